This design comes from an exercise in tuning for small area, a short achievable clock period and few clock cycles on the open sky130 flow, not from production work.
RTL that was checked went through simulation tests only; none was proved equivalent to the original.
Runs are listed by start time; runs that overlapped did not see each other's results, and the first one shown may already differ from the original design.
Some runs may be left out. An edit can pass the tests and still lose a function that they never use.
Function not checked in runs 16, 26, 36, 37, 43 to 47, 53, 54, 57 and 61 to 64: the RTL went through the layout flow alone.
Power figures rest on the tool's default switching activity, not on a simulated workload.

--- flow/config.mk ---
export PLATFORM = sky130hd
export DESIGN_NAME = inst_cache
export DESIGN_NICKNAME = inst_cache
export VERILOG_FILES = /design/flow/design.v
export SDC_FILE = /design/flow/constraint.sdc
export NUM_CORES = 4
export LEC_CHECK = 0
export CAP_MARGIN = 20
export CORE_MARGIN = 2
export CORE_UTILIZATION = 40
export SLEW_MARGIN = 20
--- flow/constraint.sdc ---
create_clock -name core_clock -period 5.5 [get_ports {clk}]
set_input_delay 1.1000 -clock core_clock [delete_from_list [all_inputs] [get_ports {clk}]]
set_output_delay 1.1000 -clock core_clock [all_outputs]
set_load 0.01 [all_outputs]
--- flow/design.v ---
module inst_cache #(
  parameter int unsigned INDEX_BITS  = 5,
  parameter int unsigned OFFSET_BITS = 2
) (
  input  logic        clk,
  input  logic        rst,
  input  logic [15:0] instAddr,
  output logic        hit,
  output logic [15:0] instruction,
  output logic        memReq,
  output logic [15:0] memAddr,
  input  logic [15:0] memData,
  input  logic        memReady
);
  localparam int unsigned TAG_BITS = 16 - INDEX_BITS - OFFSET_BITS;
  localparam int unsigned LINES    = 1 << INDEX_BITS;
  localparam int unsigned WORDS    = 1 << OFFSET_BITS;
  typedef enum logic {IDLE, REFILL} state_t;
  state_t                 state_q, state_d;
  logic [LINES-1:0]       valid_q;
  logic [TAG_BITS-1:0]    tagArr [LINES];
  logic [15:0]            dataArr [LINES][WORDS];
  logic [TAG_BITS-1:0]    refTag_q, refTag_d;
  logic [INDEX_BITS-1:0]  refIdx_q, refIdx_d;
  logic [OFFSET_BITS-1:0] cnt_q, cnt_d;
  logic [15:0]            memAddr_q, memAddr_d;
  logic [TAG_BITS-1:0]    reqTag;
  logic [INDEX_BITS-1:0]  reqIdx;
  logic [OFFSET_BITS-1:0] reqOff;
  logic                   lookupHit;
  logic                   startRefill;
  logic                   acceptWord;
  logic                   lastWord;
  assign reqTag = instAddr[15 -: TAG_BITS];
  assign reqIdx = instAddr[OFFSET_BITS +: INDEX_BITS];
  assign reqOff = instAddr[0 +: OFFSET_BITS];
  assign lookupHit   = (state_q == IDLE) && valid_q[reqIdx] && (tagArr[reqIdx] == reqTag);
  assign hit         = lookupHit;
  assign instruction = lookupHit ? dataArr[reqIdx][reqOff] : '0;
  assign memReq      = (state_q == REFILL);
  assign memAddr     = memAddr_q;
  always_comb begin
    state_d     = state_q;
    refTag_d    = refTag_q;
    refIdx_d    = refIdx_q;
    cnt_d       = cnt_q;
    memAddr_d   = memAddr_q;
    startRefill = 1'b0;
    acceptWord  = 1'b0;
    lastWord    = 1'b0;
    case (state_q)
      IDLE: begin
        if (!lookupHit) begin
          startRefill = 1'b1;
          refTag_d    = reqTag;
          refIdx_d    = reqIdx;
          cnt_d       = '0;
          memAddr_d   = {reqTag, reqIdx, {OFFSET_BITS{1'b0}}};
          state_d     = REFILL;
        end
      end
      REFILL: begin
        if (memReady) begin
          acceptWord = 1'b1;
          cnt_d      = cnt_q + 1'b1;
          memAddr_d  = memAddr_q + 16'd1;
          if (cnt_q == '1) begin
            lastWord = 1'b1;
            cnt_d    = '0;
            state_d  = IDLE;
          end
        end
      end
      default: state_d = IDLE;
    endcase
  end
  always_ff @(posedge clk or posedge rst) begin
    if (rst) begin
      state_q   <= IDLE;
      valid_q   <= '0;
      refTag_q  <= '0;
      refIdx_q  <= '0;
      cnt_q     <= '0;
      memAddr_q <= '0;
    end else begin
      state_q   <= state_d;
      refTag_q  <= refTag_d;
      refIdx_q  <= refIdx_d;
      cnt_q     <= cnt_d;
      memAddr_q <= memAddr_d;
      if (startRefill) valid_q[reqIdx] <= 1'b0;
      if (lastWord)    valid_q[refIdx_q] <= 1'b1;
    end
  end
  always_ff @(posedge clk) begin
    if (acceptWord) dataArr[refIdx_q][cnt_q] <= memData;
    if (lastWord)   tagArr[refIdx_q] <= refTag_q;
  end
endmodule
--- flow/run.sh ---
#!/bin/bash
# synth_recipe.tcl (not shown) runs the flow's synth.tcl, then flattens the netlist and writes it again
# the make line also repeats each setting of config.mk as NAME=value (left out here)
make -C /OpenROAD-flow-scripts/flow DESIGN_CONFIG=/design/flow/config.mk WORK_HOME=/design/flow/orfs CLKGATE_MAP_FILE= SYNTH_SCRIPT=/design/flow/synth_recipe.tcl finish
==> results.toml, run 1 <==
[finish]
layout-drive-gt1-share_pct = 31.7
nFillCells = 19200
regArea_mm2 = 0.0718
multiInputGateArea_mm2 = 0.0209
area_delta_synth_final_pct = 16.0
nNetsFinal = 4726

[setup_path]
crit_top_cell = "mux4_2"
required_ns = 4.40
r2r_start = "tagArr[6][2]"
rrSetupSlack_ns = 1.88
crit_type = "input port to output port"
arrival_ns = 4.34
endpoint_kind = "output port"
crit_path_start = "instAddr[0]"
crit_family = "multiplexers"
path_buf_inv = 6
crit_path_max_fanout = 13
slowest_delay_ns = 0.58
worstPathCellList = "buf_12 -> buf_16 -> buf_12 -> buf_4 -> buf_4 -> mux4_2 -> mux4_2 -> mux4_2 -> a21oi_1 -> nor2b_1 -> clkdlybuf4s50_1"
start_kind = "input port"
crit_slowest_cell = "mux4_2"

[logic_synthesis]
ys_types = 68
synthCells = 4182
yosysWarnings = 1
netlist_area_mm2 = 0.0937
synth_area_per_cell_um2 = 22.4
yosysSeqAreaShare_pct = 76.6
syn_nets = 4228
async_reset_ff_share_pct = 2.71
synth-edff-count = 2336
ys_ff_latch = 2401
synthFlopType = "edfxtp_1"

[floorplan]
row_count = 177
fp.dieH_um = 488
die-area_mm2 = 0.238
pin_count = 69
dieWidth_um = 488
core_area_mm2 = 0.233
initial_utilization_pct = 40.3

[detailed_routing]
viasPerCell = 5.76
wl_mm = 243
dr.pass1.iters = 5
vias = 46100
drt_iter0_markers = 5767
wl_per_cell_um = 30.4
ant_nets = 0
drc_errors = 0

[timing]
drv_slew = 0
rsz0062_at_grt = "false"
hold_viol_final = 0
layout_worst_path_cycle_share_pct = 98.9
worstMarginPinSlew_ns = 1.17
timing.slew.headroom_pct = 21.7
max_freq_mhz = 184
period_minus_slack_ns = 5.44
fin_setup_tns_ns = 0
fin_ws_ns = 0.0613
finalSetupViolCount = 0
clock_skew_ns = 0.0445

[grt]
grt_pass1_wl_mm = 346
grt_pass1_vias = 45900
grtUsageTotal_pct = 20.3
grt.overflow.total = 0
antenna_found_initial = 14
grt_max_degree = 86

[run]
maxCapViolCount = 0

[cts]
clock-sinks = 2401
clk_pin_slew_ns = 0.06
cts_tree = "done"
cts_made_buffers = 227
clock_path_buffers = 3
clockRootBuffer = "clkbuf_16"
clk_latency_ns = 0.86
cts_max_level = 4

[placement]
portBuffers = 68
globalplace.congestion = 0.858
dp_slack_ns = -0.271
hpwl_mm = 151

[hold_path]
hold_start = "valid_q[21]"
hold_path_class = "register to register"

[power_and_ir_drop]
p_leak_nw = 34.8
peakVddDrop_mv = 0.269
power_density_mw_per_mm2 = 371

[status]
status = "finished clean"
metrics by stage:
step	total power (W)	instances	hold slack (ns)	util (%)	instance area [um2]
3_3_place_gp	0.0254	7574	0.481	43.5	101000
4_1_cts	0.0406	7998	0.508	46.6	109000
5_1_grt	0.0416	8000	0.539	46.7	109000
6_report	0.0404	8001	0.509	46.7	109000
3_5_place_dp	0.0255	7575	0.493	43.5	101000
2_1_floorplan	0.0236	4182	0.462	-	93700
power by group:
part / leakage (nW) / switching [W] / internal [W]
clock: 3.50 / 0.00671 / 0.00847
combinational: 9.49 / 0.00224 / 0.00140
sequential: 21.8 / 0.000604 / 0.0209
total: 34.8 / 0.00955 / 0.0308
layout make-up:
| type | count | area share, % |
|---|---|---|
| Sequential cell | 2401 | 66.1 |
| Antenna cell | 1 | 0.00230 |
| Timing Repair Buffer | 507 | 4.48 |
| Multi-Input combinational cell | 1533 | 19.2 |
| Clock buffer | 289 | 5.61 |
| Tap cell | 3132 | 3.61 |
| Clock inverter | 128 | 0.978 |
| Inverter | 10 | 0.0415 |
worst paths after layout:
| check | end | cells past startpoint |
|---|---|---|
| min in group asynchronous | memAddr_q[12] | 3 |
| max in group asynchronous | refTag_q[3] | 3 |
| worst min-delay path | valid_q[21] | 2 |
| worst min register to register | valid_q[21] | 2 |
| worst max-delay path | instruction[1] | 11 |
| worst max register to register | refTag_q[2] | 11 |
tightest hold or removal path: cells and delay by family (launching register included):
kind           cells  cell delay [ns]
AO/OA/AOI/OAI      2             0.13
flip-flops         1             0.34
sequential cells by signal, indices dropped and copies added (netlist names):
signal and count:
memAddr_q 16, cnt_q 2, refTag_q 9, state_q 1
dataArr 2048, valid_q 32, tagArr 288, refIdx_q 5
layer usage:
metal  part of all wire [%]  track usage [%]  vias to the layer above
li1                       -                -                    18700
met1                     42             29.4                    25100
met2                     48             31.9                     1952
met3                    8.2             3.82                      319
met4                    2.3             5.19                        4
met5                  0.010                0                        -
Yosys cell counts (9+ instances only):
master     instances  area [um2]
edfxtp_1        2336       70100
mux4_2           671       15100
nor2_1           207         777
nand2_1          115         432
mux2i_1          111        1110
clkbuf_1          92         345
o21ai_0           81         405
buf_2             78         390
dfrtp_1           65        1630
nand3_1           38         190
buf_4             26         195
a21oi_1           23         115
buf_1             23        86.3
a221oi_1          21         184
nor2b_1           18         113
a22oi_1           15         113
xnor2_1           15         131
buf_6             14         158
nand2b_1          13        81.3
o211ai_1          12        90.1
and2_1            11        68.8
ha_1              11         138
nand4_1           11        68.8
a211o_1           10        87.6
and3_1            10        62.6
xor2_1            10        87.6
a32oi_1            9        78.8
mux4_1             9         236
o2111ai_1          9        78.8
cell families (layout without fill, tap and decap cells):
logic type	Yosys count	in the layout	share of synthesized area, %
multiplexers	805	805	17.8
buffers and inverters	248	934	1.34
XOR/XNOR	25	25	0.234
flip-flops	2401	2401	76.6
other	0	1	0
AO/OA/AOI/OAI	236	236	1.72
AND/OR/NAND/NOR	456	456	2.19
adder cells (fa/ha/maj)	11	11	0.147
timing repair:
action	in CTS	in global routing
setup buffers	6	0
setup endpoints to repair	16	14
pin swaps	5	3
cloned	1	0
gates resized for setup	20	14
hold buffers	0	0
layout by cell type (no fill, tap or decap), types with 9 or more instances in the layout:
master              n
clkdlybuf4s50_1    31
nand4_1            11
nor2_1            162
xnor2_1            15
clkbuf_16         232
a22oi_1            15
nor2_2             42
nand2b_1           13
clkinvlp_4          9
ha_1               11
clkbuf_1           49
edfxtp_1         2336
buf_12             60
a211o_1            10
dlymetal6s2s_1     13
o21ai_0            81
xor2_1             10
a21oi_1            21
and2_1             11
clkinv_2           41
mux4_2            671
a32oi_1             9
mux4_1              9
dfrtp_1            59
buf_4             388
clkinv_1           51
a221oi_1           20
mux2i_1           110
nand2_1           114
o211ai_1           12
nand3_1            36
bufinv_16          14
nor2b_1            17
and3_1             10
Testbench counts, summed over its fixed seeds: cycles 34,712.
==> inputs of run 2 (changes only) <==
==> flow/design.v (replaced) <==
module inst_cache #(
  parameter int unsigned INC_BITS = 6
) (
  input  logic        clk,
  input  logic        rst,
  input  logic [15:0] instAddr,
  output logic        hit,
  output logic [15:0] instruction,
  output logic        memReq,
  output logic [15:0] memAddr,
  input  logic [15:0] memData,
  input  logic        memReady
);
  logic        act_q;       
  logic [15:0] memAddr_q;
  assign hit         = act_q && memReady && (memAddr_q == instAddr);
  assign instruction = memData;
  assign memReq      = act_q;
  assign memAddr     = memAddr_q;
  always_ff @(posedge clk or posedge rst) begin
    if (rst) act_q <= 1'b0;
    else     act_q <= 1'b1;
  end
  always_ff @(posedge clk) begin
    memAddr_q <= {instAddr[15:INC_BITS], instAddr[INC_BITS-1:0] + INC_BITS'(hit)};
  end
endmodule
--- a/flow/config.mk
+++ b/flow/config.mk
@@ -8,4 +8,5 @@
 export CAP_MARGIN = 20
-export CORE_MARGIN = 2
-export CORE_UTILIZATION = 40
+export CORE_AREA = 3 3 47 47
+export DIE_AREA = 0 0 50 50
+export SETUP_SLACK_MARGIN = 2
 export SLEW_MARGIN = 20
==> run 2 against run 1 <==
  * Sequential share of layout area shrank 35 points
  * Critical path type unchanged
  * Synthesized area shrank 99%
  * Cell count shrank 99%
  * Core utilization grew 15 points
  * Synthesized cell count shrank 98%
  * Critical path depth shrank 5
  * Still clean
  * First-iteration DRC count shrank 100%
  * Largest power group unchanged
==> results.toml, run 2 <==
[floorplan]
core_area_mm2 = 0.00178
initial_utilization_pct = 41.5
die-area_mm2 = 0.00250
row_count = 15
fp.dieH_um = 50
pin_count = 69
dieWidth_um = 50

[cts]
clk_latency_ns = 0.28
cts_hold_buffers = 0
clock-sinks = 17
cts_max_level = 1
cts_made_buffers = 3
clk_pin_slew_ns = 0.10
clock_path_buffers = 2
clockRootBuffer = "clkbuf_4"
cts_tree = "done"

[finish]
final_area_mm2 = 0.00110
largest_register_ffs = 16
post-route-util_pct = 61.5
diodes = 0
final_cell_count_no_fill = 116
mostFrequentLayoutCells = "clkdlybuf4s50_1, dfxtp_1, xnor2_2"
area_delta_synth_final_pct = 48.1
layout-drive-gt1-share_pct = 30.8
nNetsFinal = 129

[grt]
grt_max_degree = 10
grt.overflow.total = 0
grtUsageTotal_pct = 12.4
busiest_layer = "met2"
antenna_found_initial = 0
met1_usage_pct = 14.4
met2_usage_pct = 18.3

[logic_synthesis]
synthCells = 66
synth_common_cells = "buf_4, dfxtp_1, xnor2_1"
synth_area_per_cell_um2 = 11.2
synth_top_area_share_pct = 43.2
synth-edff-count = 0
ys_types = 14
async_reset_ff_share_pct = 5.88
synthFlopType = "dfxtp_1"
synthTopCellsByArea = "dfxtp_1, xnor2_1, buf_4"
yosysWarnings = 1
ys_ff_latch = 17
netlist_area_um2 = 741

[setup_path]
crit_top_cell = "buf_2"
crit_family = "simple AND/OR/NAND/NOR gates"
start_kind = "input port"
crit_slowest_cell = "or4_4"
r2r_start = "memAddr_q[12]"
arrival_ns = 2.35
slowest_delay_ns = 0.56
rrSetupSlack_ns = 3.38
reg2reg_depth = 8
r2r_end = "memAddr_q[5]"
endpoint_kind = "output port"
crit_path_start = "instAddr[0]"
crit_type = "input port to output port"
path_buf_inv = 2
crit_path_max_fanout = 2
required_ns = 4.40

[timing]
drv_slew = 0
fin_setup_tns_ns = 0
max_freq_mhz = 290
fin_ws_ns = 2.05
layout_worst_path_cycle_share_pct = 62.8
clock_skew_ns = 0.00483
period_minus_slack_ns = 3.45
fin_hold_ws_ns = 0.859
rsz0062_at_grt = "true"
hold_viol_final = 0
finalSetupViolCount = 0

[power_and_ir_drop]
power_frac_comb_pct = 20.3
power.switching_w = 0.0000583
p_leak_nw = 0.471
peakVddDrop_mv = 0.107
power_density_mw_per_mm2 = 227
internal-power_w = 0.000191
p_seq_share_pct = 54.2
power_frac_clock_pct = 25.6

[detailed_routing]
met3_length_um = 184
wl_met2_um = 598
viasPerCell = 4.34
dr.pass1.iters = 2
wl_mm = 1.38
drt_iter0_markers = 2
top_layer_used = "met4"
drc_errors = 0
ant_nets = 0
met1_length_um = 592
vias = 503

[hold_path]
hold_start = "memAddr_q[8]"
whs_path_depth = 3
hold_end = "memAddr_q[0]"
hold_path_class = "register to register"

[placement]
globalplace.congestion = 0.624
placed_area_mm2 = 0.00101
dp_slack_ns = 1.20
dpl.cell_count = 111
hpwl_mm = 1.07
portBuffers = 36

[run]
maxCapViolCount = 0

[status]
status = "finished clean"
## run 2: cell types whose count changed after synthesis, moves of 21 or more
cell,previous run,this run
nand3_1,38,3
buf_1,23,0
dfrtp_1,65,1
nor2_1,207,0
mux4_2,671,0
clkbuf_1,92,0
a221oi_1,21,0
nand2_1,115,0
buf_2,78,0
edfxtp_1,2336,0
o21ai_0,81,0
mux2i_1,111,0
a21oi_1,23,0
## run 2: worst max path at each step
stage | end | cells past startpoint
2_1_floorplan | hit | 4
3_3_place_gp | hit | 6
3_5_place_dp | hit | 6
4_1_cts | hit | 6
5_1_grt | hit | 6
6_report | hit | 6
## run 2: power by group through the flow
stage / logic [W] / clock network [W] / registers [W]
global placement: 0.0000467 / 0 / 0.000137
CTS: 0.0000467 / 0.0000673 / 0.000135
finish: 0.0000505 / 0.0000638 / 0.000135
global route: 0.0000547 / 0.0000750 / 0.000136
detailed placement: 0.0000465 / 0 / 0.000137
floorplan: 0.0000245 / 0 / 0.000140
## run 2: area by class of cell
cell class	instances	area [um2]
Fill cell	151	686
Timing Repair Buffer	37	354
Sequential cell	17	345
Multi-Input combinational cell	32	337
Tap cell	25	31.3
Clock buffer	4	26.3
Inverter	1	3.75
## run 2: cells by family (layout without fill, tap and decap cells)
logic type,after synthesis,count (layout),share of synthesized area (%)
XOR/XNOR,20,20,24.7
adder cells (fa/ha/maj),2,2,3.38
buffers and inverters,17,42,16.7
flip-flops,17,17,46.6
other,1,1,0.506
AND/OR/NAND/NOR,9,9,8.11
## run 2: timing repair
action,CTS,global route
setup buffers,1,0
gates resized for setup,67,10
hold endpoints to repair,0,0
setup endpoints to repair,1,1
pin swaps,19,5
## run 2: tightest hold or removal path, cell delays in order (launching register included)
cell	delay (ns)
dfxtp_1	0.36
xor2_1	0.10
nor4_4	0.23
ha_1	0.15
Testbench counts for the RTL of run 2, summed over its fixed seeds: cycles 33,817.
==> inputs of run 3 (changes only) <==
--- a/flow/config.mk
+++ b/flow/config.mk
@@ -10,3 +10,3 @@
 export DIE_AREA = 0 0 50 50
-export SETUP_SLACK_MARGIN = 2
+export SETUP_SLACK_MARGIN = 2.5
 export SLEW_MARGIN = 20
==> run 3 against run 2 <==
  * Cell count is the same
  * Routed wire length shrank 3.8%
  * Sequential share of layout area grew 0.11 points
  * Synthesized cell count is the same
  * Largest cell class unchanged
  * Largest power group unchanged
==> results.toml, run 3 <==
[logic_synthesis]
yosysWarnings = 1
synth-edff-count = 0
synth_common_cells = "buf_4, dfxtp_1, xnor2_1"
ys_ff_latch = 17
syn_nets = 103
synth_top_cell_by_area = "dfxtp_1"
yosysSeqAreaShare_pct = 46.6
synthCells = 66
ys_types = 14
synthTopCellsByArea = "dfxtp_1, xnor2_1, buf_4"
synthFlopType = "dfxtp_1"
synth_area_per_cell_um2 = 11.2
async_reset_ff_share_pct = 5.88
netlist_area_um2 = 741
synth_top_area_share_pct = 43.2

[detailed_routing]
met3_length_um = 203
met1_length_um = 545
top_layer_used = "met4"
wl_per_cell_um = 11.4
dr.pass1.iters = 4
wl_mm = 1.33
drc_errors = 0
ant_nets = 0
drt_iter0_markers = 1
wl_met2_um = 558
viasPerCell = 4.38
vias = 508

[timing]
clock_skew_ns = 0.00605
fin_setup_tns_ns = 0
fin_ws_ns = 2.10
drv_slew = 0
layout_worst_path_cycle_share_pct = 61.8
finalSetupViolCount = 0
max_freq_mhz = 294
hold_viol_final = 0
period_minus_slack_ns = 3.40
rsz0062_at_grt = "true"

[placement]
globalplace.congestion = 0.647
dp_slack_ns = 1.18
hpwl_mm = 1.12
portBuffers = 36

[power_and_ir_drop]
power.switching_w = 0.0000577
power_frac_comb_pct = 20.2
peakVddDrop_mv = 0.119
switching_share_pct = 23.2
p_leak_nw = 0.471
p_seq_share_pct = 54.3
power_frac_clock_pct = 25.6
power_density_mw_per_mm2 = 228
internal-power_w = 0.000191

[hold_path]
hold_end = "memAddr_q[0]"
hold_start = "memAddr_q[8]"
hold_path_class = "register to register"
whs_path_depth = 3

[floorplan]
row_count = 15
core_area_mm2 = 0.00178
pin_count = 69
fp.dieH_um = 50
initial_utilization_pct = 41.5
die-area_mm2 = 0.00250
dieWidth_um = 50

[setup_path]
reg2reg_depth = 8
rrSetupSlack_ns = 3.41
endpoint_kind = "output port"
r2r_end = "memAddr_q[5]"
arrival_ns = 2.30
crit_type = "input port to output port"
r2r_start = "memAddr_q[4]"
critPathCapture = "hit"
start_kind = "input port"
crit_path_start = "instAddr[4]"
required_ns = 4.40
crit_path_max_fanout = 3

[grt]
grt.overflow.total = 0
grt_max_degree = 10
use_met3_pct = 6.04
met1_usage_pct = 11.5
antenna_found_initial = 0
grtUsageTotal_pct = 10.9
grt_pass1_vias = 511
met2_usage_pct = 16.5
grt_pass1_wl_mm = 2.09
busiest_layer = "met2"

[finish]
nNetsFinal = 129
diodes = 0
mostFrequentLayoutCells = "clkdlybuf4s50_1, dfxtp_1, xnor2_2"
nFillCells = 156
final_common_cell = "clkdlybuf4s50_1"
area_delta_synth_final_pct = 47.6
largest_register_ffs = 16
layout-drive-gt1-share_pct = 30.8

[cts]
cts_max_level = 1
clock_path_buffers = 2
cts_tree = "done"
clk_latency_ns = 0.28
cts_made_buffers = 3
clockRootBuffer = "clkbuf_4"
clk_pin_slew_ns = 0.10
cts_hold_buffers = 0
clock-sinks = 17

[run]
maxCapViolCount = 0

[status]
status = "finished clean"
## run 3: cell type report
cell class | count | area [um2] | area share [%]
repair buffers | 37 | 350 | 32.0
flip-flops and latches | 17 | 345 | 31.6
multi-input cells | 32 | 337 | 30.8
well taps | 25 | 31.3 | 2.86
clock buffers | 4 | 26.3 | 2.40
inverters | 1 | 3.75 | 0.343
## run 3: stage by stage
| stage | instance area (um2) | util [%] | instances | hold WS, ns | power (W) |
|---|---|---|---|---|---|
| 2_1_floorplan | 749 | - | 66 | 0.829 | 0.000166 |
| 3_3_place_gp | 1020 | 57.3 | 111 | 0.847 | 0.000184 |
| 3_5_place_dp | 1020 | 57.3 | 111 | 0.828 | 0.000184 |
| 4_1_cts | 1040 | 58.4 | 116 | 0.774 | 0.000249 |
| 5_1_grt | 1090 | 61.3 | 116 | 0.902 | 0.000262 |
| 6_report | 1090 | 61.3 | 116 | 0.829 | 0.000249 |
## run 3: kinds of logic after synthesis
kind of cell             after synthesis  share of synthesized area, %
buffers and inverters                 17                          16.7
other                                  1                         0.506
flip-flops                            17                          46.6
adder cells (fa/ha/maj)                2                          3.38
AND/OR/NAND/NOR                        9                          8.11
XOR/XNOR                              20                          24.7
## run 3: critical path, stage by stage
cell     delay (ns)
buf_6          0.10
xnor2_2        0.11
nand3_1        0.10
or4_4          0.55
nor4_4         0.15
buf_2          0.17
## run 3: power groups by stage
stage          clock (W)  sequential, W  combinational [W]
2_1_floorplan          0       0.000140          0.0000254
3_3_place_gp           0       0.000137          0.0000474
3_5_place_dp           0       0.000137          0.0000472
4_1_cts        0.0000673       0.000135          0.0000469
5_1_grt        0.0000724       0.000136          0.0000540
6_report       0.0000636       0.000135          0.0000501
## run 3: repair_timing
action,4_1_cts,5_1_grt
resized for setup,66,12
pin swaps,19,12
setup buffers,1,0
endpoints found under the setup margin,3,1
hold endpoints to repair,0,0
==> inputs of run 4 (changes only) <==
--- a/flow/config.mk
+++ b/flow/config.mk
@@ -8,5 +8,5 @@
 export CAP_MARGIN = 20
-export CORE_AREA = 3 3 47 47
-export DIE_AREA = 0 0 50 50
-export SETUP_SLACK_MARGIN = 2.5
+export CORE_AREA = 3 3 67 67
+export DIE_AREA = 0 0 70 70
+export SETUP_SLACK_MARGIN = 2
 export SLEW_MARGIN = 20
==> run 4 against run 3 <==
  * Worst setup slack worse by 0.087 ns
  * Global-route usage is 3.7 points lower
  * Cell count is 27% higher
  * Synthesized area stayed put
  * Non-clock buffer count is 8 higher
  * Largest power group unchanged
==> results.toml, run 4 <==
[status]
status = "finished clean"

[grt]
grt_pass1_vias = 597
grt_max_degree = 11
grt_pass1_wl_mm = 2.72
antenna_found_initial = 0
grt.overflow.total = 0
grtUsageTotal_pct = 7.16

[logic_synthesis]
yosysWarnings = 1
synthTopCellsByArea = "dfxtp_1, xnor2_1, buf_4"
netlist_area_um2 = 741
synth-edff-count = 0
ys_ff_latch = 17
yosysSeqAreaShare_pct = 46.6
synth_top_cell_by_area = "dfxtp_1"
synth_common_cells = "buf_4, dfxtp_1, xnor2_1"
syn_nets = 103
synth_top_area_share_pct = 43.2
async_reset_ff_share_pct = 5.88
synthCells = 66
ys_types = 14
synth_area_per_cell_um2 = 11.2
synthFlopType = "dfxtp_1"

[setup_path]
r2r_start = "memAddr_q[13]"
critPathCapture = "hit"
cp.depth = 6
crit_family = "simple AND/OR/NAND/NOR gates"
crit_path_max_fanout = 2
slowest_delay_ns = 0.57
reg2reg_depth = 17
r2r_end = "memAddr_q[4]"
required_ns = 4.40
crit_path_start = "instAddr[9]"
crit_type = "input port to output port"
crit_slowest_cell = "or4_4"
endpoint_kind = "output port"
arrival_ns = 2.38
worstPathCellList = "buf_8 -> xnor2_2 -> nand4_1 -> or4_4 -> nor4_4 -> buf_2"
start_kind = "input port"
path_buf_inv = 2
rrSetupSlack_ns = 2.63

[finish]
mostFrequentLayoutCells = "clkdlybuf4s50_1, dfxtp_1, xnor2_2, buf_6, buf_4"
layout-drive-gt1-share_pct = 44.4
diodes = 0
largest_register_ffs = 16
area_delta_synth_final_pct = 70.9
nNetsFinal = 137
post-route-util_pct = 33.3
final_common_cell = "clkdlybuf4s50_1"

[floorplan]
row_count = 22
initial_utilization_pct = 19.5
pin_count = 69
die-area_mm2 = 0.00490
core_area_mm2 = 0.00380
dieWidth_um = 70
fp.dieH_um = 70

[timing]
hold_viol_final = 0
max_freq_mhz = 287
drv_slew = 0
clock_skew_ns = 0.00503
period_minus_slack_ns = 3.48
fin_setup_tns_ns = 0
finalSetupViolCount = 0
rsz0062_at_grt = "true"
layout_worst_path_cycle_share_pct = 63.3

[hold_path]
hold_end = "memAddr_q[6]"
hold_start = "instAddr[6]"
hold_path_class = "input port to register"
whs_path_depth = 1

[cts]
clk_latency_ns = 0.25
cts_max_level = 1
cts_made_buffers = 3
clk_pin_slew_ns = 0.07
clock_path_buffers = 2
cts_tree = "done"
clock-sinks = 17
clockRootBuffer = "clkbuf_8"

[placement]
globalplace.congestion = 0.729
hpwl_mm = 1.39
portBuffers = 36

[detailed_routing]
ant_nets = 0
drc_errors = 0
vias = 542
dr.pass1.iters = 2
wl_mm = 1.90
wl_per_cell_um = 12.9
viasPerCell = 3.69
drt_iter0_markers = 1

[run]
maxCapViolCount = 0

[power_and_ir_drop]
peakVddDrop_mv = 0.0795
p_leak_nw = 0.544
power_density_mw_per_mm2 = 224
-- run 4: what timing repair did --
action	CTS	global route
setup endpoints to repair	1	5
pin swaps	19	10
setup buffers	9	0
resized for setup	72	21
hold buffers	0	0
-- run 4: power by group --
group	internal, W	switching, W	leakage [nW]
Sequential	0.000130	0.00000589	0.147
Clock	0.0000502	0.0000445	0.0255
Combinational	0.0000339	0.0000188	0.372
Total	0.000214	0.0000692	0.544
-- run 4: cell families (layout without fill, tap and decap cells) --
kind of cell               count (synthesis)  in the layout  synth area share, %
xor gates and xnor gates                  20             20                 24.7
adders and majority gates                  2              2                 3.38
buffers and inverters                     17             50                 16.7
DFF                                       17             17                 46.6
other                                      1              1                0.506
and+or+nand+nor                            9              9                 8.11
-- run 4: layer usage --
metal | vias to the layer above | wire length [um] | global-route usage (%)
li1 | 259 | - | -
met1 | 254 | 713 | 7.44
met2 | 23 | 1020 | 12.7
met3 | 6 | 141 | 2.45
met4 | 0 | 24 | 3.62
met5 | - | 0 | 0
-- run 4: per-stage QoR --
step	area (um2)	setup WS [ns]	power [W]	hold WS, ns	cells
after floorplan	741	2.27	0.000165	0.829	66
after global placement	1040	1.15	0.000184	0.818	134
after detailed placement	1040	1.14	0.000185	0.837	134
after CTS	1200	1.96	0.000284	0.943	147
after global routing	1270	1.98	0.000296	0.937	147
final	1270	2.02	0.000283	0.951	147
-- run 4: area by class of cell --
cell class,count,area (um2)
Inverter,1,3.75
Tap cell,48,60.1
Fill cell,406,2530
Timing Repair Buffer,45,427
Sequential cell,17,345
Clock inverter,1,5.00
Multi-Input combinational cell,32,384
Clock buffer,3,41.3
==> inputs of run 5 (changes only) <==
--- a/flow/config.mk
+++ b/flow/config.mk
@@ -8,4 +8,4 @@
 export CAP_MARGIN = 20
-export CORE_AREA = 3 3 67 67
-export DIE_AREA = 0 0 70 70
+export CORE_AREA = 3 3 87 87
+export DIE_AREA = 0 0 90 90
 export SETUP_SLACK_MARGIN = 2
==> run 5 against run 4 <==
  * Core utilization shrank 14 points
  * Highest routed layer is now met3
  * Routed wire length is 4.2% higher
  * Global-route usage down 2.0 points
  * Clock power up 1%
  * First-iteration DRC count grew to 15 times the previous value
==> results.toml, run 5 <==
[finish]
regArea_um2 = 345
multiInputGateArea_um2 = 388
post-route-util_pct = 19.5
final_area_mm2 = 0.00129
nFillCells = 757
layout-drive-gt1-share_pct = 39.8
final_common_cell = "clkdlybuf4s50_1"
diodes = 0
largest_register_ffs = 16
mostFrequentLayoutCells = "clkdlybuf4s50_1, dfxtp_1, buf_4"
area_delta_synth_final_pct = 73.6
nNetsFinal = 136

[logic_synthesis]
synth_common_cells = "buf_4, dfxtp_1, xnor2_1"
synthFlopType = "dfxtp_1"
synth_top_cell_by_area = "dfxtp_1"
ys_types = 14
yosysSeqAreaShare_pct = 46.6
synth-edff-count = 0
synthTopCellsByArea = "dfxtp_1, xnor2_1, buf_4"
synth_area_per_cell_um2 = 11.2
netlist_area_um2 = 741
async_reset_ff_share_pct = 5.88
yosysWarnings = 1
synthCells = 66
synth_top_area_share_pct = 43.2
syn_nets = 103
ys_ff_latch = 17

[setup_path]
r2r_start = "memAddr_q[13]"
path_buf_inv = 2
cp.depth = 6
endpoint_kind = "output port"
start_kind = "input port"
worstPathCellList = "buf_8 -> xnor2_4 -> nand4_1 -> or4_4 -> nor4_4 -> buf_2"
reg2reg_depth = 15
crit_slowest_cell = "or4_4"
arrival_ns = 2.38
crit_family = "simple AND/OR/NAND/NOR gates"
required_ns = 4.40
crit_path_start = "instAddr[13]"
crit_type = "input port to output port"
crit_path_max_fanout = 2
rrSetupSlack_ns = 2.68
critPathCapture = "hit"
r2r_end = "memAddr_q[5]"
slowest_delay_ns = 0.57

[timing]
rsz0062_at_grt = "true"
max_freq_mhz = 287
drv_slew = 0
clock_skew_ns = 0.00343
layout_worst_path_cycle_share_pct = 63.3
fin_ws_ns = 2.02
fin_setup_tns_ns = 0
hold_viol_final = 0
finalSetupViolCount = 0
period_minus_slack_ns = 3.48

[grt]
antenna_found_initial = 0
grtUsageTotal_pct = 5.21
grt_max_degree = 10
grt_pass1_vias = 587
grt_pass1_wl_mm = 3.19
grt.overflow.total = 0

[detailed_routing]
vias = 518
drt_iter0_markers = 15
wl_mm = 1.98
wl_per_cell_um = 10.4
dr.pass1.iters = 2
drc_errors = 0
ant_nets = 0
viasPerCell = 2.71

[hold_path]
hold_path_class = "input port to register"
hold_start = "instAddr[12]"
whs_path_depth = 1

[run]
maxCapViolCount = 0

[cts]
clock_path_buffers = 2
cts_max_level = 1
clk_pin_slew_ns = 0.07
clk_latency_ns = 0.25
clock-sinks = 17
cts_hold_buffers = 0
cts_made_buffers = 3
cts_tree = "done"
clockRootBuffer = "clkbuf_8"

[status]
status = "finished clean"

[power_and_ir_drop]
p_leak_nw = 0.514
power_density_mw_per_mm2 = 223
p_total_w = 0.000287
peakVddDrop_mv = 0.118

[placement]
dp_slack_ns = 1.04
placed_area_mm2 = 0.00110
hpwl_mm = 1.57
globalplace.congestion = 0.613
portBuffers = 36

[floorplan]
row_count = 29
die-area_mm2 = 0.00810
core_area_mm2 = 0.00660
fp.dieH_um = 90
initial_utilization_pct = 11.2
pin_count = 69
dieWidth_um = 90
==> run 5: metrics by stage <==
step                      instances  hold WS (ns)
after floorplan                  66         0.829
after global placement          179         0.841
after detailed placement        179         0.834
after CTS                       191         0.955
after global routing            191         0.937
final                           191         0.952
==> run 5: area by class of cell <==
class	instances	area share, %
inverter	1	0.292
clock buffer	4	3.50
multi-input combinational	32	30.2
sequential	17	26.8
timing repair buffer	44	30.2
tap	93	9.05
==> run 5: worst min-delay path by stage <==
stage	end
finish	memAddr_q[12]
global route	memAddr_q[12]
CTS	memAddr_q[10]
detailed placement	memAddr_q[0]
global placement	memAddr_q[0]
floorplan	act_q
==> run 5: cells by family (layout without fill, tap and decap cells) <==
logic type | count (synthesis) | count (layout) | share of synthesized area (%)
xor gates and xnor gates | 20 | 20 | 24.7
DFF | 17 | 17 | 46.6
buffers and inverters | 17 | 49 | 16.7
and+or+nand+nor | 9 | 9 | 8.11
adders and majority gates | 2 | 2 | 3.38
other | 1 | 1 | 0.506
==> run 5: timing repair <==
item                       in CTS  in global routing
pin swaps                      17                 11
setup endpoints to repair       1                  5
resized for setup              57                 25
setup buffers                   8                  0
==> run 5: where the power goes <==
| group | switching, W | internal, W | leakage (nW) | total [W] |
|---|---|---|---|---|
| combinational | 0.0000197 | 0.0000350 | 0.345 | 0.0000546 |
| clock | 0.0000445 | 0.0000514 | 0.0228 | 0.0000959 |
| sequential | 0.00000603 | 0.000130 | 0.147 | 0.000136 |
==> run 5: metal layers <==
| layer | global-route usage (%) | vias up | share of wire [%] |
|---|---|---|---|
| met1 | 5.66 | 237 | 39 |
| met2 | 8.90 | 22 | 52 |
| met5 | 0 | - | 0 |
| met3 | 3.01 | 0 | 8.4 |
| li1 | - | 259 | - |
| met4 | 0.893 | 0 | 0 |
==> inputs of run 6 (changes only) <==
--- a/flow/design.v
+++ b/flow/design.v
@@ -1,3 +1,4 @@
 module inst_cache #(
-  parameter int unsigned INC_BITS = 6
+  parameter int unsigned INDEX_BITS  = 2,
+  parameter int unsigned OFFSET_BITS = 2
 ) (
@@ -13,6 +14,25 @@
 );
-  logic        act_q;       
-  logic [15:0] memAddr_q;
-  assign hit         = act_q && memReady && (memAddr_q == instAddr);
-  assign instruction = memData;
+  localparam int unsigned TAG_BITS = 16 - INDEX_BITS - OFFSET_BITS;
+  localparam int unsigned LINES    = 1 << INDEX_BITS;
+  localparam int unsigned WORDS    = 1 << OFFSET_BITS;
+  logic                   act_q;                  
+  logic [15:0]            memAddr_q;
+  logic [WORDS-1:0]       valid_q [LINES];
+  logic [TAG_BITS-1:0]    tagArr  [LINES];
+  logic [15:0]            dataArr [LINES][WORDS];
+  logic [TAG_BITS-1:0]    reqTag, fillTag;
+  logic [INDEX_BITS-1:0]  reqIdx, fillIdx;
+  logic [OFFSET_BITS-1:0] reqOff, fillOff;
+  logic                   cacheHit, fwdHit, fill;
+  assign reqTag  = instAddr[15 -: TAG_BITS];
+  assign reqIdx  = instAddr[OFFSET_BITS +: INDEX_BITS];
+  assign reqOff  = instAddr[0 +: OFFSET_BITS];
+  assign fillTag = memAddr_q[15 -: TAG_BITS];
+  assign fillIdx = memAddr_q[OFFSET_BITS +: INDEX_BITS];
+  assign fillOff = memAddr_q[0 +: OFFSET_BITS];
+  assign cacheHit    = valid_q[reqIdx][reqOff] && (tagArr[reqIdx] == reqTag);
+  assign fwdHit      = act_q && memReady && (memAddr_q == instAddr);
+  assign fill        = act_q && memReady;
+  assign hit         = cacheHit || fwdHit;
+  assign instruction = cacheHit ? dataArr[reqIdx][reqOff] : memData;
   assign memReq      = act_q;
@@ -24,3 +44,18 @@
   always_ff @(posedge clk) begin
-    memAddr_q <= {instAddr[15:INC_BITS], instAddr[INC_BITS-1:0] + INC_BITS'(hit)};
+    if (!hit)      memAddr_q <= instAddr;
+    else if (fill) memAddr_q <= memAddr_q + 16'd1;
+  end
+  always_ff @(posedge clk or posedge rst) begin
+    if (rst) begin
+      for (int i = 0; i < LINES; i++) valid_q[i] <= '0;
+    end else if (fill) begin
+      if (tagArr[fillIdx] != fillTag) valid_q[fillIdx] <= WORDS'(1) << fillOff;
+      else                            valid_q[fillIdx][fillOff] <= 1'b1;
+    end
+  end
+  always_ff @(posedge clk) begin
+    if (fill) begin
+      tagArr[fillIdx]           <= fillTag;
+      dataArr[fillIdx][fillOff] <= memData;
+    end
   end
==> run 6 against run 5 <==
  * The flow now stops in 3_1_place_gp_skip_io
  * Synthesized cell count increased to 11 times the previous value
  * Synthesized area increased to 19 times the previous value
==> results.toml, run 6 <==
[status]
status = "stopped before the end"
stop_stage = "3_1_place_gp_skip_io"
first-error = "[ERROR GPL-0301] Utilization 235.962 % exceeds 100%."

[logic_synthesis]
synthCells = 712
synth_top_cell_by_area = "edfxtp_1"
synth_area_per_cell_um2 = 20.2
synth_top_area_share_pct = 66.7
netlist_area_mm2 = 0.0144
synth_most_common_cell = "edfxtp_1"
ys_types = 48
synthFlopType = "edfxtp_1"
synthTopCellsByArea = "edfxtp_1, mux4_2, dfrtp_1"
yosysWarnings = 2
yosysSeqAreaShare_pct = 70.0
async_reset_ff_share_pct = 5.01
synth-edff-count = 320
synth_common_cells = "edfxtp_1, mux4_2, xnor2_1"
syn_nets = 751
ys_ff_latch = 339

[floorplan]
dieWidth_um = 90
fp.dieH_um = 90
row_count = 29
initial_utilization_pct = 218
[run 6: logic make-up after synthesis]
family / share of synthesized area, %
DFF: 70.0
muxes: 19.3
and+or+nand+nor: 3.83
xor gates and xnor gates: 3.22
buffers and inverters: 1.54
AOI/OAI and AO/OA: 1.79
adders and majority gates: 0.348
other: 0.0260
Testbench counts for the RTL of run 6, summed over its fixed seeds: cycles 31,103.
==> inputs of run 7 (changes only) <==
==> flow/design.v (replaced) <==
module inst_cache #(
  parameter int unsigned INC_BITS = 6
) (
  input  logic        clk,
  input  logic        rst,
  input  logic [15:0] instAddr,
  output logic        hit,
  output logic [15:0] instruction,
  output logic        memReq,
  output logic [15:0] memAddr,
  input  logic [15:0] memData,
  input  logic        memReady
);
  logic        act_q;       
  logic [15:0] memAddr_q;
  assign hit         = act_q && memReady && (memAddr_q == instAddr);
  assign instruction = memData;
  assign memReq      = act_q;
  assign memAddr     = memAddr_q;
  always_ff @(posedge clk or posedge rst) begin
    if (rst) act_q <= 1'b0;
    else     act_q <= 1'b1;
  end
  always_ff @(posedge clk) begin
    memAddr_q <= {instAddr[15:INC_BITS], instAddr[INC_BITS-1:0] + INC_BITS'(hit)};
  end
endmodule
--- a/flow/config.mk
+++ b/flow/config.mk
@@ -7,2 +7,3 @@
 export LEC_CHECK = 0
+export ABC_CLOCK_PERIOD_IN_PS = 1000
 export CAP_MARGIN = 20
==> run 7 against run 6 <==
  * Synthesized cell count is 91% lower
  * Synthesized area is 95% lower
  * Now clean on timing, DRC and antenna
==> results.toml, run 7 <==
[timing]
layout_worst_path_cycle_share_pct = 63.3
period_minus_slack_ns = 3.48
finalSetupViolCount = 0
fin_ws_ns = 2.02
hold_viol_final = 0
drv_slew = 0
fin_setup_tns_ns = 0
rsz0062_at_grt = "true"
clock_skew_ns = 0.00343
max_freq_mhz = 287
fin_hold_ws_ns = 0.952

[logic_synthesis]
synthTopCellsByArea = "dfxtp_1, xnor2_1, buf_4"
synth_top_cell_by_area = "dfxtp_1"
synthFlopType = "dfxtp_1"
yosysSeqAreaShare_pct = 46.6
synthCells = 66
synth-edff-count = 0
synth_top_area_share_pct = 43.2
netlist_area_um2 = 741
synth_common_cells = "buf_4, dfxtp_1, xnor2_1"
synth_area_per_cell_um2 = 11.2
ys_ff_latch = 17
async_reset_ff_share_pct = 5.88
syn_nets = 103
ys_types = 14
yosysWarnings = 1

[setup_path]
slowest_delay_ns = 0.57
crit_path_max_fanout = 2
endpoint_kind = "output port"
crit_type = "input port to output port"
worstPathCellList = "buf_8 -> xnor2_4 -> nand4_1 -> or4_4 -> nor4_4 -> buf_2"
crit_family = "simple AND/OR/NAND/NOR gates"
path_buf_inv = 2
start_kind = "input port"
arrival_ns = 2.38
required_ns = 4.40
crit_slowest_cell = "or4_4"

[power_and_ir_drop]
internal-power_w = 0.000216
power.switching_w = 0.0000702
p_seq_share_pct = 47.5
p_leak_nw = 0.514
power_frac_clock_pct = 33.5
power_frac_comb_pct = 19.1
power_density_mw_per_mm2 = 223
peakVddDrop_mv = 0.118
switching_share_pct = 24.5
p_total_w = 0.000287

[finish]
largest_class = "multi-input combinational cells"
multi_input_comb_cells = 32
clock_area_share_pct = 3.50
mostFrequentLayoutCells = "clkdlybuf4s50_1, dfxtp_1, buf_4"
nFillCells = 757
bufAreaShareNonClock_pct = 30.2
post-route-util_pct = 19.5
seq_area_share_pct = 26.8
area_delta_synth_final_pct = 73.6
multi_input_area_share_pct = 30.2
largest_register_ffs = 16
buffers = 44
n_all_inverters = 1
regArea_um2 = 345
final_common_cell = "clkdlybuf4s50_1"
layout-drive-gt1-share_pct = 39.8
final_cell_count_no_fill = 191
nNetsFinal = 136
multiInputGateArea_um2 = 388
seq_cell_count = 17
nClkBuffers = 4
diodes = 0
final_area_mm2 = 0.00129

[grt]
grt_pass1_vias = 587
grt.overflow.total = 0
grt_pass1_wl_mm = 3.19
grt_max_degree = 10
antenna_found_initial = 0
grtUsageTotal_pct = 5.21

[cts]
cts_max_level = 1
clock_path_buffers = 2
clockRootBuffer = "clkbuf_8"
clock-sinks = 17
cts_made_buffers = 3
clk_latency_ns = 0.25
clk_pin_slew_ns = 0.07
cts_tree = "done"

[floorplan]
fp.dieH_um = 90
pin_count = 69
taps = 93
dieWidth_um = 90
die-area_mm2 = 0.00810
initial_utilization_pct = 11.2
core_area_mm2 = 0.00660
row_count = 29

[detailed_routing]
drt_iter0_markers = 15
ant_nets = 0
dr.pass1.iters = 2
vias = 518
drc_errors = 0
viasPerCell = 2.71
wl_mm = 1.98
wl_per_cell_um = 10.4

[placement]
globalplace.congestion = 0.613
portBuffers = 36
dpl.cell_count = 179
hpwl_mm = 1.57
dp_slack_ns = 1.04
placed_area_mm2 = 0.00110

[status]
status = "finished clean"

[hold_path]
hold_path_class = "input port to register"

[run]
maxCapViolCount = 0
==> run 7: cell types whose count changed after synthesis, sizes merged, moves of 15 or more <==
cell / before / now
and2: 17 / 0
a21o: 16 / 0
nor2: 15 / 0
edfxtp: 320 / 0
mux2: 31 / 0
clkbuf: 17 / 0
mux4: 104 / 0
dfrtp: 17 / 1
xnor2: 40 / 15
==> run 7: power by group through the flow <==
stage | logic, W | clock network (W) | registers, W
6_report | 0.0000546 | 0.0000959 | 0.000136
5_1_grt | 0.0000592 | 0.000109 | 0.000137
4_1_cts | 0.0000497 | 0.000105 | 0.000135
3_5_place_dp | 0.0000484 | 0 | 0.000137
3_3_place_gp | 0.0000480 | 0 | 0.000137
2_1_floorplan | 0.0000245 | 0 | 0.000140
==> run 7: routing by layer <==
metal / up-vias / global-route usage [%] / part of all wire [%]
met5: - / 0 / 0
met4: 0 / 0.893 / 0
met3: 0 / 3.01 / 8.4
met2: 22 / 8.90 / 52
met1: 237 / 5.66 / 39
li1: 259 / - / -
==> run 7: logic make-up after synthesis <==
family	synth area share (%)
xor gates and xnor gates	24.7
adders and majority gates	3.38
buffers and inverters	16.7
DFF	46.6
other	0.506
and+or+nand+nor	8.11
==> run 7: path summary, 6_finish.rpt <==
kind / startpoint / to / slack, ns / depth (start not counted)
min reg2reg: memAddr_q[8] / memAddr_q[0] / 1.49 / 10
max reg2reg: memAddr_q[13] / memAddr_q[5] / 2.68 / 15
max: instAddr[13] / hit / 2.02 / 6
min in group asynchronous: rst / act_q / 0.98 / 2
min: instAddr[12] / memAddr_q[12] / 0.95 / 1
max in group asynchronous: rst / act_q / 4.43 / 2
==> run 7: timing repair <==
action	in CTS	in global routing
hold buffers	0	0
pin swaps	17	11
setup buffers	8	0
gates resized for setup	57	25
cloned	0	0
setup endpoints to repair	1	5
Testbench counts for the RTL of run 7, summed over its fixed seeds: cycles 33,817.
==> inputs of run 8 (changes only) <==
--- a/flow/config.mk
+++ b/flow/config.mk
@@ -7,3 +7,2 @@
 export LEC_CHECK = 0
-export ABC_CLOCK_PERIOD_IN_PS = 1000
 export CAP_MARGIN = 20
@@ -11,3 +10,3 @@
 export DIE_AREA = 0 0 90 90
-export SETUP_SLACK_MARGIN = 2
+export SETUP_SLACK_MARGIN = 3
 export SLEW_MARGIN = 20
==> run 8 against run 7 <==
  * Still clean on timing, DRC and antenna
  * Critical path depth unchanged
  * Clock skew increased by 0.0012 ns
  * Synthesized area unchanged
  * Worst setup slack better by 0.042 ns
  * Sequential share of layout area is 0.18 points lower
  * Routed wire length down 2.6%
  * Non-clock buffer count shrank 4
  * Critical path type unchanged
  * Largest cell class unchanged
==> results.toml, run 8 <==
[grt]
use_met3_pct = 3.17
grt.overflow.total = 0
grt_pass1_vias = 594
met1_usage_pct = 5.36
grtUsageTotal_pct = 4.96
busiest_layer = "met2"
grt_max_degree = 10
antenna_found_initial = 0
met2_usage_pct = 7.90
grt_pass1_wl_mm = 3.08

[finish]
diodes = 0
layout-drive-gt1-share_pct = 40.4
mostFrequentLayoutCells = "clkdlybuf4s50_1, dfxtp_1, xnor2_2, buf_2"
final_common_cell = "clkdlybuf4s50_1"
largest_register_ffs = 16
area_delta_synth_final_pct = 74.8
nNetsFinal = 132

[detailed_routing]
met1_length_um = 791
top_layer_used = "met4"
dr.pass1.iters = 2
drc_errors = 0
wl_per_cell_um = 10.3
drt_iter0_markers = 10
vias = 515
wl_met2_um = 909
viasPerCell = 2.75
met3_length_um = 217
ant_nets = 0
wl_mm = 1.93

[logic_synthesis]
async_reset_ff_share_pct = 5.88
yosysWarnings = 1
synth_area_per_cell_um2 = 11.2
syn_nets = 103
ys_ff_latch = 17
netlist_area_um2 = 741
synthCells = 66
synthFlopType = "dfxtp_1"
synthTopCellsByArea = "dfxtp_1, xnor2_1, buf_4"
ys_types = 14
yosysSeqAreaShare_pct = 46.6
synth_common_cells = "buf_4, dfxtp_1, xnor2_1"
synth_top_area_share_pct = 43.2
synth-edff-count = 0
synth_top_cell_by_area = "dfxtp_1"

[floorplan]
core_area_mm2 = 0.00660
dieWidth_um = 90
row_count = 29
pin_count = 69
initial_utilization_pct = 11.2
fp.dieH_um = 90
die-area_mm2 = 0.00810

[timing]
hold_viol_final = 0
max_freq_mhz = 291
fin_setup_tns_ns = 0
finalSetupViolCount = 0
clock_skew_ns = 0.00462
layout_worst_path_cycle_share_pct = 62.6
fin_hold_ws_ns = 0.950
drv_slew = 0
rsz0062_at_grt = "true"
period_minus_slack_ns = 3.44

[power_and_ir_drop]
power_density_mw_per_mm2 = 222
maxPowerGroup = "registers"
p_seq_share_pct = 47.3
seq_power_w = 0.000136
internal-power_w = 0.000216
p_clk_w = 0.0000962
power_frac_clock_pct = 33.5
peakVddDrop_mv = 0.0683
p_leak_nw = 0.513
pg_comb_w = 0.0000550
switching_share_pct = 24.6
power_frac_comb_pct = 19.1
power.switching_w = 0.0000707

[setup_path]
crit_type = "input port to output port"
start_kind = "input port"
slowest_delay_ns = 0.54
endpoint_kind = "output port"
crit_path_max_fanout = 2
required_ns = 4.40
reg2reg_depth = 10
crit_slowest_cell = "or4_4"
worstPathCellList = "buf_8 -> xnor2_4 -> nand4_1 -> or4_4 -> nor4_4 -> buf_2"
arrival_ns = 2.34

[cts]
cts_hold_buffers = 0
clock-sinks = 17
cts_max_level = 1
clock_path_buffers = 2
clk_latency_ns = 0.25
clockRootBuffer = "clkbuf_8"
cts_made_buffers = 3
cts_tree = "done"
clk_pin_slew_ns = 0.07

[hold_path]
whs_path_depth = 1
hold_path_class = "input port to register"

[run]
maxCapViolCount = 0

[status]
status = "finished clean"

[placement]
portBuffers = 36
hpwl_mm = 1.57
globalplace.congestion = 0.613
-- run 8: timing repair --
action	4_1_cts	5_1_grt
setup buffers	3	1
pin swaps	20	8
gates resized for setup	66	10
endpoints found under the setup margin	7	6
-- run 8: logic make-up (layout without fill, tap and decap cells) --
kind of cell,Yosys count,count (layout),synth area share [%]
AND/OR/NAND/NOR,9,9,8.11
adder cells (fa/ha/maj),2,2,3.38
other,1,1,0.506
XOR/XNOR,20,20,24.7
flip-flops,17,17,46.6
buffers and inverters,17,45,16.7
-- run 8: metrics by stage --
| step | total power [W] | util [%] | setup slack [ns] | std cells | instance area (um2) |
|---|---|---|---|---|---|
| after detailed placement | 0.000189 | 17.6 | 1.08 | 179 | 1160 |
| after floorplan | 0.000168 | - | 2.34 | 66 | 806 |
| after CTS | 0.000293 | 18.8 | 1.96 | 186 | 1240 |
| after global routing | 0.000308 | 19.6 | 2.02 | 187 | 1290 |
| after global placement | 0.000189 | 17.6 | 1.10 | 179 | 1160 |
| final | 0.000287 | 19.6 | 2.06 | 187 | 1290 |
-- run 8: area by class of cell --
class                   instances  area [um2]
clock buffers                   4        45.0
fillers                       761        5310
multi-input cells              32         414
flip-flops and latches         17         345
repair buffers                 40         370
inverters                       1        3.75
well taps                      93         116
-- run 8: path summary, 6_finish.rpt --
| check | start | endpoint | slack [ns] |
|---|---|---|---|
| min in group asynchronous | rst | act_q | 0.98 |
| worst min-delay path | instAddr[7] | memAddr_q[7] | 0.95 |
| worst min register to register | memAddr_q[8] | memAddr_q[0] | 1.03 |
| max in group asynchronous | rst | act_q | 4.43 |
| worst max-delay path | instAddr[2] | hit | 2.06 |
| worst max register to register | memAddr_q[2] | memAddr_q[5] | 3.28 |
-- run 8: critical path: cells and delay by family --
family,cells,cell delay [ns]
simple gates,3,0.80
buf+inv,2,0.29
xor+xnor,1,0.15
==> inputs of run 9 (changes only) <==
--- a/flow/design.v
+++ b/flow/design.v
@@ -1,3 +1,4 @@
 module inst_cache #(
-  parameter int unsigned INC_BITS = 6
+  parameter int unsigned INDEX_BITS  = 2,
+  parameter int unsigned OFFSET_BITS = 2
 ) (
@@ -13,6 +14,25 @@
 );
-  logic        act_q;       
-  logic [15:0] memAddr_q;
-  assign hit         = act_q && memReady && (memAddr_q == instAddr);
-  assign instruction = memData;
+  localparam int unsigned TAG_BITS = 16 - INDEX_BITS - OFFSET_BITS;
+  localparam int unsigned LINES    = 1 << INDEX_BITS;
+  localparam int unsigned WORDS    = 1 << OFFSET_BITS;
+  logic                   act_q;                  
+  logic [15:0]            memAddr_q;
+  logic [WORDS-1:0]       valid_q [LINES];
+  logic [TAG_BITS-1:0]    tagArr  [LINES];
+  logic [15:0]            dataArr [LINES][WORDS];
+  logic [TAG_BITS-1:0]    reqTag, fillTag;
+  logic [INDEX_BITS-1:0]  reqIdx, fillIdx;
+  logic [OFFSET_BITS-1:0] reqOff, fillOff;
+  logic                   cacheHit, fwdHit, fill;
+  assign reqTag  = instAddr[15 -: TAG_BITS];
+  assign reqIdx  = instAddr[OFFSET_BITS +: INDEX_BITS];
+  assign reqOff  = instAddr[0 +: OFFSET_BITS];
+  assign fillTag = memAddr_q[15 -: TAG_BITS];
+  assign fillIdx = memAddr_q[OFFSET_BITS +: INDEX_BITS];
+  assign fillOff = memAddr_q[0 +: OFFSET_BITS];
+  assign cacheHit    = valid_q[reqIdx][reqOff] && (tagArr[reqIdx] == reqTag);
+  assign fwdHit      = act_q && memReady && (memAddr_q == instAddr);
+  assign fill        = act_q && memReady;
+  assign hit         = cacheHit || fwdHit;
+  assign instruction = cacheHit ? dataArr[reqIdx][reqOff] : memData;
   assign memReq      = act_q;
@@ -24,3 +44,18 @@
   always_ff @(posedge clk) begin
-    memAddr_q <= {instAddr[15:INC_BITS], instAddr[INC_BITS-1:0] + INC_BITS'(hit)};
+    if (!hit)      memAddr_q <= instAddr;
+    else if (fill) memAddr_q <= memAddr_q + 16'd1;
+  end
+  always_ff @(posedge clk or posedge rst) begin
+    if (rst) begin
+      for (int i = 0; i < LINES; i++) valid_q[i] <= '0;
+    end else if (fill) begin
+      if (tagArr[fillIdx] != fillTag) valid_q[fillIdx] <= WORDS'(1) << fillOff;
+      else                            valid_q[fillIdx][fillOff] <= 1'b1;
+    end
+  end
+  always_ff @(posedge clk) begin
+    if (fill) begin
+      tagArr[fillIdx]           <= fillTag;
+      dataArr[fillIdx][fillOff] <= memData;
+    end
   end
--- a/flow/config.mk
+++ b/flow/config.mk
@@ -8,5 +8,5 @@
 export CAP_MARGIN = 20
-export CORE_AREA = 3 3 87 87
-export DIE_AREA = 0 0 90 90
-export SETUP_SLACK_MARGIN = 3
+export CORE_MARGIN = 2
+export CORE_UTILIZATION = 40
+export SETUP_SLACK_MARGIN = 2
 export SLEW_MARGIN = 20
==> run 9 against run 8 <==
  * Critical path depth is 5 higher
  * Sequential cell count is 322 higher
  * Fmax is 22% lower
  * Combinational power grew to 7.2 times the previous value
  * Register-to-register slack worse by 0.78 ns
  * Core utilization is 29 points higher
  * Hold slack worse by 0.47 ns
==> results.toml, run 9 <==
[setup_path]
crit_top_cell = "buf_12"
worstPathCellList = "buf_12 -> buf_16 -> mux4_2 -> xnor2_2 -> nand2_1 -> and4bb_4 -> buf_12 -> buf_12 -> nand2_8 -> mux2_2 -> buf_2"
arrival_ns = 3.33
crit_path_max_fanout = 14
required_ns = 4.40
endpoint_kind = "output port"
crit_slowest_cell = "mux4_2"
start_kind = "input port"
rrSetupSlack_ns = 2.50
slowest_delay_ns = 0.54
crit_type = "input port to output port"

[cts]
clock_path_buffers = 3
cts_resized = 107
clock-sinks = 339
clockRootBuffer = "clkbuf_16"
cts_max_level = 2
clk_latency_ns = 0.52
cts_setup_buffers = 16
cts_hold_buffers = 0
clk_pin_slew_ns = 0.05
cts_tree = "done"
cts_made_buffers = 37

[floorplan]
die-area_mm2 = 0.0375
fp.dieH_um = 194
dieWidth_um = 194
initial_utilization_pct = 40.6
row_count = 69
pin_count = 69
core_area_mm2 = 0.0355

[finish]
regArea_mm2 = 0.0101
area_delta_synth_final_pct = 20.9
largest_register_ffs = 256
mostFrequentLayoutCells = "edfxtp_1, mux4_2, clkdlybuf4s50_1"
multiInputGateArea_mm2 = 0.00428
nNetsFinal = 876
final_cell_count_no_fill = 1327
nFillCells = 2869
diodes = 0
layout-drive-gt1-share_pct = 33.1
final_common_cell = "edfxtp_1"
post-route-util_pct = 49.1

[power_and_ir_drop]
peakVddDrop_mv = 0.285
seq_power_w = 0.00291
p_leak_nw = 5.92
internal-power_w = 0.00458
power_frac_clock_pct = 43.1
power_frac_comb_pct = 6.8
p_seq_share_pct = 50.1
power_density_mw_per_mm2 = 334
p_clk_w = 0.00250
maxPowerGroup = "registers"
power.switching_w = 0.00123
pg_comb_w = 0.000397
switching_share_pct = 21.2

[detailed_routing]
drt_iter0_markers = 546
ant_nets = 0
wl_per_cell_um = 26.3
vias = 7546
drc_errors = 0
dr.pass1.iters = 5
viasPerCell = 5.69
wl_mm = 34.9

[logic_synthesis]
synth-edff-count = 320
synthTopCellsByArea = "edfxtp_1, mux4_2, dfrtp_1"
synthCells = 712
ys_types = 48
ys_ff_latch = 339
synth_most_common_cell = "edfxtp_1"
syn_nets = 751
synth_area_per_cell_um2 = 20.2
synthFlopType = "edfxtp_1"
synth_top_area_share_pct = 66.7
netlist_area_mm2 = 0.0144
synth_top_cell_by_area = "edfxtp_1"
yosysWarnings = 2
yosysSeqAreaShare_pct = 70.0
async_reset_ff_share_pct = 5.01
synth_common_cells = "edfxtp_1, mux4_2, xnor2_1"

[run]
maxCapViolCount = 0

[placement]
portBuffers = 68
hpwl_mm = 19.8
globalplace.congestion = 0.891
dpl.cell_count = 1236

[grt]
grt_pass1_vias = 7948
grt_max_degree = 32
grt_pass1_wl_mm = 51.5
grt.overflow.total = 0
antenna_found_initial = 0
grtUsageTotal_pct = 18.6

[status]
status = "finished clean"

[timing]
drv_slew = 0
hold_viol_final = 0
clock_skew_ns = 0.0200
finalSetupViolCount = 0
max_freq_mhz = 226
period_minus_slack_ns = 4.43
timing.slew.headroom_pct = 32.0
worstMarginPinSlew_ns = 1.02
fin_setup_tns_ns = 0
rsz0062_at_grt = "true"
layout_worst_path_cycle_share_pct = 80.6

[hold_path]
hold_path_class = "register to register"
run 9: critical path: cells and delay by family:
family	cells	cell delay, ns
mux	2	0.82
buf+inv	5	0.64
simple gates	3	0.54
xor+xnor	1	0.20
run 9: worst paths after layout:
kind                                    start               to  cells after the start
worst min register to register  valid_q[3][3]    valid_q[3][3]                      1
worst max-delay path              instAddr[2]  instruction[14]                     11
worst min-delay path            valid_q[3][3]    valid_q[3][3]                      1
min in group asynchronous                 rst    valid_q[1][2]                      2
worst max register to register       register    valid_q[1][1]                      6
max in group asynchronous                 rst    valid_q[0][3]                      2
run 9: area by class of cell:
cell class | count | area share, %
Clock inverter | 20 | 1.26
Sequential cell | 339 | 57.9
Timing Repair Buffer | 120 | 7.00
Tap cell | 461 | 3.31
Multi-Input combinational cell | 331 | 24.6
Clock buffer | 48 | 5.85
Inverter | 8 | 0.172
run 9: cells by family (layout without fill, tap and decap cells):
group           Yosys count  in the layout  share of synthesized area, %
compound gates           34             34                          1.79
other cells               1              1                        0.0260
xor+xnor                 53             53                          3.22
buf+inv                  44            196                          1.54
mux                     138            138                          19.3
flops                   339            339                          70.0
simple gates             99            101                          3.83
fa+ha+maj                 4              4                         0.348
run 9: metal layers:
layer  GRT usage, %  vias up  wire [um]
met1           24.2     4000      14000
met3           3.30       73       2100
met5              0        -          0
met4           5.99        0       1020
li1               -     3185          -
met2           31.7      288      17800
run 9: through the flow:
| stage | area (um2) | hold slack (ns) | total power (W) | setup WS [ns] |
|---|---|---|---|---|
| after floorplan | 14500 | 0.441 | 0.00319 | 1.57 |
| after global placement | 15800 | 0.453 | 0.00332 | 0.499 |
| after detailed placement | 15800 | 0.468 | 0.00334 | 0.463 |
| after CTS | 17400 | 0.480 | 0.00586 | 1.11 |
| after global routing | 17400 | 0.497 | 0.00600 | 1.00 |
| final | 17400 | 0.477 | 0.00581 | 1.07 |
Testbench counts for the RTL of run 9, summed over its fixed seeds: cycles 31,103.
==> inputs of run 10 (changes only) <==
==> flow/design.v (replaced) <==
module inst_cache #(
  parameter int unsigned INC_BITS = 6
) (
  input  logic        clk,
  input  logic        rst,
  input  logic [15:0] instAddr,
  output logic        hit,
  output logic [15:0] instruction,
  output logic        memReq,
  output logic [15:0] memAddr,
  input  logic [15:0] memData,
  input  logic        memReady
);
  logic        act_q;       
  logic [15:0] memAddr_q;
  assign hit         = act_q && memReady && (memAddr_q == instAddr);
  assign instruction = memData;
  assign memReq      = act_q;
  assign memAddr     = memAddr_q;
  always_ff @(posedge clk or posedge rst) begin
    if (rst) act_q <= 1'b0;
    else     act_q <= 1'b1;
  end
  always_ff @(posedge clk) begin
    memAddr_q <= {instAddr[15:INC_BITS], instAddr[INC_BITS-1:0] + INC_BITS'(hit)};
  end
endmodule
==> flow/flow/run.sh (new file) <==
#!/bin/bash
# Standard ORFS layout, with the port buffers inserted as the smallest plain
# buffer (sky130_fd_sc_hd__buf_1) so the resizer can size them like any other
# buffer.  make's full output goes to flow_make.log.
set -euo pipefail
bash standard.sh "BUFFER_PORTS_ARGS=-buffer_cell sky130_fd_sc_hd__buf_1" finish > flow_make.log 2>&1
==> flow/standard.sh (new file) <==
#!/bin/bash
# synth_recipe.tcl (not shown) runs the flow's synth.tcl, then flattens the netlist and writes it again
# the make line also repeats each setting of config.mk as NAME=value (left out here)
make -C /OpenROAD-flow-scripts/flow DESIGN_CONFIG=/design/flow/config.mk WORK_HOME=/design/flow/orfs CLKGATE_MAP_FILE= SYNTH_SCRIPT=/design/flow/synth_recipe.tcl "${@:-finish}"
--- a/flow/config.mk
+++ b/flow/config.mk
@@ -8,4 +8,4 @@
 export CAP_MARGIN = 20
-export CORE_MARGIN = 2
-export CORE_UTILIZATION = 40
+export CORE_AREA = 3 3 87 87
+export DIE_AREA = 0 0 90 90
 export SETUP_SLACK_MARGIN = 2
removed: flow/run.sh
==> run 10 against run 9 <==
  * Sequential cell count down 322
  * Routed wire length fell by 94%
  * Register-to-register slack better by 0.18 ns
  * Critical path depth decreased by 5
  * Via count fell by 93%
  * First-iteration DRC count shrank 99%
  * Clock-buffer cell count down 44
  * Hold slack improved by 0.16 ns
  * Core utilization shrank 33 points
  * Clock power shrank 96%
  * Critical path type unchanged
  * Critical endpoint is now hit
  * Largest power group unchanged
  * Highest routed layer is now met3
==> results.toml, run 10 <==
[setup_path]
crit_slowest_cell = "or4_4"
slowest_delay_ns = 0.58
endpoint_kind = "output port"
crit_family = "simple AND/OR/NAND/NOR gates"
required_ns = 4.40
start_kind = "input port"
arrival_ns = 2.43
worstPathCellList = "buf_4 -> xnor2_1 -> nand4_1 -> or4_4 -> nor4_4 -> buf_2"
crit_type = "input port to output port"
crit_path_max_fanout = 2
path_buf_inv = 2

[power_and_ir_drop]
internal-power_w = 0.000199
power_frac_comb_pct = 13.6
maxPowerGroup = "registers"
pg_comb_w = 0.0000363
peakVddDrop_mv = 0.0556
p_seq_share_pct = 50.3
p_clk_w = 0.0000970
power.switching_w = 0.0000688
power_frac_clock_pct = 36.2
power_density_mw_per_mm2 = 255
p_total_w = 0.000268
p_leak_nw = 0.397
switching_share_pct = 25.7
seq_power_w = 0.000135

[finish]
area_delta_synth_final_pct = 41.9
final_area_mm2 = 0.00105
largest_register_ffs = 16
final_common_cell = "buf_1"
mostFrequentLayoutCells = "buf_1, dfxtp_1, xnor2_1"
final_cell_count_no_fill = 190
layout-drive-gt1-share_pct = 26.8
diodes = 0
nNetsFinal = 135

[cts]
cts_setup_buffers = 7
clock_path_buffers = 2
clock-sinks = 17
cts_max_level = 1
cts_made_buffers = 3
cts_tree = "done"
cts_resized = 9
cts_hold_buffers = 0
clk_pin_slew_ns = 0.07
clk_latency_ns = 0.25
clockRootBuffer = "clkbuf_8"

[run]
maxCapViolCount = 0

[floorplan]
core_area_mm2 = 0.00660
dieWidth_um = 90
fp.dieH_um = 90
initial_utilization_pct = 11.2
row_count = 29
die-area_mm2 = 0.00810
pin_count = 69

[grt]
grtUsageTotal_pct = 5.06
grt.overflow.total = 0
grt_pass1_vias = 560
antenna_found_initial = 0
grt_pass1_wl_mm = 3.06
grt_max_degree = 10

[placement]
hpwl_mm = 1.60
dpl.cell_count = 179
portBuffers = 36
placed_area_um2 = 872
globalplace.congestion = 0.690

[detailed_routing]
vias = 505
wl_mm = 2.03
ant_nets = 0
wl_per_cell_um = 10.7
drc_errors = 0
drt_iter0_markers = 5
viasPerCell = 2.66
dr.pass1.iters = 3

[timing]
fin_setup_tns_ns = 0
rsz0062_at_grt = "true"
clock_skew_ns = 0.00396
max_freq_mhz = 283
finalSetupViolCount = 0
hold_viol_final = 0
layout_worst_path_cycle_share_pct = 64.2
period_minus_slack_ns = 3.53
drv_slew = 0

[logic_synthesis]
synth-edff-count = 0
synth-simple-area-share_pct = 8.11
yosys.area_share.adder_pct = 3.38
ys_ff_latch = 17
synth_comb_area_leader = "XOR/XNOR gates"
synth_common_cells = "buf_4, dfxtp_1, xnor2_1"
synthTopCellsByArea = "dfxtp_1, xnor2_1, buf_4"
synth_compound_area_share_pct = 0
synthCells = 66
synth_top_cell_by_area = "dfxtp_1"
synth_top_area_share_pct = 43.2
netlist_area_um2 = 741
synth_area_per_cell_um2 = 11.2
yosysWarnings = 1
synth_xor_area_share_pct = 24.7
async_reset_ff_share_pct = 5.88
syn_nets = 103
ys_types = 14
yosysSeqAreaShare_pct = 46.6
synthMuxAreaShare_pct = 0
synthFlopType = "dfxtp_1"

[hold_path]
hold_path_class = "input port to asynchronous set/reset pin"

[status]
status = "finished clean"
## run 10: cell types whose count changed after synthesis, moves of 17 or more
| cell | change |
|---|---|
| edfxtp_1 | -320 |
| xnor2_1 | -26 |
| clkbuf_1 | -17 |
| mux4_2 | -104 |
| and2_1 | -17 |
| mux2_2 | -17 |
## run 10: per-stage QoR
step	util (%)	hold slack (ns)	setup slack (ns)
2_1_floorplan	-	0.829	2.27
3_3_place_gp	13.2	0.827	1.88
3_5_place_dp	13.2	0.837	1.86
4_1_cts	15.2	0.622	1.88
5_1_grt	15.9	0.634	1.92
6_report	15.9	0.634	1.97
## run 10: metal layers
layer | part of all wire, % | track usage [%] | vias up | routed length [um]
met3 | 8.5 | 2.42 | 0 | 172
met4 | 0 | 1.66 | 0 | 0
met2 | 51 | 8.84 | 20 | 1030
met5 | 0 | 0 | - | 0
li1 | - | - | 257 | -
met1 | 41 | 5.34 | 228 | 829
## run 10: cell families after synthesis
| family | Yosys count |
|---|---|
| fa+ha+maj | 2 |
| xor+xnor | 20 |
| other cells | 1 |
| flops | 17 |
| simple gates | 9 |
| buf+inv | 17 |
## run 10: area by class of cell
cell class / instances / area [um2]
clock buffer: 4 / 45.0
fill: 773 / 5550
inverter: 1 / 3.75
multi-input combinational: 32 / 332
sequential: 17 / 345
tap: 93 / 116
timing repair buffer: 43 / 209
## run 10: worst paths after layout
check	cells past startpoint	end	slack (ns)	start
max in group asynchronous	2	act_q	4.78	rst
worst max register to register	15	memAddr_q[5]	2.68	memAddr_q[13]
min in group core_clock	1	memAddr_q[12]	0.95	instAddr[12]
worst min register to register	10	memAddr_q[0]	1.53	memAddr_q[8]
worst min-delay path	2	act_q	0.63	rst
worst max-delay path	6	hit	1.97	instAddr[0]
Testbench counts for the RTL of run 10, summed over its fixed seeds: cycles 33,817.
==> inputs of run 11 (changes only) <==
--- a/flow/config.mk
+++ b/flow/config.mk
@@ -10,3 +10,3 @@
 export DIE_AREA = 0 0 90 90
-export SETUP_SLACK_MARGIN = 2
+export SETUP_SLACK_MARGIN = 2.5
 export SLEW_MARGIN = 20
==> run 11 against run 10 <==
  * Still clean on timing, DRC and antenna
  * First-iteration DRC count grew to 8.0 times the previous value
  * Routed wire length shrank 8.4%
  * Sequential cell count is the same
  * Critical path type unchanged
  * Critical endpoint unchanged
==> results.toml, run 11 <==
[power_and_ir_drop]
p_leak_nw = 0.403
power_frac_clock_pct = 35.4
p_total_w = 0.000276
peakVddDrop_mv = 0.0685
pg_comb_w = 0.0000426
power_density_mw_per_mm2 = 258
maxPowerGroup = "registers"
switching_share_pct = 26.3
p_clk_w = 0.0000977
p_seq_share_pct = 49.2
seq_power_w = 0.000136
power.switching_w = 0.0000725
internal-power_w = 0.000203
power_frac_comb_pct = 15.4

[logic_synthesis]
synthFlopType = "dfxtp_1"
async_reset_ff_share_pct = 5.88
ys_types = 14
yosysSeqAreaShare_pct = 46.6
synth-simple-area-share_pct = 8.11
synthCells = 66
synth_xor_area_share_pct = 24.7
yosys.area_share.adder_pct = 3.38
synthTopCellsByArea = "dfxtp_1, xnor2_1, buf_4"
synth_comb_area_leader = "XOR/XNOR gates"
yosysWarnings = 1
synth_top_cell_by_area = "dfxtp_1"
synth_common_cells = "buf_4, dfxtp_1, xnor2_1"
synthMuxAreaShare_pct = 0
synth_compound_area_share_pct = 0
ys_ff_latch = 17
synth_area_per_cell_um2 = 11.2
syn_nets = 103
synth-edff-count = 0
netlist_area_um2 = 741
synth_top_area_share_pct = 43.2

[timing]
drv_slew = 0
fin_setup_tns_ns = 0
clock_skew_ns = 0.00384
rsz0062_at_grt = "true"
period_minus_slack_ns = 3.51
finalSetupViolCount = 0
fin_ws_ns = 1.99
layout_worst_path_cycle_share_pct = 63.9
hold_viol_final = 0
max_freq_mhz = 285
fin_hold_ws_ns = 0.634

[floorplan]
row_count = 29
initial_utilization_pct = 11.2
die-area_mm2 = 0.00810
pin_count = 69
fp.dieH_um = 90
core_area_mm2 = 0.00660
dieWidth_um = 90

[setup_path]
crit_slowest_cell = "or4_4"
reg2reg_depth = 9
crit_path_max_fanout = 3
start_kind = "input port"
path_buf_inv = 2
r2r_end = "memAddr_q[5]"
critPathCapture = "hit"
r2r_start = "memAddr_q[7]"
arrival_ns = 2.41
required_ns = 4.40
cp.depth = 6
worstPathCellList = "buf_6 -> xnor2_2 -> nand3_2 -> or4_4 -> nor4_4 -> buf_2"
endpoint_kind = "output port"
rrSetupSlack_ns = 3.14
crit_type = "input port to output port"
crit_path_start = "instAddr[4]"
crit_family = "simple AND/OR/NAND/NOR gates"
slowest_delay_ns = 0.54

[detailed_routing]
viasPerCell = 2.65
drt_iter0_markers = 40
drc_errors = 0
wl_mm = 1.86
wl_per_cell_um = 10.1
vias = 487
dr.pass1.iters = 2
ant_nets = 0

[finish]
mostFrequentLayoutCells = "buf_1, dfxtp_1, xnor2_1"
nNetsFinal = 129
layout-drive-gt1-share_pct = 27.5
final_common_cell = "buf_1"
area_delta_synth_final_pct = 44.4
largest_register_ffs = 16
final_cell_count_no_fill = 184
diodes = 0

[grt]
grt_pass1_wl_mm = 2.66
grtUsageTotal_pct = 4.45
grt.overflow.total = 0
antenna_found_initial = 0
grt_max_degree = 11
grt_pass1_vias = 489

[placement]
portBuffers = 36
dp_slack_ns = 1.88
globalplace.congestion = 0.645
dpl.cell_count = 179
hpwl_mm = 1.53

[cts]
cts_hold_buffers = 0
clk_latency_ns = 0.25
cts_max_level = 1
clockRootBuffer = "clkbuf_8"
cts_made_buffers = 3
clk_pin_slew_ns = 0.07
clock_path_buffers = 2
cts_tree = "done"
clock-sinks = 17

[run]
maxCapViolCount = 0

[hold_path]
hold_path_class = "input port to asynchronous set/reset pin"

[status]
status = "finished clean"
run 11: cell counts after synthesis:
Identical to the previous run, type by type.
run 11: layout make-up:
type | instances | area, um2
multi-input combinational | 32 | 368
clock inverter | 1 | 5.00
timing repair buffer | 37 | 190
tap | 93 | 116
clock buffer | 3 | 41.3
sequential | 17 | 345
inverter | 1 | 3.75
fill | 769 | 5530
run 11: kinds of logic after synthesis:
| kind of cell | after synthesis |
|---|---|
| XOR/XNOR | 20 |
| other | 1 |
| adder cells (fa/ha/maj) | 2 |
| flip-flops | 17 |
| buffers and inverters | 17 |
| AND/OR/NAND/NOR | 9 |
run 11: timing repair:
item | CTS | global route
resized for setup | 3 | 30
setup buffers | 0 | 1
pin swaps | 2 | 13
setup endpoints to repair | 1 | 1
run 11: worst min path at each step:
stage	depth (start not counted)	endpoint	start	slack [ns]
floorplan	1	act_q	rst	0.83
finish	2	act_q	rst	0.63
global route	2	act_q	rst	0.63
CTS	2	act_q	rst	0.63
detailed placement	3	memAddr_q[0]	memAddr_q[8]	0.85
global placement	3	memAddr_q[0]	memAddr_q[8]	0.84
run 11: metrics by stage:
step                util [%]  area (um2)
finish                  16.2        1070
global route            16.2        1070
CTS                     14.1         933
detailed placement      13.3         881
global placement        13.3         881
floorplan                  -         749
run 11: layer usage:
layer  vias up  global-route usage [%]  part of all wire (%)
li1        248                       -                     -
met1       220                    5.13                    43
met2        19                    6.97                    48
met3         0                    2.09                   8.7
met4         0                    2.04                     0
met5         -                       0                     0
run 11: worst reg2reg max path, delay by kind of cell, from the launching register on:
family,cells,cell delay (ns)
simple gates,5,1.21
fa+ha+maj,1,0.17
flops,1,0.43
buf+inv,1,0.15
xor+xnor,2,0.29
==> inputs of run 12 (changes only) <==
--- a/flow/config.mk
+++ b/flow/config.mk
@@ -10,3 +10,3 @@
 export DIE_AREA = 0 0 90 90
-export SETUP_SLACK_MARGIN = 2.5
+export SETUP_SLACK_MARGIN = 3
 export SLEW_MARGIN = 20
==> run 12 against run 11 <==
  * Cell count is the same
  * Largest cell class unchanged
  * Final area shrank 2.0%
  * Highest routed layer is now met4
  * First-iteration DRC count shrank 90%
  * Combinational power shrank 11%
==> results.toml, run 12 <==
[detailed_routing]
wl_met2_um = 846
drt_iter0_markers = 4
top_layer_used = "met4"
ant_nets = 0
viasPerCell = 2.62
wl_per_cell_um = 10.3
drc_errors = 0
wl_mm = 1.90
dr.pass1.iters = 2
met3_length_um = 175
vias = 482
met1_length_um = 867

[power_and_ir_drop]
peakVddDrop_mv = 0.0884
power.switching_w = 0.0000721
power_density_mw_per_mm2 = 259
switching_share_pct = 26.6
p_leak_nw = 0.380
p_seq_share_pct = 49.7
internal-power_w = 0.000199
power_frac_clock_pct = 36.4
power_frac_comb_pct = 13.9
p_total_w = 0.000271

[timing]
max_freq_mhz = 290
clock_skew_ns = 0.00857
fin_setup_tns_ns = 0
drv_slew = 0
fin_ws_ns = 2.06
rsz0062_at_grt = "true"
hold_viol_final = 0
period_minus_slack_ns = 3.44
finalSetupViolCount = 0
layout_worst_path_cycle_share_pct = 62.6
fin_hold_ws_ns = 0.641

[setup_path]
crit_path_start = "instAddr[12]"
rrSetupSlack_ns = 3.38
crit_path_max_fanout = 2
r2r_start = "memAddr_q[6]"
start_kind = "input port"
reg2reg_depth = 9
critPathCapture = "hit"
endpoint_kind = "output port"
required_ns = 4.40
arrival_ns = 2.34
r2r_end = "memAddr_q[5]"
crit_type = "input port to output port"

[finish]
post-route-util_pct = 15.9
nNetsFinal = 129
final_cell_count_no_fill = 184
layout-drive-gt1-share_pct = 28.6
largest_register_ffs = 16
final_common_cell = "buf_1"
final_area_mm2 = 0.00105
mostFrequentLayoutCells = "buf_1, dfxtp_1, xnor2_1"
area_delta_synth_final_pct = 41.6
diodes = 0

[grt]
grt_pass1_wl_mm = 2.93
grt_max_degree = 11
busiest_layer = "met2"
antenna_found_initial = 0
grt_pass1_vias = 517
use_met3_pct = 2.25
grt.overflow.total = 0
met2_usage_pct = 7.09
met1_usage_pct = 6.09
grtUsageTotal_pct = 4.90

[cts]
clock_path_buffers = 2
clk_pin_slew_ns = 0.07
clockRootBuffer = "clkbuf_8"
clk_latency_ns = 0.26
cts_max_level = 1
cts_tree = "done"
cts_made_buffers = 3
clock-sinks = 17

[logic_synthesis]
ys_ff_latch = 17
synthFlopType = "dfxtp_1"
netlist_area_um2 = 741
yosysSeqAreaShare_pct = 46.6
synth_common_cells = "buf_4, dfxtp_1, xnor2_1"
synthCells = 66
synth_area_per_cell_um2 = 11.2
synthTopCellsByArea = "dfxtp_1, xnor2_1, buf_4"
synth_top_area_share_pct = 43.2
ys_types = 14
synth_top_cell_by_area = "dfxtp_1"
synth-edff-count = 0
async_reset_ff_share_pct = 5.88
syn_nets = 103
yosysWarnings = 1

[placement]
hpwl_mm = 1.62
dp_slack_ns = 1.89
placed_area_um2 = 937
portBuffers = 36
dpl.cell_count = 179
globalplace.congestion = 0.676

[status]
status = "finished clean"

[floorplan]
die-area_mm2 = 0.00810
fp.dieH_um = 90
initial_utilization_pct = 11.2
core_area_mm2 = 0.00660
row_count = 29
pin_count = 69
dieWidth_um = 90

[run]
maxCapViolCount = 0

[hold_path]
hold_path_class = "input port to asynchronous set/reset pin"
==> run 12: changes by cell type in the layout (fill, tap and decap cells not counted), sizes merged <==
cell	previous run	this run
buf	33	37
clkbuf	7	3
==> run 12: area by class of cell <==
cell class / count / area, um2
Tap cell: 93 / 116
Sequential cell: 17 / 345
Inverter: 1 / 3.75
Clock inverter: 1 / 5.00
Fill cell: 765 / 5560
Multi-Input combinational cell: 32 / 362
Timing Repair Buffer: 37 / 175
Clock buffer: 3 / 41.3
==> run 12: worst min-delay path by stage <==
stage,startpoint,end,slack [ns],depth (start not counted)
floorplan,rst,act_q,0.83,1
detailed placement,rst,act_q,0.91,2
global placement,rst,act_q,0.91,2
CTS,rst,act_q,0.63,2
finish,rst,act_q,0.64,2
global route,rst,act_q,0.62,2
==> run 12: worst max-delay path, cell delays in order <==
cell     delay, ns
buf_8         0.10
xnor2_2       0.13
nand4_1       0.13
or4_4         0.54
nor4_4        0.15
buf_2         0.19
==> run 12: power by group through the flow <==
stage	combinational (W)	clock, W	sequential (W)
2_1_floorplan	0.0000269	0	0.000141
3_3_place_gp	0.0000352	0	0.000137
3_5_place_dp	0.0000353	0	0.000138
4_1_cts	0.0000380	0.000107	0.000135
5_1_grt	0.0000419	0.000114	0.000136
6_report	0.0000379	0.0000988	0.000135
==> run 12: timing repair <==
action,4_1_cts,5_1_grt
hold endpoints to repair,0,0
pin swaps,6,4
hold buffers,0,0
setup buffers,1,0
resized for setup,13,4
setup endpoints to repair,6,6
==> run 12: kinds of logic after synthesis <==
family	after synthesis	synth area share (%)
xor+xnor	20	24.7
flops	17	46.6
fa+ha+maj	2	3.38
other cells	1	0.506
buf+inv	17	16.7
simple gates	9	8.11
==> inputs of run 13 (changes only) <==
--- a/flow/design.v
+++ b/flow/design.v
@@ -15,3 +15,15 @@
   logic [15:0] memAddr_q;
-  assign hit         = act_q && memReady && (memAddr_q == instAddr);
+  logic [15:0] same;        
+  logic [3:0]  nibNe;       
+  logic        notReady;    
+  logic        loHit, hiSame;
+  ic_xnor16 u_same (.a(memAddr_q), .b(instAddr), .y(same));
+  ic_nand4  u_ne0  (.a(same[3:0]),   .y(nibNe[0]));
+  ic_nand4  u_ne1  (.a(same[7:4]),   .y(nibNe[1]));
+  ic_nand4  u_ne2  (.a(same[11:8]),  .y(nibNe[2]));
+  ic_nand4  u_ne3  (.a(same[15:12]), .y(nibNe[3]));
+  ic_nand2  u_nrdy (.a(act_q), .b(memReady), .y(notReady));
+  ic_nor3   u_lo   (.a(nibNe[0]), .b(nibNe[1]), .c(notReady), .y(loHit));
+  ic_nor2   u_hi   (.a(nibNe[2]), .b(nibNe[3]), .y(hiSame));
+  ic_and2   u_hit  (.a(loHit), .b(hiSame), .y(hit));
   assign instruction = memData;
@@ -27 +39,43 @@
 endmodule
+module ic_xnor16 (
+  input  logic [15:0] a,
+  input  logic [15:0] b,
+  output logic [15:0] y
+);
+  assign y = ~(a ^ b);
+endmodule
+module ic_nand4 (
+  input  logic [3:0] a,
+  output logic       y
+);
+  assign y = ~&a;
+endmodule
+module ic_nand2 (
+  input  logic a,
+  input  logic b,
+  output logic y
+);
+  assign y = ~(a & b);
+endmodule
+module ic_nor3 (
+  input  logic a,
+  input  logic b,
+  input  logic c,
+  output logic y
+);
+  assign y = ~(a | b | c);
+endmodule
+module ic_nor2 (
+  input  logic a,
+  input  logic b,
+  output logic y
+);
+  assign y = ~(a | b);
+endmodule
+module ic_and2 (
+  input  logic a,
+  input  logic b,
+  output logic y
+);
+  assign y = a & b;
+endmodule
--- a/flow/config.mk
+++ b/flow/config.mk
@@ -12 +12,3 @@
 export SLEW_MARGIN = 20
+export SYNTH_HIERARCHICAL = 1
+export SYNTH_MINIMUM_KEEP_SIZE = 0
==> run 13 against run 12 <==
  * Final area up 0.24%
  * Largest cell class is now flip-flops and latches
  * Clock skew fell by 0.0052 ns
  * Hold slack improved by 0.0036 ns
  * Global-route usage decreased by 0.85 points
  * Register-to-register slack better by 0.34 ns
  * Largest power group unchanged
  * Clock-buffer cell count increased by 1
  * Cell count grew 1.6%
  * Combinational power about the same
  * Sequential share of layout area fell by 0.078 points
  * Still clean on timing, DRC and antenna
==> results.toml, run 13 <==
[detailed_routing]
wl_mm = 1.60
wl_per_cell_um = 8.56
viasPerCell = 2.73
dr.pass1.iters = 3
drc_errors = 0
ant_nets = 0
vias = 510
drt_iter0_markers = 9

[logic_synthesis]
yosysWarnings = 7
synthTopCellsByArea = "dfxtp_1, xnor2_1, buf_4"
synth-simple-area-share_pct = 10.0
synth_top_area_share_pct = 42.8
synthMuxAreaShare_pct = 0
yosys.area_share.adder_pct = 3.34
async_reset_ff_share_pct = 5.88
synth_common_cells = "xnor2_1, buf_4, dfxtp_1"
yosysSeqAreaShare_pct = 46.2
ys_ff_latch = 17
synth-edff-count = 0
synth_xor_area_share_pct = 23.4
synth_comb_area_leader = "XOR/XNOR gates"
synth_top_cell_by_area = "dfxtp_1"
synth_compound_area_share_pct = 0
syn_nets = 105
synthFlopType = "dfxtp_1"
netlist_area_um2 = 748
synth_area_per_cell_um2 = 11.0
synth_most_common_cell = "xnor2_1"
ys_types = 16
synthCells = 68

[power_and_ir_drop]
power.switching_w = 0.0000637
power_frac_clock_pct = 35.1
power_density_mw_per_mm2 = 254
maxPowerGroup = "registers"
p_total_w = 0.000266
pg_comb_w = 0.0000379
switching_share_pct = 23.9
peakVddDrop_mv = 0.0691
p_seq_share_pct = 50.7
p_leak_nw = 0.387
p_clk_w = 0.0000935
seq_power_w = 0.000135
internal-power_w = 0.000203
power_frac_comb_pct = 14.2

[finish]
final_cell_count_no_fill = 187
nNetsFinal = 132
post-route-util_pct = 15.9
nFillCells = 774
largest_register_ffs = 16
final_common_cell = "buf_1"
area_delta_synth_final_pct = 40.5
diodes = 0
mostFrequentLayoutCells = "buf_1, dfxtp_1, xnor2_1"
layout-drive-gt1-share_pct = 26.6

[timing]
fin_hold_ws_ns = 0.644
drv_slew = 0
fin_setup_tns_ns = 0
max_freq_mhz = 333
finalSetupViolCount = 0
layout_worst_path_cycle_share_pct = 54.6
hold_viol_final = 0
clock_skew_ns = 0.00339
rsz0062_at_grt = "true"
period_minus_slack_ns = 3.00

[cts]
cts_tree = "done"
cts_max_level = 1
clock-sinks = 17
cts_hold_buffers = 0
clk_pin_slew_ns = 0.06
cts_made_buffers = 3
clockRootBuffer = "clkbuf_8"
clock_path_buffers = 2
clk_latency_ns = 0.25

[grt]
antenna_found_initial = 0
grt.overflow.total = 0
grtUsageTotal_pct = 4.05
grt_pass1_vias = 541
grt_max_degree = 10
grt_pass1_wl_mm = 2.55

[floorplan]
row_count = 29
fp.dieH_um = 90
dieWidth_um = 90
pin_count = 69
initial_utilization_pct = 11.3
core_area_mm2 = 0.00660
die-area_mm2 = 0.00810

[setup_path]
crit_path_max_fanout = 3
required_ns = 4.40
r2r_end = "memAddr_q[4]"
reg2reg_depth = 9
crit_type = "input port to output port"
r2r_start = "memAddr_q[4]"
rrSetupSlack_ns = 3.72
start_kind = "input port"
arrival_ns = 1.90
crit_path_start = "instAddr[4]"
endpoint_kind = "output port"
critPathCapture = "hit"

[hold_path]
hold_path_class = "input port to asynchronous set/reset pin"

[placement]
dpl.cell_count = 181
globalplace.congestion = 0.675
hpwl_mm = 1.38
portBuffers = 36

[status]
status = "finished clean"

[run]
maxCapViolCount = 0
[run 13: metal layers]
layer  wire (um)  part of all wire [%]  global-route usage [%]  vias to the layer above
met1         575                    36                    4.04                      227
met2         795                    50                    6.91                       30
met4           0                     0                    1.02                        0
met3         229                    14                    2.75                        0
met5           0                     0                       0                        -
li1            -                     -                       -                      253
[run 13: through the flow]
step	cell area, um2	setup WS, ns
global route	1050	2.41
CTS	1010	2.43
floorplan	781	2.78
detailed placement	912	2.25
global placement	912	2.23
finish	1050	2.50
[run 13: what timing repair did]
item                       4_1_cts  5_1_grt
gates resized for setup         16       12
setup endpoints to repair        2        3
pin swaps                        7        7
setup buffers                    1        1
[run 13: critical path, cell delays in order]
cell	delay, ns
buf_4	0.14
xnor2_2	0.11
nand4_1	0.15
nor3_2	0.14
and2_4	0.17
buf_6	0.10
[run 13: area by class of cell]
type / count / area, um2 / share of cell area (%)
inverters: 1 / 3.75 / 0.357
clock buffers: 4 / 45.0 / 4.29
well taps: 93 / 116 / 11.1
repair buffers: 38 / 204 / 19.4
multi-input cells: 34 / 337 / 32.0
flip-flops and latches: 17 / 345 / 32.9
[run 13: modules after synthesis, one instance, submodules excluded, a selection]
| module | copies in the design | area [um2] | flip-flops and latches | cells inside |
|---|---|---|---|---|
| ic_nor3 | 1 | 10.0 | 0 | 1 |
| inst_cache | 1 | 559 | 17 | 44 |
| ic_nand2 | 1 | 3.75 | 0 | 1 |
| ic_xnor16 | 1 | 140 | 0 | 16 |
| ic_nor2 | 1 | 3.75 | 0 | 1 |
| ic_and2 | 1 | 6.26 | 0 | 1 |
[run 13: kinds of logic (layout without fill, tap and decap cells)]
family | count (synthesis) | in the layout
xor+xnor | 20 | 20
fa+ha+maj | 2 | 2
buf+inv | 17 | 43
flops | 17 | 17
other cells | 1 | 1
simple gates | 11 | 11
Testbench counts for the RTL of run 13, summed over its fixed seeds: cycles 33,817.
==> inputs of run 14 (changes only) <==
--- a/flow/config.mk
+++ b/flow/config.mk
@@ -8,4 +8,4 @@
 export CAP_MARGIN = 20
-export CORE_AREA = 3 3 87 87
-export DIE_AREA = 0 0 90 90
+export CORE_AREA = 3 3 67 67
+export DIE_AREA = 0 0 70 70
 export SETUP_SLACK_MARGIN = 3
==> run 14 against run 13 <==
  * Still clean on timing, DRC and antenna
  * Clock skew up 0.0010 ns
  * Register-to-register slack better by 0.15 ns
  * Critical path depth unchanged
  * Sequential power about the same
  * Synthesized cell count unchanged
  * Clock-buffer cell count down 1
  * Hold slack worse by 0.0042 ns
  * Combinational power up about 10%
==> results.toml, run 14 <==
[grt]
grt_pass1_wl_mm = 2.69
busiest_layer = "met2"
met2_usage_pct = 11.0
antenna_found_initial = 0
grtUsageTotal_pct = 6.87
met1_usage_pct = 7.88
grt_pass1_vias = 584
use_met3_pct = 3.31
grt.overflow.total = 0
grt_max_degree = 11

[timing]
hold_viol_final = 0
fin_hold_ws_ns = 0.640
period_minus_slack_ns = 2.99
drv_slew = 0
finalSetupViolCount = 0
max_freq_mhz = 335
layout_worst_path_cycle_share_pct = 54.3
rsz0062_at_grt = "true"
clock_skew_ns = 0.00443
fin_setup_tns_ns = 0

[finish]
post-route-util_pct = 27.0
buffers = 36
largest_register_ffs = 16
nNetsFinal = 130
bufAreaShareNonClock_pct = 20.0
largest_class = "multi-input combinational cells"
seq_area_share_pct = 33.6
seq_cell_count = 17
nFillCells = 419
area_delta_synth_final_pct = 37.3
multi_input_comb_cells = 34
multi_input_area_share_pct = 35.7
layout-drive-gt1-share_pct = 35.9
regArea_um2 = 345
clock_area_share_pct = 4.51
nClkBuffers = 3
diodes = 0
n_all_inverters = 1
multiInputGateArea_um2 = 367
final_common_cell = "buf_1"
mostFrequentLayoutCells = "buf_1, dfxtp_1, xnor2_2"

[setup_path]
path_buf_inv = 2
start_kind = "input port"
crit_type = "input port to output port"
crit_top_cell = "buf_6"
required_ns = 4.40
worstPathCellList = "buf_6 -> xnor2_2 -> nand4_1 -> nor3_2 -> and2_4 -> buf_6"
crit_family = "simple AND/OR/NAND/NOR gates"
crit_slowest_cell = "nor3_2"
slowest_delay_ns = 0.16
endpoint_kind = "output port"
crit_path_max_fanout = 4
crit_path_start = "instAddr[2]"
r2r_start = "memAddr_q[5]"
arrival_ns = 1.89

[detailed_routing]
drt_iter0_markers = 19
viasPerCell = 3.55
wl_met2_um = 798
drc_errors = 0
dr.pass1.iters = 2
ant_nets = 0
top_layer_used = "met4"
met1_length_um = 663
wl_mm = 1.64
met3_length_um = 174
wl_per_cell_um = 11.7
vias = 497

[logic_synthesis]
synth_area_per_cell_um2 = 11.0
synth-edff-count = 0
synth_common_cells = "xnor2_1, buf_4, dfxtp_1"
ys_types = 16
yosysSeqAreaShare_pct = 46.2
syn_nets = 105
synthCells = 68
netlist_area_um2 = 748
async_reset_ff_share_pct = 5.88
synth_top_cell_by_area = "dfxtp_1"
synth_top_area_share_pct = 42.8
ys_ff_latch = 17
synthFlopType = "dfxtp_1"
synth_most_common_cell = "xnor2_1"
synthTopCellsByArea = "dfxtp_1, xnor2_1, buf_4"
yosysWarnings = 7

[placement]
hpwl_mm = 1.36
portBuffers = 36
globalplace.congestion = 0.671

[cts]
clock-sinks = 17
cts_hold_buffers = 0
clock_path_buffers = 2
cts_max_level = 1
clk_pin_slew_ns = 0.07
cts_resized = 19
clk_latency_ns = 0.25
cts_tree = "done"
clockRootBuffer = "clkbuf_8"
cts_setup_buffers = 0
cts_made_buffers = 3

[run]
maxCapViolCount = 0

[floorplan]
row_count = 22
die-area_mm2 = 0.00490
initial_utilization_pct = 19.7
dieWidth_um = 70
pin_count = 69
core_area_mm2 = 0.00380
fp.dieH_um = 70
taps = 48

[power_and_ir_drop]
p_leak_nw = 0.422
peakVddDrop_mv = 0.0823
power_density_mw_per_mm2 = 264

[status]
status = "finished clean"

[hold_path]
hold_path_class = "input port to asynchronous set/reset pin"
-- run 14: power breakdown --
part / internal (W) / leakage (nW) / switching, W / total, W
clock network: 0.0000502 / 0.0255 / 0.0000436 / 0.0000938
registers: 0.000130 / 0.147 / 0.00000574 / 0.000136
logic: 0.0000240 / 0.250 / 0.0000177 / 0.0000418
total: 0.000204 / 0.422 / 0.0000671 / 0.000271
-- run 14: stage by stage --
stage                     std cells  area, um2  setup slack, ns  total power (W)
after floorplan                  68        781             2.78         0.000167
after CTS                       140        976             2.46         0.000273
after global routing            140       1030             2.47         0.000286
after detailed placement        136        856             2.32         0.000171
final                           140       1030             2.51         0.000271
after global placement          136        856             2.34         0.000169
-- run 14: final timing paths --
path                                endpoint  slack (ns)  cells after the start
worst max-delay path                     hit        2.51                      6
worst min-delay path                   act_q        0.64                      2
worst max register to register  memAddr_q[4]        3.87                      8
worst min register to register  memAddr_q[0]        0.90                      4
max in group asynchronous              act_q        4.77                      2
min in group core_clock         memAddr_q[0]        0.90                      4
-- run 14: per-module statistics from Yosys, one instance, submodules excluded --
module | times used | cells inside | flip-flops and latches | area, um2
ic_and2 | 1 | 1 | 0 | 6.26
ic_nand2 | 1 | 1 | 0 | 3.75
ic_nand4 | 4 | 1 | 0 | 6.26
ic_nor2 | 1 | 1 | 0 | 3.75
ic_nor3 | 1 | 1 | 0 | 10.0
ic_xnor16 | 1 | 16 | 0 | 140
inst_cache | 1 | 44 | 17 | 559
-- run 14: cell families (layout without fill, tap and decap cells) --
family	after synthesis	after routing	synth area share (%)
other	1	1	0.501
adder cells (fa/ha/maj)	2	2	3.34
XOR/XNOR	20	20	23.4
buffers and inverters	17	41	16.6
flip-flops	17	17	46.2
AND/OR/NAND/NOR	11	11	10.0
==> inputs of run 15 (changes only) <==
--- a/flow/config.mk
+++ b/flow/config.mk
@@ -8,4 +8,6 @@
 export CAP_MARGIN = 20
-export CORE_AREA = 3 3 67 67
-export DIE_AREA = 0 0 70 70
+export CORE_AREA = 3 3 87 87
+export CTS_CLUSTER_DIAMETER = 100
+export CTS_CLUSTER_SIZE = 30
+export DIE_AREA = 0 0 90 90
 export SETUP_SLACK_MARGIN = 3
==> run 15 against run 14 <==
  * Critical endpoint unchanged
  * Largest power group unchanged
  * Largest cell class is now flip-flops and latches
  * Core utilization shrank 11 points
  * Cell count grew 34%
  * Via count grew 2.6%
  * Sequential cell count is the same
  * Final area grew 2.3%
==> results.toml, run 15 <==
[grt]
met2_usage_pct = 6.91
grt.overflow.total = 0
use_met3_pct = 2.75
grt_pass1_vias = 541
busiest_layer = "met2"
grt_pass1_wl_mm = 2.55
met1_usage_pct = 4.04
antenna_found_initial = 0
grtUsageTotal_pct = 4.05
grt_max_degree = 10

[logic_synthesis]
synth-edff-count = 0
synth_top_cell_by_area = "dfxtp_1"
synth_compound_area_share_pct = 0
yosysSeqAreaShare_pct = 46.2
ys_types = 16
synth-simple-area-share_pct = 10.0
synth_most_common_cell = "xnor2_1"
synth_area_per_cell_um2 = 11.0
netlist_area_um2 = 748
synthTopCellsByArea = "dfxtp_1, xnor2_1, buf_4"
synthCells = 68
synth_xor_area_share_pct = 23.4
synthMuxAreaShare_pct = 0
synth_top_area_share_pct = 42.8
yosys.area_share.adder_pct = 3.34
yosysWarnings = 7
ys_ff_latch = 17
synth_comb_area_leader = "XOR/XNOR gates"
synthFlopType = "dfxtp_1"
syn_nets = 105
synth_common_cells = "xnor2_1, buf_4, dfxtp_1"
async_reset_ff_share_pct = 5.88

[cts]
cts_tree = "done"
clock_path_buffers = 2
clockRootBuffer = "clkbuf_8"
cts_made_buffers = 3
clock-sinks = 17
clk_latency_ns = 0.25
cts_max_level = 1
clk_pin_slew_ns = 0.06

[setup_path]
crit_type = "input port to output port"
rrSetupSlack_ns = 3.72
r2r_end = "memAddr_q[4]"
reg2reg_depth = 9
crit_path_max_fanout = 3
required_ns = 4.40
endpoint_kind = "output port"
arrival_ns = 1.90
start_kind = "input port"
r2r_start = "memAddr_q[4]"

[hold_path]
hold_path_class = "input port to asynchronous set/reset pin"

[status]
status = "finished clean"

[timing]
max_freq_mhz = 333
finalSetupViolCount = 0
rsz0062_at_grt = "true"
drv_slew = 0
clock_skew_ns = 0.00339
fin_setup_tns_ns = 0
hold_viol_final = 0
layout_worst_path_cycle_share_pct = 54.6
period_minus_slack_ns = 3.00

[floorplan]
pin_count = 69
fp.dieH_um = 90
core_area_mm2 = 0.00660
die-area_mm2 = 0.00810
row_count = 29
initial_utilization_pct = 11.3
dieWidth_um = 90

[detailed_routing]
ant_nets = 0
met3_length_um = 229
drt_iter0_markers = 9
top_layer_used = "met3"
drc_errors = 0
viasPerCell = 2.73
wl_met2_um = 795
vias = 510
dr.pass1.iters = 3
wl_mm = 1.60
met1_length_um = 575
wl_per_cell_um = 8.56

[finish]
final_cell_count_no_fill = 187
final_area_mm2 = 0.00105
regArea_um2 = 345
layout-drive-gt1-share_pct = 26.6
nNetsFinal = 132
area_delta_synth_final_pct = 40.5
mostFrequentLayoutCells = "buf_1, dfxtp_1, xnor2_1"
final_common_cell = "buf_1"
multiInputGateArea_um2 = 337
largest_register_ffs = 16
diodes = 0
nFillCells = 774

[placement]
portBuffers = 36
hpwl_mm = 1.38
placed_area_um2 = 912
globalplace.congestion = 0.675
dpl.cell_count = 181

[power_and_ir_drop]
p_total_w = 0.000266
p_leak_nw = 0.387
peakVddDrop_mv = 0.0691
power_density_mw_per_mm2 = 254

[run]
maxCapViolCount = 0
==> run 15: cell counts after synthesis <==
Identical to the previous run, type by type.
==> run 15: stage by stage <==
step,hold WS [ns],setup WS (ns),utilization [%]
after floorplan,0.829,2.78,-
after global placement,0.907,2.23,13.8
after detailed placement,0.911,2.25,13.8
after CTS,0.630,2.43,15.3
after global routing,0.646,2.41,15.9
final,0.644,2.50,15.9
==> run 15: report_power, final <==
part | leakage, nW | switching [W] | internal, W
Combinational | 0.217 | 0.0000164 | 0.0000215
Sequential | 0.147 | 0.00000509 | 0.000130
Clock | 0.0228 | 0.0000422 | 0.0000513
==> run 15: critical path: stages <==
cell	delay, ns
buf_4	0.14
xnor2_2	0.11
nand4_1	0.15
nor3_2	0.14
and2_4	0.17
buf_6	0.10
==> run 15: repair_timing <==
item                                    in CTS  in global routing
setup buffers                                1                  1
pin swaps                                    7                  7
gates resized for setup                     16                 12
endpoints found under the setup margin       2                  3
hold buffers                                 0                  0
==> run 15: kinds of logic after synthesis <==
family	Yosys count
xor gates and xnor gates	20
adders and majority gates	2
buffers and inverters	17
DFF	17
other	1
and+or+nand+nor	11
==> run 15: worst max-delay path by stage <==
stage                      startpoint  slack, ns  cells past startpoint   to
after detailed placement  instAddr[3]       2.25                      6  hit
final                     instAddr[4]       2.50                      6  hit
after CTS                 instAddr[6]       2.43                      6  hit
after floorplan           instAddr[1]       2.78                      4  hit
after global routing      instAddr[2]       2.41                      6  hit
after global placement    instAddr[3]       2.23                      6  hit
==> run 15: final cells by class <==
cell class	count	area share, %
Tap cell	93	11.1
Clock buffer	4	4.29
Multi-Input combinational cell	34	32.0
Inverter	1	0.357
Sequential cell	17	32.9
Timing Repair Buffer	38	19.4
==> inputs of run 16 (changes only) <==
--- a/flow/design.v
+++ b/flow/design.v
@@ -1,3 +1,3 @@
 module inst_cache #(
-  parameter int unsigned INC_BITS = 6
+  parameter int unsigned INC_BITS = 5
 ) (
--- a/flow/config.mk
+++ b/flow/config.mk
@@ -9,4 +9,2 @@
 export CORE_AREA = 3 3 87 87
-export CTS_CLUSTER_DIAMETER = 100
-export CTS_CLUSTER_SIZE = 30
 export DIE_AREA = 0 0 90 90
==> run 16 against run 15 <==
  * Clock-buffer cell count shrank 1
  * Worst setup slack worse by 0.025 ns
  * Via count fell by 2.0%
  * Clock power up 7%
  * Register-to-register slack got worse by 0.06 ns
  * Final area is 1.8% lower
  * Largest power group unchanged
  * Combinational power up 1%
  * Sequential power about the same
  * Cell count decreased by 0.53%
  * Critical path type unchanged
  * Critical endpoint unchanged
  * Sequential share of layout area grew 0.60 points
  * First-iteration DRC count grew 89%
  * Global-route usage increased by 0.24 points
==> results.toml, run 16 <==
[status]
status = "finished clean"

[logic_synthesis]
synth_compound_area_share_pct = 0
synthTopCellsByArea = "dfxtp_1, xnor2_1, buf_4"
synth_area_per_cell_um2 = 11.0
synth_xor_area_share_pct = 23.0
ys_ff_latch = 17
synthCells = 66
synthMuxAreaShare_pct = 0
synth_top_cell_by_area = "dfxtp_1"
synth_most_common_cell = "xnor2_1"
yosysWarnings = 7
synth_common_cells = "xnor2_1, buf_4, dfxtp_1"
yosys.area_share.adder_pct = 3.46
synthFlopType = "dfxtp_1"
synth-simple-area-share_pct = 8.13
async_reset_ff_share_pct = 5.88
netlist_area_um2 = 723
ys_types = 14
synth_top_area_share_pct = 44.3
syn_nets = 103
synth-edff-count = 0
synth_comb_area_leader = "XOR/XNOR gates"
yosysSeqAreaShare_pct = 47.8

[floorplan]
dieWidth_um = 90
die-area_mm2 = 0.00810
core_area_mm2 = 0.00660
pin_count = 69
initial_utilization_pct = 11.0
fp.dieH_um = 90
row_count = 29

[timing]
finalSetupViolCount = 0
drv_slew = 0
clock_skew_ns = 0.00568
layout_worst_path_cycle_share_pct = 55.1
hold_viol_final = 0
fin_setup_tns_ns = 0
fin_hold_ws_ns = 0.635
max_freq_mhz = 330
rsz0062_at_grt = "true"
fin_ws_ns = 2.47
period_minus_slack_ns = 3.03

[finish]
mostFrequentLayoutCells = "buf_1, dfxtp_1, xnor2_1"
nFillCells = 763
nNetsFinal = 131
area_delta_synth_final_pct = 42.7
largest_register_ffs = 16
final_common_cell = "buf_1"
diodes = 0
layout-drive-gt1-share_pct = 26.9

[cts]
clock_path_buffers = 2
cts_made_buffers = 3
cts_tree = "done"
clockRootBuffer = "clkbuf_8"
clock-sinks = 17
clk_pin_slew_ns = 0.08
cts_hold_buffers = 0
cts_max_level = 1
clk_latency_ns = 0.26

[power_and_ir_drop]
peakVddDrop_mv = 0.0701
power_density_mw_per_mm2 = 265
p_leak_nw = 0.383

[setup_path]
crit_type = "input port to output port"
crit_slowest_cell = "nor3_2"
start_kind = "input port"
required_ns = 4.40
crit_path_max_fanout = 2
path_buf_inv = 2
worstPathCellList = "buf_2 -> xnor2_2 -> nand4_1 -> nor3_2 -> and2_4 -> buf_6"
crit_family = "simple AND/OR/NAND/NOR gates"
endpoint_kind = "output port"
slowest_delay_ns = 0.18
arrival_ns = 1.93

[grt]
grtUsageTotal_pct = 4.30
busiest_layer = "met2"
antenna_found_initial = 0
grt_pass1_wl_mm = 2.59
met1_usage_pct = 4.15
grt_pass1_vias = 542
use_met3_pct = 2.84
grt.overflow.total = 0
grt_max_degree = 12
met2_usage_pct = 7.22

[placement]
dp_slack_ns = 2.28
globalplace.congestion = 0.648
portBuffers = 36
hpwl_mm = 1.37

[detailed_routing]
met3_length_um = 180
wl_mm = 1.65
wl_met2_um = 838
met1_length_um = 617
drt_iter0_markers = 17
wl_per_cell_um = 8.88
viasPerCell = 2.69
dr.pass1.iters = 2
drc_errors = 0
vias = 500
top_layer_used = "met4"
ant_nets = 0

[run]
maxCapViolCount = 0

[hold_path]
hold_path_class = "input port to asynchronous set/reset pin"
## run 16: report_power, final
part           internal (W)  switching (W)  total (W)
combinational     0.0000213      0.0000171  0.0000384
clock             0.0000510      0.0000490   0.000100
sequential         0.000130     0.00000514   0.000135
## run 16: repair_timing
item | CTS | global route
setup buffers | 2 | 1
gates resized for setup | 10 | 12
setup endpoints to repair | 1 | 2
pin swaps | 7 | 6
hold endpoints to repair | 0 | 0
## run 16: final timing paths
| path | start | to | slack, ns | cells after the start |
|---|---|---|---|---|
| max reg2reg | memAddr_q[0] | memAddr_q[4] | 3.66 | 9 |
| min reg2reg | act_q | memAddr_q[0] | 1.00 | 5 |
| min in group core_clock | instAddr[12] | memAddr_q[12] | 0.98 | 1 |
| max in group asynchronous | rst | act_q | 4.78 | 2 |
| max | instAddr[0] | hit | 2.47 | 6 |
| min | rst | act_q | 0.63 | 2 |
## run 16: through the flow
step                      instances  util [%]  power, W  area [um2]
after floorplan                  66         -  0.000167         756
after global placement          179      13.4  0.000170         887
after detailed placement        179      13.4  0.000171         887
after CTS                       185      14.8  0.000280         980
after global routing            186      15.6  0.000292        1030
final                           186      15.6  0.000273        1030
## run 16: cell type report
cell class | count | area [um2] | area share [%]
clock inverter | 1 | 7.51 | 0.727
clock buffer | 3 | 41.3 | 4.00
tap | 93 | 116 | 11.3
inverter | 1 | 3.75 | 0.364
sequential | 17 | 345 | 33.5
multi-input combinational | 32 | 319 | 30.9
timing repair buffer | 39 | 199 | 19.3
## run 16: Yosys stat by module, one instance, submodules excluded
module | times used | cells | cell area, um2
inst_cache | 1 | 42 | 534
ic_nor2 | 1 | 1 | 3.75
ic_xnor16 | 1 | 16 | 140
ic_nand2 | 1 | 1 | 3.75
ic_and2 | 1 | 1 | 6.26
ic_nor3 | 1 | 1 | 10.0
ic_nand4 | 4 | 1 | 6.26
==> inputs of run 17 (changes only) <==
--- a/flow/design.v
+++ b/flow/design.v
@@ -1,3 +1,3 @@
 module inst_cache #(
-  parameter int unsigned INC_BITS = 5
+  parameter int unsigned INC_BITS = 6
 ) (
--- a/flow/config.mk
+++ b/flow/config.mk
@@ -9,2 +9,3 @@
 export CORE_AREA = 3 3 87 87
+export CTS_BUF_LIST = sky130_fd_sc_hd__clkbuf_4
 export DIE_AREA = 0 0 90 90
==> run 17 against run 16 <==
  * Core utilization about the same
  * Critical endpoint unchanged
  * First-iteration DRC count shrank 100%
  * Register-to-register slack improved by 0.05 ns
  * Non-clock buffer count is 1 lower
  * Sequential share of layout area is essentially flat
  * Highest routed layer is now met3
  * Combinational power is 2% lower
  * Die area unchanged
==> results.toml, run 17 <==
[finish]
final_area_mm2 = 0.00103
mostFrequentLayoutCells = "buf_1, dfxtp_1, xnor2_1"
diodes = 0
largest_register_ffs = 16
post-route-util_pct = 15.6
layout-drive-gt1-share_pct = 26.6
area_delta_synth_final_pct = 38.1
final_common_cell = "buf_1"
final_cell_count_no_fill = 187
nNetsFinal = 132

[floorplan]
dieWidth_um = 90
initial_utilization_pct = 11.3
die-area_mm2 = 0.00810
pin_count = 69
core_area_mm2 = 0.00660
row_count = 29
fp.dieH_um = 90

[run]
maxCapViolCount = 0

[timing]
clock_skew_ns = 0.00670
max_freq_mhz = 333
fin_ws_ns = 2.50
drv_slew = 0
layout_worst_path_cycle_share_pct = 54.6
period_minus_slack_ns = 3.00
hold_viol_final = 0
fin_hold_ws_ns = 0.595
rsz0062_at_grt = "true"
finalSetupViolCount = 0
fin_setup_tns_ns = 0

[setup_path]
crit_path_max_fanout = 3
endpoint_kind = "output port"
required_ns = 4.40
start_kind = "input port"
crit_type = "input port to output port"
arrival_ns = 1.90

[grt]
grt_max_degree = 10
use_met3_pct = 2.50
grt_pass1_vias = 535
met2_usage_pct = 7.03
grt_pass1_wl_mm = 2.52
grt.overflow.total = 0
met1_usage_pct = 3.99
busiest_layer = "met2"
grtUsageTotal_pct = 3.91
antenna_found_initial = 0

[detailed_routing]
viasPerCell = 2.72
dr.pass1.iters = 1
wl_per_cell_um = 8.62
ant_nets = 0
wl_mm = 1.61
drc_errors = 0
vias = 509
drt_iter0_markers = 0

[logic_synthesis]
synth_top_area_share_pct = 42.8
synth_top_cell_by_area = "dfxtp_1"
synthCells = 68
synth_most_common_cell = "xnor2_1"
ys_types = 16
netlist_area_um2 = 748
synth_area_per_cell_um2 = 11.0
async_reset_ff_share_pct = 5.88
syn_nets = 105
synth-edff-count = 0
yosysWarnings = 7
ys_ff_latch = 17
synth_common_cells = "xnor2_1, buf_4, dfxtp_1"
synthFlopType = "dfxtp_1"
yosysSeqAreaShare_pct = 46.2
synthTopCellsByArea = "dfxtp_1, xnor2_1, buf_4"

[power_and_ir_drop]
p_total_w = 0.000248
p_leak_nw = 0.385
peakVddDrop_mv = 0.0860
power_density_mw_per_mm2 = 240

[hold_path]
hold_path_class = "input port to asynchronous set/reset pin"

[status]
status = "finished clean"

[placement]
hpwl_mm = 1.38
dpl.cell_count = 181
placed_area_um2 = 912
portBuffers = 36
globalplace.congestion = 0.675
dp_slack_ns = 2.25

[cts]
clock_path_buffers = 2
cts_hold_buffers = 0
cts_resized = 16
clk_pin_slew_ns = 0.10
cts_max_level = 1
cts_made_buffers = 3
clock-sinks = 17
clockRootBuffer = "clkbuf_4"
clk_latency_ns = 0.29
cts_setup_buffers = 1
cts_tree = "done"
-- run 17: critical path: stages --
cell	delay [ns]
buf_8	0.10
xnor2_2	0.14
nand4_1	0.12
nor3_2	0.17
and2_4	0.17
buf_6	0.10
-- run 17: layout make-up --
type                       count  area [um2]
inverter                       1        3.75
multi-input combinational     34         334
sequential                    17         345
timing repair buffer          38         204
fill                         773        5570
tap                           93         116
clock buffer                   4        30.0
-- run 17: routing by layer --
metal  share of wire [%]  wire, um  up-vias
li1                    -         -      253
met1                  36       587      228
met2                  50       811       28
met3                  13       213        0
met4                   0         0        0
met5                   0         0        -
-- run 17: cells by family after synthesis --
logic type | Yosys count | synth area share [%]
other | 1 | 0.501
adders and majority gates | 2 | 3.34
xor gates and xnor gates | 20 | 23.4
and+or+nand+nor | 11 | 10.0
buffers and inverters | 17 | 16.6
DFF | 17 | 46.2
-- run 17: per-module statistics from Yosys, one instance, submodules excluded --
module,flops+latches,area [um2],times used
inst_cache,17,559,1
ic_xnor16,0,140,1
ic_nor3,0,10.0,1
ic_and2,0,6.26,1
ic_nand4,0,6.26,4
ic_nand2,0,3.75,1
ic_nor2,0,3.75,1
-- run 17: worst paths after layout --
path / from / to / slack (ns) / cells after the start
worst min register to register: act_q / memAddr_q[0] / 1.00 / 5
max in group asynchronous: rst / act_q / 4.82 / 2
worst min-delay path: rst / act_q / 0.59 / 2
worst max-delay path: instAddr[2] / hit / 2.50 / 6
worst max register to register: memAddr_q[0] / memAddr_q[4] / 3.71 / 9
min in group core_clock: instAddr[7] / memAddr_q[7] / 0.91 / 1
-- run 17: power by group --
| group | switching [W] | internal, W |
|---|---|---|
| clock | 0.0000419 | 0.0000331 |
| combinational | 0.0000163 | 0.0000215 |
| sequential | 0.00000511 | 0.000130 |
Testbench counts for the RTL of run 17, summed over its fixed seeds: cycles 33,817.
==> inputs of run 18 (changes only) <==
==> flow/design.v (replaced) <==
module inst_cache #(
  parameter int unsigned INDEX_BITS  = 1,
  parameter int unsigned OFFSET_BITS = 2
) (
  input  logic        clk,
  input  logic        rst,
  input  logic [15:0] instAddr,
  output logic        hit,
  output logic [15:0] instruction,
  output logic        memReq,
  output logic [15:0] memAddr,
  input  logic [15:0] memData,
  input  logic        memReady
);
  localparam int unsigned TAG_BITS = 16 - INDEX_BITS - OFFSET_BITS;
  localparam int unsigned LINES    = 1 << INDEX_BITS;
  localparam int unsigned WORDS    = 1 << OFFSET_BITS;
  logic                   act_q;                  
  logic [15:0]            memAddr_q;
  logic [WORDS-1:0]       valid_q [LINES];
  logic [TAG_BITS-1:0]    tagArr  [LINES];
  logic [15:0]            dataArr [LINES][WORDS];
  logic [TAG_BITS-1:0]    reqTag, fillTag;
  logic [INDEX_BITS-1:0]  reqIdx, fillIdx;
  logic [OFFSET_BITS-1:0] reqOff, fillOff;
  logic                   cacheHit, fwdHit, fill;
  assign reqTag  = instAddr[15 -: TAG_BITS];
  assign reqIdx  = instAddr[OFFSET_BITS +: INDEX_BITS];
  assign reqOff  = instAddr[0 +: OFFSET_BITS];
  assign fillTag = memAddr_q[15 -: TAG_BITS];
  assign fillIdx = memAddr_q[OFFSET_BITS +: INDEX_BITS];
  assign fillOff = memAddr_q[0 +: OFFSET_BITS];
  assign cacheHit    = valid_q[reqIdx][reqOff] && (tagArr[reqIdx] == reqTag);
  assign fwdHit      = act_q && memReady && (memAddr_q == instAddr);
  assign fill        = act_q && memReady;
  assign hit         = cacheHit || fwdHit;
  assign instruction = cacheHit ? dataArr[reqIdx][reqOff] : memData;
  assign memReq      = act_q;
  assign memAddr     = memAddr_q;
  always_ff @(posedge clk or posedge rst) begin
    if (rst) act_q <= 1'b0;
    else     act_q <= 1'b1;
  end
  always_ff @(posedge clk) begin
    if (!hit)      memAddr_q <= instAddr;
    else if (fill) memAddr_q <= memAddr_q + 16'd1;
  end
  always_ff @(posedge clk or posedge rst) begin
    if (rst) begin
      for (int i = 0; i < LINES; i++) valid_q[i] <= '0;
    end else if (fill) begin
      if (tagArr[fillIdx] != fillTag) valid_q[fillIdx] <= WORDS'(1) << fillOff;
      else                            valid_q[fillIdx][fillOff] <= 1'b1;
    end
  end
  always_ff @(posedge clk) begin
    if (fill) begin
      tagArr[fillIdx]           <= fillTag;
      dataArr[fillIdx][fillOff] <= memData;
    end
  end
endmodule
==> flow/config.mk (replaced) <==
export PLATFORM = sky130hd
export DESIGN_NAME = inst_cache
export DESIGN_NICKNAME = inst_cache
export VERILOG_FILES = /design/flow/design.v
export SDC_FILE = /design/flow/constraint.sdc
export NUM_CORES = 4
export LEC_CHECK = 0
export CAP_MARGIN = 20
export CORE_MARGIN = 2
export CORE_UTILIZATION = 40
export SETUP_SLACK_MARGIN = 3
export SLEW_MARGIN = 20
==> run 18 against run 17 <==
  * Critical path depth up 5
  * Combinational power grew to 7.2 times the previous value
  * Total power grew to 13 times the previous value
  * Clock-buffer cell count is 13 higher
  * Synthesized cell count rose to 7.3 times the previous value
  * Routed wire length grew to 12 times the previous value
  * Sequential share of layout area increased by 19 points
  * Cell count rose to 4.7 times the previous value
  * Sequential power grew to 12 times the previous value
  * Hold slack lost 0.086 ns
  * Largest power group unchanged
==> results.toml, run 18 <==
[status]
status = "finished clean"

[cts]
cts_max_level = 4
clk_pin_slew_ns = 0.08
clockRootBuffer = "clkbuf_16"
cts_made_buffers = 17
clock_path_buffers = 2
cts_tree = "done"
clk_latency_ns = 0.44
clock-sinks = 180

[placement]
portBuffers = 68
hpwl_mm = 11.3
dp_slack_ns = 0.593
globalplace.congestion = 0.817

[logic_synthesis]
yosysSeqAreaShare_pct = 66.7
synth_most_common_cell = "edfxtp_1"
synthTopCellsByArea = "edfxtp_1, mux4_2, mux2i_1"
synth-edff-count = 170
synthFlopType = "edfxtp_1"
netlist_area_mm2 = 0.00802
yosysWarnings = 2
synth_common_cells = "edfxtp_1, mux2i_1, xnor2_1"
synthCells = 498
ys_ff_latch = 180
synth_top_area_share_pct = 63.7
syn_nets = 537
async_reset_ff_share_pct = 5.00
synth_area_per_cell_um2 = 16.1
ys_types = 33

[timing]
rsz0062_at_grt = "true"
fin_ws_ns = 1.47
layout_worst_path_cycle_share_pct = 73.3
max_freq_mhz = 248
fin_setup_tns_ns = 0
drv_slew = 0
period_minus_slack_ns = 4.03
hold_viol_final = 0
worstMarginPinSlew_ns = 0.586
finalSetupViolCount = 0
clock_skew_ns = 0.0207
timing.slew.headroom_pct = 60.5

[grt]
grt_pass1_vias = 4987
met2_usage_pct = 32.0
use_met3_pct = 3.20
grtUsageTotal_pct = 18.8
grt_max_degree = 35
met1_usage_pct = 25.0
grt_pass1_wl_mm = 29.7
antenna_found_initial = 0
grt.overflow.total = 0
busiest_layer = "met2"

[floorplan]
die-area_mm2 = 0.0212
fp.dieH_um = 146
initial_utilization_pct = 40.9
core_area_mm2 = 0.0196
dieWidth_um = 146
row_count = 51
pin_count = 69

[detailed_routing]
top_layer_used = "met4"
drc_errors = 0
drt_iter0_markers = 380
wl_per_cell_um = 22.4
wl_met2_mm = 9.96
met3_length_mm = 1.09
ant_nets = 0
wl_mm = 19.8
dr.pass1.iters = 5
met1_length_mm = 8.36
viasPerCell = 5.47
vias = 4828

[setup_path]
worstPathCellList = "clkbuf_16 -> buf_12 -> buf_4 -> mux2i_4 -> xnor2_4 -> nor4_4 -> buf_4 -> buf_4 -> nand4_4 -> o21ai_2 -> buf_2"
arrival_ns = 2.93
slowest_delay_ns = 0.29
crit_top_cell = "buf_4"
start_kind = "input port"
crit_path_max_fanout = 8
required_ns = 4.40
crit_family = "buffers and inverters"
path_buf_inv = 6
crit_slowest_cell = "mux2i_4"

[power_and_ir_drop]
switching_share_pct = 26.2
power.switching_w = 0.000812
pg_comb_w = 0.000271
power_frac_clock_pct = 41.0
p_clk_w = 0.00127
power_density_mw_per_mm2 = 301
seq_power_w = 0.00156
power_frac_comb_pct = 8.8
maxPowerGroup = "registers"
internal-power_w = 0.00229
peakVddDrop_mv = 0.224
p_seq_share_pct = 50.2
p_total_w = 0.00310

[finish]
layout-drive-gt1-share_pct = 35.3
area_delta_synth_final_pct = 28.5
mostFrequentLayoutCells = "edfxtp_1, buf_1, mux2i_1, mux4_2, xnor2_1"
final_common_cell = "edfxtp_1"
diodes = 0
nNetsFinal = 643
post-route-util_pct = 52.6
largest_register_ffs = 128

[hold_path]
hold_path_class = "register to register"

[run]
maxCapViolCount = 0
-- run 18: worst paths after layout --
check | startpoint | to | slack [ns] | cells after the start
worst max register to register | memAddr_q[0] | memAddr_q[14] | 3.10 | 6
min in group asynchronous | rst | valid_q[1][0] | 0.59 | 2
worst max-delay path | instAddr[2] | instruction[5] | 1.47 | 11
max in group asynchronous | rst | valid_q[1][3] | 4.66 | 2
worst min register to register | valid_q[0][2] | valid_q[0][2] | 0.51 | 1
worst min-delay path | valid_q[0][2] | valid_q[0][2] | 0.51 | 1
-- run 18: kinds of logic (layout without fill, tap and decap cells) --
| group | count (synthesis) | after routing | synth area share, % |
|---|---|---|---|
| buffers and inverters | 36 | 150 | 2.15 |
| xor gates and xnor gates | 56 | 56 | 6.12 |
| adders and majority gates | 4 | 4 | 0.624 |
| AOI/OAI and AO/OA | 41 | 41 | 2.96 |
| DFF | 180 | 180 | 66.7 |
| other | 1 | 1 | 0.0468 |
| muxes | 79 | 79 | 15.2 |
| and+or+nand+nor | 101 | 106 | 6.19 |
-- run 18: layout make-up --
type	instances	area, um2
Fill cell	1603	9290
Sequential cell	180	5350
Multi-Input combinational cell	287	3120
Timing Repair Buffer	112	832
Clock buffer	17	425
Tap cell	265	332
Clock inverter	15	214
Inverter	6	30.0
-- run 18: what timing repair did --
action                                  4_1_cts  5_1_grt
endpoints found under the setup margin       58       67
gates cloned                                  6        2
pin swaps                                    20       11
setup buffers                                18       10
gates resized for setup                      98        9
hold buffers                                  0        0
-- run 18: through the flow --
stage / hold WS [ns] / area [um2] / instances
after floorplan: 0.461 / 8240 / 498
after global placement: 0.479 / 8740 / 813
after detailed placement: 0.494 / 8760 / 814
after CTS: 0.513 / 10100 / 870
after global routing: 0.533 / 10300 / 882
final: 0.509 / 10300 / 882
Testbench counts for the RTL of run 18, summed over its fixed seeds: cycles 33,104.
==> inputs of run 19 (changes only) <==
==> flow/design.v (replaced) <==
module inst_cache #(
  parameter int unsigned INC_BITS = 6
) (
  input  logic        clk,
  input  logic        rst,
  input  logic [15:0] instAddr,
  output logic        hit,
  output logic [15:0] instruction,
  output logic        memReq,
  output logic [15:0] memAddr,
  input  logic [15:0] memData,
  input  logic        memReady
);
  logic        act_q;       
  logic [15:0] memAddr_q;
  logic [15:0] same;        
  logic [3:0]  nibNe;       
  logic        notReady;    
  logic        loHit, hiSame;
  ic_xnor16 u_same (.a(memAddr_q), .b(instAddr), .y(same));
  ic_nand4  u_ne0  (.a(same[3:0]),   .y(nibNe[0]));
  ic_nand4  u_ne1  (.a(same[7:4]),   .y(nibNe[1]));
  ic_nand4  u_ne2  (.a(same[11:8]),  .y(nibNe[2]));
  ic_nand4  u_ne3  (.a(same[15:12]), .y(nibNe[3]));
  ic_nand2  u_nrdy (.a(act_q), .b(memReady), .y(notReady));
  ic_nor3   u_lo   (.a(nibNe[0]), .b(nibNe[1]), .c(notReady), .y(loHit));
  ic_nor2   u_hi   (.a(nibNe[2]), .b(nibNe[3]), .y(hiSame));
  ic_and2   u_hit  (.a(loHit), .b(hiSame), .y(hit));
  assign instruction = memData;
  assign memReq      = act_q;
  assign memAddr     = memAddr_q;
  always_ff @(posedge clk or posedge rst) begin
    if (rst) act_q <= 1'b0;
    else     act_q <= 1'b1;
  end
  always_ff @(posedge clk) begin
    memAddr_q <= {instAddr[15:INC_BITS], instAddr[INC_BITS-1:0] + INC_BITS'(hit)};
  end
endmodule
module ic_xnor16 (
  input  logic [15:0] a,
  input  logic [15:0] b,
  output logic [15:0] y
);
  assign y = ~(a ^ b);
endmodule
module ic_nand4 (
  input  logic [3:0] a,
  output logic       y
);
  assign y = ~&a;
endmodule
module ic_nand2 (
  input  logic a,
  input  logic b,
  output logic y
);
  assign y = ~(a & b);
endmodule
module ic_nor3 (
  input  logic a,
  input  logic b,
  input  logic c,
  output logic y
);
  assign y = ~(a | b | c);
endmodule
module ic_nor2 (
  input  logic a,
  input  logic b,
  output logic y
);
  assign y = ~(a | b);
endmodule
module ic_and2 (
  input  logic a,
  input  logic b,
  output logic y
);
  assign y = a & b;
endmodule
--- a/flow/config.mk
+++ b/flow/config.mk
@@ -8,5 +8,8 @@
 export CAP_MARGIN = 20
-export CORE_MARGIN = 2
-export CORE_UTILIZATION = 40
-export SETUP_SLACK_MARGIN = 3
+export CORE_AREA = 3 3 87 87
+export CTS_BUF_LIST = sky130_fd_sc_hd__clkbuf_4
+export DIE_AREA = 0 0 90 90
+export SETUP_SLACK_MARGIN = 2.4
 export SLEW_MARGIN = 20
+export SYNTH_HIERARCHICAL = 1
+export SYNTH_MINIMUM_KEEP_SIZE = 0
==> run 19 against run 18 <==
  * Still clean on timing, DRC and antenna
  * Synthesized cell count fell by 86%
  * Cell count decreased by 78%
  * Worst setup slack gained 0.96 ns
  * Critical path type unchanged
  * Critical endpoint is now hit
  * Largest cell class unchanged
==> results.toml, run 19 <==
[logic_synthesis]
async_reset_ff_share_pct = 5.88
yosysWarnings = 7
synthCells = 68
yosys.area_share.adder_pct = 3.34
yosysSeqAreaShare_pct = 46.2
synth-simple-area-share_pct = 10.0
ys_types = 16
synth_comb_area_leader = "XOR/XNOR gates"
synth_compound_area_share_pct = 0
synth_top_area_share_pct = 42.8
synth_common_cells = "xnor2_1, buf_4, dfxtp_1"
synth_most_common_cell = "xnor2_1"
synthTopCellsByArea = "dfxtp_1, xnor2_1, buf_4"
synth_xor_area_share_pct = 23.4
netlist_area_um2 = 748
synthFlopType = "dfxtp_1"
synth_top_cell_by_area = "dfxtp_1"
ys_ff_latch = 17
synthMuxAreaShare_pct = 0
syn_nets = 105
synth_area_per_cell_um2 = 11.0
synth-edff-count = 0

[placement]
portBuffers = 36
globalplace.congestion = 0.736
hpwl_mm = 1.28
dpl.cell_count = 181

[cts]
clockRootBuffer = "clkbuf_4"
clock-sinks = 17
cts_tree = "done"
clk_pin_slew_ns = 0.10
cts_made_buffers = 3
clock_path_buffers = 2
cts_max_level = 1
clk_latency_ns = 0.29

[setup_path]
cp.depth = 6
path_buf_inv = 2
crit_path_max_fanout = 2
critPathCapture = "hit"
start_kind = "input port"
arrival_ns = 1.97
crit_family = "simple AND/OR/NAND/NOR gates"
endpoint_kind = "output port"
r2r_end = "memAddr_q[4]"
crit_slowest_cell = "nor3_2"
crit_path_start = "instAddr[6]"
slowest_delay_ns = 0.22
crit_type = "input port to output port"
rrSetupSlack_ns = 3.11
reg2reg_depth = 15
worstPathCellList = "buf_6 -> xnor2_2 -> nand4_1 -> nor3_2 -> and2_4 -> buf_6"
crit_top_cell = "buf_6"
required_ns = 4.40
r2r_start = "memAddr_q[6]"

[timing]
clock_skew_ns = 0.00106
rsz0062_at_grt = "true"
layout_worst_path_cycle_share_pct = 55.8
fin_hold_ws_ns = 0.597
finalSetupViolCount = 0
period_minus_slack_ns = 3.07
drv_slew = 0
fin_setup_tns_ns = 0
max_freq_mhz = 326
hold_viol_final = 0

[floorplan]
row_count = 29
initial_utilization_pct = 11.3
fp.dieH_um = 90
pin_count = 69
core_area_mm2 = 0.00660
dieWidth_um = 90
die-area_mm2 = 0.00810

[grt]
grt_pass1_vias = 584
antenna_found_initial = 0
grt.overflow.total = 0
grtUsageTotal_pct = 4.14
grt_max_degree = 10
grt_pass1_wl_mm = 2.62

[power_and_ir_drop]
p_seq_share_pct = 54.8
maxPowerGroup = "registers"
power.switching_w = 0.0000617
p_total_w = 0.000246
power_density_mw_per_mm2 = 229
p_leak_nw = 0.412
seq_power_w = 0.000135
peakVddDrop_mv = 0.0821
power_frac_clock_pct = 29.9
power_frac_comb_pct = 15.3
internal-power_w = 0.000184
p_clk_w = 0.0000735
pg_comb_w = 0.0000377
switching_share_pct = 25.1

[status]
status = "finished clean"

[finish]
largest_register_ffs = 16
final_common_cell = "buf_1"
mostFrequentLayoutCells = "buf_1, dfxtp_1, xnor2_1"
area_delta_synth_final_pct = 43.5
layout-drive-gt1-share_pct = 30.3
final_cell_count_no_fill = 192
nNetsFinal = 137
diodes = 0

[detailed_routing]
wl_mm = 1.65
drt_iter0_markers = 2
vias = 520
ant_nets = 0
drc_errors = 0
wl_per_cell_um = 8.60
dr.pass1.iters = 2
viasPerCell = 2.71

[hold_path]
hold_path_class = "input port to asynchronous set/reset pin"

[run]
maxCapViolCount = 0
==> run 19: cell types whose count changed in the layout (fill, tap and decap cells not counted), sizes merged, moves of 15 or more <==
cell,before,now
dfxtp,1,16
o21ai,16,0
clkbuf,22,4
xor2,17,2
a21oi,16,0
nand2,34,1
edfxtp,170,0
mux2i,44,0
xnor2,39,18
mux4,34,0
nor2,27,1
buf,106,43
==> run 19: routing by layer <==
layer / vias up / global-route usage [%] / wire length [um]
li1: 264 / - / -
met5: - / 0 / 0
met2: 32 / 7.47 / 837
met1: 222 / 3.79 / 592
met3: 2 / 2.84 / 214
met4: 0 / 1.02 / 8
==> run 19: repair_timing <==
| action | 4_1_cts | 5_1_grt |
|---|---|---|
| setup buffers | 7 | 0 |
| hold endpoints to repair | 0 | 0 |
| pin swaps | 8 | 7 |
| gates resized for setup | 13 | 21 |
| endpoints found under the setup margin | 1 | 1 |
| hold buffers | 0 | 0 |
==> run 19: through the flow <==
stage | util, % | worst slack (ns) | area, um2
floorplan | - | 2.71 | 748
global placement | 13.3 | 2.18 | 880
detailed placement | 13.3 | 2.19 | 880
CTS | 15.2 | 2.41 | 1010
global route | 16.3 | 2.35 | 1070
finish | 16.3 | 2.43 | 1070
==> run 19: final cells by class <==
class | count | area (um2)
Fill cell | 762 | 5530
Sequential cell | 17 | 345
Multi-Input combinational cell | 34 | 327
Timing Repair Buffer | 43 | 251
Tap cell | 93 | 116
Clock buffer | 4 | 30.0
Inverter | 1 | 3.75
==> run 19: modules after synthesis (local to each module, per instance) <==
module	flip-flops and latches	area, um2	copies in the design
ic_nand4	0	6.26	4
ic_nor3	0	10.0	1
ic_nand2	0	3.75	1
ic_nor2	0	3.75	1
inst_cache	17	559	1
ic_and2	0	6.26	1
ic_xnor16	0	140	1
Testbench counts for the RTL of run 19, summed over its fixed seeds: cycles 33,817.
==> inputs of run 20 (changes only) <==
--- a/flow/config.mk
+++ b/flow/config.mk
@@ -11,3 +11,3 @@
 export DIE_AREA = 0 0 90 90
-export SETUP_SLACK_MARGIN = 2.4
+export SETUP_SLACK_MARGIN = 2.6
 export SLEW_MARGIN = 20
==> run 20 against run 19 <==
  * Synthesized area is the same
  * First-iteration DRC count grew to 2.5 times the previous value
  * Fmax down 0.92%
  * Sequential power is essentially flat
  * Clock power is essentially flat
  * Clock skew hardly changed
  * Synthesized cell count stayed put
  * Worst setup slack worse by 0.028 ns
  * Via count grew 2.3%
==> results.toml, run 20 <==
[logic_synthesis]
syn_nets = 105
synthFlopType = "dfxtp_1"
ys_types = 16
synth-edff-count = 0
synthTopCellsByArea = "dfxtp_1, xnor2_1, buf_4"
synth_most_common_cell = "xnor2_1"
synth_area_per_cell_um2 = 11.0
yosysSeqAreaShare_pct = 46.2
netlist_area_um2 = 748
async_reset_ff_share_pct = 5.88
yosysWarnings = 7
synthCells = 68
synth_common_cells = "xnor2_1, buf_4, dfxtp_1"
synth_top_area_share_pct = 42.8
ys_ff_latch = 17
synth_top_cell_by_area = "dfxtp_1"

[detailed_routing]
dr.pass1.iters = 2
drt_iter0_markers = 5
drc_errors = 0
ant_nets = 0
viasPerCell = 2.76
wl_per_cell_um = 8.83
wl_mm = 1.70
vias = 532

[timing]
hold_viol_final = 0
fin_hold_ws_ns = 0.597
clock_skew_ns = 0.00120
layout_worst_path_cycle_share_pct = 56.3
finalSetupViolCount = 0
fin_ws_ns = 2.40
period_minus_slack_ns = 3.10
fin_setup_tns_ns = 0
rsz0062_at_grt = "true"
drv_slew = 0
max_freq_mhz = 323

[grt]
grt_pass1_wl_mm = 2.78
grt.overflow.total = 0
grtUsageTotal_pct = 4.37
grt_max_degree = 10
antenna_found_initial = 0
grt_pass1_vias = 611

[setup_path]
crit_family = "simple AND/OR/NAND/NOR gates"
crit_slowest_cell = "nor3_2"
arrival_ns = 2.00
slowest_delay_ns = 0.20
required_ns = 4.40
crit_path_start = "instAddr[3]"
r2r_start = "memAddr_q[2]"
start_kind = "input port"
crit_path_max_fanout = 4
endpoint_kind = "output port"
path_buf_inv = 2
crit_type = "input port to output port"
worstPathCellList = "buf_6 -> xnor2_2 -> nand4_1 -> nor3_2 -> and2_1 -> buf_2"

[finish]
final_cell_count_no_fill = 193
post-route-util_pct = 16.3
largest_register_ffs = 16
layout-drive-gt1-share_pct = 32.0
diodes = 0
area_delta_synth_final_pct = 44.1
final_common_cell = "buf_1"
nNetsFinal = 138
final_area_mm2 = 0.00108
mostFrequentLayoutCells = "buf_1, dfxtp_1, xnor2_1"

[floorplan]
pin_count = 69
initial_utilization_pct = 11.3
row_count = 29
core_area_mm2 = 0.00660
fp.dieH_um = 90
dieWidth_um = 90
die-area_mm2 = 0.00810

[placement]
dp_slack_ns = 2.19
dpl.cell_count = 181
globalplace.congestion = 0.736
portBuffers = 36
hpwl_mm = 1.28
placed_area_um2 = 880

[status]
status = "finished clean"

[cts]
clock_path_buffers = 2
cts_made_buffers = 3
clock-sinks = 17
clockRootBuffer = "clkbuf_4"
clk_pin_slew_ns = 0.10
clk_latency_ns = 0.29
cts_tree = "done"
cts_max_level = 1
cts_hold_buffers = 0

[power_and_ir_drop]
power_density_mw_per_mm2 = 228
p_total_w = 0.000246
peakVddDrop_mv = 0.0833
p_leak_nw = 0.410

[run]
maxCapViolCount = 0

[hold_path]
hold_path_class = "input port to asynchronous set/reset pin"
-- run 20: cell count changes in the layout (fill, tap and decap cells not counted), sizes merged --
cell  change
buf       +1
-- run 20: Yosys stat by module, one instance, submodules excluded --
module      cells inside  copies in the design  cell area, um2
ic_and2                1                     1            6.26
ic_nand2               1                     1            3.75
ic_nand4               1                     4            6.26
ic_nor2                1                     1            3.75
ic_nor3                1                     1            10.0
ic_xnor16             16                     1             140
inst_cache            44                     1             559
-- run 20: layout make-up --
cell class                      instances  area (um2)
Inverter                                1        3.75
Tap cell                               93         116
Multi-Input combinational cell         34         347
Clock buffer                            4        30.0
Fill cell                             764        5530
Timing Repair Buffer                   44         236
Sequential cell                        17         345
-- run 20: worst paths after layout --
path                       cells past startpoint  slack, ns             to
setup / recovery                               6       2.40            hit
min in group core_clock                        1       0.94  memAddr_q[13]
max in group asynchronous                      2       4.82          act_q
setup reg to reg                              15       3.17   memAddr_q[5]
hold / removal                                 2       0.60          act_q
hold reg to reg                               11       1.57   memAddr_q[0]
-- run 20: report_power, final --
group          switching, W  internal, W
clock             0.0000401    0.0000331
sequential       0.00000520     0.000130
combinational     0.0000169    0.0000212
total             0.0000622     0.000184
-- run 20: cells by family after synthesis --
logic type / Yosys count / share of synthesized area, %
xor+xnor: 20 / 23.4
buf+inv: 17 / 16.6
flops: 17 / 46.2
simple gates: 11 / 10.0
fa+ha+maj: 2 / 3.34
other cells: 1 / 0.501
-- run 20: layer usage --
metal / GRT usage, % / part of all wire [%] / vias up
li1: - / - / 266
met1: 4.04 / 36 / 224
met2: 7.41 / 48 / 36
met3: 2.84 / 13 / 6
met4: 2.17 / 3.9 / 0
met5: 0 / 0 / -
-- run 20: timing repair --
item | CTS | global route
setup buffers | 8 | 0
pin swaps | 11 | 2
setup endpoints to repair | 1 | 4
gates resized for setup | 22 | 4
==> inputs of run 21 (changes only) <==
--- a/flow/config.mk
+++ b/flow/config.mk
@@ -11,3 +11,3 @@
 export DIE_AREA = 0 0 90 90
-export SETUP_SLACK_MARGIN = 2.6
+export SETUP_SLACK_MARGIN = 2.8
 export SLEW_MARGIN = 20
==> run 21 against run 20 <==
  * Via count fell by 4.3%
  * Largest cell class is now flip-flops and latches
  * Critical path type unchanged
  * Die area did not move
  * Hold slack got worse by 0.0027 ns
  * Clock skew rose by 0.0055 ns
  * Sequential share of layout area rose by 1.4 points
  * Sequential cell count did not move
  * Final area fell by 4.2%
==> results.toml, run 21 <==
[detailed_routing]
wl_mm = 1.61
drt_iter0_markers = 0
wl_per_cell_um = 8.62
viasPerCell = 2.72
met1_length_um = 587
met3_length_um = 213
vias = 509
drc_errors = 0
dr.pass1.iters = 1
ant_nets = 0

[timing]
drv_slew = 0
clock_skew_ns = 0.00670
period_minus_slack_ns = 3.00
fin_ws_ns = 2.50
finalSetupViolCount = 0
max_freq_mhz = 333
rsz0062_at_grt = "true"

[power_and_ir_drop]
pg_comb_w = 0.0000378
power_density_mw_per_mm2 = 240
maxPowerGroup = "registers"
p_clk_w = 0.0000750
p_leak_nw = 0.385
power.switching_w = 0.0000633
power_frac_clock_pct = 30.3
internal-power_w = 0.000184
seq_power_w = 0.000135
p_seq_share_pct = 54.5
peakVddDrop_mv = 0.0860
switching_share_pct = 25.6

[floorplan]
fp.dieH_um = 90
dieWidth_um = 90
core_area_mm2 = 0.00660
pin_count = 69
die-area_mm2 = 0.00810
initial_utilization_pct = 11.3

[setup_path]
crit_family = "simple AND/OR/NAND/NOR gates"
worstPathCellList = "buf_8 -> xnor2_2 -> nand4_1 -> nor3_2 -> and2_4 -> buf_6"
arrival_ns = 1.90
path_buf_inv = 2
crit_path_max_fanout = 3
crit_type = "input port to output port"
crit_slowest_cell = "nor3_2"

[grt]
grt.overflow.total = 0
antenna_found_initial = 0
busiest_layer = "met2"
grt_max_degree = 10
met1_usage_pct = 3.99
grt_pass1_vias = 535
grtUsageTotal_pct = 3.91
grt_pass1_wl_mm = 2.52
met2_usage_pct = 7.03
use_met3_pct = 2.50

[finish]
layout-drive-gt1-share_pct = 26.6
nClkBuffers = 4
nNetsFinal = 132
largest_register_ffs = 16
post-route-util_pct = 15.6
final_common_cell = "buf_1"
seq_cell_count = 17
multi_input_area_share_pct = 32.3
multi_input_comb_cells = 34
largest_class = "flip-flops and latches"
mostFrequentLayoutCells = "buf_1, dfxtp_1, xnor2_1"
diodes = 0
multiInputGateArea_um2 = 334
bufAreaShareNonClock_pct = 19.7
area_delta_synth_final_pct = 38.1
n_all_inverters = 1
clock_area_share_pct = 2.91
regArea_um2 = 345
nFillCells = 773

[logic_synthesis]
netlist_area_um2 = 748
async_reset_ff_share_pct = 5.88
synthFlopType = "dfxtp_1"
synth_top_area_share_pct = 42.8
synth_common_cells = "xnor2_1, buf_4, dfxtp_1"
synthTopCellsByArea = "dfxtp_1, xnor2_1, buf_4"
ys_types = 16
synth_area_per_cell_um2 = 11.0
syn_nets = 105
ys_ff_latch = 17
synth_most_common_cell = "xnor2_1"
synth-edff-count = 0
yosysWarnings = 7
synthCells = 68
yosysSeqAreaShare_pct = 46.2

[status]
status = "finished clean"

[placement]
portBuffers = 36
dp_slack_ns = 2.25
globalplace.congestion = 0.675
hpwl_mm = 1.38

[cts]
clock_path_buffers = 2
cts_hold_buffers = 0
clock-sinks = 17
clockRootBuffer = "clkbuf_4"
cts_tree = "done"
clk_pin_slew_ns = 0.10
cts_max_level = 1
cts_made_buffers = 3
cts_setup_buffers = 1

[hold_path]
hold_path_class = "input port to asynchronous set/reset pin"

[run]
maxCapViolCount = 0
==> run 21: worst reg2reg max path: cells and delay by family, from the launching register on <==
kind,cells,cell delay [ns]
XOR/XNOR,2,0.26
AND/OR/NAND/NOR,4,0.59
flip-flops,1,0.40
buffers and inverters,1,0.09
adder cells (fa/ha/maj),2,0.35
==> run 21: logic make-up (layout without fill, tap and decap cells) <==
| logic type | count (synthesis) | after routing | synth area share, % |
|---|---|---|---|
| and+or+nand+nor | 11 | 11 | 10.0 |
| xor gates and xnor gates | 20 | 20 | 23.4 |
| buffers and inverters | 17 | 43 | 16.6 |
| DFF | 17 | 17 | 46.2 |
| adders and majority gates | 2 | 2 | 3.34 |
| other | 1 | 1 | 0.501 |
==> run 21: modules after synthesis (local to each module, per instance) <==
module,cells,copies in the design,flops+latches
ic_xnor16,16,1,0
inst_cache,44,1,17
ic_nand4,1,4,0
ic_nor2,1,1,0
ic_nor3,1,1,0
ic_nand2,1,1,0
ic_and2,1,1,0
==> run 21: path summary, 6_finish.rpt <==
check / from / end / slack (ns) / depth (start not counted)
hold reg to reg: act_q / memAddr_q[0] / 1.00 / 5
min in group core_clock: instAddr[7] / memAddr_q[7] / 0.91 / 1
setup reg to reg: memAddr_q[0] / memAddr_q[4] / 3.71 / 9
hold / removal: rst / act_q / 0.59 / 2
max in group asynchronous: rst / act_q / 4.82 / 2
setup / recovery: instAddr[2] / hit / 2.50 / 6
==> run 21: per-stage QoR <==
| step | power [W] | hold slack, ns | std cells |
|---|---|---|---|
| after detailed placement | 0.000171 | 0.911 | 181 |
| after CTS | 0.000253 | 0.574 | 186 |
| after global routing | 0.000262 | 0.588 | 187 |
| final | 0.000248 | 0.595 | 187 |
| after floorplan | 0.000167 | 0.829 | 68 |
| after global placement | 0.000170 | 0.907 | 181 |
==> inputs of run 22 (changes only) <==
==> flow/flow/run.sh (replaced) <==
#!/bin/bash
# Standard ORFS layout, with the port buffers inserted as the smallest plain
# buffer (sky130_fd_sc_hd__buf_1) so the resizer can size them like any other
# buffer, and a clock tree of clkbuf_4 cells without dummy loads.  make's full
# output goes to flow_make.log; ORFS's per-step logs stay under orfs/logs.
set -euo pipefail
bash standard.sh "BUFFER_PORTS_ARGS=-buffer_cell sky130_fd_sc_hd__buf_1" \
  "CTS_ARGS=-sink_clustering_enable -sink_clustering_size 30 -buf_list sky130_fd_sc_hd__clkbuf_4 -root_buf sky130_fd_sc_hd__clkbuf_4 -dont_use_dummy_load -repair_clock_nets" \
  finish > flow_make.log 2>&1
--- a/flow/config.mk
+++ b/flow/config.mk
@@ -9,5 +9,4 @@
 export CORE_AREA = 3 3 87 87
-export CTS_BUF_LIST = sky130_fd_sc_hd__clkbuf_4
 export DIE_AREA = 0 0 90 90
-export SETUP_SLACK_MARGIN = 2.8
+export SETUP_SLACK_MARGIN = 3
 export SLEW_MARGIN = 20
==> run 22 against run 21 <==
  * Still clean on timing, DRC and antenna
  * Cell count shrank 0.53%
  * Total power shrank 3.7%
  * Register-to-register slack barely moved
  * Sequential cell count unchanged
  * Synthesized cell count stayed put
  * Clock power is 12% lower
  * Critical path depth unchanged
  * Combinational power hardly changed
  * Sequential share of layout area is 0.24 points higher
  * First-iteration DRC count unchanged
  * Final area shrank 0.73%
  * Via count stayed put
  * Largest cell class unchanged
==> results.toml, run 22 <==
[setup_path]
reg2reg_depth = 9
endpoint_kind = "output port"
worstPathCellList = "buf_8 -> xnor2_2 -> nand4_1 -> nor3_2 -> and2_4 -> buf_6"
crit_path_max_fanout = 3
crit_type = "input port to output port"
crit_slowest_cell = "nor3_2"
required_ns = 4.40
arrival_ns = 1.91
slowest_delay_ns = 0.18

[finish]
largest_register_ffs = 16
diodes = 0
layout-drive-gt1-share_pct = 25.8
largest_class = "flip-flops and latches"
nClkBuffers = 3
n_all_inverters = 1
regArea_um2 = 345
clock_area_share_pct = 2.20
seq_cell_count = 17
seq_area_share_pct = 33.7
multi_input_comb_cells = 34
mostFrequentLayoutCells = "buf_1, dfxtp_1, xnor2_1"
post-route-util_pct = 15.5
nNetsFinal = 132
area_delta_synth_final_pct = 37.1
final_cell_count_no_fill = 186
multiInputGateArea_um2 = 334
multi_input_area_share_pct = 32.6
final_area_mm2 = 0.00103
final_common_cell = "buf_1"
bufAreaShareNonClock_pct = 19.9

[logic_synthesis]
synth_most_common_cell = "xnor2_1"
yosysSeqAreaShare_pct = 46.2
synth_top_area_share_pct = 42.8
synthFlopType = "dfxtp_1"
syn_nets = 105
synth_area_per_cell_um2 = 11.0
synthTopCellsByArea = "dfxtp_1, xnor2_1, buf_4"
netlist_area_um2 = 748
ys_ff_latch = 17
synth-edff-count = 0
ys_types = 16
yosysWarnings = 7
synthCells = 68
synth_top_cell_by_area = "dfxtp_1"
synth_common_cells = "xnor2_1, buf_4, dfxtp_1"
async_reset_ff_share_pct = 5.88

[timing]
period_minus_slack_ns = 3.01
layout_worst_path_cycle_share_pct = 54.7
clock_skew_ns = 0.000804
rsz0062_at_grt = "true"
max_freq_mhz = 333
fin_setup_tns_ns = 0
fin_hold_ws_ns = 0.594
fin_ws_ns = 2.49
drv_slew = 0
hold_viol_final = 0
finalSetupViolCount = 0

[detailed_routing]
drt_iter0_markers = 0
wl_mm = 1.61
dr.pass1.iters = 1
wl_per_cell_um = 8.63
drc_errors = 0
vias = 509
ant_nets = 0

[power_and_ir_drop]
internal-power_w = 0.000177
p_seq_share_pct = 56.5
power_frac_comb_pct = 15.8
p_total_w = 0.000239
power.switching_w = 0.0000620
power_frac_clock_pct = 27.6
p_leak_nw = 0.380
peakVddDrop_mv = 0.0859
switching_share_pct = 26.0

[cts]
cts_max_level = 1
cts_tree = "done"
clk_latency_ns = 0.29
clockRootBuffer = "clkbuf_4"
clock-sinks = 17
clk_pin_slew_ns = 0.10
cts_made_buffers = 3
clock_path_buffers = 2

[floorplan]
pin_count = 69
dieWidth_um = 90
fp.dieH_um = 90
row_count = 29
initial_utilization_pct = 11.3
taps = 93
die-area_mm2 = 0.00810
core_area_mm2 = 0.00660

[grt]
grtUsageTotal_pct = 3.95
antenna_found_initial = 0
grt.overflow.total = 0
grt_pass1_wl_mm = 2.52
grt_pass1_vias = 533

[placement]
hpwl_mm = 1.38
globalplace.congestion = 0.675
dp_slack_ns = 2.25
dpl.cell_count = 181
portBuffers = 36

[hold_path]
hold_path_class = "input port to asynchronous set/reset pin"

[status]
status = "finished clean"

[run]
maxCapViolCount = 0
==> run 22: worst max-delay path, delay by kind of cell <==
| family | cells | cell delay, ns |
|---|---|---|
| xor+xnor | 1 | 0.14 |
| buf+inv | 2 | 0.20 |
| simple gates | 3 | 0.47 |
==> run 22: routing by layer <==
metal  up-vias  GRT usage (%)  wire length, um
li1        253              -                -
met1       226           3.99              575
met2        30           6.97              813
met3         0           2.50              216
met4         0          0.638                0
met5         -              0                0
==> run 22: kinds of logic after synthesis <==
group | share of synthesized area (%)
xor gates and xnor gates | 23.4
adders and majority gates | 3.34
buffers and inverters | 16.6
DFF | 46.2
other | 0.501
and+or+nand+nor | 10.0
==> run 22: power groups by stage <==
stage	clock network, W	logic [W]	registers (W)
floorplan	0	0.0000264	0.000141
global placement	0	0.0000326	0.000138
finish	0.0000659	0.0000378	0.000135
global route	0.0000748	0.0000413	0.000136
detailed placement	0	0.0000329	0.000138
CTS	0.0000727	0.0000361	0.000135
==> run 22: per-module statistics from Yosys (local to each module, per instance), a selection <==
| module | flip-flops and latches | cells inside | copies in the design |
|---|---|---|---|
| ic_and2 | 0 | 1 | 1 |
| inst_cache | 17 | 44 | 1 |
| ic_xnor16 | 0 | 16 | 1 |
| ic_nand4 | 0 | 1 | 4 |
| ic_nand2 | 0 | 1 | 1 |
| ic_nor3 | 0 | 1 | 1 |
==> run 22: final timing paths <==
kind | start | to | slack, ns
hold / removal | rst | act_q | 0.59
hold reg to reg | act_q | memAddr_q[0] | 1.01
setup / recovery | instAddr[2] | hit | 2.49
max in group asynchronous | rst | act_q | 4.82
setup reg to reg | memAddr_q[0] | memAddr_q[4] | 3.71
min in group core_clock | instAddr[7] | memAddr_q[7] | 0.91
==> run 22: timing repair <==
action,4_1_cts,5_1_grt
gates resized for setup,16,11
hold buffers,0,0
setup buffers,1,1
setup endpoints to repair,1,1
pin swaps,7,7
==> inputs of run 23 (changes only) <==
--- a/flow/flow/run.sh
+++ b/flow/flow/run.sh
@@ -7,3 +7,3 @@
 bash standard.sh "BUFFER_PORTS_ARGS=-buffer_cell sky130_fd_sc_hd__buf_1" \
-  "CTS_ARGS=-sink_clustering_enable -sink_clustering_size 30 -buf_list sky130_fd_sc_hd__clkbuf_4 -root_buf sky130_fd_sc_hd__clkbuf_4 -dont_use_dummy_load -repair_clock_nets" \
+  "CTS_ARGS=-buf_list sky130_fd_sc_hd__clkbuf_4 -root_buf sky130_fd_sc_hd__clkbuf_4 -dont_use_dummy_load -repair_clock_nets" \
   finish > flow_make.log 2>&1
==> run 23 against run 22 <==
  * Clock power about the same
  * Synthesized area unchanged
  * Clock skew unchanged
  * Still clean
  * Largest cell class unchanged
  * Synthesized cell count did not move
  * Fmax unchanged
  * First-iteration DRC count unchanged
  * Highest routed layer unchanged
  * Largest power group unchanged
  * Critical path depth unchanged
  * Sequential share of layout area unchanged
  * Cell count is the same
  * Register-to-register slack is essentially flat
  * Hold slack is the same
==> results.toml, run 23 <==
[finish]
final_common_cell = "buf_1"
area_delta_synth_final_pct = 37.1
post-route-util_pct = 15.5
mostFrequentLayoutCells = "buf_1, dfxtp_1, xnor2_1"
final_area_mm2 = 0.00103
nFillCells = 773
largest_register_ffs = 16
diodes = 0
nNetsFinal = 132
layout-drive-gt1-share_pct = 25.8

[setup_path]
crit_type = "input port to output port"
rrSetupSlack_ns = 3.71
endpoint_kind = "output port"
crit_slowest_cell = "nor3_2"
crit_path_max_fanout = 3
crit_family = "simple AND/OR/NAND/NOR gates"
slowest_delay_ns = 0.18
worstPathCellList = "buf_8 -> xnor2_2 -> nand4_1 -> nor3_2 -> and2_4 -> buf_6"
arrival_ns = 1.91
path_buf_inv = 2
start_kind = "input port"
required_ns = 4.40

[floorplan]
die-area_mm2 = 0.00810
fp.dieH_um = 90
dieWidth_um = 90
core_area_mm2 = 0.00660
row_count = 29
initial_utilization_pct = 11.3
pin_count = 69

[timing]
fin_hold_ws_ns = 0.594
period_minus_slack_ns = 3.01
layout_worst_path_cycle_share_pct = 54.7
hold_viol_final = 0
max_freq_mhz = 333
drv_slew = 0
rsz0062_at_grt = "true"
fin_ws_ns = 2.49
fin_setup_tns_ns = 0
clock_skew_ns = 0.000804
finalSetupViolCount = 0

[logic_synthesis]
netlist_area_um2 = 748
synth_area_per_cell_um2 = 11.0
synth-simple-area-share_pct = 10.0
synth_common_cells = "xnor2_1, buf_4, dfxtp_1"
ys_ff_latch = 17
async_reset_ff_share_pct = 5.88
synth_compound_area_share_pct = 0
synthTopCellsByArea = "dfxtp_1, xnor2_1, buf_4"
syn_nets = 105
synth_top_area_share_pct = 42.8
synthCells = 68
yosys.area_share.adder_pct = 3.34
synthMuxAreaShare_pct = 0
synth_most_common_cell = "xnor2_1"
synth-edff-count = 0
synthFlopType = "dfxtp_1"
synth_top_cell_by_area = "dfxtp_1"
synth_xor_area_share_pct = 23.4
ys_types = 16
yosysWarnings = 7
yosysSeqAreaShare_pct = 46.2
synth_comb_area_leader = "XOR/XNOR gates"

[grt]
grt_pass1_vias = 533
grt_pass1_wl_mm = 2.52
antenna_found_initial = 0
grt_max_degree = 10
grtUsageTotal_pct = 3.95
grt.overflow.total = 0

[hold_path]
hold_path_class = "input port to asynchronous set/reset pin"

[cts]
clk_pin_slew_ns = 0.10
clockRootBuffer = "clkbuf_4"
clock-sinks = 17
cts_made_buffers = 3
cts_max_level = 1
cts_tree = "done"
clk_latency_ns = 0.29
cts_hold_buffers = 0
clock_path_buffers = 2

[detailed_routing]
wl_per_cell_um = 8.63
drc_errors = 0
ant_nets = 0
wl_mm = 1.61
dr.pass1.iters = 1
vias = 509
viasPerCell = 2.74
drt_iter0_markers = 0

[power_and_ir_drop]
p_leak_nw = 0.380
power_frac_clock_pct = 27.6
peakVddDrop_mv = 0.0859
power_density_mw_per_mm2 = 233
power_frac_comb_pct = 15.8
power.switching_w = 0.0000620
p_seq_share_pct = 56.5
internal-power_w = 0.000177
switching_share_pct = 26.0

[placement]
portBuffers = 36
dp_slack_ns = 2.25
globalplace.congestion = 0.675
placed_area_um2 = 912
hpwl_mm = 1.38

[status]
status = "finished clean"

[run]
maxCapViolCount = 0
[run 23: cell counts after synthesis]
Identical to the previous run, type by type.
[run 23: per-stage QoR]
step	power [W]	instances
floorplan	0.000167	68
global placement	0.000170	181
detailed placement	0.000171	181
CTS	0.000244	185
global route	0.000252	186
finish	0.000239	186
[run 23: worst paths after layout]
kind / startpoint / endpoint / cells past startpoint
setup / recovery: instAddr[2] / hit / 6
hold / removal: rst / act_q / 2
setup reg to reg: memAddr_q[0] / memAddr_q[4] / 9
hold reg to reg: act_q / memAddr_q[0] / 5
max in group asynchronous: rst / act_q / 2
min in group core_clock: instAddr[7] / memAddr_q[7] / 1
[run 23: power by group through the flow]
stage	sequential, W	clock (W)	combinational (W)
6_report	0.000135	0.0000659	0.0000378
5_1_grt	0.000136	0.0000748	0.0000413
4_1_cts	0.000135	0.0000727	0.0000361
3_5_place_dp	0.000138	0	0.0000329
3_3_place_gp	0.000138	0	0.0000326
2_1_floorplan	0.000141	0	0.0000264
[run 23: logic make-up after synthesis]
group	after synthesis
xor gates and xnor gates	20
buffers and inverters	17
DFF	17
and+or+nand+nor	11
adders and majority gates	2
other	1
[run 23: metal layers]
layer / track usage, % / share of wire, % / up-vias
li1: - / - / 253
met5: 0 / 0 / -
met3: 2.50 / 13 / 0
met1: 3.99 / 36 / 226
met2: 6.97 / 51 / 30
met4: 0.638 / 0 / 0
[run 23: cell type report]
cell class              instances  area, um2  area share, %
flip-flops and latches         17        345           33.7
multi-input cells              34        334           32.6
repair buffers                 38        204           19.9
well taps                      93        116           11.3
clock buffers                   3       22.5           2.20
inverters                       1       3.75          0.366
[run 23: repair_timing]
item                       in CTS  in global routing
setup endpoints to repair       1                  1
pin swaps                       7                  7
setup buffers                   1                  1
resized for setup              16                 11
==> inputs of run 24 (changes only) <==
==> flow/design.v (replaced) <==
module inst_cache #(
  parameter int unsigned INC_BITS = 6
) (
  input  logic        clk,
  input  logic        rst,
  input  logic [15:0] instAddr,
  output logic        hit,
  output logic [15:0] instruction,
  output logic        memReq,
  output logic [15:0] memAddr,
  input  logic [15:0] memData,
  input  logic        memReady
);
  logic        act_q;             
  logic [15:0] memAddr_q;
  logic [3:0]  valid_q;
  logic [13:0] lineTag_q;
  logic [15:0] lineData [4];
  logic        cacheHit, fwdHit, fill;
  logic [15:0] nextAddr;
  assign cacheHit    = valid_q[instAddr[1:0]] && (lineTag_q == instAddr[15:2]);
  assign fwdHit      = act_q && memReady && (memAddr_q == instAddr);
  assign fill        = act_q && memReady;
  assign hit         = cacheHit || fwdHit;
  assign instruction = cacheHit ? lineData[instAddr[1:0]] : memData;
  assign memReq      = act_q;
  assign memAddr     = memAddr_q;
  assign nextAddr    = {memAddr_q[15:INC_BITS], memAddr_q[INC_BITS-1:0] + 1'b1};
  always_ff @(posedge clk or posedge rst) begin
    if (rst) act_q <= 1'b0;
    else     act_q <= 1'b1;
  end
  always_ff @(posedge clk) begin
    if (!hit)      memAddr_q <= instAddr;
    else if (fill) memAddr_q <= nextAddr;
  end
  always_ff @(posedge clk or posedge rst) begin
    if (rst) begin
      valid_q <= '0;
    end else if (fill) begin
      if (lineTag_q != memAddr_q[15:2]) valid_q <= 4'b0001 << memAddr_q[1:0];
      else                              valid_q[memAddr_q[1:0]] <= 1'b1;
    end
  end
  always_ff @(posedge clk) begin
    if (fill) begin
      lineTag_q                 <= memAddr_q[15:2];
      lineData[memAddr_q[1:0]] <= memData;
    end
  end
endmodule
==> flow/flow/run.sh (replaced) <==
#!/bin/bash
# Standard ORFS layout, with the port buffers inserted as the smallest plain
# buffer (sky130_fd_sc_hd__buf_1) so the resizer can size them like any other
# buffer.  make's full output goes to flow_make.log.
set -euo pipefail
bash standard.sh "BUFFER_PORTS_ARGS=-buffer_cell sky130_fd_sc_hd__buf_1" finish > flow_make.log 2>&1
--- a/flow/config.mk
+++ b/flow/config.mk
@@ -8,7 +8,5 @@
 export CAP_MARGIN = 20
-export CORE_AREA = 3 3 87 87
-export DIE_AREA = 0 0 90 90
+export CORE_AREA = 3 3 97 97
+export DIE_AREA = 0 0 100 100
 export SETUP_SLACK_MARGIN = 3
 export SLEW_MARGIN = 20
-export SYNTH_HIERARCHICAL = 1
-export SYNTH_MINIMUM_KEEP_SIZE = 0
==> run 24 against run 23 <==
  * Non-clock buffer count increased by 48
  * Still clean on timing, DRC and antenna
  * Highest routed layer is now met4
  * Clock-buffer cell count increased by 6
  * Cell count increased by 150%
  * Clock skew increased by 0.0070 ns
  * Combinational power increased to 4.3 times the previous value
  * Core utilization increased by 53 points
  * Synthesized area increased to 6.1 times the previous value
  * Fmax decreased by 19%
  * Synthesized cell count increased to 3.9 times the previous value
  * Total power increased to 6.1 times the previous value
==> results.toml, run 24 <==
[grt]
grt.overflow.total = 0
antenna_found_initial = 0
grt_pass1_wl_mm = 14.6
grt_max_degree = 20
grt_pass1_vias = 2638
grtUsageTotal_pct = 19.7

[finish]
final_cell_count_no_fill = 464
mostFrequentLayoutCells = "edfxtp_1, buf_1, xor2_1"
diodes = 0
nFillCells = 619
final_common_cell = "edfxtp_1"
layout-drive-gt1-share_pct = 32.3
nNetsFinal = 394
largest_register_ffs = 64
post-route-util_pct = 68.4
area_delta_synth_final_pct = 25.0

[setup_path]
crit_slowest_cell = "mux4_2"
slowest_delay_ns = 0.50
crit_type = "input port to output port"
r2r_start = "valid_q[3]"
endpoint_kind = "output port"
arrival_ns = 2.62
start_kind = "input port"
required_ns = 4.40
crit_path_max_fanout = 8
rrSetupSlack_ns = 3.24
worstPathCellList = "buf_8 -> buf_12 -> mux4_2 -> and4_4 -> nand2_8 -> mux2_4 -> buf_6"
path_buf_inv = 3
r2r_end = "memAddr_q[3]"
reg2reg_depth = 5
crit_family = "multiplexers"

[power_and_ir_drop]
p_leak_nw = 2.16
peakVddDrop_mv = 0.159
power_density_mw_per_mm2 = 256

[placement]
portBuffers = 68
hpwl_mm = 6.06
globalplace.congestion = 0.779
dpl.cell_count = 431

[detailed_routing]
ant_nets = 0
wl_per_cell_um = 20.3
vias = 2586
drt_iter0_markers = 130
dr.pass1.iters = 5
viasPerCell = 5.57
wl_mm = 9.42
drc_errors = 0

[logic_synthesis]
synthTopCellsByArea = "edfxtp_1, xor2_1, mux2_2"
ys_types = 38
synth-edff-count = 94
synth_common_cells = "edfxtp_1, xor2_1, mux2_2"
synthCells = 264
synth_most_common_cell = "edfxtp_1"
yosysWarnings = 1
synth_top_cell_by_area = "edfxtp_1"
synth_top_area_share_pct = 61.5
syn_nets = 304
async_reset_ff_share_pct = 5.05
yosysSeqAreaShare_pct = 64.2
synth_area_per_cell_um2 = 17.4
synthFlopType = "edfxtp_1"
netlist_area_mm2 = 0.00459
ys_ff_latch = 99

[floorplan]
die-area_mm2 = 0.0100
dieWidth_um = 100
core_area_mm2 = 0.00838
initial_utilization_pct = 54.7
fp.dieH_um = 100
pin_count = 69
row_count = 33

[timing]
clock_skew_ns = 0.00779
drv_slew = 0
timing.slew.headroom_pct = 36.9
worstMarginPinSlew_ns = 0.946
finalSetupViolCount = 0
max_freq_mhz = 269
period_minus_slack_ns = 3.72
hold_viol_final = 0
fin_hold_ws_ns = 0.491
rsz0062_at_grt = "true"
fin_setup_tns_ns = 0
layout_worst_path_cycle_share_pct = 67.6

[status]
status = "finished clean"

[cts]
cts_made_buffers = 9
clk_latency_ns = 0.36
clock_path_buffers = 2
cts_hold_buffers = 0
clk_pin_slew_ns = 0.10
cts_max_level = 3
cts_tree = "done"
clockRootBuffer = "clkbuf_8"
clock-sinks = 99

[run]
maxCapViolCount = 0

[hold_path]
hold_end = "valid_q[0]"
hold_path_class = "register to register"
hold_start = "valid_q[0]"
whs_path_depth = 1
-- run 24: per-stage QoR --
stage	cell area, um2	setup WS (ns)	power [W]
detailed placement	5000	1.29	0.00101
global placement	5000	1.34	0.00101
finish	5730	1.78	0.00147
global route	5730	1.75	0.00153
floorplan	4690	1.92	0.000962
CTS	5490	1.76	0.00146
-- run 24: repair_timing --
item	4_1_cts	5_1_grt
resized for setup	45	55
pin swaps	11	12
gates cloned	1	0
setup buffers	9	7
setup endpoints to repair	49	37
-- run 24: cell type report --
type                       count  area, um2  share of cell area (%)
sequential                    99       2950                    51.4
multi-input combinational    153       1860                    32.4
timing repair buffer          86        588                    10.3
tap                          105        131                    2.29
clock buffer                   9        124                    2.16
clock inverter                 7       63.8                    1.11
inverter                       5       22.5                   0.393
-- run 24: metal layers --
layer | routed length, um | vias to the layer above | GRT usage (%)
li1 | - | 1207 | -
met1 | 4290 | 1298 | 29.4
met2 | 4510 | 69 | 30.0
met3 | 512 | 12 | 3.61
met4 | 111 | 0 | 5.60
met5 | 0 | - | 0
-- run 24: worst max-delay path by stage --
stage                      endpoint          from  cells after the start  slack, ns
finish               instruction[7]   instAddr[0]                      7       1.78
global route         instruction[3]  instAddr[15]                      8       1.75
CTS                  instruction[4]   instAddr[0]                      7       1.76
detailed placement   instruction[4]   instAddr[0]                      7       1.29
global placement    instruction[15]   instAddr[0]                      7       1.34
floorplan           instruction[10]   instAddr[0]                      6       1.92
-- run 24: cells by family after synthesis --
family	synth area share, %
buf+inv	2.26
flops	64.2
xor+xnor	9.16
fa+ha+maj	1.36
compound gates	1.66
simple gates	6.90
mux	14.3
other cells	0.0817
-- run 24: power by group --
group	total [W]	internal, W	switching (W)
combinational	0.000163	0.0000803	0.0000825
clock	0.000440	0.000172	0.000267
sequential	0.000864	0.000847	0.0000171
Testbench counts for the RTL of run 24, summed over its fixed seeds: cycles 33,799.
==> inputs of run 25 (changes only) <==
==> flow/design.v (replaced) <==
module inst_cache #(
  parameter int unsigned INC_BITS = 6
) (
  input  logic        clk,
  input  logic        rst,
  input  logic [15:0] instAddr,
  output logic        hit,
  output logic [15:0] instruction,
  output logic        memReq,
  output logic [15:0] memAddr,
  input  logic [15:0] memData,
  input  logic        memReady
);
  logic        act_q;       
  logic [15:0] memAddr_q;
  logic [15:0] same;        
  logic [3:0]  nibNe;       
  logic        notReady;    
  logic        loHit, hiSame;
  ic_xnor16 u_same (.a(memAddr_q), .b(instAddr), .y(same));
  ic_nand4  u_ne0  (.a(same[3:0]),   .y(nibNe[0]));
  ic_nand4  u_ne1  (.a(same[7:4]),   .y(nibNe[1]));
  ic_nand4  u_ne2  (.a(same[11:8]),  .y(nibNe[2]));
  ic_nand4  u_ne3  (.a(same[15:12]), .y(nibNe[3]));
  ic_nand2  u_nrdy (.a(act_q), .b(memReady), .y(notReady));
  ic_nor3   u_lo   (.a(nibNe[0]), .b(nibNe[1]), .c(notReady), .y(loHit));
  ic_nor2   u_hi   (.a(nibNe[2]), .b(nibNe[3]), .y(hiSame));
  ic_and2   u_hit  (.a(loHit), .b(hiSame), .y(hit));
  assign instruction = memData;
  assign memReq      = act_q;
  assign memAddr     = memAddr_q;
  always_ff @(posedge clk or posedge rst) begin
    if (rst) act_q <= 1'b0;
    else     act_q <= 1'b1;
  end
  always_ff @(posedge clk) begin
    memAddr_q <= {instAddr[15:INC_BITS], instAddr[INC_BITS-1:0] + INC_BITS'(hit)};
  end
endmodule
module ic_xnor16 (
  input  logic [15:0] a,
  input  logic [15:0] b,
  output logic [15:0] y
);
  assign y = ~(a ^ b);
endmodule
module ic_nand4 (
  input  logic [3:0] a,
  output logic       y
);
  assign y = ~&a;
endmodule
module ic_nand2 (
  input  logic a,
  input  logic b,
  output logic y
);
  assign y = ~(a & b);
endmodule
module ic_nor3 (
  input  logic a,
  input  logic b,
  input  logic c,
  output logic y
);
  assign y = ~(a | b | c);
endmodule
module ic_nor2 (
  input  logic a,
  input  logic b,
  output logic y
);
  assign y = ~(a | b);
endmodule
module ic_and2 (
  input  logic a,
  input  logic b,
  output logic y
);
  assign y = a & b;
endmodule
==> flow/flow/run.sh (replaced) <==
#!/bin/bash
# Standard ORFS layout, with the port buffers inserted as the smallest plain
# buffer (sky130_fd_sc_hd__buf_1) so the resizer can size them like any other
# buffer, and a clock tree of clkbuf_4 cells without dummy loads.  make's full
# output goes to flow_make.log; ORFS's per-step logs stay under orfs/logs.
set -euo pipefail
bash standard.sh "BUFFER_PORTS_ARGS=-buffer_cell sky130_fd_sc_hd__buf_1" \
  "CTS_ARGS=-sink_clustering_enable -sink_clustering_size 30 -buf_list sky130_fd_sc_hd__clkbuf_4 -root_buf sky130_fd_sc_hd__clkbuf_4 -dont_use_dummy_load -repair_clock_nets" \
  finish > flow_make.log 2>&1
--- a/flow/config.mk
+++ b/flow/config.mk
@@ -8,5 +8,8 @@
 export CAP_MARGIN = 20
-export CORE_AREA = 3 3 97 97
-export DIE_AREA = 0 0 100 100
+export CORE_AREA = 3 3 87 87
+export DIE_AREA = 0 0 90 90
+export PLACE_DENSITY = 0.7
 export SETUP_SLACK_MARGIN = 3
 export SLEW_MARGIN = 20
+export SYNTH_HIERARCHICAL = 1
+export SYNTH_MINIMUM_KEEP_SIZE = 0
==> run 25 against run 24 <==
  * Still clean
  * Critical path depth fell by 1
  * Total power fell by 84%
  * Die area fell by 19%
  * First-iteration DRC count fell by 92%
  * Cell count fell by 60%
  * Worst setup slack improved by 0.69 ns
  * Synthesized area fell by 84%
  * Via count fell by 81%
==> results.toml, run 25 <==
[cts]
clock_path_buffers = 2
cts_tree = "done"
clockRootBuffer = "clkbuf_4"
clk_latency_ns = 0.30
cts_made_buffers = 3
clock-sinks = 17
cts_max_level = 1
clk_pin_slew_ns = 0.12

[logic_synthesis]
synth_most_common_cell = "xnor2_1"
synth_common_cells = "xnor2_1, buf_4, dfxtp_1"
netlist_area_um2 = 748
synthTopCellsByArea = "dfxtp_1, xnor2_1, buf_4"
ys_ff_latch = 17
synth-edff-count = 0
synth_area_per_cell_um2 = 11.0
synthCells = 68
yosysWarnings = 7
synth_top_cell_by_area = "dfxtp_1"
synth_top_area_share_pct = 42.8
ys_types = 16
synthFlopType = "dfxtp_1"
async_reset_ff_share_pct = 5.88
yosysSeqAreaShare_pct = 46.2
syn_nets = 105

[finish]
diodes = 0
final_cell_count_no_fill = 185
final_common_cell = "buf_1"
area_delta_synth_final_pct = 37.0
mostFrequentLayoutCells = "buf_1, dfxtp_1, xnor2_1"
post-route-util_pct = 15.5
final_area_mm2 = 0.00102
layout-drive-gt1-share_pct = 27.2
largest_register_ffs = 16
nNetsFinal = 131

[grt]
met2_usage_pct = 7.41
busiest_layer = "met2"
grtUsageTotal_pct = 4.47
met1_usage_pct = 4.24
grt_max_degree = 12
grt.overflow.total = 0
grt_pass1_wl_mm = 2.75
antenna_found_initial = 0
use_met3_pct = 3.34
grt_pass1_vias = 572

[placement]
portBuffers = 36
placed_area_um2 = 912
globalplace.congestion = 0.605
hpwl_mm = 1.49
dp_slack_ns = 2.29
dpl.cell_count = 181

[power_and_ir_drop]
power_frac_clock_pct = 27.3
seq_power_w = 0.000136
pg_comb_w = 0.0000390
maxPowerGroup = "registers"
internal-power_w = 0.000177
power.switching_w = 0.0000631
p_seq_share_pct = 56.5
peakVddDrop_mv = 0.0600
switching_share_pct = 26.3
p_clk_w = 0.0000654
p_leak_nw = 0.380
p_total_w = 0.000240
power_frac_comb_pct = 16.2
power_density_mw_per_mm2 = 234

[timing]
rsz0062_at_grt = "true"
hold_viol_final = 0
period_minus_slack_ns = 3.03
fin_ws_ns = 2.47
drv_slew = 0
fin_setup_tns_ns = 0
finalSetupViolCount = 0
max_freq_mhz = 331
layout_worst_path_cycle_share_pct = 55.0
clock_skew_ns = 0.0335
fin_hold_ws_ns = 0.587

[floorplan]
row_count = 29
pin_count = 69
dieWidth_um = 90
fp.dieH_um = 90
die-area_mm2 = 0.00810
initial_utilization_pct = 11.3
core_area_mm2 = 0.00660

[detailed_routing]
vias = 491
wl_per_cell_um = 9.54
dr.pass1.iters = 2
drt_iter0_markers = 10
drc_errors = 0
viasPerCell = 2.65
ant_nets = 0
wl_mm = 1.76

[setup_path]
required_ns = 4.40
endpoint_kind = "output port"
arrival_ns = 1.93
crit_family = "simple AND/OR/NAND/NOR gates"
path_buf_inv = 2
crit_slowest_cell = "nor3_2"
crit_type = "input port to output port"
crit_path_max_fanout = 2
slowest_delay_ns = 0.17
worstPathCellList = "buf_8 -> xnor2_4 -> nand4_1 -> nor3_2 -> and2_4 -> buf_6"
start_kind = "input port"

[hold_path]
hold_path_class = "input port to asynchronous set/reset pin"

[status]
status = "finished clean"

[run]
maxCapViolCount = 0
==> run 25: cell count changes after synthesis, moves of 4 or more <==
cell / change
and3_1: -5
dfrtp_1: -4
mux4_2: -10
nor4_1: -6
buf_4: +15
mux4_1: -7
and2_1: -10
buf_6: -4
mux2_2: -22
inv_1: -4
xor2_1: -29
dfxtp_1: +16
edfxtp_1: -94
==> run 25: routing by layer <==
layer / share of wire [%] / routed length, um
met1: 39 / 694
met2: 46 / 812
met3: 13 / 229
met4: 1.5 / 27
met5: 0 / 0
==> run 25: layout make-up <==
| type | instances | area (um2) |
|---|---|---|
| Clock buffer | 3 | 22.5 |
| Fill cell | 772 | 5580 |
| Tap cell | 93 | 116 |
| Multi-Input combinational cell | 34 | 353 |
| Sequential cell | 17 | 345 |
| Inverter | 1 | 3.75 |
| Timing Repair Buffer | 37 | 184 |
==> run 25: worst paths after layout <==
check	startpoint	endpoint	slack (ns)	cells past startpoint
setup / recovery	instAddr[7]	hit	2.47	6
hold / removal	rst	act_q	0.59	2
setup reg to reg	memAddr_q[4]	memAddr_q[5]	3.72	9
hold reg to reg	act_q	memAddr_q[0]	0.99	5
max in group asynchronous	rst	act_q	4.82	2
min in group core_clock	instAddr[14]	memAddr_q[14]	0.92	1
==> run 25: timing repair <==
action | in CTS | in global routing
pin swaps | 2 | 7
endpoints found under the hold margin | 0 | 0
resized for setup | 6 | 19
endpoints found under the setup margin | 1 | 1
hold buffers | 0 | 0
setup buffers | 0 | 1
==> run 25: cells by family after synthesis <==
group | count (synthesis) | synth area share (%)
adders and majority gates | 2 | 3.34
buffers and inverters | 17 | 16.6
xor gates and xnor gates | 20 | 23.4
and+or+nand+nor | 11 | 10.0
DFF | 17 | 46.2
other | 1 | 0.501
Testbench counts for the RTL of run 25, summed over its fixed seeds: cycles 33,817.
==> inputs of run 26 (changes only) <==
--- a/flow/design.v
+++ b/flow/design.v
@@ -1,3 +1,3 @@
 module inst_cache #(
-  parameter int unsigned INC_BITS = 6
+  parameter int unsigned INC_BITS = 7
 ) (
--- a/flow/config.mk
+++ b/flow/config.mk
@@ -10,3 +10,2 @@
 export DIE_AREA = 0 0 90 90
-export PLACE_DENSITY = 0.7
 export SETUP_SLACK_MARGIN = 3
==> run 26 against run 25 <==
  * Synthesized area increased by 2.7%
  * Sequential cell count unchanged
  * Sequential power about the same
  * Clock power decreased by 2%
  * Largest cell class unchanged
  * Non-clock buffer count decreased by 1
  * Combinational power increased by 7.2%
  * Sequential share of layout area decreased by 1.2 points
  * Die area unchanged
==> results.toml, run 26 <==
[status]
status = "finished clean"

[logic_synthesis]
synthCells = 71
yosysSeqAreaShare_pct = 45.0
synth-edff-count = 0
ys_types = 17
yosysWarnings = 7
synth_top_cell_by_area = "dfxtp_1"
synthTopCellsByArea = "dfxtp_1, xnor2_1, buf_4"
synth_area_per_cell_um2 = 10.8
async_reset_ff_share_pct = 5.88
syn_nets = 108
synth_top_area_share_pct = 41.7
synth_common_cells = "xnor2_1, buf_4, dfxtp_1"
synth_most_common_cell = "xnor2_1"
ys_ff_latch = 17
netlist_area_um2 = 768
synthFlopType = "dfxtp_1"

[finish]
area_delta_synth_final_pct = 38.1
post-route-util_pct = 16.1
final_common_cell = "buf_1"
largest_register_ffs = 16
mostFrequentLayoutCells = "buf_1, dfxtp_1, xnor2_1"
layout-drive-gt1-share_pct = 26.6
diodes = 0
nFillCells = 768
nNetsFinal = 133
final_cell_count_no_fill = 187

[grt]
grt_max_degree = 10
grtUsageTotal_pct = 4.65
antenna_found_initial = 0
grt_pass1_wl_mm = 2.84
grt_pass1_vias = 572
grt.overflow.total = 0

[setup_path]
critPathCapture = "hit"
endpoint_kind = "output port"
reg2reg_depth = 9
slowest_delay_ns = 0.19
required_ns = 4.40
rrSetupSlack_ns = 3.61
start_kind = "input port"
arrival_ns = 1.91
crit_type = "input port to output port"
r2r_end = "memAddr_q[6]"
crit_path_start = "instAddr[2]"
crit_slowest_cell = "nor3_2"
crit_path_max_fanout = 5
r2r_start = "memAddr_q[3]"
worstPathCellList = "buf_8 -> xnor2_2 -> nand4_1 -> nor3_2 -> and2_4 -> buf_6"

[detailed_routing]
drc_errors = 0
vias = 508
wl_mm = 1.81
ant_nets = 0
wl_per_cell_um = 9.68
drt_iter0_markers = 9
dr.pass1.iters = 2
viasPerCell = 2.72

[floorplan]
row_count = 29
fp.dieH_um = 90
core_area_mm2 = 0.00660
dieWidth_um = 90
initial_utilization_pct = 11.6
pin_count = 69
die-area_mm2 = 0.00810

[timing]
clock_skew_ns = 0.00808
period_minus_slack_ns = 3.01
fin_setup_tns_ns = 0
drv_slew = 0
max_freq_mhz = 332
hold_viol_final = 0
rsz0062_at_grt = "true"
finalSetupViolCount = 0
layout_worst_path_cycle_share_pct = 54.7

[cts]
cts_max_level = 1
clock_path_buffers = 2
cts_tree = "done"
clk_pin_slew_ns = 0.10
cts_made_buffers = 3
clk_latency_ns = 0.29
cts_hold_buffers = 0
clock-sinks = 17
clockRootBuffer = "clkbuf_4"
cts_setup_buffers = 0

[placement]
hpwl_mm = 1.55
globalplace.congestion = 0.592
dpl.cell_count = 184
portBuffers = 36

[run]
maxCapViolCount = 0

[power_and_ir_drop]
p_leak_nw = 0.388
peakVddDrop_mv = 0.0372
power_density_mw_per_mm2 = 228

[hold_path]
hold_path_class = "input port to asynchronous set/reset pin"
==> run 26: where the power goes <==
part | internal, W | leakage (nW) | switching (W)
clock | 0.0000254 | 0.0138 | 0.0000389
sequential | 0.000130 | 0.147 | 0.00000555
combinational | 0.0000233 | 0.228 | 0.0000185
==> run 26: cells by family (layout without fill, tap and decap cells) <==
family	count (synthesis)	in the layout	synth area share [%]
XOR/XNOR	21	21	23.9
flip-flops	17	17	45.0
buffers and inverters	17	40	16.1
AND/OR/NAND/NOR	13	13	11.2
adder cells (fa/ha/maj)	2	2	3.26
other	1	1	0.488
==> run 26: stage by stage <==
stage	power, W	instance area, um2	hold WS (ns)	setup slack [ns]
2_1_floorplan	0.000167	801	0.829	2.78
3_3_place_gp	0.000172	932	0.879	2.30
4_1_cts	0.000244	970	0.584	2.42
3_5_place_dp	0.000172	932	0.885	2.31
5_1_grt	0.000262	1060	0.590	2.40
6_report	0.000242	1060	0.605	2.49
==> run 26: cell type report <==
class | instances | area (um2) | share of cell area, %
Timing Repair Buffer | 36 | 186 | 17.6
Tap cell | 93 | 116 | 11.0
Multi-Input combinational cell | 37 | 387 | 36.4
Inverter | 1 | 3.75 | 0.354
Clock buffer | 3 | 22.5 | 2.12
Sequential cell | 17 | 345 | 32.5
==> run 26: critical path: cells and delay by family <==
kind          cells  cell delay (ns)
simple gates      3             0.48
buf+inv           2             0.21
xor+xnor          1             0.14
==> run 26: repair_timing <==
item | 4_1_cts | 5_1_grt
pin swaps | 2 | 10
resized for setup | 7 | 24
setup endpoints to repair | 2 | 2
==> run 26: layer usage <==
metal,vias to the layer above,global-route usage (%),part of all wire [%]
li1,261,-,-
met1,229,4.85,38
met2,16,7.47,50
met3,2,2.09,9.9
met4,0,3.19,1.9
met5,-,0,0
==> inputs of run 27 (changes only) <==
--- a/flow/design.v
+++ b/flow/design.v
@@ -1,3 +1,3 @@
 module inst_cache #(
-  parameter int unsigned INC_BITS = 7
+  parameter int unsigned INC_BITS = 6
 ) (
==> flow/flow/run.sh (replaced) <==
#!/bin/bash
# Standard ORFS layout, with the port buffers inserted as the smallest plain
# buffer (sky130_fd_sc_hd__buf_1) so the resizer can size them like any other
# buffer.  make's full output goes to flow_make.log; ORFS's per-step logs stay
# under orfs/logs.
set -euo pipefail
bash standard.sh "BUFFER_PORTS_ARGS=-buffer_cell sky130_fd_sc_hd__buf_1" finish > flow_make.log 2>&1
--- a/flow/config.mk
+++ b/flow/config.mk
@@ -9,4 +9,5 @@
 export CORE_AREA = 3 3 87 87
+export CTS_BUF_LIST = sky130_fd_sc_hd__clkbuf_4
 export DIE_AREA = 0 0 90 90
-export SETUP_SLACK_MARGIN = 3
+export SETUP_SLACK_MARGIN = 1.5
 export SLEW_MARGIN = 20
==> run 27 against run 26 <==
  * Still clean on timing, DRC and antenna
  * Fmax shrank 7.7%
  * Hold slack lost 0.0089 ns
  * Critical path depth is the same
  * Global-route usage shrank 0.82 points
  * Final area shrank 14%
  * Routed wire length shrank 18%
  * Clock power grew 14%
  * Register-to-register slack gained 0.17 ns
  * Worst setup slack lost 0.25 ns
  * Critical endpoint unchanged
  * Largest cell class is now flip-flops and latches
  * Largest power group unchanged
==> results.toml, run 27 <==
[detailed_routing]
met3_length_um = 200
met1_length_um = 571
wl_per_cell_um = 8.00
drt_iter0_markers = 2
top_layer_used = "met4"
vias = 474
wl_met2_um = 700
ant_nets = 0
viasPerCell = 2.56
wl_mm = 1.48
drc_errors = 0
dr.pass1.iters = 2

[finish]
final_common_cell = "buf_1"
nFillCells = 773
area_delta_synth_final_pct = 21.6
diodes = 0
mostFrequentLayoutCells = "buf_1, xnor2_1, dfxtp_1"
layout-drive-gt1-share_pct = 7.61
largest_register_ffs = 16
nNetsFinal = 130

[setup_path]
arrival_ns = 2.16
crit_type = "input port to output port"
endpoint_kind = "output port"
required_ns = 4.40
crit_path_max_fanout = 3
start_kind = "input port"

[grt]
grt_pass1_vias = 543
busiest_layer = "met2"
grt_max_degree = 10
met2_usage_pct = 6.41
grt_pass1_wl_mm = 2.40
antenna_found_initial = 0
use_met3_pct = 2.84
met1_usage_pct = 3.73
grt.overflow.total = 0
grtUsageTotal_pct = 3.82

[cts]
cts_made_buffers = 3
clock_path_buffers = 2
cts_tree = "done"
clk_pin_slew_ns = 0.10
cts_resized = 0
cts_max_level = 1
clk_latency_ns = 0.29
clockRootBuffer = "clkbuf_4"
clock-sinks = 17
cts_setup_buffers = 0
cts_hold_buffers = 0

[timing]
rsz0062_at_grt = "false"
period_minus_slack_ns = 3.26
drv_slew = 0
layout_worst_path_cycle_share_pct = 59.3
fin_hold_ws_ns = 0.596
hold_viol_final = 0
max_freq_mhz = 307
finalSetupViolCount = 0
fin_setup_tns_ns = 0
clock_skew_ns = 0.00207

[floorplan]
fp.dieH_um = 90
dieWidth_um = 90
row_count = 29
core_area_mm2 = 0.00660
pin_count = 69
initial_utilization_pct = 11.3
die-area_mm2 = 0.00810

[logic_synthesis]
ys_types = 16
synthFlopType = "dfxtp_1"
synthTopCellsByArea = "dfxtp_1, xnor2_1, buf_4"
async_reset_ff_share_pct = 5.88
synth_top_cell_by_area = "dfxtp_1"
synthCells = 68
netlist_area_um2 = 748
synth_area_per_cell_um2 = 11.0
synth_common_cells = "xnor2_1, buf_4, dfxtp_1"
syn_nets = 105
synth_most_common_cell = "xnor2_1"
ys_ff_latch = 17
synth-edff-count = 0
yosysWarnings = 7
yosysSeqAreaShare_pct = 46.2
synth_top_area_share_pct = 42.8

[placement]
portBuffers = 36
globalplace.congestion = 0.736
hpwl_mm = 1.28

[hold_path]
hold_path_class = "input port to asynchronous set/reset pin"

[power_and_ir_drop]
p_leak_nw = 0.296
peakVddDrop_mv = 0.0840
power_density_mw_per_mm2 = 261

[status]
status = "finished clean"

[run]
maxCapViolCount = 0
## run 27: area by class of cell
type	instances	area, um2	area share, %
flip-flops and latches	17	345	38.0
multi-input cells	34	279	30.7
repair buffers	36	135	14.9
well taps	93	116	12.8
clock buffers	4	30.0	3.30
inverters	1	3.75	0.413
## run 27: metrics by stage
step | setup slack (ns) | instance area, um2 | total power, W | std cells | util, %
CTS | 2.17 | 910 | 0.000244 | 185 | 13.8
floorplan | 2.71 | 748 | 0.000165 | 68 | -
detailed placement | 2.19 | 880 | 0.000168 | 181 | 13.3
global placement | 2.18 | 880 | 0.000167 | 181 | 13.3
finish | 2.24 | 910 | 0.000238 | 185 | 13.8
global route | 2.09 | 910 | 0.000254 | 185 | 13.8
## run 27: power by group
| part | leakage (nW) | internal [W] | switching (W) | total, W |
|---|---|---|---|---|
| Combinational | 0.131 | 0.0000145 | 0.0000154 | 0.0000299 |
| Clock | 0.0184 | 0.0000331 | 0.0000405 | 0.0000736 |
| Sequential | 0.147 | 0.000130 | 0.00000420 | 0.000134 |
## run 27: path summary, 6_finish.rpt
path	endpoint	slack [ns]	startpoint	cells after the start
setup / recovery	hit	2.24	instAddr[4]	6
min in group core_clock	memAddr_q[0]	0.86	act_q	4
max in group asynchronous	act_q	4.82	rst	2
hold reg to reg	memAddr_q[0]	0.86	act_q	4
hold / removal	act_q	0.60	rst	2
setup reg to reg	memAddr_q[4]	3.78	memAddr_q[6]	8
## run 27: cells by family (layout without fill, tap and decap cells)
kind of cell  after synthesis  in the layout  synth area share, %
xor+xnor                   20             20                 23.4
flops                      17             17                 46.2
fa+ha+maj                   2              2                 3.34
other cells                 1              1                0.501
simple gates               11             11                 10.0
buf+inv                    17             41                 16.6
## run 27: worst max-delay path: stages
cell	delay (ns)
buf_1	0.21
xnor2_1	0.15
nand4_1	0.15
nor3_2	0.19
and2_1	0.17
buf_1	0.19
Testbench counts for the RTL of run 27, summed over its fixed seeds: cycles 33,817.
==> inputs of run 28 (changes only) <==
--- a/flow/config.mk
+++ b/flow/config.mk
@@ -11,3 +11,3 @@
 export DIE_AREA = 0 0 90 90
-export SETUP_SLACK_MARGIN = 1.5
+export SETUP_SLACK_MARGIN = 1.0
 export SLEW_MARGIN = 20
==> run 28 against run 27 <==
  * Critical path type unchanged
  * Core utilization stayed put
  * Clock skew stayed put
  * Register-to-register slack hardly changed
  * Clock power hardly changed
  * Cell count stayed put
  * Synthesized area stayed put
==> results.toml, run 28 <==
[status]
status = "finished clean"

[floorplan]
initial_utilization_pct = 11.3
fp.dieH_um = 90
dieWidth_um = 90
pin_count = 69
core_area_mm2 = 0.00660
row_count = 29
die-area_mm2 = 0.00810

[logic_synthesis]
synth_common_cells = "xnor2_1, buf_4, dfxtp_1"
synth_top_area_share_pct = 42.8
yosysSeqAreaShare_pct = 46.2
synthTopCellsByArea = "dfxtp_1, xnor2_1, buf_4"
synthCells = 68
ys_types = 16
netlist_area_um2 = 748
ys_ff_latch = 17
synth_top_cell_by_area = "dfxtp_1"
synth_most_common_cell = "xnor2_1"
synth_area_per_cell_um2 = 11.0
async_reset_ff_share_pct = 5.88
synth-edff-count = 0
synthFlopType = "dfxtp_1"
syn_nets = 105
yosysWarnings = 7

[grt]
busiest_layer = "met2"
grt_pass1_wl_mm = 2.40
met2_usage_pct = 6.41
grtUsageTotal_pct = 3.82
antenna_found_initial = 0
grt.overflow.total = 0
use_met3_pct = 2.84
grt_pass1_vias = 543
met1_usage_pct = 3.73
grt_max_degree = 10

[detailed_routing]
top_layer_used = "met4"
drc_errors = 0
dr.pass1.iters = 2
met3_length_um = 200
drt_iter0_markers = 2
viasPerCell = 2.56
ant_nets = 0
wl_mm = 1.48
wl_met2_um = 700
vias = 474
met1_length_um = 571
wl_per_cell_um = 8.00

[setup_path]
crit_type = "input port to output port"
worstPathCellList = "buf_1 -> xnor2_1 -> nand4_1 -> nor3_2 -> and2_1 -> buf_1"
crit_slowest_cell = "buf_1"
endpoint_kind = "output port"
r2r_start = "memAddr_q[6]"
reg2reg_depth = 8
arrival_ns = 2.16
path_buf_inv = 2
start_kind = "input port"
crit_path_max_fanout = 3
crit_family = "simple AND/OR/NAND/NOR gates"
rrSetupSlack_ns = 3.78
r2r_end = "memAddr_q[4]"
crit_top_cell = "buf_1"
crit_path_start = "instAddr[4]"
slowest_delay_ns = 0.21
required_ns = 4.40

[cts]
cts_hold_buffers = 0
clk_latency_ns = 0.29
cts_resized = 0
cts_max_level = 1
clk_pin_slew_ns = 0.10
clock_path_buffers = 2
clockRootBuffer = "clkbuf_4"
cts_tree = "done"
cts_made_buffers = 3
clock-sinks = 17
cts_setup_buffers = 0

[power_and_ir_drop]
power_density_mw_per_mm2 = 261
p_leak_nw = 0.296
peakVddDrop_mv = 0.0840

[timing]
max_freq_mhz = 307
finalSetupViolCount = 0
layout_worst_path_cycle_share_pct = 59.3
clock_skew_ns = 0.00207
rsz0062_at_grt = "false"
hold_viol_final = 0
period_minus_slack_ns = 3.26
drv_slew = 0
fin_setup_tns_ns = 0

[finish]
area_delta_synth_final_pct = 21.6
mostFrequentLayoutCells = "buf_1, xnor2_1, dfxtp_1"
diodes = 0
final_common_cell = "buf_1"
largest_register_ffs = 16
nNetsFinal = 130
nFillCells = 773
multiInputGateArea_um2 = 279
regArea_um2 = 345
layout-drive-gt1-share_pct = 7.61
final_area_um2 = 910

[placement]
globalplace.congestion = 0.736
placed_area_um2 = 880
portBuffers = 36
hpwl_mm = 1.28

[run]
maxCapViolCount = 0

[hold_path]
hold_path_class = "input port to asynchronous set/reset pin"
-- run 28: cell counts in the layout (fill, tap and decap cells not counted) --
Identical to the previous run, type by type.
-- run 28: final cells by class --
class                           instances  area share [%]
Sequential cell                        17            38.0
Multi-Input combinational cell         34            30.7
Timing Repair Buffer                   36            14.9
Tap cell                               93            12.8
Clock buffer                            4            3.30
Inverter                                1           0.413
-- run 28: per-stage QoR --
| stage | total power, W | hold slack, ns | std cells | setup slack, ns | utilization, % |
|---|---|---|---|---|---|
| final | 0.000238 | 0.596 | 185 | 2.24 | 13.8 |
| after global routing | 0.000254 | 0.565 | 185 | 2.09 | 13.8 |
| after global placement | 0.000167 | 0.833 | 181 | 2.18 | 13.3 |
| after CTS | 0.000244 | 0.581 | 185 | 2.17 | 13.8 |
| after floorplan | 0.000165 | 0.829 | 68 | 2.71 | - |
| after detailed placement | 0.000168 | 0.867 | 181 | 2.19 | 13.3 |
-- run 28: worst max-delay path by stage --
stage / end / slack, ns / cells after the start
after detailed placement: hit / 2.19 / 6
after floorplan: hit / 2.71 / 4
after global routing: hit / 2.09 / 6
final: hit / 2.24 / 6
after global placement: hit / 2.18 / 6
after CTS: hit / 2.17 / 6
-- run 28: kinds of logic after synthesis --
family	synth area share, %
xor gates and xnor gates	23.4
buffers and inverters	16.6
DFF	46.2
and+or+nand+nor	10.0
adders and majority gates	3.34
other	0.501
-- run 28: report_power, final --
group / leakage [nW] / switching [W] / internal (W)
Combinational: 0.131 / 0.0000154 / 0.0000145
Sequential: 0.147 / 0.00000420 / 0.000130
Clock: 0.0184 / 0.0000405 / 0.0000331
-- run 28: modules after synthesis, one instance, submodules excluded --
module,copies in the design,flops+latches,cells
ic_nand4,4,0,1
ic_nand2,1,0,1
ic_nor2,1,0,1
inst_cache,1,17,44
ic_nor3,1,0,1
ic_and2,1,0,1
ic_xnor16,1,0,16
==> inputs of run 29 (changes only) <==
--- a/flow/config.mk
+++ b/flow/config.mk
@@ -11,3 +11,3 @@
 export DIE_AREA = 0 0 90 90
-export SETUP_SLACK_MARGIN = 1.0
+export SETUP_SLACK_MARGIN = 2.0
 export SLEW_MARGIN = 20
==> run 29 against run 28 <==
  * First-iteration DRC count stayed put
  * Sequential power barely moved
  * Clock power hardly changed
  * Hold slack unchanged
  * Highest routed layer unchanged
  * Via count stayed put
  * Critical path depth unchanged
  * Global-route usage did not move
  * Clock skew stayed put
  * Worst setup slack stayed put
  * Largest cell class unchanged
  * Combinational power about the same
==> results.toml, run 29 <==
[logic_synthesis]
ys_ff_latch = 17
netlist_area_um2 = 748
yosysWarnings = 7
ys_types = 16
synth_common_cells = "xnor2_1, buf_4, dfxtp_1"
synthCells = 68
async_reset_ff_share_pct = 5.88
synth_top_cell_by_area = "dfxtp_1"
synth_top_area_share_pct = 42.8
synth_area_per_cell_um2 = 11.0
synthTopCellsByArea = "dfxtp_1, xnor2_1, buf_4"
synthFlopType = "dfxtp_1"
synth-edff-count = 0
synth_most_common_cell = "xnor2_1"
syn_nets = 105
yosysSeqAreaShare_pct = 46.2

[timing]
rsz0062_at_grt = "false"
clock_skew_ns = 0.00207
layout_worst_path_cycle_share_pct = 59.3
hold_viol_final = 0
period_minus_slack_ns = 3.26
finalSetupViolCount = 0
fin_setup_tns_ns = 0
max_freq_mhz = 307
drv_slew = 0

[finish]
diodes = 0
layout-drive-gt1-share_pct = 7.61
nNetsFinal = 130
largest_register_ffs = 16
nFillCells = 773
mostFrequentLayoutCells = "buf_1, xnor2_1, dfxtp_1"
area_delta_synth_final_pct = 21.6
final_common_cell = "buf_1"

[grt]
grt_pass1_vias = 543
antenna_found_initial = 0
grt.overflow.total = 0
grt_pass1_wl_mm = 2.40
grtUsageTotal_pct = 3.82
grt_max_degree = 10

[power_and_ir_drop]
power_frac_comb_pct = 12.6
peakVddDrop_mv = 0.0840
switching_share_pct = 25.3
power_frac_clock_pct = 31.0
power_density_mw_per_mm2 = 261
power.switching_w = 0.0000602
p_leak_nw = 0.296
p_total_w = 0.000238
p_seq_share_pct = 56.4
internal-power_w = 0.000177

[setup_path]
worstPathCellList = "buf_1 -> xnor2_1 -> nand4_1 -> nor3_2 -> and2_1 -> buf_1"
required_ns = 4.40
arrival_ns = 2.16
crit_slowest_cell = "buf_1"
slowest_delay_ns = 0.21
start_kind = "input port"
crit_path_max_fanout = 3
critPathCapture = "hit"
path_buf_inv = 2
cp.depth = 6
endpoint_kind = "output port"
crit_type = "input port to output port"
crit_family = "simple AND/OR/NAND/NOR gates"
reg2reg_depth = 8
r2r_start = "memAddr_q[6]"
rrSetupSlack_ns = 3.78
crit_top_cell = "buf_1"
crit_path_start = "instAddr[4]"
r2r_end = "memAddr_q[4]"

[cts]
cts_tree = "done"
clk_pin_slew_ns = 0.10
cts_max_level = 1
cts_resized = 0
cts_made_buffers = 3
clockRootBuffer = "clkbuf_4"
clock-sinks = 17
cts_setup_buffers = 0
clk_latency_ns = 0.29
clock_path_buffers = 2
cts_hold_buffers = 0

[status]
status = "finished clean"

[floorplan]
pin_count = 69
initial_utilization_pct = 11.3
die-area_mm2 = 0.00810
core_area_mm2 = 0.00660
dieWidth_um = 90
row_count = 29
fp.dieH_um = 90

[detailed_routing]
wl_mm = 1.48
drt_iter0_markers = 2
wl_per_cell_um = 8.00
viasPerCell = 2.56
dr.pass1.iters = 2
drc_errors = 0
vias = 474
ant_nets = 0

[placement]
globalplace.congestion = 0.736
hpwl_mm = 1.28
portBuffers = 36

[hold_path]
hold_path_class = "input port to asynchronous set/reset pin"

[run]
maxCapViolCount = 0
-- run 29: metal layers --
metal	track usage, %	share of wire [%]	wire length (um)
met1	3.73	39	571
met2	6.41	47	700
met3	2.84	14	200
met4	1.02	0.54	8
met5	0	0	0
-- run 29: cell type report --
cell class,instances,area (um2),area share [%]
flip-flops and latches,17,345,38.0
multi-input cells,34,279,30.7
repair buffers,36,135,14.9
well taps,93,116,12.8
clock buffers,4,30.0,3.30
inverters,1,3.75,0.413
-- run 29: power groups by stage --
stage | logic (W) | registers [W] | clock network, W
2_1_floorplan | 0.0000246 | 0.000140 | 0
3_3_place_gp | 0.0000303 | 0.000137 | 0
3_5_place_dp | 0.0000307 | 0.000137 | 0
4_1_cts | 0.0000309 | 0.000134 | 0.0000792
5_1_grt | 0.0000334 | 0.000135 | 0.0000852
6_report | 0.0000299 | 0.000134 | 0.0000736
-- run 29: Yosys stat by module, one instance, submodules excluded, excerpt --
module,cell area [um2],times used,flip-flops and latches
ic_nand4,6.26,4,0
inst_cache,559,1,17
ic_and2,6.26,1,0
ic_nor2,3.75,1,0
ic_nand2,3.75,1,0
ic_xnor16,140,1,0
-- run 29: cells by family after synthesis --
logic type	after synthesis	share of synthesized area, %
buffers and inverters	17	16.6
adder cells (fa/ha/maj)	2	3.34
other	1	0.501
XOR/XNOR	20	23.4
flip-flops	17	46.2
AND/OR/NAND/NOR	11	10.0
-- run 29: metrics by stage --
step | setup slack, ns | instances | instance area (um2) | utilization, % | hold slack (ns)
floorplan | 2.71 | 68 | 748 | - | 0.829
global placement | 2.18 | 181 | 880 | 13.3 | 0.833
detailed placement | 2.19 | 181 | 880 | 13.3 | 0.867
CTS | 2.17 | 185 | 910 | 13.8 | 0.581
global route | 2.09 | 185 | 910 | 13.8 | 0.565
finish | 2.24 | 185 | 910 | 13.8 | 0.596
==> inputs of run 30 (changes only) <==
==> flow/design.v (replaced) <==
module inst_cache #(
  parameter int unsigned INC_BITS = 6
) (
  input  logic        clk,
  input  logic        rst,
  input  logic [15:0] instAddr,
  output logic        hit,
  output logic [15:0] instruction,
  output logic        memReq,
  output logic [15:0] memAddr,
  input  logic [15:0] memData,
  input  logic        memReady
);
  logic        act_q;       
  logic [15:0] memAddr_q;
  assign hit         = act_q && memReady && (memAddr_q == instAddr);
  assign instruction = memData;
  assign memReq      = act_q;
  assign memAddr     = memAddr_q;
  always_ff @(posedge clk or posedge rst) begin
    if (rst) act_q <= 1'b0;
    else     act_q <= 1'b1;
  end
  always_ff @(posedge clk) begin
    memAddr_q <= {instAddr[15:INC_BITS], instAddr[INC_BITS-1:0] + INC_BITS'(hit)};
  end
endmodule
--- a/flow/config.mk
+++ b/flow/config.mk
@@ -11,5 +11,2 @@
 export DIE_AREA = 0 0 90 90
-export SETUP_SLACK_MARGIN = 2.0
 export SLEW_MARGIN = 20
-export SYNTH_HIERARCHICAL = 1
-export SYNTH_MINIMUM_KEEP_SIZE = 0
==> run 30 against run 29 <==
  * Worst setup slack got worse by 0.31 ns
  * Sequential share of layout area rose by 0.32 points
  * Cell count fell by 1.1%
  * Critical path depth did not move
==> results.toml, run 30 <==
[timing]
fin_hold_ws_ns = 0.577
fin_setup_tns_ns = 0
finalSetupViolCount = 0
drv_slew = 0
max_freq_mhz = 280
period_minus_slack_ns = 3.57
clock_skew_ns = 0.00942
hold_viol_final = 0
rsz0062_at_grt = "false"
layout_worst_path_cycle_share_pct = 65.0

[cts]
cts_hold_buffers = 0
clk_pin_slew_ns = 0.12
clk_latency_ns = 0.30
cts_setup_buffers = 0
cts_max_level = 1
cts_resized = 0
clockRootBuffer = "clkbuf_4"
cts_made_buffers = 3
clock-sinks = 17
cts_tree = "done"
clock_path_buffers = 2

[setup_path]
crit_top_cell = "buf_1"
crit_family = "simple AND/OR/NAND/NOR gates"
crit_type = "input port to output port"
endpoint_kind = "output port"
r2r_end = "memAddr_q[5]"
rrSetupSlack_ns = 3.26
arrival_ns = 2.47
worstPathCellList = "buf_1 -> xnor2_2 -> nand4_1 -> or4_1 -> nor4_2 -> buf_1"
crit_path_max_fanout = 2
path_buf_inv = 2
r2r_start = "memAddr_q[13]"
required_ns = 4.40
start_kind = "input port"
slowest_delay_ns = 0.57
reg2reg_depth = 8
crit_slowest_cell = "or4_1"
cp.depth = 6

[logic_synthesis]
async_reset_ff_share_pct = 5.88
synthTopCellsByArea = "dfxtp_1, xnor2_1, buf_4"
synth_common_cells = "buf_4, dfxtp_1, xnor2_1"
syn_nets = 103
synth-edff-count = 0
synth_top_cell_by_area = "dfxtp_1"
synth_top_area_share_pct = 43.2
netlist_area_um2 = 741
synthFlopType = "dfxtp_1"
yosysWarnings = 1
synth_area_per_cell_um2 = 11.2
ys_types = 14
yosysSeqAreaShare_pct = 46.6
synthCells = 66
ys_ff_latch = 17

[detailed_routing]
drt_iter0_markers = 9
wl_per_cell_um = 10.1
dr.pass1.iters = 2
viasPerCell = 2.58
vias = 472
wl_mm = 1.86
drc_errors = 0
ant_nets = 0

[finish]
nNetsFinal = 128
diodes = 0
layout-drive-gt1-share_pct = 6.67
area_delta_synth_final_pct = 21.8
mostFrequentLayoutCells = "buf_1, dfxtp_1, xnor2_1"
largest_register_ffs = 16
final_common_cell = "buf_1"
final_area_um2 = 902

[power_and_ir_drop]
peakVddDrop_mv = 0.0612
p_leak_nw = 0.306
power_density_mw_per_mm2 = 269

[status]
status = "finished clean"

[floorplan]
row_count = 29
pin_count = 69
fp.dieH_um = 90
core_area_mm2 = 0.00660
dieWidth_um = 90
initial_utilization_pct = 11.2
die-area_mm2 = 0.00810

[grt]
grt_pass1_vias = 525
grt.overflow.total = 0
grtUsageTotal_pct = 4.76
grt_max_degree = 10
grt_pass1_wl_mm = 2.83
antenna_found_initial = 0

[placement]
placed_area_um2 = 872
globalplace.congestion = 0.690
portBuffers = 36
hpwl_mm = 1.60

[run]
maxCapViolCount = 0

[hold_path]
hold_path_class = "input port to asynchronous set/reset pin"
-- run 30: kinds of logic (layout without fill, tap and decap cells) --
group	after synthesis	after routing	share of synthesized area (%)
adder cells (fa/ha/maj)	2	2	3.38
XOR/XNOR	20	20	24.7
AND/OR/NAND/NOR	9	9	8.11
other	1	1	0.506
flip-flops	17	17	46.6
buffers and inverters	17	41	16.7
-- run 30: metrics by stage --
step           power [W]  setup WS [ns]  cells  utilization (%)
6_report        0.000243           1.93    183             13.7
5_1_grt         0.000260           1.76    183             13.7
4_1_cts         0.000250           1.86    183             13.7
3_5_place_dp    0.000169           1.86    179             13.2
3_3_place_gp    0.000168           1.88    179             13.2
2_1_floorplan   0.000165           2.27     66                -
-- run 30: layout make-up --
type | instances | area, um2
Sequential cell | 17 | 345
Multi-Input combinational cell | 32 | 272
Timing Repair Buffer | 36 | 135
Fill cell | 785 | 5700
Tap cell | 93 | 116
Inverter | 1 | 3.75
Clock buffer | 4 | 30.0
-- run 30: per-layer routing --
layer  up-vias  part of all wire (%)  GRT usage, %  wire length (um)
li1        242                     -             -                 -
met5         -                     0             0                 0
met4         0                  0.70          2.04                13
met1       208                    44          5.34               818
met2        20                    46          7.59               849
met3         2                   9.5          2.42               176
-- run 30: how the worst max path moves through the flow --
stage	start	to	slack, ns
final	instAddr[13]	hit	1.93
after global routing	instAddr[6]	hit	1.76
after CTS	instAddr[12]	hit	1.86
after detailed placement	instAddr[12]	hit	1.86
after global placement	instAddr[12]	hit	1.88
after floorplan	instAddr[0]	hit	2.27
-- run 30: power by group --
part           total [W]  internal, W  switching [W]
logic          0.0000312    0.0000143      0.0000169
clock network  0.0000773    0.0000331      0.0000441
registers       0.000134     0.000130     0.00000418
Testbench counts for the RTL of run 30, summed over its fixed seeds: cycles 33,817.
==> inputs of run 31 (changes only) <==
--- a/flow/design.v
+++ b/flow/design.v
@@ -15,3 +15,15 @@
   logic [15:0] memAddr_q;
-  assign hit         = act_q && memReady && (memAddr_q == instAddr);
+  logic [15:0] same;        
+  logic [3:0]  nibNe;       
+  logic        notReady;    
+  logic        loHit, hiSame;
+  ic_xnor16 u_same (.a(memAddr_q), .b(instAddr), .y(same));
+  ic_nand4  u_ne0  (.a(same[3:0]),   .y(nibNe[0]));
+  ic_nand4  u_ne1  (.a(same[7:4]),   .y(nibNe[1]));
+  ic_nand4  u_ne2  (.a(same[11:8]),  .y(nibNe[2]));
+  ic_nand4  u_ne3  (.a(same[15:12]), .y(nibNe[3]));
+  ic_nand2  u_nrdy (.a(act_q), .b(memReady), .y(notReady));
+  ic_nor3   u_lo   (.a(nibNe[0]), .b(nibNe[1]), .c(notReady), .y(loHit));
+  ic_nor2   u_hi   (.a(nibNe[2]), .b(nibNe[3]), .y(hiSame));
+  ic_and2   u_hit  (.a(loHit), .b(hiSame), .y(hit));
   assign instruction = memData;
@@ -27 +39,43 @@
 endmodule
+module ic_xnor16 (
+  input  logic [15:0] a,
+  input  logic [15:0] b,
+  output logic [15:0] y
+);
+  assign y = ~(a ^ b);
+endmodule
+module ic_nand4 (
+  input  logic [3:0] a,
+  output logic       y
+);
+  assign y = ~&a;
+endmodule
+module ic_nand2 (
+  input  logic a,
+  input  logic b,
+  output logic y
+);
+  assign y = ~(a & b);
+endmodule
+module ic_nor3 (
+  input  logic a,
+  input  logic b,
+  input  logic c,
+  output logic y
+);
+  assign y = ~(a | b | c);
+endmodule
+module ic_nor2 (
+  input  logic a,
+  input  logic b,
+  output logic y
+);
+  assign y = ~(a | b);
+endmodule
+module ic_and2 (
+  input  logic a,
+  input  logic b,
+  output logic y
+);
+  assign y = a & b;
+endmodule
--- a/flow/config.mk
+++ b/flow/config.mk
@@ -7,2 +7,3 @@
 export LEC_CHECK = 0
+export ABC_AREA = 1
 export CAP_MARGIN = 20
@@ -12 +13,3 @@
 export SLEW_MARGIN = 20
+export SYNTH_HIERARCHICAL = 1
+export SYNTH_MINIMUM_KEEP_SIZE = 0
==> run 31 against run 30 <==
  * Die area did not move
  * Sequential power hardly changed
  * Non-clock buffer count unchanged
  * Fmax rose by 12%
  * Worst setup slack better by 0.39 ns
  * Still clean
  * Register-to-register slack improved by 0.54 ns
  * Critical endpoint unchanged
  * Routed wire length grew 7.5%
  * Clock power fell by 8.3%
  * Global-route usage increased by 0.25 points
  * Core utilization up 3.7 points
  * Clock-buffer cell count fell by 1
==> results.toml, run 31 <==
[status]
status = "finished clean"

[floorplan]
initial_utilization_pct = 15.0
row_count = 29
pin_count = 69
fp.dieH_um = 90
core_area_mm2 = 0.00660
dieWidth_um = 90
die-area_mm2 = 0.00810

[grt]
grtUsageTotal_pct = 5.01
busiest_layer = "met2"
grt_pass1_vias = 788
met2_usage_pct = 8.77
grt_max_degree = 11
grt_pass1_wl_mm = 3.34
grt.overflow.total = 0
use_met3_pct = 1.84

[logic_synthesis]
ys_ff_latch = 17
synthCells = 159
synth_top_cell_by_area = "dfxtp_1"
synth_most_common_cell = "nand2_1"
ys_types = 14
synthFlopType = "dfxtp_1"
synth-edff-count = 0
yosysSeqAreaShare_pct = 34.9
netlist_area_um2 = 990
synth_top_area_share_pct = 32.4
async_reset_ff_share_pct = 5.88
synthTopCellsByArea = "dfxtp_1, nand2_1, inv_1"
synth_common_cells = "nand2_1, inv_1, buf_4, dfxtp_1"
yosysWarnings = 7
synth_area_per_cell_um2 = 6.22
syn_nets = 196

[detailed_routing]
dr.pass1.iters = 4
ant_nets = 0
vias = 831
wl_mm = 2.00
drt_iter0_markers = 21
viasPerCell = 3.01
wl_per_cell_um = 7.24
drc_errors = 0

[power_and_ir_drop]
pg_comb_w = 0.0000370
power_frac_clock_pct = 29.3
power.switching_w = 0.0000712
power_density_mw_per_mm2 = 211
maxPowerGroup = "registers"
p_leak_nw = 0.701
internal-power_w = 0.000171
seq_power_w = 0.000134
switching_share_pct = 29.4
p_seq_share_pct = 55.5
power_frac_comb_pct = 15.3
peakVddDrop_mv = 0.0653

[placement]
dp_slack_ns = 2.30
portBuffers = 36
globalplace.congestion = 0.696
hpwl_mm = 1.71

[setup_path]
crit_family = "buffers and inverters"
r2r_start = "memAddr_q[4]"
reg2reg_depth = 14
crit_type = "input port to output port"
r2r_end = "memAddr_q[4]"
worstPathCellList = "buf_1 -> nand2_1 -> nand2_1 -> nand2_1 -> inv_1 -> nand2_1 -> inv_1 -> nand2_1 -> nor2_2 -> nand2_1 -> inv_1 -> buf_1"
rrSetupSlack_ns = 3.80
cp.depth = 12
arrival_ns = 2.08
slowest_delay_ns = 0.23
crit_slowest_cell = "buf_1"
required_ns = 4.40
endpoint_kind = "output port"
crit_path_start = "instAddr[2]"
start_kind = "input port"
crit_path_max_fanout = 6

[cts]
cts_max_level = 1
clk_pin_slew_ns = 0.11
cts_made_buffers = 3
cts_setup_buffers = 0
cts_tree = "done"
cts_hold_buffers = 0
clock-sinks = 17
cts_resized = 0
clk_latency_ns = 0.29
clock_path_buffers = 2

[timing]
clock_skew_ns = 0.00371
rsz0062_at_grt = "false"
drv_slew = 0
layout_worst_path_cycle_share_pct = 57.8
fin_ws_ns = 2.32
fin_hold_ws_ns = 0.602
period_minus_slack_ns = 3.18
max_freq_mhz = 315
hold_viol_final = 0
finalSetupViolCount = 0
fin_setup_tns_ns = 0

[hold_path]
hold_path_class = "input port to asynchronous set/reset pin"

[finish]
mostFrequentLayoutCells = "nand2_1, inv_1, buf_1"
nNetsFinal = 221
final_common_cell = "nand2_1"
diodes = 0
largest_register_ffs = 16
layout-drive-gt1-share_pct = 3.83
area_delta_synth_final_pct = 16.1

[run]
maxCapViolCount = 0
run 31: cell count changes in the layout (fill, tap and decap cells not counted), sizes merged, moves of 3 or more:
cell | before | now
nand2 | 0 | 66
inv | 1 | 47
nor2 | 0 | 3
xnor2 | 15 | 2
xor2 | 5 | 1
nand4 | 3 | 0
run 31: per-layer routing:
metal	routed length [um]	share of wire [%]
met5	0	0
met4	0	0
met3	172	8.6
met2	959	48
met1	865	43
run 31: cell type report:
class	instances	area (um2)
Clock buffer	3	22.5
Clock inverter	1	5.00
Fill cell	808	5460
Inverter	47	176
Multi-Input combinational cell	79	348
Sequential cell	17	345
Tap cell	93	116
Timing Repair Buffer	36	135
run 31: logic make-up after synthesis:
logic type               after synthesis  synth area share [%]
other                                  1                 0.379
buffers and inverters                 63                  30.0
XOR/XNOR                               3                  2.66
adder cells (fa/ha/maj)                2                  2.53
AO/OA/AOI/OAI                          1                  1.14
flip-flops                            17                  34.9
AND/OR/NAND/NOR                       72                  28.4
run 31: Yosys stat by module (local to each module, per instance):
| module | cells | cell area (um2) | copies in the design | flip-flops and latches |
|---|---|---|---|---|
| inst_cache | 51 | 582 | 1 | 17 |
| ic_xnor16 | 80 | 300 | 1 | 0 |
| ic_nand4 | 5 | 18.8 | 4 | 0 |
| ic_nor3 | 4 | 17.5 | 1 | 0 |
| ic_and2 | 2 | 7.51 | 1 | 0 |
| ic_nand2 | 1 | 3.75 | 1 | 0 |
| ic_nor2 | 1 | 3.75 | 1 | 0 |
run 31: stage by stage:
stage / instances / total power, W / instance area [um2]
6_report: 276 / 0.000242 / 1150
2_1_floorplan: 159 / 0.000170 / 990
4_1_cts: 276 / 0.000252 / 1150
5_1_grt: 276 / 0.000260 / 1150
3_5_place_dp: 272 / 0.000175 / 1120
3_3_place_gp: 272 / 0.000174 / 1120
Testbench counts for the RTL of run 31, summed over its fixed seeds: cycles 33,817.
==> inputs of run 32 (changes only) <==
--- a/flow/config.mk
+++ b/flow/config.mk
@@ -7,3 +7,2 @@
 export LEC_CHECK = 0
-export ABC_AREA = 1
 export CAP_MARGIN = 20
@@ -12,2 +11,3 @@
 export DIE_AREA = 0 0 90 90
+export SETUP_SLACK_MARGIN = 2.35
 export SLEW_MARGIN = 20
==> run 32 against run 31 <==
  * Hold slack got worse by 0.0043 ns
  * Sequential share of layout area up 6.5 points
  * Critical path type unchanged
  * Sequential cell count did not move
  * Total power decreased by 1.5%
  * Largest power group unchanged
  * Clock skew shrank 0.0029 ns
  * First-iteration DRC count down 86%
==> results.toml, run 32 <==
[status]
status = "finished clean"

[logic_synthesis]
synth-edff-count = 0
netlist_area_um2 = 748
synthFlopType = "dfxtp_1"
synthCells = 68
async_reset_ff_share_pct = 5.88
yosysSeqAreaShare_pct = 46.2
synth_most_common_cell = "xnor2_1"
ys_types = 16
syn_nets = 105
synth_top_area_share_pct = 42.8
synth_common_cells = "xnor2_1, buf_4, dfxtp_1"
ys_ff_latch = 17
yosysWarnings = 7
synthTopCellsByArea = "dfxtp_1, xnor2_1, buf_4"
synth_area_per_cell_um2 = 11.0
synth_top_cell_by_area = "dfxtp_1"

[finish]
final_common_cell = "buf_1"
diodes = 0
largest_register_ffs = 16
mostFrequentLayoutCells = "buf_1, xnor2_1, dfxtp_1"
nFillCells = 770
nNetsFinal = 131
regArea_um2 = 345
final_cell_count_no_fill = 186
area_delta_synth_final_pct = 26.1
multiInputGateArea_um2 = 289
layout-drive-gt1-share_pct = 17.2

[floorplan]
core_area_mm2 = 0.00660
pin_count = 69
row_count = 29
fp.dieH_um = 90
die-area_mm2 = 0.00810
initial_utilization_pct = 11.3
dieWidth_um = 90

[timing]
period_minus_slack_ns = 3.07
clock_skew_ns = 0.000771
max_freq_mhz = 325
fin_setup_tns_ns = 0
layout_worst_path_cycle_share_pct = 55.9
fin_hold_ws_ns = 0.598
rsz0062_at_grt = "false"
hold_viol_final = 0
finalSetupViolCount = 0
drv_slew = 0

[detailed_routing]
wl_met2_um = 705
top_layer_used = "met4"
dr.pass1.iters = 2
met1_length_um = 555
met3_length_um = 214
drt_iter0_markers = 3
wl_per_cell_um = 7.97
viasPerCell = 2.60
wl_mm = 1.48
ant_nets = 0
drc_errors = 0
vias = 484

[setup_path]
crit_path_max_fanout = 2
crit_slowest_cell = "nor3_2"
endpoint_kind = "output port"
crit_type = "input port to output port"
start_kind = "input port"
slowest_delay_ns = 0.19
worstPathCellList = "buf_1 -> xnor2_1 -> nand4_1 -> nor3_2 -> and2_4 -> buf_6"
arrival_ns = 1.97
required_ns = 4.40

[cts]
cts_tree = "done"
cts_made_buffers = 3
cts_resized = 4
clock-sinks = 17
cts_hold_buffers = 0
clockRootBuffer = "clkbuf_4"
clock_path_buffers = 2
clk_pin_slew_ns = 0.10
cts_setup_buffers = 1
clk_latency_ns = 0.29
cts_max_level = 1

[run]
maxCapViolCount = 0

[grt]
grt_max_degree = 10
grt_pass1_vias = 543
grt.overflow.total = 0
grt_pass1_wl_mm = 2.39
grtUsageTotal_pct = 3.81
antenna_found_initial = 0

[placement]
dpl.cell_count = 181
globalplace.congestion = 0.736
hpwl_mm = 1.28
portBuffers = 36

[power_and_ir_drop]
peakVddDrop_mv = 0.0826
power_density_mw_per_mm2 = 253
p_leak_nw = 0.329
p_total_w = 0.000239

[hold_path]
hold_path_class = "input port to asynchronous set/reset pin"
-- run 32: per-stage QoR --
step                cell area (um2)  util [%]  worst slack, ns
global route                    943      14.3             2.35
CTS                             922      14.0             2.36
global placement                880      13.3             2.18
detailed placement              880      13.3             2.19
finish                          943      14.3             2.43
floorplan                       748         -             2.71
-- run 32: worst paths after layout --
kind	from	endpoint	slack, ns	cells after the start
max in group asynchronous	rst	act_q	4.82	2
worst min register to register	act_q	memAddr_q[0]	1.02	5
worst max register to register	memAddr_q[4]	memAddr_q[4]	3.71	9
min in group core_clock	instAddr[13]	memAddr_q[13]	0.94	1
worst min-delay path	rst	act_q	0.60	2
worst max-delay path	instAddr[6]	hit	2.43	6
-- run 32: cell type report --
cell class | count | area share, %
Sequential cell | 17 | 36.6
Multi-Input combinational cell | 34 | 30.6
Timing Repair Buffer | 37 | 16.8
Tap cell | 93 | 12.3
Clock buffer | 4 | 3.18
Inverter | 1 | 0.398
-- run 32: routing by layer --
metal / global-route usage, % / up-vias
met2: 6.41 / 32
li1: - / 252
met5: 0 / -
met1: 3.68 / 198
met4: 1.02 / 0
met3: 2.84 / 2
-- run 32: logic make-up (layout without fill, tap and decap cells) --
logic type    after synthesis  in the layout  share of synthesized area [%]
xor+xnor                   20             20                           23.4
flops                      17             17                           46.2
buf+inv                    17             42                           16.6
simple gates               11             11                           10.0
fa+ha+maj                   2              2                           3.34
other cells                 1              1                          0.501
-- run 32: power by group --
| part | switching, W | leakage, nW | internal [W] |
|---|---|---|---|
| Combinational | 0.0000155 | 0.164 | 0.0000156 |
| Sequential | 0.00000434 | 0.147 | 0.000130 |
| Clock | 0.0000402 | 0.0184 | 0.0000331 |
| Total | 0.0000600 | 0.329 | 0.000179 |
-- run 32: critical path, delay by kind of cell --
kind	cells	cell delay, ns
simple gates	3	0.51
buf+inv	2	0.19
xor+xnor	1	0.17
==> inputs of run 33 (changes only) <==
--- a/flow/config.mk
+++ b/flow/config.mk
@@ -11,3 +11,3 @@
 export DIE_AREA = 0 0 90 90
-export SETUP_SLACK_MARGIN = 2.35
+export SETUP_SLACK_MARGIN = 2.45
 export SLEW_MARGIN = 20
==> run 33 against run 32 <==
  * Combinational power grew 19%
  * Highest routed layer unchanged
  * Core utilization grew 1.7 points
  * Sequential power is essentially flat
==> results.toml, run 33 <==
[status]
status = "finished clean"

[detailed_routing]
met3_length_um = 217
wl_mm = 1.68
wl_met2_um = 807
viasPerCell = 2.73
drt_iter0_markers = 4
met1_length_um = 586
ant_nets = 0
drc_errors = 0
wl_per_cell_um = 8.69
dr.pass1.iters = 2
top_layer_used = "met4"
vias = 526

[finish]
final_area_mm2 = 0.00106
post-route-util_pct = 16.0
diodes = 0
layout-drive-gt1-share_pct = 29.0
mostFrequentLayoutCells = "buf_1, dfxtp_1, xnor2_1"
final_common_cell = "buf_1"
final_cell_count_no_fill = 193
area_delta_synth_final_pct = 41.1
nNetsFinal = 138
largest_register_ffs = 16

[setup_path]
crit_path_start = "instAddr[2]"
endpoint_kind = "output port"
start_kind = "input port"
crit_family = "simple AND/OR/NAND/NOR gates"
r2r_start = "memAddr_q[2]"
required_ns = 4.40
crit_type = "input port to output port"
crit_slowest_cell = "nor3_2"
crit_path_max_fanout = 2
worstPathCellList = "buf_8 -> xnor2_2 -> nand4_1 -> nor3_2 -> and2_1 -> buf_2"
arrival_ns = 1.99
path_buf_inv = 2
slowest_delay_ns = 0.19

[power_and_ir_drop]
switching_share_pct = 25.2
p_clk_w = 0.0000734
pg_comb_w = 0.0000371
p_leak_nw = 0.408
maxPowerGroup = "registers"
peakVddDrop_mv = 0.0833
power.switching_w = 0.0000618
p_total_w = 0.000245
internal-power_w = 0.000184
p_seq_share_pct = 55.0
power_frac_clock_pct = 29.9
seq_power_w = 0.000135
power_density_mw_per_mm2 = 232
power_frac_comb_pct = 15.1

[cts]
clock_path_buffers = 2
cts_made_buffers = 3
cts_hold_buffers = 0
cts_tree = "done"
clk_latency_ns = 0.29
clock-sinks = 17
clk_pin_slew_ns = 0.10
cts_max_level = 1
clockRootBuffer = "clkbuf_4"

[timing]
fin_setup_tns_ns = 0
fin_hold_ws_ns = 0.597
rsz0062_at_grt = "true"
period_minus_slack_ns = 3.09
fin_ws_ns = 2.41
clock_skew_ns = 0.00100
layout_worst_path_cycle_share_pct = 56.2
finalSetupViolCount = 0
hold_viol_final = 0
drv_slew = 0
max_freq_mhz = 323

[logic_synthesis]
synthCells = 68
yosysSeqAreaShare_pct = 46.2
synth_area_per_cell_um2 = 11.0
netlist_area_um2 = 748
synthTopCellsByArea = "dfxtp_1, xnor2_1, buf_4"
syn_nets = 105
synth_top_cell_by_area = "dfxtp_1"
synthFlopType = "dfxtp_1"
yosysWarnings = 7
synth_common_cells = "xnor2_1, buf_4, dfxtp_1"
async_reset_ff_share_pct = 5.88
synth-edff-count = 0
ys_types = 16
synth_top_area_share_pct = 42.8
synth_most_common_cell = "xnor2_1"
ys_ff_latch = 17

[grt]
grt_max_degree = 10
grt.overflow.total = 0
antenna_found_initial = 0
grtUsageTotal_pct = 4.37
grt_pass1_vias = 611
grt_pass1_wl_mm = 2.78

[floorplan]
fp.dieH_um = 90
dieWidth_um = 90
row_count = 29
pin_count = 69
initial_utilization_pct = 11.3
core_area_mm2 = 0.00660
die-area_mm2 = 0.00810

[run]
maxCapViolCount = 0

[placement]
dpl.cell_count = 181
placed_area_um2 = 880
dp_slack_ns = 2.19
portBuffers = 36
globalplace.congestion = 0.736
hpwl_mm = 1.28

[hold_path]
hold_path_class = "input port to asynchronous set/reset pin"
==> run 33: changes by cell type in the layout (fill, tap and decap cells not counted), sizes merged <==
cell / change
clkbuf: -3
buf: +10
==> run 33: Yosys stat by module, one instance, submodules excluded <==
module      copies in the design  cell area [um2]  flops+latches  cells inside
inst_cache                     1              559             17            44
ic_xnor16                      1              140              0            16
ic_nor3                        1             10.0              0             1
ic_and2                        1             6.26              0             1
ic_nand2                       1             3.75              0             1
ic_nor2                        1             3.75              0             1
ic_nand4                       4             6.26              0             1
==> run 33: cell families after synthesis <==
logic type / after synthesis / synth area share (%)
AND/OR/NAND/NOR: 11 / 10.0
other: 1 / 0.501
XOR/XNOR: 20 / 23.4
adder cells (fa/ha/maj): 2 / 3.34
buffers and inverters: 17 / 16.6
flip-flops: 17 / 46.2
==> run 33: worst paths after layout <==
path	end	slack [ns]	depth (start not counted)
worst max-delay path	hit	2.41	6
worst min register to register	memAddr_q[0]	1.56	11
min in group core_clock	memAddr_q[13]	0.94	1
worst max register to register	memAddr_q[4]	3.12	15
worst min-delay path	act_q	0.60	2
max in group asynchronous	act_q	4.82	2
==> run 33: area by class of cell <==
type,count,area [um2]
tap,93,116
sequential,17,345
timing repair buffer,44,236
multi-input combinational,34,324
clock buffer,4,30.0
fill,769,5550
inverter,1,3.75
==> run 33: routing by layer <==
layer / vias to the layer above / global-route usage [%]
li1: 265 / -
met1: 219 / 4.04
met2: 36 / 7.41
met3: 6 / 2.84
met4: 0 / 2.17
met5: - / 0
==> run 33: what timing repair did <==
item,CTS,global route
gates cloned,0,0
gates resized for setup,22,0
pin swaps,11,1
endpoints found under the setup margin,1,1
setup buffers,8,0
==> inputs of run 34 (changes only) <==
--- a/flow/config.mk
+++ b/flow/config.mk
@@ -11,3 +11,3 @@
 export DIE_AREA = 0 0 90 90
-export SETUP_SLACK_MARGIN = 2.45
+export SETUP_SLACK_MARGIN = 2.5
 export SLEW_MARGIN = 20
==> run 34 against run 33 <==
  * Cell count did not move
  * Clock power barely moved
  * Global-route usage did not move
  * Worst setup slack barely moved
  * Largest cell class unchanged
  * Largest power group unchanged
  * Highest routed layer unchanged
==> results.toml, run 34 <==
[finish]
largest_register_ffs = 16
nNetsFinal = 138
multiInputGateArea_um2 = 329
layout-drive-gt1-share_pct = 31.0
final_cell_count_no_fill = 193
regArea_um2 = 345
area_delta_synth_final_pct = 41.8
mostFrequentLayoutCells = "buf_1, dfxtp_1, xnor2_1"
diodes = 0
nFillCells = 766
final_common_cell = "buf_1"

[detailed_routing]
viasPerCell = 2.73
vias = 526
wl_met2_um = 808
wl_mm = 1.68
wl_per_cell_um = 8.70
top_layer_used = "met4"
met1_length_um = 586
drt_iter0_markers = 4
drc_errors = 0
dr.pass1.iters = 2
met3_length_um = 217
ant_nets = 0

[timing]
max_freq_mhz = 323
layout_worst_path_cycle_share_pct = 56.2
hold_viol_final = 0
period_minus_slack_ns = 3.09
drv_slew = 0
rsz0062_at_grt = "true"
fin_ws_ns = 2.41
clock_skew_ns = 0.000915
finalSetupViolCount = 0
fin_setup_tns_ns = 0
fin_hold_ws_ns = 0.597

[logic_synthesis]
netlist_area_um2 = 748
synth_top_cell_by_area = "dfxtp_1"
async_reset_ff_share_pct = 5.88
syn_nets = 105
synth_area_per_cell_um2 = 11.0
synth_most_common_cell = "xnor2_1"
synthMuxAreaShare_pct = 0
ys_types = 16
synthCells = 68
synth_top_area_share_pct = 42.8
yosys.area_share.adder_pct = 3.34
synth-simple-area-share_pct = 10.0
synthFlopType = "dfxtp_1"
synth-edff-count = 0
synth_xor_area_share_pct = 23.4
yosysWarnings = 7
ys_ff_latch = 17
synthTopCellsByArea = "dfxtp_1, xnor2_1, buf_4"
yosysSeqAreaShare_pct = 46.2
synth_common_cells = "xnor2_1, buf_4, dfxtp_1"
synth_compound_area_share_pct = 0
synth_comb_area_leader = "XOR/XNOR gates"

[floorplan]
pin_count = 69
fp.dieH_um = 90
initial_utilization_pct = 11.3
row_count = 29
dieWidth_um = 90
core_area_mm2 = 0.00660
die-area_mm2 = 0.00810

[placement]
portBuffers = 36
hpwl_mm = 1.28
dp_slack_ns = 2.19
globalplace.congestion = 0.736
dpl.cell_count = 181

[grt]
grt_max_degree = 10
grtUsageTotal_pct = 4.37
grt_pass1_wl_mm = 2.78
antenna_found_initial = 0
grt.overflow.total = 0
grt_pass1_vias = 611

[setup_path]
endpoint_kind = "output port"
critPathCapture = "hit"
required_ns = 4.40
rrSetupSlack_ns = 3.12
crit_type = "input port to output port"
crit_path_max_fanout = 2
reg2reg_depth = 15
arrival_ns = 1.99
r2r_start = "memAddr_q[2]"
start_kind = "input port"
crit_path_start = "instAddr[2]"
r2r_end = "memAddr_q[5]"

[cts]
clk_pin_slew_ns = 0.10
clk_latency_ns = 0.29
cts_resized = 22
cts_tree = "done"
cts_made_buffers = 3
cts_setup_buffers = 8
clock-sinks = 17
clockRootBuffer = "clkbuf_4"
cts_max_level = 1
clock_path_buffers = 2
cts_hold_buffers = 0

[run]
maxCapViolCount = 0

[power_and_ir_drop]
peakVddDrop_mv = 0.0832
p_leak_nw = 0.403
power_density_mw_per_mm2 = 231

[status]
status = "finished clean"

[hold_path]
hold_path_class = "input port to asynchronous set/reset pin"
==> run 34: cell counts after synthesis <==
Identical to the previous run, type by type.
==> run 34: per-layer routing <==
layer	global-route usage (%)	vias to the layer above
li1	-	265
met1	4.04	219
met2	7.41	36
met3	2.84	6
met4	2.17	0
met5	0	-
==> run 34: power by group <==
part           internal [W]   total, W  switching (W)
combinational     0.0000207  0.0000372      0.0000165
clock             0.0000331  0.0000732      0.0000401
sequential         0.000130   0.000135     0.00000504
total              0.000184   0.000245      0.0000616
==> run 34: how the worst min path moves through the flow <==
stage	endpoint	slack, ns	cells past startpoint
after global placement	memAddr_q[0]	0.83	4
after global routing	act_q	0.57	2
final	act_q	0.60	2
after detailed placement	memAddr_q[0]	0.87	4
after floorplan	act_q	0.83	1
after CTS	act_q	0.58	2
==> run 34: through the flow <==
| step | cell area [um2] | utilization [%] | power (W) |
|---|---|---|---|
| floorplan | 748 | - | 0.000165 |
| global placement | 880 | 13.3 | 0.000167 |
| detailed placement | 880 | 13.3 | 0.000168 |
| CTS | 1060 | 16.0 | 0.000252 |
| global route | 1060 | 16.1 | 0.000262 |
| finish | 1060 | 16.1 | 0.000245 |
==> run 34: area by class of cell <==
type	count	area share, %
Inverter	1	0.354
Clock buffer	4	2.83
Tap cell	93	11.0
Multi-Input combinational cell	34	31.0
Timing Repair Buffer	44	22.3
Sequential cell	17	32.5
==> run 34: per-module statistics from Yosys, one instance, submodules excluded <==
module / copies in the design / area (um2)
ic_and2: 1 / 6.26
ic_nand2: 1 / 3.75
ic_nand4: 4 / 6.26
ic_nor2: 1 / 3.75
ic_nor3: 1 / 10.0
ic_xnor16: 1 / 140
inst_cache: 1 / 559
==> run 34: critical path, cell delays in order <==
cell,delay (ns)
buf_8,0.10
xnor2_2,0.12
nand4_1,0.17
nor3_2,0.19
and2_1,0.16
buf_2,0.14
==> inputs of run 35 (changes only) <==
--- a/flow/config.mk
+++ b/flow/config.mk
@@ -11,3 +11,3 @@
 export DIE_AREA = 0 0 90 90
-export SETUP_SLACK_MARGIN = 2.5
+export SETUP_SLACK_MARGIN = 2.3
 export SLEW_MARGIN = 20
==> run 35 against run 34 <==
  * Highest routed layer unchanged
  * Routed wire length decreased by 12%
  * Largest cell class unchanged
  * Still clean
  * First-iteration DRC count decreased by 75%
  * Fmax decreased by 0.84%
  * Die area unchanged
  * Sequential share of layout area increased by 4.7 points
  * Non-clock buffer count decreased by 8
  * Critical path depth unchanged
  * Total power decreased by 2.6%
  * Combinational power decreased by 16%
  * Global-route usage decreased by 0.54 points
==> results.toml, run 35 <==
[logic_synthesis]
async_reset_ff_share_pct = 5.88
synth_compound_area_share_pct = 0
synth_area_per_cell_um2 = 11.0
synth_comb_area_leader = "XOR/XNOR gates"
synth_top_cell_by_area = "dfxtp_1"
yosys.area_share.adder_pct = 3.34
yosysWarnings = 7
ys_ff_latch = 17
synth_top_area_share_pct = 42.8
ys_types = 16
synthFlopType = "dfxtp_1"
synthTopCellsByArea = "dfxtp_1, xnor2_1, buf_4"
syn_nets = 105
synth-edff-count = 0
synth-simple-area-share_pct = 10.0
synthMuxAreaShare_pct = 0
synth_xor_area_share_pct = 23.4
netlist_area_um2 = 748
synth_most_common_cell = "xnor2_1"
synthCells = 68
yosysSeqAreaShare_pct = 46.2
synth_common_cells = "xnor2_1, buf_4, dfxtp_1"

[setup_path]
crit_family = "simple AND/OR/NAND/NOR gates"
endpoint_kind = "output port"
crit_top_cell = "buf_2"
required_ns = 4.40
slowest_delay_ns = 0.19
rrSetupSlack_ns = 3.80
crit_path_max_fanout = 4
crit_type = "input port to output port"
worstPathCellList = "buf_2 -> xnor2_2 -> nand4_1 -> nor3_2 -> and2_4 -> buf_2"
path_buf_inv = 2
arrival_ns = 2.02
r2r_start = "memAddr_q[2]"
start_kind = "input port"
reg2reg_depth = 8
r2r_end = "memAddr_q[4]"
crit_slowest_cell = "nor3_2"

[floorplan]
core_area_mm2 = 0.00660
fp.dieH_um = 90
pin_count = 69
dieWidth_um = 90
row_count = 29
die-area_mm2 = 0.00810
initial_utilization_pct = 11.3

[power_and_ir_drop]
p_leak_nw = 0.322
p_total_w = 0.000239
power_density_mw_per_mm2 = 258
peakVddDrop_mv = 0.0840

[timing]
fin_ws_ns = 2.38
hold_viol_final = 0
rsz0062_at_grt = "false"
drv_slew = 0
period_minus_slack_ns = 3.12
clock_skew_ns = 0.00169
layout_worst_path_cycle_share_pct = 56.7
fin_hold_ws_ns = 0.596
max_freq_mhz = 321
finalSetupViolCount = 0
fin_setup_tns_ns = 0

[grt]
antenna_found_initial = 0
grt.overflow.total = 0
grt_max_degree = 10
grt_pass1_wl_mm = 2.40
grtUsageTotal_pct = 3.82
grt_pass1_vias = 543

[cts]
cts_setup_buffers = 0
cts_tree = "done"
cts_made_buffers = 3
clk_pin_slew_ns = 0.10
clock_path_buffers = 2
clockRootBuffer = "clkbuf_4"
cts_hold_buffers = 0
clk_latency_ns = 0.29
cts_max_level = 1
clock-sinks = 17

[finish]
post-route-util_pct = 14.0
mostFrequentLayoutCells = "buf_1, xnor2_1, dfxtp_1"
diodes = 0
layout-drive-gt1-share_pct = 16.3
largest_register_ffs = 16
final_cell_count_no_fill = 185
nNetsFinal = 130
final_common_cell = "buf_1"
final_area_um2 = 927

[detailed_routing]
dr.pass1.iters = 2
ant_nets = 0
drc_errors = 0
wl_per_cell_um = 8.03
drt_iter0_markers = 1
viasPerCell = 2.56
wl_mm = 1.49
vias = 473

[placement]
hpwl_mm = 1.28
placed_area_um2 = 880
globalplace.congestion = 0.736
dpl.cell_count = 181
portBuffers = 36
dp_slack_ns = 2.19

[status]
status = "finished clean"

[run]
maxCapViolCount = 0

[hold_path]
hold_path_class = "input port to asynchronous set/reset pin"
## run 35: cell counts after synthesis
Identical to the previous run, type by type.
## run 35: how the worst max path moves through the flow
stage           startpoint   to  slack, ns  cells past startpoint
3_5_place_dp   instAddr[4]  hit       2.19                      6
6_report       instAddr[2]  hit       2.38                      6
2_1_floorplan  instAddr[6]  hit       2.71                      4
3_3_place_gp   instAddr[4]  hit       2.18                      6
4_1_cts        instAddr[4]  hit       2.31                      6
5_1_grt        instAddr[3]  hit       2.30                      6
## run 35: layout make-up
type | count | area (um2)
Timing Repair Buffer | 36 | 143
Fill cell | 770 | 5680
Sequential cell | 17 | 345
Multi-Input combinational cell | 34 | 289
Clock buffer | 4 | 30.0
Tap cell | 93 | 116
Inverter | 1 | 3.75
## run 35: Yosys stat by module (local to each module, per instance)
module | cells inside | cell area (um2) | flip-flops and latches
ic_and2 | 1 | 6.26 | 0
ic_nand2 | 1 | 3.75 | 0
ic_nand4 | 1 | 6.26 | 0
ic_nor2 | 1 | 3.75 | 0
ic_nor3 | 1 | 10.0 | 0
ic_xnor16 | 16 | 140 | 0
inst_cache | 44 | 559 | 17
## run 35: routing by layer
layer,share of wire [%],wire [um],vias to the layer above,GRT usage (%)
met5,0,0,-,0
met4,0.54,8,0,1.02
met3,13,199,2,2.84
met2,47,698,30,6.41
met1,39,579,191,3.73
li1,-,-,250,-
## run 35: logic make-up (layout without fill, tap and decap cells)
family / Yosys count / in the layout
buffers and inverters: 17 / 41
DFF: 17 / 17
other: 1 / 1
adders and majority gates: 2 / 2
and+or+nand+nor: 11 / 11
xor gates and xnor gates: 20 / 20
## run 35: power by group
part | internal [W] | switching [W] | leakage (nW) | total, W
clock | 0.0000331 | 0.0000406 | 0.0184 | 0.0000737
combinational | 0.0000155 | 0.0000156 | 0.157 | 0.0000311
sequential | 0.000130 | 0.00000431 | 0.147 | 0.000134
==> inputs of run 36 (changes only) <==
--- a/flow/design.v
+++ b/flow/design.v
@@ -1,3 +1,3 @@
 module inst_cache #(
-  parameter int unsigned INC_BITS = 6
+  parameter int unsigned INC_BITS = 5
 ) (
==> run 36 against run 35 <==
  * Critical path type unchanged
  * Non-clock buffer count up 1
  * Synthesized area down 3.3%
  * Via count up 2.5%
  * Clock skew up 0.014 ns
  * Still clean
  * Sequential cell count unchanged
  * First-iteration DRC count rose to 4.0 times the previous value
  * Synthesized cell count down 2.9%
  * Sequential share of layout area up 0.77 points
  * Largest cell class unchanged
==> results.toml, run 36 <==
[hold_path]
hold_path_class = "input port to asynchronous set/reset pin"

[grt]
met2_usage_pct = 6.78
grt_pass1_vias = 522
met1_usage_pct = 4.33
busiest_layer = "met2"
grt.overflow.total = 0
grt_max_degree = 12
grt_pass1_wl_mm = 2.48
grtUsageTotal_pct = 3.96
antenna_found_initial = 0
use_met3_pct = 2.42

[floorplan]
initial_utilization_pct = 11.0
dieWidth_um = 90
die-area_mm2 = 0.00810
pin_count = 69
core_area_mm2 = 0.00660
fp.dieH_um = 90
row_count = 29

[cts]
cts_hold_buffers = 0
clock_path_buffers = 2
cts_made_buffers = 3
cts_tree = "done"
clk_pin_slew_ns = 0.12
cts_max_level = 1
clockRootBuffer = "clkbuf_4"
clock-sinks = 17
clk_latency_ns = 0.30

[timing]
fin_ws_ns = 2.40
max_freq_mhz = 322
drv_slew = 0
period_minus_slack_ns = 3.10
clock_skew_ns = 0.0161
hold_viol_final = 0
fin_setup_tns_ns = 0
rsz0062_at_grt = "false"
layout_worst_path_cycle_share_pct = 56.4
finalSetupViolCount = 0

[logic_synthesis]
yosysSeqAreaShare_pct = 47.8
synth-edff-count = 0
syn_nets = 103
async_reset_ff_share_pct = 5.88
synthFlopType = "dfxtp_1"
synth_top_cell_by_area = "dfxtp_1"
netlist_area_um2 = 723
ys_ff_latch = 17
ys_types = 14
synth_area_per_cell_um2 = 11.0
synth_common_cells = "xnor2_1, buf_4, dfxtp_1"
synth_most_common_cell = "xnor2_1"
synthTopCellsByArea = "dfxtp_1, xnor2_1, buf_4"
synthCells = 66
yosysWarnings = 7
synth_top_area_share_pct = 44.3

[setup_path]
crit_type = "input port to output port"
worstPathCellList = "buf_1 -> xnor2_1 -> nand4_1 -> nor3_2 -> and2_4 -> buf_2"
r2r_end = "memAddr_q[4]"
critPathCapture = "hit"
endpoint_kind = "output port"
start_kind = "input port"
arrival_ns = 2.00
slowest_delay_ns = 0.20
crit_path_start = "instAddr[5]"
reg2reg_depth = 9
crit_slowest_cell = "nor3_2"
r2r_start = "memAddr_q[5]"
required_ns = 4.40
rrSetupSlack_ns = 3.67
crit_path_max_fanout = 2

[detailed_routing]
met3_length_um = 149
wl_met2_um = 774
drt_iter0_markers = 4
vias = 485
wl_per_cell_um = 8.67
wl_mm = 1.60
viasPerCell = 2.64
drc_errors = 0
dr.pass1.iters = 2
met1_length_um = 664
ant_nets = 0
top_layer_used = "met4"

[power_and_ir_drop]
p_leak_nw = 0.312
power_density_mw_per_mm2 = 261
peakVddDrop_mv = 0.0901

[placement]
portBuffers = 36
globalplace.congestion = 0.610
placed_area_um2 = 855
dp_slack_ns = 2.25
dpl.cell_count = 179
hpwl_mm = 1.36

[finish]
layout-drive-gt1-share_pct = 14.3
mostFrequentLayoutCells = "buf_1, xnor2_1, dfxtp_1"
area_delta_synth_final_pct = 25.6
largest_register_ffs = 16
final_cell_count_no_fill = 184
regArea_um2 = 345
multiInputGateArea_um2 = 264
diodes = 0
post-route-util_pct = 13.8
final_area_um2 = 908
nFillCells = 784
final_common_cell = "buf_1"
nNetsFinal = 129

[status]
status = "finished clean"

[run]
maxCapViolCount = 0
## run 36: layout make-up
| class | count | share of cell area [%] |
|---|---|---|
| timing repair buffer | 37 | 16.4 |
| sequential | 17 | 38.0 |
| tap | 93 | 12.8 |
| clock inverter | 1 | 0.826 |
| inverter | 1 | 0.413 |
| clock buffer | 3 | 2.48 |
| multi-input combinational | 32 | 29.1 |
## run 36: power by group
part | internal [W] | switching [W] | leakage, nW | total, W
combinational | 0.0000152 | 0.0000158 | 0.151 | 0.0000310
clock | 0.0000277 | 0.0000444 | 0.0139 | 0.0000720
sequential | 0.000130 | 0.00000429 | 0.147 | 0.000134
## run 36: critical path, delay by kind of cell
kind          cells  cell delay (ns)
buf+inv           2             0.21
xor+xnor          1             0.18
simple gates      3             0.51
## run 36: per-stage QoR
stage | power, W | hold slack (ns)
floorplan | 0.000164 | 0.829
global placement | 0.000167 | 0.914
detailed placement | 0.000168 | 0.920
CTS | 0.000245 | 0.569
global route | 0.000253 | 0.568
finish | 0.000237 | 0.585
## run 36: cell families (layout without fill, tap and decap cells)
logic type               after synthesis  in the layout  synth area share [%]
flip-flops                            17             17                  47.8
other                                  1              1                 0.519
buffers and inverters                 17             42                  17.1
XOR/XNOR                              19             19                  23.0
AND/OR/NAND/NOR                       10             10                  8.13
adder cells (fa/ha/maj)                2              2                  3.46
## run 36: modules after synthesis (local to each module, per instance)
module	flops+latches	cells	times used
inst_cache	17	42	1
ic_xnor16	0	16	1
ic_nor3	0	1	1
ic_and2	0	1	1
ic_nand4	0	1	4
ic_nand2	0	1	1
ic_nor2	0	1	1
## run 36: timing repair
action                                  in CTS  in global routing
endpoints found under the setup margin       1                  1
endpoints found under the hold margin        0                  0
setup buffers                                0                  1
resized for setup                            3                  4
pin swaps                                    2                  5
==> inputs of run 37 (changes only) <==
--- a/flow/design.v
+++ b/flow/design.v
@@ -1,3 +1,3 @@
 module inst_cache #(
-  parameter int unsigned INC_BITS = 5
+  parameter int unsigned INC_BITS = 7
 ) (
==> run 37 against run 36 <==
  * Still clean on timing, DRC and antenna
  * Sequential share of layout area is 2.2 points lower
  * Total power is 3.2% higher
  * Clock skew is 0.015 ns lower
  * Via count is 7.0% higher
  * Clock power is 6.3% higher
  * Clock-buffer cell count is 1 higher
  * Register-to-register slack worse by 0.08 ns
  * Sequential power hardly changed
  * Hold slack better by 0.0035 ns
  * Critical path depth stayed put
  * Worst setup slack worse by 0.0052 ns
  * Final area is 6.1% higher
  * Critical endpoint unchanged
==> results.toml, run 37 <==
[grt]
grtUsageTotal_pct = 4.19
grt.overflow.total = 0
met1_usage_pct = 5.16
met2_usage_pct = 5.97
busiest_layer = "met2"
grt_pass1_vias = 527
grt_max_degree = 10
use_met3_pct = 2.17
grt_pass1_wl_mm = 2.59
antenna_found_initial = 0

[logic_synthesis]
netlist_area_um2 = 768
synth_most_common_cell = "xnor2_1"
ys_types = 17
synthTopCellsByArea = "dfxtp_1, xnor2_1, buf_4"
async_reset_ff_share_pct = 5.88
ys_ff_latch = 17
synth-edff-count = 0
synthFlopType = "dfxtp_1"
yosysWarnings = 7
yosysSeqAreaShare_pct = 45.0
synth_top_area_share_pct = 41.7
synthCells = 71
synth_area_per_cell_um2 = 10.8
synth_top_cell_by_area = "dfxtp_1"
synth_common_cells = "xnor2_1, buf_4, dfxtp_1"
syn_nets = 108

[placement]
dp_slack_ns = 2.25
placed_area_um2 = 900
portBuffers = 36
globalplace.congestion = 0.693
hpwl_mm = 1.39

[timing]
layout_worst_path_cycle_share_pct = 56.5
finalSetupViolCount = 0
drv_slew = 0
clock_skew_ns = 0.00158
hold_viol_final = 0
max_freq_mhz = 322
fin_ws_ns = 2.39
rsz0062_at_grt = "false"
fin_setup_tns_ns = 0
period_minus_slack_ns = 3.11

[detailed_routing]
drt_iter0_markers = 15
vias = 519
met3_length_um = 235
dr.pass1.iters = 2
wl_mm = 1.69
drc_errors = 0
wl_per_cell_um = 8.98
top_layer_used = "met4"
ant_nets = 0
viasPerCell = 2.76
met1_length_um = 755
wl_met2_um = 685

[finish]
mostFrequentLayoutCells = "buf_1, xnor2_1, dfxtp_1"
area_delta_synth_final_pct = 25.4
nFillCells = 777
multiInputGateArea_um2 = 324
regArea_um2 = 345
diodes = 0
nNetsFinal = 133
largest_register_ffs = 16
final_common_cell = "buf_1"
layout-drive-gt1-share_pct = 18.9
final_area_um2 = 963

[cts]
clk_pin_slew_ns = 0.11
clockRootBuffer = "clkbuf_4"
clock-sinks = 17
cts_made_buffers = 3
cts_tree = "done"
cts_hold_buffers = 0
clock_path_buffers = 2
cts_max_level = 1
clk_latency_ns = 0.29

[setup_path]
crit_slowest_cell = "nor3_2"
worstPathCellList = "clkbuf_2 -> xnor2_1 -> nand4_1 -> nor3_2 -> and2_4 -> buf_2"
required_ns = 4.40
crit_path_max_fanout = 5
path_buf_inv = 2
crit_family = "simple AND/OR/NAND/NOR gates"
crit_type = "input port to output port"
arrival_ns = 2.01
slowest_delay_ns = 0.19
endpoint_kind = "output port"
start_kind = "input port"

[floorplan]
pin_count = 69
dieWidth_um = 90
die-area_mm2 = 0.00810
core_area_mm2 = 0.00660
fp.dieH_um = 90
initial_utilization_pct = 11.6
row_count = 29

[power_and_ir_drop]
p_leak_nw = 0.346
peakVddDrop_mv = 0.0736
power_density_mw_per_mm2 = 254

[hold_path]
hold_path_class = "input port to asynchronous set/reset pin"

[run]
maxCapViolCount = 0

[status]
status = "finished clean"
## run 37: changes by cell type after synthesis, sizes merged
| cell | previous run | this run |
|---|---|---|
| and3 | 0 | 2 |
| xnor2 | 18 | 19 |
| xor2 | 1 | 2 |
| nand3 | 2 | 3 |
## run 37: repair_timing
item / 4_1_cts / 5_1_grt
setup buffers: 0 / 0
pin swaps: 1 / 5
resized for setup: 4 / 7
setup endpoints to repair: 1 / 1
## run 37: cell type report
class / count / area share [%]
clock buffers: 4 / 3.12
inverters: 1 / 0.390
multi-input cells: 37 / 33.6
flip-flops and latches: 17 / 35.8
well taps: 93 / 12.1
repair buffers: 36 / 14.9
## run 37: cells by family (layout without fill, tap and decap cells)
group	after synthesis	after routing	synth area share (%)
xor gates and xnor gates	21	21	23.9
adders and majority gates	2	2	3.26
other	1	1	0.488
and+or+nand+nor	13	13	11.2
DFF	17	17	45.0
buffers and inverters	17	41	16.1
## run 37: through the flow
step | cells | power [W] | utilization, % | hold WS, ns
6_report | 188 | 0.000245 | 14.6 | 0.588
3_5_place_dp | 184 | 0.000169 | 13.6 | 0.867
3_3_place_gp | 184 | 0.000169 | 13.6 | 0.864
4_1_cts | 188 | 0.000250 | 14.2 | 0.569
2_1_floorplan | 71 | 0.000165 | - | 0.829
5_1_grt | 188 | 0.000261 | 14.6 | 0.564
## run 37: final timing paths
kind	start	to	slack [ns]	cells past startpoint
max in group asynchronous	rst	act_q	4.82	2
min in group core_clock	act_q	memAddr_q[0]	0.92	4
max reg2reg	memAddr_q[1]	memAddr_q[6]	3.59	9
max	instAddr[2]	hit	2.39	6
min reg2reg	act_q	memAddr_q[0]	0.92	4
min	rst	act_q	0.59	2
## run 37: where the power goes
group          internal [W]  switching, W  leakage [nW]
clock             0.0000331     0.0000434        0.0184
sequential         0.000130    0.00000469         0.147
combinational     0.0000167     0.0000171         0.181
==> inputs of run 38 (changes only) <==
--- a/flow/design.v
+++ b/flow/design.v
@@ -1,3 +1,3 @@
 module inst_cache #(
-  parameter int unsigned INC_BITS = 7
+  parameter int unsigned INC_BITS = 6
 ) (
@@ -13,3 +13,2 @@
 );
-  logic        act_q;       
   logic [15:0] memAddr_q;
@@ -24,3 +23,3 @@
   ic_nand4  u_ne3  (.a(same[15:12]), .y(nibNe[3]));
-  ic_nand2  u_nrdy (.a(act_q), .b(memReady), .y(notReady));
+  ic_nrdy   u_nrdy (.rst(rst), .ready(memReady), .y(notReady));
   ic_nor3   u_lo   (.a(nibNe[0]), .b(nibNe[1]), .c(notReady), .y(loHit));
@@ -29,8 +28,4 @@
   assign instruction = memData;
-  assign memReq      = act_q;
+  assign memReq      = !rst;
   assign memAddr     = memAddr_q;
-  always_ff @(posedge clk or posedge rst) begin
-    if (rst) act_q <= 1'b0;
-    else     act_q <= 1'b1;
-  end
   always_ff @(posedge clk) begin
@@ -52,8 +47,8 @@
 endmodule
-module ic_nand2 (
-  input  logic a,
-  input  logic b,
+module ic_nrdy (
+  input  logic rst,
+  input  logic ready,
   output logic y
 );
-  assign y = ~(a & b);
+  assign y = rst | ~ready;
 endmodule
--- a/flow/config.mk
+++ b/flow/config.mk
@@ -11,3 +11,2 @@
 export DIE_AREA = 0 0 90 90
-export SETUP_SLACK_MARGIN = 2.3
 export SLEW_MARGIN = 20
==> run 38 against run 37 <==
  * Critical path depth is the same
  * Highest routed layer unchanged
  * Clock power shrank about 20%
  * Via count shrank 5.8%
  * Critical path type unchanged
  * Sequential power shrank 7%
  * Clock-buffer cell count shrank 1
  * Non-clock buffer count is the same
  * First-iteration DRC count shrank 27%
  * Synthesized cell count shrank 7.0%
==> results.toml, run 38 <==
[logic_synthesis]
yosysWarnings = 7
yosysSeqAreaShare_pct = 44.4
synth_common_cells = "xnor2_1, buf_4, dfxtp_1"
synthTopCellsByArea = "dfxtp_1, xnor2_1, buf_4"
netlist_area_um2 = 722
async_reset_ff_share_pct = 0
synth_most_common_cell = "xnor2_1"
syn_nets = 103
synth-edff-count = 0
synthCells = 66
synthFlopType = "dfxtp_1"
ys_ff_latch = 16
synth_top_cell_by_area = "dfxtp_1"
synth_area_per_cell_um2 = 10.9
synth_top_area_share_pct = 44.4
ys_types = 14

[power_and_ir_drop]
peakVddDrop_mv = 0.0856
power_density_mw_per_mm2 = 249
p_leak_nw = 0.277
p_total_w = 0.000218

[detailed_routing]
wl_mm = 1.64
dr.pass1.iters = 2
drt_iter0_markers = 11
viasPerCell = 2.69
vias = 489
drc_errors = 0
ant_nets = 0
wl_per_cell_um = 9.02

[cts]
cts_hold_buffers = 0
clock-sinks = 16
clk_latency_ns = 0.28
cts_made_buffers = 3
clk_pin_slew_ns = 0.10
cts_resized = 0
clock_path_buffers = 2
cts_tree = "done"
clockRootBuffer = "clkbuf_4"
cts_max_level = 1
cts_setup_buffers = 0

[floorplan]
core_area_mm2 = 0.00660
dieWidth_um = 90
initial_utilization_pct = 10.9
pin_count = 69
taps = 93
row_count = 29
fp.dieH_um = 90
die-area_mm2 = 0.00810

[hold_path]
hold_path_class = "register to register"

[setup_path]
required_ns = 4.40
crit_path_max_fanout = 4
arrival_ns = 2.16
start_kind = "input port"
crit_type = "input port to output port"
crit_top_cell = "buf_1"
slowest_delay_ns = 0.20
crit_family = "simple AND/OR/NAND/NOR gates"
path_buf_inv = 2
worstPathCellList = "buf_1 -> xnor2_1 -> nand4_1 -> nor3_2 -> and2_1 -> buf_1"
endpoint_kind = "output port"
crit_slowest_cell = "buf_1"

[finish]
clock_area_share_pct = 2.57
nNetsFinal = 128
seq_area_share_pct = 36.6
multi_input_comb_cells = 33
buffers = 36
layout-drive-gt1-share_pct = 6.74
mostFrequentLayoutCells = "buf_1, xnor2_1, dfxtp_1"
n_all_inverters = 1
multi_input_area_share_pct = 31.7
final_area_um2 = 876
largest_register_ffs = 16
nFillCells = 793
diodes = 0
final_common_cell = "buf_1"
multiInputGateArea_um2 = 278
regArea_um2 = 320
seq_cell_count = 16
area_delta_synth_final_pct = 21.3
largest_class = "flip-flops and latches"
nClkBuffers = 3
bufAreaShareNonClock_pct = 15.4

[placement]
placed_area_um2 = 853
dp_slack_ns = 2.20
portBuffers = 36
globalplace.congestion = 0.613
hpwl_mm = 1.45

[timing]
rsz0062_at_grt = "false"
fin_ws_ns = 2.24
period_minus_slack_ns = 3.26
fin_hold_ws_ns = 0.915
max_freq_mhz = 306
clock_skew_ns = 0.00771
hold_viol_final = 0
worstMarginPinSlew_ns = 0.236
fin_setup_tns_ns = 0
drv_slew = 0
finalSetupViolCount = 0
layout_worst_path_cycle_share_pct = 59.4
timing.slew.headroom_pct = 84.3

[grt]
grt_pass1_vias = 500
grt_pass1_wl_mm = 2.50
antenna_found_initial = 0
grt_max_degree = 9
grt.overflow.total = 0
grtUsageTotal_pct = 4.05

[run]
maxCapViolCount = 0

[status]
status = "finished clean"
==> run 38: Yosys stat by module (local to each module, per instance) <==
module	flip-flops and latches	cell area (um2)
ic_nrdy	0	6.26
ic_nor3	0	10.0
ic_xnor16	0	140
ic_and2	0	6.26
inst_cache	16	531
ic_nor2	0	3.75
ic_nand4	0	6.26
==> run 38: power breakdown <==
group | total [W] | leakage, nW | switching (W) | internal [W]
Clock | 0.0000612 | 0.0138 | 0.0000359 | 0.0000254
Sequential | 0.000126 | 0.135 | 0.00000405 | 0.000122
Combinational | 0.0000307 | 0.128 | 0.0000161 | 0.0000146
Total | 0.000218 | 0.277 | 0.0000561 | 0.000162
==> run 38: cell families (layout without fill, tap and decap cells) <==
kind of cell | Yosys count | in the layout | synth area share [%]
buffers and inverters | 17 | 40 | 17.2
xor gates and xnor gates | 20 | 20 | 24.3
and+or+nand+nor | 11 | 11 | 10.7
adders and majority gates | 2 | 2 | 3.47
DFF | 16 | 16 | 44.4
==> run 38: metal layers <==
metal | vias to the layer above | track usage, % | share of wire, %
met5 | - | 0 | 0
met2 | 32 | 6.41 | 44
met4 | 0 | 0.255 | 0.73
met3 | 4 | 3.09 | 13
met1 | 211 | 4.54 | 41
li1 | 242 | - | -
==> run 38: final timing paths <==
path,from,to,slack (ns),cells past startpoint
hold reg to reg,memAddr_q[9],memAddr_q[0],0.92,5
setup / recovery,instAddr[3],hit,2.24,6
setup reg to reg,memAddr_q[3],memAddr_q[4],3.73,8
hold / removal,memAddr_q[9],memAddr_q[0],0.92,5
==> run 38: stage by stage <==
| stage | std cells | util [%] |
|---|---|---|
| finish | 182 | 13.3 |
| global route | 182 | 13.3 |
| CTS | 182 | 13.3 |
| detailed placement | 179 | 12.9 |
| global placement | 179 | 12.9 |
| floorplan | 66 | - |
Testbench counts for the RTL of run 38, summed over its fixed seeds: cycles 33,817.
==> inputs of run 39 (changes only) <==
--- a/flow/config.mk
+++ b/flow/config.mk
@@ -11,2 +11,3 @@
 export DIE_AREA = 0 0 90 90
+export SETUP_SLACK_MARGIN = 2.3
 export SLEW_MARGIN = 20
==> run 39 against run 38 <==
  * Critical path type unchanged
  * Largest cell class unchanged
  * Sequential cell count stayed put
  * Largest power group unchanged
  * Non-clock buffer count did not move
  * Final area is 3.9% higher
  * Routed wire length rose by 0.24%
  * Clock power about the same
  * Global-route usage unchanged
  * Critical endpoint unchanged
==> results.toml, run 39 <==
[cts]
clock-sinks = 16
cts_max_level = 1
clk_pin_slew_ns = 0.09
clk_latency_ns = 0.28
cts_hold_buffers = 0
clock_path_buffers = 2
cts_made_buffers = 3
clockRootBuffer = "clkbuf_4"
cts_tree = "done"

[logic_synthesis]
synth-edff-count = 0
synth_most_common_cell = "xnor2_1"
synthFlopType = "dfxtp_1"
yosysWarnings = 7
synthCells = 66
synth_top_cell_by_area = "dfxtp_1"
netlist_area_um2 = 722
synth_common_cells = "xnor2_1, buf_4, dfxtp_1"
synth_top_area_share_pct = 44.4
ys_ff_latch = 16
synthTopCellsByArea = "dfxtp_1, xnor2_1, buf_4"
yosysSeqAreaShare_pct = 44.4
ys_types = 14
async_reset_ff_share_pct = 0
syn_nets = 103
synth_area_per_cell_um2 = 10.9

[timing]
period_minus_slack_ns = 3.11
drv_slew = 0
rsz0062_at_grt = "false"
fin_ws_ns = 2.39
max_freq_mhz = 321
clock_skew_ns = 0.00498
layout_worst_path_cycle_share_pct = 56.6
timing.slew.headroom_pct = 86.6
hold_viol_final = 0
finalSetupViolCount = 0
fin_setup_tns_ns = 0
worstMarginPinSlew_ns = 0.202

[detailed_routing]
dr.pass1.iters = 2
ant_nets = 0
wl_mm = 1.65
wl_per_cell_um = 9.04
vias = 490
drt_iter0_markers = 10
drc_errors = 0
viasPerCell = 2.69

[finish]
diodes = 0
nNetsFinal = 128
largest_register_ffs = 16
final_cell_count_no_fill = 182
layout-drive-gt1-share_pct = 16.9
final_common_cell = "buf_1"
mostFrequentLayoutCells = "buf_1, dfxtp_1, xnor2_1"
area_delta_synth_final_pct = 26.0

[power_and_ir_drop]
seq_power_w = 0.000127
p_leak_nw = 0.311
power_density_mw_per_mm2 = 243
p_clk_w = 0.0000612
power_frac_clock_pct = 27.7
peakVddDrop_mv = 0.0874
maxPowerGroup = "registers"
pg_comb_w = 0.0000328
internal-power_w = 0.000164
power.switching_w = 0.0000568
power_frac_comb_pct = 14.9
switching_share_pct = 25.7
p_seq_share_pct = 57.4

[placement]
hpwl_mm = 1.45
dpl.cell_count = 179
portBuffers = 36
dp_slack_ns = 2.20
globalplace.congestion = 0.613

[setup_path]
crit_type = "input port to output port"
crit_path_max_fanout = 2
arrival_ns = 2.01
endpoint_kind = "output port"
reg2reg_depth = 8
start_kind = "input port"
required_ns = 4.40

[floorplan]
row_count = 29
initial_utilization_pct = 10.9
pin_count = 69
die-area_mm2 = 0.00810
dieWidth_um = 90
fp.dieH_um = 90
core_area_mm2 = 0.00660

[grt]
antenna_found_initial = 0
grt.overflow.total = 0
grt_pass1_vias = 500
grtUsageTotal_pct = 4.05
grt_pass1_wl_mm = 2.50
grt_max_degree = 9

[hold_path]
hold_path_class = "register to register"
whs_path_depth = 5

[run]
maxCapViolCount = 0

[status]
status = "finished clean"
## run 39: final timing paths
path / slack [ns] / startpoint / to
worst max-delay path: 2.39 / instAddr[5] / hit
worst max register to register: 3.76 / memAddr_q[2] / memAddr_q[4]
worst min register to register: 0.91 / memAddr_q[9] / memAddr_q[0]
worst min-delay path: 0.91 / memAddr_q[9] / memAddr_q[0]
## run 39: logic make-up (layout without fill, tap and decap cells)
kind of cell | after synthesis | after routing | share of synthesized area (%)
adder cells (fa/ha/maj) | 2 | 2 | 3.47
flip-flops | 16 | 16 | 44.4
XOR/XNOR | 20 | 20 | 24.3
buffers and inverters | 17 | 40 | 17.2
AND/OR/NAND/NOR | 11 | 11 | 10.7
## run 39: final cells by class
type | count | area (um2)
Sequential cell | 16 | 320
Fill cell | 792 | 5690
Inverter | 1 | 3.75
Timing Repair Buffer | 36 | 144
Multi-Input combinational cell | 33 | 303
Tap cell | 93 | 116
Clock buffer | 3 | 22.5
## run 39: what timing repair did
action,in CTS,in global routing
setup buffers,0,0
resized for setup,4,6
gates cloned,0,0
pin swaps,0,5
endpoints found under the setup margin,1,1
## run 39: critical path: stages
cell and delay (ns):
buf_1 0.10, xnor2_1 0.20, nand4_1 0.12, nor3_2 0.20, and2_4 0.17, buf_4 0.12
## run 39: per-stage QoR
step	power (W)	cell area (um2)	util [%]	hold WS, ns
detailed placement	0.000161	853	12.9	0.934
floorplan	0.000157	722	-	0.929
finish	0.000221	910	13.8	0.909
CTS	0.000226	887	13.4	0.933
global placement	0.000160	853	12.9	0.955
global route	0.000235	910	13.8	0.930
## run 39: per-layer routing
layer	track usage, %	part of all wire [%]	vias up
met3	3.09	14	4
met5	0	0	-
li1	-	-	244
met4	0.255	0.73	0
met1	4.54	41	210
met2	6.41	45	32
==> inputs of run 40 (changes only) <==
==> flow/flow/run.sh (replaced) <==
#!/bin/bash
# Standard ORFS layout, with the port buffers inserted as the smallest plain
# buffer (sky130_fd_sc_hd__buf_1) so the resizer can size them like any other
# buffer, and a small clock tree.  make's full output goes to flow_make.log;
# ORFS's per-step logs stay under orfs/logs.
set -euo pipefail
bash standard.sh "BUFFER_PORTS_ARGS=-buffer_cell sky130_fd_sc_hd__buf_1" \
  "CTS_ARGS=-buf_list sky130_fd_sc_hd__clkbuf_8 -root_buf sky130_fd_sc_hd__clkbuf_8 -dont_use_dummy_load -repair_clock_nets" \
  finish > flow_make.log 2>&1
--- a/flow/config.mk
+++ b/flow/config.mk
@@ -9,3 +9,2 @@
 export CORE_AREA = 3 3 87 87
-export CTS_BUF_LIST = sky130_fd_sc_hd__clkbuf_4
 export DIE_AREA = 0 0 90 90
==> run 40 against run 39 <==
  * Cell count unchanged
  * Synthesized area is the same
  * Global-route usage hardly changed
  * Non-clock buffer count unchanged
  * Sequential share of layout area decreased by 0.43 points
  * Final area is 1.2% higher
  * Routed wire length grew 0.61%
  * Clock-buffer cell count unchanged
  * Worst setup slack worse by 0.017 ns
  * Sequential power about the same
  * Clock skew about the same
==> results.toml, run 40 <==
[detailed_routing]
wl_mm = 1.66
wl_met2_um = 736
drc_errors = 0
met1_length_um = 695
drt_iter0_markers = 4
met3_length_um = 210
viasPerCell = 2.71
vias = 494
ant_nets = 0
dr.pass1.iters = 2
top_layer_used = "met4"
wl_per_cell_um = 9.09

[finish]
layout-drive-gt1-share_pct = 15.7
nNetsFinal = 128
mostFrequentLayoutCells = "buf_1, xnor2_1, dfxtp_1"
diodes = 0
final_area_um2 = 921
area_delta_synth_final_pct = 27.6
post-route-util_pct = 13.9
final_cell_count_no_fill = 182
final_common_cell = "buf_1"
largest_register_ffs = 16

[setup_path]
crit_type = "input port to output port"
r2r_start = "memAddr_q[2]"
critPathCapture = "hit"
r2r_end = "memAddr_q[4]"
start_kind = "input port"
arrival_ns = 2.03
rrSetupSlack_ns = 3.74
crit_path_max_fanout = 4
crit_path_start = "instAddr[3]"
required_ns = 4.40
reg2reg_depth = 8
endpoint_kind = "output port"

[power_and_ir_drop]
power_frac_clock_pct = 35.2
p_total_w = 0.000245
peakVddDrop_mv = 0.103
internal-power_w = 0.000187
p_seq_share_pct = 51.7
power_density_mw_per_mm2 = 266
switching_share_pct = 23.8
power.switching_w = 0.0000584
power_frac_comb_pct = 13.2
p_leak_nw = 0.313

[grt]
grtUsageTotal_pct = 4.07
grt.overflow.total = 0
use_met3_pct = 3.09
met2_usage_pct = 6.41
antenna_found_initial = 0
busiest_layer = "met2"
grt_pass1_vias = 500
met1_usage_pct = 4.59
grt_pass1_wl_mm = 2.50
grt_max_degree = 9

[floorplan]
initial_utilization_pct = 10.9
fp.dieH_um = 90
pin_count = 69
die-area_mm2 = 0.00810
row_count = 29
core_area_mm2 = 0.00660
dieWidth_um = 90

[timing]
clock_skew_ns = 0.00487
timing.slew.headroom_pct = 86.6
layout_worst_path_cycle_share_pct = 56.9
period_minus_slack_ns = 3.13
rsz0062_at_grt = "false"
max_freq_mhz = 320
fin_setup_tns_ns = 0
fin_hold_ws_ns = 0.906
finalSetupViolCount = 0
worstMarginPinSlew_ns = 0.202
hold_viol_final = 0
fin_ws_ns = 2.37
drv_slew = 0

[hold_path]
hold_end = "memAddr_q[0]"
hold_path_class = "register to register"
whs_path_depth = 5
hold_start = "memAddr_q[9]"

[placement]
globalplace.congestion = 0.613
dp_slack_ns = 2.20
placed_area_um2 = 853
hpwl_mm = 1.45
portBuffers = 36
dpl.cell_count = 179

[logic_synthesis]
synth-edff-count = 0
synthCells = 66
yosysSeqAreaShare_pct = 44.4
synth_most_common_cell = "xnor2_1"
ys_ff_latch = 16
synth_top_area_share_pct = 44.4
yosysWarnings = 7
synthFlopType = "dfxtp_1"
ys_types = 14
synthTopCellsByArea = "dfxtp_1, xnor2_1, buf_4"
synth_area_per_cell_um2 = 10.9
synth_common_cells = "xnor2_1, buf_4, dfxtp_1"
async_reset_ff_share_pct = 0
syn_nets = 103
synth_top_cell_by_area = "dfxtp_1"
netlist_area_um2 = 722

[cts]
cts_tree = "done"
cts_max_level = 1
clk_latency_ns = 0.24
clock_path_buffers = 2
cts_hold_buffers = 0
clockRootBuffer = "clkbuf_8"
cts_setup_buffers = 0
clk_pin_slew_ns = 0.06
cts_made_buffers = 3
clock-sinks = 16

[status]
status = "finished clean"

[run]
maxCapViolCount = 0
==> run 40: cell counts after synthesis <==
Identical to the previous run, type by type.
==> run 40: timing repair <==
action / in CTS / in global routing
resized for setup: 4 / 5
cloned: 0 / 0
endpoints found under the setup margin: 1 / 1
pin swaps: 1 / 5
==> run 40: power by group through the flow <==
| stage | clock, W | sequential (W) | combinational, W |
|---|---|---|---|
| after floorplan | 0 | 0.000132 | 0.0000249 |
| final | 0.0000862 | 0.000127 | 0.0000322 |
| after CTS | 0.0000922 | 0.000127 | 0.0000325 |
| after detailed placement | 0 | 0.000129 | 0.0000315 |
| after global routing | 0.0000968 | 0.000127 | 0.0000358 |
| after global placement | 0 | 0.000129 | 0.0000315 |
==> run 40: logic make-up (layout without fill, tap and decap cells) <==
kind of cell | after synthesis | count (layout) | synth area share [%]
buffers and inverters | 17 | 40 | 17.2
XOR/XNOR | 20 | 20 | 24.3
AND/OR/NAND/NOR | 11 | 11 | 10.7
adder cells (fa/ha/maj) | 2 | 2 | 3.47
flip-flops | 16 | 16 | 44.4
==> run 40: area by class of cell <==
class                           count  area (um2)
Fill cell                         787        5680
Sequential cell                    16         320
Multi-Input combinational cell     33         295
Timing Repair Buffer               36         144
Tap cell                           93         116
Clock buffer                        3        41.3
Inverter                            1        3.75
==> run 40: modules after synthesis (local to each module, per instance), a selection <==
module      cells inside  copies in the design  flip-flops and latches  cell area (um2)
ic_nor3                1                     1                       0             10.0
ic_nrdy                1                     1                       0             6.26
inst_cache            42                     1                      16              531
ic_and2                1                     1                       0             6.26
ic_nor2                1                     1                       0             3.75
ic_xnor16             16                     1                       0              140
==> run 40: critical path, stage by stage <==
cell and delay, ns:
buf_2 0.14, xnor2_2 0.15, nand4_1 0.12, nor3_2 0.23, and2_4 0.18, buf_4 0.12
==> inputs of run 41 (changes only) <==
--- a/flow/flow/run.sh
+++ b/flow/flow/run.sh
@@ -7,3 +7,3 @@
 bash standard.sh "BUFFER_PORTS_ARGS=-buffer_cell sky130_fd_sc_hd__buf_1" \
-  "CTS_ARGS=-buf_list sky130_fd_sc_hd__clkbuf_8 -root_buf sky130_fd_sc_hd__clkbuf_8 -dont_use_dummy_load -repair_clock_nets" \
+  "CTS_ARGS=-sink_clustering_enable -sink_clustering_size 50 -sink_clustering_max_diameter 500 -buf_list sky130_fd_sc_hd__clkbuf_8 -root_buf sky130_fd_sc_hd__clkbuf_8 -dont_use_dummy_load -repair_clock_nets" \
   finish > flow_make.log 2>&1
==> run 41 against run 40 <==
  * Global-route usage stayed put
  * Critical endpoint unchanged
  * Clock power about the same
  * Die area unchanged
  * Final area unchanged
  * Sequential power about the same
  * First-iteration DRC count stayed put
  * Sequential cell count did not move
  * Synthesized area stayed put
  * Still clean
  * Routed wire length stayed put
  * Combinational power is essentially flat
==> results.toml, run 41 <==
[status]
status = "finished clean"

[cts]
clock-sinks = 16
cts_made_buffers = 3
clock_path_buffers = 2
cts_resized = 4
clockRootBuffer = "clkbuf_8"
cts_max_level = 1
cts_tree = "done"
clk_latency_ns = 0.24
clk_pin_slew_ns = 0.06
cts_setup_buffers = 0
cts_hold_buffers = 0

[setup_path]
crit_family = "simple AND/OR/NAND/NOR gates"
arrival_ns = 2.03
required_ns = 4.40
path_buf_inv = 2
worstPathCellList = "buf_2 -> xnor2_2 -> nand4_1 -> nor3_2 -> and2_4 -> buf_4"
crit_path_max_fanout = 4
endpoint_kind = "output port"
crit_slowest_cell = "nor3_2"
start_kind = "input port"
crit_type = "input port to output port"
slowest_delay_ns = 0.23

[grt]
grt.overflow.total = 0
grt_pass1_vias = 500
grt_pass1_wl_mm = 2.50
grt_max_degree = 9
antenna_found_initial = 0
grtUsageTotal_pct = 4.07

[logic_synthesis]
synth_most_common_cell = "xnor2_1"
synthTopCellsByArea = "dfxtp_1, xnor2_1, buf_4"
yosys.area_share.adder_pct = 3.47
synth_area_per_cell_um2 = 10.9
yosysWarnings = 7
synth_top_area_share_pct = 44.4
async_reset_ff_share_pct = 0
synthCells = 66
synth_xor_area_share_pct = 24.3
synth_common_cells = "xnor2_1, buf_4, dfxtp_1"
synth_comb_area_leader = "XOR/XNOR gates"
synth-simple-area-share_pct = 10.7
synthMuxAreaShare_pct = 0
synth_compound_area_share_pct = 0
ys_types = 14
synthFlopType = "dfxtp_1"
ys_ff_latch = 16
yosysSeqAreaShare_pct = 44.4
syn_nets = 103
synth-edff-count = 0
netlist_area_um2 = 722
synth_top_cell_by_area = "dfxtp_1"

[hold_path]
hold_path_class = "register to register"

[finish]
largest_register_ffs = 16
final_area_um2 = 921
diodes = 0
post-route-util_pct = 13.9
area_delta_synth_final_pct = 27.6
nNetsFinal = 128
layout-drive-gt1-share_pct = 15.7
final_common_cell = "buf_1"
mostFrequentLayoutCells = "buf_1, xnor2_1, dfxtp_1"

[placement]
placed_area_um2 = 853
globalplace.congestion = 0.613
portBuffers = 36
hpwl_mm = 1.45

[timing]
fin_setup_tns_ns = 0
worstMarginPinSlew_ns = 0.202
period_minus_slack_ns = 3.13
rsz0062_at_grt = "false"
timing.slew.headroom_pct = 86.6
finalSetupViolCount = 0
clock_skew_ns = 0.00487
layout_worst_path_cycle_share_pct = 56.9
hold_viol_final = 0
max_freq_mhz = 320
drv_slew = 0

[detailed_routing]
wl_mm = 1.66
drt_iter0_markers = 4
vias = 494
viasPerCell = 2.71
wl_per_cell_um = 9.09
ant_nets = 0
drc_errors = 0
dr.pass1.iters = 2

[power_and_ir_drop]
p_leak_nw = 0.313
power_density_mw_per_mm2 = 266
p_total_w = 0.000245
peakVddDrop_mv = 0.103

[floorplan]
die-area_mm2 = 0.00810
pin_count = 69
initial_utilization_pct = 10.9
row_count = 29
dieWidth_um = 90
core_area_mm2 = 0.00660
fp.dieH_um = 90

[run]
maxCapViolCount = 0
run 41: cell counts after synthesis:
Identical to the previous run, type by type.
run 41: metal layers:
metal	wire, um	vias to the layer above	GRT usage (%)	part of all wire [%]
li1	-	244	-	-
met1	695	215	4.59	42
met2	736	31	6.41	44
met3	210	4	3.09	13
met4	12	0	0.255	0.73
met5	0	-	0	0
run 41: path summary, 6_finish.rpt:
path	from	slack, ns	cells past startpoint	end
setup / recovery	instAddr[3]	2.37	6	hit
hold / removal	memAddr_q[9]	0.91	5	memAddr_q[0]
setup reg to reg	memAddr_q[2]	3.74	8	memAddr_q[4]
hold reg to reg	memAddr_q[9]	0.91	5	memAddr_q[0]
run 41: Yosys stat by module, one instance, submodules excluded, a selection:
| module | copies in the design | cells | flip-flops and latches | area, um2 |
|---|---|---|---|---|
| inst_cache | 1 | 42 | 16 | 531 |
| ic_xnor16 | 1 | 16 | 0 | 140 |
| ic_nor3 | 1 | 1 | 0 | 10.0 |
| ic_nand4 | 4 | 1 | 0 | 6.26 |
| ic_and2 | 1 | 1 | 0 | 6.26 |
| ic_nor2 | 1 | 1 | 0 | 3.75 |
run 41: through the flow:
step                      hold slack (ns)  setup WS [ns]  std cells
final                               0.906           2.37        182
after global placement              0.955           2.20        179
after CTS                           0.941           2.30        182
after global routing                0.986           2.31        182
after detailed placement            0.934           2.20        179
after floorplan                     0.929           2.71         66
run 41: where the power goes:
| part | internal, W | switching, W |
|---|---|---|
| clock | 0.0000484 | 0.0000378 |
| sequential | 0.000122 | 0.00000430 |
| combinational | 0.0000159 | 0.0000164 |
run 41: cell type report:
cell class / instances / area (um2)
inverter: 1 / 3.75
multi-input combinational: 33 / 295
sequential: 16 / 320
tap: 93 / 116
timing repair buffer: 36 / 144
fill: 787 / 5680
clock buffer: 3 / 41.3
==> inputs of run 42 (changes only) <==
--- a/flow/flow/run.sh
+++ b/flow/flow/run.sh
@@ -7,3 +7,3 @@
 bash standard.sh "BUFFER_PORTS_ARGS=-buffer_cell sky130_fd_sc_hd__buf_1" \
-  "CTS_ARGS=-sink_clustering_enable -sink_clustering_size 50 -sink_clustering_max_diameter 500 -buf_list sky130_fd_sc_hd__clkbuf_8 -root_buf sky130_fd_sc_hd__clkbuf_8 -dont_use_dummy_load -repair_clock_nets" \
+  "CTS_ARGS=-sink_clustering_enable -sink_clustering_size 50 -sink_clustering_max_diameter 500 -sink_clustering_levels 1 -buf_list sky130_fd_sc_hd__clkbuf_4 -root_buf sky130_fd_sc_hd__clkbuf_4 -dont_use_dummy_load -repair_clock_nets" \
   finish > flow_make.log 2>&1
==> run 42 against run 41 <==
  * Register-to-register slack gained 0.02 ns
  * Clock skew is essentially flat
  * Critical path depth is the same
  * Largest cell class unchanged
  * Still clean
  * Fmax grew 0.55%
  * Sequential share of layout area grew 0.43 points
  * Sequential power is essentially flat
  * Highest routed layer unchanged
  * Worst setup slack gained 0.017 ns
  * Routed wire length shrank 0.60%
==> results.toml, run 42 <==
[setup_path]
slowest_delay_ns = 0.20
cp.depth = 6
required_ns = 4.40
crit_slowest_cell = "xnor2_1"
start_kind = "input port"
r2r_start = "memAddr_q[2]"
arrival_ns = 2.01
crit_path_max_fanout = 2
worstPathCellList = "buf_1 -> xnor2_1 -> nand4_1 -> nor3_2 -> and2_4 -> buf_4"
crit_path_start = "instAddr[5]"
crit_type = "input port to output port"
r2r_end = "memAddr_q[4]"
path_buf_inv = 2
endpoint_kind = "output port"
crit_family = "simple AND/OR/NAND/NOR gates"
reg2reg_depth = 8
rrSetupSlack_ns = 3.76

[finish]
nNetsFinal = 128
final_common_cell = "buf_1"
diodes = 0
final_cell_count_no_fill = 182
largest_register_ffs = 16
layout-drive-gt1-share_pct = 16.9
nFillCells = 792
area_delta_synth_final_pct = 26.0
final_area_um2 = 910
mostFrequentLayoutCells = "buf_1, dfxtp_1, xnor2_1"
post-route-util_pct = 13.8

[power_and_ir_drop]
power_density_mw_per_mm2 = 243
p_leak_nw = 0.311
peakVddDrop_mv = 0.0874
p_total_w = 0.000221

[timing]
max_freq_mhz = 321
fin_hold_ws_ns = 0.909
clock_skew_ns = 0.00498
drv_slew = 0
worstMarginPinSlew_ns = 0.202
fin_ws_ns = 2.39
period_minus_slack_ns = 3.11
finalSetupViolCount = 0
layout_worst_path_cycle_share_pct = 56.6
timing.slew.headroom_pct = 86.6
hold_viol_final = 0
rsz0062_at_grt = "false"
fin_setup_tns_ns = 0

[placement]
hpwl_mm = 1.45
portBuffers = 36
dp_slack_ns = 2.20
dpl.cell_count = 179
globalplace.congestion = 0.613
placed_area_um2 = 853

[floorplan]
pin_count = 69
core_area_mm2 = 0.00660
row_count = 29
die-area_mm2 = 0.00810
fp.dieH_um = 90
dieWidth_um = 90
initial_utilization_pct = 10.9

[detailed_routing]
wl_per_cell_um = 9.04
vias = 490
wl_mm = 1.65
dr.pass1.iters = 2
ant_nets = 0
drc_errors = 0
drt_iter0_markers = 10
viasPerCell = 2.69

[cts]
clock_path_buffers = 2
clock-sinks = 16
cts_hold_buffers = 0
clk_latency_ns = 0.28
clk_pin_slew_ns = 0.09
cts_tree = "done"
cts_setup_buffers = 0
cts_max_level = 1
cts_made_buffers = 3
clockRootBuffer = "clkbuf_4"

[hold_path]
whs_path_depth = 5
hold_start = "memAddr_q[9]"
hold_path_class = "register to register"
hold_end = "memAddr_q[0]"

[run]
maxCapViolCount = 0

[grt]
grt_pass1_wl_mm = 2.50
grt_pass1_vias = 500
grt.overflow.total = 0
grt_max_degree = 9
grtUsageTotal_pct = 4.05
antenna_found_initial = 0

[logic_synthesis]
synthCells = 66
async_reset_ff_share_pct = 0
synthTopCellsByArea = "dfxtp_1, xnor2_1, buf_4"
synthFlopType = "dfxtp_1"
syn_nets = 103
synth_top_area_share_pct = 44.4
synth_most_common_cell = "xnor2_1"
ys_ff_latch = 16
synth_area_per_cell_um2 = 10.9
netlist_area_um2 = 722
ys_types = 14
yosysSeqAreaShare_pct = 44.4
synth_top_cell_by_area = "dfxtp_1"
synth_common_cells = "xnor2_1, buf_4, dfxtp_1"
yosysWarnings = 7
synth-edff-count = 0

[status]
status = "finished clean"
-- run 42: changes by cell type in the layout (fill, tap and decap cells not counted) --
cell,delta
xnor2_2,+1
clkbuf_4,+3
clkbuf_8,-3
xnor2_1,-1
-- run 42: what timing repair did --
action,4_1_cts,5_1_grt
gates resized for setup,4,6
pin swaps,0,5
setup endpoints to repair,1,1
-- run 42: report_power, final --
part | leakage, nW | internal, W | total [W] | switching [W]
sequential | 0.135 | 0.000122 | 0.000127 | 0.00000440
clock | 0.0138 | 0.0000254 | 0.0000612 | 0.0000358
combinational | 0.162 | 0.0000163 | 0.0000328 | 0.0000165
-- run 42: worst max-delay path by stage --
stage / end / slack [ns]
6_report: hit / 2.39
5_1_grt: hit / 2.32
4_1_cts: hit / 2.31
3_5_place_dp: hit / 2.20
3_3_place_gp: hit / 2.20
2_1_floorplan: hit / 2.71
-- run 42: area by class of cell --
class | count | area [um2] | share of cell area [%]
sequential | 16 | 320 | 35.2
multi-input combinational | 33 | 303 | 33.3
timing repair buffer | 36 | 144 | 15.8
tap | 93 | 116 | 12.8
clock buffer | 3 | 22.5 | 2.48
inverter | 1 | 3.75 | 0.413
-- run 42: cell families after synthesis --
logic type / share of synthesized area (%)
XOR/XNOR: 24.3
buffers and inverters: 17.2
flip-flops: 44.4
AND/OR/NAND/NOR: 10.7
adder cells (fa/ha/maj): 3.47
-- run 42: worst register-to-register path: stages, from the launching register on --
cell	delay (ns)
dfxtp_1	0.39
xnor2_2	0.13
nand4_1	0.12
nor3_2	0.22
and2_4	0.17
ha_1	0.17
ha_1	0.20
nand3_1	0.12
xnor2_1	0.13
-- run 42: metal layers --
metal / vias up / share of wire (%) / global-route usage (%)
li1: 244 / - / -
met4: 0 / 0.73 / 0.255
met1: 210 / 41 / 4.54
met3: 4 / 14 / 3.09
met2: 32 / 45 / 6.41
met5: - / 0 / 0
==> inputs of run 43 (changes only) <==
==> flow/design.v (replaced) <==
module inst_cache #(
  parameter int unsigned INC_BITS = 6
) (
  input  logic        clk,
  input  logic        rst,
  input  logic [15:0] instAddr,
  output logic        hit,
  output logic [15:0] instruction,
  output logic        memReq,
  output logic [15:0] memAddr,
  input  logic [15:0] memData,
  input  logic        memReady
);
  logic [15:0] memAddr_q;
  logic [15:0] diff;        
  logic [3:0]  nibEq;       
  logic        anyDiff;     
  logic        notReady;    
  ic_xor16  u_diff (.a(memAddr_q), .b(instAddr), .y(diff));
  ic_nor4   u_eq0  (.a(diff[3:0]),   .y(nibEq[0]));
  ic_nor4   u_eq1  (.a(diff[7:4]),   .y(nibEq[1]));
  ic_nor4   u_eq2  (.a(diff[11:8]),  .y(nibEq[2]));
  ic_nor4   u_eq3  (.a(diff[15:12]), .y(nibEq[3]));
  ic_nand4  u_ne   (.a(nibEq),       .y(anyDiff));
  ic_nrdy   u_nrdy (.rst(rst), .ready(memReady), .y(notReady));
  ic_nor2   u_hit  (.a(anyDiff), .b(notReady), .y(hit));
  assign instruction = memData;
  assign memReq      = !rst;
  assign memAddr     = memAddr_q;
  always_ff @(posedge clk) begin
    memAddr_q <= {instAddr[15:INC_BITS], instAddr[INC_BITS-1:0] + INC_BITS'(hit)};
  end
endmodule
module ic_xor16 (
  input  logic [15:0] a,
  input  logic [15:0] b,
  output logic [15:0] y
);
  assign y = a ^ b;
endmodule
module ic_nor4 (
  input  logic [3:0] a,
  output logic       y
);
  assign y = ~|a;
endmodule
module ic_nand4 (
  input  logic [3:0] a,
  output logic       y
);
  assign y = ~&a;
endmodule
module ic_nrdy (
  input  logic rst,
  input  logic ready,
  output logic y
);
  assign y = rst | ~ready;
endmodule
module ic_nor2 (
  input  logic a,
  input  logic b,
  output logic y
);
  assign y = ~(a | b);
endmodule
==> flow/flow/run.sh (replaced) <==
#!/bin/bash
# Standard ORFS layout, with the port buffers inserted as the smallest plain
# buffer (sky130_fd_sc_hd__buf_1) so the resizer can size them like any other
# buffer.  make's full output goes to flow_make.log; ORFS's per-step logs stay
# under orfs/logs.
set -euo pipefail
bash standard.sh "BUFFER_PORTS_ARGS=-buffer_cell sky130_fd_sc_hd__buf_1" finish > flow_make.log 2>&1
--- a/flow/config.mk
+++ b/flow/config.mk
@@ -9,2 +9,3 @@
 export CORE_AREA = 3 3 87 87
+export CTS_BUF_LIST = sky130_fd_sc_hd__clkbuf_4
 export DIE_AREA = 0 0 90 90
==> run 43 against run 42 <==
  * Die area unchanged
  * Clock skew increased by 0.0043 ns
  * Hold slack got worse by 0.012 ns
  * Worst setup slack got worse by 0.15 ns
  * Combinational power increased by 14%
  * Synthesized cell count decreased by 1.5%
  * Cell count increased by 4.4%
  * First-iteration DRC count increased by 30%
  * Critical endpoint unchanged
  * Largest power group unchanged
  * Still clean
==> results.toml, run 43 <==
[grt]
grt.overflow.total = 0
grt_pass1_vias = 556
grt_pass1_wl_mm = 2.86
antenna_found_initial = 0
grt_max_degree = 10
use_met3_pct = 1.42
grtUsageTotal_pct = 4.65
met2_usage_pct = 7.34
met1_usage_pct = 5.61

[finish]
area_delta_synth_final_pct = 45.8
largest_register_ffs = 16
diodes = 0
nNetsFinal = 135
layout-drive-gt1-share_pct = 27.8
final_area_mm2 = 0.00107
mostFrequentLayoutCells = "buf_1, xor2_1, dfxtp_1"
final_common_cell = "buf_1"
final_cell_count_no_fill = 190
post-route-util_pct = 16.3

[cts]
clk_pin_slew_ns = 0.11
clk_latency_ns = 0.29
clockRootBuffer = "clkbuf_4"
clock-sinks = 16
cts_max_level = 1
clock_path_buffers = 2
cts_hold_buffers = 0
cts_made_buffers = 3

[hold_path]
hold_path_class = "input port to register"
hold_end = "memAddr_q[15]"

[setup_path]
endpoint_kind = "output port"
slowest_delay_ns = 0.34
crit_family = "simple AND/OR/NAND/NOR gates"
r2r_end = "memAddr_q[5]"
worstPathCellList = "buf_8 -> xor2_4 -> nor4_4 -> nand4_1 -> nor2_1 -> buf_2"
crit_type = "input port to output port"
path_buf_inv = 2
required_ns = 4.40
r2r_start = "memAddr_q[10]"
reg2reg_depth = 16
rrSetupSlack_ns = 2.90

[power_and_ir_drop]
pg_comb_w = 0.0000374
maxPowerGroup = "registers"
seq_power_w = 0.000127
p_clk_w = 0.0000675
switching_share_pct = 28.8
peakVddDrop_mv = 0.0694
p_total_w = 0.000232
power.switching_w = 0.0000667
power_frac_clock_pct = 29.1
p_leak_nw = 0.392
p_seq_share_pct = 54.7
power_density_mw_per_mm2 = 216
power_frac_comb_pct = 16.1
internal-power_w = 0.000165

[timing]
fin_hold_ws_ns = 0.897
max_freq_mhz = 306
layout_worst_path_cycle_share_pct = 59.4
finalSetupViolCount = 0
fin_ws_ns = 2.23
timing.slew.headroom_pct = 81.2
drv_slew = 0
hold_viol_final = 0
fin_setup_tns_ns = 0
clock_skew_ns = 0.00925
rsz0062_at_grt = "true"
period_minus_slack_ns = 3.27

[logic_synthesis]
netlist_area_um2 = 737
async_reset_ff_share_pct = 0
synthFlopType = "dfxtp_1"
yosysSeqAreaShare_pct = 43.5
synth_area_per_cell_um2 = 11.3
synthTopCellsByArea = "dfxtp_1, xor2_1, buf_4"
yosysWarnings = 7
syn_nets = 102
ys_types = 13
synth_top_area_share_pct = 43.5
synth_most_common_cell = "xor2_1"
ys_ff_latch = 16
synthCells = 65
synth_top_cell_by_area = "dfxtp_1"
synth-edff-count = 0

[detailed_routing]
top_layer_used = "met4"
dr.pass1.iters = 4
viasPerCell = 2.78
wl_mm = 1.80
wl_per_cell_um = 9.45
wl_met2_um = 867
vias = 528

[placement]
dp_slack_ns = 2.10
dpl.cell_count = 178
placed_area_um2 = 868
portBuffers = 36
globalplace.congestion = 0.601
hpwl_mm = 1.39

[floorplan]
dieWidth_um = 90
die-area_mm2 = 0.00810
initial_utilization_pct = 11.2
fp.dieH_um = 90
pin_count = 69
core_area_mm2 = 0.00660

[run]
maxCapViolCount = 0

[status]
status = "finished clean"
[run 43: cell count changes in the layout (fill, tap and decap cells not counted), sizes merged]
cell / change
and2: -1
xnor2: -16
nand4: -3
buf: +8
nor4: +4
nor3: -1
clkinv: +1
xor2: +16
[run 43: modules after synthesis (local to each module, per instance)]
module	area [um2]	flops+latches	cells inside	times used
ic_nor4	12.5	0	1	4
ic_xor16	140	0	16	1
inst_cache	531	16	42	1
ic_nor2	3.75	0	1	1
ic_nrdy	6.26	0	1	1
ic_nand4	6.26	0	1	1
[run 43: layout make-up]
class	instances	area (um2)
Tap cell	93	116
Multi-Input combinational cell	32	364
Sequential cell	16	320
Fill cell	765	5530
Inverter	1	3.75
Timing Repair Buffer	44	244
Clock buffer	3	22.5
Clock inverter	1	3.75
[run 43: cell families (layout without fill, tap and decap cells)]
kind of cell | after synthesis | after routing | share of synthesized area, %
flip-flops | 16 | 16 | 43.5
AND/OR/NAND/NOR | 10 | 10 | 12.6
adder cells (fa/ha/maj) | 2 | 2 | 3.40
buffers and inverters | 17 | 49 | 16.8
XOR/XNOR | 20 | 20 | 23.8
[run 43: what timing repair did]
action,4_1_cts,5_1_grt
setup buffers,8,0
resized for setup,5,21
endpoints found under the setup margin,1,6
pin swaps,6,8
[run 43: how the worst max path moves through the flow]
| stage | cells after the start | startpoint | endpoint | slack (ns) |
|---|---|---|---|---|
| 5_1_grt | 6 | instAddr[10] | hit | 2.15 |
| 6_report | 6 | instAddr[10] | hit | 2.23 |
| 3_5_place_dp | 6 | instAddr[9] | hit | 2.10 |
| 3_3_place_gp | 6 | instAddr[9] | hit | 2.12 |
| 2_1_floorplan | 4 | instAddr[9] | hit | 2.58 |
| 4_1_cts | 6 | instAddr[13] | hit | 2.20 |
==> inputs of run 44 (changes only) <==
--- a/flow/config.mk
+++ b/flow/config.mk
@@ -11,3 +11,2 @@
 export DIE_AREA = 0 0 90 90
-export SETUP_SLACK_MARGIN = 2.3
 export SLEW_MARGIN = 20
==> run 44 against run 43 <==
  * Still clean on timing, DRC and antenna
  * Register-to-register slack improved by 0.66 ns
  * Cell count fell by 4.2%
  * Final area fell by 17%
  * Sequential share of layout area rose by 6.0 points
  * Global-route usage fell by 0.44 points
  * Clock skew fell by 0.0037 ns
  * Routed wire length fell by 11%
  * Clock-buffer cell count did not move
  * Combinational power fell by 17%
  * Critical endpoint unchanged
  * Largest power group unchanged
==> results.toml, run 44 <==
[finish]
largest_register_ffs = 16
mostFrequentLayoutCells = "buf_1, xor2_1, dfxtp_1"
diodes = 0
area_delta_synth_final_pct = 21.4
final_common_cell = "buf_1"
nNetsFinal = 127
layout-drive-gt1-share_pct = 10.1
regArea_um2 = 320
multiInputGateArea_um2 = 293
post-route-util_pct = 13.5
nFillCells = 774

[floorplan]
core_area_mm2 = 0.00660
die-area_mm2 = 0.00810
initial_utilization_pct = 11.2
row_count = 29
dieWidth_um = 90
pin_count = 69
fp.dieH_um = 90

[detailed_routing]
wl_per_cell_um = 8.81
dr.pass1.iters = 3
met1_length_um = 720
vias = 485
drc_errors = 0
wl_mm = 1.60
drt_iter0_markers = 14
met3_length_um = 142
top_layer_used = "met4"
ant_nets = 0
viasPerCell = 2.66
wl_met2_um = 699

[logic_synthesis]
yosys.area_share.adder_pct = 3.40
synth_area_per_cell_um2 = 11.3
synth-simple-area-share_pct = 12.6
yosysSeqAreaShare_pct = 43.5
synth_most_common_cell = "xor2_1"
synthCells = 65
async_reset_ff_share_pct = 0
yosysWarnings = 7
synthMuxAreaShare_pct = 0
ys_ff_latch = 16
syn_nets = 102
synth_top_cell_by_area = "dfxtp_1"
netlist_area_um2 = 737
synth_top_area_share_pct = 43.5
synth-edff-count = 0
synthTopCellsByArea = "dfxtp_1, xor2_1, buf_4"
synthFlopType = "dfxtp_1"
ys_types = 13
synth_compound_area_share_pct = 0
synth_common_cells = "xor2_1, buf_4, dfxtp_1"
synth_comb_area_leader = "XOR/XNOR gates"
synth_xor_area_share_pct = 23.8

[placement]
globalplace.congestion = 0.601
portBuffers = 36
hpwl_mm = 1.39

[power_and_ir_drop]
p_total_w = 0.000224
power_density_mw_per_mm2 = 250
p_leak_nw = 0.313
peakVddDrop_mv = 0.0681

[timing]
timing.slew.headroom_pct = 77.8
finalSetupViolCount = 0
period_minus_slack_ns = 3.34
rsz0062_at_grt = "false"
clock_skew_ns = 0.00552
fin_setup_tns_ns = 0
hold_viol_final = 0
layout_worst_path_cycle_share_pct = 60.7
worstMarginPinSlew_ns = 0.330
max_freq_mhz = 299
drv_slew = 0

[run]
maxCapViolCount = 0

[grt]
antenna_found_initial = 0
grt_max_degree = 10
grt.overflow.total = 0
grt_pass1_vias = 513
grtUsageTotal_pct = 4.21
grt_pass1_wl_mm = 2.58

[setup_path]
worstPathCellList = "buf_1 -> xor2_1 -> nor4_2 -> nand4_1 -> nor2_1 -> buf_1"
crit_family = "simple AND/OR/NAND/NOR gates"
crit_type = "input port to output port"
slowest_delay_ns = 0.37
start_kind = "input port"
crit_path_max_fanout = 2
crit_slowest_cell = "nor4_2"
arrival_ns = 2.24
required_ns = 4.40
crit_top_cell = "buf_1"
rrSetupSlack_ns = 3.56
endpoint_kind = "output port"
path_buf_inv = 2

[cts]
clock_path_buffers = 2
clock-sinks = 16
cts_tree = "done"
clk_latency_ns = 0.29
cts_hold_buffers = 0
cts_resized = 0
cts_setup_buffers = 0
clk_pin_slew_ns = 0.10
cts_max_level = 1
clockRootBuffer = "clkbuf_4"
cts_made_buffers = 3

[hold_path]
hold_path_class = "input port to register"

[status]
status = "finished clean"
==> run 44: layer usage <==
layer | global-route usage (%) | up-vias
met5 | 0 | -
met4 | 2.55 | 0
met3 | 1.42 | 4
met2 | 6.35 | 30
met1 | 5.15 | 206
li1 | - | 245
==> run 44: final cells by class <==
type,instances,share of cell area (%)
clock buffer,3,2.52
clock inverter,1,0.420
inverter,1,0.420
multi-input combinational,32,32.7
sequential,16,35.8
tap,93,13.0
timing repair buffer,36,15.1
==> run 44: through the flow <==
step	area, um2	instances	worst slack, ns	hold WS (ns)
6_report	895	182	2.16	0.939
5_1_grt	895	182	1.95	0.917
4_1_cts	895	182	2.09	0.913
3_3_place_gp	868	178	2.12	0.982
3_5_place_dp	868	178	2.10	0.985
2_1_floorplan	737	65	2.58	0.953
==> run 44: worst register-to-register path, cell delays in order, from the launching register on <==
cell	delay (ns)
dfxtp_1	0.33
xor2_1	0.15
nor4_2	0.37
nand4_1	0.17
nor2_1	0.16
ha_1	0.23
ha_1	0.20
nand3_1	0.10
xnor2_1	0.14
==> run 44: final timing paths <==
| kind | from | end | cells past startpoint |
|---|---|---|---|
| max | instAddr[9] | hit | 6 |
| min | instAddr[12] | memAddr_q[12] | 1 |
| max reg2reg | memAddr_q[9] | memAddr_q[4] | 8 |
| min reg2reg | memAddr_q[2] | memAddr_q[0] | 5 |
==> run 44: kinds of logic after synthesis <==
kind of cell / Yosys count
XOR/XNOR: 20
adder cells (fa/ha/maj): 2
buffers and inverters: 17
flip-flops: 16
AND/OR/NAND/NOR: 10
==> run 44: report_power, final <==
part           leakage (nW)  switching (W)  internal (W)
clock network        0.0154      0.0000404     0.0000264
registers             0.135     0.00000379      0.000122
logic                 0.163      0.0000183     0.0000125
==> inputs of run 45 (changes only) <==
==> flow/design.v (replaced) <==
module inst_cache #(
  parameter int unsigned INC_BITS = 6
) (
  input  logic        clk,
  input  logic        rst,
  input  logic [15:0] instAddr,
  output logic        hit,
  output logic [15:0] instruction,
  output logic        memReq,
  output logic [15:0] memAddr,
  input  logic [15:0] memData,
  input  logic        memReady
);
  logic [15:0] memAddr_q;
  logic [3:0]  valid_q;
  logic [13:0] lineTag_q;
  logic [15:0] lineData [4];
  logic        cacheHit, fwdHit, fill;
  logic [15:0] nextAddr;
  assign cacheHit    = valid_q[instAddr[1:0]] && (lineTag_q == instAddr[15:2]);
  assign fwdHit      = !rst && memReady && (memAddr_q == instAddr);
  assign fill        = !rst && memReady;
  assign hit         = cacheHit || fwdHit;
  assign instruction = cacheHit ? lineData[instAddr[1:0]] : memData;
  assign memReq      = !rst;
  assign memAddr     = memAddr_q;
  assign nextAddr    = {memAddr_q[15:INC_BITS], memAddr_q[INC_BITS-1:0] + 1'b1};
  always_ff @(posedge clk) begin
    if (!hit)      memAddr_q <= instAddr;
    else if (fill) memAddr_q <= nextAddr;
  end
  always_ff @(posedge clk or posedge rst) begin
    if (rst) begin
      valid_q <= '0;
    end else if (fill) begin
      if (lineTag_q != memAddr_q[15:2]) valid_q <= 4'b0001 << memAddr_q[1:0];
      else                              valid_q[memAddr_q[1:0]] <= 1'b1;
    end
  end
  always_ff @(posedge clk) begin
    if (fill) begin
      lineTag_q                 <= memAddr_q[15:2];
      lineData[memAddr_q[1:0]] <= memData;
    end
  end
endmodule
==> flow/config.mk (replaced) <==
export PLATFORM = sky130hd
export DESIGN_NAME = inst_cache
export DESIGN_NICKNAME = inst_cache
export VERILOG_FILES = /design/flow/design.v
export SDC_FILE = /design/flow/constraint.sdc
export NUM_CORES = 4
export LEC_CHECK = 0
export CAP_MARGIN = 20
export CORE_AREA = 3 3 97 97
export DIE_AREA = 0 0 100 100
export SLEW_MARGIN = 20
==> run 45 against run 44 <==
  * Register-to-register slack got worse by 0.38 ns
  * Sequential cell count increased by 82
  * Sequential share of layout area increased by 21 points
  * Largest power group unchanged
  * Via count increased to 5.2 times the previous value
  * Final area increased to 5.7 times the previous value
  * Synthesized cell count increased to 4.0 times the previous value
==> results.toml, run 45 <==
[setup_path]
rrSetupSlack_ns = 3.18
worstPathCellList = "buf_1 -> buf_4 -> mux4_2 -> and4_4 -> nand2_2 -> mux2_2 -> buf_1"
start_kind = "input port"
path_buf_inv = 3
crit_slowest_cell = "mux2_2"
crit_top_cell = "buf_1"
arrival_ns = 2.91
crit_type = "input port to output port"
endpoint_kind = "output port"
crit_path_max_fanout = 19
required_ns = 4.40
slowest_delay_ns = 0.41
crit_family = "multiplexers"

[logic_synthesis]
synth_most_common_cell = "edfxtp_1"
ys_ff_latch = 98
async_reset_ff_share_pct = 4.08
ys_types = 35
synth-edff-count = 94
synth_top_cell_by_area = "edfxtp_1"
synth_common_cells = "edfxtp_1, xor2_1, mux2_2"
syn_nets = 302
synth_top_area_share_pct = 61.7
yosysWarnings = 1
netlist_area_mm2 = 0.00457
synthTopCellsByArea = "edfxtp_1, xor2_1, mux2_2"
synthCells = 262
synth_area_per_cell_um2 = 17.4
synthFlopType = "edfxtp_1"
yosysSeqAreaShare_pct = 63.9

[grt]
grt_pass1_wl_mm = 13.8
grt_pass1_vias = 2540
antenna_found_initial = 0
grtUsageTotal_pct = 18.5
grt.overflow.total = 0
grt_max_degree = 22

[timing]
clock_skew_ns = 0.00761
rsz0062_at_grt = "false"
finalSetupViolCount = 0
fin_hold_ws_ns = 0.488
worstMarginPinSlew_ns = 0.893
drv_slew = 0
max_freq_mhz = 249
timing.slew.headroom_pct = 40.5
hold_viol_final = 0
fin_ws_ns = 1.49
fin_setup_tns_ns = 0
period_minus_slack_ns = 4.01
layout_worst_path_cycle_share_pct = 72.9

[detailed_routing]
dr.pass1.iters = 4
drt_iter0_markers = 110
ant_nets = 0
wl_mm = 8.65
viasPerCell = 5.66
drc_errors = 0
wl_per_cell_um = 19.4
vias = 2525

[cts]
cts_made_buffers = 9
clock-sinks = 98
clockRootBuffer = "clkbuf_8"
cts_setup_buffers = 0
cts_hold_buffers = 0
clock_path_buffers = 2
cts_tree = "done"
clk_latency_ns = 0.36
clk_pin_slew_ns = 0.09
cts_max_level = 3
cts_resized = 0

[run]
maxCapViolCount = 0

[finish]
final_cell_count_no_fill = 446
final_area_mm2 = 0.00512
mostFrequentLayoutCells = "edfxtp_1, buf_1, xor2_1"
layout-drive-gt1-share_pct = 17.6
area_delta_synth_final_pct = 12.0
final_common_cell = "edfxtp_1"
nFillCells = 637
post-route-util_pct = 61.1
largest_register_ffs = 64
diodes = 0
nNetsFinal = 376

[placement]
portBuffers = 68
dpl.cell_count = 430
hpwl_mm = 5.93
placed_area_mm2 = 0.00491
dp_slack_ns = 1.48
globalplace.congestion = 0.820

[floorplan]
initial_utilization_pct = 54.5
row_count = 33
die-area_mm2 = 0.0100
dieWidth_um = 100
pin_count = 69
fp.dieH_um = 100
core_area_mm2 = 0.00838

[status]
status = "finished clean"

[power_and_ir_drop]
peakVddDrop_mv = 0.187
power_density_mw_per_mm2 = 289
p_total_w = 0.00148
p_leak_nw = 1.77

[hold_path]
hold_path_class = "register to register"
[run 45: per-layer routing]
layer | share of wire [%] | GRT usage, % | routed length (um) | vias up
met1 | 48 | 28.0 | 4180 | 1268
met4 | 1.5 | 6.42 | 129 | 0
met2 | 45 | 26.8 | 3900 | 81
met3 | 5.1 | 3.96 | 442 | 12
li1 | - | - | - | 1164
met5 | 0 | 0 | 0 | -
[run 45: final timing paths]
path                               from        endpoint  depth (start not counted)
max                         instAddr[1]  instruction[1]                          7
max in group asynchronous           rst      valid_q[0]                          2
max reg2reg                memAddr_q[2]    memAddr_q[5]                          5
min reg2reg                  valid_q[1]      valid_q[1]                          1
min                          valid_q[1]      valid_q[1]                          1
min in group asynchronous           rst      valid_q[3]                          2
[run 45: power by group]
part | total [W] | switching, W | leakage [nW] | internal [W]
logic | 0.000128 | 0.0000725 | 0.727 | 0.0000557
clock network | 0.000494 | 0.000270 | 0.110 | 0.000224
registers | 0.000858 | 0.0000168 | 0.933 | 0.000841
total | 0.00148 | 0.000359 | 1.77 | 0.00112
[run 45: layout make-up]
| class | instances | area (um2) | share of cell area, % |
|---|---|---|---|
| Sequential cell | 98 | 2920 | 57.1 |
| Timing Repair Buffer | 71 | 278 | 5.42 |
| Tap cell | 105 | 131 | 2.57 |
| Clock buffer | 9 | 124 | 2.42 |
| Multi-Input combinational cell | 152 | 1560 | 30.5 |
| Clock inverter | 7 | 90.1 | 1.76 |
| Inverter | 4 | 15.0 | 0.293 |
[run 45: cells by family after synthesis]
| group | Yosys count | synth area share (%) |
|---|---|---|
| AOI/OAI and AO/OA | 8 | 1.72 |
| buffers and inverters | 12 | 2.11 |
| adders and majority gates | 5 | 1.37 |
| DFF | 98 | 63.9 |
| and+or+nand+nor | 51 | 7.20 |
| xor gates and xnor gates | 49 | 9.39 |
| muxes | 39 | 14.3 |
==> inputs of run 46 (changes only) <==
--- a/flow/config.mk
+++ b/flow/config.mk
@@ -10,2 +10,3 @@
 export DIE_AREA = 0 0 100 100
+export SETUP_SLACK_MARGIN = 2
 export SLEW_MARGIN = 20
==> run 46 against run 45 <==
  * Critical path depth stayed put
  * Via count is 3.3% higher
  * Clock skew is 0.0041 ns higher
  * Fmax is 8.5% higher
  * Register-to-register slack worse by 0.07 ns
  * Highest routed layer unchanged
==> results.toml, run 46 <==
[status]
status = "finished clean"

[logic_synthesis]
ys_ff_latch = 98
yosysWarnings = 1
synth-edff-count = 94
netlist_area_mm2 = 0.00457
ys_types = 35
async_reset_ff_share_pct = 4.08
synth_common_cells = "edfxtp_1, xor2_1, mux2_2"
syn_nets = 302
synth_top_area_share_pct = 61.7
synthFlopType = "edfxtp_1"
synth_top_cell_by_area = "edfxtp_1"
synth_area_per_cell_um2 = 17.4
yosysSeqAreaShare_pct = 63.9
synthCells = 262
synthTopCellsByArea = "edfxtp_1, xor2_1, mux2_2"
synth_most_common_cell = "edfxtp_1"

[cts]
clockRootBuffer = "clkbuf_8"
clock-sinks = 98
cts_resized = 55
cts_tree = "done"
cts_hold_buffers = 0
cts_max_level = 3
cts_made_buffers = 9
cts_setup_buffers = 5
clock_path_buffers = 2
clk_pin_slew_ns = 0.09
clk_latency_ns = 0.36

[floorplan]
die-area_mm2 = 0.0100
fp.dieH_um = 100
pin_count = 69
initial_utilization_pct = 54.5
core_area_mm2 = 0.00838
dieWidth_um = 100
row_count = 33

[detailed_routing]
ant_nets = 0
vias = 2609
wl_met2_mm = 4.22
dr.pass1.iters = 4
top_layer_used = "met4"
met3_length_um = 550
drt_iter0_markers = 111
wl_mm = 9.17
viasPerCell = 5.62
drc_errors = 0
met1_length_mm = 4.28
wl_per_cell_um = 19.8

[timing]
clock_skew_ns = 0.0117
fin_ws_ns = 1.80
max_freq_mhz = 270
hold_viol_final = 0
layout_worst_path_cycle_share_pct = 67.2
finalSetupViolCount = 0
drv_slew = 0
period_minus_slack_ns = 3.70
fin_hold_ws_ns = 0.479
rsz0062_at_grt = "true"
fin_setup_tns_ns = 0
timing.slew.headroom_pct = 37.8
worstMarginPinSlew_ns = 0.933

[placement]
dp_slack_ns = 1.31
globalplace.congestion = 0.868
hpwl_mm = 5.93
portBuffers = 68

[power_and_ir_drop]
p_clk_w = 0.000427
power_frac_comb_pct = 11.3
p_seq_share_pct = 59.2
power.switching_w = 0.000358
p_leak_nw = 2.09
maxPowerGroup = "registers"
peakVddDrop_mv = 0.121
power_density_mw_per_mm2 = 259
power_frac_clock_pct = 29.4
p_total_w = 0.00145
switching_share_pct = 24.7
internal-power_w = 0.00109
seq_power_w = 0.000859
pg_comb_w = 0.000164

[grt]
use_met3_pct = 5.21
met2_usage_pct = 28.2
grt_pass1_vias = 2681
antenna_found_initial = 0
busiest_layer = "met1"
met1_usage_pct = 29.3
grtUsageTotal_pct = 19.6
grt_pass1_wl_mm = 14.6
grt_max_degree = 21
grt.overflow.total = 0

[finish]
mostFrequentLayoutCells = "edfxtp_1, buf_1, xor2_1"
post-route-util_pct = 66.7
diodes = 0
largest_register_ffs = 64
area_delta_synth_final_pct = 22.3
nNetsFinal = 395
layout-drive-gt1-share_pct = 32.6
final_common_cell = "edfxtp_1"

[setup_path]
start_kind = "input port"
r2r_start = "valid_q[3]"
crit_type = "input port to output port"
rrSetupSlack_ns = 3.11
required_ns = 4.40
reg2reg_depth = 5
r2r_end = "memAddr_q[3]"
worstPathCellList = "buf_6 -> buf_12 -> mux4_2 -> and4_4 -> nand2_8 -> mux2_4 -> buf_6"
crit_top_cell = "buf_6"
crit_slowest_cell = "mux4_2"
slowest_delay_ns = 0.50
arrival_ns = 2.60
endpoint_kind = "output port"
crit_path_max_fanout = 8

[hold_path]
whs_path_depth = 1
hold_start = "valid_q[1]"
hold_end = "valid_q[1]"
hold_path_class = "register to register"

[run]
maxCapViolCount = 0
-- run 46: cell types whose count changed in the layout (fill, tap and decap cells not counted), moves of 3 or more --
cell      previous run  this run
buf_1               68        43
mux2_2              22         6
mux2_4               0        16
buf_4                3        17
buf_6                0        14
clkbuf_2             0         8
xnor2_1             18        12
xnor2_2              0         5
buf_2                0         4
buf_12               0         3
inv_8                3         0
xor2_1              31        28
-- run 46: area by class of cell --
class	count	area, um2
Clock buffer	9	124
Clock inverter	6	50.0
Fill cell	608	2790
Inverter	4	15.0
Multi-Input combinational cell	153	1780
Sequential cell	98	2920
Tap cell	105	131
Timing Repair Buffer	89	567
-- run 46: worst max path at each step --
stage                            from              end  slack, ns  cells after the start
after floorplan           instAddr[0]  instruction[10]       1.92                      6
after global placement    instAddr[0]   instruction[2]       1.33                      7
after detailed placement  instAddr[0]   instruction[3]       1.31                      7
after CTS                 instAddr[0]   instruction[3]       1.79                      7
after global routing      instAddr[0]   instruction[0]       1.75                      7
final                     instAddr[0]  instruction[15]       1.80                      7
-- run 46: critical path, delay by kind of cell --
family	cells	cell delay (ns)
multiplexers	2	0.82
AND/OR/NAND/NOR	2	0.39
buffers and inverters	3	0.28
-- run 46: cells by family (layout without fill, tap and decap cells) --
group,count (synthesis),in the layout,synth area share (%)
muxes,39,39,14.3
AOI/OAI and AO/OA,8,8,1.72
adders and majority gates,5,5,1.37
buffers and inverters,12,108,2.11
xor gates and xnor gates,49,49,9.39
and+or+nand+nor,51,52,7.20
DFF,98,98,63.9
-- run 46: metrics by stage --
stage               std cells  instance area (um2)
floorplan                 262                 4630
global placement          431                 4950
detailed placement        431                 4950
CTS                       452                 5430
global route              464                 5590
finish                    464                 5590
==> inputs of run 47 (changes only) <==
--- a/flow/config.mk
+++ b/flow/config.mk
@@ -10,3 +10,3 @@
 export DIE_AREA = 0 0 100 100
-export SETUP_SLACK_MARGIN = 2
+export SETUP_SLACK_MARGIN = 3
 export SLEW_MARGIN = 20
==> run 47 against run 46 <==
  * Highest routed layer unchanged
  * Cell count unchanged
  * Sequential cell count unchanged
  * Hold slack improved by 0.013 ns
  * Still clean on timing, DRC and antenna
  * Clock skew decreased by 0.0011 ns
==> results.toml, run 47 <==
[power_and_ir_drop]
peakVddDrop_mv = 0.132
power_density_mw_per_mm2 = 254
p_leak_nw = 2.15
p_total_w = 0.00146

[detailed_routing]
wl_mm = 9.35
met3_length_um = 532
wl_met2_mm = 4.24
drt_iter0_markers = 96
drc_errors = 0
met1_length_mm = 4.50
wl_per_cell_um = 20.2
ant_nets = 0
top_layer_used = "met4"
vias = 2614
dr.pass1.iters = 5
viasPerCell = 5.63

[finish]
multi_input_comb_cells = 153
diodes = 0
nClkBuffers = 9
final_cell_count_no_fill = 464
seq_area_share_pct = 50.9
multi_input_area_share_pct = 32.5
n_all_inverters = 5
clock_area_share_pct = 3.23
layout-drive-gt1-share_pct = 36.2
bufAreaShareNonClock_pct = 10.6
buffers = 87
regArea_mm2 = 0.00292
nNetsFinal = 394
final_common_cell = "edfxtp_1"
nFillCells = 595
final_area_mm2 = 0.00574
largest_class = "flip-flops and latches"
multiInputGateArea_mm2 = 0.00186
mostFrequentLayoutCells = "edfxtp_1, buf_1, xor2_1"
area_delta_synth_final_pct = 25.5
largest_register_ffs = 64
seq_cell_count = 98

[setup_path]
arrival_ns = 2.56
crit_type = "input port to output port"
worstPathCellList = "buf_1 -> xor2_1 -> nor2_1 -> and4_4 -> nand2_8 -> mux2_4 -> buf_6"
r2r_start = "memAddr_q[2]"
crit_slowest_cell = "and4_4"
crit_path_max_fanout = 8
slowest_delay_ns = 0.37
required_ns = 4.40
crit_path_start = "instAddr[10]"
start_kind = "input port"
endpoint_kind = "output port"

[logic_synthesis]
synthMuxAreaShare_pct = 14.3
syn_nets = 302
synthCells = 262
synthTopCellsByArea = "edfxtp_1, xor2_1, mux2_2"
synth_top_cell_by_area = "edfxtp_1"
synth_comb_area_leader = "multiplexers"
synth_common_cells = "edfxtp_1, xor2_1, mux2_2"
synth-edff-count = 94
synth_area_per_cell_um2 = 17.4
synthFlopType = "edfxtp_1"
async_reset_ff_share_pct = 4.08
netlist_area_mm2 = 0.00457
synth_top_area_share_pct = 61.7
synth_most_common_cell = "edfxtp_1"
yosysSeqAreaShare_pct = 63.9
synth_compound_area_share_pct = 1.72
synth_xor_area_share_pct = 9.39
yosys.area_share.adder_pct = 1.37
synth-simple-area-share_pct = 7.20
yosysWarnings = 1
ys_ff_latch = 98
ys_types = 35

[timing]
drv_slew = 0
max_freq_mhz = 273
timing.slew.headroom_pct = 58.8
period_minus_slack_ns = 3.66
rsz0062_at_grt = "true"
clock_skew_ns = 0.0106
worstMarginPinSlew_ns = 0.615
fin_ws_ns = 1.84
finalSetupViolCount = 0
hold_viol_final = 0
fin_setup_tns_ns = 0
layout_worst_path_cycle_share_pct = 66.6

[grt]
grt.overflow.total = 0
grt_max_degree = 19
grtUsageTotal_pct = 19.4
antenna_found_initial = 0
grt_pass1_vias = 2616
grt_pass1_wl_mm = 14.5

[cts]
clk_pin_slew_ns = 0.09
clock-sinks = 98
cts_hold_buffers = 0
cts_max_level = 3
clockRootBuffer = "clkbuf_8"
clock_path_buffers = 2
clk_latency_ns = 0.35
cts_made_buffers = 9
cts_tree = "done"

[floorplan]
dieWidth_um = 100
row_count = 33
die-area_mm2 = 0.0100
taps = 105
pin_count = 69
core_area_mm2 = 0.00838
initial_utilization_pct = 54.5
fp.dieH_um = 100

[placement]
globalplace.congestion = 0.799
dp_slack_ns = 1.47
hpwl_mm = 6.00
portBuffers = 68
dpl.cell_count = 429
placed_area_mm2 = 0.00500

[run]
maxCapViolCount = 0

[hold_path]
hold_path_class = "register to register"
hold_start = "valid_q[1]"

[status]
status = "finished clean"
-- run 47: cell counts after synthesis --
Identical to the previous run, type by type.
-- run 47: worst paths after layout --
check	end	slack, ns	depth (start not counted)
worst max-delay path	instruction[10]	1.84	7
worst min-delay path	valid_q[1]	0.49	1
worst max register to register	memAddr_q[5]	3.18	6
worst min register to register	valid_q[1]	0.49	1
max in group asynchronous	valid_q[1]	4.61	4
min in group asynchronous	valid_q[0]	0.77	4
-- run 47: layer usage --
| layer | GRT usage [%] | up-vias |
|---|---|---|
| li1 | - | 1197 |
| met1 | 30.6 | 1331 |
| met2 | 28.0 | 77 |
| met3 | 2.92 | 9 |
| met4 | 6.22 | 0 |
| met5 | 0 | - |
-- run 47: timing repair --
item | 4_1_cts | 5_1_grt
pin swaps | 12 | 10
endpoints found under the hold margin | 0 | 0
gates cloned | 4 | 0
gates resized for setup | 41 | 43
setup buffers | 13 | 2
endpoints found under the setup margin | 50 | 34
-- run 47: critical path: cells and delay by family --
kind | cells | cell delay, ns
AND/OR/NAND/NOR | 3 | 0.75
multiplexers | 1 | 0.32
buffers and inverters | 2 | 0.23
XOR/XNOR | 1 | 0.15
-- run 47: report_power, final --
| part | switching [W] | leakage (nW) | internal, W |
|---|---|---|---|
| Combinational | 0.0000844 | 1.13 | 0.0000847 |
| Clock | 0.000258 | 0.0953 | 0.000173 |
| Sequential | 0.0000185 | 0.933 | 0.000841 |
-- run 47: metrics by stage --
step | hold slack [ns] | utilization [%]
detailed placement | 0.471 | 59.6
floorplan | 0.444 | -
global route | 0.505 | 68.5
global placement | 0.454 | 59.6
finish | 0.492 | 68.5
CTS | 0.492 | 66.5
==> inputs of run 48 (changes only) <==
==> flow/design.v (replaced) <==
module inst_cache #(
  parameter int unsigned INC_BITS = 6
) (
  input  logic        clk,
  input  logic        rst,
  input  logic [15:0] instAddr,
  output logic        hit,
  output logic [15:0] instruction,
  output logic        memReq,
  output logic [15:0] memAddr,
  input  logic [15:0] memData,
  input  logic        memReady
);
  logic [15:0] memAddr_q;
  logic [15:0] same;        
  logic [3:0]  nibNe;       
  logic        notReady;    
  logic        loHit, hiSame;
  ic_xnor16 u_same (.a(memAddr_q), .b(instAddr), .y(same));
  ic_nand4  u_ne0  (.a(same[3:0]),   .y(nibNe[0]));
  ic_nand4  u_ne1  (.a(same[7:4]),   .y(nibNe[1]));
  ic_nand4  u_ne2  (.a(same[11:8]),  .y(nibNe[2]));
  ic_nand4  u_ne3  (.a(same[15:12]), .y(nibNe[3]));
  ic_nrdy   u_nrdy (.rst(rst), .ready(memReady), .y(notReady));
  ic_nor3   u_lo   (.a(nibNe[0]), .b(nibNe[1]), .c(notReady), .y(loHit));
  ic_nor2   u_hi   (.a(nibNe[2]), .b(nibNe[3]), .y(hiSame));
  ic_and2   u_hit  (.a(loHit), .b(hiSame), .y(hit));
  assign instruction = memData;
  assign memReq      = !rst;
  assign memAddr     = memAddr_q;
  always_ff @(posedge clk) begin
    memAddr_q <= {instAddr[15:INC_BITS], instAddr[INC_BITS-1:0] + INC_BITS'(hit)};
  end
endmodule
module ic_xnor16 (
  input  logic [15:0] a,
  input  logic [15:0] b,
  output logic [15:0] y
);
  assign y = ~(a ^ b);
endmodule
module ic_nand4 (
  input  logic [3:0] a,
  output logic       y
);
  assign y = ~&a;
endmodule
module ic_nrdy (
  input  logic rst,
  input  logic ready,
  output logic y
);
  assign y = rst | ~ready;
endmodule
module ic_nor3 (
  input  logic a,
  input  logic b,
  input  logic c,
  output logic y
);
  assign y = ~(a | b | c);
endmodule
module ic_nor2 (
  input  logic a,
  input  logic b,
  output logic y
);
  assign y = ~(a | b);
endmodule
module ic_and2 (
  input  logic a,
  input  logic b,
  output logic y
);
  assign y = a & b;
endmodule
==> flow/run.sh (new file) <==
#!/bin/bash
# synth_recipe.tcl (not shown) runs the flow's synth.tcl, then flattens the netlist and writes it again
# the make line also repeats each setting of config.mk as NAME=value (left out here)
make -C /OpenROAD-flow-scripts/flow DESIGN_CONFIG=/design/flow/config.mk WORK_HOME=/design/flow/orfs CLKGATE_MAP_FILE= SYNTH_SCRIPT=/design/flow/synth_recipe.tcl finish
--- a/flow/config.mk
+++ b/flow/config.mk
@@ -8,5 +8,8 @@
 export CAP_MARGIN = 20
-export CORE_AREA = 3 3 97 97
-export DIE_AREA = 0 0 100 100
+export CORE_AREA = 3 3 87 87
+export CTS_BUF_LIST = sky130_fd_sc_hd__clkbuf_4
+export DIE_AREA = 0 0 90 90
 export SETUP_SLACK_MARGIN = 3
 export SLEW_MARGIN = 20
+export SYNTH_HIERARCHICAL = 1
+export SYNTH_MINIMUM_KEEP_SIZE = 0
removed: flow/flow/run.sh
removed: flow/standard.sh
==> run 48 against run 47 <==
  * Still clean on timing, DRC and antenna
  * Cell count is 60% lower
  * Hold slack better by 0.42 ns
  * Via count is 80% lower
  * Fmax is 18% higher
  * Synthesized cell count is 75% lower
  * Global-route usage is 15 points lower
  * Die area is 19% lower
  * Total power is 83% lower
  * Worst setup slack better by 0.57 ns
  * Clock power is 85% lower
  * Critical path type unchanged
  * Largest cell class is now multi-input combinational cells
  * Highest routed layer is now met3
==> results.toml, run 48 <==
[status]
status = "finished clean"

[power_and_ir_drop]
p_total_w = 0.000244
p_leak_nw = 0.479
peakVddDrop_mv = 0.0860
power_density_mw_per_mm2 = 204

[logic_synthesis]
synth_area_per_cell_um2 = 10.9
ys_ff_latch = 16
synth-edff-count = 0
yosysSeqAreaShare_pct = 44.4
yosysWarnings = 7
synthCells = 66
async_reset_ff_share_pct = 0
synth_top_cell_by_area = "dfxtp_1"
syn_nets = 103
synth_most_common_cell = "xnor2_1"
synth_top_area_share_pct = 44.4
synthTopCellsByArea = "dfxtp_1, xnor2_1, buf_4"
synthFlopType = "dfxtp_1"
synth_common_cells = "xnor2_1, buf_4, dfxtp_1"

[finish]
final_area_mm2 = 0.00119
area_delta_synth_final_pct = 65.5
multiInputGateArea_um2 = 372
largest_register_ffs = 16
nFillCells = 747
layout-drive-gt1-share_pct = 35.9
diodes = 0
regArea_um2 = 320
mostFrequentLayoutCells = "dfxtp_1, clkdlybuf4s50_1, xnor2_1, xnor2_2, dlygate4sd2_1"
post-route-util_pct = 18.1
final_cell_count_no_fill = 185
nNetsFinal = 130

[detailed_routing]
wl_per_cell_um = 8.90
wl_met2_um = 768
top_layer_used = "met3"
dr.pass1.iters = 3
drt_iter0_markers = 10
ant_nets = 0
met3_length_um = 234
drc_errors = 0
met1_length_um = 643
viasPerCell = 2.79

[setup_path]
slowest_delay_ns = 0.23
crit_type = "input port to output port"
worstPathCellList = "buf_8 -> xnor2_2 -> nand4_1 -> nor3_4 -> and2_4 -> buf_6"
required_ns = 4.40
crit_path_start = "instAddr[4]"
cp.depth = 6
arrival_ns = 2.00
crit_family = "simple AND/OR/NAND/NOR gates"
endpoint_kind = "output port"
crit_slowest_cell = "nor3_4"
start_kind = "input port"
path_buf_inv = 2
crit_path_max_fanout = 3
r2r_start = "memAddr_q[5]"
rrSetupSlack_ns = 3.65
reg2reg_depth = 9
critPathCapture = "hit"

[timing]
fin_ws_ns = 2.40
fin_setup_tns_ns = 0
max_freq_mhz = 323
finalSetupViolCount = 0
hold_viol_final = 0
fin_hold_ws_ns = 0.914
worstMarginPinSlew_ns = 0.176
clock_skew_ns = 0.00509
drv_slew = 0
period_minus_slack_ns = 3.10
timing.slew.headroom_pct = 88.2
rsz0062_at_grt = "true"
layout_worst_path_cycle_share_pct = 56.3

[placement]
dp_slack_ns = 1.51
hpwl_mm = 1.32
globalplace.congestion = 0.660
portBuffers = 36
dpl.cell_count = 179
placed_area_mm2 = 0.00111

[hold_path]
hold_path_class = "input port to register"
hold_end = "memAddr_q[7]"
hold_start = "instAddr[7]"
whs_path_depth = 1

[run]
maxCapViolCount = 0

[floorplan]
dieWidth_um = 90
pin_count = 69
row_count = 29
fp.dieH_um = 90
initial_utilization_pct = 10.9

[grt]
grt_max_degree = 10
grt_pass1_vias = 555
grt.overflow.total = 0
met1_usage_pct = 4.35
grtUsageTotal_pct = 4.26
grt_pass1_wl_mm = 2.69
met2_usage_pct = 6.78
use_met3_pct = 3.42
antenna_found_initial = 0

[cts]
clk_latency_ns = 0.29
cts_tree = "done"
clk_pin_slew_ns = 0.10
clockRootBuffer = "clkbuf_4"
clock_path_buffers = 2
clock-sinks = 16
[run 48: cell types whose count changed in the layout (fill, tap and decap cells not counted), sizes merged, moves of 4 or more]
| cell | before | now |
|---|---|---|
| xor2 | 31 | 2 |
| mux4 | 17 | 0 |
| mux2 | 22 | 0 |
| dlygate4sd2 | 0 | 9 |
| dfrtp | 4 | 0 |
| nor4 | 5 | 0 |
| clkbuf | 21 | 3 |
| buf | 73 | 11 |
| dfxtp | 0 | 16 |
| edfxtp | 94 | 0 |
| inv | 6 | 1 |
| clkdlybuf4s50 | 0 | 16 |
| and2 | 15 | 1 |
| nand2 | 7 | 0 |
[run 48: cell type report]
cell class              count  share of cell area [%]
multi-input cells          33                    31.1
inverters                   1                   0.314
clock buffers               3                    1.88
flip-flops and latches     16                    26.8
repair buffers             38                    29.8
well taps                  93                    9.74
clock inverters             1                   0.314
[run 48: power by group]
group	internal, W	switching (W)
clock network	0.0000264	0.0000403
logic	0.0000320	0.0000177
registers	0.000122	0.00000533
total	0.000181	0.0000633
[run 48: per-module statistics from Yosys, one instance, submodules excluded]
| module | area, um2 | cells |
|---|---|---|
| ic_and2 | 6.26 | 1 |
| ic_nand4 | 6.26 | 1 |
| ic_nor2 | 3.75 | 1 |
| ic_nor3 | 10.0 | 1 |
| ic_nrdy | 6.26 | 1 |
| ic_xnor16 | 140 | 16 |
| inst_cache | 531 | 42 |
[run 48: cells by family (layout without fill, tap and decap cells)]
kind of cell	after synthesis	after routing	share of synthesized area (%)
xor gates and xnor gates	20	20	24.3
buffers and inverters	17	43	17.2
DFF	16	16	44.4
and+or+nand+nor	11	11	10.7
adders and majority gates	2	2	3.47
[run 48: repair_timing]
item                                    4_1_cts  5_1_grt
pin swaps                                    13        7
endpoints found under the setup margin        7        2
resized for setup                            64        5
setup buffers                                 1        1
Testbench counts for the RTL of run 48, summed over its fixed seeds: cycles 33,817.
==> inputs of run 49 (changes only) <==
--- a/flow/config.mk
+++ b/flow/config.mk
@@ -11,3 +11,3 @@
 export DIE_AREA = 0 0 90 90
-export SETUP_SLACK_MARGIN = 3
+export SETUP_SLACK_MARGIN = 2.3
 export SLEW_MARGIN = 20
==> run 49 against run 48 <==
  * First-iteration DRC count decreased by 20%
  * Critical path depth is the same
  * Clock-buffer cell count is the same
  * Routed wire length is 2.8% higher
  * Synthesized cell count unchanged
  * Core utilization shrank 1.4 points
  * Die area is the same
  * Clock power increased by 3.3%
  * Fmax decreased by 1.1%
  * Worst setup slack lost 0.035 ns
  * Cell count shrank 0.54%
  * Critical path type unchanged
  * Largest cell class is now flip-flops and latches
  * Highest routed layer is now met4
==> results.toml, run 49 <==
[power_and_ir_drop]
pg_comb_w = 0.0000444
power_frac_clock_pct = 28.7
p_seq_share_pct = 52.8
power_density_mw_per_mm2 = 218
peakVddDrop_mv = 0.0804
p_clk_w = 0.0000689
switching_share_pct = 26.7
power.switching_w = 0.0000641
p_leak_nw = 0.434
internal-power_w = 0.000176
maxPowerGroup = "registers"
power_frac_comb_pct = 18.5
seq_power_w = 0.000127

[timing]
rsz0062_at_grt = "false"
hold_viol_final = 0
clock_skew_ns = 0.00365
period_minus_slack_ns = 3.13
layout_worst_path_cycle_share_pct = 56.9
timing.slew.headroom_pct = 88.9
max_freq_mhz = 319
finalSetupViolCount = 0
worstMarginPinSlew_ns = 0.166
drv_slew = 0
fin_setup_tns_ns = 0

[logic_synthesis]
netlist_area_um2 = 722
yosysSeqAreaShare_pct = 44.4
syn_nets = 103
ys_types = 14
synth_area_per_cell_um2 = 10.9
yosysWarnings = 7
synthFlopType = "dfxtp_1"
ys_ff_latch = 16
synth_common_cells = "xnor2_1, buf_4, dfxtp_1"
synth_top_area_share_pct = 44.4
synth-edff-count = 0
synthTopCellsByArea = "dfxtp_1, xnor2_1, buf_4"
synth_top_cell_by_area = "dfxtp_1"
async_reset_ff_share_pct = 0
synth_most_common_cell = "xnor2_1"
synthCells = 66

[finish]
final_area_mm2 = 0.00110
post-route-util_pct = 16.7
nFillCells = 767
nNetsFinal = 129
diodes = 0
mostFrequentLayoutCells = "clkdlybuf4s50_1, dfxtp_1, xnor2_1"
largest_register_ffs = 16
final_common_cell = "clkdlybuf4s50_1"
area_delta_synth_final_pct = 52.3
layout-drive-gt1-share_pct = 23.1

[cts]
clockRootBuffer = "clkbuf_4"
clk_latency_ns = 0.29
clock_path_buffers = 2
cts_tree = "done"
cts_setup_buffers = 1
cts_max_level = 1
clk_pin_slew_ns = 0.10
cts_hold_buffers = 0
cts_resized = 44
cts_made_buffers = 3
clock-sinks = 16

[setup_path]
start_kind = "input port"
crit_type = "input port to output port"
worstPathCellList = "buf_2 -> xnor2_2 -> nand4_1 -> nor3_4 -> and2_4 -> buf_6"
slowest_delay_ns = 0.22
arrival_ns = 2.03
endpoint_kind = "output port"
crit_path_max_fanout = 4
required_ns = 4.40
crit_slowest_cell = "nor3_4"

[floorplan]
dieWidth_um = 90
initial_utilization_pct = 10.9
die-area_mm2 = 0.00810
fp.dieH_um = 90
row_count = 29
core_area_mm2 = 0.00660
pin_count = 69

[detailed_routing]
wl_per_cell_um = 9.20
vias = 495
met1_length_um = 710
wl_mm = 1.69
dr.pass1.iters = 2
met3_length_um = 251
drt_iter0_markers = 8
viasPerCell = 2.69
ant_nets = 0
wl_met2_um = 718
top_layer_used = "met4"
drc_errors = 0

[placement]
placed_area_mm2 = 0.00108
portBuffers = 36
globalplace.congestion = 0.606

[run]
maxCapViolCount = 0

[grt]
grtUsageTotal_pct = 4.30
grt.overflow.total = 0
grt_pass1_vias = 528
grt_max_degree = 10
antenna_found_initial = 0
grt_pass1_wl_mm = 2.69

[status]
status = "finished clean"

[hold_path]
hold_path_class = "input port to register"
run 49: through the flow:
step                cells  power (W)  setup slack, ns  hold WS [ns]
floorplan              66   0.000157             2.71         0.929
global placement      179   0.000177             1.47         0.945
detailed placement    179   0.000177             1.50         0.930
CTS                   184   0.000247             2.30          1.03
global route          184   0.000256             2.31         0.908
finish                184   0.000240             2.37         0.930
run 49: cell families (layout without fill, tap and decap cells):
logic type                 after synthesis  count (layout)  synth area share, %
buffers and inverters                   17              42                 17.2
DFF                                     16              16                 44.4
adders and majority gates                2               2                 3.47
xor gates and xnor gates                20              20                 24.3
and+or+nand+nor                         11              11                 10.7
run 49: final timing paths:
check | slack, ns | depth (start not counted) | from | endpoint
hold / removal | 0.93 | 1 | instAddr[7] | memAddr_q[7]
hold reg to reg | 1.03 | 6 | memAddr_q[15] | memAddr_q[0]
setup reg to reg | 3.64 | 9 | memAddr_q[3] | memAddr_q[4]
setup / recovery | 2.37 | 6 | instAddr[3] | hit
run 49: layout make-up:
cell class	instances	area, um2	area share [%]
clock buffers	3	22.5	2.05
clock inverters	1	3.75	0.341
inverters	1	3.75	0.341
multi-input cells	33	317	28.8
flip-flops and latches	16	320	29.1
well taps	93	116	10.6
repair buffers	37	317	28.8
run 49: critical path: cells and delay by family:
family,cells,cell delay [ns]
buf+inv,2,0.24
xor+xnor,1,0.14
simple gates,3,0.56
run 49: routing by layer:
metal / vias to the layer above / track usage, %
met3: 4 / 3.42
met4: 0 / 0.638
met1: 208 / 5.01
li1: 252 / -
met5: - / 0
met2: 31 / 6.29
run 49: Yosys stat by module (local to each module, per instance):
module      cell area, um2  flops+latches
ic_and2               6.26              0
ic_nand4              6.26              0
ic_nor2               3.75              0
ic_nor3               10.0              0
ic_nrdy               6.26              0
ic_xnor16              140              0
inst_cache             531             16
==> inputs of run 50 (changes only) <==
==> flow/flow/run.sh (new file) <==
#!/bin/bash
# Standard ORFS layout, with the port buffers inserted as the smallest plain
# buffer (sky130_fd_sc_hd__buf_1) so the resizer can size them like any other
# buffer.  make's full output goes to flow_make.log; ORFS's per-step logs stay
# under orfs/logs.
set -euo pipefail
bash standard.sh "BUFFER_PORTS_ARGS=-buffer_cell sky130_fd_sc_hd__buf_1" "MATCH_CELL_FOOTPRINT=0" \
  finish > flow_make.log 2>&1
==> flow/standard.sh (new file) <==
#!/bin/bash
# synth_recipe.tcl (not shown) runs the flow's synth.tcl, then flattens the netlist and writes it again
# the make line also repeats each setting of config.mk as NAME=value (left out here)
make -C /OpenROAD-flow-scripts/flow DESIGN_CONFIG=/design/flow/config.mk WORK_HOME=/design/flow/orfs CLKGATE_MAP_FILE= SYNTH_SCRIPT=/design/flow/synth_recipe.tcl "${@:-finish}"
removed: flow/run.sh
==> run 50 against run 49 <==
  * Synthesized area is the same
  * Still clean on timing, DRC and antenna
  * Sequential power barely moved
  * Largest cell class unchanged
  * Non-clock buffer count shrank 1
  * Synthesized cell count unchanged
  * Clock power down 12%
  * Sequential share of layout area rose by 6.2 points
  * Clock skew grew 0.0024 ns
  * Die area did not move
  * Critical path type unchanged
  * Largest power group unchanged
  * Total power decreased by 8.2%
  * Register-to-register slack better by 0.10 ns
  * Sequential cell count did not move
==> results.toml, run 50 <==
[setup_path]
endpoint_kind = "output port"
path_buf_inv = 2
rrSetupSlack_ns = 3.74
crit_path_max_fanout = 3
crit_slowest_cell = "nor3_2"
slowest_delay_ns = 0.22
crit_type = "input port to output port"
reg2reg_depth = 8
start_kind = "input port"
crit_family = "simple AND/OR/NAND/NOR gates"
worstPathCellList = "clkbuf_2 -> xnor2_2 -> nand4_1 -> nor3_2 -> and2_4 -> buf_2"
arrival_ns = 2.04
r2r_end = "memAddr_q[4]"

[finish]
regArea_um2 = 320
largest_register_ffs = 16
mostFrequentLayoutCells = "buf_1, dfxtp_1, xnor2_1"
nFillCells = 796
diodes = 0
layout-drive-gt1-share_pct = 16.9
final_area_um2 = 907
post-route-util_pct = 13.7
nNetsFinal = 128
area_delta_synth_final_pct = 25.6
final_common_cell = "buf_1"

[power_and_ir_drop]
power_density_mw_per_mm2 = 243
switching_share_pct = 25.6
pg_comb_w = 0.0000330
power_frac_comb_pct = 15.0
internal-power_w = 0.000164
seq_power_w = 0.000127
p_leak_nw = 0.312
p_clk_w = 0.0000608
maxPowerGroup = "registers"
power_frac_clock_pct = 27.6
peakVddDrop_mv = 0.0868
p_seq_share_pct = 57.4

[grt]
grt_pass1_wl_mm = 2.50
antenna_found_initial = 0
grt_max_degree = 9
met1_usage_pct = 4.54
grt.overflow.total = 0
met2_usage_pct = 6.41
use_met3_pct = 3.09
grtUsageTotal_pct = 4.05
grt_pass1_vias = 500
busiest_layer = "met2"

[placement]
hpwl_mm = 1.45
portBuffers = 36
dpl.cell_count = 179
globalplace.congestion = 0.613

[timing]
rsz0062_at_grt = "false"
fin_hold_ws_ns = 0.909
period_minus_slack_ns = 3.14
worstMarginPinSlew_ns = 0.202
finalSetupViolCount = 0
hold_viol_final = 0
drv_slew = 0
layout_worst_path_cycle_share_pct = 57.0
clock_skew_ns = 0.00606

[cts]
cts_resized = 4
cts_hold_buffers = 0
clock_path_buffers = 2
cts_max_level = 1
clk_pin_slew_ns = 0.09
clk_latency_ns = 0.28
cts_setup_buffers = 0
cts_tree = "done"
cts_made_buffers = 3

[logic_synthesis]
synthTopCellsByArea = "dfxtp_1, xnor2_1, buf_4"
ys_types = 14
yosysWarnings = 7
synth_most_common_cell = "xnor2_1"
synth_common_cells = "xnor2_1, buf_4, dfxtp_1"
synth_top_cell_by_area = "dfxtp_1"
async_reset_ff_share_pct = 0
ys_ff_latch = 16
synthFlopType = "dfxtp_1"
synthCells = 66
yosysSeqAreaShare_pct = 44.4
synth_top_area_share_pct = 44.4
syn_nets = 103

[status]
status = "finished clean"

[floorplan]
pin_count = 69
initial_utilization_pct = 10.9
dieWidth_um = 90
die-area_mm2 = 0.00810
core_area_mm2 = 0.00660

[hold_path]
hold_end = "memAddr_q[0]"
whs_path_depth = 5
hold_start = "memAddr_q[9]"
hold_path_class = "register to register"

[detailed_routing]
wl_met2_um = 733
top_layer_used = "met4"
met1_length_um = 692
drt_iter0_markers = 14
dr.pass1.iters = 2
ant_nets = 0
drc_errors = 0
wl_per_cell_um = 9.10
met3_length_um = 218
vias = 491

[run]
maxCapViolCount = 0
==> run 50: changes by cell type in the layout (fill, tap and decap cells not counted) <==
cell / before / now
buf_1: 0 / 31
buf_2: 4 / 1
buf_4: 1 / 0
buf_6: 1 / 0
clkdlybuf4s50_1: 17 / 0
clkinv_1: 1 / 0
dlygate4sd2_1: 10 / 0
nand2b_1: 0 / 1
nand2b_4: 1 / 0
nor3_2: 0 / 1
nor3_4: 1 / 0
==> run 50: kinds of logic (layout without fill, tap and decap cells) <==
family	count (synthesis)	in the layout	synth area share, %
xor+xnor	20	20	24.3
fa+ha+maj	2	2	3.47
buf+inv	17	40	17.2
flops	16	16	44.4
simple gates	11	11	10.7
==> run 50: worst reg2reg max path, cell delays in order (launching register included) <==
cell,delay [ns]
dfxtp_1,0.33
xnor2_1,0.19
nand4_1,0.13
nor3_2,0.22
and2_4,0.17
ha_1,0.17
ha_1,0.20
nand3_1,0.12
xnor2_1,0.13
==> run 50: cell type report <==
cell class	instances	share of cell area, %
tap	93	12.8
inverter	1	0.414
multi-input combinational	33	33.4
sequential	16	35.3
clock buffer	3	2.48
timing repair buffer	36	15.6
==> run 50: how the worst max path moves through the flow <==
stage / start / endpoint / slack, ns / cells after the start
2_1_floorplan: instAddr[6] / hit / 2.71 / 4
3_3_place_gp: instAddr[3] / hit / 2.20 / 6
3_5_place_dp: instAddr[3] / hit / 2.20 / 6
4_1_cts: instAddr[2] / hit / 2.30 / 6
5_1_grt: instAddr[4] / hit / 2.31 / 6
6_report: instAddr[4] / hit / 2.36 / 6
==> run 50: stage by stage <==
step                power, W  setup slack, ns
finish              0.000220             2.36
global route        0.000235             2.31
CTS                 0.000226             2.30
detailed placement  0.000161             2.20
global placement    0.000160             2.20
floorplan           0.000157             2.71
==> inputs of run 51 (changes only) <==
--- a/flow/flow/run.sh
+++ b/flow/flow/run.sh
@@ -6,3 +6,3 @@
 set -euo pipefail
-bash standard.sh "BUFFER_PORTS_ARGS=-buffer_cell sky130_fd_sc_hd__buf_1" "MATCH_CELL_FOOTPRINT=0" \
+bash standard.sh "BUFFER_PORTS_ARGS=-buffer_cell sky130_fd_sc_hd__buf_1" "RECOVER_POWER=100" \
   finish > flow_make.log 2>&1
==> run 51 against run 50 <==
  * Clock-buffer cell count unchanged
  * Worst setup slack got worse by 0.18 ns
  * Critical endpoint unchanged
  * Still clean on timing, DRC and antenna
  * Critical path type unchanged
  * Sequential share of layout area increased by 0.90 points
  * Critical path depth unchanged
  * Core utilization decreased by 0.34 points
  * Synthesized cell count unchanged
==> results.toml, run 51 <==
[finish]
area_delta_synth_final_pct = 22.5
post-route-util_pct = 13.4
layout-drive-gt1-share_pct = 10.1
mostFrequentLayoutCells = "buf_1, xnor2_1, dfxtp_1"
final_common_cell = "buf_1"
nNetsFinal = 128
final_area_um2 = 885
diodes = 0
largest_register_ffs = 16
final_cell_count_no_fill = 182

[grt]
grt_max_degree = 9
grt_pass1_wl_mm = 2.50
grt.overflow.total = 0
grt_pass1_vias = 500
antenna_found_initial = 0
grtUsageTotal_pct = 4.05

[setup_path]
crit_path_max_fanout = 4
required_ns = 4.40
crit_family = "simple AND/OR/NAND/NOR gates"
crit_type = "input port to output port"
crit_slowest_cell = "nor3_1"
start_kind = "input port"
path_buf_inv = 2
slowest_delay_ns = 0.24
arrival_ns = 2.22
crit_top_cell = "clkbuf_1"
worstPathCellList = "clkbuf_1 -> xnor2_1 -> nand4_1 -> nor3_1 -> and2_0 -> clkbuf_1"
endpoint_kind = "output port"

[logic_synthesis]
async_reset_ff_share_pct = 0
ys_types = 14
synthTopCellsByArea = "dfxtp_1, xnor2_1, buf_4"
synthFlopType = "dfxtp_1"
synthMuxAreaShare_pct = 0
synth_comb_area_leader = "XOR/XNOR gates"
netlist_area_um2 = 722
yosysWarnings = 7
synth_common_cells = "xnor2_1, buf_4, dfxtp_1"
synth_top_cell_by_area = "dfxtp_1"
yosysSeqAreaShare_pct = 44.4
synth_area_per_cell_um2 = 10.9
synth_xor_area_share_pct = 24.3
synth_most_common_cell = "xnor2_1"
syn_nets = 103
ys_ff_latch = 16
yosys.area_share.adder_pct = 3.47
synth-simple-area-share_pct = 10.7
synth-edff-count = 0
synth_top_area_share_pct = 44.4
synth_compound_area_share_pct = 0
synthCells = 66

[detailed_routing]
drc_errors = 0
ant_nets = 0
dr.pass1.iters = 2
drt_iter0_markers = 9
wl_mm = 1.64
wl_per_cell_um = 9.03
vias = 490
viasPerCell = 2.69

[floorplan]
core_area_mm2 = 0.00660
fp.dieH_um = 90
dieWidth_um = 90
row_count = 29
pin_count = 69
die-area_mm2 = 0.00810
initial_utilization_pct = 10.9

[cts]
clk_pin_slew_ns = 0.09
clockRootBuffer = "clkbuf_4"
cts_tree = "done"
cts_max_level = 1
clock_path_buffers = 2
clk_latency_ns = 0.28
clock-sinks = 16
cts_hold_buffers = 0
cts_made_buffers = 3
cts_setup_buffers = 0
cts_resized = 4

[timing]
fin_setup_tns_ns = 0
drv_slew = 0
period_minus_slack_ns = 3.32
max_freq_mhz = 301
layout_worst_path_cycle_share_pct = 60.4
finalSetupViolCount = 0
worstMarginPinSlew_ns = 0.249
clock_skew_ns = 0.00528
hold_viol_final = 0
timing.slew.headroom_pct = 83.4
rsz0062_at_grt = "false"

[power_and_ir_drop]
p_total_w = 0.000219
p_leak_nw = 0.298
peakVddDrop_mv = 0.0859
power_density_mw_per_mm2 = 248

[placement]
hpwl_mm = 1.45
portBuffers = 36
globalplace.congestion = 0.613
placed_area_um2 = 853
dpl.cell_count = 179

[hold_path]
hold_path_class = "register to register"

[status]
status = "finished clean"

[run]
maxCapViolCount = 0
## run 51: worst paths after layout
kind	depth (start not counted)	end	slack (ns)	start
worst max-delay path	6	hit	2.18	instAddr[3]
worst min-delay path	5	memAddr_q[0]	0.95	memAddr_q[9]
worst max register to register	8	memAddr_q[4]	3.69	memAddr_q[3]
worst min register to register	5	memAddr_q[0]	0.95	memAddr_q[9]
## run 51: logic make-up after synthesis
group         Yosys count
flops                  16
xor+xnor               20
fa+ha+maj               2
simple gates           11
buf+inv                17
## run 51: through the flow
stage,setup WS [ns],hold slack (ns)
after floorplan,2.71,0.929
after global placement,2.20,0.955
after detailed placement,2.20,0.934
after CTS,2.31,0.933
after global routing,2.03,0.930
final,2.18,0.948
## run 51: routing by layer
layer  track usage, %  up-vias  wire [um]
li1                 -      243          -
met3             3.09        4        218
met5                0        -          0
met2             6.41       32        732
met1             4.54      211        681
met4            0.255        0         12
## run 51: power by group
part	total [W]	leakage (nW)	switching [W]	internal [W]
Sequential	0.000126	0.135	0.00000426	0.000122
Combinational	0.0000319	0.149	0.0000161	0.0000158
Clock	0.0000610	0.0138	0.0000356	0.0000254
## run 51: area by class of cell
type | instances | area, um2
inverters | 1 | 3.75
fillers | 792 | 5720
well taps | 93 | 116
clock buffers | 3 | 22.5
repair buffers | 36 | 139
multi-input cells | 33 | 283
flip-flops and latches | 16 | 320
## run 51: tightest hold or removal path, delay by kind of cell, from the launching register on
kind | cells | cell delay [ns]
adders and majority gates | 1 | 0.13
xor gates and xnor gates | 1 | 0.13
DFF | 1 | 0.33
and+or+nand+nor | 3 | 0.34
## run 51: per-module statistics from Yosys, one instance, submodules excluded
module | copies in the design | flops+latches
ic_nrdy | 1 | 0
ic_nand4 | 4 | 0
ic_nor2 | 1 | 0
ic_xnor16 | 1 | 0
ic_nor3 | 1 | 0
ic_and2 | 1 | 0
inst_cache | 1 | 16
==> inputs of run 52 (changes only) <==
--- a/flow/flow/run.sh
+++ b/flow/flow/run.sh
@@ -6,3 +6,3 @@
 set -euo pipefail
-bash standard.sh "BUFFER_PORTS_ARGS=-buffer_cell sky130_fd_sc_hd__buf_1" "RECOVER_POWER=100" \
+bash standard.sh "BUFFER_PORTS_ARGS=-buffer_cell sky130_fd_sc_hd__buf_1" "MATCH_CELL_FOOTPRINT=0" "RECOVER_POWER=100" \
   finish > flow_make.log 2>&1
==> run 52 against run 51 <==
  * Still clean
  * Hold slack about the same
  * Combinational power about the same
  * Sequential share of layout area up 0.21 points
  * Routed wire length up 0.43%
  * Sequential power about the same
  * Critical path depth unchanged
  * Via count up 0.41%
  * Worst setup slack better by 0.076 ns
  * First-iteration DRC count up 11%
  * Non-clock buffer count unchanged
  * Critical endpoint unchanged
  * Largest power group unchanged
==> results.toml, run 52 <==
[logic_synthesis]
synth_top_area_share_pct = 44.4
synth_most_common_cell = "xnor2_1"
synthTopCellsByArea = "dfxtp_1, xnor2_1, buf_4"
yosysWarnings = 7
synth_area_per_cell_um2 = 10.9
async_reset_ff_share_pct = 0
synthFlopType = "dfxtp_1"
synth_common_cells = "xnor2_1, buf_4, dfxtp_1"
yosysSeqAreaShare_pct = 44.4
ys_ff_latch = 16
syn_nets = 103
netlist_area_um2 = 722
synthCells = 66
ys_types = 14
synth_top_cell_by_area = "dfxtp_1"
synth-edff-count = 0

[timing]
fin_hold_ws_ns = 0.948
worstMarginPinSlew_ns = 0.207
finalSetupViolCount = 0
layout_worst_path_cycle_share_pct = 59.0
rsz0062_at_grt = "false"
hold_viol_final = 0
period_minus_slack_ns = 3.24
fin_ws_ns = 2.26
timing.slew.headroom_pct = 86.1
drv_slew = 0
clock_skew_ns = 0.00538
max_freq_mhz = 308
fin_setup_tns_ns = 0

[finish]
final_common_cell = "buf_1"
nNetsFinal = 128
mostFrequentLayoutCells = "buf_1, xnor2_1, dfxtp_1"
area_delta_synth_final_pct = 21.8
final_cell_count_no_fill = 182
layout-drive-gt1-share_pct = 8.99
largest_register_ffs = 16
final_area_um2 = 880
post-route-util_pct = 13.3
nFillCells = 799
diodes = 0

[setup_path]
crit_family = "simple AND/OR/NAND/NOR gates"
path_buf_inv = 2
crit_top_cell = "clkbuf_1"
crit_type = "input port to output port"
crit_path_max_fanout = 3
endpoint_kind = "output port"
arrival_ns = 2.14
slowest_delay_ns = 0.24
worstPathCellList = "clkbuf_1 -> xnor2_1 -> nand4_1 -> nor3_1 -> and2_0 -> clkbuf_1"
required_ns = 4.40
crit_slowest_cell = "nor3_1"
start_kind = "input port"

[floorplan]
core_area_mm2 = 0.00660
row_count = 29
initial_utilization_pct = 10.9
dieWidth_um = 90
fp.dieH_um = 90
pin_count = 69
die-area_mm2 = 0.00810

[detailed_routing]
drt_iter0_markers = 10
ant_nets = 0
dr.pass1.iters = 2
wl_per_cell_um = 9.07
top_layer_used = "met4"
wl_mm = 1.65
viasPerCell = 2.70
vias = 492
wl_met2_um = 735
met1_length_um = 687
drc_errors = 0
met3_length_um = 216

[cts]
clock-sinks = 16
cts_max_level = 1
cts_tree = "done"
clk_pin_slew_ns = 0.09
cts_made_buffers = 3
clockRootBuffer = "clkbuf_4"
cts_setup_buffers = 0
clock_path_buffers = 2
clk_latency_ns = 0.28

[hold_path]
hold_path_class = "register to register"

[placement]
dp_slack_ns = 2.20
hpwl_mm = 1.45
portBuffers = 36
placed_area_um2 = 853
dpl.cell_count = 179
globalplace.congestion = 0.613

[grt]
grtUsageTotal_pct = 4.05
grt_pass1_wl_mm = 2.50
antenna_found_initial = 0
grt_pass1_vias = 500
grt.overflow.total = 0
grt_max_degree = 9

[power_and_ir_drop]
p_total_w = 0.000219
peakVddDrop_mv = 0.0858
p_leak_nw = 0.298
power_density_mw_per_mm2 = 249

[status]
status = "finished clean"

[run]
maxCapViolCount = 0
[run 52: routing by layer]
| layer | global-route usage [%] | vias to the layer above |
|---|---|---|
| li1 | - | 241 |
| met1 | 4.54 | 215 |
| met2 | 6.41 | 32 |
| met3 | 3.09 | 4 |
| met4 | 0.255 | 0 |
| met5 | 0 | - |
[run 52: cells by family (layout without fill, tap and decap cells)]
family / after synthesis / after routing / share of synthesized area, %
xor gates and xnor gates: 20 / 20 / 24.3
adders and majority gates: 2 / 2 / 3.47
buffers and inverters: 17 / 40 / 17.2
DFF: 16 / 16 / 44.4
and+or+nand+nor: 11 / 11 / 10.7
[run 52: report_power, final]
part / internal [W] / switching [W]
Combinational: 0.0000157 / 0.0000162
Clock: 0.0000254 / 0.0000357
Sequential: 0.000122 / 0.00000429
[run 52: worst paths after layout]
path                            cells past startpoint  slack (ns)         start           end
worst max-delay path                                6        2.26   instAddr[4]           hit
worst min-delay path                                5        0.95  memAddr_q[9]  memAddr_q[0]
worst max register to register                      8        3.69  memAddr_q[7]  memAddr_q[4]
worst min register to register                      5        0.95  memAddr_q[9]  memAddr_q[0]
[run 52: tightest hold or removal path, delay by kind of cell (launching register included)]
family	cells	cell delay, ns
simple gates	3	0.34
flops	1	0.33
xor+xnor	1	0.13
fa+ha+maj	1	0.13
[run 52: timing repair]
item | 4_1_cts | 5_1_grt
resized for setup | 4 | 6
pin swaps | 1 | 3
hold buffers | 0 | 0
endpoints found under the setup margin | 1 | 1
gates cloned | 0 | 0
[run 52: layout make-up]
class | instances | area, um2 | share of cell area [%]
sequential | 16 | 320 | 36.4
multi-input combinational | 33 | 278 | 31.6
timing repair buffer | 36 | 139 | 15.8
tap | 93 | 116 | 13.2
clock buffer | 3 | 22.5 | 2.56
inverter | 1 | 3.75 | 0.427
==> inputs of run 53 (changes only) <==
--- a/flow/design.v
+++ b/flow/design.v
@@ -1,3 +1,3 @@
 module inst_cache #(
-  parameter int unsigned INC_BITS = 6
+  parameter int unsigned INC_BITS = 5
 ) (
--- a/flow/flow/run.sh
+++ b/flow/flow/run.sh
@@ -6,3 +6,2 @@
 set -euo pipefail
-bash standard.sh "BUFFER_PORTS_ARGS=-buffer_cell sky130_fd_sc_hd__buf_1" "MATCH_CELL_FOOTPRINT=0" "RECOVER_POWER=100" \
-  finish > flow_make.log 2>&1
+bash standard.sh "BUFFER_PORTS_ARGS=-buffer_cell sky130_fd_sc_hd__buf_1" finish > flow_make.log 2>&1
==> run 53 against run 52 <==
  * Die area unchanged
  * Sequential power about the same
  * Total power up 3.1%
  * Critical path depth unchanged
  * Register-to-register slack better by 0.11 ns
  * Clock power up 11%
  * Highest routed layer unchanged
==> results.toml, run 53 <==
[status]
status = "finished clean"

[logic_synthesis]
ys_ff_latch = 16
ys_types = 12
yosysWarnings = 7
syn_nets = 101
synthFlopType = "dfxtp_1"
async_reset_ff_share_pct = 0
synthCells = 64
netlist_area_um2 = 697
synth_top_area_share_pct = 46.0
synth_area_per_cell_um2 = 10.9
synth-edff-count = 0
synthTopCellsByArea = "dfxtp_1, xnor2_1, buf_4"
synth_common_cells = "xnor2_1, buf_4, dfxtp_1"
synth_top_cell_by_area = "dfxtp_1"
yosysSeqAreaShare_pct = 46.0
synth_most_common_cell = "xnor2_1"

[finish]
seq_area_share_pct = 36.5
post-route-util_pct = 13.3
area_delta_synth_final_pct = 26.0
final_cell_count_no_fill = 181
layout-drive-gt1-share_pct = 13.6
seq_cell_count = 16
largest_class = "flip-flops and latches"
nClkBuffers = 3
mostFrequentLayoutCells = "buf_1, xnor2_1, dfxtp_1"
nFillCells = 793
n_all_inverters = 1
multi_input_area_share_pct = 30.8
final_area_um2 = 878
bufAreaShareNonClock_pct = 16.1
multi_input_comb_cells = 31
largest_register_ffs = 16
buffers = 36
regArea_um2 = 320
final_common_cell = "buf_1"
diodes = 0
nNetsFinal = 126
clock_area_share_pct = 2.99
multiInputGateArea_um2 = 270

[setup_path]
arrival_ns = 1.99
slowest_delay_ns = 0.19
crit_family = "simple AND/OR/NAND/NOR gates"
required_ns = 4.40
endpoint_kind = "output port"
path_buf_inv = 2
worstPathCellList = "clkbuf_2 -> xnor2_1 -> nand4_1 -> nor3_2 -> and2_4 -> buf_2"
crit_type = "input port to output port"
crit_path_max_fanout = 4
start_kind = "input port"
crit_slowest_cell = "nor3_2"

[placement]
dp_slack_ns = 2.29
placed_area_um2 = 828
globalplace.congestion = 0.553
portBuffers = 36
hpwl_mm = 1.43
dpl.cell_count = 177

[cts]
cts_hold_buffers = 0
cts_setup_buffers = 0
cts_made_buffers = 3
clk_latency_ns = 0.29
clockRootBuffer = "clkbuf_4"
clock-sinks = 16
cts_tree = "done"
clock_path_buffers = 2
cts_max_level = 1
clk_pin_slew_ns = 0.11

[timing]
fin_ws_ns = 2.41
period_minus_slack_ns = 3.09
fin_hold_ws_ns = 0.938
worstMarginPinSlew_ns = 0.203
rsz0062_at_grt = "false"
drv_slew = 0
clock_skew_ns = 0.00518
fin_setup_tns_ns = 0
hold_viol_final = 0
max_freq_mhz = 324
timing.slew.headroom_pct = 86.5
finalSetupViolCount = 0
layout_worst_path_cycle_share_pct = 56.2

[detailed_routing]
ant_nets = 0
drt_iter0_markers = 5
met3_length_um = 177
dr.pass1.iters = 2
wl_mm = 1.69
met1_length_um = 678
top_layer_used = "met4"
wl_met2_um = 805
vias = 489
drc_errors = 0
viasPerCell = 2.70
wl_per_cell_um = 9.35

[floorplan]
core_area_mm2 = 0.00660
fp.dieH_um = 90
die-area_mm2 = 0.00810
dieWidth_um = 90
row_count = 29
initial_utilization_pct = 10.6
pin_count = 69
taps = 93

[grt]
grt_max_degree = 10
grt_pass1_wl_mm = 2.67
antenna_found_initial = 0
grt.overflow.total = 0
grtUsageTotal_pct = 4.33
grt_pass1_vias = 532

[power_and_ir_drop]
p_total_w = 0.000226
p_leak_nw = 0.299
peakVddDrop_mv = 0.0699
power_density_mw_per_mm2 = 258

[run]
maxCapViolCount = 0

[hold_path]
hold_path_class = "input port to register"
## run 53: cell types whose count changed after synthesis
| cell | change |
|---|---|
| nand3_1 | +1 |
| xor2_1 | -1 |
| and3_4 | -1 |
| nand3_2 | -1 |
## run 53: final timing paths
kind              slack, ns  cells after the start       endpoint          from
setup / recovery       2.41                      6            hit   instAddr[2]
hold / removal         0.94                      1  memAddr_q[14]  instAddr[14]
setup reg to reg       3.80                      8   memAddr_q[4]  memAddr_q[0]
hold reg to reg        0.96                      5   memAddr_q[0]  memAddr_q[9]
## run 53: report_power, final
group | switching, W | leakage, nW | internal [W]
Sequential | 0.00000429 | 0.135 | 0.000122
Clock | 0.0000417 | 0.0154 | 0.0000264
Combinational | 0.0000161 | 0.148 | 0.0000157
Total | 0.0000621 | 0.299 | 0.000164
## run 53: layer usage
layer,global-route usage [%],up-vias
met5,0,-
met4,1.53,0
met3,2.67,6
met2,7.28,25
met1,4.39,220
li1,-,238
## run 53: logic make-up after synthesis
kind of cell	after synthesis	share of synthesized area (%)
buffers and inverters	17	17.8
AND/OR/NAND/NOR	10	8.80
adder cells (fa/ha/maj)	2	3.59
flip-flops	16	46.0
XOR/XNOR	19	23.9
## run 53: modules after synthesis (local to each module, per instance), excerpt
| module | area [um2] | cells inside | copies in the design | flops+latches |
|---|---|---|---|---|
| ic_nor2 | 3.75 | 1 | 1 | 0 |
| ic_xnor16 | 140 | 16 | 1 | 0 |
| inst_cache | 505 | 40 | 1 | 16 |
| ic_nrdy | 6.26 | 1 | 1 | 0 |
| ic_and2 | 6.26 | 1 | 1 | 0 |
| ic_nor3 | 10.0 | 1 | 1 | 0 |
## run 53: repair_timing
item	in CTS	in global routing
resized for setup	1	7
endpoints found under the setup margin	1	1
pin swaps	0	7
gates cloned	0	0
==> inputs of run 54 (changes only) <==
--- a/flow/design.v
+++ b/flow/design.v
@@ -1,3 +1,3 @@
 module inst_cache #(
-  parameter int unsigned INC_BITS = 5
+  parameter int unsigned INC_BITS = 3
 ) (
==> run 54 against run 53 <==
  * Core utilization shrank 0.59 points
  * First-iteration DRC count grew 80%
  * Sequential share of layout area grew 1.7 points
  * Synthesized area shrank 3.9%
  * Cell count shrank 2.8%
  * Still clean on timing, DRC and antenna
  * Global-route usage shrank 0.58 points
  * Non-clock buffer count is the same
  * Final area shrank 4.4%
==> results.toml, run 54 <==
[status]
status = "finished clean"

[detailed_routing]
vias = 435
viasPerCell = 2.47
ant_nets = 0
dr.pass1.iters = 2
drt_iter0_markers = 9
wl_mm = 1.42
wl_per_cell_um = 8.08
drc_errors = 0

[placement]
hpwl_mm = 1.22
globalplace.congestion = 0.649
dpl.cell_count = 173
portBuffers = 36
dp_slack_ns = 2.38
placed_area_um2 = 801

[setup_path]
required_ns = 4.40
endpoint_kind = "output port"
start_kind = "input port"
crit_family = "simple AND/OR/NAND/NOR gates"
worstPathCellList = "buf_1 -> xnor2_1 -> nand4_1 -> nor3_2 -> and2_1 -> clkbuf_2"
path_buf_inv = 2
crit_path_max_fanout = 2
crit_slowest_cell = "nor3_2"
crit_type = "input port to output port"
slowest_delay_ns = 0.18
arrival_ns = 1.96

[finish]
final_area_um2 = 840
seq_cell_count = 16
multiInputGateArea_um2 = 240
seq_area_share_pct = 38.2
post-route-util_pct = 12.7
diodes = 0
clock_area_share_pct = 2.68
bufAreaShareNonClock_pct = 16.2
regArea_um2 = 320
largest_register_ffs = 16
mostFrequentLayoutCells = "buf_1, dfxtp_1, xnor2_1"
multi_input_area_share_pct = 28.6
layout-drive-gt1-share_pct = 8.43
final_cell_count_no_fill = 176
largest_class = "flip-flops and latches"
buffers = 36
n_all_inverters = 1
nClkBuffers = 3
multi_input_comb_cells = 27
nFillCells = 790
final_common_cell = "buf_1"
nNetsFinal = 122
area_delta_synth_final_pct = 25.4

[timing]
drv_slew = 0
fin_setup_tns_ns = 0
rsz0062_at_grt = "false"
period_minus_slack_ns = 3.06
finalSetupViolCount = 0
layout_worst_path_cycle_share_pct = 55.6
fin_ws_ns = 2.44
max_freq_mhz = 327
clock_skew_ns = 0.00669
worstMarginPinSlew_ns = 0.175
hold_viol_final = 0
fin_hold_ws_ns = 0.943
timing.slew.headroom_pct = 88.3

[cts]
clock-sinks = 16
clock_path_buffers = 2
cts_max_level = 1
cts_made_buffers = 3
cts_hold_buffers = 0
cts_setup_buffers = 0
clk_pin_slew_ns = 0.10
clockRootBuffer = "clkbuf_4"
clk_latency_ns = 0.29
cts_tree = "done"

[logic_synthesis]
synth-edff-count = 0
synth_common_cells = "buf_4, dfxtp_1, xnor2_1"
yosysWarnings = 7
netlist_area_um2 = 669
synthFlopType = "dfxtp_1"
synthTopCellsByArea = "dfxtp_1, xnor2_1, buf_4"
synth_area_per_cell_um2 = 11.2
synthCells = 60
synth_top_cell_by_area = "dfxtp_1"
syn_nets = 97
ys_ff_latch = 16
synth_top_area_share_pct = 47.9
ys_types = 11
yosysSeqAreaShare_pct = 47.9
async_reset_ff_share_pct = 0

[power_and_ir_drop]
power_density_mw_per_mm2 = 262
p_total_w = 0.000220
p_leak_nw = 0.277
peakVddDrop_mv = 0.0779

[grt]
grt.overflow.total = 0
grt_pass1_wl_mm = 2.30
antenna_found_initial = 0
grt_pass1_vias = 474
grtUsageTotal_pct = 3.75
grt_max_degree = 9

[floorplan]
taps = 93
fp.dieH_um = 90
die-area_mm2 = 0.00810
initial_utilization_pct = 10.1
dieWidth_um = 90
pin_count = 69
core_area_mm2 = 0.00660
row_count = 29

[hold_path]
hold_path_class = "input port to register"

[run]
maxCapViolCount = 0
run 54: cell count changes in the layout (fill, tap and decap cells not counted), sizes merged:
| cell | before | now |
|---|---|---|
| buf | 32 | 35 |
| nand3 | 2 | 0 |
| xnor2 | 18 | 16 |
| clkbuf | 7 | 4 |
| clkinv | 1 | 0 |
run 54: kinds of logic (layout without fill, tap and decap cells):
family                     after synthesis  count (layout)  share of synthesized area, %
and+or+nand+nor                          8               8                          7.66
xor gates and xnor gates                17              17                          22.2
buffers and inverters                   17              40                          18.5
adders and majority gates                2               2                          3.74
DFF                                     16              16                          47.9
run 54: modules after synthesis, one instance, submodules excluded:
module | times used | cell area (um2) | cells
ic_nor2 | 1 | 3.75 | 1
inst_cache | 1 | 478 | 36
ic_nand4 | 4 | 6.26 | 1
ic_and2 | 1 | 6.26 | 1
ic_nrdy | 1 | 6.26 | 1
ic_xnor16 | 1 | 140 | 16
ic_nor3 | 1 | 10.0 | 1
run 54: power by group:
group | total [W] | internal [W] | switching (W)
logic | 0.0000298 | 0.0000148 | 0.0000150
clock network | 0.0000641 | 0.0000254 | 0.0000387
registers | 0.000126 | 0.000122 | 0.00000406
run 54: final timing paths:
check,to,depth (start not counted),from,slack (ns)
setup / recovery,hit,6,instAddr[6],2.44
hold / removal,memAddr_q[15],1,instAddr[15],0.94
hold reg to reg,memAddr_q[0],5,memAddr_q[9],0.95
setup reg to reg,memAddr_q[2],7,memAddr_q[2],4.10
run 54: layer usage:
layer  wire length (um)  share of wire (%)  GRT usage [%]  vias up
met2                646                 45           5.79       22
li1                   -                  -              -      222
met4                 24                1.7           1.40        0
met3                136                9.6           2.25        6
met1                615                 43           4.23      185
met5                  0                  0              0        -
run 54: repair_timing:
item | 4_1_cts | 5_1_grt
hold endpoints to repair | 0 | 0
setup endpoints to repair | 0 | 1
resized for setup | 0 | 3
==> inputs of run 55 (changes only) <==
--- a/flow/design.v
+++ b/flow/design.v
@@ -1,3 +1,3 @@
 module inst_cache #(
-  parameter int unsigned INC_BITS = 3
+  parameter int unsigned INC_BITS = 4
 ) (
--- a/flow/config.mk
+++ b/flow/config.mk
@@ -11,3 +11,2 @@
 export DIE_AREA = 0 0 90 90
-export SETUP_SLACK_MARGIN = 2.3
 export SLEW_MARGIN = 20
==> run 55 against run 54 <==
  * Critical endpoint unchanged
  * Synthesized area up 2.1%
  * Core utilization about the same
  * Worst setup slack worse by 0.063 ns
  * Sequential power hardly changed
  * Largest power group unchanged
  * Critical path depth is the same
  * Clock power is 1% lower
  * Clock skew decreased by 0.0043 ns
  * Global-route usage grew 0.25 points
==> results.toml, run 55 <==
[placement]
portBuffers = 36
placed_area_um2 = 815
dp_slack_ns = 2.30
globalplace.congestion = 0.626
hpwl_mm = 1.38
dpl.cell_count = 175

[cts]
cts_made_buffers = 3
cts_resized = 0
clk_pin_slew_ns = 0.10
clockRootBuffer = "clkbuf_4"
cts_setup_buffers = 0
cts_max_level = 1
cts_hold_buffers = 0
clk_latency_ns = 0.28
cts_tree = "done"
clock_path_buffers = 2
clock-sinks = 16

[grt]
grt_pass1_wl_mm = 2.38
grt_max_degree = 9
grt.overflow.total = 0
grtUsageTotal_pct = 4.00
antenna_found_initial = 0
grt_pass1_vias = 452

[timing]
max_freq_mhz = 321
fin_hold_ws_ns = 0.947
worstMarginPinSlew_ns = 0.201
finalSetupViolCount = 0
fin_setup_tns_ns = 0
rsz0062_at_grt = "false"
fin_ws_ns = 2.38
period_minus_slack_ns = 3.12
clock_skew_ns = 0.00242
hold_viol_final = 0
drv_slew = 0
layout_worst_path_cycle_share_pct = 56.7
timing.slew.headroom_pct = 86.5

[setup_path]
required_ns = 4.40
crit_type = "input port to output port"
rrSetupSlack_ns = 3.97
r2r_start = "memAddr_q[5]"
crit_top_cell = "buf_1"
arrival_ns = 2.02
slowest_delay_ns = 0.21
crit_slowest_cell = "xnor2_1"
endpoint_kind = "output port"
worstPathCellList = "buf_1 -> xnor2_1 -> nand4_1 -> nor3_2 -> and2_1 -> buf_1"
start_kind = "input port"
r2r_end = "memAddr_q[2]"
reg2reg_depth = 7
crit_path_max_fanout = 2
crit_path_start = "instAddr[5]"

[logic_synthesis]
synth_top_cell_by_area = "dfxtp_1"
synthCells = 62
yosysWarnings = 7
synth-edff-count = 0
synthFlopType = "dfxtp_1"
yosysSeqAreaShare_pct = 46.9
synth_most_common_cell = "xnor2_1"
ys_ff_latch = 16
synth_top_area_share_pct = 46.9
synthTopCellsByArea = "dfxtp_1, xnor2_1, buf_4"
synth_area_per_cell_um2 = 11.0
syn_nets = 99
ys_types = 12
netlist_area_um2 = 683
synth_common_cells = "xnor2_1, buf_4, dfxtp_1"
async_reset_ff_share_pct = 0

[finish]
layout-drive-gt1-share_pct = 4.71
final_cell_count_no_fill = 178
multiInputGateArea_um2 = 239
nNetsFinal = 124
final_area_um2 = 837
post-route-util_pct = 12.7
largest_register_ffs = 16
nFillCells = 784
diodes = 0
mostFrequentLayoutCells = "buf_1, xnor2_1, dfxtp_1"
final_common_cell = "buf_1"
area_delta_synth_final_pct = 22.5
regArea_um2 = 320

[floorplan]
dieWidth_um = 90
die-area_mm2 = 0.00810
pin_count = 69
row_count = 29
core_area_mm2 = 0.00660
fp.dieH_um = 90
initial_utilization_pct = 10.3

[run]
maxCapViolCount = 0

[detailed_routing]
wl_mm = 1.59
drt_iter0_markers = 10
drc_errors = 0
vias = 441
ant_nets = 0
wl_per_cell_um = 8.95
dr.pass1.iters = 2
viasPerCell = 2.48

[status]
status = "finished clean"

[hold_path]
hold_end = "memAddr_q[9]"
hold_start = "instAddr[9]"
hold_path_class = "input port to register"
whs_path_depth = 1

[power_and_ir_drop]
p_total_w = 0.000219
p_leak_nw = 0.265
peakVddDrop_mv = 0.0768
power_density_mw_per_mm2 = 262
[run 55: cell types whose count changed after synthesis, sizes merged]
cell   previous run  this run
nand3             0         1
xnor2            16        17
[run 55: worst max path at each step]
stage | to | slack, ns | depth (start not counted)
after CTS | hit | 2.30 | 6
after global routing | hit | 2.24 | 6
after global placement | hit | 2.29 | 6
after floorplan | hit | 2.71 | 4
after detailed placement | hit | 2.30 | 6
final | hit | 2.38 | 6
[run 55: cell type report]
class                   count  share of cell area [%]
multi-input cells          29                    28.6
flip-flops and latches     16                    38.3
clock buffers               3                    2.69
well taps                  93                    13.9
inverters                   1                   0.448
repair buffers             36                    16.1
[run 55: kinds of logic after synthesis]
logic type | synth area share, %
adders and majority gates | 3.66
buffers and inverters | 18.1
DFF | 46.9
xor gates and xnor gates | 23.1
and+or+nand+nor | 8.24
[run 55: power breakdown]
part           internal [W]  total (W)  switching, W
clock             0.0000254  0.0000633     0.0000379
combinational     0.0000142  0.0000299     0.0000157
sequential         0.000122   0.000126    0.00000385
total              0.000162   0.000219     0.0000574
[run 55: layer usage]
| layer | wire (um) | global-route usage [%] | up-vias |
|---|---|---|---|
| li1 | - | - | 229 |
| met1 | 737 | 4.73 | 189 |
| met2 | 750 | 6.47 | 21 |
| met3 | 81 | 1.34 | 2 |
| met4 | 24 | 1.91 | 0 |
| met5 | 0 | 0 | - |
[run 55: Yosys stat by module (local to each module, per instance)]
module,flops+latches,times used,cells inside
ic_nor3,0,1,1
ic_nand4,0,4,1
ic_nrdy,0,1,1
ic_xnor16,0,1,16
inst_cache,16,1,38
ic_nor2,0,1,1
ic_and2,0,1,1
[run 55: critical path, delay by kind of cell]
family,cells,cell delay (ns)
buffers and inverters,2,0.25
and+or+nand+nor,3,0.45
xor gates and xnor gates,1,0.21
Testbench counts for the RTL of run 55, summed over its fixed seeds: cycles 34,909.
==> inputs of run 56 (changes only) <==
--- a/flow/config.mk
+++ b/flow/config.mk
@@ -11,2 +11,3 @@
 export DIE_AREA = 0 0 90 90
+export SETUP_SLACK_MARGIN = 2.3
 export SLEW_MARGIN = 20
==> run 56 against run 55 <==
  * Clock-buffer cell count did not move
  * Critical path depth did not move
  * Via count up 0.23%
  * Sequential power hardly changed
  * Hold slack unchanged
  * Synthesized cell count stayed put
  * Sequential cell count is the same
  * Die area is the same
  * Clock power about the same
  * Cell count unchanged
  * Critical path type unchanged
==> results.toml, run 56 <==
[run]
maxCapViolCount = 0

[cts]
cts_max_level = 1
cts_tree = "done"
clk_latency_ns = 0.28
clock-sinks = 16
cts_resized = 0
clock_path_buffers = 2
clockRootBuffer = "clkbuf_4"
clk_pin_slew_ns = 0.10
cts_setup_buffers = 0
cts_made_buffers = 3
cts_hold_buffers = 0

[placement]
globalplace.congestion = 0.626
placed_area_um2 = 815
hpwl_mm = 1.38
portBuffers = 36
dpl.cell_count = 175
dp_slack_ns = 2.30

[detailed_routing]
vias = 442
dr.pass1.iters = 2
wl_mm = 1.59
viasPerCell = 2.48
wl_per_cell_um = 8.90
ant_nets = 0
drt_iter0_markers = 9
drc_errors = 0

[logic_synthesis]
synth_most_common_cell = "xnor2_1"
synth_area_per_cell_um2 = 11.0
synth_common_cells = "xnor2_1, buf_4, dfxtp_1"
async_reset_ff_share_pct = 0
yosysSeqAreaShare_pct = 46.9
ys_ff_latch = 16
synth_top_cell_by_area = "dfxtp_1"
syn_nets = 99
synthCells = 62
synthTopCellsByArea = "dfxtp_1, xnor2_1, buf_4"
ys_types = 12
netlist_area_um2 = 683
synth-edff-count = 0
yosysWarnings = 7
synthFlopType = "dfxtp_1"
synth_top_area_share_pct = 46.9

[timing]
clock_skew_ns = 0.00243
period_minus_slack_ns = 3.07
fin_hold_ws_ns = 0.947
worstMarginPinSlew_ns = 0.193
fin_setup_tns_ns = 0
rsz0062_at_grt = "false"
hold_viol_final = 0
layout_worst_path_cycle_share_pct = 55.9
max_freq_mhz = 326
finalSetupViolCount = 0
timing.slew.headroom_pct = 87.0
drv_slew = 0
fin_ws_ns = 2.43

[finish]
area_delta_synth_final_pct = 23.8
largest_register_ffs = 16
final_area_um2 = 846
layout-drive-gt1-share_pct = 7.06
mostFrequentLayoutCells = "buf_1, xnor2_1, dfxtp_1"
nNetsFinal = 124
final_common_cell = "buf_1"
diodes = 0
final_cell_count_no_fill = 178

[setup_path]
arrival_ns = 1.97
rrSetupSlack_ns = 4.00
crit_path_max_fanout = 2
crit_type = "input port to output port"
r2r_end = "memAddr_q[2]"
slowest_delay_ns = 0.21
endpoint_kind = "output port"
reg2reg_depth = 7
critPathCapture = "hit"
crit_path_start = "instAddr[12]"
r2r_start = "memAddr_q[12]"
start_kind = "input port"
worstPathCellList = "buf_1 -> xnor2_1 -> nand4_1 -> nor2_1 -> and2_1 -> clkbuf_2"
required_ns = 4.40
crit_slowest_cell = "xnor2_1"

[hold_path]
whs_path_depth = 1
hold_path_class = "input port to register"

[floorplan]
fp.dieH_um = 90
row_count = 29
core_area_mm2 = 0.00660
dieWidth_um = 90
initial_utilization_pct = 10.3
pin_count = 69
die-area_mm2 = 0.00810

[grt]
grt.overflow.total = 0
grt_max_degree = 9
antenna_found_initial = 0
grtUsageTotal_pct = 4.00
grt_pass1_wl_mm = 2.38
grt_pass1_vias = 452

[power_and_ir_drop]
power_density_mw_per_mm2 = 260
peakVddDrop_mv = 0.0790
p_leak_nw = 0.274

[status]
status = "finished clean"
## run 56: cell counts after synthesis
Identical to the previous run, type by type.
## run 56: worst min path at each step
stage | start | to
after floorplan | memAddr_q[9] | memAddr_q[0]
after global placement | memAddr_q[9] | memAddr_q[0]
after detailed placement | memAddr_q[6] | memAddr_q[0]
after CTS | instAddr[9] | memAddr_q[9]
after global routing | instAddr[9] | memAddr_q[9]
final | instAddr[9] | memAddr_q[9]
## run 56: where the power goes
part | leakage (nW) | total (W) | switching, W | internal (W)
Sequential | 0.135 | 0.000126 | 0.00000394 | 0.000122
Combinational | 0.126 | 0.0000304 | 0.0000158 | 0.0000146
Clock | 0.0138 | 0.0000633 | 0.0000379 | 0.0000254
## run 56: metrics by stage
stage	utilization, %	total power, W
after global placement	12.3	0.000160
after CTS	12.7	0.000230
after detailed placement	12.3	0.000160
after global routing	12.8	0.000241
after floorplan	-	0.000156
final	12.8	0.000220
## run 56: final cells by class
class,count,area [um2]
Inverter,1,3.75
Multi-Input combinational cell,29,246
Clock buffer,3,22.5
Fill cell,783,5760
Sequential cell,16,320
Timing Repair Buffer,36,136
Tap cell,93,116
## run 56: cells by family after synthesis
group         Yosys count  share of synthesized area (%)
simple gates            9                           8.24
buf+inv                17                           18.1
fa+ha+maj               2                           3.66
flops                  16                           46.9
xor+xnor               18                           23.1
## run 56: metal layers
layer | routed length [um] | GRT usage, % | vias up
met5 | 0 | 0 | -
met4 | 24 | 1.91 | 0
met3 | 81 | 1.34 | 2
met2 | 749 | 6.47 | 21
met1 | 729 | 4.73 | 189
li1 | - | - | 230
## run 56: critical path: cells and delay by family
kind / cells / cell delay (ns)
buffers and inverters: 2 / 0.22
XOR/XNOR: 1 / 0.21
AND/OR/NAND/NOR: 3 / 0.44
==> inputs of run 57 (changes only) <==
==> flow/design.v (replaced) <==
module inst_cache #(
  parameter int unsigned INC_BITS = 4
) (
  input  logic        clk,
  input  logic        rst,
  input  logic [15:0] instAddr,
  output logic        hit,
  output logic [15:0] instruction,
  output logic        memReq,
  output logic [15:0] memAddr,
  input  logic [15:0] memData,
  input  logic        memReady
);
  logic [15:0] memAddr_q;
  logic [3:0]  valid_q;
  logic [13:0] lineTag_q;
  logic [15:0] lineData [4];
  logic        cacheHit, fwdHit, fill;
  logic [15:0] nextAddr;
  assign cacheHit    = valid_q[instAddr[1:0]] && (lineTag_q == instAddr[15:2]);
  assign fwdHit      = !rst && memReady && (memAddr_q == instAddr);
  assign fill        = !rst && memReady;
  assign hit         = cacheHit || fwdHit;
  assign instruction = cacheHit ? lineData[instAddr[1:0]] : memData;
  assign memReq      = !rst;
  assign memAddr     = memAddr_q;
  assign nextAddr    = {memAddr_q[15:INC_BITS], memAddr_q[INC_BITS-1:0] + 1'b1};
  always_ff @(posedge clk) begin
    if (!hit)      memAddr_q <= instAddr;
    else if (fill) memAddr_q <= nextAddr;
  end
  always_ff @(posedge clk or posedge rst) begin
    if (rst) begin
      valid_q <= '0;
    end else if (fill) begin
      if (lineTag_q != memAddr_q[15:2]) valid_q <= 4'b0001 << memAddr_q[1:0];
      else                              valid_q[memAddr_q[1:0]] <= 1'b1;
    end
  end
  always_ff @(posedge clk) begin
    if (fill) begin
      lineTag_q                 <= memAddr_q[15:2];
      lineData[memAddr_q[1:0]] <= memData;
    end
  end
endmodule
==> flow/config.mk (replaced) <==
export PLATFORM = sky130hd
export DESIGN_NAME = inst_cache
export DESIGN_NICKNAME = inst_cache
export VERILOG_FILES = /design/flow/design.v
export SDC_FILE = /design/flow/constraint.sdc
export NUM_CORES = 4
export LEC_CHECK = 0
export CAP_MARGIN = 20
export CORE_AREA = 3 3 97 97
export DIE_AREA = 0 0 100 100
export SLEW_MARGIN = 20
==> run 57 against run 56 <==
  * Clock-buffer cell count grew 6
  * Hold slack lost 0.46 ns
  * Fmax shrank 27%
  * Critical path type unchanged
==> results.toml, run 57 <==
[status]
status = "finished clean"

[setup_path]
reg2reg_depth = 5
rrSetupSlack_ns = 3.10
worstPathCellList = "buf_1 -> mux2i_1 -> mux2_4 -> nor4_4 -> nand4_4 -> mux2_4 -> buf_1"
required_ns = 4.40
crit_type = "input port to output port"
start_kind = "input port"
crit_family = "multiplexers"
crit_slowest_cell = "mux2_4"
endpoint_kind = "output port"
crit_path_max_fanout = 17
r2r_start = "lineTag_q[11]"
slowest_delay_ns = 0.44
r2r_end = "memAddr_q[1]"
path_buf_inv = 2
arrival_ns = 3.08

[logic_synthesis]
synth-edff-count = 94
synth_common_cells = "edfxtp_1, xnor2_1, and2_1, mux4_2, mux2_2"
synthCells = 244
synthTopCellsByArea = "edfxtp_1, mux4_2, xnor2_1"
yosysSeqAreaShare_pct = 66.3
synth_area_per_cell_um2 = 18.1
yosysWarnings = 1
async_reset_ff_share_pct = 4.08
syn_nets = 283
synth_most_common_cell = "edfxtp_1"
synthFlopType = "edfxtp_1"
ys_ff_latch = 98
ys_types = 27
synth_top_area_share_pct = 64.0
synth_top_cell_by_area = "edfxtp_1"
netlist_area_mm2 = 0.00441

[cts]
clk_pin_slew_ns = 0.09
cts_made_buffers = 9
clockRootBuffer = "clkbuf_8"
cts_max_level = 3
cts_hold_buffers = 0
cts_resized = 0
clock_path_buffers = 2
clk_latency_ns = 0.36
cts_setup_buffers = 0
clock-sinks = 98
cts_tree = "done"

[detailed_routing]
viasPerCell = 5.36
ant_nets = 0
met1_length_mm = 4.08
top_layer_used = "met4"
drc_errors = 0
wl_mm = 8.12
drt_iter0_markers = 99
met3_length_um = 385
wl_met2_mm = 3.60
dr.pass1.iters = 4
vias = 2304
wl_per_cell_um = 18.9

[hold_path]
hold_path_class = "register to register"
whs_path_depth = 1
hold_end = "valid_q[1]"
hold_start = "valid_q[1]"

[power_and_ir_drop]
power_frac_clock_pct = 34.0
power.switching_w = 0.000364
internal-power_w = 0.00112
p_seq_share_pct = 57.5
power_frac_comb_pct = 8.5
power_density_mw_per_mm2 = 297
switching_share_pct = 24.5
p_leak_nw = 1.69
peakVddDrop_mv = 0.171

[floorplan]
dieWidth_um = 100
fp.dieH_um = 100
pin_count = 69
die-area_mm2 = 0.0100
row_count = 33
initial_utilization_pct = 52.6
core_area_mm2 = 0.00838

[timing]
worstMarginPinSlew_ns = 0.929
fin_hold_ws_ns = 0.484
clock_skew_ns = 0.0153
rsz0062_at_grt = "false"
timing.slew.headroom_pct = 38.1
finalSetupViolCount = 0
fin_setup_tns_ns = 0
max_freq_mhz = 239
layout_worst_path_cycle_share_pct = 76.1
hold_viol_final = 0
drv_slew = 0
period_minus_slack_ns = 4.18

[grt]
busiest_layer = "met1"
met2_usage_pct = 24.5
antenna_found_initial = 0
use_met3_pct = 3.75
grt_pass1_wl_mm = 13.0
grtUsageTotal_pct = 17.3
met1_usage_pct = 27.0
grt.overflow.total = 0
grt_pass1_vias = 2361
grt_max_degree = 29

[finish]
mostFrequentLayoutCells = "edfxtp_1, buf_1, xnor2_1"
nNetsFinal = 359
layout-drive-gt1-share_pct = 18.8
final_area_mm2 = 0.00500
final_common_cell = "edfxtp_1"
post-route-util_pct = 59.7
diodes = 0
largest_register_ffs = 64
nFillCells = 662
area_delta_synth_final_pct = 13.4

[run]
maxCapViolCount = 0

[placement]
hpwl_mm = 5.45
portBuffers = 68
globalplace.congestion = 0.724
placed_area_mm2 = 0.00479
run 57: cell count changes after synthesis, moves of 5 or more:
cell / delta
xor2_1: +5
mux2_2: +11
mux2_4: +10
buf_4: -16
xnor2_1: +23
and2_1: +15
mux4_2: +16
dfxtp_1: -16
edfxtp_1: +94
run 57: power groups by stage:
stage               Sequential, W  Combinational, W  Clock (W)
floorplan                0.000873         0.0000797          0
global placement         0.000872          0.000127          0
detailed placement       0.000873          0.000128          0
CTS                      0.000856          0.000128   0.000513
global route             0.000859          0.000140   0.000547
finish                   0.000856          0.000127   0.000505
run 57: metrics by stage:
step	power (W)	cells	setup WS, ns
global placement	0.000999	414	1.39
finish	0.00149	430	1.32
detailed placement	0.00100	414	1.33
floorplan	0.000953	244	1.68
global route	0.00155	430	1.21
CTS	0.00150	430	1.32
run 57: layout make-up:
type	instances	area (um2)	share of cell area [%]
multi-input combinational	135	1430	28.6
clock buffer	9	124	2.48
sequential	98	2920	58.4
timing repair buffer	72	287	5.73
clock inverter	7	95.1	1.90
inverter	4	15.0	0.300
tap	105	131	2.63
run 57: how the worst max path moves through the flow:
stage	startpoint	endpoint	slack, ns	cells past startpoint
CTS	instAddr[1]	instruction[9]	1.32	7
floorplan	instAddr[0]	hit	1.68	7
finish	instAddr[1]	instruction[9]	1.32	7
global placement	instAddr[1]	instruction[10]	1.39	7
detailed placement	instAddr[1]	instruction[9]	1.33	7
global route	instAddr[1]	instruction[11]	1.21	7
run 57: kinds of logic (layout without fill, tap and decap cells):
logic type | count (synthesis) | in the layout | share of synthesized area [%]
muxes | 39 | 39 | 14.8
xor gates and xnor gates | 46 | 46 | 9.13
AOI/OAI and AO/OA | 6 | 6 | 1.22
adders and majority gates | 4 | 4 | 1.13
DFF | 98 | 98 | 66.3
and+or+nand+nor | 40 | 40 | 6.10
buffers and inverters | 11 | 92 | 1.33
==> inputs of run 58 (changes only) <==
==> flow/design.v (replaced) <==
module inst_cache #(
  parameter int unsigned INC_BITS = 4
) (
  input  logic        clk,
  input  logic        rst,
  input  logic [15:0] instAddr,
  output logic        hit,
  output logic [15:0] instruction,
  output logic        memReq,
  output logic [15:0] memAddr,
  input  logic [15:0] memData,
  input  logic        memReady
);
  logic [15:0] memAddr_q;
  logic [15:0] same;        
  logic [3:0]  nibNe;       
  logic        notReady;    
  logic        loHit, hiSame;
  ic_xnor16 u_same (.a(memAddr_q), .b(instAddr), .y(same));
  ic_nand4  u_ne0  (.a(same[3:0]),   .y(nibNe[0]));
  ic_nand4  u_ne1  (.a(same[7:4]),   .y(nibNe[1]));
  ic_nand4  u_ne2  (.a(same[11:8]),  .y(nibNe[2]));
  ic_nand4  u_ne3  (.a(same[15:12]), .y(nibNe[3]));
  ic_nrdy   u_nrdy (.rst(rst), .ready(memReady), .y(notReady));
  ic_nor3   u_lo   (.a(nibNe[0]), .b(nibNe[1]), .c(notReady), .y(loHit));
  ic_nor2   u_hi   (.a(nibNe[2]), .b(nibNe[3]), .y(hiSame));
  ic_and2   u_hit  (.a(loHit), .b(hiSame), .y(hit));
  assign instruction = memData;
  assign memReq      = !rst;
  assign memAddr     = memAddr_q;
  always_ff @(posedge clk) begin
    memAddr_q <= {instAddr[15:INC_BITS], instAddr[INC_BITS-1:0] + INC_BITS'(hit)};
  end
endmodule
module ic_xnor16 (
  input  logic [15:0] a,
  input  logic [15:0] b,
  output logic [15:0] y
);
  assign y = ~(a ^ b);
endmodule
module ic_nand4 (
  input  logic [3:0] a,
  output logic       y
);
  assign y = ~&a;
endmodule
module ic_nrdy (
  input  logic rst,
  input  logic ready,
  output logic y
);
  assign y = rst | ~ready;
endmodule
module ic_nor3 (
  input  logic a,
  input  logic b,
  input  logic c,
  output logic y
);
  assign y = ~(a | b | c);
endmodule
module ic_nor2 (
  input  logic a,
  input  logic b,
  output logic y
);
  assign y = ~(a | b);
endmodule
module ic_and2 (
  input  logic a,
  input  logic b,
  output logic y
);
  assign y = a & b;
endmodule
==> flow/flow/run.sh (replaced) <==
#!/bin/bash
# Standard ORFS layout, with the port buffers inserted as the smallest plain
# buffer (sky130_fd_sc_hd__buf_1) so the resizer can size them like any other
# buffer, and a small clock tree.  make's full output goes to flow_make.log;
# ORFS's per-step logs stay under orfs/logs.
set -euo pipefail
bash standard.sh "BUFFER_PORTS_ARGS=-buffer_cell sky130_fd_sc_hd__buf_1" \
  "CTS_ARGS=-sink_clustering_enable -sink_clustering_size 16 -sink_clustering_max_diameter 1000 -sink_clustering_levels 0 -buf_list sky130_fd_sc_hd__clkbuf_8 -root_buf sky130_fd_sc_hd__clkbuf_8 -dont_use_dummy_load" \
  finish > flow_make.log 2>&1
--- a/flow/config.mk
+++ b/flow/config.mk
@@ -8,4 +8,7 @@
 export CAP_MARGIN = 20
-export CORE_AREA = 3 3 97 97
-export DIE_AREA = 0 0 100 100
+export CORE_AREA = 3 3 87 87
+export DIE_AREA = 0 0 90 90
+export SETUP_SLACK_MARGIN = 2.3
 export SLEW_MARGIN = 20
+export SYNTH_HIERARCHICAL = 1
+export SYNTH_MINIMUM_KEEP_SIZE = 0
==> run 58 against run 57 <==
  * Synthesized cell count fell by 75%
  * First-iteration DRC count decreased by 93%
  * Die area is 19% lower
  * Critical path type unchanged
  * Largest cell class unchanged
==> results.toml, run 58 <==
[status]
status = "finished clean"

[cts]
clk_pin_slew_ns = 0.06
cts_made_buffers = 3
clockRootBuffer = "clkbuf_8"
cts_tree = "done"
clock-sinks = 16
clock_path_buffers = 2
cts_max_level = 1
clk_latency_ns = 0.25

[timing]
fin_setup_tns_ns = 0
layout_worst_path_cycle_share_pct = 55.9
finalSetupViolCount = 0
period_minus_slack_ns = 3.08
fin_hold_ws_ns = 0.985
rsz0062_at_grt = "false"
fin_ws_ns = 2.42
timing.slew.headroom_pct = 87.0
clock_skew_ns = 0.00280
drv_slew = 0
hold_viol_final = 0
worstMarginPinSlew_ns = 0.193
max_freq_mhz = 325

[setup_path]
required_ns = 4.40
endpoint_kind = "output port"
arrival_ns = 1.98
rrSetupSlack_ns = 4.00
r2r_start = "memAddr_q[12]"
path_buf_inv = 2
start_kind = "input port"
crit_slowest_cell = "xnor2_2"
crit_type = "input port to output port"
slowest_delay_ns = 0.19
worstPathCellList = "buf_1 -> xnor2_2 -> nand4_1 -> nor3_2 -> and2_1 -> clkbuf_2"
reg2reg_depth = 7
r2r_end = "memAddr_q[2]"
crit_family = "simple AND/OR/NAND/NOR gates"
crit_path_max_fanout = 2

[floorplan]
fp.dieH_um = 90
core_area_mm2 = 0.00660
pin_count = 69
die-area_mm2 = 0.00810
row_count = 29
dieWidth_um = 90
initial_utilization_pct = 10.3

[logic_synthesis]
synth_common_cells = "xnor2_1, buf_4, dfxtp_1"
synthTopCellsByArea = "dfxtp_1, xnor2_1, buf_4"
synth_top_area_share_pct = 46.9
synth_most_common_cell = "xnor2_1"
ys_ff_latch = 16
netlist_area_um2 = 683
synth_area_per_cell_um2 = 11.0
syn_nets = 99
ys_types = 12
synthFlopType = "dfxtp_1"
synth-edff-count = 0
synthCells = 62
yosysWarnings = 7
yosysSeqAreaShare_pct = 46.9
synth_top_cell_by_area = "dfxtp_1"
async_reset_ff_share_pct = 0

[finish]
post-route-util_pct = 13.1
regArea_um2 = 320
nNetsFinal = 124
final_cell_count_no_fill = 178
final_area_um2 = 865
nFillCells = 779
largest_register_ffs = 16
final_common_cell = "buf_1"
diodes = 0
multiInputGateArea_um2 = 246
layout-drive-gt1-share_pct = 7.06
area_delta_synth_final_pct = 26.6
mostFrequentLayoutCells = "buf_1, xnor2_1, dfxtp_1"

[power_and_ir_drop]
seq_power_w = 0.000126
switching_share_pct = 24.8
p_total_w = 0.000247
power_density_mw_per_mm2 = 285
power_frac_comb_pct = 12.4
maxPowerGroup = "registers"
power_frac_clock_pct = 36.4
p_leak_nw = 0.282
p_clk_w = 0.0000898
p_seq_share_pct = 51.2
internal-power_w = 0.000185
pg_comb_w = 0.0000306
peakVddDrop_mv = 0.0931
power.switching_w = 0.0000612

[placement]
dp_slack_ns = 2.30
portBuffers = 36
placed_area_um2 = 815
dpl.cell_count = 175
hpwl_mm = 1.38
globalplace.congestion = 0.626

[detailed_routing]
ant_nets = 0
drt_iter0_markers = 7
vias = 440
drc_errors = 0
wl_mm = 1.59
wl_per_cell_um = 8.92
viasPerCell = 2.47
dr.pass1.iters = 2

[grt]
grt_pass1_wl_mm = 2.39
grtUsageTotal_pct = 4.05
antenna_found_initial = 0
grt_max_degree = 9
grt_pass1_vias = 457
grt.overflow.total = 0

[hold_path]
hold_end = "memAddr_q[0]"
whs_path_depth = 5
hold_start = "memAddr_q[13]"
hold_path_class = "register to register"

[run]
maxCapViolCount = 0
[run 58: cell types whose count changed in the layout (fill, tap and decap cells not counted), moves of 11 or more]
cell,delta
mux2_2,-11
edfxtp_1,-94
buf_1,-32
mux4_2,-16
dfxtp_1,+16
and2_1,-15
xnor2_1,-24
[run 58: logic make-up (layout without fill, tap and decap cells)]
family / count (synthesis) / in the layout / share of synthesized area [%]
AND/OR/NAND/NOR: 9 / 9 / 8.24
buffers and inverters: 17 / 40 / 18.1
flip-flops: 16 / 16 / 46.9
XOR/XNOR: 18 / 18 / 23.1
adder cells (fa/ha/maj): 2 / 2 / 3.66
[run 58: per-layer routing]
layer	up-vias	track usage [%]	wire length, um
li1	229	-	-
met1	188	4.73	733
met2	21	6.47	749
met3	2	1.34	76
met4	0	2.30	29
met5	-	0	0
[run 58: how the worst max path moves through the flow]
stage	startpoint	slack [ns]	endpoint	cells past startpoint
6_report	instAddr[5]	2.42	hit	6
4_1_cts	instAddr[5]	2.30	hit	6
2_1_floorplan	instAddr[6]	2.71	hit	4
3_3_place_gp	instAddr[5]	2.29	hit	6
5_1_grt	instAddr[5]	2.33	hit	6
3_5_place_dp	instAddr[5]	2.30	hit	6
[run 58: worst reg2reg max path: stages (launching register included)]
cell     delay (ns)
dfxtp_1        0.32
xnor2_1        0.19
nand4_1        0.14
nor2_1         0.15
and2_1         0.15
ha_1           0.17
ha_1           0.16
xor2_1         0.16
[run 58: area by class of cell]
class / instances / share of cell area (%)
Tap cell: 93 / 13.5
Clock buffer: 3 / 4.78
Sequential cell: 16 / 37.0
Inverter: 1 / 0.434
Multi-Input combinational cell: 29 / 28.5
Timing Repair Buffer: 36 / 15.8
[run 58: repair_timing]
action	in CTS	in global routing
gates resized for setup	0	2
endpoints found under the setup margin	0	1
setup buffers	0	0
hold buffers	0	0
Testbench counts for the RTL of run 58, summed over its fixed seeds: cycles 34,909.
==> inputs of run 59 (changes only) <==
--- a/flow/flow/run.sh
+++ b/flow/flow/run.sh
@@ -7,3 +7,3 @@
 bash standard.sh "BUFFER_PORTS_ARGS=-buffer_cell sky130_fd_sc_hd__buf_1" \
-  "CTS_ARGS=-sink_clustering_enable -sink_clustering_size 16 -sink_clustering_max_diameter 1000 -sink_clustering_levels 0 -buf_list sky130_fd_sc_hd__clkbuf_8 -root_buf sky130_fd_sc_hd__clkbuf_8 -dont_use_dummy_load" \
+  "CTS_ARGS=-buf_list sky130_fd_sc_hd__clkbuf_8 -root_buf sky130_fd_sc_hd__clkbuf_8 -dont_use_dummy_load -distance_between_buffers 1000" \
   finish > flow_make.log 2>&1
==> run 59 against run 58 <==
  * Still clean on timing, DRC and antenna
  * Sequential power barely moved
  * Combinational power about the same
  * Synthesized cell count unchanged
  * Register-to-register slack about the same
  * Sequential share of layout area unchanged
  * Sequential cell count is the same
  * Via count unchanged
  * First-iteration DRC count stayed put
  * Global-route usage is the same
  * Hold slack did not move
  * Clock power about the same
==> results.toml, run 59 <==
[finish]
seq_area_share_pct = 37.0
seq_cell_count = 16
multiInputGateArea_um2 = 246
diodes = 0
layout-drive-gt1-share_pct = 7.06
mostFrequentLayoutCells = "buf_1, xnor2_1, dfxtp_1"
nClkBuffers = 3
buffers = 36
final_area_um2 = 865
final_common_cell = "buf_1"
multi_input_area_share_pct = 28.5
clock_area_share_pct = 4.78
largest_class = "flip-flops and latches"
multi_input_comb_cells = 29
largest_register_ffs = 16
bufAreaShareNonClock_pct = 15.8
nNetsFinal = 124
area_delta_synth_final_pct = 26.6
nFillCells = 779
regArea_um2 = 320
n_all_inverters = 1

[grt]
grtUsageTotal_pct = 4.05
grt_pass1_wl_mm = 2.39
grt_pass1_vias = 457
grt_max_degree = 9
grt.overflow.total = 0
antenna_found_initial = 0

[cts]
cts_tree = "done"
clk_pin_slew_ns = 0.06
cts_made_buffers = 3
clockRootBuffer = "clkbuf_8"
cts_hold_buffers = 0
clock-sinks = 16
clock_path_buffers = 2
cts_max_level = 1
clk_latency_ns = 0.25

[floorplan]
dieWidth_um = 90
fp.dieH_um = 90
core_area_mm2 = 0.00660
initial_utilization_pct = 10.3
taps = 93
pin_count = 69
row_count = 29
die-area_mm2 = 0.00810

[power_and_ir_drop]
power_density_mw_per_mm2 = 285
peakVddDrop_mv = 0.0931
p_total_w = 0.000247
p_leak_nw = 0.282

[logic_synthesis]
yosysSeqAreaShare_pct = 46.9
ys_ff_latch = 16
synth_most_common_cell = "xnor2_1"
synth-edff-count = 0
synthTopCellsByArea = "dfxtp_1, xnor2_1, buf_4"
async_reset_ff_share_pct = 0
synth_top_area_share_pct = 46.9
synth_area_per_cell_um2 = 11.0
netlist_area_um2 = 683
ys_types = 12
syn_nets = 99
synthCells = 62
yosysWarnings = 7
synth_top_cell_by_area = "dfxtp_1"
synthFlopType = "dfxtp_1"
synth_common_cells = "xnor2_1, buf_4, dfxtp_1"

[run]
maxCapViolCount = 0

[timing]
timing.slew.headroom_pct = 87.0
layout_worst_path_cycle_share_pct = 55.9
fin_setup_tns_ns = 0
drv_slew = 0
hold_viol_final = 0
rsz0062_at_grt = "false"
max_freq_mhz = 325
worstMarginPinSlew_ns = 0.193
clock_skew_ns = 0.00280
finalSetupViolCount = 0
period_minus_slack_ns = 3.08
fin_hold_ws_ns = 0.985

[placement]
portBuffers = 36
hpwl_mm = 1.38
placed_area_um2 = 815
globalplace.congestion = 0.626

[setup_path]
required_ns = 4.40
start_kind = "input port"
arrival_ns = 1.98
crit_path_max_fanout = 2
endpoint_kind = "output port"
crit_type = "input port to output port"

[detailed_routing]
wl_mm = 1.59
wl_per_cell_um = 8.92
met1_length_um = 733
viasPerCell = 2.47
drc_errors = 0
dr.pass1.iters = 2
drt_iter0_markers = 7
wl_met2_um = 749
met3_length_um = 76
top_layer_used = "met4"
ant_nets = 0
vias = 440

[status]
status = "finished clean"

[hold_path]
hold_path_class = "register to register"
-- run 59: cell counts after synthesis --
No cell type changed its count.
-- run 59: repair_timing --
| action | CTS | global route |
|---|---|---|
| endpoints found under the hold margin | 0 | 0 |
| setup endpoints to repair | 0 | 1 |
| resized for setup | 0 | 2 |
| setup buffers | 0 | 0 |
-- run 59: worst paths after layout --
check | from | to | slack, ns | depth (start not counted)
max | instAddr[5] | hit | 2.42 | 6
min reg2reg | memAddr_q[13] | memAddr_q[0] | 0.98 | 5
min | memAddr_q[13] | memAddr_q[0] | 0.98 | 5
max reg2reg | memAddr_q[12] | memAddr_q[2] | 4.00 | 7
-- run 59: routing by layer --
layer	up-vias	global-route usage, %
met1	188	4.73
li1	229	-
met4	0	2.30
met2	21	6.47
met3	2	1.34
met5	-	0
-- run 59: cells by family after synthesis --
kind of cell	synth area share [%]
buffers and inverters	18.1
XOR/XNOR	23.1
flip-flops	46.9
AND/OR/NAND/NOR	8.24
adder cells (fa/ha/maj)	3.66
-- run 59: critical path, stage by stage --
cell	delay (ns)
buf_1	0.11
xnor2_2	0.19
nand4_1	0.12
nor3_2	0.17
and2_1	0.15
clkbuf_2	0.13
-- run 59: per-stage QoR --
step	setup WS (ns)	std cells	utilization, %
3_5_place_dp	2.30	175	12.3
5_1_grt	2.33	178	13.1
4_1_cts	2.30	178	13.0
2_1_floorplan	2.71	62	-
6_report	2.42	178	13.1
3_3_place_gp	2.29	175	12.3
-- run 59: power by group --
part / total, W / internal (W) / switching (W) / leakage, nW
Combinational: 0.0000306 / 0.0000146 / 0.0000159 / 0.126
Sequential: 0.000126 / 0.000122 / 0.00000395 / 0.135
Clock: 0.0000898 / 0.0000485 / 0.0000413 / 0.0216
Total: 0.000247 / 0.000185 / 0.0000612 / 0.282
==> inputs of run 60 (changes only) <==
--- a/flow/flow/run.sh
+++ b/flow/flow/run.sh
@@ -7,3 +7,3 @@
 bash standard.sh "BUFFER_PORTS_ARGS=-buffer_cell sky130_fd_sc_hd__buf_1" \
-  "CTS_ARGS=-buf_list sky130_fd_sc_hd__clkbuf_8 -root_buf sky130_fd_sc_hd__clkbuf_8 -dont_use_dummy_load -distance_between_buffers 1000" \
+  "CTS_ARGS=-sink_clustering_enable -sink_clustering_size 20 -sink_clustering_max_diameter 1000 -buf_list sky130_fd_sc_hd__clkbuf_8 -root_buf sky130_fd_sc_hd__clkbuf_8 -dont_use_dummy_load -no_insertion_delay" \
   finish > flow_make.log 2>&1
==> run 60 against run 59 <==
  * Register-to-register slack hardly changed
  * Clock skew unchanged
  * Still clean
  * Highest routed layer unchanged
  * Critical path type unchanged
  * Combinational power about the same
  * Total power unchanged
  * Non-clock buffer count unchanged
  * Synthesized cell count unchanged
  * Global-route usage did not move
  * Clock power barely moved
  * Fmax did not move
  * Worst setup slack stayed put
==> results.toml, run 60 <==
[setup_path]
crit_slowest_cell = "xnor2_2"
arrival_ns = 1.98
worstPathCellList = "buf_1 -> xnor2_2 -> nand4_1 -> nor3_2 -> and2_1 -> clkbuf_2"
slowest_delay_ns = 0.19
reg2reg_depth = 7
required_ns = 4.40
rrSetupSlack_ns = 4.00
r2r_start = "memAddr_q[12]"
path_buf_inv = 2
start_kind = "input port"
crit_path_max_fanout = 2
r2r_end = "memAddr_q[2]"
crit_family = "simple AND/OR/NAND/NOR gates"
endpoint_kind = "output port"
crit_type = "input port to output port"

[placement]
hpwl_mm = 1.38
portBuffers = 36
globalplace.congestion = 0.626
dpl.cell_count = 175

[floorplan]
dieWidth_um = 90
core_area_mm2 = 0.00660
fp.dieH_um = 90
die-area_mm2 = 0.00810
row_count = 29
initial_utilization_pct = 10.3
pin_count = 69

[cts]
cts_hold_buffers = 0
clk_latency_ns = 0.25
cts_tree = "done"
cts_resized = 0
cts_setup_buffers = 0
clock-sinks = 16
clock_path_buffers = 2
clockRootBuffer = "clkbuf_8"
clk_pin_slew_ns = 0.06
cts_max_level = 1
cts_made_buffers = 3

[detailed_routing]
met3_length_um = 76
wl_met2_um = 749
top_layer_used = "met4"
met1_length_um = 733
drt_iter0_markers = 7
drc_errors = 0
wl_mm = 1.59
dr.pass1.iters = 2
viasPerCell = 2.47
ant_nets = 0
vias = 440
wl_per_cell_um = 8.92

[timing]
rsz0062_at_grt = "false"
worstMarginPinSlew_ns = 0.193
hold_viol_final = 0
drv_slew = 0
fin_setup_tns_ns = 0
period_minus_slack_ns = 3.08
timing.slew.headroom_pct = 87.0
finalSetupViolCount = 0
clock_skew_ns = 0.00280
fin_hold_ws_ns = 0.985
max_freq_mhz = 325
layout_worst_path_cycle_share_pct = 55.9

[logic_synthesis]
synthTopCellsByArea = "dfxtp_1, xnor2_1, buf_4"
synth-edff-count = 0
synth_common_cells = "xnor2_1, buf_4, dfxtp_1"
ys_types = 12
yosysWarnings = 7
synth_top_cell_by_area = "dfxtp_1"
yosysSeqAreaShare_pct = 46.9
synthCells = 62
synth_area_per_cell_um2 = 11.0
synth_most_common_cell = "xnor2_1"
synthFlopType = "dfxtp_1"
netlist_area_um2 = 683
synth_top_area_share_pct = 46.9
async_reset_ff_share_pct = 0
syn_nets = 99
ys_ff_latch = 16

[power_and_ir_drop]
power_density_mw_per_mm2 = 285
switching_share_pct = 24.8
internal-power_w = 0.000185
p_seq_share_pct = 51.2
power_frac_clock_pct = 36.4
seq_power_w = 0.000126
power_frac_comb_pct = 12.4
maxPowerGroup = "registers"
p_clk_w = 0.0000898
peakVddDrop_mv = 0.0931
p_leak_nw = 0.282
pg_comb_w = 0.0000306
power.switching_w = 0.0000612

[finish]
final_common_cell = "buf_1"
layout-drive-gt1-share_pct = 7.06
final_cell_count_no_fill = 178
area_delta_synth_final_pct = 26.6
nNetsFinal = 124
post-route-util_pct = 13.1
largest_register_ffs = 16
mostFrequentLayoutCells = "buf_1, xnor2_1, dfxtp_1"
diodes = 0

[hold_path]
hold_start = "memAddr_q[13]"
hold_end = "memAddr_q[0]"
whs_path_depth = 5
hold_path_class = "register to register"

[grt]
grt_max_degree = 9
antenna_found_initial = 0
grt_pass1_wl_mm = 2.39
grt.overflow.total = 0
grtUsageTotal_pct = 4.05
grt_pass1_vias = 457

[run]
maxCapViolCount = 0

[status]
status = "finished clean"
[run 60: metrics by stage]
stage | setup slack (ns) | total power (W) | area [um2]
5_1_grt | 2.33 | 0.000267 | 865
3_3_place_gp | 2.29 | 0.000160 | 815
2_1_floorplan | 2.71 | 0.000156 | 683
4_1_cts | 2.30 | 0.000256 | 856
6_report | 2.42 | 0.000247 | 865
3_5_place_dp | 2.30 | 0.000160 | 815
[run 60: worst max-delay path by stage]
stage                           start  end  cells past startpoint
final                     instAddr[5]  hit                      6
after global routing      instAddr[5]  hit                      6
after CTS                 instAddr[5]  hit                      6
after detailed placement  instAddr[5]  hit                      6
after global placement    instAddr[5]  hit                      6
after floorplan           instAddr[6]  hit                      4
[run 60: final cells by class]
cell class,instances,area [um2]
clock buffer,3,41.3
fill,779,5740
inverter,1,3.75
multi-input combinational,29,246
sequential,16,320
tap,93,116
timing repair buffer,36,136
[run 60: logic make-up after synthesis]
logic type    Yosys count  synth area share [%]
simple gates            9                  8.24
fa+ha+maj               2                  3.66
flops                  16                  46.9
xor+xnor               18                  23.1
buf+inv                17                  18.1
[run 60: per-module statistics from Yosys, one instance, submodules excluded]
module / cell area [um2] / flip-flops and latches / copies in the design / cells
ic_and2: 6.26 / 0 / 1 / 1
ic_nand4: 6.26 / 0 / 4 / 1
ic_nor2: 3.75 / 0 / 1 / 1
ic_nor3: 10.0 / 0 / 1 / 1
ic_nrdy: 6.26 / 0 / 1 / 1
ic_xnor16: 140 / 0 / 1 / 16
inst_cache: 492 / 16 / 1 / 38
[run 60: layer usage]
metal / vias up / GRT usage, %
met3: 2 / 1.34
met2: 21 / 6.47
met5: - / 0
met4: 0 / 2.30
li1: 229 / -
met1: 188 / 4.73
==> inputs of run 61 (changes only) <==
==> flow/design.v (replaced) <==
module inst_cache #(
  parameter int unsigned INDEX_BITS  = 2,
  parameter int unsigned OFFSET_BITS = 2
) (
  input  logic        clk,
  input  logic        rst,
  input  logic [15:0] instAddr,
  output logic        hit,
  output logic [15:0] instruction,
  output logic        memReq,
  output logic [15:0] memAddr,
  input  logic [15:0] memData,
  input  logic        memReady
);
  localparam int unsigned TAG_BITS = 16 - INDEX_BITS - OFFSET_BITS;
  localparam int unsigned LINES    = 1 << INDEX_BITS;
  localparam int unsigned WORDS    = 1 << OFFSET_BITS;
  logic [15:0]            memAddr_q;
  logic [WORDS-1:0]       valid_q [LINES];
  logic [TAG_BITS-1:0]    tagArr  [LINES];
  logic [15:0]            dataArr [LINES][WORDS];
  logic [TAG_BITS-1:0]    reqTag, fillTag;
  logic [INDEX_BITS-1:0]  reqIdx, fillIdx;
  logic [OFFSET_BITS-1:0] reqOff, fillOff;
  logic                   cacheHit, fwdHit, fill;
  assign reqTag  = instAddr[15 -: TAG_BITS];
  assign reqIdx  = instAddr[OFFSET_BITS +: INDEX_BITS];
  assign reqOff  = instAddr[0 +: OFFSET_BITS];
  assign fillTag = memAddr_q[15 -: TAG_BITS];
  assign fillIdx = memAddr_q[OFFSET_BITS +: INDEX_BITS];
  assign fillOff = memAddr_q[0 +: OFFSET_BITS];
  assign cacheHit    = valid_q[reqIdx][reqOff] && (tagArr[reqIdx] == reqTag);
  assign fwdHit      = !rst && memReady && (memAddr_q == instAddr);
  assign fill        = !rst && memReady;
  assign hit         = cacheHit || fwdHit;
  assign instruction = cacheHit ? dataArr[reqIdx][reqOff] : memData;
  assign memReq      = !rst;
  assign memAddr     = memAddr_q;
  always_ff @(posedge clk) begin
    if (!hit)      memAddr_q <= instAddr;
    else if (fill) memAddr_q <= memAddr_q + 16'd1;
  end
  always_ff @(posedge clk or posedge rst) begin
    if (rst) begin
      for (int i = 0; i < LINES; i++) valid_q[i] <= '0;
    end else if (fill) begin
      if (tagArr[fillIdx] != fillTag) valid_q[fillIdx] <= WORDS'(1) << fillOff;
      else                            valid_q[fillIdx][fillOff] <= 1'b1;
    end
  end
  always_ff @(posedge clk) begin
    if (fill) begin
      tagArr[fillIdx]           <= fillTag;
      dataArr[fillIdx][fillOff] <= memData;
    end
  end
endmodule
==> flow/flow/run.sh (replaced) <==
#!/bin/bash
# Standard ORFS layout, with the port buffers inserted as the smallest plain
# buffer (sky130_fd_sc_hd__buf_1) so the resizer can size them like any other
# buffer.  make's full output goes to flow_make.log; ORFS's per-step logs stay
# under orfs/logs.
set -euo pipefail
bash standard.sh "BUFFER_PORTS_ARGS=-buffer_cell sky130_fd_sc_hd__buf_1" finish > flow_make.log 2>&1
--- a/flow/config.mk
+++ b/flow/config.mk
@@ -8,7 +8,5 @@
 export CAP_MARGIN = 20
-export CORE_AREA = 3 3 87 87
-export DIE_AREA = 0 0 90 90
-export SETUP_SLACK_MARGIN = 2.3
+export CORE_MARGIN = 2
+export CORE_UTILIZATION = 40
+export SETUP_SLACK_MARGIN = 0
 export SLEW_MARGIN = 20
-export SYNTH_HIERARCHICAL = 1
-export SYNTH_MINIMUM_KEEP_SIZE = 0
==> run 61 against run 60 <==
  * Synthesized cell count increased to 11 times the previous value
  * Fmax decreased by 38%
  * Sequential cell count increased by 322
  * Global-route usage grew 13 points
  * Hold slack worse by 0.51 ns
  * Cell count increased to 7.3 times the previous value
  * Final area rose to 19 times the previous value
  * Sequential share of layout area increased by 24 points
  * Synthesized area increased to 21 times the previous value
  * Combinational power grew to 11 times the previous value
  * Routed wire length increased to 20 times the previous value
  * Die area grew to 4.6 times the previous value
  * Critical path type unchanged
==> results.toml, run 61 <==
[logic_synthesis]
synthCells = 708
synth_comb_area_leader = "multiplexers"
synth_xor_area_share_pct = 3.34
yosysWarnings = 2
synth-edff-count = 320
synth_compound_area_share_pct = 1.75
ys_ff_latch = 338
synth_most_common_cell = "edfxtp_1"
synth-simple-area-share_pct = 3.69
ys_types = 52
synth_top_area_share_pct = 66.8
yosys.area_share.adder_pct = 0.348
synth_area_per_cell_um2 = 20.3
synthFlopType = "edfxtp_1"
async_reset_ff_share_pct = 4.73
synthTopCellsByArea = "edfxtp_1, mux4_2, dfrtp_1"
netlist_area_mm2 = 0.0144
synth_common_cells = "edfxtp_1, mux4_2, xnor2_1"

[timing]
max_freq_mhz = 201
timing.slew.headroom_pct = 38.0
hold_viol_final = 0
finalSetupViolCount = 0
drv_slew = 0
rsz0062_at_grt = "false"
layout_worst_path_cycle_share_pct = 90.3
worstMarginPinSlew_ns = 0.929
fin_ws_ns = 0.534
clock_skew_ns = 0.0239
fin_setup_tns_ns = 0
fin_hold_ws_ns = 0.475
period_minus_slack_ns = 4.97

[detailed_routing]
met1_length_mm = 13.8
wl_mm = 31.9
wl_per_cell_um = 24.7
ant_nets = 0
vias = 7101
wl_met2_mm = 15.9
drc_errors = 0
dr.pass1.iters = 5
top_layer_used = "met4"
drt_iter0_markers = 647
viasPerCell = 5.48

[power_and_ir_drop]
peakVddDrop_mv = 0.225
power_frac_clock_pct = 41.5
p_leak_nw = 5.41
power.switching_w = 0.00119
p_total_w = 0.00554
internal-power_w = 0.00435
power_density_mw_per_mm2 = 337
p_seq_share_pct = 52.4
switching_share_pct = 21.5

[finish]
post-route-util_pct = 46.3
final_common_cell = "edfxtp_1"
regArea_mm2 = 0.0100
area_delta_synth_final_pct = 14.3
layout-drive-gt1-share_pct = 29.0
largest_register_ffs = 256
diodes = 0
nFillCells = 3008
mostFrequentLayoutCells = "edfxtp_1, mux4_2, buf_1"
final_cell_count_no_fill = 1296
nNetsFinal = 850
multiInputGateArea_mm2 = 0.00413

[cts]
clockRootBuffer = "clkbuf_16"
cts_made_buffers = 37
cts_resized = 0
cts_max_level = 2
cts_hold_buffers = 0
clk_pin_slew_ns = 0.06
cts_setup_buffers = 0
cts_tree = "done"
clock-sinks = 338
clk_latency_ns = 0.53

[run]
maxCapViolCount = 0

[grt]
grtUsageTotal_pct = 17.1
grt.overflow.total = 0
grt_pass1_vias = 7445
grt_pass1_wl_mm = 48.2
grt_max_degree = 45

[hold_path]
hold_path_class = "register to register"

[floorplan]
fp.dieH_um = 194
initial_utilization_pct = 40.5
row_count = 69
die-area_mm2 = 0.0375
dieWidth_um = 194
pin_count = 69
core_area_mm2 = 0.0355

[setup_path]
path_buf_inv = 5
required_ns = 4.40
endpoint_kind = "output port"
crit_path_max_fanout = 19
slowest_delay_ns = 0.51
crit_top_cell = "buf_4"
start_kind = "input port"
crit_type = "input port to output port"
crit_slowest_cell = "or4_1"
worstPathCellList = "clkbuf_2 -> buf_4 -> inv_1 -> a211oi_1 -> a221o_1 -> nand3_1 -> or4_1 -> buf_4 -> mux2_2 -> buf_1"

[placement]
dpl.cell_count = 1233
hpwl_mm = 19.5
placed_area_mm2 = 0.0153
globalplace.congestion = 0.798

[status]
status = "finished clean"
run 61: cell count changes after synthesis, sizes merged, moves of 8 or more:
| cell | delta |
|---|---|
| mux2 | +34 |
| nand4 | +8 |
| and2 | +14 |
| xnor2 | +21 |
| clkbuf | +17 |
| mux4 | +104 |
| nor2 | +11 |
| dfxtp | -14 |
| dfrtp | +16 |
| nand2 | +12 |
| inv | +8 |
| a21o | +16 |
| edfxtp | +320 |
| xor2 | +15 |
run 61: path summary, 6_finish.rpt:
| path | from | to | slack [ns] | depth (start not counted) |
|---|---|---|---|---|
| hold / removal | valid_q[0][3] | valid_q[0][3] | 0.47 | 1 |
| setup / recovery | instAddr[2] | instruction[1] | 0.53 | 10 |
| setup reg to reg | tagArr[3][0] | memAddr_q[10] | 2.64 | 6 |
| min in group asynchronous | rst | valid_q[2][2] | 0.55 | 3 |
| hold reg to reg | valid_q[0][3] | valid_q[0][3] | 0.47 | 1 |
| max in group asynchronous | rst | valid_q[2][0] | 4.74 | 3 |
run 61: layout make-up:
class	instances	area share (%)
Inverter	9	0.205
Timing Repair Buffer	100	3.14
Multi-Input combinational cell	325	25.1
Tap cell	461	3.51
Clock inverter	13	0.571
Clock buffer	50	6.30
Sequential cell	338	61.1
run 61: power by group through the flow:
stage / logic [W] / clock network, W / registers, W
after floorplan: 0.000232 / 0 / 0.00294
after global placement: 0.000339 / 0 / 0.00295
after detailed placement: 0.000340 / 0 / 0.00296
after CTS: 0.000341 / 0.00235 / 0.00290
after global routing: 0.000363 / 0.00245 / 0.00291
final: 0.000334 / 0.00230 / 0.00290
run 61: metal layers:
layer	global-route usage, %	vias to the layer above
met2	28.4	170
li1	-	3117
met5	0	-
met1	23.8	3768
met3	2.46	46
met4	4.69	0
==> inputs of run 62 (changes only) <==
--- a/flow/config.mk
+++ b/flow/config.mk
@@ -10,3 +10,3 @@
 export CORE_UTILIZATION = 40
-export SETUP_SLACK_MARGIN = 0
+export SETUP_SLACK_MARGIN = 2
 export SLEW_MARGIN = 20
==> run 62 against run 61 <==
  * Clock skew fell by 0.00094 ns
  * Cell count rose by 1.2%
  * Core utilization rose by 1.6 points
  * Die area did not move
  * Hold slack got worse by 0.0030 ns
  * Highest routed layer unchanged
==> results.toml, run 62 <==
[setup_path]
arrival_ns = 3.33
crit_path_max_fanout = 9
rrSetupSlack_ns = 2.44
r2r_end = "valid_q[0][2]"
crit_path_start = "instAddr[2]"
reg2reg_depth = 6
endpoint_kind = "output port"
crit_type = "input port to output port"
start_kind = "input port"
required_ns = 4.40

[logic_synthesis]
synthMuxAreaShare_pct = 19.4
syn_nets = 747
synth_common_cells = "edfxtp_1, mux4_2, xnor2_1"
synthFlopType = "edfxtp_1"
netlist_area_mm2 = 0.0144
synth_top_cell_by_area = "edfxtp_1"
synth_comb_area_leader = "multiplexers"
ys_ff_latch = 338
synthCells = 708
synth_top_area_share_pct = 66.8
synth_xor_area_share_pct = 3.34
async_reset_ff_share_pct = 4.73
synth-edff-count = 320
ys_types = 52
synth_most_common_cell = "edfxtp_1"
synthTopCellsByArea = "edfxtp_1, mux4_2, dfrtp_1"
yosysWarnings = 2
synth-simple-area-share_pct = 3.69
synth_compound_area_share_pct = 1.75
synth_area_per_cell_um2 = 20.3
yosysSeqAreaShare_pct = 69.9
yosys.area_share.adder_pct = 0.348

[floorplan]
die-area_mm2 = 0.0375
fp.dieH_um = 194
row_count = 69
dieWidth_um = 194
core_area_mm2 = 0.0355
pin_count = 69
initial_utilization_pct = 40.5

[detailed_routing]
wl_mm = 33.2
drt_iter0_markers = 657
wl_per_cell_um = 25.4
vias = 7233
dr.pass1.iters = 4
drc_errors = 0
ant_nets = 0
viasPerCell = 5.52

[cts]
clockRootBuffer = "clkbuf_16"
clk_pin_slew_ns = 0.05
clock-sinks = 338
cts_hold_buffers = 0
clk_latency_ns = 0.52
cts_max_level = 2
cts_made_buffers = 38
cts_tree = "done"
clock_path_buffers = 3

[grt]
grt_max_degree = 55
grtUsageTotal_pct = 17.8
antenna_found_initial = 0
grt_pass1_wl_mm = 49.3
grt.overflow.total = 0
grt_pass1_vias = 7361

[finish]
mostFrequentLayoutCells = "edfxtp_1, mux4_2, buf_1"
nNetsFinal = 860
largest_register_ffs = 256
area_delta_synth_final_pct = 18.3
layout-drive-gt1-share_pct = 33.4
diodes = 0
post-route-util_pct = 47.9
final_area_mm2 = 0.0170
final_cell_count_no_fill = 1311
final_common_cell = "edfxtp_1"

[timing]
timing.slew.headroom_pct = 37.1
rsz0062_at_grt = "true"
drv_slew = 0
hold_viol_final = 0
layout_worst_path_cycle_share_pct = 80.5
fin_ws_ns = 1.07
clock_skew_ns = 0.0230
fin_hold_ws_ns = 0.472
fin_setup_tns_ns = 0
max_freq_mhz = 226
finalSetupViolCount = 0
worstMarginPinSlew_ns = 0.942
period_minus_slack_ns = 4.43

[hold_path]
hold_end = "valid_q[3][3]"
whs_path_depth = 1
hold_path_class = "register to register"
hold_start = "valid_q[3][3]"

[power_and_ir_drop]
power_frac_clock_pct = 44.0
p_total_w = 0.00584
internal-power_w = 0.00461
p_seq_share_pct = 49.7
switching_share_pct = 21.1
power.switching_w = 0.00123
power_frac_comb_pct = 6.3
power_density_mw_per_mm2 = 343
peakVddDrop_mv = 0.255
p_leak_nw = 5.69

[placement]
hpwl_mm = 19.1
globalplace.congestion = 0.823
placed_area_mm2 = 0.0153
portBuffers = 68
dpl.cell_count = 1230
dp_slack_ns = 0.410

[run]
maxCapViolCount = 0

[status]
status = "finished clean"
[run 62: cell counts after synthesis]
Identical to the previous run, type by type.
[run 62: repair_timing]
action,in CTS,in global routing
setup buffers,6,1
setup endpoints to repair,47,17
cloned,4,1
gates resized for setup,26,29
pin swaps,2,10
[run 62: final cells by class]
cell class                      count  area (um2)
Tap cell                          461         577
Multi-Input combinational cell    325        4310
Sequential cell                   338       10000
Clock buffer                       47         985
Fill cell                        2983       18500
Clock inverter                     22         288
Timing Repair Buffer              109         767
Inverter                            9        37.5
[run 62: worst max-delay path by stage]
| stage | endpoint | slack, ns | cells after the start |
|---|---|---|---|
| after floorplan | instruction[10] | 1.22 | 9 |
| after global placement | instruction[12] | 0.47 | 10 |
| after detailed placement | instruction[12] | 0.41 | 10 |
| after CTS | instruction[12] | 1.05 | 10 |
| after global routing | instruction[15] | 1.01 | 10 |
| final | instruction[15] | 1.07 | 10 |
[run 62: power by group through the flow]
stage          logic, W  clock network (W)  registers [W]
3_3_place_gp   0.000343                  0        0.00295
6_report       0.000368            0.00257        0.00290
4_1_cts        0.000363            0.00263        0.00290
5_1_grt        0.000397            0.00274        0.00291
3_5_place_dp   0.000345                  0        0.00296
2_1_floorplan  0.000239                  0        0.00294
[run 62: layer usage]
layer	part of all wire [%]	GRT usage (%)	up-vias
li1	-	-	3152
met1	44	25.0	3846
met2	50	29.3	201
met3	5.5	3.16	34
met4	1.4	3.62	0
met5	0	0	-
[run 62: cells by family after synthesis]
family	after synthesis
simple gates	92
buf+inv	45
xor+xnor	54
flops	338
compound gates	34
mux	141
fa+ha+maj	4
[run 62: critical path: stages]
cell and delay [ns]:
clkbuf_16 0.15, buf_12 0.13, nor4bb_4 0.14, a211oi_2 0.20, a221o_1 0.25, nand3_1 0.09, or4_4 0.62, buf_12 0.21
mux2_4 0.30, buf_1 0.12
==> inputs of run 63 (changes only) <==
--- a/flow/config.mk
+++ b/flow/config.mk
@@ -10,2 +10,3 @@
 export CORE_UTILIZATION = 40
+export CTS_BUF_LIST = sky130_fd_sc_hd__clkbuf_8
 export SETUP_SLACK_MARGIN = 2
==> run 63 against run 62 <==
  * Still clean
  * Sequential cell count did not move
  * Hold slack improved by 0.00062 ns
  * Global-route usage rose by 0.36 points
  * Clock-buffer cell count rose by 8
  * Core utilization fell by 0.56 points
  * Largest cell class unchanged
==> results.toml, run 63 <==
[finish]
diodes = 0
nFillCells = 3018
layout-drive-gt1-share_pct = 33.6
largest_register_ffs = 256
multiInputGateArea_mm2 = 0.00430
area_delta_synth_final_pct = 16.9
mostFrequentLayoutCells = "edfxtp_1, mux4_2, clkbuf_8, buf_1, buf_4"
nNetsFinal = 883
regArea_mm2 = 0.0100
final_common_cell = "edfxtp_1"

[power_and_ir_drop]
power_frac_clock_pct = 39.0
switching_share_pct = 23.1
power.switching_w = 0.00124
power_density_mw_per_mm2 = 319
p_seq_share_pct = 54.0
peakVddDrop_mv = 0.201
internal-power_w = 0.00413
p_leak_nw = 5.65
power_frac_comb_pct = 7.0

[hold_path]
whs_path_depth = 1
hold_end = "valid_q[0][1]"
hold_path_class = "register to register"
hold_start = "valid_q[0][1]"

[detailed_routing]
wl_mm = 33.5
vias = 7343
wl_per_cell_um = 24.8
viasPerCell = 5.44
dr.pass1.iters = 5
ant_nets = 0
drt_iter0_markers = 590
drc_errors = 0

[floorplan]
die-area_mm2 = 0.0375
initial_utilization_pct = 40.5
core_area_mm2 = 0.0355
fp.dieH_um = 194
dieWidth_um = 194
pin_count = 69
row_count = 69

[logic_synthesis]
synth_area_per_cell_um2 = 20.3
synth_top_cell_by_area = "edfxtp_1"
synth_top_area_share_pct = 66.8
synthTopCellsByArea = "edfxtp_1, mux4_2, dfrtp_1"
synth_most_common_cell = "edfxtp_1"
synthCells = 708
yosysWarnings = 2
ys_ff_latch = 338
yosysSeqAreaShare_pct = 69.9
ys_types = 52
async_reset_ff_share_pct = 4.73
synth_common_cells = "edfxtp_1, mux4_2, xnor2_1"
syn_nets = 747
synthFlopType = "edfxtp_1"
netlist_area_mm2 = 0.0144
synth-edff-count = 320

[timing]
finalSetupViolCount = 0
rsz0062_at_grt = "true"
clock_skew_ns = 0.0413
fin_setup_tns_ns = 0
fin_hold_ws_ns = 0.472
drv_slew = 0
timing.slew.headroom_pct = 34.8
max_freq_mhz = 226
period_minus_slack_ns = 4.42
worstMarginPinSlew_ns = 0.976
layout_worst_path_cycle_share_pct = 80.3
hold_viol_final = 0

[cts]
clock-sinks = 338
clockRootBuffer = "clkbuf_8"
clk_latency_ns = 0.64
cts_hold_buffers = 0
clk_pin_slew_ns = 0.06
cts_tree = "done"
cts_max_level = 2
cts_made_buffers = 55
clock_path_buffers = 3

[setup_path]
arrival_ns = 3.32
endpoint_kind = "output port"
start_kind = "input port"
crit_path_max_fanout = 9
crit_path_start = "instAddr[2]"
r2r_end = "valid_q[0][3]"
critPathCapture = "instruction[15]"
crit_type = "input port to output port"
reg2reg_depth = 6
rrSetupSlack_ns = 2.50
required_ns = 4.40

[placement]
globalplace.congestion = 0.823
hpwl_mm = 19.1
portBuffers = 68

[grt]
grt_pass1_vias = 7544
grt_pass1_wl_mm = 49.9
met1_usage_pct = 24.4
grt.overflow.total = 0
grtUsageTotal_pct = 18.1
grt_max_degree = 55
antenna_found_initial = 0
use_met3_pct = 4.50
met2_usage_pct = 29.5
busiest_layer = "met2"

[status]
status = "finished clean"

[run]
maxCapViolCount = 0
[run 63: cell families after synthesis]
group	Yosys count	synth area share, %
DFF	338	69.9
muxes	141	19.4
buffers and inverters	45	1.59
AOI/OAI and AO/OA	34	1.75
adders and majority gates	4	0.348
and+or+nand+nor	92	3.69
xor gates and xnor gates	54	3.34
[run 63: layer usage]
metal / vias to the layer above / part of all wire [%] / wire, um
met5: - / 0 / 0
met4: 0 / 1.8 / 599
met3: 49 / 6.3 / 2100
met2: 225 / 50 / 16700
met1: 3872 / 42 / 14100
li1: 3197 / - / -
[run 63: final cells by class]
class	count	area share, %
clock buffer	55	4.50
timing repair buffer	115	4.79
tap	461	3.43
clock inverter	47	1.74
multi-input combinational	325	25.5
inverter	9	0.223
sequential	338	59.8
[run 63: power by group through the flow]
stage	logic [W]	registers, W	clock network [W]
6_report	0.000375	0.00290	0.00209
5_1_grt	0.000404	0.00290	0.00227
4_1_cts	0.000363	0.00290	0.00215
3_5_place_dp	0.000345	0.00296	0
3_3_place_gp	0.000343	0.00295	0
2_1_floorplan	0.000239	0.00294	0
[run 63: per-stage QoR]
step	utilization (%)	setup WS [ns]	std cells	power [W]	cell area, um2
CTS	46.9	1.05	1341	0.00542	16700
global route	47.4	1.01	1350	0.00557	16800
global placement	43.3	0.467	1230	0.00330	15300
detailed placement	43.3	0.410	1230	0.00330	15300
floorplan	-	1.22	708	0.00318	14500
finish	47.4	1.08	1350	0.00536	16800
[run 63: critical path, stage by stage]
cell and delay (ns):
clkbuf_16 0.15, and3b_1 0.16, o21a_1 0.19, o311ai_4 0.31
nand3_1 0.11, or4_4 0.64, buf_12 0.21, mux2_4 0.30
buf_1 0.12
[run 63: timing repair]
item | CTS | global route
cloned | 4 | 0
endpoints found under the setup margin | 42 | 17
setup buffers | 5 | 9
resized for setup | 26 | 24
pin swaps | 1 | 6
==> inputs of run 64 (changes only) <==
--- a/flow/config.mk
+++ b/flow/config.mk
@@ -10,3 +10,3 @@
 export CORE_UTILIZATION = 40
-export CTS_BUF_LIST = sky130_fd_sc_hd__clkbuf_8
+export CTS_BUF_LIST = sky130_fd_sc_hd__clkbuf_4 sky130_fd_sc_hd__clkbuf_8
 export SETUP_SLACK_MARGIN = 2
==> run 64 against run 63 <==
  * Largest power group unchanged
  * Worst setup slack got worse by 0.0050 ns
  * Clock power rose by 3%
  * Critical endpoint unchanged
  * Highest routed layer unchanged
  * Cell count did not move
  * Fmax fell by 0.11%
  * Final area rose by 0.20%
  * Routed wire length rose by 0.25%
  * Register-to-register slack barely moved
  * Clock skew rose by 0.0010 ns
  * Via count fell by 0.27%
  * Critical path type unchanged
  * Global-route usage barely moved
==> results.toml, run 64 <==
[power_and_ir_drop]
pg_comb_w = 0.000374
power_frac_comb_pct = 6.9
peakVddDrop_mv = 0.201
internal-power_w = 0.00419
p_seq_share_pct = 53.4
p_clk_w = 0.00215
maxPowerGroup = "registers"
seq_power_w = 0.00290
power_density_mw_per_mm2 = 322
power_frac_clock_pct = 39.7
p_leak_nw = 5.65
power.switching_w = 0.00124
switching_share_pct = 22.8

[placement]
dp_slack_ns = 0.410
hpwl_mm = 19.1
portBuffers = 68
globalplace.congestion = 0.823

[hold_path]
hold_start = "valid_q[0][1]"
hold_path_class = "register to register"
hold_end = "valid_q[0][1]"
whs_path_depth = 1

[timing]
rsz0062_at_grt = "true"
fin_ws_ns = 1.08
hold_viol_final = 0
timing.slew.headroom_pct = 37.2
period_minus_slack_ns = 4.42
fin_setup_tns_ns = 0
max_freq_mhz = 226
drv_slew = 0
clock_skew_ns = 0.0423
worstMarginPinSlew_ns = 0.941
layout_worst_path_cycle_share_pct = 80.4
finalSetupViolCount = 0

[finish]
multiInputGateArea_mm2 = 0.00430
nNetsFinal = 883
largest_register_ffs = 256
diodes = 0
regArea_mm2 = 0.0100
layout-drive-gt1-share_pct = 34.6
area_delta_synth_final_pct = 17.2
final_common_cell = "edfxtp_1"
post-route-util_pct = 47.5
mostFrequentLayoutCells = "edfxtp_1, mux4_2, clkbuf_8, buf_1, buf_4"
nFillCells = 3018

[logic_synthesis]
ys_types = 52
netlist_area_mm2 = 0.0144
synth_top_cell_by_area = "edfxtp_1"
yosysSeqAreaShare_pct = 69.9
syn_nets = 747
synth_top_area_share_pct = 66.8
synth_common_cells = "edfxtp_1, mux4_2, xnor2_1"
synthCells = 708
async_reset_ff_share_pct = 4.73
synthTopCellsByArea = "edfxtp_1, mux4_2, dfrtp_1"
synthFlopType = "edfxtp_1"
ys_ff_latch = 338
synth_area_per_cell_um2 = 20.3
synth-edff-count = 320
synth_most_common_cell = "edfxtp_1"
yosysWarnings = 2

[cts]
clock-sinks = 338
clk_pin_slew_ns = 0.06
cts_max_level = 2
clk_latency_ns = 0.64
clock_path_buffers = 3
cts_tree = "done"
clockRootBuffer = "clkbuf_8"
cts_made_buffers = 55
cts_hold_buffers = 0
cts_resized = 26
cts_setup_buffers = 5

[grt]
grt_max_degree = 55
grtUsageTotal_pct = 18.2
grt_pass1_vias = 7553
grt.overflow.total = 0
antenna_found_initial = 0
grt_pass1_wl_mm = 49.9

[floorplan]
die-area_mm2 = 0.0375
initial_utilization_pct = 40.5
row_count = 69
dieWidth_um = 194
core_area_mm2 = 0.0355
pin_count = 69
fp.dieH_um = 194

[detailed_routing]
vias = 7323
drc_errors = 0
wl_per_cell_um = 24.9
viasPerCell = 5.42
ant_nets = 0
drt_iter0_markers = 566
wl_mm = 33.6
dr.pass1.iters = 5

[setup_path]
crit_path_max_fanout = 9
crit_path_start = "instAddr[2]"
required_ns = 4.40
rrSetupSlack_ns = 2.49
start_kind = "input port"
endpoint_kind = "output port"
crit_type = "input port to output port"
reg2reg_depth = 6
arrival_ns = 3.32
r2r_end = "valid_q[0][3]"

[status]
status = "finished clean"

[run]
maxCapViolCount = 0
[run 64: cell counts after synthesis]
Identical to the previous run, type by type.
[run 64: per-stage QoR]
step	instances	hold slack [ns]	cell area (um2)	total power [W]
final	1350	0.472	16800	0.00542
after global routing	1350	0.486	16800	0.00564
after CTS	1341	0.475	16700	0.00548
after detailed placement	1230	0.461	15300	0.00330
after global placement	1230	0.453	15300	0.00330
after floorplan	708	0.441	14500	0.00318
[run 64: logic make-up (layout without fill, tap and decap cells)]
group,Yosys count,after routing,synth area share (%)
flip-flops,338,338,69.9
AND/OR/NAND/NOR,92,92,3.69
AO/OA/AOI/OAI,34,34,1.75
buffers and inverters,45,226,1.59
multiplexers,141,141,19.4
XOR/XNOR,54,54,3.34
adder cells (fa/ha/maj),4,4,0.348
[run 64: routing by layer]
layer  wire (um)  part of all wire, %  up-vias  global-route usage [%]
met5           0                    0        -                       0
met4         595                  1.8        0                    5.03
met3        1910                  5.7       48                    4.50
met2       16700                   50      201                    29.6
met1       14400                   43     3873                    24.4
li1            -                    -     3201                       -
[run 64: critical path: stages]
cell and delay, ns:
clkbuf_16 0.15, buf_12 0.13, nor4bb_4 0.14, a211oi_2 0.19
a221o_1 0.25, nand3_1 0.09, or4_4 0.62, buf_12 0.21
mux2_4 0.30, buf_1 0.12
[run 64: final cells by class]
cell class                 instances  area share (%)
clock buffer                      64            4.89
multi-input combinational        325            25.5
sequential                       338            59.6
inverter                           9           0.223
clock inverter                    38            1.54
timing repair buffer             115            4.78
tap                              461            3.42
[run 64: worst max path at each step]
stage / endpoint / slack [ns] / cells past startpoint
after floorplan: instruction[10] / 1.22 / 9
after global placement: instruction[12] / 0.47 / 10
after detailed placement: instruction[12] / 0.41 / 10
after CTS: instruction[12] / 1.05 / 10
after global routing: instruction[15] / 1.01 / 9
final: instruction[15] / 1.08 / 10
==> inputs of run 65 (changes only) <==
==> flow/design.v (replaced) <==
module inst_cache #(
  parameter int unsigned INC_BITS = 4
) (
  input  logic        clk,
  input  logic        rst,
  input  logic [15:0] instAddr,
  output logic        hit,
  output logic [15:0] instruction,
  output logic        memReq,
  output logic [15:0] memAddr,
  input  logic [15:0] memData,
  input  logic        memReady
);
  logic [15:0] memAddr_q;
  logic [15:0] same;        
  logic [3:0]  nibNe;       
  logic        notReady;    
  logic        loHit, hiSame;
  ic_xnor16 u_same (.a(memAddr_q), .b(instAddr), .y(same));
  ic_nand4  u_ne0  (.a(same[3:0]),   .y(nibNe[0]));
  ic_nand4  u_ne1  (.a(same[7:4]),   .y(nibNe[1]));
  ic_nand4  u_ne2  (.a(same[11:8]),  .y(nibNe[2]));
  ic_nand4  u_ne3  (.a(same[15:12]), .y(nibNe[3]));
  ic_nrdy   u_nrdy (.rst(rst), .ready(memReady), .y(notReady));
  ic_nor3   u_lo   (.a(nibNe[0]), .b(nibNe[1]), .c(notReady), .y(loHit));
  ic_nor2   u_hi   (.a(nibNe[2]), .b(nibNe[3]), .y(hiSame));
  ic_and2   u_hit  (.a(loHit), .b(hiSame), .y(hit));
  assign instruction = memData;
  assign memReq      = !rst;
  assign memAddr     = memAddr_q;
  always_ff @(posedge clk) begin
    memAddr_q <= {instAddr[15:INC_BITS], instAddr[INC_BITS-1:0] + INC_BITS'(hit)};
  end
endmodule
module ic_xnor16 (
  input  logic [15:0] a,
  input  logic [15:0] b,
  output logic [15:0] y
);
  assign y = ~(a ^ b);
endmodule
module ic_nand4 (
  input  logic [3:0] a,
  output logic       y
);
  assign y = ~&a;
endmodule
module ic_nrdy (
  input  logic rst,
  input  logic ready,
  output logic y
);
  assign y = rst | ~ready;
endmodule
module ic_nor3 (
  input  logic a,
  input  logic b,
  input  logic c,
  output logic y
);
  assign y = ~(a | b | c);
endmodule
module ic_nor2 (
  input  logic a,
  input  logic b,
  output logic y
);
  assign y = ~(a | b);
endmodule
module ic_and2 (
  input  logic a,
  input  logic b,
  output logic y
);
  assign y = a & b;
endmodule
==> flow/run.sh (new file) <==
#!/bin/bash
# synth_recipe.tcl (not shown) runs the flow's synth.tcl, then flattens the netlist and writes it again
# the make line also repeats each setting of config.mk as NAME=value (left out here)
make -C /OpenROAD-flow-scripts/flow DESIGN_CONFIG=/design/flow/config.mk WORK_HOME=/design/flow/orfs CLKGATE_MAP_FILE= SYNTH_SCRIPT=/design/flow/synth_recipe.tcl finish
--- a/flow/config.mk
+++ b/flow/config.mk
@@ -8,6 +8,8 @@
 export CAP_MARGIN = 20
-export CORE_MARGIN = 2
-export CORE_UTILIZATION = 40
-export CTS_BUF_LIST = sky130_fd_sc_hd__clkbuf_4 sky130_fd_sc_hd__clkbuf_8
-export SETUP_SLACK_MARGIN = 2
+export CORE_AREA = 3 3 87 87
+export CTS_BUF_LIST = sky130_fd_sc_hd__clkbuf_4
+export DIE_AREA = 0 0 90 90
+export SETUP_SLACK_MARGIN = 0
 export SLEW_MARGIN = 20
+export SYNTH_HIERARCHICAL = 1
+export SYNTH_MINIMUM_KEEP_SIZE = 0
removed: flow/flow/run.sh
removed: flow/standard.sh
==> run 65 against run 64 <==
  * Highest routed layer unchanged
  * Critical endpoint is now hit
  * Die area is 78% lower
  * Still clean
  * Clock-buffer cell count fell by 61
  * Sequential cell count shrank 322
  * Sequential power decreased by 96%
  * Non-clock buffer count is 79 lower
  * Core utilization fell by 31 points
  * First-iteration DRC count fell by 98%
==> results.toml, run 65 <==
[floorplan]
row_count = 29
die-area_mm2 = 0.00810
dieWidth_um = 90
taps = 93
fp.dieH_um = 90
pin_count = 69
initial_utilization_pct = 10.3

[finish]
multi_input_comb_cells = 29
largest_register_ffs = 16
nClkBuffers = 3
seq_area_share_pct = 30.2
n_all_inverters = 1
multiInputGateArea_um2 = 239
diodes = 0
final_common_cell = "clkdlybuf4s50_1"
clock_area_share_pct = 2.12
buffers = 36
area_delta_synth_final_pct = 55.5
largest_class = "buffers"
bufAreaShareNonClock_pct = 33.9
nNetsFinal = 124

[run]
maxCapViolCount = 0

[cts]
cts_hold_buffers = 0
cts_made_buffers = 3
clock_path_buffers = 2
cts_resized = 0
clk_latency_ns = 0.28
clk_pin_slew_ns = 0.10
clock-sinks = 16
cts_setup_buffers = 0
cts_max_level = 1
cts_tree = "done"

[timing]
period_minus_slack_ns = 3.87
drv_slew = 0
timing.slew.headroom_pct = 86.7
layout_worst_path_cycle_share_pct = 70.3
fin_setup_tns_ns = 0
rsz0062_at_grt = "false"
fin_ws_ns = 1.63
max_freq_mhz = 259
clock_skew_ns = 0.000387
worstMarginPinSlew_ns = 0.198
hold_viol_final = 0

[placement]
portBuffers = 36
hpwl_mm = 1.36
globalplace.congestion = 0.624

[logic_synthesis]
ys_ff_latch = 16
synth_common_cells = "xnor2_1, buf_4, dfxtp_1"
async_reset_ff_share_pct = 0
ys_types = 12
synthTopCellsByArea = "dfxtp_1, xnor2_1, buf_4"
synth-edff-count = 0
netlist_area_um2 = 683
syn_nets = 99
synthCells = 62
yosysSeqAreaShare_pct = 46.9
synth_area_per_cell_um2 = 11.0
yosysWarnings = 7
synth_top_cell_by_area = "dfxtp_1"
synthFlopType = "dfxtp_1"
synth_top_area_share_pct = 46.9

[power_and_ir_drop]
pg_comb_w = 0.0000464
internal-power_w = 0.000178
switching_share_pct = 24.8
p_leak_nw = 0.363
power_frac_comb_pct = 19.6
p_seq_share_pct = 53.3
power.switching_w = 0.0000586
peakVddDrop_mv = 0.0452
maxPowerGroup = "registers"
seq_power_w = 0.000126
p_clk_w = 0.0000643
power_density_mw_per_mm2 = 223
power_frac_clock_pct = 27.1

[detailed_routing]
dr.pass1.iters = 2
ant_nets = 0
drt_iter0_markers = 10
viasPerCell = 2.60
wl_per_cell_um = 9.17
vias = 463
wl_mm = 1.63

[setup_path]
crit_slowest_cell = "clkdlybuf4s50_1"
start_kind = "input port"
path_buf_inv = 2
crit_type = "input port to output port"
arrival_ns = 2.77
slowest_delay_ns = 0.55
crit_top_cell = "clkdlybuf4s50_1"
crit_family = "buffers and inverters"
crit_path_max_fanout = 3
required_ns = 4.40
endpoint_kind = "output port"

[grt]
met1_usage_pct = 4.84
met2_usage_pct = 6.53
grt_pass1_wl_mm = 2.59
antenna_found_initial = 0
use_met3_pct = 1.42
grt.overflow.total = 0
grtUsageTotal_pct = 4.12
grt_max_degree = 9

[status]
status = "finished clean"

[hold_path]
hold_path_class = "register to register"
-- run 65: changes by cell type after synthesis, moves of 17 or more --
cell / before / now
clkbuf_1: 17 / 0
edfxtp_1: 320 / 0
mux2_2: 25 / 0
xnor2_1: 37 / 17
mux4_2: 104 / 0
-- run 65: cell families after synthesis --
group | share of synthesized area, %
adders and majority gates | 3.66
xor gates and xnor gates | 23.1
buffers and inverters | 18.1
DFF | 46.9
and+or+nand+nor | 8.24
-- run 65: worst paths after layout --
check                     start      endpoint  slack, ns  depth (start not counted)
hold / removal    memAddr_q[13]  memAddr_q[0]       0.98                          5
setup / recovery    instAddr[2]           hit       1.63                          6
setup reg to reg   memAddr_q[5]  memAddr_q[2]       4.00                          7
hold reg to reg   memAddr_q[13]  memAddr_q[0]       0.98                          5
-- run 65: stage by stage --
step / cell area (um2) / cells / util, % / power [W] / hold slack (ns)
final: 1060 / 178 / 16.1 / 0.000237 / 0.975
after global routing: 1060 / 178 / 16.1 / 0.000256 / 1.09
after CTS: 1060 / 178 / 16.1 / 0.000249 / 1.02
after detailed placement: 1040 / 175 / 15.7 / 0.000176 / 0.984
after global placement: 1040 / 175 / 15.7 / 0.000177 / 0.980
after floorplan: 683 / 62 / - / 0.000156 / 0.929
-- run 65: layer usage --
metal / routed length [um] / vias to the layer above
li1: - / 232
met1: 739 / 208
met2: 748 / 21
met3: 108 / 2
met4: 35 / 0
met5: 0 / -
-- run 65: Yosys stat by module (local to each module, per instance) --
module | area (um2) | copies in the design | flip-flops and latches
ic_xnor16 | 140 | 1 | 0
inst_cache | 492 | 1 | 16
ic_nand4 | 6.26 | 4 | 0
ic_and2 | 6.26 | 1 | 0
ic_nor2 | 3.75 | 1 | 0
ic_nrdy | 6.26 | 1 | 0
ic_nor3 | 10.0 | 1 | 0
Testbench counts for the RTL of run 65, summed over its fixed seeds: cycles 34,909.
==> inputs of run 66 (changes only) <==
--- a/flow/config.mk
+++ b/flow/config.mk
@@ -11,3 +11,3 @@
 export DIE_AREA = 0 0 90 90
-export SETUP_SLACK_MARGIN = 0
+export SETUP_SLACK_MARGIN = 2.3
 export SLEW_MARGIN = 20
==> run 66 against run 65 <==
  * Still clean on timing, DRC and antenna
  * Fmax grew 26%
  * Clock-buffer cell count is the same
  * Global-route usage is essentially flat
  * Sequential power is essentially flat
  * Synthesized cell count is the same
  * Synthesized area is the same
  * Critical path type unchanged
==> results.toml, run 66 <==
[detailed_routing]
wl_per_cell_um = 9.21
met1_length_um = 722
drt_iter0_markers = 9
dr.pass1.iters = 2
top_layer_used = "met4"
wl_mm = 1.65
met3_length_um = 108
ant_nets = 0
vias = 478
viasPerCell = 2.67
wl_met2_um = 782
drc_errors = 0

[floorplan]
dieWidth_um = 90
initial_utilization_pct = 10.3
fp.dieH_um = 90
die-area_mm2 = 0.00810
core_area_mm2 = 0.00660
pin_count = 69
row_count = 29

[grt]
grt.overflow.total = 0
grtUsageTotal_pct = 4.14
use_met3_pct = 1.42
antenna_found_initial = 0
busiest_layer = "met2"
met2_usage_pct = 6.53
grt_max_degree = 9
grt_pass1_vias = 495
met1_usage_pct = 4.90
grt_pass1_wl_mm = 2.58

[setup_path]
arrival_ns = 1.96
crit_slowest_cell = "clkdlybuf4s15_1"
required_ns = 4.40
start_kind = "input port"
crit_family = "simple AND/OR/NAND/NOR gates"
crit_path_max_fanout = 2
crit_type = "input port to output port"
worstPathCellList = "clkdlybuf4s15_1 -> xnor2_1 -> nand4_1 -> nor3_2 -> and2_4 -> buf_6"
endpoint_kind = "output port"
path_buf_inv = 2
slowest_delay_ns = 0.20

[logic_synthesis]
synth_top_area_share_pct = 46.9
synthTopCellsByArea = "dfxtp_1, xnor2_1, buf_4"
yosysSeqAreaShare_pct = 46.9
synth_area_per_cell_um2 = 11.0
netlist_area_um2 = 683
yosysWarnings = 7
synth_common_cells = "xnor2_1, buf_4, dfxtp_1"
syn_nets = 99
synthCells = 62
async_reset_ff_share_pct = 0
ys_types = 12
synthFlopType = "dfxtp_1"
synth-edff-count = 0
synth_most_common_cell = "xnor2_1"
synth_top_cell_by_area = "dfxtp_1"
ys_ff_latch = 16

[timing]
fin_hold_ws_ns = 0.959
max_freq_mhz = 326
fin_setup_tns_ns = 0
worstMarginPinSlew_ns = 0.170
hold_viol_final = 0
finalSetupViolCount = 0
clock_skew_ns = 0.00102
drv_slew = 0
layout_worst_path_cycle_share_pct = 55.7
rsz0062_at_grt = "false"
timing.slew.headroom_pct = 88.6
period_minus_slack_ns = 3.06

[placement]
portBuffers = 36
globalplace.congestion = 0.624
hpwl_mm = 1.36
placed_area_mm2 = 0.00104

[cts]
cts_hold_buffers = 0
cts_resized = 36
cts_made_buffers = 3
clockRootBuffer = "clkbuf_4"
clk_latency_ns = 0.28
clk_pin_slew_ns = 0.10
clock_path_buffers = 2
cts_setup_buffers = 1
cts_tree = "done"
clock-sinks = 16
cts_max_level = 1

[power_and_ir_drop]
power_density_mw_per_mm2 = 216
p_leak_nw = 0.439
p_total_w = 0.000239
peakVddDrop_mv = 0.0476

[run]
maxCapViolCount = 0

[hold_path]
hold_path_class = "input port to register"

[finish]
largest_register_ffs = 16
nFillCells = 763
layout-drive-gt1-share_pct = 29.1
final_area_mm2 = 0.00111
nNetsFinal = 125
area_delta_synth_final_pct = 61.9
mostFrequentLayoutCells = "clkdlybuf4s50_1, dfxtp_1, xnor2_2"
diodes = 0
final_common_cell = "clkdlybuf4s50_1"

[status]
status = "finished clean"
==> run 66: cell types whose count changed in the layout (fill, tap and decap cells not counted), moves of 2 or more <==
cell,delta
clkbuf_2,+8
clkdlybuf4s15_1,+8
xnor2_2,+9
dlygate4sd2_1,+2
xnor2_1,-9
clkdlybuf4s50_1,-19
==> run 66: metrics by stage <==
stage	utilization, %	setup WS, ns	cells
6_report	16.7	2.44	179
5_1_grt	16.7	2.32	179
4_1_cts	16.7	2.30	179
3_5_place_dp	15.7	1.57	175
3_3_place_gp	15.7	1.56	175
2_1_floorplan	-	2.71	62
==> run 66: cell families (layout without fill, tap and decap cells) <==
group,Yosys count,count (layout),share of synthesized area [%]
fa+ha+maj,2,2,3.66
simple gates,9,9,8.24
xor+xnor,18,18,23.1
flops,16,16,46.9
buf+inv,17,41,18.1
==> run 66: area by class of cell <==
cell class / instances / area, um2 / share of cell area (%)
Timing Repair Buffer: 37 / 327 / 29.5
Clock buffer: 3 / 22.5 / 2.04
Inverter: 1 / 3.75 / 0.339
Multi-Input combinational cell: 29 / 317 / 28.6
Sequential cell: 16 / 320 / 29.0
Tap cell: 93 / 116 / 10.5
==> run 66: where the power goes <==
part / total (W) / switching, W / internal (W)
sequential: 0.000127 / 0.00000506 / 0.000122
clock: 0.0000645 / 0.0000391 / 0.0000254
combinational: 0.0000473 / 0.0000173 / 0.0000300
total: 0.000239 / 0.0000615 / 0.000178
==> run 66: path summary, 6_finish.rpt <==
kind	slack (ns)	endpoint	startpoint	cells past startpoint
worst min register to register	1.04	memAddr_q[0]	memAddr_q[11]	6
worst max register to register	3.92	memAddr_q[2]	memAddr_q[3]	8
worst max-delay path	2.44	hit	instAddr[6]	6
worst min-delay path	0.96	memAddr_q[13]	instAddr[13]	1

## afterwards: timing with drivers on the ports
In the flow no input, the clock included, has a driving cell. The finished layouts below were timed again as built, in two steps. Step 1 assumes that a clkbuf_16 drives the clock port and a buf_2 every other input. Step 2, shift: input delay + t, output delay - t, t = (earliest + latest rising clock arrival at the registers) / 2. This alone moves slack from input paths to output paths. a / b / c = ideal / step 1 / step 2; a / b = the first two.
| run | t (ns) | slack for setup (ns) | hold WS [ns] | latest minus earliest clock arrival (ns) | pins driven straight from the clock port |
|---|---|---|---|---|---|
| run 1 | 0.927 | 0.061 / -0.002 / -0.002 | 0.509 / 0.509 / 0.509 | 0.045 / 0.044 | 1 |
| run 2 | 0.292 | 2.046 / 2.007 / 2.007 | 0.859 / 0.859 / 0.859 | 0.005 / 0.005 | 1 |
| run 3 | 0.295 | 2.104 / 2.070 / 2.070 | 0.829 / 0.829 / 0.829 | 0.006 / 0.006 | 1 |
| run 4 | 0.272 | 2.017 / 1.976 / 1.763 | 0.951 / 0.970 / 1.242 | 0.006 / 0.006 | 1 |
| run 5 | 0.271 | 2.017 / 1.975 / 1.848 | 0.952 / 0.969 / 1.240 | 0.004 / 0.004 | 1 |
| run 7 | 0.271 | 2.017 / 1.975 / 1.848 | 0.952 / 0.969 / 1.240 | 0.004 / 0.004 | 1 |
| run 8 | 0.274 | 2.059 / 2.019 / 2.019 | 0.950 / 0.965 / 1.026 | 0.005 / 0.005 | 1 |
| run 9 | 0.569 | 1.068 / 1.004 / 1.004 | 0.477 / 0.477 / 0.477 | 0.029 / 0.029 | 1 |
| run 10 | 0.272 | 1.968 / 1.942 / 1.811 | 0.634 / 0.633 / 0.905 | 0.004 / 0.004 | 1 |
| run 11 | 0.275 | 1.986 / 1.952 / 1.952 | 0.634 / 0.634 / 0.862 | 0.004 / 0.003 | 1 |
| run 12 | 0.277 | 2.057 / 2.012 / 2.012 | 0.641 / 0.640 / 0.917 | 0.009 / 0.008 | 1 |
| run 13 | 0.269 | 2.496 / 2.457 / 2.457 | 0.644 / 0.644 / 0.913 | 0.003 / 0.004 | 1 |
| run 14 | 0.272 | 2.515 / 2.480 / 2.480 | 0.640 / 0.639 / 0.904 | 0.005 / 0.005 | 1 |
| run 15 | 0.269 | 2.496 / 2.457 / 2.457 | 0.644 / 0.644 / 0.913 | 0.003 / 0.004 | 1 |
| run 16 | 0.279 | 2.472 / 2.436 / 2.436 | 0.635 / 0.631 / 0.909 | 0.006 / 0.005 | 1 |
| run 17 | 0.308 | 2.497 / 2.450 / 2.450 | 0.595 / 0.596 / 0.904 | 0.006 / 0.007 | 1 |
| run 18 | 0.475 | 1.470 / 1.416 / 1.416 | 0.509 / 0.509 / 0.509 | 0.021 / 0.021 | 1 |
| run 19 | 0.307 | 2.432 / 2.399 / 2.252 | 0.597 / 0.596 / 0.903 | 0.002 / 0.001 | 1 |
| run 20 | 0.306 | 2.403 / 2.357 / 2.318 | 0.597 / 0.596 / 0.903 | 0.001 / 0.001 | 1 |
| run 21 | 0.308 | 2.497 / 2.450 / 2.450 | 0.595 / 0.596 / 0.904 | 0.006 / 0.007 | 1 |
| run 22 | 0.306 | 2.494 / 2.446 / 2.446 | 0.594 / 0.595 / 0.901 | 0.000 / 0.001 | 1 |
| run 23 | 0.306 | 2.494 / 2.446 / 2.446 | 0.594 / 0.595 / 0.901 | 0.000 / 0.001 | 1 |
| run 24 | 0.389 | 1.781 / 1.731 / 1.731 | 0.491 / 0.491 / 0.491 | 0.009 / 0.009 | 1 |
| run 25 | 0.307 | 2.475 / 2.435 / 2.435 | 0.587 / 0.587 / 0.895 | 0.033 / 0.033 | 1 |
| run 26 | 0.307 | 2.491 / 2.444 / 2.444 | 0.605 / 0.601 / 0.890 | 0.008 / 0.008 | 1 |
| run 27 | 0.307 | 2.238 / 2.213 / 2.213 | 0.596 / 0.595 / 0.858 | 0.002 / 0.002 | 1 |
| run 28 | 0.307 | 2.238 / 2.213 / 2.213 | 0.596 / 0.595 / 0.858 | 0.002 / 0.002 | 1 |
| run 29 | 0.307 | 2.238 / 2.213 / 2.213 | 0.596 / 0.595 / 0.858 | 0.002 / 0.002 | 1 |
| run 30 | 0.314 | 1.927 / 1.900 / 1.900 | 0.577 / 0.577 / 0.859 | 0.009 / 0.010 | 1 |
| run 31 | 0.311 | 2.321 / 2.289 / 2.289 | 0.602 / 0.618 / 0.782 | 0.004 / 0.004 | 1 |
| run 32 | 0.306 | 2.427 / 2.407 / 2.407 | 0.598 / 0.597 / 0.903 | 0.001 / 0.001 | 1 |
| run 33 | 0.307 | 2.407 / 2.367 / 2.263 | 0.597 / 0.596 / 0.903 | 0.001 / 0.001 | 1 |
| run 34 | 0.307 | 2.407 / 2.367 / 2.288 | 0.597 / 0.596 / 0.903 | 0.001 / 0.002 | 1 |
| run 35 | 0.307 | 2.381 / 2.359 / 2.359 | 0.596 / 0.595 / 0.902 | 0.002 / 0.001 | 1 |
| run 36 | 0.314 | 2.399 / 2.374 / 2.374 | 0.585 / 0.594 / 0.908 | 0.016 / 0.016 | 1 |
| run 37 | 0.312 | 2.394 / 2.361 / 2.361 | 0.588 / 0.587 / 0.899 | 0.001 / 0.002 | 1 |
| run 38 | 0.299 | 2.236 / 2.207 / 2.207 | 0.915 / 0.915 / 0.915 | 0.008 / 0.008 | 1 |
| run 39 | 0.298 | 2.388 / 2.362 / 2.362 | 0.909 / 0.909 / 0.909 | 0.005 / 0.005 | 1 |
| run 40 | 0.265 | 2.371 / 2.346 / 2.346 | 0.906 / 0.906 / 0.906 | 0.005 / 0.005 | 1 |
| run 41 | 0.265 | 2.371 / 2.346 / 2.346 | 0.906 / 0.906 / 0.906 | 0.005 / 0.005 | 1 |
| run 42 | 0.298 | 2.388 / 2.362 / 2.362 | 0.909 / 0.909 / 0.909 | 0.005 / 0.005 | 1 |
| run 43 | 0.309 | 2.233 / 2.190 / 2.076 | 0.897 / 0.921 / 1.230 | 0.009 / 0.009 | 1 |
| run 44 | 0.308 | 2.160 / 2.137 / 2.137 | 0.939 / 0.937 / 0.990 | 0.005 / 0.005 | 1 |
| run 45 | 0.391 | 1.488 / 1.455 / 1.455 | 0.488 / 0.488 / 0.488 | 0.009 / 0.009 | 1 |
| run 46 | 0.388 | 1.802 / 1.762 / 1.762 | 0.479 / 0.479 / 0.479 | 0.011 / 0.012 | 1 |
| run 47 | 0.381 | 1.839 / 1.808 / 1.808 | 0.492 / 0.492 / 0.492 | 0.010 / 0.011 | 1 |
| run 48 | 0.307 | 2.404 / 2.364 / 2.364 | 0.914 / 0.935 / 1.040 | 0.005 / 0.006 | 1 |
| run 49 | 0.311 | 2.369 / 2.342 / 2.342 | 0.930 / 0.937 / 1.031 | 0.004 / 0.003 | 1 |
| run 50 | 0.298 | 2.362 / 2.339 / 2.339 | 0.909 / 0.909 / 0.909 | 0.006 / 0.006 | 1 |
| run 51 | 0.298 | 2.180 / 2.152 / 2.152 | 0.948 / 0.948 / 0.948 | 0.005 / 0.005 | 1 |
| run 52 | 0.298 | 2.256 / 2.230 / 2.230 | 0.948 / 0.948 / 0.948 | 0.006 / 0.005 | 1 |
| run 53 | 0.309 | 2.410 / 2.388 / 2.388 | 0.938 / 0.938 / 0.963 | 0.005 / 0.005 | 1 |
| run 54 | 0.305 | 2.443 / 2.416 / 2.416 | 0.943 / 0.948 / 0.955 | 0.007 / 0.007 | 1 |
| run 55 | 0.304 | 2.381 / 2.361 / 2.361 | 0.947 / 0.947 / 0.992 | 0.003 / 0.002 | 1 |
| run 56 | 0.304 | 2.428 / 2.406 / 2.406 | 0.947 / 0.948 / 0.993 | 0.003 / 0.002 | 1 |
| run 57 | 0.385 | 1.317 / 1.275 / 1.275 | 0.484 / 0.484 / 0.484 | 0.015 / 0.015 | 1 |
| run 58 | 0.270 | 2.424 / 2.405 / 2.405 | 0.985 / 0.985 / 0.985 | 0.003 / 0.002 | 1 |
| run 59 | 0.270 | 2.424 / 2.405 / 2.405 | 0.985 / 0.985 / 0.985 | 0.003 / 0.002 | 1 |
| run 60 | 0.270 | 2.424 / 2.405 / 2.405 | 0.985 / 0.985 / 0.985 | 0.003 / 0.002 | 1 |
| run 61 | 0.566 | 0.534 / 0.502 / 0.502 | 0.475 / 0.475 / 0.475 | 0.026 / 0.026 | 1 |
| run 62 | 0.569 | 1.073 / 0.869 / 0.869 | 0.472 / 0.472 / 0.472 | 0.027 / 0.027 | 1 |
| run 63 | 0.671 | 1.081 / 0.867 / 0.867 | 0.472 / 0.472 / 0.472 | 0.045 / 0.044 | 1 |
| run 64 | 0.671 | 1.076 / 0.863 / 0.863 | 0.472 / 0.472 / 0.472 | 0.044 / 0.044 | 1 |
| run 65 | 0.305 | 1.633 / 1.602 / 1.602 | 0.975 / 0.975 / 0.975 | 0.001 / 0.000 | 1 |
| run 66 | 0.305 | 2.435 / 2.413 / 2.413 | 0.959 / 0.963 / 1.038 | 0.001 / 0.001 | 1 |
With both steps, setup timing fails in run 1, where it was met with ideal ports. For run 4, which loses most, drivers alone change the setup slack by -0.041 ns; drivers and shift together by -0.254 ns.
